This is an optimization exercise on Yosys and OpenROAD, whose aim is small area, a short achievable clock period and few clock cycles per item, not a production implementation.
Where RTL was checked, it was by simulation tests only, not by an equivalence proof against the original.
Runs are listed by start time; runs that overlapped did not see each other's results, and the first one shown may already differ from the original design.
Some runs may be left out. An edit can pass the tests and still lose a function that they never use.
No functional check of the RTL was part of runs 1, 4 to 6, 8, 9, 16 to 18, 23 and 26.

==> flow/design.v <==
module fp_mul_arbiter #(
   parameter int unsigned CALC_CYCLES = 1
) (
   input  logic        clk,
   input  logic        rst,
   input  logic        req0_valid,
   input  logic        req1_valid,
   output logic        req0_ready,
   output logic        req1_ready,
   input  logic [31:0] req0_a,
   input  logic [31:0] req0_b,
   input  logic [31:0] req1_a,
   input  logic [31:0] req1_b,
   output logic        rsp_valid,
   input  logic        rsp_ready,
   output logic        rsp_id,
   output logic [31:0] rsp_data,
   output logic        busy
);
   logic        ptr_q;
   logic        adv, grant1, acc;
   logic        va_q, ida_q;
   logic [31:0] a_q, b_q;
   logic        vb_q, idb_q, sgnb_q, nanb_q, infb_q, zerob_q;
   logic [25:0] sb_q, cb_q;   
   logic        cib_q;        
   logic        stb_q;        
   logic [9:0]  eb_q;         
   logic        vr_q, idr_q;
   logic [31:0] dr_q;
   assign adv        = ~(vr_q & ~rsp_ready);
   assign grant1     = req1_valid & (~req0_valid | ptr_q);
   assign req0_ready = ~rst & adv & ~(req1_valid & ptr_q);
   assign req1_ready = ~rst & adv & (ptr_q | ~req0_valid);
   assign acc        = ~rst & adv & (req0_valid | req1_valid);
   assign rsp_valid = vr_q;
   assign rsp_id    = idr_q;
   assign rsp_data  = dr_q;
   assign busy      = va_q | vb_q | vr_q;
   logic [7:0]  e1, e2;
   logic [22:0] f1, f2;
   logic        nan1, nan2, inf1, inf2, zero1, zero2;
   logic [47:0] cs_s, cs_c, cs_sn, cs_cn;
   logic [22:0] lo;
   logic [21:0] zx;
   assign e1    = a_q[30:23];
   assign e2    = b_q[30:23];
   assign f1    = a_q[22:0];
   assign f2    = b_q[22:0];
   assign nan1  = (e1 == 8'hFF) && (f1 != 23'd0);
   assign nan2  = (e2 == 8'hFF) && (f2 != 23'd0);
   assign inf1  = (e1 == 8'hFF) && (f1 == 23'd0);
   assign inf2  = (e2 == 8'hFF) && (f2 == 23'd0);
   assign zero1 = (e1 == 8'd0);
   assign zero2 = (e2 == 8'd0);
   mul24_csn u_mul (.x(f1), .y(f2), .sn(cs_sn), .cn(cs_cn));
   assign cs_s = ~cs_sn;
   assign cs_c = ~cs_cn;
   assign lo = {1'b0, cs_s[21:0]} + {1'b0, cs_c[21:0]};
   assign zx = (cs_s[21:0] ^ cs_c[21:0]) ^ {cs_s[20:0] | cs_c[20:0], 1'b0};
   logic [26:0]       pbx;
   logic [25:0]       pb;     
   logic              p47, rnd0, rnd1, ovf0, ovf1, huge, tiny;
   logic [22:0]       inc0, inc1, frac;
   logic [9:0]        ex0, ex1, ex2;
   logic [7:0]        expo;
   logic [31:0]       res;
   assign pbx  = {sb_q, 1'b1} + {cb_q, cib_q};
   assign pb   = pbx[26:1];
   assign p47  = pb[25];
   assign inc0 = pb[23:1] + 23'd1;
   assign inc1 = pb[24:2] + 23'd1;
   assign rnd0 = pb[0] & (stb_q | pb[1]);
   assign rnd1 = pb[1] & (stb_q | pb[0] | pb[2]);
   assign ovf0 = rnd0 & (&pb[24:1]);
   assign ovf1 = rnd1 & (&pb[24:2]);
   assign ex0  = eb_q;
   assign ex1  = eb_q + 10'd1;
   assign ex2  = eb_q + 10'd2;
   always_comb begin
      logic [9:0] ex;
      if (p47) begin
         frac = rnd1 ? inc1 : pb[24:2];
         ex   = ovf1 ? ex2 : ex1;
      end else begin
         frac = rnd0 ? inc0 : pb[23:1];
         ex   = ovf0 ? ex1 : ex0;
      end
      expo  = ex[7:0];
      huge   = ~ex[9] & (ex[8] | (&ex[7:0]));    
      tiny = ex[9] | (ex == 10'd0);           
      if (nanb_q) begin
         res = 32'h7FC0_0000;
      end else if (infb_q || huge) begin
         res = {sgnb_q, 8'hFF, 23'd0};
      end else if (zerob_q || tiny) begin
         res = {sgnb_q, 31'd0};
      end else begin
         res = {sgnb_q, expo, frac};
      end
   end
   always_ff @(posedge clk) begin
      if (rst) begin
         ptr_q <= 1'b0;
         va_q  <= 1'b0;
         vb_q  <= 1'b0;
         vr_q  <= 1'b0;
      end else if (adv) begin
         if (acc) ptr_q <= ~grant1;
         va_q <= acc;
         vb_q <= va_q;
         vr_q <= vb_q;
      end
   end
   always_ff @(posedge clk) begin
      if (adv) begin
         ida_q   <= grant1;
         a_q     <= grant1 ? req1_a : req0_a;
         b_q     <= grant1 ? req1_b : req0_b;
         idb_q   <= ida_q;
         sgnb_q  <= a_q[31] ^ b_q[31];
         nanb_q  <= nan1 | nan2 | (inf1 & zero2) | (zero1 & inf2);
         infb_q  <= inf1 | inf2;
         zerob_q <= zero1 | zero2;
         eb_q    <= {2'b00, e1} + {2'b00, e2} - 10'd127;
         sb_q    <= cs_s[47:22];
         cb_q    <= cs_c[47:22];
         cib_q   <= lo[22];
         stb_q   <= |zx;
         idr_q   <= idb_q;
         dr_q    <= res;
      end
   end
endmodule
module mul24_csn (
   input  logic [22:0] x,
   input  logic [22:0] y,
   output logic [47:0] sn,
   output logic [47:0] cn
);
   wire w0 = ~(x[0] & y[0]);
   wire w1 = ~(x[1] & y[0]);
   wire w2 = ~(x[2] & y[0]);
   wire w3 = ~(x[3] & y[0]);
   wire w4 = ~(x[4] & y[0]);
   wire w5 = ~(x[5] & y[0]);
   wire w6 = ~(x[6] & y[0]);
   wire w7 = ~(x[7] & y[0]);
   wire w8 = ~(x[8] & y[0]);
   wire w9 = ~(x[9] & y[0]);
   wire w10 = ~(x[10] & y[0]);
   wire w11 = ~(x[11] & y[0]);
   wire w12 = ~(x[12] & y[0]);
   wire w13 = ~(x[13] & y[0]);
   wire w14 = ~(x[14] & y[0]);
   wire w15 = ~(x[15] & y[0]);
   wire w16 = ~(x[16] & y[0]);
   wire w17 = ~(x[17] & y[0]);
   wire w18 = ~(x[18] & y[0]);
   wire w19 = ~(x[19] & y[0]);
   wire w20 = ~(x[20] & y[0]);
   wire w21 = ~(x[21] & y[0]);
   wire w22 = ~(x[22] & y[0]);
   wire w23 = ~(y[0]);
   wire w24 = ~(x[0] & y[1]);
   wire w25 = ~(x[1] & y[1]);
   wire w26 = ~(x[2] & y[1]);
   wire w27 = ~(x[3] & y[1]);
   wire w28 = ~(x[4] & y[1]);
   wire w29 = ~(x[5] & y[1]);
   wire w30 = ~(x[6] & y[1]);
   wire w31 = ~(x[7] & y[1]);
   wire w32 = ~(x[8] & y[1]);
   wire w33 = ~(x[9] & y[1]);
   wire w34 = ~(x[10] & y[1]);
   wire w35 = ~(x[11] & y[1]);
   wire w36 = ~(x[12] & y[1]);
   wire w37 = ~(x[13] & y[1]);
   wire w38 = ~(x[14] & y[1]);
   wire w39 = ~(x[15] & y[1]);
   wire w40 = ~(x[16] & y[1]);
   wire w41 = ~(x[17] & y[1]);
   wire w42 = ~(x[18] & y[1]);
   wire w43 = ~(x[19] & y[1]);
   wire w44 = ~(x[20] & y[1]);
   wire w45 = ~(x[21] & y[1]);
   wire w46 = ~(x[22] & y[1]);
   wire w47 = ~(y[1]);
   wire w48 = ~(x[0] & y[2]);
   wire w49 = ~(x[1] & y[2]);
   wire w50 = ~(x[2] & y[2]);
   wire w51 = ~(x[3] & y[2]);
   wire w52 = ~(x[4] & y[2]);
   wire w53 = ~(x[5] & y[2]);
   wire w54 = ~(x[6] & y[2]);
   wire w55 = ~(x[7] & y[2]);
   wire w56 = ~(x[8] & y[2]);
   wire w57 = ~(x[9] & y[2]);
   wire w58 = ~(x[10] & y[2]);
   wire w59 = ~(x[11] & y[2]);
   wire w60 = ~(x[12] & y[2]);
   wire w61 = ~(x[13] & y[2]);
   wire w62 = ~(x[14] & y[2]);
   wire w63 = ~(x[15] & y[2]);
   wire w64 = ~(x[16] & y[2]);
   wire w65 = ~(x[17] & y[2]);
   wire w66 = ~(x[18] & y[2]);
   wire w67 = ~(x[19] & y[2]);
   wire w68 = ~(x[20] & y[2]);
   wire w69 = ~(x[21] & y[2]);
   wire w70 = ~(x[22] & y[2]);
   wire w71 = ~(y[2]);
   wire w72 = ~(x[0] & y[3]);
   wire w73 = ~(x[1] & y[3]);
   wire w74 = ~(x[2] & y[3]);
   wire w75 = ~(x[3] & y[3]);
   wire w76 = ~(x[4] & y[3]);
   wire w77 = ~(x[5] & y[3]);
   wire w78 = ~(x[6] & y[3]);
   wire w79 = ~(x[7] & y[3]);
   wire w80 = ~(x[8] & y[3]);
   wire w81 = ~(x[9] & y[3]);
   wire w82 = ~(x[10] & y[3]);
   wire w83 = ~(x[11] & y[3]);
   wire w84 = ~(x[12] & y[3]);
   wire w85 = ~(x[13] & y[3]);
   wire w86 = ~(x[14] & y[3]);
   wire w87 = ~(x[15] & y[3]);
   wire w88 = ~(x[16] & y[3]);
   wire w89 = ~(x[17] & y[3]);
   wire w90 = ~(x[18] & y[3]);
   wire w91 = ~(x[19] & y[3]);
   wire w92 = ~(x[20] & y[3]);
   wire w93 = ~(x[21] & y[3]);
   wire w94 = ~(x[22] & y[3]);
   wire w95 = ~(y[3]);
   wire w96 = ~(x[0] & y[4]);
   wire w97 = ~(x[1] & y[4]);
   wire w98 = ~(x[2] & y[4]);
   wire w99 = ~(x[3] & y[4]);
   wire w100 = ~(x[4] & y[4]);
   wire w101 = ~(x[5] & y[4]);
   wire w102 = ~(x[6] & y[4]);
   wire w103 = ~(x[7] & y[4]);
   wire w104 = ~(x[8] & y[4]);
   wire w105 = ~(x[9] & y[4]);
   wire w106 = ~(x[10] & y[4]);
   wire w107 = ~(x[11] & y[4]);
   wire w108 = ~(x[12] & y[4]);
   wire w109 = ~(x[13] & y[4]);
   wire w110 = ~(x[14] & y[4]);
   wire w111 = ~(x[15] & y[4]);
   wire w112 = ~(x[16] & y[4]);
   wire w113 = ~(x[17] & y[4]);
   wire w114 = ~(x[18] & y[4]);
   wire w115 = ~(x[19] & y[4]);
   wire w116 = ~(x[20] & y[4]);
   wire w117 = ~(x[21] & y[4]);
   wire w118 = ~(x[22] & y[4]);
   wire w119 = ~(y[4]);
   wire w120 = ~(x[0] & y[5]);
   wire w121 = ~(x[1] & y[5]);
   wire w122 = ~(x[2] & y[5]);
   wire w123 = ~(x[3] & y[5]);
   wire w124 = ~(x[4] & y[5]);
   wire w125 = ~(x[5] & y[5]);
   wire w126 = ~(x[6] & y[5]);
   wire w127 = ~(x[7] & y[5]);
   wire w128 = ~(x[8] & y[5]);
   wire w129 = ~(x[9] & y[5]);
   wire w130 = ~(x[10] & y[5]);
   wire w131 = ~(x[11] & y[5]);
   wire w132 = ~(x[12] & y[5]);
   wire w133 = ~(x[13] & y[5]);
   wire w134 = ~(x[14] & y[5]);
   wire w135 = ~(x[15] & y[5]);
   wire w136 = ~(x[16] & y[5]);
   wire w137 = ~(x[17] & y[5]);
   wire w138 = ~(x[18] & y[5]);
   wire w139 = ~(x[19] & y[5]);
   wire w140 = ~(x[20] & y[5]);
   wire w141 = ~(x[21] & y[5]);
   wire w142 = ~(x[22] & y[5]);
   wire w143 = ~(y[5]);
   wire w144 = ~(x[0] & y[6]);
   wire w145 = ~(x[1] & y[6]);
   wire w146 = ~(x[2] & y[6]);
   wire w147 = ~(x[3] & y[6]);
   wire w148 = ~(x[4] & y[6]);
   wire w149 = ~(x[5] & y[6]);
   wire w150 = ~(x[6] & y[6]);
   wire w151 = ~(x[7] & y[6]);
   wire w152 = ~(x[8] & y[6]);
   wire w153 = ~(x[9] & y[6]);
   wire w154 = ~(x[10] & y[6]);
   wire w155 = ~(x[11] & y[6]);
   wire w156 = ~(x[12] & y[6]);
   wire w157 = ~(x[13] & y[6]);
   wire w158 = ~(x[14] & y[6]);
   wire w159 = ~(x[15] & y[6]);
   wire w160 = ~(x[16] & y[6]);
   wire w161 = ~(x[17] & y[6]);
   wire w162 = ~(x[18] & y[6]);
   wire w163 = ~(x[19] & y[6]);
   wire w164 = ~(x[20] & y[6]);
   wire w165 = ~(x[21] & y[6]);
   wire w166 = ~(x[22] & y[6]);
   wire w167 = ~(y[6]);
   wire w168 = ~(x[0] & y[7]);
   wire w169 = ~(x[1] & y[7]);
   wire w170 = ~(x[2] & y[7]);
   wire w171 = ~(x[3] & y[7]);
   wire w172 = ~(x[4] & y[7]);
   wire w173 = ~(x[5] & y[7]);
   wire w174 = ~(x[6] & y[7]);
   wire w175 = ~(x[7] & y[7]);
   wire w176 = ~(x[8] & y[7]);
   wire w177 = ~(x[9] & y[7]);
   wire w178 = ~(x[10] & y[7]);
   wire w179 = ~(x[11] & y[7]);
   wire w180 = ~(x[12] & y[7]);
   wire w181 = ~(x[13] & y[7]);
   wire w182 = ~(x[14] & y[7]);
   wire w183 = ~(x[15] & y[7]);
   wire w184 = ~(x[16] & y[7]);
   wire w185 = ~(x[17] & y[7]);
   wire w186 = ~(x[18] & y[7]);
   wire w187 = ~(x[19] & y[7]);
   wire w188 = ~(x[20] & y[7]);
   wire w189 = ~(x[21] & y[7]);
   wire w190 = ~(x[22] & y[7]);
   wire w191 = ~(y[7]);
   wire w192 = ~(x[0] & y[8]);
   wire w193 = ~(x[1] & y[8]);
   wire w194 = ~(x[2] & y[8]);
   wire w195 = ~(x[3] & y[8]);
   wire w196 = ~(x[4] & y[8]);
   wire w197 = ~(x[5] & y[8]);
   wire w198 = ~(x[6] & y[8]);
   wire w199 = ~(x[7] & y[8]);
   wire w200 = ~(x[8] & y[8]);
   wire w201 = ~(x[9] & y[8]);
   wire w202 = ~(x[10] & y[8]);
   wire w203 = ~(x[11] & y[8]);
   wire w204 = ~(x[12] & y[8]);
   wire w205 = ~(x[13] & y[8]);
   wire w206 = ~(x[14] & y[8]);
   wire w207 = ~(x[15] & y[8]);
   wire w208 = ~(x[16] & y[8]);
   wire w209 = ~(x[17] & y[8]);
   wire w210 = ~(x[18] & y[8]);
   wire w211 = ~(x[19] & y[8]);
   wire w212 = ~(x[20] & y[8]);
   wire w213 = ~(x[21] & y[8]);
   wire w214 = ~(x[22] & y[8]);
   wire w215 = ~(y[8]);
   wire w216 = ~(x[0] & y[9]);
   wire w217 = ~(x[1] & y[9]);
   wire w218 = ~(x[2] & y[9]);
   wire w219 = ~(x[3] & y[9]);
   wire w220 = ~(x[4] & y[9]);
   wire w221 = ~(x[5] & y[9]);
   wire w222 = ~(x[6] & y[9]);
   wire w223 = ~(x[7] & y[9]);
   wire w224 = ~(x[8] & y[9]);
   wire w225 = ~(x[9] & y[9]);
   wire w226 = ~(x[10] & y[9]);
   wire w227 = ~(x[11] & y[9]);
   wire w228 = ~(x[12] & y[9]);
   wire w229 = ~(x[13] & y[9]);
   wire w230 = ~(x[14] & y[9]);
   wire w231 = ~(x[15] & y[9]);
   wire w232 = ~(x[16] & y[9]);
   wire w233 = ~(x[17] & y[9]);
   wire w234 = ~(x[18] & y[9]);
   wire w235 = ~(x[19] & y[9]);
   wire w236 = ~(x[20] & y[9]);
   wire w237 = ~(x[21] & y[9]);
   wire w238 = ~(x[22] & y[9]);
   wire w239 = ~(y[9]);
   wire w240 = ~(x[0] & y[10]);
   wire w241 = ~(x[1] & y[10]);
   wire w242 = ~(x[2] & y[10]);
   wire w243 = ~(x[3] & y[10]);
   wire w244 = ~(x[4] & y[10]);
   wire w245 = ~(x[5] & y[10]);
   wire w246 = ~(x[6] & y[10]);
   wire w247 = ~(x[7] & y[10]);
   wire w248 = ~(x[8] & y[10]);
   wire w249 = ~(x[9] & y[10]);
   wire w250 = ~(x[10] & y[10]);
   wire w251 = ~(x[11] & y[10]);
   wire w252 = ~(x[12] & y[10]);
   wire w253 = ~(x[13] & y[10]);
   wire w254 = ~(x[14] & y[10]);
   wire w255 = ~(x[15] & y[10]);
   wire w256 = ~(x[16] & y[10]);
   wire w257 = ~(x[17] & y[10]);
   wire w258 = ~(x[18] & y[10]);
   wire w259 = ~(x[19] & y[10]);
   wire w260 = ~(x[20] & y[10]);
   wire w261 = ~(x[21] & y[10]);
   wire w262 = ~(x[22] & y[10]);
   wire w263 = ~(y[10]);
   wire w264 = ~(x[0] & y[11]);
   wire w265 = ~(x[1] & y[11]);
   wire w266 = ~(x[2] & y[11]);
   wire w267 = ~(x[3] & y[11]);
   wire w268 = ~(x[4] & y[11]);
   wire w269 = ~(x[5] & y[11]);
   wire w270 = ~(x[6] & y[11]);
   wire w271 = ~(x[7] & y[11]);
   wire w272 = ~(x[8] & y[11]);
   wire w273 = ~(x[9] & y[11]);
   wire w274 = ~(x[10] & y[11]);
   wire w275 = ~(x[11] & y[11]);
   wire w276 = ~(x[12] & y[11]);
   wire w277 = ~(x[13] & y[11]);
   wire w278 = ~(x[14] & y[11]);
   wire w279 = ~(x[15] & y[11]);
   wire w280 = ~(x[16] & y[11]);
   wire w281 = ~(x[17] & y[11]);
   wire w282 = ~(x[18] & y[11]);
   wire w283 = ~(x[19] & y[11]);
   wire w284 = ~(x[20] & y[11]);
   wire w285 = ~(x[21] & y[11]);
   wire w286 = ~(x[22] & y[11]);
   wire w287 = ~(y[11]);
   wire w288 = ~(x[0] & y[12]);
   wire w289 = ~(x[1] & y[12]);
   wire w290 = ~(x[2] & y[12]);
   wire w291 = ~(x[3] & y[12]);
   wire w292 = ~(x[4] & y[12]);
   wire w293 = ~(x[5] & y[12]);
   wire w294 = ~(x[6] & y[12]);
   wire w295 = ~(x[7] & y[12]);
   wire w296 = ~(x[8] & y[12]);
   wire w297 = ~(x[9] & y[12]);
   wire w298 = ~(x[10] & y[12]);
   wire w299 = ~(x[11] & y[12]);
   wire w300 = ~(x[12] & y[12]);
   wire w301 = ~(x[13] & y[12]);
   wire w302 = ~(x[14] & y[12]);
   wire w303 = ~(x[15] & y[12]);
   wire w304 = ~(x[16] & y[12]);
   wire w305 = ~(x[17] & y[12]);
   wire w306 = ~(x[18] & y[12]);
   wire w307 = ~(x[19] & y[12]);
   wire w308 = ~(x[20] & y[12]);
   wire w309 = ~(x[21] & y[12]);
   wire w310 = ~(x[22] & y[12]);
   wire w311 = ~(y[12]);
   wire w312 = ~(x[0] & y[13]);
   wire w313 = ~(x[1] & y[13]);
   wire w314 = ~(x[2] & y[13]);
   wire w315 = ~(x[3] & y[13]);
   wire w316 = ~(x[4] & y[13]);
   wire w317 = ~(x[5] & y[13]);
   wire w318 = ~(x[6] & y[13]);
   wire w319 = ~(x[7] & y[13]);
   wire w320 = ~(x[8] & y[13]);
   wire w321 = ~(x[9] & y[13]);
   wire w322 = ~(x[10] & y[13]);
   wire w323 = ~(x[11] & y[13]);
   wire w324 = ~(x[12] & y[13]);
   wire w325 = ~(x[13] & y[13]);
   wire w326 = ~(x[14] & y[13]);
   wire w327 = ~(x[15] & y[13]);
   wire w328 = ~(x[16] & y[13]);
   wire w329 = ~(x[17] & y[13]);
   wire w330 = ~(x[18] & y[13]);
   wire w331 = ~(x[19] & y[13]);
   wire w332 = ~(x[20] & y[13]);
   wire w333 = ~(x[21] & y[13]);
   wire w334 = ~(x[22] & y[13]);
   wire w335 = ~(y[13]);
   wire w336 = ~(x[0] & y[14]);
   wire w337 = ~(x[1] & y[14]);
   wire w338 = ~(x[2] & y[14]);
   wire w339 = ~(x[3] & y[14]);
   wire w340 = ~(x[4] & y[14]);
   wire w341 = ~(x[5] & y[14]);
   wire w342 = ~(x[6] & y[14]);
   wire w343 = ~(x[7] & y[14]);
   wire w344 = ~(x[8] & y[14]);
   wire w345 = ~(x[9] & y[14]);
   wire w346 = ~(x[10] & y[14]);
   wire w347 = ~(x[11] & y[14]);
   wire w348 = ~(x[12] & y[14]);
   wire w349 = ~(x[13] & y[14]);
   wire w350 = ~(x[14] & y[14]);
   wire w351 = ~(x[15] & y[14]);
   wire w352 = ~(x[16] & y[14]);
   wire w353 = ~(x[17] & y[14]);
   wire w354 = ~(x[18] & y[14]);
   wire w355 = ~(x[19] & y[14]);
   wire w356 = ~(x[20] & y[14]);
   wire w357 = ~(x[21] & y[14]);
   wire w358 = ~(x[22] & y[14]);
   wire w359 = ~(y[14]);
   wire w360 = ~(x[0] & y[15]);
   wire w361 = ~(x[1] & y[15]);
   wire w362 = ~(x[2] & y[15]);
   wire w363 = ~(x[3] & y[15]);
   wire w364 = ~(x[4] & y[15]);
   wire w365 = ~(x[5] & y[15]);
   wire w366 = ~(x[6] & y[15]);
   wire w367 = ~(x[7] & y[15]);
   wire w368 = ~(x[8] & y[15]);
   wire w369 = ~(x[9] & y[15]);
   wire w370 = ~(x[10] & y[15]);
   wire w371 = ~(x[11] & y[15]);
   wire w372 = ~(x[12] & y[15]);
   wire w373 = ~(x[13] & y[15]);
   wire w374 = ~(x[14] & y[15]);
   wire w375 = ~(x[15] & y[15]);
   wire w376 = ~(x[16] & y[15]);
   wire w377 = ~(x[17] & y[15]);
   wire w378 = ~(x[18] & y[15]);
   wire w379 = ~(x[19] & y[15]);
   wire w380 = ~(x[20] & y[15]);
   wire w381 = ~(x[21] & y[15]);
   wire w382 = ~(x[22] & y[15]);
   wire w383 = ~(y[15]);
   wire w384 = ~(x[0] & y[16]);
   wire w385 = ~(x[1] & y[16]);
   wire w386 = ~(x[2] & y[16]);
   wire w387 = ~(x[3] & y[16]);
   wire w388 = ~(x[4] & y[16]);
   wire w389 = ~(x[5] & y[16]);
   wire w390 = ~(x[6] & y[16]);
   wire w391 = ~(x[7] & y[16]);
   wire w392 = ~(x[8] & y[16]);
   wire w393 = ~(x[9] & y[16]);
   wire w394 = ~(x[10] & y[16]);
   wire w395 = ~(x[11] & y[16]);
   wire w396 = ~(x[12] & y[16]);
   wire w397 = ~(x[13] & y[16]);
   wire w398 = ~(x[14] & y[16]);
   wire w399 = ~(x[15] & y[16]);
   wire w400 = ~(x[16] & y[16]);
   wire w401 = ~(x[17] & y[16]);
   wire w402 = ~(x[18] & y[16]);
   wire w403 = ~(x[19] & y[16]);
   wire w404 = ~(x[20] & y[16]);
   wire w405 = ~(x[21] & y[16]);
   wire w406 = ~(x[22] & y[16]);
   wire w407 = ~(y[16]);
   wire w408 = ~(x[0] & y[17]);
   wire w409 = ~(x[1] & y[17]);
   wire w410 = ~(x[2] & y[17]);
   wire w411 = ~(x[3] & y[17]);
   wire w412 = ~(x[4] & y[17]);
   wire w413 = ~(x[5] & y[17]);
   wire w414 = ~(x[6] & y[17]);
   wire w415 = ~(x[7] & y[17]);
   wire w416 = ~(x[8] & y[17]);
   wire w417 = ~(x[9] & y[17]);
   wire w418 = ~(x[10] & y[17]);
   wire w419 = ~(x[11] & y[17]);
   wire w420 = ~(x[12] & y[17]);
   wire w421 = ~(x[13] & y[17]);
   wire w422 = ~(x[14] & y[17]);
   wire w423 = ~(x[15] & y[17]);
   wire w424 = ~(x[16] & y[17]);
   wire w425 = ~(x[17] & y[17]);
   wire w426 = ~(x[18] & y[17]);
   wire w427 = ~(x[19] & y[17]);
   wire w428 = ~(x[20] & y[17]);
   wire w429 = ~(x[21] & y[17]);
   wire w430 = ~(x[22] & y[17]);
   wire w431 = ~(y[17]);
   wire w432 = ~(x[0] & y[18]);
   wire w433 = ~(x[1] & y[18]);
   wire w434 = ~(x[2] & y[18]);
   wire w435 = ~(x[3] & y[18]);
   wire w436 = ~(x[4] & y[18]);
   wire w437 = ~(x[5] & y[18]);
   wire w438 = ~(x[6] & y[18]);
   wire w439 = ~(x[7] & y[18]);
   wire w440 = ~(x[8] & y[18]);
   wire w441 = ~(x[9] & y[18]);
   wire w442 = ~(x[10] & y[18]);
   wire w443 = ~(x[11] & y[18]);
   wire w444 = ~(x[12] & y[18]);
   wire w445 = ~(x[13] & y[18]);
   wire w446 = ~(x[14] & y[18]);
   wire w447 = ~(x[15] & y[18]);
   wire w448 = ~(x[16] & y[18]);
   wire w449 = ~(x[17] & y[18]);
   wire w450 = ~(x[18] & y[18]);
   wire w451 = ~(x[19] & y[18]);
   wire w452 = ~(x[20] & y[18]);
   wire w453 = ~(x[21] & y[18]);
   wire w454 = ~(x[22] & y[18]);
   wire w455 = ~(y[18]);
   wire w456 = ~(x[0] & y[19]);
   wire w457 = ~(x[1] & y[19]);
   wire w458 = ~(x[2] & y[19]);
   wire w459 = ~(x[3] & y[19]);
   wire w460 = ~(x[4] & y[19]);
   wire w461 = ~(x[5] & y[19]);
   wire w462 = ~(x[6] & y[19]);
   wire w463 = ~(x[7] & y[19]);
   wire w464 = ~(x[8] & y[19]);
   wire w465 = ~(x[9] & y[19]);
   wire w466 = ~(x[10] & y[19]);
   wire w467 = ~(x[11] & y[19]);
   wire w468 = ~(x[12] & y[19]);
   wire w469 = ~(x[13] & y[19]);
   wire w470 = ~(x[14] & y[19]);
   wire w471 = ~(x[15] & y[19]);
   wire w472 = ~(x[16] & y[19]);
   wire w473 = ~(x[17] & y[19]);
   wire w474 = ~(x[18] & y[19]);
   wire w475 = ~(x[19] & y[19]);
   wire w476 = ~(x[20] & y[19]);
   wire w477 = ~(x[21] & y[19]);
   wire w478 = ~(x[22] & y[19]);
   wire w479 = ~(y[19]);
   wire w480 = ~(x[0] & y[20]);
   wire w481 = ~(x[1] & y[20]);
   wire w482 = ~(x[2] & y[20]);
   wire w483 = ~(x[3] & y[20]);
   wire w484 = ~(x[4] & y[20]);
   wire w485 = ~(x[5] & y[20]);
   wire w486 = ~(x[6] & y[20]);
   wire w487 = ~(x[7] & y[20]);
   wire w488 = ~(x[8] & y[20]);
   wire w489 = ~(x[9] & y[20]);
   wire w490 = ~(x[10] & y[20]);
   wire w491 = ~(x[11] & y[20]);
   wire w492 = ~(x[12] & y[20]);
   wire w493 = ~(x[13] & y[20]);
   wire w494 = ~(x[14] & y[20]);
   wire w495 = ~(x[15] & y[20]);
   wire w496 = ~(x[16] & y[20]);
   wire w497 = ~(x[17] & y[20]);
   wire w498 = ~(x[18] & y[20]);
   wire w499 = ~(x[19] & y[20]);
   wire w500 = ~(x[20] & y[20]);
   wire w501 = ~(x[21] & y[20]);
   wire w502 = ~(x[22] & y[20]);
   wire w503 = ~(y[20]);
   wire w504 = ~(x[0] & y[21]);
   wire w505 = ~(x[1] & y[21]);
   wire w506 = ~(x[2] & y[21]);
   wire w507 = ~(x[3] & y[21]);
   wire w508 = ~(x[4] & y[21]);
   wire w509 = ~(x[5] & y[21]);
   wire w510 = ~(x[6] & y[21]);
   wire w511 = ~(x[7] & y[21]);
   wire w512 = ~(x[8] & y[21]);
   wire w513 = ~(x[9] & y[21]);
   wire w514 = ~(x[10] & y[21]);
   wire w515 = ~(x[11] & y[21]);
   wire w516 = ~(x[12] & y[21]);
   wire w517 = ~(x[13] & y[21]);
   wire w518 = ~(x[14] & y[21]);
   wire w519 = ~(x[15] & y[21]);
   wire w520 = ~(x[16] & y[21]);
   wire w521 = ~(x[17] & y[21]);
   wire w522 = ~(x[18] & y[21]);
   wire w523 = ~(x[19] & y[21]);
   wire w524 = ~(x[20] & y[21]);
   wire w525 = ~(x[21] & y[21]);
   wire w526 = ~(x[22] & y[21]);
   wire w527 = ~(y[21]);
   wire w528 = ~(x[0] & y[22]);
   wire w529 = ~(x[1] & y[22]);
   wire w530 = ~(x[2] & y[22]);
   wire w531 = ~(x[3] & y[22]);
   wire w532 = ~(x[4] & y[22]);
   wire w533 = ~(x[5] & y[22]);
   wire w534 = ~(x[6] & y[22]);
   wire w535 = ~(x[7] & y[22]);
   wire w536 = ~(x[8] & y[22]);
   wire w537 = ~(x[9] & y[22]);
   wire w538 = ~(x[10] & y[22]);
   wire w539 = ~(x[11] & y[22]);
   wire w540 = ~(x[12] & y[22]);
   wire w541 = ~(x[13] & y[22]);
   wire w542 = ~(x[14] & y[22]);
   wire w543 = ~(x[15] & y[22]);
   wire w544 = ~(x[16] & y[22]);
   wire w545 = ~(x[17] & y[22]);
   wire w546 = ~(x[18] & y[22]);
   wire w547 = ~(x[19] & y[22]);
   wire w548 = ~(x[20] & y[22]);
   wire w549 = ~(x[21] & y[22]);
   wire w550 = ~(x[22] & y[22]);
   wire w551 = ~(y[22]);
   wire w552 = ~(x[0]);
   wire w553 = ~(x[1]);
   wire w554 = ~(x[2]);
   wire w555 = ~(x[3]);
   wire w556 = ~(x[4]);
   wire w557 = ~(x[5]);
   wire w558 = ~(x[6]);
   wire w559 = ~(x[7]);
   wire w560 = ~(x[8]);
   wire w561 = ~(x[9]);
   wire w562 = ~(x[10]);
   wire w563 = ~(x[11]);
   wire w564 = ~(x[12]);
   wire w565 = ~(x[13]);
   wire w566 = ~(x[14]);
   wire w567 = ~(x[15]);
   wire w568 = ~(x[16]);
   wire w569 = ~(x[17]);
   wire w570 = ~(x[18]);
   wire w571 = ~(x[19]);
   wire w572 = ~(x[20]);
   wire w573 = ~(x[21]);
   wire w574 = ~(x[22]);
   logic w575, w576;
   hai_cell h577 (.a(w2), .b(w25), .s(w575), .co(w576));
   logic w577, w578;
   fa_cell f579 (.a(w3), .b(w26), .c(w49), .s(w577), .co(w578));
   logic w579, w580;
   hai_cell h581 (.a(w72), .b(w576), .s(w579), .co(w580));
   logic w581, w582;
   fa_cell f583 (.a(w4), .b(w27), .c(w50), .s(w581), .co(w582));
   logic w583, w584;
   fa_cell f585 (.a(w73), .b(w96), .c(w578), .s(w583), .co(w584));
   logic w585, w586;
   hai_cell h587 (.a(w580), .b(w581), .s(w585), .co(w586));
   logic w587, w588;
   fa_cell f589 (.a(w5), .b(w28), .c(w51), .s(w587), .co(w588));
   logic w589, w590;
   fa_cell f591 (.a(w74), .b(w97), .c(w120), .s(w589), .co(w590));
   logic w591, w592;
   fa_cell f593 (.a(w582), .b(w587), .c(w589), .s(w591), .co(w592));
   logic w593, w594;
   hai_cell h595 (.a(w586), .b(w584), .s(w593), .co(w594));
   logic w595, w596;
   fa_cell f597 (.a(w6), .b(w29), .c(w52), .s(w595), .co(w596));
   logic w597, w598;
   fa_cell f599 (.a(w75), .b(w98), .c(w121), .s(w597), .co(w598));
   logic w599, w600;
   fa_cell f601 (.a(w144), .b(w588), .c(w590), .s(w599), .co(w600));
   logic w601, w602;
   fa_cell f603 (.a(w595), .b(w597), .c(w592), .s(w601), .co(w602));
   logic w603, w604;
   hai_cell h605 (.a(w599), .b(w594), .s(w603), .co(w604));
   logic w605, w606;
   fa_cell f607 (.a(w7), .b(w30), .c(w53), .s(w605), .co(w606));
   logic w607, w608;
   fa_cell f609 (.a(w76), .b(w99), .c(w122), .s(w607), .co(w608));
   logic w609, w610;
   fa_cell f611 (.a(w145), .b(w168), .c(w596), .s(w609), .co(w610));
   logic w611, w612;
   fa_cell f613 (.a(w598), .b(w605), .c(w607), .s(w611), .co(w612));
   logic w613, w614;
   fa_cell f615 (.a(w600), .b(w609), .c(w611), .s(w613), .co(w614));
   logic w615, w616;
   hai_cell h617 (.a(w602), .b(w604), .s(w615), .co(w616));
   logic w617, w618;
   fa_cell f619 (.a(w8), .b(w31), .c(w54), .s(w617), .co(w618));
   logic w619, w620;
   fa_cell f621 (.a(w77), .b(w100), .c(w123), .s(w619), .co(w620));
   logic w621, w622;
   fa_cell f623 (.a(w146), .b(w169), .c(w192), .s(w621), .co(w622));
   logic w623, w624;
   fa_cell f625 (.a(w606), .b(w608), .c(w617), .s(w623), .co(w624));
   logic w625, w626;
   fa_cell f627 (.a(w619), .b(w621), .c(w610), .s(w625), .co(w626));
   logic w627, w628;
   fa_cell f629 (.a(w612), .b(w623), .c(w625), .s(w627), .co(w628));
   logic w629, w630;
   hai_cell h631 (.a(w614), .b(w616), .s(w629), .co(w630));
   logic w631, w632;
   fa_cell f633 (.a(w9), .b(w32), .c(w55), .s(w631), .co(w632));
   logic w633, w634;
   fa_cell f635 (.a(w78), .b(w101), .c(w124), .s(w633), .co(w634));
   logic w635, w636;
   fa_cell f637 (.a(w147), .b(w170), .c(w193), .s(w635), .co(w636));
   logic w637, w638;
   fa_cell f639 (.a(w216), .b(w618), .c(w620), .s(w637), .co(w638));
   logic w639, w640;
   fa_cell f641 (.a(w622), .b(w631), .c(w633), .s(w639), .co(w640));
   logic w641, w642;
   fa_cell f643 (.a(w635), .b(w624), .c(w637), .s(w641), .co(w642));
   logic w643, w644;
   fa_cell f645 (.a(w639), .b(w626), .c(w641), .s(w643), .co(w644));
   logic w645, w646;
   hai_cell h647 (.a(w628), .b(w630), .s(w645), .co(w646));
   logic w647, w648;
   fa_cell f649 (.a(w10), .b(w33), .c(w56), .s(w647), .co(w648));
   logic w649, w650;
   fa_cell f651 (.a(w79), .b(w102), .c(w125), .s(w649), .co(w650));
   logic w651, w652;
   fa_cell f653 (.a(w148), .b(w171), .c(w194), .s(w651), .co(w652));
   logic w653, w654;
   fa_cell f655 (.a(w217), .b(w240), .c(w632), .s(w653), .co(w654));
   logic w655, w656;
   fa_cell f657 (.a(w634), .b(w636), .c(w647), .s(w655), .co(w656));
   logic w657, w658;
   fa_cell f659 (.a(w649), .b(w651), .c(w638), .s(w657), .co(w658));
   logic w659, w660;
   fa_cell f661 (.a(w640), .b(w653), .c(w655), .s(w659), .co(w660));
   logic w661, w662;
   fa_cell f663 (.a(w642), .b(w657), .c(w659), .s(w661), .co(w662));
   logic w663, w664;
   hai_cell h665 (.a(w644), .b(w661), .s(w663), .co(w664));
   logic w665, w666;
   fa_cell f667 (.a(w11), .b(w34), .c(w57), .s(w665), .co(w666));
   logic w667, w668;
   fa_cell f669 (.a(w80), .b(w103), .c(w126), .s(w667), .co(w668));
   logic w669, w670;
   fa_cell f671 (.a(w149), .b(w172), .c(w195), .s(w669), .co(w670));
   logic w671, w672;
   fa_cell f673 (.a(w218), .b(w241), .c(w264), .s(w671), .co(w672));
   logic w673, w674;
   fa_cell f675 (.a(w648), .b(w650), .c(w652), .s(w673), .co(w674));
   logic w675, w676;
   fa_cell f677 (.a(w665), .b(w667), .c(w669), .s(w675), .co(w676));
   logic w677, w678;
   fa_cell f679 (.a(w671), .b(w654), .c(w656), .s(w677), .co(w678));
   logic w679, w680;
   fa_cell f681 (.a(w673), .b(w675), .c(w658), .s(w679), .co(w680));
   logic w681, w682;
   fa_cell f683 (.a(w660), .b(w677), .c(w679), .s(w681), .co(w682));
   logic w683, w684;
   hai_cell h685 (.a(w662), .b(w664), .s(w683), .co(w684));
   logic w685, w686;
   fa_cell f687 (.a(w12), .b(w35), .c(w58), .s(w685), .co(w686));
   logic w687, w688;
   fa_cell f689 (.a(w81), .b(w104), .c(w127), .s(w687), .co(w688));
   logic w689, w690;
   fa_cell f691 (.a(w150), .b(w173), .c(w196), .s(w689), .co(w690));
   logic w691, w692;
   fa_cell f693 (.a(w219), .b(w242), .c(w265), .s(w691), .co(w692));
   logic w693, w694;
   fa_cell f695 (.a(w288), .b(w666), .c(w668), .s(w693), .co(w694));
   logic w695, w696;
   fa_cell f697 (.a(w670), .b(w672), .c(w685), .s(w695), .co(w696));
   logic w697, w698;
   fa_cell f699 (.a(w687), .b(w689), .c(w691), .s(w697), .co(w698));
   logic w699, w700;
   fa_cell f701 (.a(w674), .b(w676), .c(w693), .s(w699), .co(w700));
   logic w701, w702;
   fa_cell f703 (.a(w695), .b(w697), .c(w678), .s(w701), .co(w702));
   logic w703, w704;
   fa_cell f705 (.a(w699), .b(w680), .c(w701), .s(w703), .co(w704));
   logic w705, w706;
   hai_cell h707 (.a(w682), .b(w703), .s(w705), .co(w706));
   logic w707, w708;
   fa_cell f709 (.a(w13), .b(w36), .c(w59), .s(w707), .co(w708));
   logic w709, w710;
   fa_cell f711 (.a(w82), .b(w105), .c(w128), .s(w709), .co(w710));
   logic w711, w712;
   fa_cell f713 (.a(w151), .b(w174), .c(w197), .s(w711), .co(w712));
   logic w713, w714;
   fa_cell f715 (.a(w220), .b(w243), .c(w266), .s(w713), .co(w714));
   logic w715, w716;
   fa_cell f717 (.a(w289), .b(w312), .c(w686), .s(w715), .co(w716));
   logic w717, w718;
   fa_cell f719 (.a(w688), .b(w690), .c(w692), .s(w717), .co(w718));
   logic w719, w720;
   fa_cell f721 (.a(w707), .b(w709), .c(w711), .s(w719), .co(w720));
   logic w721, w722;
   fa_cell f723 (.a(w713), .b(w694), .c(w696), .s(w721), .co(w722));
   logic w723, w724;
   fa_cell f725 (.a(w698), .b(w715), .c(w717), .s(w723), .co(w724));
   logic w725, w726;
   fa_cell f727 (.a(w719), .b(w700), .c(w721), .s(w725), .co(w726));
   logic w727, w728;
   fa_cell f729 (.a(w723), .b(w702), .c(w725), .s(w727), .co(w728));
   logic w729, w730;
   hai_cell h731 (.a(w704), .b(w727), .s(w729), .co(w730));
   logic w731, w732;
   fa_cell f733 (.a(w14), .b(w37), .c(w60), .s(w731), .co(w732));
   logic w733, w734;
   fa_cell f735 (.a(w83), .b(w106), .c(w129), .s(w733), .co(w734));
   logic w735, w736;
   fa_cell f737 (.a(w152), .b(w175), .c(w198), .s(w735), .co(w736));
   logic w737, w738;
   fa_cell f739 (.a(w221), .b(w244), .c(w267), .s(w737), .co(w738));
   logic w739, w740;
   fa_cell f741 (.a(w290), .b(w313), .c(w336), .s(w739), .co(w740));
   logic w741, w742;
   fa_cell f743 (.a(w708), .b(w710), .c(w712), .s(w741), .co(w742));
   logic w743, w744;
   fa_cell f745 (.a(w714), .b(w731), .c(w733), .s(w743), .co(w744));
   logic w745, w746;
   fa_cell f747 (.a(w735), .b(w737), .c(w739), .s(w745), .co(w746));
   logic w747, w748;
   fa_cell f749 (.a(w716), .b(w718), .c(w720), .s(w747), .co(w748));
   logic w749, w750;
   fa_cell f751 (.a(w741), .b(w743), .c(w745), .s(w749), .co(w750));
   logic w751, w752;
   fa_cell f753 (.a(w722), .b(w724), .c(w747), .s(w751), .co(w752));
   logic w753, w754;
   fa_cell f755 (.a(w749), .b(w726), .c(w751), .s(w753), .co(w754));
   logic w755, w756;
   hai_cell h757 (.a(w728), .b(w753), .s(w755), .co(w756));
   logic w757, w758;
   fa_cell f759 (.a(w15), .b(w38), .c(w61), .s(w757), .co(w758));
   logic w759, w760;
   fa_cell f761 (.a(w84), .b(w107), .c(w130), .s(w759), .co(w760));
   logic w761, w762;
   fa_cell f763 (.a(w153), .b(w176), .c(w199), .s(w761), .co(w762));
   logic w763, w764;
   fa_cell f765 (.a(w222), .b(w245), .c(w268), .s(w763), .co(w764));
   logic w765, w766;
   fa_cell f767 (.a(w291), .b(w314), .c(w337), .s(w765), .co(w766));
   logic w767, w768;
   fa_cell f769 (.a(w360), .b(w732), .c(w734), .s(w767), .co(w768));
   logic w769, w770;
   fa_cell f771 (.a(w736), .b(w738), .c(w740), .s(w769), .co(w770));
   logic w771, w772;
   fa_cell f773 (.a(w757), .b(w759), .c(w761), .s(w771), .co(w772));
   logic w773, w774;
   fa_cell f775 (.a(w763), .b(w765), .c(w742), .s(w773), .co(w774));
   logic w775, w776;
   fa_cell f777 (.a(w744), .b(w746), .c(w767), .s(w775), .co(w776));
   logic w777, w778;
   fa_cell f779 (.a(w769), .b(w771), .c(w748), .s(w777), .co(w778));
   logic w779, w780;
   fa_cell f781 (.a(w773), .b(w750), .c(w775), .s(w779), .co(w780));
   logic w781, w782;
   fa_cell f783 (.a(w777), .b(w752), .c(w779), .s(w781), .co(w782));
   logic w783, w784;
   hai_cell h785 (.a(w754), .b(w781), .s(w783), .co(w784));
   logic w785, w786;
   fa_cell f787 (.a(w16), .b(w39), .c(w62), .s(w785), .co(w786));
   logic w787, w788;
   fa_cell f789 (.a(w85), .b(w108), .c(w131), .s(w787), .co(w788));
   logic w789, w790;
   fa_cell f791 (.a(w154), .b(w177), .c(w200), .s(w789), .co(w790));
   logic w791, w792;
   fa_cell f793 (.a(w223), .b(w246), .c(w269), .s(w791), .co(w792));
   logic w793, w794;
   fa_cell f795 (.a(w292), .b(w315), .c(w338), .s(w793), .co(w794));
   logic w795, w796;
   fa_cell f797 (.a(w361), .b(w384), .c(w758), .s(w795), .co(w796));
   logic w797, w798;
   fa_cell f799 (.a(w760), .b(w762), .c(w764), .s(w797), .co(w798));
   logic w799, w800;
   fa_cell f801 (.a(w766), .b(w785), .c(w787), .s(w799), .co(w800));
   logic w801, w802;
   fa_cell f803 (.a(w789), .b(w791), .c(w793), .s(w801), .co(w802));
   logic w803, w804;
   fa_cell f805 (.a(w768), .b(w770), .c(w772), .s(w803), .co(w804));
   logic w805, w806;
   fa_cell f807 (.a(w795), .b(w797), .c(w799), .s(w805), .co(w806));
   logic w807, w808;
   fa_cell f809 (.a(w801), .b(w774), .c(w776), .s(w807), .co(w808));
   logic w809, w810;
   fa_cell f811 (.a(w803), .b(w805), .c(w778), .s(w809), .co(w810));
   logic w811, w812;
   fa_cell f813 (.a(w807), .b(w780), .c(w809), .s(w811), .co(w812));
   logic w813, w814;
   hai_cell h815 (.a(w782), .b(w784), .s(w813), .co(w814));
   logic w815, w816;
   fa_cell f817 (.a(w17), .b(w40), .c(w63), .s(w815), .co(w816));
   logic w817, w818;
   fa_cell f819 (.a(w86), .b(w109), .c(w132), .s(w817), .co(w818));
   logic w819, w820;
   fa_cell f821 (.a(w155), .b(w178), .c(w201), .s(w819), .co(w820));
   logic w821, w822;
   fa_cell f823 (.a(w224), .b(w247), .c(w270), .s(w821), .co(w822));
   logic w823, w824;
   fa_cell f825 (.a(w293), .b(w316), .c(w339), .s(w823), .co(w824));
   logic w825, w826;
   fa_cell f827 (.a(w362), .b(w385), .c(w408), .s(w825), .co(w826));
   logic w827, w828;
   fa_cell f829 (.a(w786), .b(w788), .c(w790), .s(w827), .co(w828));
   logic w829, w830;
   fa_cell f831 (.a(w792), .b(w794), .c(w815), .s(w829), .co(w830));
   logic w831, w832;
   fa_cell f833 (.a(w817), .b(w819), .c(w821), .s(w831), .co(w832));
   logic w833, w834;
   fa_cell f835 (.a(w823), .b(w825), .c(w796), .s(w833), .co(w834));
   logic w835, w836;
   fa_cell f837 (.a(w798), .b(w800), .c(w802), .s(w835), .co(w836));
   logic w837, w838;
   fa_cell f839 (.a(w827), .b(w829), .c(w831), .s(w837), .co(w838));
   logic w839, w840;
   fa_cell f841 (.a(w804), .b(w833), .c(w806), .s(w839), .co(w840));
   logic w841, w842;
   fa_cell f843 (.a(w835), .b(w837), .c(w808), .s(w841), .co(w842));
   logic w843, w844;
   fa_cell f845 (.a(w839), .b(w810), .c(w841), .s(w843), .co(w844));
   logic w845, w846;
   hai_cell h847 (.a(w812), .b(w843), .s(w845), .co(w846));
   logic w847, w848;
   fa_cell f849 (.a(w18), .b(w41), .c(w64), .s(w847), .co(w848));
   logic w849, w850;
   fa_cell f851 (.a(w87), .b(w110), .c(w133), .s(w849), .co(w850));
   logic w851, w852;
   fa_cell f853 (.a(w156), .b(w179), .c(w202), .s(w851), .co(w852));
   logic w853, w854;
   fa_cell f855 (.a(w225), .b(w248), .c(w271), .s(w853), .co(w854));
   logic w855, w856;
   fa_cell f857 (.a(w294), .b(w317), .c(w340), .s(w855), .co(w856));
   logic w857, w858;
   fa_cell f859 (.a(w363), .b(w386), .c(w409), .s(w857), .co(w858));
   logic w859, w860;
   fa_cell f861 (.a(w432), .b(w816), .c(w818), .s(w859), .co(w860));
   logic w861, w862;
   fa_cell f863 (.a(w820), .b(w822), .c(w824), .s(w861), .co(w862));
   logic w863, w864;
   fa_cell f865 (.a(w826), .b(w847), .c(w849), .s(w863), .co(w864));
   logic w865, w866;
   fa_cell f867 (.a(w851), .b(w853), .c(w855), .s(w865), .co(w866));
   logic w867, w868;
   fa_cell f869 (.a(w857), .b(w828), .c(w830), .s(w867), .co(w868));
   logic w869, w870;
   fa_cell f871 (.a(w832), .b(w859), .c(w861), .s(w869), .co(w870));
   logic w871, w872;
   fa_cell f873 (.a(w863), .b(w865), .c(w834), .s(w871), .co(w872));
   logic w873, w874;
   fa_cell f875 (.a(w836), .b(w838), .c(w867), .s(w873), .co(w874));
   logic w875, w876;
   fa_cell f877 (.a(w869), .b(w871), .c(w840), .s(w875), .co(w876));
   logic w877, w878;
   fa_cell f879 (.a(w873), .b(w842), .c(w875), .s(w877), .co(w878));
   logic w879, w880;
   hai_cell h881 (.a(w844), .b(w877), .s(w879), .co(w880));
   logic w881, w882;
   fa_cell f883 (.a(w19), .b(w42), .c(w65), .s(w881), .co(w882));
   logic w883, w884;
   fa_cell f885 (.a(w88), .b(w111), .c(w134), .s(w883), .co(w884));
   logic w885, w886;
   fa_cell f887 (.a(w157), .b(w180), .c(w203), .s(w885), .co(w886));
   logic w887, w888;
   fa_cell f889 (.a(w226), .b(w249), .c(w272), .s(w887), .co(w888));
   logic w889, w890;
   fa_cell f891 (.a(w295), .b(w318), .c(w341), .s(w889), .co(w890));
   logic w891, w892;
   fa_cell f893 (.a(w364), .b(w387), .c(w410), .s(w891), .co(w892));
   logic w893, w894;
   fa_cell f895 (.a(w433), .b(w456), .c(w848), .s(w893), .co(w894));
   logic w895, w896;
   fa_cell f897 (.a(w850), .b(w852), .c(w854), .s(w895), .co(w896));
   logic w897, w898;
   fa_cell f899 (.a(w856), .b(w858), .c(w881), .s(w897), .co(w898));
   logic w899, w900;
   fa_cell f901 (.a(w883), .b(w885), .c(w887), .s(w899), .co(w900));
   logic w901, w902;
   fa_cell f903 (.a(w889), .b(w891), .c(w860), .s(w901), .co(w902));
   logic w903, w904;
   fa_cell f905 (.a(w862), .b(w864), .c(w866), .s(w903), .co(w904));
   logic w905, w906;
   fa_cell f907 (.a(w893), .b(w895), .c(w897), .s(w905), .co(w906));
   logic w907, w908;
   fa_cell f909 (.a(w899), .b(w868), .c(w870), .s(w907), .co(w908));
   logic w909, w910;
   fa_cell f911 (.a(w901), .b(w903), .c(w905), .s(w909), .co(w910));
   logic w911, w912;
   fa_cell f913 (.a(w872), .b(w907), .c(w874), .s(w911), .co(w912));
   logic w913, w914;
   fa_cell f915 (.a(w909), .b(w876), .c(w911), .s(w913), .co(w914));
   logic w915, w916;
   hai_cell h917 (.a(w878), .b(w913), .s(w915), .co(w916));
   logic w917, w918;
   fa_cell f919 (.a(w20), .b(w43), .c(w66), .s(w917), .co(w918));
   logic w919, w920;
   fa_cell f921 (.a(w89), .b(w112), .c(w135), .s(w919), .co(w920));
   logic w921, w922;
   fa_cell f923 (.a(w158), .b(w181), .c(w204), .s(w921), .co(w922));
   logic w923, w924;
   fa_cell f925 (.a(w227), .b(w250), .c(w273), .s(w923), .co(w924));
   logic w925, w926;
   fa_cell f927 (.a(w296), .b(w319), .c(w342), .s(w925), .co(w926));
   logic w927, w928;
   fa_cell f929 (.a(w365), .b(w388), .c(w411), .s(w927), .co(w928));
   logic w929, w930;
   fa_cell f931 (.a(w434), .b(w457), .c(w480), .s(w929), .co(w930));
   logic w931, w932;
   fa_cell f933 (.a(w882), .b(w884), .c(w886), .s(w931), .co(w932));
   logic w933, w934;
   fa_cell f935 (.a(w888), .b(w890), .c(w892), .s(w933), .co(w934));
   logic w935, w936;
   fa_cell f937 (.a(w917), .b(w919), .c(w921), .s(w935), .co(w936));
   logic w937, w938;
   fa_cell f939 (.a(w923), .b(w925), .c(w927), .s(w937), .co(w938));
   logic w939, w940;
   fa_cell f941 (.a(w929), .b(w894), .c(w896), .s(w939), .co(w940));
   logic w941, w942;
   fa_cell f943 (.a(w898), .b(w900), .c(w931), .s(w941), .co(w942));
   logic w943, w944;
   fa_cell f945 (.a(w933), .b(w935), .c(w937), .s(w943), .co(w944));
   logic w945, w946;
   fa_cell f947 (.a(w902), .b(w904), .c(w939), .s(w945), .co(w946));
   logic w947, w948;
   fa_cell f949 (.a(w906), .b(w941), .c(w943), .s(w947), .co(w948));
   logic w949, w950;
   fa_cell f951 (.a(w908), .b(w945), .c(w910), .s(w949), .co(w950));
   logic w951, w952;
   fa_cell f953 (.a(w947), .b(w912), .c(w949), .s(w951), .co(w952));
   logic w953, w954;
   hai_cell h955 (.a(w914), .b(w951), .s(w953), .co(w954));
   logic w955, w956;
   fa_cell f957 (.a(w21), .b(w44), .c(w67), .s(w955), .co(w956));
   logic w957, w958;
   fa_cell f959 (.a(w90), .b(w113), .c(w136), .s(w957), .co(w958));
   logic w959, w960;
   fa_cell f961 (.a(w159), .b(w182), .c(w205), .s(w959), .co(w960));
   logic w961, w962;
   fa_cell f963 (.a(w228), .b(w251), .c(w274), .s(w961), .co(w962));
   logic w963, w964;
   fa_cell f965 (.a(w297), .b(w320), .c(w343), .s(w963), .co(w964));
   logic w965, w966;
   fa_cell f967 (.a(w366), .b(w389), .c(w412), .s(w965), .co(w966));
   logic w967, w968;
   fa_cell f969 (.a(w435), .b(w458), .c(w481), .s(w967), .co(w968));
   logic w969, w970;
   fa_cell f971 (.a(w504), .b(w918), .c(w920), .s(w969), .co(w970));
   logic w971, w972;
   fa_cell f973 (.a(w922), .b(w924), .c(w926), .s(w971), .co(w972));
   logic w973, w974;
   fa_cell f975 (.a(w928), .b(w930), .c(w955), .s(w973), .co(w974));
   logic w975, w976;
   fa_cell f977 (.a(w957), .b(w959), .c(w961), .s(w975), .co(w976));
   logic w977, w978;
   fa_cell f979 (.a(w963), .b(w965), .c(w967), .s(w977), .co(w978));
   logic w979, w980;
   fa_cell f981 (.a(w932), .b(w934), .c(w936), .s(w979), .co(w980));
   logic w981, w982;
   fa_cell f983 (.a(w938), .b(w969), .c(w971), .s(w981), .co(w982));
   logic w983, w984;
   fa_cell f985 (.a(w973), .b(w975), .c(w977), .s(w983), .co(w984));
   logic w985, w986;
   fa_cell f987 (.a(w940), .b(w942), .c(w944), .s(w985), .co(w986));
   logic w987, w988;
   fa_cell f989 (.a(w979), .b(w981), .c(w983), .s(w987), .co(w988));
   logic w989, w990;
   fa_cell f991 (.a(w946), .b(w985), .c(w948), .s(w989), .co(w990));
   logic w991, w992;
   fa_cell f993 (.a(w987), .b(w950), .c(w989), .s(w991), .co(w992));
   logic w993, w994;
   hai_cell h995 (.a(w952), .b(w991), .s(w993), .co(w994));
   logic w995, w996;
   fa_cell f997 (.a(w22), .b(w45), .c(w68), .s(w995), .co(w996));
   logic w997, w998;
   fa_cell f999 (.a(w91), .b(w114), .c(w137), .s(w997), .co(w998));
   logic w999, w1000;
   fa_cell f1001 (.a(w160), .b(w183), .c(w206), .s(w999), .co(w1000));
   logic w1001, w1002;
   fa_cell f1003 (.a(w229), .b(w252), .c(w275), .s(w1001), .co(w1002));
   logic w1003, w1004;
   fa_cell f1005 (.a(w298), .b(w321), .c(w344), .s(w1003), .co(w1004));
   logic w1005, w1006;
   fa_cell f1007 (.a(w367), .b(w390), .c(w413), .s(w1005), .co(w1006));
   logic w1007, w1008;
   fa_cell f1009 (.a(w436), .b(w459), .c(w482), .s(w1007), .co(w1008));
   logic w1009, w1010;
   fa_cell f1011 (.a(w505), .b(w528), .c(w956), .s(w1009), .co(w1010));
   logic w1011, w1012;
   fa_cell f1013 (.a(w958), .b(w960), .c(w962), .s(w1011), .co(w1012));
   logic w1013, w1014;
   fa_cell f1015 (.a(w964), .b(w966), .c(w968), .s(w1013), .co(w1014));
   logic w1015, w1016;
   fa_cell f1017 (.a(w995), .b(w997), .c(w999), .s(w1015), .co(w1016));
   logic w1017, w1018;
   fa_cell f1019 (.a(w1001), .b(w1003), .c(w1005), .s(w1017), .co(w1018));
   logic w1019, w1020;
   fa_cell f1021 (.a(w1007), .b(w970), .c(w972), .s(w1019), .co(w1020));
   logic w1021, w1022;
   fa_cell f1023 (.a(w974), .b(w976), .c(w978), .s(w1021), .co(w1022));
   logic w1023, w1024;
   fa_cell f1025 (.a(w1009), .b(w1011), .c(w1013), .s(w1023), .co(w1024));
   logic w1025, w1026;
   fa_cell f1027 (.a(w1015), .b(w1017), .c(w980), .s(w1025), .co(w1026));
   logic w1027, w1028;
   fa_cell f1029 (.a(w982), .b(w1019), .c(w984), .s(w1027), .co(w1028));
   logic w1029, w1030;
   fa_cell f1031 (.a(w1021), .b(w1023), .c(w986), .s(w1029), .co(w1030));
   logic w1031, w1032;
   fa_cell f1033 (.a(w1025), .b(w1027), .c(w988), .s(w1031), .co(w1032));
   logic w1033, w1034;
   fa_cell f1035 (.a(w1029), .b(w990), .c(w1031), .s(w1033), .co(w1034));
   logic w1035, w1036;
   hai_cell h1037 (.a(w992), .b(w1033), .s(w1035), .co(w1036));
   logic w1037, w1038;
   fa_cell f1039 (.a(w23), .b(w552), .c(w46), .s(w1037), .co(w1038));
   logic w1039, w1040;
   fa_cell f1041 (.a(w69), .b(w92), .c(w115), .s(w1039), .co(w1040));
   logic w1041, w1042;
   fa_cell f1043 (.a(w138), .b(w161), .c(w184), .s(w1041), .co(w1042));
   logic w1043, w1044;
   fa_cell f1045 (.a(w207), .b(w230), .c(w253), .s(w1043), .co(w1044));
   logic w1045, w1046;
   fa_cell f1047 (.a(w276), .b(w299), .c(w322), .s(w1045), .co(w1046));
   logic w1047, w1048;
   fa_cell f1049 (.a(w345), .b(w368), .c(w391), .s(w1047), .co(w1048));
   logic w1049, w1050;
   fa_cell f1051 (.a(w414), .b(w437), .c(w460), .s(w1049), .co(w1050));
   logic w1051, w1052;
   fa_cell f1053 (.a(w483), .b(w506), .c(w529), .s(w1051), .co(w1052));
   logic w1053, w1054;
   fa_cell f1055 (.a(w996), .b(w998), .c(w1000), .s(w1053), .co(w1054));
   logic w1055, w1056;
   fa_cell f1057 (.a(w1002), .b(w1004), .c(w1006), .s(w1055), .co(w1056));
   logic w1057, w1058;
   fa_cell f1059 (.a(w1008), .b(w1037), .c(w1039), .s(w1057), .co(w1058));
   logic w1059, w1060;
   fa_cell f1061 (.a(w1041), .b(w1043), .c(w1045), .s(w1059), .co(w1060));
   logic w1061, w1062;
   fa_cell f1063 (.a(w1047), .b(w1049), .c(w1051), .s(w1061), .co(w1062));
   logic w1063, w1064;
   fa_cell f1065 (.a(w1010), .b(w1012), .c(w1014), .s(w1063), .co(w1064));
   logic w1065, w1066;
   fa_cell f1067 (.a(w1016), .b(w1018), .c(w1053), .s(w1065), .co(w1066));
   logic w1067, w1068;
   fa_cell f1069 (.a(w1055), .b(w1057), .c(w1059), .s(w1067), .co(w1068));
   logic w1069, w1070;
   fa_cell f1071 (.a(w1061), .b(w1020), .c(w1022), .s(w1069), .co(w1070));
   logic w1071, w1072;
   fa_cell f1073 (.a(w1024), .b(w1063), .c(w1065), .s(w1071), .co(w1072));
   logic w1073, w1074;
   fa_cell f1075 (.a(w1067), .b(w1026), .c(w1028), .s(w1073), .co(w1074));
   logic w1075, w1076;
   fa_cell f1077 (.a(w1069), .b(w1071), .c(w1030), .s(w1075), .co(w1076));
   logic w1077, w1078;
   fa_cell f1079 (.a(w1073), .b(w1032), .c(w1075), .s(w1077), .co(w1078));
   logic w1079, w1080;
   hai_cell h1081 (.a(w1034), .b(w1036), .s(w1079), .co(w1080));
   logic w1081, w1082;
   fa_cell f1083 (.a(w47), .b(w553), .c(w70), .s(w1081), .co(w1082));
   logic w1083, w1084;
   fa_cell f1085 (.a(w93), .b(w116), .c(w139), .s(w1083), .co(w1084));
   logic w1085, w1086;
   fa_cell f1087 (.a(w162), .b(w185), .c(w208), .s(w1085), .co(w1086));
   logic w1087, w1088;
   fa_cell f1089 (.a(w231), .b(w254), .c(w277), .s(w1087), .co(w1088));
   logic w1089, w1090;
   fa_cell f1091 (.a(w300), .b(w323), .c(w346), .s(w1089), .co(w1090));
   logic w1091, w1092;
   fa_cell f1093 (.a(w369), .b(w392), .c(w415), .s(w1091), .co(w1092));
   logic w1093, w1094;
   fa_cell f1095 (.a(w438), .b(w461), .c(w484), .s(w1093), .co(w1094));
   logic w1095, w1096;
   fa_cell f1097 (.a(w507), .b(w530), .c(w1038), .s(w1095), .co(w1096));
   logic w1097, w1098;
   fa_cell f1099 (.a(w1040), .b(w1042), .c(w1044), .s(w1097), .co(w1098));
   logic w1099, w1100;
   fa_cell f1101 (.a(w1046), .b(w1048), .c(w1050), .s(w1099), .co(w1100));
   logic w1101, w1102;
   fa_cell f1103 (.a(w1052), .b(w1081), .c(w1083), .s(w1101), .co(w1102));
   logic w1103, w1104;
   fa_cell f1105 (.a(w1085), .b(w1087), .c(w1089), .s(w1103), .co(w1104));
   logic w1105, w1106;
   fa_cell f1107 (.a(w1091), .b(w1093), .c(w1054), .s(w1105), .co(w1106));
   logic w1107, w1108;
   fa_cell f1109 (.a(w1056), .b(w1058), .c(w1060), .s(w1107), .co(w1108));
   logic w1109, w1110;
   fa_cell f1111 (.a(w1062), .b(w1095), .c(w1097), .s(w1109), .co(w1110));
   logic w1111, w1112;
   fa_cell f1113 (.a(w1099), .b(w1101), .c(w1103), .s(w1111), .co(w1112));
   logic w1113, w1114;
   fa_cell f1115 (.a(w1064), .b(w1066), .c(w1105), .s(w1113), .co(w1114));
   logic w1115, w1116;
   fa_cell f1117 (.a(w1068), .b(w1107), .c(w1109), .s(w1115), .co(w1116));
   logic w1117, w1118;
   fa_cell f1119 (.a(w1111), .b(w1070), .c(w1113), .s(w1117), .co(w1118));
   logic w1119, w1120;
   fa_cell f1121 (.a(w1072), .b(w1115), .c(w1074), .s(w1119), .co(w1120));
   logic w1121, w1122;
   fa_cell f1123 (.a(w1117), .b(w1076), .c(w1119), .s(w1121), .co(w1122));
   logic w1123, w1124;
   hai_cell h1125 (.a(w1078), .b(w1121), .s(w1123), .co(w1124));
   logic w1125, w1126;
   fa_cell f1127 (.a(w71), .b(w554), .c(w94), .s(w1125), .co(w1126));
   logic w1127, w1128;
   fa_cell f1129 (.a(w117), .b(w140), .c(w163), .s(w1127), .co(w1128));
   logic w1129, w1130;
   fa_cell f1131 (.a(w186), .b(w209), .c(w232), .s(w1129), .co(w1130));
   logic w1131, w1132;
   fa_cell f1133 (.a(w255), .b(w278), .c(w301), .s(w1131), .co(w1132));
   logic w1133, w1134;
   fa_cell f1135 (.a(w324), .b(w347), .c(w370), .s(w1133), .co(w1134));
   logic w1135, w1136;
   fa_cell f1137 (.a(w393), .b(w416), .c(w439), .s(w1135), .co(w1136));
   logic w1137, w1138;
   fa_cell f1139 (.a(w462), .b(w485), .c(w508), .s(w1137), .co(w1138));
   logic w1139, w1140;
   fa_cell f1141 (.a(w531), .b(w1082), .c(w1084), .s(w1139), .co(w1140));
   logic w1141, w1142;
   fa_cell f1143 (.a(w1086), .b(w1088), .c(w1090), .s(w1141), .co(w1142));
   logic w1143, w1144;
   fa_cell f1145 (.a(w1092), .b(w1094), .c(w1125), .s(w1143), .co(w1144));
   logic w1145, w1146;
   fa_cell f1147 (.a(w1127), .b(w1129), .c(w1131), .s(w1145), .co(w1146));
   logic w1147, w1148;
   fa_cell f1149 (.a(w1133), .b(w1135), .c(w1137), .s(w1147), .co(w1148));
   logic w1149, w1150;
   fa_cell f1151 (.a(w1096), .b(w1098), .c(w1100), .s(w1149), .co(w1150));
   logic w1151, w1152;
   fa_cell f1153 (.a(w1102), .b(w1104), .c(w1139), .s(w1151), .co(w1152));
   logic w1153, w1154;
   fa_cell f1155 (.a(w1141), .b(w1143), .c(w1145), .s(w1153), .co(w1154));
   logic w1155, w1156;
   fa_cell f1157 (.a(w1147), .b(w1106), .c(w1108), .s(w1155), .co(w1156));
   logic w1157, w1158;
   fa_cell f1159 (.a(w1110), .b(w1149), .c(w1112), .s(w1157), .co(w1158));
   logic w1159, w1160;
   fa_cell f1161 (.a(w1151), .b(w1153), .c(w1114), .s(w1159), .co(w1160));
   logic w1161, w1162;
   fa_cell f1163 (.a(w1155), .b(w1116), .c(w1157), .s(w1161), .co(w1162));
   logic w1163, w1164;
   fa_cell f1165 (.a(w1118), .b(w1159), .c(w1161), .s(w1163), .co(w1164));
   logic w1165, w1166;
   fa_cell f1167 (.a(w1120), .b(w1163), .c(w1122), .s(w1165), .co(w1166));
   logic w1167, w1168;
   fa_cell f1169 (.a(w95), .b(w555), .c(w118), .s(w1167), .co(w1168));
   logic w1169, w1170;
   fa_cell f1171 (.a(w141), .b(w164), .c(w187), .s(w1169), .co(w1170));
   logic w1171, w1172;
   fa_cell f1173 (.a(w210), .b(w233), .c(w256), .s(w1171), .co(w1172));
   logic w1173, w1174;
   fa_cell f1175 (.a(w279), .b(w302), .c(w325), .s(w1173), .co(w1174));
   logic w1175, w1176;
   fa_cell f1177 (.a(w348), .b(w371), .c(w394), .s(w1175), .co(w1176));
   logic w1177, w1178;
   fa_cell f1179 (.a(w417), .b(w440), .c(w463), .s(w1177), .co(w1178));
   logic w1179, w1180;
   fa_cell f1181 (.a(w486), .b(w509), .c(w532), .s(w1179), .co(w1180));
   logic w1181, w1182;
   fa_cell f1183 (.a(w1126), .b(w1128), .c(w1130), .s(w1181), .co(w1182));
   logic w1183, w1184;
   fa_cell f1185 (.a(w1132), .b(w1134), .c(w1136), .s(w1183), .co(w1184));
   logic w1185, w1186;
   fa_cell f1187 (.a(w1138), .b(w1167), .c(w1169), .s(w1185), .co(w1186));
   logic w1187, w1188;
   fa_cell f1189 (.a(w1171), .b(w1173), .c(w1175), .s(w1187), .co(w1188));
   logic w1189, w1190;
   fa_cell f1191 (.a(w1177), .b(w1179), .c(w1140), .s(w1189), .co(w1190));
   logic w1191, w1192;
   fa_cell f1193 (.a(w1142), .b(w1144), .c(w1146), .s(w1191), .co(w1192));
   logic w1193, w1194;
   fa_cell f1195 (.a(w1148), .b(w1181), .c(w1183), .s(w1193), .co(w1194));
   logic w1195, w1196;
   fa_cell f1197 (.a(w1185), .b(w1187), .c(w1150), .s(w1195), .co(w1196));
   logic w1197, w1198;
   fa_cell f1199 (.a(w1152), .b(w1189), .c(w1154), .s(w1197), .co(w1198));
   logic w1199, w1200;
   fa_cell f1201 (.a(w1191), .b(w1193), .c(w1156), .s(w1199), .co(w1200));
   logic w1201, w1202;
   fa_cell f1203 (.a(w1195), .b(w1158), .c(w1197), .s(w1201), .co(w1202));
   logic w1203, w1204;
   fa_cell f1205 (.a(w1160), .b(w1199), .c(w1162), .s(w1203), .co(w1204));
   logic w1205, w1206;
   fa_cell f1207 (.a(w1201), .b(w1164), .c(w1203), .s(w1205), .co(w1206));
   logic w1207, w1208;
   fa_cell f1209 (.a(w119), .b(w556), .c(w142), .s(w1207), .co(w1208));
   logic w1209, w1210;
   fa_cell f1211 (.a(w165), .b(w188), .c(w211), .s(w1209), .co(w1210));
   logic w1211, w1212;
   fa_cell f1213 (.a(w234), .b(w257), .c(w280), .s(w1211), .co(w1212));
   logic w1213, w1214;
   fa_cell f1215 (.a(w303), .b(w326), .c(w349), .s(w1213), .co(w1214));
   logic w1215, w1216;
   fa_cell f1217 (.a(w372), .b(w395), .c(w418), .s(w1215), .co(w1216));
   logic w1217, w1218;
   fa_cell f1219 (.a(w441), .b(w464), .c(w487), .s(w1217), .co(w1218));
   logic w1219, w1220;
   fa_cell f1221 (.a(w510), .b(w533), .c(w1168), .s(w1219), .co(w1220));
   logic w1221, w1222;
   fa_cell f1223 (.a(w1170), .b(w1172), .c(w1174), .s(w1221), .co(w1222));
   logic w1223, w1224;
   fa_cell f1225 (.a(w1176), .b(w1178), .c(w1180), .s(w1223), .co(w1224));
   logic w1225, w1226;
   fa_cell f1227 (.a(w1207), .b(w1209), .c(w1211), .s(w1225), .co(w1226));
   logic w1227, w1228;
   fa_cell f1229 (.a(w1213), .b(w1215), .c(w1217), .s(w1227), .co(w1228));
   logic w1229, w1230;
   fa_cell f1231 (.a(w1182), .b(w1184), .c(w1186), .s(w1229), .co(w1230));
   logic w1231, w1232;
   fa_cell f1233 (.a(w1188), .b(w1219), .c(w1221), .s(w1231), .co(w1232));
   logic w1233, w1234;
   fa_cell f1235 (.a(w1223), .b(w1225), .c(w1227), .s(w1233), .co(w1234));
   logic w1235, w1236;
   fa_cell f1237 (.a(w1190), .b(w1192), .c(w1194), .s(w1235), .co(w1236));
   logic w1237, w1238;
   fa_cell f1239 (.a(w1229), .b(w1231), .c(w1233), .s(w1237), .co(w1238));
   logic w1239, w1240;
   fa_cell f1241 (.a(w1196), .b(w1198), .c(w1235), .s(w1239), .co(w1240));
   logic w1241, w1242;
   fa_cell f1243 (.a(w1237), .b(w1200), .c(w1202), .s(w1241), .co(w1242));
   logic w1243, w1244;
   fa_cell f1245 (.a(w1239), .b(w1204), .c(w1241), .s(w1243), .co(w1244));
   logic w1245, w1246;
   fa_cell f1247 (.a(w143), .b(w557), .c(w166), .s(w1245), .co(w1246));
   logic w1247, w1248;
   fa_cell f1249 (.a(w189), .b(w212), .c(w235), .s(w1247), .co(w1248));
   logic w1249, w1250;
   fa_cell f1251 (.a(w258), .b(w281), .c(w304), .s(w1249), .co(w1250));
   logic w1251, w1252;
   fa_cell f1253 (.a(w327), .b(w350), .c(w373), .s(w1251), .co(w1252));
   logic w1253, w1254;
   fa_cell f1255 (.a(w396), .b(w419), .c(w442), .s(w1253), .co(w1254));
   logic w1255, w1256;
   fa_cell f1257 (.a(w465), .b(w488), .c(w511), .s(w1255), .co(w1256));
   logic w1257, w1258;
   fa_cell f1259 (.a(w534), .b(w1208), .c(w1210), .s(w1257), .co(w1258));
   logic w1259, w1260;
   fa_cell f1261 (.a(w1212), .b(w1214), .c(w1216), .s(w1259), .co(w1260));
   logic w1261, w1262;
   fa_cell f1263 (.a(w1218), .b(w1245), .c(w1247), .s(w1261), .co(w1262));
   logic w1263, w1264;
   fa_cell f1265 (.a(w1249), .b(w1251), .c(w1253), .s(w1263), .co(w1264));
   logic w1265, w1266;
   fa_cell f1267 (.a(w1255), .b(w1220), .c(w1222), .s(w1265), .co(w1266));
   logic w1267, w1268;
   fa_cell f1269 (.a(w1224), .b(w1226), .c(w1228), .s(w1267), .co(w1268));
   logic w1269, w1270;
   fa_cell f1271 (.a(w1257), .b(w1259), .c(w1261), .s(w1269), .co(w1270));
   logic w1271, w1272;
   fa_cell f1273 (.a(w1263), .b(w1230), .c(w1232), .s(w1271), .co(w1272));
   logic w1273, w1274;
   fa_cell f1275 (.a(w1265), .b(w1234), .c(w1267), .s(w1273), .co(w1274));
   logic w1275, w1276;
   fa_cell f1277 (.a(w1269), .b(w1236), .c(w1271), .s(w1275), .co(w1276));
   logic w1277, w1278;
   fa_cell f1279 (.a(w1238), .b(w1273), .c(w1240), .s(w1277), .co(w1278));
   logic w1279, w1280;
   fa_cell f1281 (.a(w1275), .b(w1242), .c(w1277), .s(w1279), .co(w1280));
   logic w1281, w1282;
   fa_cell f1283 (.a(w167), .b(w558), .c(w190), .s(w1281), .co(w1282));
   logic w1283, w1284;
   fa_cell f1285 (.a(w213), .b(w236), .c(w259), .s(w1283), .co(w1284));
   logic w1285, w1286;
   fa_cell f1287 (.a(w282), .b(w305), .c(w328), .s(w1285), .co(w1286));
   logic w1287, w1288;
   fa_cell f1289 (.a(w351), .b(w374), .c(w397), .s(w1287), .co(w1288));
   logic w1289, w1290;
   fa_cell f1291 (.a(w420), .b(w443), .c(w466), .s(w1289), .co(w1290));
   logic w1291, w1292;
   fa_cell f1293 (.a(w489), .b(w512), .c(w535), .s(w1291), .co(w1292));
   logic w1293, w1294;
   fa_cell f1295 (.a(w1246), .b(w1248), .c(w1250), .s(w1293), .co(w1294));
   logic w1295, w1296;
   fa_cell f1297 (.a(w1252), .b(w1254), .c(w1256), .s(w1295), .co(w1296));
   logic w1297, w1298;
   fa_cell f1299 (.a(w1281), .b(w1283), .c(w1285), .s(w1297), .co(w1298));
   logic w1299, w1300;
   fa_cell f1301 (.a(w1287), .b(w1289), .c(w1291), .s(w1299), .co(w1300));
   logic w1301, w1302;
   fa_cell f1303 (.a(w1258), .b(w1260), .c(w1262), .s(w1301), .co(w1302));
   logic w1303, w1304;
   fa_cell f1305 (.a(w1264), .b(w1293), .c(w1295), .s(w1303), .co(w1304));
   logic w1305, w1306;
   fa_cell f1307 (.a(w1297), .b(w1299), .c(w1266), .s(w1305), .co(w1306));
   logic w1307, w1308;
   fa_cell f1309 (.a(w1268), .b(w1270), .c(w1301), .s(w1307), .co(w1308));
   logic w1309, w1310;
   fa_cell f1311 (.a(w1303), .b(w1272), .c(w1305), .s(w1309), .co(w1310));
   logic w1311, w1312;
   fa_cell f1313 (.a(w1274), .b(w1307), .c(w1276), .s(w1311), .co(w1312));
   logic w1313, w1314;
   fa_cell f1315 (.a(w1309), .b(w1278), .c(w1311), .s(w1313), .co(w1314));
   logic w1315, w1316;
   fa_cell f1317 (.a(w191), .b(w559), .c(w214), .s(w1315), .co(w1316));
   logic w1317, w1318;
   fa_cell f1319 (.a(w237), .b(w260), .c(w283), .s(w1317), .co(w1318));
   logic w1319, w1320;
   fa_cell f1321 (.a(w306), .b(w329), .c(w352), .s(w1319), .co(w1320));
   logic w1321, w1322;
   fa_cell f1323 (.a(w375), .b(w398), .c(w421), .s(w1321), .co(w1322));
   logic w1323, w1324;
   fa_cell f1325 (.a(w444), .b(w467), .c(w490), .s(w1323), .co(w1324));
   logic w1325, w1326;
   fa_cell f1327 (.a(w513), .b(w536), .c(w1282), .s(w1325), .co(w1326));
   logic w1327, w1328;
   fa_cell f1329 (.a(w1284), .b(w1286), .c(w1288), .s(w1327), .co(w1328));
   logic w1329, w1330;
   fa_cell f1331 (.a(w1290), .b(w1292), .c(w1315), .s(w1329), .co(w1330));
   logic w1331, w1332;
   fa_cell f1333 (.a(w1317), .b(w1319), .c(w1321), .s(w1331), .co(w1332));
   logic w1333, w1334;
   fa_cell f1335 (.a(w1323), .b(w1294), .c(w1296), .s(w1333), .co(w1334));
   logic w1335, w1336;
   fa_cell f1337 (.a(w1298), .b(w1300), .c(w1325), .s(w1335), .co(w1336));
   logic w1337, w1338;
   fa_cell f1339 (.a(w1327), .b(w1329), .c(w1331), .s(w1337), .co(w1338));
   logic w1339, w1340;
   fa_cell f1341 (.a(w1302), .b(w1304), .c(w1333), .s(w1339), .co(w1340));
   logic w1341, w1342;
   fa_cell f1343 (.a(w1335), .b(w1337), .c(w1306), .s(w1341), .co(w1342));
   logic w1343, w1344;
   fa_cell f1345 (.a(w1339), .b(w1308), .c(w1310), .s(w1343), .co(w1344));
   logic w1345, w1346;
   fa_cell f1347 (.a(w1341), .b(w1312), .c(w1343), .s(w1345), .co(w1346));
   logic w1347, w1348;
   fa_cell f1349 (.a(w215), .b(w560), .c(w238), .s(w1347), .co(w1348));
   logic w1349, w1350;
   fa_cell f1351 (.a(w261), .b(w284), .c(w307), .s(w1349), .co(w1350));
   logic w1351, w1352;
   fa_cell f1353 (.a(w330), .b(w353), .c(w376), .s(w1351), .co(w1352));
   logic w1353, w1354;
   fa_cell f1355 (.a(w399), .b(w422), .c(w445), .s(w1353), .co(w1354));
   logic w1355, w1356;
   fa_cell f1357 (.a(w468), .b(w491), .c(w514), .s(w1355), .co(w1356));
   logic w1357, w1358;
   fa_cell f1359 (.a(w537), .b(w1316), .c(w1318), .s(w1357), .co(w1358));
   logic w1359, w1360;
   fa_cell f1361 (.a(w1320), .b(w1322), .c(w1324), .s(w1359), .co(w1360));
   logic w1361, w1362;
   fa_cell f1363 (.a(w1347), .b(w1349), .c(w1351), .s(w1361), .co(w1362));
   logic w1363, w1364;
   fa_cell f1365 (.a(w1353), .b(w1355), .c(w1326), .s(w1363), .co(w1364));
   logic w1365, w1366;
   fa_cell f1367 (.a(w1328), .b(w1330), .c(w1332), .s(w1365), .co(w1366));
   logic w1367, w1368;
   fa_cell f1369 (.a(w1357), .b(w1359), .c(w1361), .s(w1367), .co(w1368));
   logic w1369, w1370;
   fa_cell f1371 (.a(w1334), .b(w1336), .c(w1363), .s(w1369), .co(w1370));
   logic w1371, w1372;
   fa_cell f1373 (.a(w1338), .b(w1365), .c(w1367), .s(w1371), .co(w1372));
   logic w1373, w1374;
   fa_cell f1375 (.a(w1340), .b(w1369), .c(w1371), .s(w1373), .co(w1374));
   logic w1375, w1376;
   fa_cell f1377 (.a(w1342), .b(w1373), .c(w1344), .s(w1375), .co(w1376));
   logic w1377, w1378;
   fa_cell f1379 (.a(w239), .b(w561), .c(w262), .s(w1377), .co(w1378));
   logic w1379, w1380;
   fa_cell f1381 (.a(w285), .b(w308), .c(w331), .s(w1379), .co(w1380));
   logic w1381, w1382;
   fa_cell f1383 (.a(w354), .b(w377), .c(w400), .s(w1381), .co(w1382));
   logic w1383, w1384;
   fa_cell f1385 (.a(w423), .b(w446), .c(w469), .s(w1383), .co(w1384));
   logic w1385, w1386;
   fa_cell f1387 (.a(w492), .b(w515), .c(w538), .s(w1385), .co(w1386));
   logic w1387, w1388;
   fa_cell f1389 (.a(w1348), .b(w1350), .c(w1352), .s(w1387), .co(w1388));
   logic w1389, w1390;
   fa_cell f1391 (.a(w1354), .b(w1356), .c(w1377), .s(w1389), .co(w1390));
   logic w1391, w1392;
   fa_cell f1393 (.a(w1379), .b(w1381), .c(w1383), .s(w1391), .co(w1392));
   logic w1393, w1394;
   fa_cell f1395 (.a(w1385), .b(w1358), .c(w1360), .s(w1393), .co(w1394));
   logic w1395, w1396;
   fa_cell f1397 (.a(w1362), .b(w1387), .c(w1389), .s(w1395), .co(w1396));
   logic w1397, w1398;
   fa_cell f1399 (.a(w1391), .b(w1364), .c(w1366), .s(w1397), .co(w1398));
   logic w1399, w1400;
   fa_cell f1401 (.a(w1393), .b(w1368), .c(w1395), .s(w1399), .co(w1400));
   logic w1401, w1402;
   fa_cell f1403 (.a(w1370), .b(w1397), .c(w1372), .s(w1401), .co(w1402));
   logic w1403, w1404;
   fa_cell f1405 (.a(w1399), .b(w1374), .c(w1401), .s(w1403), .co(w1404));
   logic w1405, w1406;
   fa_cell f1407 (.a(w263), .b(w562), .c(w286), .s(w1405), .co(w1406));
   logic w1407, w1408;
   fa_cell f1409 (.a(w309), .b(w332), .c(w355), .s(w1407), .co(w1408));
   logic w1409, w1410;
   fa_cell f1411 (.a(w378), .b(w401), .c(w424), .s(w1409), .co(w1410));
   logic w1411, w1412;
   fa_cell f1413 (.a(w447), .b(w470), .c(w493), .s(w1411), .co(w1412));
   logic w1413, w1414;
   fa_cell f1415 (.a(w516), .b(w539), .c(w1378), .s(w1413), .co(w1414));
   logic w1415, w1416;
   fa_cell f1417 (.a(w1380), .b(w1382), .c(w1384), .s(w1415), .co(w1416));
   logic w1417, w1418;
   fa_cell f1419 (.a(w1386), .b(w1405), .c(w1407), .s(w1417), .co(w1418));
   logic w1419, w1420;
   fa_cell f1421 (.a(w1409), .b(w1411), .c(w1388), .s(w1419), .co(w1420));
   logic w1421, w1422;
   fa_cell f1423 (.a(w1390), .b(w1392), .c(w1413), .s(w1421), .co(w1422));
   logic w1423, w1424;
   fa_cell f1425 (.a(w1415), .b(w1417), .c(w1394), .s(w1423), .co(w1424));
   logic w1425, w1426;
   fa_cell f1427 (.a(w1419), .b(w1396), .c(w1421), .s(w1425), .co(w1426));
   logic w1427, w1428;
   fa_cell f1429 (.a(w1398), .b(w1423), .c(w1400), .s(w1427), .co(w1428));
   logic w1429, w1430;
   fa_cell f1431 (.a(w1425), .b(w1402), .c(w1427), .s(w1429), .co(w1430));
   logic w1431, w1432;
   fa_cell f1433 (.a(w287), .b(w563), .c(w310), .s(w1431), .co(w1432));
   logic w1433, w1434;
   fa_cell f1435 (.a(w333), .b(w356), .c(w379), .s(w1433), .co(w1434));
   logic w1435, w1436;
   fa_cell f1437 (.a(w402), .b(w425), .c(w448), .s(w1435), .co(w1436));
   logic w1437, w1438;
   fa_cell f1439 (.a(w471), .b(w494), .c(w517), .s(w1437), .co(w1438));
   logic w1439, w1440;
   fa_cell f1441 (.a(w540), .b(w1406), .c(w1408), .s(w1439), .co(w1440));
   logic w1441, w1442;
   fa_cell f1443 (.a(w1410), .b(w1412), .c(w1431), .s(w1441), .co(w1442));
   logic w1443, w1444;
   fa_cell f1445 (.a(w1433), .b(w1435), .c(w1437), .s(w1443), .co(w1444));
   logic w1445, w1446;
   fa_cell f1447 (.a(w1414), .b(w1416), .c(w1418), .s(w1445), .co(w1446));
   logic w1447, w1448;
   fa_cell f1449 (.a(w1439), .b(w1441), .c(w1443), .s(w1447), .co(w1448));
   logic w1449, w1450;
   fa_cell f1451 (.a(w1420), .b(w1422), .c(w1445), .s(w1449), .co(w1450));
   logic w1451, w1452;
   fa_cell f1453 (.a(w1447), .b(w1424), .c(w1426), .s(w1451), .co(w1452));
   logic w1453, w1454;
   fa_cell f1455 (.a(w1449), .b(w1428), .c(w1451), .s(w1453), .co(w1454));
   logic w1455, w1456;
   fa_cell f1457 (.a(w311), .b(w564), .c(w334), .s(w1455), .co(w1456));
   logic w1457, w1458;
   fa_cell f1459 (.a(w357), .b(w380), .c(w403), .s(w1457), .co(w1458));
   logic w1459, w1460;
   fa_cell f1461 (.a(w426), .b(w449), .c(w472), .s(w1459), .co(w1460));
   logic w1461, w1462;
   fa_cell f1463 (.a(w495), .b(w518), .c(w541), .s(w1461), .co(w1462));
   logic w1463, w1464;
   fa_cell f1465 (.a(w1432), .b(w1434), .c(w1436), .s(w1463), .co(w1464));
   logic w1465, w1466;
   fa_cell f1467 (.a(w1438), .b(w1455), .c(w1457), .s(w1465), .co(w1466));
   logic w1467, w1468;
   fa_cell f1469 (.a(w1459), .b(w1461), .c(w1440), .s(w1467), .co(w1468));
   logic w1469, w1470;
   fa_cell f1471 (.a(w1442), .b(w1444), .c(w1463), .s(w1469), .co(w1470));
   logic w1471, w1472;
   fa_cell f1473 (.a(w1465), .b(w1446), .c(w1467), .s(w1471), .co(w1472));
   logic w1473, w1474;
   fa_cell f1475 (.a(w1448), .b(w1469), .c(w1471), .s(w1473), .co(w1474));
   logic w1475, w1476;
   fa_cell f1477 (.a(w1450), .b(w1452), .c(w1473), .s(w1475), .co(w1476));
   logic w1477, w1478;
   fa_cell f1479 (.a(w335), .b(w565), .c(w358), .s(w1477), .co(w1478));
   logic w1479, w1480;
   fa_cell f1481 (.a(w381), .b(w404), .c(w427), .s(w1479), .co(w1480));
   logic w1481, w1482;
   fa_cell f1483 (.a(w450), .b(w473), .c(w496), .s(w1481), .co(w1482));
   logic w1483, w1484;
   fa_cell f1485 (.a(w519), .b(w542), .c(w1456), .s(w1483), .co(w1484));
   logic w1485, w1486;
   fa_cell f1487 (.a(w1458), .b(w1460), .c(w1462), .s(w1485), .co(w1486));
   logic w1487, w1488;
   fa_cell f1489 (.a(w1477), .b(w1479), .c(w1481), .s(w1487), .co(w1488));
   logic w1489, w1490;
   fa_cell f1491 (.a(w1464), .b(w1466), .c(w1483), .s(w1489), .co(w1490));
   logic w1491, w1492;
   fa_cell f1493 (.a(w1485), .b(w1487), .c(w1468), .s(w1491), .co(w1492));
   logic w1493, w1494;
   fa_cell f1495 (.a(w1470), .b(w1489), .c(w1472), .s(w1493), .co(w1494));
   logic w1495, w1496;
   fa_cell f1497 (.a(w1491), .b(w1474), .c(w1493), .s(w1495), .co(w1496));
   logic w1497, w1498;
   fa_cell f1499 (.a(w359), .b(w566), .c(w382), .s(w1497), .co(w1498));
   logic w1499, w1500;
   fa_cell f1501 (.a(w405), .b(w428), .c(w451), .s(w1499), .co(w1500));
   logic w1501, w1502;
   fa_cell f1503 (.a(w474), .b(w497), .c(w520), .s(w1501), .co(w1502));
   logic w1503, w1504;
   fa_cell f1505 (.a(w543), .b(w1478), .c(w1480), .s(w1503), .co(w1504));
   logic w1505, w1506;
   fa_cell f1507 (.a(w1482), .b(w1497), .c(w1499), .s(w1505), .co(w1506));
   logic w1507, w1508;
   fa_cell f1509 (.a(w1501), .b(w1484), .c(w1486), .s(w1507), .co(w1508));
   logic w1509, w1510;
   fa_cell f1511 (.a(w1488), .b(w1503), .c(w1505), .s(w1509), .co(w1510));
   logic w1511, w1512;
   fa_cell f1513 (.a(w1490), .b(w1507), .c(w1509), .s(w1511), .co(w1512));
   logic w1513, w1514;
   fa_cell f1515 (.a(w1492), .b(w1511), .c(w1494), .s(w1513), .co(w1514));
   logic w1515, w1516;
   fa_cell f1517 (.a(w383), .b(w567), .c(w406), .s(w1515), .co(w1516));
   logic w1517, w1518;
   fa_cell f1519 (.a(w429), .b(w452), .c(w475), .s(w1517), .co(w1518));
   logic w1519, w1520;
   fa_cell f1521 (.a(w498), .b(w521), .c(w544), .s(w1519), .co(w1520));
   logic w1521, w1522;
   fa_cell f1523 (.a(w1498), .b(w1500), .c(w1502), .s(w1521), .co(w1522));
   logic w1523, w1524;
   fa_cell f1525 (.a(w1515), .b(w1517), .c(w1519), .s(w1523), .co(w1524));
   logic w1525, w1526;
   fa_cell f1527 (.a(w1504), .b(w1506), .c(w1521), .s(w1525), .co(w1526));
   logic w1527, w1528;
   fa_cell f1529 (.a(w1523), .b(w1508), .c(w1510), .s(w1527), .co(w1528));
   logic w1529, w1530;
   fa_cell f1531 (.a(w1525), .b(w1527), .c(w1512), .s(w1529), .co(w1530));
   logic w1531, w1532;
   fa_cell f1533 (.a(w407), .b(w568), .c(w430), .s(w1531), .co(w1532));
   logic w1533, w1534;
   fa_cell f1535 (.a(w453), .b(w476), .c(w499), .s(w1533), .co(w1534));
   logic w1535, w1536;
   fa_cell f1537 (.a(w522), .b(w545), .c(w1516), .s(w1535), .co(w1536));
   logic w1537, w1538;
   fa_cell f1539 (.a(w1518), .b(w1520), .c(w1531), .s(w1537), .co(w1538));
   logic w1539, w1540;
   fa_cell f1541 (.a(w1533), .b(w1522), .c(w1524), .s(w1539), .co(w1540));
   logic w1541, w1542;
   fa_cell f1543 (.a(w1535), .b(w1537), .c(w1526), .s(w1541), .co(w1542));
   logic w1543, w1544;
   fa_cell f1545 (.a(w1539), .b(w1528), .c(w1541), .s(w1543), .co(w1544));
   logic w1545, w1546;
   fa_cell f1547 (.a(w431), .b(w569), .c(w454), .s(w1545), .co(w1546));
   logic w1547, w1548;
   fa_cell f1549 (.a(w477), .b(w500), .c(w523), .s(w1547), .co(w1548));
   logic w1549, w1550;
   fa_cell f1551 (.a(w546), .b(w1532), .c(w1534), .s(w1549), .co(w1550));
   logic w1551, w1552;
   fa_cell f1553 (.a(w1545), .b(w1547), .c(w1536), .s(w1551), .co(w1552));
   logic w1553, w1554;
   fa_cell f1555 (.a(w1538), .b(w1549), .c(w1540), .s(w1553), .co(w1554));
   logic w1555, w1556;
   fa_cell f1557 (.a(w1551), .b(w1542), .c(w1553), .s(w1555), .co(w1556));
   logic w1557, w1558;
   fa_cell f1559 (.a(w455), .b(w570), .c(w478), .s(w1557), .co(w1558));
   logic w1559, w1560;
   fa_cell f1561 (.a(w501), .b(w524), .c(w547), .s(w1559), .co(w1560));
   logic w1561, w1562;
   fa_cell f1563 (.a(w1546), .b(w1548), .c(w1557), .s(w1561), .co(w1562));
   logic w1563, w1564;
   fa_cell f1565 (.a(w1559), .b(w1550), .c(w1561), .s(w1563), .co(w1564));
   logic w1565, w1566;
   fa_cell f1567 (.a(w1552), .b(w1563), .c(w1554), .s(w1565), .co(w1566));
   logic w1567, w1568;
   fa_cell f1569 (.a(w479), .b(w571), .c(w502), .s(w1567), .co(w1568));
   logic w1569, w1570;
   fa_cell f1571 (.a(w525), .b(w548), .c(w1558), .s(w1569), .co(w1570));
   logic w1571, w1572;
   fa_cell f1573 (.a(w1560), .b(w1567), .c(w1562), .s(w1571), .co(w1572));
   logic w1573, w1574;
   fa_cell f1575 (.a(w1569), .b(w1564), .c(w1571), .s(w1573), .co(w1574));
   logic w1575, w1576;
   fa_cell f1577 (.a(w503), .b(w572), .c(w526), .s(w1575), .co(w1576));
   logic w1577, w1578;
   fa_cell f1579 (.a(w549), .b(w1568), .c(w1575), .s(w1577), .co(w1578));
   logic w1579, w1580;
   fa_cell f1581 (.a(w1570), .b(w1577), .c(w1572), .s(w1579), .co(w1580));
   logic w1581, w1582;
   fa_cell f1583 (.a(w527), .b(w573), .c(w550), .s(w1581), .co(w1582));
   logic w1583, w1584;
   fa_cell f1585 (.a(w1576), .b(w1581), .c(w1578), .s(w1583), .co(w1584));
   logic w1585, w1586;
   fa_cell f1587 (.a(w551), .b(w574), .c(w1582), .s(w1585), .co(w1586));
   assign sn = {1'b1, 1'b0, w1585, w1583, w1579, w1573, w1556, w1544, w1543, w1529, w1496, w1476, w1454, w1430, w1404, w1403, w1346, w1314, w1280, w1244, w1206, w1205, w1124, w1080, w1077, w994, w954, w916, w880, w846, w814, w811, w756, w730, w706, w684, w681, w646, w643, w627, w613, w601, w591, w585, w577, w48, w1, w0};
   assign cn = {1'b1, w1586, w1584, w1580, w1574, w1566, w1565, w1555, w1530, w1514, w1513, w1495, w1475, w1453, w1429, w1376, w1375, w1345, w1313, w1279, w1243, w1166, w1165, w1123, w1079, w1035, w993, w953, w915, w879, w845, w813, w783, w755, w729, w705, w683, w663, w645, w629, w615, w603, w593, w583, w579, w575, w24, 1'b1};
endmodule
module fa_cell (input logic a, input logic b, input logic c, output logic s, output logic co);
   assign s  = a ^ b ^ c;
   assign co = (a & b) | (a & c) | (b & c);
endmodule
module ha_cell (input logic a, input logic b, output logic s, output logic co);
   assign s  = a ^ b;
   assign co = a & b;
endmodule
module hai_cell (input logic a, input logic b, output logic s, output logic co);
   assign s  = ~(a ^ b);
   assign co = a | b;
endmodule
==> flow/run.sh <==
#!/bin/bash
# synth_recipe.tcl (not shown) runs the flow's synth.tcl, then flattens the netlist and writes it again
# the make line also repeats each setting of config.mk as NAME=value (left out here)
make -C /OpenROAD-flow-scripts/flow DESIGN_CONFIG=/design/flow/config.mk WORK_HOME=/design/flow/orfs CLKGATE_MAP_FILE= SYNTH_SCRIPT=/design/flow/synth_recipe.tcl finish
==> flow/config.mk <==
export PLATFORM = sky130hd
export DESIGN_NAME = fp_mul_arbiter
export DESIGN_NICKNAME = fp_mul_arbiter
export VERILOG_FILES = /design/flow/design.v
export SDC_FILE = /design/flow/constraint.sdc
export NUM_CORES = 4
export LEC_CHECK = 0
export CAP_MARGIN = 20
export CORE_MARGIN = 2
export CORE_UTILIZATION = 40
export SETUP_SLACK_MARGIN = 5
export SLEW_MARGIN = 20
export SYNTH_HIERARCHICAL = 1
==> flow/constraint.sdc <==
create_clock -name core_clock -period 11.0 [get_ports {clk}]
set_input_delay 2.2000 -clock core_clock [delete_from_list [all_inputs] [get_ports {clk}]]
set_output_delay 2.2000 -clock core_clock [all_outputs]
set_load 0.01 [all_outputs]
==> results.json, run 1 <==
{
  "outcome": "complete, no violations",
  "hold_end": "idr_q",
  "drcViolationCount": 0,
  "diodes": 0,
  "startpoint_type": "input port",
  "post-route-period-util_pct": 53.0,
  "cp-end-kind": "output pin",
  "hp-class": "flop to flop",
  "setup_violations": 0,
  "dp_cells": 3422,
  "fmax_mhz": 171,
  "maxSlewViolCount": 0,
  "finalNetCount": 3348,
  "hold_viol": 0,
  "min_path_cells": 0,
  "holdWs_ps": 414,
  "grt_pass1_wl_mm": 111,
  "routedWlPerCell_um": 20.1,
  "firstDrtPassIters": 5,
  "relSlewSlack_pct": 23.1,
  "cts.root.buffer_cell": "clkbuf_16",
  "fillCellCount": 6027,
  "synthArstFlopShare_pct": 0,
  "yosysMostFrequentCell": "nand2_1",
  "synth_edf_count": 167,
  "cts.htree.levels": 4,
  "wirelength_mm": 70.1,
  "hold_path.startpoint": "idb_q",
  "critical_path_arrival_ps": 3630,
  "rows": 93,
  "gr-total-overflow": 0,
  "cts_tree": "built",
  "cts_hold_buf": 0,
  "via_per_inst": 5.36,
  "via_count": 18700,
  "rr_worst_depth": 17,
  "synth_cells": 2576,
  "fp.coreArea_um2": 64000,
  "dieArea_um2": 66400,
  "clk_pin_slew_worst_paths_ps": 70,
  "clock_latency_ps": 480,
  "clock_skew_ps": 18.4,
  "r2r-end": "dr_q[13]",
  "path_class": "input port to output pin",
  "clock_path_buffers": 2,
  "fin_setup_tns_ps": 0,
  "syn_avg_cell_area_um2": 10.0,
  "design.portCount": 170,
  "syn2layout_area_growth_pct": 9.82,
  "drtAntennaViolNets": 0,
  "synth_commonest_cells": "787 x nand2_1, 485 x fa_1, 256 x inv_1",
  "synth_area_leader_cell": "fa_1",
  "start_util_pct": 40.2,
  "post-dp-hpwl_mm": 49.7,
  "antenna_found_initial": 0,
  "synth.distinct_cells": 79,
  "drive_above_1_share_pct": 6.99,
  "ys.flop_type": "edfxtp_1",
  "r2r_slack_ps": 5230,
  "max_cap_violations": 0,
  "synth_top_cell_area_share_pct": 37.7,
  "yosysSeqAreaShare_pct": 19.8,
  "ys.warnings.count": 7,
  "die_w_um": 258,
  "netlist_area_um2": 25800,
  "period_needed_ps": 5830,
  "gp_congestion": 0.905,
  "grt_pass1_vias": 20100,
  "die_h_um": 258,
  "clock-sinks": 171,
  "timing.rr.start": "cib_q",
  "critPathRequiredTime_ps": 8800,
  "path_max_fanout": 6,
  "port_buffers": 169,
  "synthTopCellsByArea": "fa_1 38%, edfxtp_1 19%, nand2_1 11%",
  "grt_start_max_net_pins": 68,
  "drt_iter0_drc": 1492,
  "worstMarginPinSlew_ps": 1150,
  "synth_seq_cells": 171,
  "cts_made_buffers": 17,
  "instances_no_fill": 3488,
  "grt_usage_pct": 21.5,
  "rsz0062_at_grt": "no"
}
## cell families (layout without fill, tap and decap cells)
kind of cell / after synthesis / count (layout) / synth area share, %
XOR/XNOR: 84 / 84 / 2.94
buffers and inverters: 487 / 541 / 11.3
adder cells (fa/ha/maj): 595 / 595 / 43.0
AND/OR/NAND/NOR: 981 / 981 / 15.7
other: 2 / 4 / 0.0292
flip-flops: 171 / 171 / 19.8
multiplexers: 4 / 4 / 0.165
AO/OA/AOI/OAI: 252 / 253 / 7.04
## Yosys stat by module (local to each module, per instance)
module          cells  cell area (um^2)  times used
hai_cell            5              27.5          23
fp_mul_arbiter   1213             11500           1
mul24_csn         765              3920           1
fa_cell             1              20.0         483
## sequential cells by signal (all words and copies together), names as in the netlist, 10 cells and up
name and cells:
sb_q 26, eb_q 10, a_q 32, cb_q 26, dr_q 32, b_q 32
## worst max-delay path by stage
stage            endpoint  slack, ps  cells past startpoint  startpoint
2_1_floorplan      a_q[0]       5420                      2   rsp_ready
3_3_place_gp     dr_q[12]       4600                     14       cib_q
3_5_place_dp     dr_q[12]       4550                     14       cib_q
4_1_cts             stb_q       5020                     16      b_q[3]
5_1_grt          dr_q[12]       5000                     17       cib_q
6_report       req0_ready       5170                      4   rsp_ready
## final cells by class
| cell class | count | area [um^2] | area share, % |
|---|---|---|---|
| tap | 855 | 1070 | 3.78 |
| sequential | 171 | 5090 | 18.0 |
| multi-input combinational | 1921 | 18000 | 63.5 |
| clock inverter | 13 | 144 | 0.509 |
| inverter | 257 | 968 | 3.42 |
| timing repair buffer | 252 | 2610 | 9.22 |
| clock buffer | 19 | 433 | 1.53 |
## cells in the final DEF (no fill, tap or decap), types with 19 or more instances in the layout
master and n:
nand3_1 19, xor2_1 24, nor4_1 21, edfxtp_1 167
buf_6 20, clkdlybuf4s50_1 169, xnor2_1 47, nand2_1 786
nand4_1 22, o21ai_0 45, buf_4 42, a21oi_1 66
inv_1 254, nor3_1 19, nor2_1 48, ha_1 109
fa_1 485
## worst max-delay path: stages
cell and delay [ps]:
clkdlybuf4s50_1 410, nor2b_1 430, a211oi_1 100, clkdlybuf4s50_1 500
## layer usage
metal  GRT usage, %  part of all wire, %
met5              0                    0
met4           8.98                  3.5
met3           4.24                  8.6
met2           34.1                   47
met1           29.0                   41
## repair_timing
| action | CTS | global route |
|---|---|---|
| pin swaps | 2 | 5 |
| endpoints found under the setup margin | 25 | 33 |
| cloned | 1 | 1 |
| setup buffers | 14 | 17 |
| hold endpoints to repair | 0 | 0 |
| resized for setup | 8 | 79 |
## metrics by stage
step | setup WS [ps] | instance area (um^2) | util [%]
final | 5170 | 28300 | 44.2
after global placement | 4600 | 27000 | 42.2
after global routing | 5000 | 28300 | 44.2
after detailed placement | 4550 | 27000 | 42.2
after CTS | 5020 | 27700 | 43.4
after floorplan | 5420 | 25800 | -
Power of run 1 is not shown: the default activity estimate is doubtful for this run.
==> run 2: changes to the inputs <==
--- a/flow/design.v
+++ b/flow/design.v
@@ -20,11 +20,11 @@
    logic        ptr_q;
    logic        adv, grant1, acc;
-   logic        va_q, ida_q;
-   logic [31:0] a_q, b_q;
+   logic        va_q, ida_q, sga_q;
+   logic [30:0] a_q, b_q;
    logic        vb_q, idb_q, sgnb_q, nanb_q, infb_q, zerob_q;
-   logic [25:0] sb_q, cb_q;   
-   logic        cib_q;        
-   logic        stb_q;        
-   logic [9:0]  eb_q;         
+   logic [25:0] sbn_q, cbn_q;  
+   logic        cib_q;         
+   logic        stb_q;         
+   logic [8:0]  esb_q;         
    logic        vr_q, idr_q;
    logic [31:0] dr_q;
@@ -41,5 +41,5 @@
    logic [22:0] f1, f2;
    logic        nan1, nan2, inf1, inf2, zero1, zero2;
-   logic [47:0] cs_s, cs_c, cs_sn, cs_cn;
+   logic [47:0] cs_sn, cs_cn, cs_s, cs_c;
    logic [22:0] lo;
    logic [21:0] zx;
@@ -63,8 +63,7 @@
    logic              p47, rnd0, rnd1, ovf0, ovf1, huge, tiny;
    logic [22:0]       inc0, inc1, frac;
-   logic [9:0]        ex0, ex1, ex2;
-   logic [7:0]        expo;
+   logic [9:0]        ex0, ex1, ex2, ex;
    logic [31:0]       res;
-   assign pbx  = {sb_q, 1'b1} + {cb_q, cib_q};
+   assign pbx  = {~sbn_q, 1'b1} + {~cbn_q, cib_q};
    assign pb   = pbx[26:1];
    assign p47  = pb[25];
@@ -75,9 +74,8 @@
    assign ovf0 = rnd0 & (&pb[24:1]);
    assign ovf1 = rnd1 & (&pb[24:2]);
-   assign ex0  = eb_q;
-   assign ex1  = eb_q + 10'd1;
-   assign ex2  = eb_q + 10'd2;
+   assign ex0  = {1'b0, esb_q} - 10'd127;
+   assign ex1  = {1'b0, esb_q} - 10'd126;
+   assign ex2  = {1'b0, esb_q} - 10'd125;
    always_comb begin
-      logic [9:0] ex;
       if (p47) begin
          frac = rnd1 ? inc1 : pb[24:2];
@@ -87,7 +85,6 @@
          ex   = ovf0 ? ex1 : ex0;
       end
-      expo  = ex[7:0];
-      huge   = ~ex[9] & (ex[8] | (&ex[7:0]));    
-      tiny = ex[9] | (ex == 10'd0);           
+      huge = ~ex[9] & (ex[8] | (&ex[7:0]));    
+      tiny = ex[9] | (ex == 10'd0);            
       if (nanb_q) begin
          res = 32'h7FC0_0000;
@@ -97,5 +94,5 @@
          res = {sgnb_q, 31'd0};
       end else begin
-         res = {sgnb_q, expo, frac};
+         res = {sgnb_q, ex[7:0], frac};
       end
    end
@@ -116,14 +113,15 @@
       if (adv) begin
          ida_q   <= grant1;
-         a_q     <= grant1 ? req1_a : req0_a;
-         b_q     <= grant1 ? req1_b : req0_b;
+         sga_q   <= grant1 ? (req1_a[31] ^ req1_b[31]) : (req0_a[31] ^ req0_b[31]);
+         a_q     <= grant1 ? req1_a[30:0] : req0_a[30:0];
+         b_q     <= grant1 ? req1_b[30:0] : req0_b[30:0];
          idb_q   <= ida_q;
-         sgnb_q  <= a_q[31] ^ b_q[31];
+         sgnb_q  <= sga_q;
          nanb_q  <= nan1 | nan2 | (inf1 & zero2) | (zero1 & inf2);
          infb_q  <= inf1 | inf2;
          zerob_q <= zero1 | zero2;
-         eb_q    <= {2'b00, e1} + {2'b00, e2} - 10'd127;
-         sb_q    <= cs_s[47:22];
-         cb_q    <= cs_c[47:22];
+         esb_q   <= {1'b0, e1} + {1'b0, e2};
+         sbn_q   <= cs_sn[47:22];
+         cbn_q   <= cs_cn[47:22];
          cib_q   <= lo[22];
          stb_q   <= |zx;
==> run 2 against run 1 <==
  * Fmax about the same
  * Clock skew up 5.0 ps
  * Synthesized cell count is 1.8% higher
  * Worst setup slack got worse by 5.7 ps
  * Via count is 2.1% higher
  * Count of clock-buffer cells in the layout shrank 2
  * Highest routed layer unchanged
==> results.json, run 2 <==
{
  "outcome": "complete, no violations",
  "post-dp-hpwl_mm": 51.9,
  "largest_reg_flops": 32,
  "yosysSeqAreaShare_pct": 19.3,
  "die_w_um": 259,
  "clk_pin_slew_worst_paths_ps": 80,
  "drtAntennaViolNets": 0,
  "startpoint_type": "flop",
  "synth_cells": 2622,
  "finalNetCount": 3407,
  "dieArea_um2": 67300,
  "worstMarginPinSlew_ps": 1160,
  "gr-total-overflow": 0,
  "clock_skew_ps": 23.5,
  "relSlewSlack_pct": 21.9,
  "antenna_found_initial": 0,
  "critical_path_arrival_ps": 6070,
  "via_count": 19100,
  "maxSlewViolCount": 0,
  "biggestRegsByFlops": "dr_q x32, a_q x31, b_q x31",
  "ys.warnings.count": 7,
  "pre_cts_slack_ps": 4590,
  "synth_edf_count": 165,
  "synth_area_leader_cell": "fa_1",
  "synth.distinct_cells": 81,
  "start_util_pct": 40.5,
  "post-route-period-util_pct": 53.1,
  "drcViolationCount": 0,
  "synth_top_cell_area_share_pct": 37.2,
  "setup_violations": 0,
  "grt_start_max_net_pins": 88,
  "gp_congestion": 0.898,
  "fin_ws_ps": 5160,
  "clock_latency_ps": 490,
  "cts_hold_buf": 0,
  "ys.flop_type": "edfxtp_1",
  "max_cap_violations": 0,
  "diodes": 0,
  "cts.root.buffer_cell": "clkbuf_16",
  "cts_tree": "built",
  "drt_iter0_drc": 1524,
  "synth_commonest_cells": "793 x nand2_1, 485 x fa_1, 259 x inv_1",
  "syn2layout_area_growth_pct": 9.63,
  "mostFrequentLayoutCell": "nand2_1",
  "rsz0062_at_grt": "no",
  "hp-class": "flop to flop",
  "rows": 93,
  "die_h_um": 259,
  "grt_pass1_vias": 20500,
  "path_class": "flop to flop",
  "grt_usage_pct": 22.2,
  "drive_above_1_share_pct": 7.23,
  "netlist_area_um2": 26100,
  "cp-end-kind": "flop",
  "clock_path_buffers": 2,
  "synth_seq_cells": 169,
  "top_register": "dr_q",
  "period_needed_ps": 5840,
  "routedWlPerCell_um": 20.6,
  "grt_pass1_wl_mm": 115,
  "layout_common_cells": "793 x nand2_1, 485 x fa_1, 258 x inv_1",
  "wirelength_mm": 73.1,
  "fp.coreArea_um2": 64500,
  "path_max_fanout": 25,
  "via_per_inst": 5.37,
  "cts_made_buffers": 17,
  "cts.htree.levels": 4,
  "design.portCount": 170,
  "fmax_mhz": 171,
  "fin_setup_tns_ps": 0,
  "hold_viol": 0,
  "yosysMostFrequentCell": "nand2_1",
  "firstDrtPassIters": 6,
  "clock-sinks": 169,
  "critPathRequiredTime_ps": 11230,
  "syn_avg_cell_area_um2": 9.95,
  "synthTopCellsByArea": "fa_1 37%, edfxtp_1 19%, nand2_1 11%",
  "synthArstFlopShare_pct": 0,
  "port_buffers": 169
}
## run 2: changes by cell type after synthesis, sizes merged, moves of 10 or more
cell,delta
xnor2,+23
nor4,+10
buf,+11
nor3,+25
a21oi,-15
o2111ai,+19
a2111oi,-18
o21ai,-23
## run 2: layer usage
layer,part of all wire (%),global-route usage [%],routed length (um)
met1,42,29.6,30600
met2,46,35.3,33600
met3,8.8,5.76,6410
met4,3.3,7.79,2420
met5,0,0,0
## run 2: logic make-up after synthesis
kind of cell	share of synthesized area (%)
simple gates	17.4
fa+ha+maj	42.2
buf+inv	11.5
compound gates	5.99
flops	19.3
xor+xnor	3.32
mux	0.240
other cells	0.0288
## run 2: through the flow
step / hold slack (ps) / util (%) / cells / area [um^2]
after floorplan: 400 / - / 2624 / 26100
after global placement: 401 / 42.1 / 3443 / 27100
after detailed placement: 406 / 42.1 / 3443 / 27100
after CTS: 422 / 43.6 / 3509 / 28100
after global routing: 443 / 44.4 / 3552 / 28600
final: 421 / 44.4 / 3552 / 28600
## run 2: critical path: stages, from the launching register on
cell and delay, ps:
edfxtp_1 320, buf_4 350, nand2_1 140, fa_1 500, fa_1 520, fa_1 410, fa_1 520, fa_1 440
fa_1 550, inv_1 60, ha_1 270, inv_1 50, inv_1 30, ha_1 320, xnor2_1 170, nor4_1 280
nand4_1 130, or4_1 530
## run 2: layout make-up
type	count	area [um^2]
multi-input cells	1955	18100
clock inverters	15	176
repair buffers	281	2820
well taps	855	1070
fillers	6096	35900
flip-flops and latches	169	5030
clock buffers	17	425
inverters	260	980
## run 2: worst paths after layout
| check | start | end | slack [ps] | cells after the start |
|---|---|---|---|---|
| setup / recovery | b_q[10] | stb_q | 5160 | 17 |
| hold / removal | idb_q | idr_q | 420 | 0 |
| setup reg to reg | b_q[10] | stb_q | 5160 | 17 |
| hold reg to reg | idb_q | idr_q | 420 | 0 |
## run 2: what timing repair did
item / CTS / global route
hold endpoints to repair: 0 / 0
setup buffers: 34 / 43
pin swaps: 0 / 0
gates resized for setup: 1 / 18
setup endpoints to repair: 5 / 2
cloned: 0 / 0
## run 2: Yosys stat by module, one instance, submodules excluded
module          cells  copies in the design
hai_cell            5                    23
fa_cell             1                   483
mul24_csn         765                     1
fp_mul_arbiter   1259                     1
Testbench counts for the RTL of run 2, summed over its fixed seeds: cycles 3,224, items 3,200.
Power of run 2 is not shown: the default activity estimate is doubtful for this run.
==> run 3: changes to the inputs <==
==> flow/flow/run.sh (new file) <==
#!/bin/bash
set -euo pipefail
bash standard.sh "BUFFER_PORTS_ARGS=-buffer_cell sky130_fd_sc_hd__buf_1" finish > make.log 2>&1
==> flow/standard.sh (new file) <==
#!/bin/bash
# synth_recipe.tcl (not shown) runs the flow's synth.tcl, then flattens the netlist and writes it again
# the make line also repeats each setting of config.mk as NAME=value (left out here)
make -C /OpenROAD-flow-scripts/flow DESIGN_CONFIG=/design/flow/config.mk WORK_HOME=/design/flow/orfs CLKGATE_MAP_FILE= SYNTH_SCRIPT=/design/flow/synth_recipe.tcl "${@:-finish}"
removed: flow/run.sh
==> run 3 against run 2 <==
  * Critical path depth stayed put
  * Critical path type unchanged
  * Highest routed layer is now met5
  * Global-route usage shrank 0.17 points
  * Clock skew up 1.1 ps
  * Hold slack is essentially flat
  * Sequential share of layout area rose by 0.80 points
  * Largest cell class unchanged
  * Area after synthesis did not move
  * Sequential cell count is the same
==> results.json, run 3 <==
{
  "outcome": "complete, no violations",
  "use_met3_pct": 5.73,
  "dpl_cell_area_um2": 26100,
  "synth_top_cell_area_share_pct": 37.2,
  "clock_latency_ps": 490,
  "yosysMostFrequentCell": "nand2_1",
  "crit_path_max_incr_delay_ps": 570,
  "grt_usage_pct": 22.1,
  "netlist_area_um2": 26100,
  "fillCellCount": 6207,
  "via_count": 19000,
  "ys.flop_type": "edfxtp_1",
  "final_cell_area_um2": 27400,
  "firstDrtPassIters": 8,
  "post-route-period-util_pct": 53.7,
  "path_buf_inv": 4,
  "wirelength_mm": 72.8,
  "gr-total-overflow": 0,
  "rsz0062_at_grt": "yes",
  "cp_cell_sequence": "buf_4 -> nand2_1 -> fa_1 -> fa_1 -> fa_1 -> fa_1 -> fa_1 -> fa_1 -> inv_1 -> ha_1 -> inv_1 -> inv_1 -> ha_1 -> xnor2_1 -> nor4_1 -> nand4_1 -> or4_1",
  "synth_seq_cells": 169,
  "design.portCount": 170,
  "instances_no_fill": 3539,
  "drtAntennaViolNets": 0,
  "cts.htree.levels": 4,
  "syn_avg_cell_area_um2": 9.95,
  "synth_area_leader_cell": "fa_1",
  "max_cap_violations": 0,
  "fp.coreArea_um2": 64500,
  "die_h_um": 259,
  "cts_made_buffers": 17,
  "path_class": "flop to flop",
  "cp_top_family": "adder cells",
  "largest_reg_flops": 32,
  "grt_use_met1_pct": 29.1,
  "synthTopCellsByArea": "fa_1 37%, edfxtp_1 19%, nand2_1 11%",
  "slowest_stage": "fa_1",
  "period_needed_ps": 5900,
  "dieArea_um2": 67300,
  "cp-end-kind": "flop",
  "syn2layout_area_growth_pct": 4.86,
  "grt_start_max_net_pins": 166,
  "relSlewSlack_pct": 24.9,
  "drive_above_1_share_pct": 6.74,
  "synth.distinct_cells": 81,
  "setup_violations": 0,
  "drcViolationCount": 0,
  "ys.warnings.count": 7,
  "antenna_found_initial": 1,
  "via_per_inst": 5.38,
  "start_util_pct": 40.5,
  "startpoint_type": "flop",
  "synthArstFlopShare_pct": 0,
  "synth_edf_count": 165,
  "grt_pass1_vias": 20200,
  "synth_commonest_cells": "793 x nand2_1, 485 x fa_1, 259 x inv_1",
  "hold_viol": 0,
  "top_usage_layer": "met2",
  "critical_path_arrival_ps": 6140,
  "layout_common_cells": "793 x nand2_1, 485 x fa_1, 258 x inv_1",
  "critPathRequiredTime_ps": 11240,
  "cts.root.buffer_cell": "clkbuf_16",
  "port_buffers": 169,
  "clk_pin_slew_worst_paths_ps": 80,
  "post-dp-hpwl_mm": 51.2,
  "globalRouteMet2Util_pct": 34.6,
  "biggestRegsByFlops": "dr_q x32, a_q x31, b_q x31",
  "top_register": "dr_q",
  "cts_hold_buf": 0,
  "clock_path_buffers": 2,
  "maxSlewViolCount": 0,
  "worstMarginPinSlew_ps": 1120,
  "synth_cells": 2622,
  "rows": 93,
  "gp_congestion": 0.879,
  "clock_skew_ps": 24.6,
  "yosysSeqAreaShare_pct": 19.3,
  "fmax_mhz": 169,
  "hp-class": "flop to flop",
  "timing.critical_path.mode_cell": "fa_1",
  "routedWlPerCell_um": 20.6,
  "finalNetCount": 3394,
  "diodes": 0,
  "fin_setup_tns_ps": 0,
  "die_w_um": 259,
  "fin_util_pct": 42.4,
  "mostFrequentLayoutCell": "nand2_1",
  "clock-sinks": 169,
  "grt_pass1_wl_mm": 113,
  "path_max_fanout": 25,
  "dp_cells": 3445,
  "cts_tree": "built",
  "drt_iter0_drc": 1596
}
run 3: cell counts after synthesis:
No cell type changed its count.
run 3: modules after synthesis, one instance, submodules excluded:
module / flip-flops and latches / area (um^2)
hai_cell: 0 / 27.5
fp_mul_arbiter: 169 / 11900
mul24_csn: 0 / 3920
fa_cell: 0 / 20.0
run 3: final timing paths:
kind	startpoint	to	slack [ps]	depth (start not counted)
max	b_q[10]	stb_q	5100	17
min	ida_q	idb_q	420	0
max reg2reg	b_q[10]	stb_q	5100	17
min reg2reg	ida_q	idb_q	420	0
run 3: kinds of logic (layout without fill, tap and decap cells):
kind of cell             after synthesis  count (layout)  share of synthesized area [%]
AO/OA/AOI/OAI                        221             221                           5.99
XOR/XNOR                              98              98                           3.32
adder cells (fa/ha/maj)              590             590                           42.2
buffers and inverters                500             560                           11.5
flip-flops                           169             169                           19.3
multiplexers                           6               6                          0.240
other                                  2               4                         0.0288
AND/OR/NAND/NOR                     1036            1036                           17.4
run 3: layout make-up:
class                   count  area [um^2]  area share (%)
inverters                 260          981            3.59
clock inverters            14          181           0.663
well taps                 855         1070            3.91
flip-flops and latches    169         5030            18.4
multi-input cells        1955        18100            66.2
clock buffers              18          429            1.57
repair buffers            268         1550            5.66
run 3: stage by stage:
stage               worst slack (ps)  hold slack (ps)
floorplan                       5450              400
global placement                4660              402
global route                    4900              435
detailed placement              4580              406
finish                          5100              421
CTS                             4920              421
run 3: timing repair:
item	in CTS	in global routing
endpoints found under the setup margin	25	25
pin swaps	0	0
setup buffers	16	46
gates resized for setup	1	9
run 3: per-layer routing:
layer  vias to the layer above  routed length, um
met3                       184               6900
li1                       8370                  -
met5                         -                 18
met1                      9481              30000
met2                       996              33200
met4                         2               2660
Power of run 3 is not shown: the default activity estimate is doubtful for this run.
==> run 4: changes to the inputs <==
--- a/flow/design.v
+++ b/flow/design.v
@@ -41,7 +41,8 @@
    logic [22:0] f1, f2;
    logic        nan1, nan2, inf1, inf2, zero1, zero2;
-   logic [47:0] cs_sn, cs_cn, cs_s, cs_c;
-   logic [22:0] lo;
-   logic [21:0] zx;
+   logic [47:0] cs_sn, cs_cn;
+   logic [23:0] lo;
+   logic [23:0] za, zb;
+   logic        low_zero;
    assign e1    = a_q[30:23];
    assign e2    = b_q[30:23];
@@ -55,8 +56,15 @@
    assign zero2 = (e2 == 8'd0);
    mul24_csn u_mul (.x(f1), .y(f2), .sn(cs_sn), .cn(cs_cn));
-   assign cs_s = ~cs_sn;
-   assign cs_c = ~cs_cn;
-   assign lo = {1'b0, cs_s[21:0]} + {1'b0, cs_c[21:0]};
-   assign zx = (cs_s[21:0] ^ cs_c[21:0]) ^ {cs_s[20:0] | cs_c[20:0], 1'b0};
+   assign lo = {cs_sn[21:0], 1'b1} + {cs_cn[21:0], 1'b1};
+   always_comb begin
+      za[0] = 1'b1;
+      zb[0] = 1'b1;
+      for (int k = 1; k < 24; k++) begin
+         za[k] = za[k-1] & ~f1[k-1];
+         zb[k] = zb[k-1] & ~f2[k-1];
+      end
+      low_zero = 1'b0;
+      for (int k = 0; k <= 22; k++) low_zero = low_zero | (za[k] & zb[22-k]);
+   end
    logic [26:0]       pbx;
    logic [25:0]       pb;     
@@ -65,6 +73,6 @@
    logic [9:0]        ex0, ex1, ex2, ex;
    logic [31:0]       res;
-   assign pbx  = {~sbn_q, 1'b1} + {~cbn_q, cib_q};
-   assign pb   = pbx[26:1];
+   assign pbx  = {sbn_q, 1'b1} + {cbn_q, ~cib_q};
+   assign pb   = ~pbx[26:1];
    assign p47  = pb[25];
    assign inc0 = pb[23:1] + 23'd1;
@@ -124,6 +132,6 @@
          sbn_q   <= cs_sn[47:22];
          cbn_q   <= cs_cn[47:22];
-         cib_q   <= lo[22];
-         stb_q   <= |zx;
+         cib_q   <= ~lo[23];
+         stb_q   <= ~low_zero;
          idr_q   <= idb_q;
          dr_q    <= res;
@@ -713,9 +721,11 @@
    wire w574 = ~(x[22]);
    logic w575, w576;
-   hai_cell h577 (.a(w2), .b(w25), .s(w575), .co(w576));
+   xnor_cell hx577 (.a(w2), .b(w25), .y(w575));
+   or_cell ho577 (.a(w2), .b(w25), .y(w576));
    logic w577, w578;
    fa_cell f579 (.a(w3), .b(w26), .c(w49), .s(w577), .co(w578));
    logic w579, w580;
-   hai_cell h581 (.a(w72), .b(w576), .s(w579), .co(w580));
+   xnor_cell hx581 (.a(w72), .b(w576), .y(w579));
+   or_cell ho581 (.a(w72), .b(w576), .y(w580));
    logic w581, w582;
    fa_cell f583 (.a(w4), .b(w27), .c(w50), .s(w581), .co(w582));
@@ -723,5 +733,6 @@
    fa_cell f585 (.a(w73), .b(w96), .c(w578), .s(w583), .co(w584));
    logic w585, w586;
-   hai_cell h587 (.a(w580), .b(w581), .s(w585), .co(w586));
+   xnor_cell hx587 (.a(w580), .b(w581), .y(w585));
+   or_cell ho587 (.a(w580), .b(w581), .y(w586));
    logic w587, w588;
    fa_cell f589 (.a(w5), .b(w28), .c(w51), .s(w587), .co(w588));
@@ -731,5 +742,6 @@
    fa_cell f593 (.a(w582), .b(w587), .c(w589), .s(w591), .co(w592));
    logic w593, w594;
-   hai_cell h595 (.a(w586), .b(w584), .s(w593), .co(w594));
+   xnor_cell hx595 (.a(w586), .b(w584), .y(w593));
+   or_cell ho595 (.a(w586), .b(w584), .y(w594));
    logic w595, w596;
    fa_cell f597 (.a(w6), .b(w29), .c(w52), .s(w595), .co(w596));
@@ -741,5 +753,6 @@
    fa_cell f603 (.a(w595), .b(w597), .c(w592), .s(w601), .co(w602));
    logic w603, w604;
-   hai_cell h605 (.a(w599), .b(w594), .s(w603), .co(w604));
+   xnor_cell hx605 (.a(w599), .b(w594), .y(w603));
+   or_cell ho605 (.a(w599), .b(w594), .y(w604));
    logic w605, w606;
    fa_cell f607 (.a(w7), .b(w30), .c(w53), .s(w605), .co(w606));
@@ -753,5 +766,6 @@
    fa_cell f615 (.a(w600), .b(w609), .c(w611), .s(w613), .co(w614));
    logic w615, w616;
-   hai_cell h617 (.a(w602), .b(w604), .s(w615), .co(w616));
+   xnor_cell hx617 (.a(w602), .b(w604), .y(w615));
+   or_cell ho617 (.a(w602), .b(w604), .y(w616));
    logic w617, w618;
    fa_cell f619 (.a(w8), .b(w31), .c(w54), .s(w617), .co(w618));
@@ -767,5 +781,6 @@
    fa_cell f629 (.a(w612), .b(w623), .c(w625), .s(w627), .co(w628));
    logic w629, w630;
-   hai_cell h631 (.a(w614), .b(w616), .s(w629), .co(w630));
+   xnor_cell hx631 (.a(w614), .b(w616), .y(w629));
+   or_cell ho631 (.a(w614), .b(w616), .y(w630));
    logic w631, w632;
    fa_cell f633 (.a(w9), .b(w32), .c(w55), .s(w631), .co(w632));
@@ -783,5 +798,6 @@
    fa_cell f645 (.a(w639), .b(w626), .c(w641), .s(w643), .co(w644));
    logic w645, w646;
-   hai_cell h647 (.a(w628), .b(w630), .s(w645), .co(w646));
+   xnor_cell hx647 (.a(w628), .b(w630), .y(w645));
+   or_cell ho647 (.a(w628), .b(w630), .y(w646));
    logic w647, w648;
    fa_cell f649 (.a(w10), .b(w33), .c(w56), .s(w647), .co(w648));
@@ -801,5 +817,6 @@
    fa_cell f663 (.a(w642), .b(w657), .c(w659), .s(w661), .co(w662));
    logic w663, w664;
-   hai_cell h665 (.a(w644), .b(w661), .s(w663), .co(w664));
+   xnor_cell hx665 (.a(w644), .b(w661), .y(w663));
+   or_cell ho665 (.a(w644), .b(w661), .y(w664));
    logic w665, w666;
    fa_cell f667 (.a(w11), .b(w34), .c(w57), .s(w665), .co(w666));
@@ -821,5 +838,6 @@
    fa_cell f683 (.a(w660), .b(w677), .c(w679), .s(w681), .co(w682));
    logic w683, w684;
-   hai_cell h685 (.a(w662), .b(w664), .s(w683), .co(w684));
+   xnor_cell hx685 (.a(w662), .b(w664), .y(w683));
+   or_cell ho685 (.a(w662), .b(w664), .y(w684));
    logic w685, w686;
    fa_cell f687 (.a(w12), .b(w35), .c(w58), .s(w685), .co(w686));
@@ -843,5 +861,6 @@
    fa_cell f705 (.a(w699), .b(w680), .c(w701), .s(w703), .co(w704));
    logic w705, w706;
-   hai_cell h707 (.a(w682), .b(w703), .s(w705), .co(w706));
+   xnor_cell hx707 (.a(w682), .b(w703), .y(w705));
+   or_cell ho707 (.a(w682), .b(w703), .y(w706));
    logic w707, w708;
    fa_cell f709 (.a(w13), .b(w36), .c(w59), .s(w707), .co(w708));
@@ -867,5 +886,6 @@
    fa_cell f729 (.a(w723), .b(w702), .c(w725), .s(w727), .co(w728));
    logic w729, w730;
-   hai_cell h731 (.a(w704), .b(w727), .s(w729), .co(w730));
+   xnor_cell hx731 (.a(w704), .b(w727), .y(w729));
+   or_cell ho731 (.a(w704), .b(w727), .y(w730));
    logic w731, w732;
    fa_cell f733 (.a(w14), .b(w37), .c(w60), .s(w731), .co(w732));
@@ -893,5 +913,6 @@
    fa_cell f755 (.a(w749), .b(w726), .c(w751), .s(w753), .co(w754));
    logic w755, w756;
-   hai_cell h757 (.a(w728), .b(w753), .s(w755), .co(w756));
+   xnor_cell hx757 (.a(w728), .b(w753), .y(w755));
+   or_cell ho757 (.a(w728), .b(w753), .y(w756));
    logic w757, w758;
    fa_cell f759 (.a(w15), .b(w38), .c(w61), .s(w757), .co(w758));
@@ -921,5 +942,6 @@
    fa_cell f783 (.a(w777), .b(w752), .c(w779), .s(w781), .co(w782));
    logic w783, w784;
-   hai_cell h785 (.a(w754), .b(w781), .s(w783), .co(w784));
+   xnor_cell hx785 (.a(w754), .b(w781), .y(w783));
+   or_cell ho785 (.a(w754), .b(w781), .y(w784));
    logic w785, w786;
    fa_cell f787 (.a(w16), .b(w39), .c(w62), .s(w785), .co(w786));
@@ -951,5 +973,6 @@
    fa_cell f813 (.a(w807), .b(w780), .c(w809), .s(w811), .co(w812));
    logic w813, w814;
-   hai_cell h815 (.a(w782), .b(w784), .s(w813), .co(w814));
+   xnor_cell hx815 (.a(w782), .b(w784), .y(w813));
+   or_cell ho815 (.a(w782), .b(w784), .y(w814));
    logic w815, w816;
    fa_cell f817 (.a(w17), .b(w40), .c(w63), .s(w815), .co(w816));
@@ -983,5 +1006,6 @@
    fa_cell f845 (.a(w839), .b(w810), .c(w841), .s(w843), .co(w844));
    logic w845, w846;
-   hai_cell h847 (.a(w812), .b(w843), .s(w845), .co(w846));
+   xnor_cell hx847 (.a(w812), .b(w843), .y(w845));
+   or_cell ho847 (.a(w812), .b(w843), .y(w846));
    logic w847, w848;
    fa_cell f849 (.a(w18), .b(w41), .c(w64), .s(w847), .co(w848));
@@ -1017,5 +1041,6 @@
    fa_cell f879 (.a(w873), .b(w842), .c(w875), .s(w877), .co(w878));
    logic w879, w880;
-   hai_cell h881 (.a(w844), .b(w877), .s(w879), .co(w880));
+   xnor_cell hx881 (.a(w844), .b(w877), .y(w879));
+   or_cell ho881 (.a(w844), .b(w877), .y(w880));
    logic w881, w882;
    fa_cell f883 (.a(w19), .b(w42), .c(w65), .s(w881), .co(w882));
@@ -1053,5 +1078,6 @@
    fa_cell f915 (.a(w909), .b(w876), .c(w911), .s(w913), .co(w914));
    logic w915, w916;
-   hai_cell h917 (.a(w878), .b(w913), .s(w915), .co(w916));
+   xnor_cell hx917 (.a(w878), .b(w913), .y(w915));
+   or_cell ho917 (.a(w878), .b(w913), .y(w916));
    logic w917, w918;
    fa_cell f919 (.a(w20), .b(w43), .c(w66), .s(w917), .co(w918));
@@ -1091,5 +1117,6 @@
    fa_cell f953 (.a(w947), .b(w912), .c(w949), .s(w951), .co(w952));
    logic w953, w954;
-   hai_cell h955 (.a(w914), .b(w951), .s(w953), .co(w954));
+   xnor_cell hx955 (.a(w914), .b(w951), .y(w953));
+   or_cell ho955 (.a(w914), .b(w951), .y(w954));
    logic w955, w956;
    fa_cell f957 (.a(w21), .b(w44), .c(w67), .s(w955), .co(w956));
@@ -1131,5 +1158,6 @@
    fa_cell f993 (.a(w987), .b(w950), .c(w989), .s(w991), .co(w992));
    logic w993, w994;
-   hai_cell h995 (.a(w952), .b(w991), .s(w993), .co(w994));
+   xnor_cell hx995 (.a(w952), .b(w991), .y(w993));
+   or_cell ho995 (.a(w952), .b(w991), .y(w994));
    logic w995, w996;
    fa_cell f997 (.a(w22), .b(w45), .c(w68), .s(w995), .co(w996));
@@ -1173,5 +1201,6 @@
    fa_cell f1035 (.a(w1029), .b(w990), .c(w1031), .s(w1033), .co(w1034));
    logic w1035, w1036;
-   hai_cell h1037 (.a(w992), .b(w1033), .s(w1035), .co(w1036));
+   xnor_cell hx1037 (.a(w992), .b(w1033), .y(w1035));
+   or_cell ho1037 (.a(w992), .b(w1033), .y(w1036));
    logic w1037, w1038;
    fa_cell f1039 (.a(w23), .b(w552), .c(w46), .s(w1037), .co(w1038));
@@ -1217,5 +1246,6 @@
    fa_cell f1079 (.a(w1073), .b(w1032), .c(w1075), .s(w1077), .co(w1078));
    logic w1079, w1080;
-   hai_cell h1081 (.a(w1034), .b(w1036), .s(w1079), .co(w1080));
+   xnor_cell hx1081 (.a(w1034), .b(w1036), .y(w1079));
+   or_cell ho1081 (.a(w1034), .b(w1036), .y(w1080));
    logic w1081, w1082;
    fa_cell f1083 (.a(w47), .b(w553), .c(w70), .s(w1081), .co(w1082));
@@ -1261,5 +1291,6 @@
    fa_cell f1123 (.a(w1117), .b(w1076), .c(w1119), .s(w1121), .co(w1122));
    logic w1123, w1124;
-   hai_cell h1125 (.a(w1078), .b(w1121), .s(w1123), .co(w1124));
+   xnor_cell hx1125 (.a(w1078), .b(w1121), .y(w1123));
+   or_cell ho1125 (.a(w1078), .b(w1121), .y(w1124));
    logic w1125, w1126;
    fa_cell f1127 (.a(w71), .b(w554), .c(w94), .s(w1125), .co(w1126));
@@ -1727,4 +1758,11 @@
    assign cn = {1'b1, w1586, w1584, w1580, w1574, w1566, w1565, w1555, w1530, w1514, w1513, w1495, w1475, w1453, w1429, w1376, w1375, w1345, w1313, w1279, w1243, w1166, w1165, w1123, w1079, w1035, w993, w953, w915, w879, w845, w813, w783, w755, w729, w705, w683, w663, w645, w629, w615, w603, w593, w583, w579, w575, w24, 1'b1};
 endmodule
+module bsel_cell (input logic one, input logic two, input logic neg, input logic a, input logic b,
+                  output logic pn);
+   assign pn = ~(((one & a) | (two & b)) ^ neg);
+endmodule
+module bsel1_cell (input logic one, input logic two, input logic a, input logic b, output logic pn);
+   assign pn = (one & a) | (two & b);
+endmodule
 module fa_cell (input logic a, input logic b, input logic c, output logic s, output logic co);
    assign s  = a ^ b ^ c;
@@ -1735,6 +1773,8 @@
    assign co = a & b;
 endmodule
-module hai_cell (input logic a, input logic b, output logic s, output logic co);
-   assign s  = ~(a ^ b);
-   assign co = a | b;
+module xnor_cell (input logic a, input logic b, output logic y);
+   assign y = ~(a ^ b);
+endmodule
+module or_cell (input logic a, input logic b, output logic y);
+   assign y = a | b;
 endmodule
==> run 4 against run 3 <==
  * Still clean on timing, DRC and antenna
  * Utilization decreased by 0.67 points
  * Non-clock buffer count decreased by 45
  * Die area decreased by 3.7%
  * Count of clock-buffer cells in the layout increased by 1
  * Global-route usage decreased by 0.29 points
  * First-iteration DRC count decreased by 0.38%
  * Worst setup slack improved by 240 ps
  * Hold slack improved by 2.4 ps
  * Wire length decreased by 5.3%
  * Area after synthesis decreased by 3.7%
  * Critical path type unchanged
==> results.json, run 4 <==
{
  "netlist_area_um2": 25100,
  "finalNetCount": 3131,
  "drt_iter0_drc": 1590,
  "synth_commonest_cells": "784 x nand2_1, 485 x fa_1, 165 x edfxtp_1",
  "cp_top_family": "simple AND/OR/NAND/NOR gates",
  "syn_avg_cell_area_um2": 10.3,
  "clock_path_buffers": 2,
  "mostFrequentLayoutCell": "nand2_1",
  "antenna_found_initial": 1,
  "relSlewSlack_pct": 35.9,
  "path_max_fanout": 31,
  "critPathRequiredTime_ps": 11180,
  "synth_comb_area_leader": "adder cells",
  "fin_ws_ps": 5330,
  "firstDrtPassIters": 5,
  "grt_usage_pct": 21.8,
  "biggestRegsByFlops": "dr_q x32, a_q x31, b_q x31",
  "diodes": 0,
  "die_h_um": 255,
  "clk_pin_slew_worst_paths_ps": 70,
  "grt_pass1_wl_mm": 109,
  "period_needed_ps": 5670,
  "fmax_mhz": 176,
  "cp_cell_sequence": "ha_1 -> nor2b_1 -> o21ai_0 -> or3b_2 -> nand2_1 -> ha_1 -> nand2_1 -> a2111oi_2 -> nand3_1 -> nor3_1 -> and4_1 -> nand3_2 -> mux2_2 -> a21o_1 -> or4b_4 -> o31ai_4 -> buf_6 -> a2111oi_0",
  "gp_congestion": 0.905,
  "design.portCount": 170,
  "synth_top_cell_area_share_pct": 38.6,
  "setup_violations": 0,
  "yosys.area_share.simple_pct": 18.1,
  "synth.distinct_cells": 88,
  "worstMarginPinSlew_ps": 962,
  "ys.warnings.count": 7,
  "fin_util_pct": 41.8,
  "path_buf_inv": 1,
  "synth-xor-area-share_pct": 3.27,
  "critical_path_arrival_ps": 5850,
  "cts_tree": "built",
  "synth_area_leader_cell": "fa_1",
  "rows": 91,
  "port_buffers": 169,
  "hp-class": "flop to flop",
  "routedWlPerCell_um": 20.9,
  "yosysSeqAreaShare_pct": 20.0,
  "clock-sinks": 169,
  "fp.coreArea_um2": 61900,
  "cp-end-kind": "flop",
  "synthTopCellsByArea": "fa_1 39%, edfxtp_1 20%, nand2_1 12%",
  "synth_fa_ha_area_share_pct": 41.6,
  "pre_cts_slack_ps": 5150,
  "drtAntennaViolNets": 0,
  "slowest_stage": "a2111oi_2",
  "post-route-period-util_pct": 51.5,
  "start_util_pct": 40.6,
  "synth_cells": 2446,
  "gr-total-overflow": 0,
  "max_cap_violations": 0,
  "grt_start_max_net_pins": 72,
  "hold_viol": 0,
  "drcViolationCount": 0,
  "top_register": "dr_q",
  "drive_above_1_share_pct": 5.56,
  "outcome": "complete, no violations",
  "clock_skew_ps": 16.4,
  "wirelength_mm": 68.9,
  "via_per_inst": 5.57,
  "muxShareOfSynthArea_pct": 0.498,
  "synth_seq_cells": 169,
  "yosysMostFrequentCell": "nand2_1",
  "clock_latency_ps": 450,
  "fin_setup_tns_ps": 0,
  "grt_pass1_vias": 19800,
  "post-dp-hpwl_mm": 48.9,
  "path_class": "flop to flop",
  "syn2layout_area_growth_pct": 2.98,
  "cts_made_buffers": 17,
  "largest_reg_flops": 32,
  "startpoint_type": "flop",
  "synthArstFlopShare_pct": 0,
  "cts.root.buffer_cell": "clkbuf_16",
  "ys.flop_type": "edfxtp_1",
  "maxSlewViolCount": 0,
  "synth_compound_area_share_pct": 7.51,
  "via_count": 18400,
  "crit_path_max_incr_delay_ps": 560,
  "synth_edf_count": 165,
  "dieArea_um2": 64800,
  "rsz0062_at_grt": "no",
  "layout_common_cells": "784 x nand2_1, 485 x fa_1, 169 x buf_1",
  "die_w_um": 255,
  "cts.htree.levels": 4
}
-- run 4: repair_timing --
action,CTS,global route
hold buffers,0,0
setup endpoints to repair,0,32
setup buffers,0,2
gates resized for setup,0,4
-- run 4: metal layers --
| metal | share of wire [%] | vias up | GRT usage, % |
|---|---|---|---|
| li1 | - | 7934 | - |
| met1 | 42 | 9322 | 29.4 |
| met2 | 47 | 977 | 34.6 |
| met3 | 9.0 | 154 | 4.99 |
| met4 | 2.7 | 0 | 7.64 |
| met5 | 0 | - | 0 |
-- run 4: layout make-up --
type | instances | area [um^2]
clock inverter | 13 | 129
sequential | 169 | 5030
tap | 837 | 1050
clock buffer | 19 | 433
fill | 6029 | 36100
multi-input combinational | 1975 | 17900
inverter | 67 | 255
timing repair buffer | 223 | 1060
-- run 4: kinds of logic after synthesis --
logic type / after synthesis
other: 2
and+or+nand+nor: 1065
muxes: 12
AOI/OAI and AO/OA: 256
adders and majority gates: 545
DFF: 169
xor gates and xnor gates: 93
buffers and inverters: 304
-- run 4: final timing paths --
kind / startpoint / endpoint / slack (ps) / cells after the start
max: sbn_q[0] / dr_q[21] / 5330 / 18
min: ida_q / idb_q / 420 / 0
max reg2reg: sbn_q[0] / dr_q[21] / 5330 / 18
min reg2reg: ida_q / idb_q / 420 / 0
-- run 4: stage by stage --
stage                     instance area [um^2]  instances  hold WS [ps]
after floorplan                          25100       2448           400
after global placement                   25200       3268           403
after detailed placement                 25200       3268           405
after CTS                                25800       3300           422
after global routing                     25900       3303           428
final                                    25900       3303           423
-- run 4: worst reg2reg max path: stages (launching register included) --
cell and delay (ps):
edfxtp_1 420, ha_1 330, nor2b_1 130, o21ai_0 160, or3b_2 530, nand2_1 210
ha_1 180, nand2_1 90, a2111oi_2 560, nand3_1 370, nor3_1 290, and4_1 280
nand3_2 140, mux2_2 310, a21o_1 190, or4b_4 550, o31ai_4 240, buf_6 290
a2111oi_0 140
-- run 4: per-module statistics from Yosys, one instance, submodules excluded --
module	cells	cell area, um^2	flip-flops and latches
fp_mul_arbiter	1152	11200	169
mul24_csn	765	3920	0
fa_cell	1	20.0	0
xnor_cell	1	8.76	0
or_cell	1	6.26	0
Power of run 4 is not shown: the default activity estimate is doubtful for this run.
==> run 5: changes to the inputs <==
--- a/flow/design.v
+++ b/flow/design.v
@@ -23,5 +23,6 @@
    logic [30:0] a_q, b_q;
    logic        vb_q, idb_q, sgnb_q, nanb_q, infb_q, zerob_q;
-   logic [25:0] sbn_q, cbn_q;  
+   logic [13:0] sbn_q, cbn_q;  
+   logic [11:0] hbn_q;         
    logic        cib_q;         
    logic        stb_q;         
@@ -43,4 +44,5 @@
    logic [47:0] cs_sn, cs_cn;
    logic [23:0] lo;
+   logic [11:0] hin;
    logic [23:0] za, zb;
    logic        low_zero;
@@ -57,4 +59,5 @@
    mul24_csn u_mul (.x(f1), .y(f2), .sn(cs_sn), .cn(cs_cn));
    assign lo = {cs_sn[21:0], 1'b1} + {cs_cn[21:0], 1'b1};
+   assign hin = cs_sn[47:36] + cs_cn[47:36] + 12'd1;
    always_comb begin
       za[0] = 1'b1;
@@ -67,5 +70,5 @@
       for (int k = 0; k <= 22; k++) low_zero = low_zero | (za[k] & zb[22-k]);
    end
-   logic [26:0]       pbx;
+   logic [15:0]       pbx;
    logic [25:0]       pb;     
    logic              p47, rnd0, rnd1, ovf0, ovf1, huge, tiny;
@@ -73,6 +76,6 @@
    logic [9:0]        ex0, ex1, ex2, ex;
    logic [31:0]       res;
-   assign pbx  = {sbn_q, 1'b1} + {cbn_q, ~cib_q};
-   assign pb   = ~pbx[26:1];
+   assign pbx  = {1'b0, sbn_q, 1'b1} + {1'b0, cbn_q, ~cib_q};
+   assign pb   = {~hbn_q + {11'd0, ~pbx[15]}, ~pbx[14:1]};
    assign p47  = pb[25];
    assign inc0 = pb[23:1] + 23'd1;
@@ -130,6 +133,7 @@
          zerob_q <= zero1 | zero2;
          esb_q   <= {1'b0, e1} + {1'b0, e2};
-         sbn_q   <= cs_sn[47:22];
-         cbn_q   <= cs_cn[47:22];
+         sbn_q   <= cs_sn[35:22];
+         cbn_q   <= cs_cn[35:22];
+         hbn_q   <= hin;
          cib_q   <= ~lo[23];
          stb_q   <= ~low_zero;
==> run 5 against run 4 <==
  * Still clean
  * Area after synthesis is 2.3% lower
  * Die area decreased by 2.2%
  * Hold slack got worse by 0.88 ps
  * Global-route usage down 0.058 points
  * Critical path type unchanged
  * Critical endpoint is now cib_q
  * Highest routed layer unchanged
==> results.json, run 5 <==
{
  "synth.distinct_cells": 85,
  "via_per_inst": 5.56,
  "synth_edf_count": 153,
  "routedWlPerCell_um": 21.4,
  "rows": 90,
  "cts.root.buffer_cell": "clkbuf_16",
  "synthTopCellsByArea": "fa_1 40%, edfxtp_1 19%, nand2_1 12%",
  "setup_violations": 0,
  "post-dp-hpwl_mm": 47.5,
  "drcViolationCount": 0,
  "r2r_slack_ps": 5260,
  "period_needed_ps": 5740,
  "ff_latch_area_um2": 4670,
  "cts_tree": "built",
  "mostFrequentLayoutCell": "nand2_1",
  "netlist_area_um2": 24600,
  "drt_iter0_drc": 1470,
  "fp.coreArea_um2": 60600,
  "synth_seq_cells": 157,
  "critPathRequiredTime_ps": 11280,
  "synth_top_cell_area_share_pct": 39.6,
  "biggestRegsByFlops": "dr_q x32, a_q x31, b_q x31",
  "design.portCount": 170,
  "antenna_found_initial": 0,
  "globalRouteMet2Util_pct": 35.3,
  "r2r-end": "cib_q",
  "drive_above_1_share_pct": 7.43,
  "die_w_um": 252,
  "hp-class": "flop to flop",
  "layout_common_cells": "772 x nand2_1, 484 x fa_1, 169 x buf_1",
  "grt_start_max_net_pins": 86,
  "yosysSeqAreaShare_pct": 19.0,
  "fillCellCount": 5781,
  "post-route-period-util_pct": 52.2,
  "grt_pass1_vias": 19200,
  "grt_usage_pct": 21.7,
  "clock_skew_ps": 16.7,
  "synth_commonest_cells": "773 x nand2_1, 486 x fa_1, 153 x edfxtp_1",
  "synth_area_leader_cell": "fa_1",
  "via_count": 18000,
  "synth_cells": 2401,
  "outcome": "complete, no violations",
  "syn2layout_area_growth_pct": 6.05,
  "relSlewSlack_pct": 28.2,
  "max_cap_violations": 0,
  "gr-total-overflow": 0,
  "critical_path_arrival_ps": 6020,
  "path_class": "flop to flop",
  "wirelength_mm": 69.3,
  "grt_pass1_wl_mm": 106,
  "path_max_fanout": 15,
  "hold_viol": 0,
  "start_util_pct": 40.5,
  "cp-end-kind": "flop",
  "ys.warnings.count": 7,
  "top_register": "dr_q",
  "cts_made_buffers": 17,
  "worstSetupEndpoint": "cib_q",
  "clock_path_buffers": 2,
  "fin_setup_tns_ps": 0,
  "clk_pin_slew_worst_paths_ps": 70,
  "yosysMostFrequentCell": "nand2_1",
  "top_usage_layer": "met2",
  "dieArea_um2": 63400,
  "grt_use_met1_pct": 28.7,
  "min_path_cells": 0,
  "multi_input_area_um2": 17900,
  "ys.flop_type": "edfxtp_1",
  "die_h_um": 252,
  "cts.htree.levels": 4,
  "drtAntennaViolNets": 0,
  "rsz0062_at_grt": "no",
  "crit_start": "a_q[6]",
  "worstMarginPinSlew_ps": 1070,
  "fin_util_pct": 43.0,
  "use_met3_pct": 4.02,
  "largest_reg_flops": 32,
  "port_buffers": 169,
  "synthArstFlopShare_pct": 0,
  "firstDrtPassIters": 5,
  "timing.rr.start": "a_q[6]",
  "clock_latency_ps": 470,
  "diodes": 0,
  "clock-sinks": 157,
  "rr_worst_depth": 16,
  "startpoint_type": "flop",
  "finalNetCount": 3118,
  "fmax_mhz": 174,
  "gp_congestion": 0.882,
  "syn_avg_cell_area_um2": 10.2,
  "maxSlewViolCount": 0,
  "cts_hold_buf": 0
}
run 5: changes by cell type after synthesis, moves of 9 or more:
cell	previous run	this run
xnor2_1	69	79
nor3_1	44	31
nand2_1	784	773
edfxtp_1	165	153
inv_1	66	83
buf_2	13	4
o21ai_0	38	29
nor2_1	73	83
run 5: final cells by class:
type | count | share of cell area, %
clock buffer | 17 | 1.63
tap | 782 | 3.76
clock inverter | 15 | 0.586
timing repair buffer | 245 | 6.32
multi-input combinational | 1932 | 68.5
inverter | 84 | 1.22
sequential | 157 | 17.9
run 5: per-layer routing:
metal	up-vias	wire length [um]
li1	7775	-
met1	9093	27800
met2	961	32600
met3	150	6450
met4	0	2410
met5	-	0
run 5: worst min-delay path by stage:
| stage | from | to |
|---|---|---|
| after floorplan | ida_q | idb_q |
| after global placement | ida_q | idb_q |
| after detailed placement | ida_q | idb_q |
| after CTS | ida_q | idb_q |
| after global routing | ida_q | idb_q |
| final | ida_q | idb_q |
run 5: Yosys stat by module (local to each module, per instance):
module / cells inside / times used / cell area (um^2)
fp_mul_arbiter: 1107 / 1 / 10600
fa_cell: 1 / 483 / 20.0
or_cell: 1 / 23 / 6.26
mul24_csn: 765 / 1 / 3920
xnor_cell: 1 / 23 / 8.76
run 5: what timing repair did:
action / CTS / global route
cloned: 1 / 8
gates resized for setup: 51 / 72
pin swaps: 2 / 11
endpoints found under the setup margin: 33 / 33
setup buffers: 8 / 10
run 5: critical path, stage by stage, from the launching register on:
cell,delay (ps)
edfxtp_1,840
buf_8,250
nand2_1,90
fa_1,430
fa_1,450
fa_1,430
fa_1,500
fa_1,570
fa_1,450
xnor2_1,200
ha_1,270
a21o_1,160
a21o_1,160
a21oi_1,170
nand2_1,90
a211oi_1,230
a211o_1,250
run 5: logic make-up after synthesis:
logic type | Yosys count | share of synthesized area [%]
buffers and inverters | 315 | 9.30
xor gates and xnor gates | 106 | 3.81
and+or+nand+nor | 1051 | 18.2
muxes | 1 | 0.0458
AOI/OAI and AO/OA | 221 | 6.79
DFF | 157 | 19.0
other | 2 | 0.0306
adders and majority gates | 548 | 42.8
run 5: stage by stage:
stage	hold WS (ps)	instances	setup slack, ps	area, um^2
after floorplan	400	2403	3790	24600
after global placement	403	3172	4370	24600
after detailed placement	407	3173	4190	24600
after CTS	424	3214	4990	25500
after global routing	435	3232	4980	26000
final	422	3232	5260	26000
Power of run 5 is not shown: the default activity estimate is doubtful for this run.
==> run 6: changes to the inputs <==
--- a/flow/design.v
+++ b/flow/design.v
@@ -23,6 +23,5 @@
    logic [30:0] a_q, b_q;
    logic        vb_q, idb_q, sgnb_q, nanb_q, infb_q, zerob_q;
-   logic [13:0] sbn_q, cbn_q;  
-   logic [11:0] hbn_q;         
+   logic [25:0] sbn_q, cbn_q;  
    logic        cib_q;         
    logic        stb_q;         
@@ -44,5 +43,4 @@
    logic [47:0] cs_sn, cs_cn;
    logic [23:0] lo;
-   logic [11:0] hin;
    logic [23:0] za, zb;
    logic        low_zero;
@@ -59,5 +57,4 @@
    mul24_csn u_mul (.x(f1), .y(f2), .sn(cs_sn), .cn(cs_cn));
    assign lo = {cs_sn[21:0], 1'b1} + {cs_cn[21:0], 1'b1};
-   assign hin = cs_sn[47:36] + cs_cn[47:36] + 12'd1;
    always_comb begin
       za[0] = 1'b1;
@@ -70,5 +67,5 @@
       for (int k = 0; k <= 22; k++) low_zero = low_zero | (za[k] & zb[22-k]);
    end
-   logic [15:0]       pbx;
+   logic [26:0]       pbx;
    logic [25:0]       pb;     
    logic              p47, rnd0, rnd1, ovf0, ovf1, huge, tiny;
@@ -76,6 +73,6 @@
    logic [9:0]        ex0, ex1, ex2, ex;
    logic [31:0]       res;
-   assign pbx  = {1'b0, sbn_q, 1'b1} + {1'b0, cbn_q, ~cib_q};
-   assign pb   = {~hbn_q + {11'd0, ~pbx[15]}, ~pbx[14:1]};
+   assign pbx  = {sbn_q, 1'b1} + {cbn_q, ~cib_q};
+   assign pb   = ~pbx[26:1];
    assign p47  = pb[25];
    assign inc0 = pb[23:1] + 23'd1;
@@ -133,7 +130,6 @@
          zerob_q <= zero1 | zero2;
          esb_q   <= {1'b0, e1} + {1'b0, e2};
-         sbn_q   <= cs_sn[35:22];
-         cbn_q   <= cs_cn[35:22];
-         hbn_q   <= hin;
+         sbn_q   <= cs_sn[47:22];
+         cbn_q   <= cs_cn[47:22];
          cib_q   <= ~lo[23];
          stb_q   <= ~low_zero;
==> flow/flow/run.sh (replaced) <==
#!/bin/bash
set -euo pipefail
bash standard.sh "BUFFER_PORTS_ARGS=-buffer_cell sky130_fd_sc_hd__buf_1" SETUP_SLACK_MARGIN=5.5 finish > make.log 2>&1
==> run 6 against run 5 <==
  * Via count is 2.4% higher
  * Count of clock-buffer cells in the layout unchanged
  * Hold slack is essentially flat
  * Wire length grew 0.28%
  * Highest routed layer unchanged
  * Largest cell class unchanged
  * Clock skew decreased by 2.9 ps
  * Final cell count grew 2.7%
  * Utilization fell by 0.72 points
  * Worst setup slack better by 420 ps
  * Register-to-register slack improved by 420 ps
==> results.json, run 6 <==
{
  "clk_pin_slew_worst_paths_ps": 70,
  "dieArea_um2": 64800,
  "ys.flop_type": "edfxtp_1",
  "multi_input_area_um2": 18000,
  "slowest_stage": "fa_1",
  "clock_latency_ps": 470,
  "timing.critical_path.mode_cell": "fa_1",
  "clock_path_buffers": 2,
  "antenna_found_initial": 1,
  "synth_commonest_cells": "784 x nand2_1, 485 x fa_1, 165 x edfxtp_1",
  "cp_top_family": "adder cells",
  "diodes": 0,
  "rr_worst_depth": 17,
  "worstMarginPinSlew_ps": 1010,
  "top_usage_layer": "met2",
  "globalRouteMet2Util_pct": 34.6,
  "dpl_cell_area_um2": 25200,
  "holdWs_ps": 422,
  "fin_setup_tns_ps": 0,
  "path_buf_inv": 1,
  "yosysMostFrequentCell": "nand2_1",
  "drcViolationCount": 0,
  "grt_usage_pct": 22.0,
  "cts_tree": "built",
  "synthTopCellsByArea": "fa_1 39%, edfxtp_1 20%, nand2_1 12%",
  "ys.warnings.count": 7,
  "grt_pass1_vias": 19600,
  "drtAntennaViolNets": 0,
  "yosysSeqAreaShare_pct": 20.0,
  "post-dp-hpwl_mm": 48.7,
  "cts.root.buffer_cell": "clkbuf_16",
  "grt_use_met1_pct": 30.1,
  "grt_start_max_net_pins": 66,
  "hold_path.startpoint": "sga_q",
  "path_class": "flop to flop",
  "mostFrequentLayoutCell": "nand2_1",
  "synth_cells": 2446,
  "fmax_mhz": 188,
  "die_h_um": 255,
  "rows": 91,
  "top_register": "dr_q",
  "design.portCount": 170,
  "syn_avg_cell_area_um2": 10.3,
  "relSlewSlack_pct": 32.7,
  "routedWlPerCell_um": 21.0,
  "max_cap_violations": 0,
  "start_util_pct": 40.6,
  "fillCellCount": 5914,
  "outcome": "complete, no violations",
  "maxSlewViolCount": 0,
  "cts_made_buffers": 17,
  "synth_top_cell_area_share_pct": 38.6,
  "syn2layout_area_growth_pct": 4.22,
  "synth_area_leader_cell": "fa_1",
  "largest_reg_flops": 32,
  "hold_viol": 0,
  "ff_latch_area_um2": 5030,
  "timing.rr.start": "a_q[6]",
  "cts.htree.levels": 4,
  "min_path_cells": 0,
  "wirelength_mm": 69.5,
  "synth.distinct_cells": 88,
  "port_buffers": 169,
  "synth_seq_cells": 169,
  "r2r_slack_ps": 5690,
  "pre_cts_slack_ps": 5090,
  "path_max_fanout": 26,
  "cts_hold_buf": 0,
  "biggestRegsByFlops": "dr_q x32, a_q x31, b_q x31",
  "drt_iter0_drc": 1452,
  "hp-class": "flop to flop",
  "via_count": 18400,
  "gp_congestion": 0.900,
  "via_per_inst": 5.55,
  "cp-end-kind": "flop",
  "r2r-end": "cib_q",
  "critPathRequiredTime_ps": 11320,
  "finalNetCount": 3146,
  "fin_ws_ps": 5690,
  "drive_above_1_share_pct": 6.65,
  "netlist_area_um2": 25100,
  "clock_skew_ps": 13.8,
  "gr-total-overflow": 0,
  "clock-sinks": 169,
  "setup_violations": 0,
  "cp_cell_sequence": "buf_4 -> nand2_1 -> fa_1 -> fa_1 -> fa_1 -> fa_1 -> fa_1 -> or2_1 -> or2_1 -> ha_1 -> nor2b_1 -> o21ai_0 -> nand2b_1 -> a21oi_1 -> o31ai_1 -> a21o_1 -> a21oi_1",
  "crit_path_max_incr_delay_ps": 560,
  "grt_pass1_wl_mm": 109,
  "synth_edf_count": 165,
  "use_met3_pct": 5.21,
  "period_needed_ps": 5310,
  "post-route-period-util_pct": 48.3,
  "hold_end": "sgnb_q",
  "critical_path_arrival_ps": 5630,
  "rsz0062_at_grt": "no",
  "firstDrtPassIters": 5,
  "final_cell_area_um2": 26200,
  "fp.coreArea_um2": 61900,
  "die_w_um": 255,
  "synthArstFlopShare_pct": 0,
  "startpoint_type": "flop",
  "layout_common_cells": "784 x nand2_1, 485 x fa_1, 169 x buf_1"
}
## run 6: cell families after synthesis
group	after synthesis	synth area share, %
buffers and inverters	304	8.91
other	2	0.0299
multiplexers	12	0.498
adder cells (fa/ha/maj)	545	41.6
AND/OR/NAND/NOR	1065	18.1
flip-flops	169	20.0
AO/OA/AOI/OAI	256	7.51
XOR/XNOR	93	3.27
## run 6: routing by layer
metal / routed length (um) / share of wire [%] / vias to the layer above
li1: - / - / 7962
met1: 28900 / 42 / 9308
met2: 32100 / 46 / 1000
met3: 6670 / 9.6 / 145
met4: 1840 / 2.6 / 0
met5: 0 / 0 / -
## run 6: metrics by stage
step / instances / utilization, %
after floorplan: 2448 / -
after global placement: 3266 / 40.7
after detailed placement: 3266 / 40.7
after CTS: 3301 / 41.8
after global routing: 3318 / 42.3
final: 3318 / 42.3
## run 6: timing repair
item                                    CTS  global route
pin swaps                                 0             2
resized for setup                         5            37
setup buffers                             3            17
endpoints found under the setup margin   32            32
## run 6: modules after synthesis, one instance, submodules excluded
module | cell area [um^2] | cells | flip-flops and latches
xnor_cell | 8.76 | 1 | 0
fa_cell | 20.0 | 1 | 0
or_cell | 6.26 | 1 | 0
fp_mul_arbiter | 11200 | 1152 | 169
mul24_csn | 3920 | 765 | 0
## run 6: area by class of cell
class,instances,area share (%)
repair buffers,238,4.76
well taps,837,4.00
clock buffers,17,1.62
flip-flops and latches,169,19.2
inverters,67,0.975
multi-input cells,1975,68.8
clock inverters,15,0.583
## run 6: worst max path at each step
| stage | start | endpoint | cells past startpoint |
|---|---|---|---|
| 2_1_floorplan | rsp_ready | a_q[0] | 2 |
| 3_3_place_gp | sbn_q[9] | dr_q[22] | 15 |
| 3_5_place_dp | cbn_q[9] | dr_q[20] | 15 |
| 4_1_cts | b_q[0] | cib_q | 16 |
| 5_1_grt | a_q[8] | cib_q | 17 |
| 6_report | a_q[6] | cib_q | 17 |
Power of run 6 is not shown: the default activity estimate is doubtful for this run.
==> run 7: changes to the inputs <==
--- a/flow/design.v
+++ b/flow/design.v
@@ -85,14 +85,19 @@
    assign ex1  = {1'b0, esb_q} - 10'd126;
    assign ex2  = {1'b0, esb_q} - 10'd125;
+   logic [2:0] hg, tn;
+   logic       sel2, sel1;
+   assign hg[0] = ~ex0[9] & (ex0[8] | (&ex0[7:0]));
+   assign hg[1] = ~ex1[9] & (ex1[8] | (&ex1[7:0]));
+   assign hg[2] = ~ex2[9] & (ex2[8] | (&ex2[7:0]));
+   assign tn[0] = ex0[9] | (ex0 == 10'd0);
+   assign tn[1] = ex1[9] | (ex1 == 10'd0);
+   assign tn[2] = ex2[9] | (ex2 == 10'd0);
+   assign sel2 = p47 & ovf1;
+   assign sel1 = p47 ? ~ovf1 : ovf0;
    always_comb begin
-      if (p47) begin
-         frac = rnd1 ? inc1 : pb[24:2];
-         ex   = ovf1 ? ex2 : ex1;
-      end else begin
-         frac = rnd0 ? inc0 : pb[23:1];
-         ex   = ovf0 ? ex1 : ex0;
-      end
-      huge = ~ex[9] & (ex[8] | (&ex[7:0]));    
-      tiny = ex[9] | (ex == 10'd0);            
+      frac = p47 ? (rnd1 ? inc1 : pb[24:2]) : (rnd0 ? inc0 : pb[23:1]);
+      ex   = sel2 ? ex2 : (sel1 ? ex1 : ex0);
+      huge = sel2 ? hg[2] : (sel1 ? hg[1] : hg[0]);
+      tiny = sel2 ? tn[2] : (sel1 ? tn[1] : tn[0]);
       if (nanb_q) begin
          res = 32'h7FC0_0000;
==> flow/flow/run.sh (replaced) <==
#!/bin/bash
set -euo pipefail
bash standard.sh "BUFFER_PORTS_ARGS=-buffer_cell sky130_fd_sc_hd__buf_1" finish > make.log 2>&1
==> run 7 against run 6 <==
  * Register-to-register slack got worse by 250 ps
  * Global-route usage fell by 0.40 points
  * Clock skew rose by 1.6 ps
  * Non-clock buffer count fell by 12
  * Area after synthesis fell by 0.75%
  * Utilization fell by 0.51 points
  * Design area fell by 1.6%
  * Critical path type is now input port to output pin
==> results.json, run 7 <==
{
  "layout_common_cells": "789 x nand2_1, 485 x fa_1, 169 x buf_1",
  "firstDrtPassIters": 5,
  "clock-sinks": 169,
  "synth.distinct_cells": 87,
  "max_cap_violations": 0,
  "setup_violations": 0,
  "worstMarginPinSlew_ps": 1010,
  "synth_top_cell_area_share_pct": 38.9,
  "via_count": 18200,
  "routedWlPerCell_um": 20.3,
  "clock_path_buffers": 2,
  "clock_skew_ps": 15.4,
  "yosysMostFrequentCell": "nand2_1",
  "outcome": "complete, no violations",
  "clk_pin_slew_worst_paths_ps": 70,
  "hp-class": "flop to flop",
  "grt_usage_pct": 21.6,
  "top_register": "dr_q",
  "mostFrequentLayoutCell": "nand2_1",
  "path_max_fanout": 24,
  "largest_reg_flops": 32,
  "drtAntennaViolNets": 0,
  "cts.root.buffer_cell": "clkbuf_16",
  "syn2layout_area_growth_pct": 3.36,
  "grt_pass1_vias": 19400,
  "fin_setup_tns_ps": 0,
  "design.portCount": 170,
  "die_h_um": 254,
  "netlist_area_um2": 24900,
  "period_needed_ps": 5660,
  "grt_pass1_wl_mm": 107,
  "synth_seq_cells": 169,
  "synthTopCellsByArea": "fa_1 39%, edfxtp_1 20%, nand2_1 12%",
  "slowest_stage": "clkinvlp_4",
  "drt_iter0_drc": 1579,
  "via_per_inst": 5.48,
  "fp.coreArea_um2": 61700,
  "cp_cell_sequence": "buf_1 -> nor2b_4 -> clkinvlp_4 -> and3b_1 -> buf_1",
  "grt_start_max_net_pins": 67,
  "gr-total-overflow": 0,
  "biggestRegsByFlops": "dr_q x32, a_q x31, b_q x31",
  "fmax_mhz": 177,
  "rsz0062_at_grt": "no",
  "post-dp-hpwl_mm": 47.2,
  "ys.warnings.count": 7,
  "startpoint_type": "input port",
  "timing.critical_path.mode_cell": "buf_1",
  "synth_cells": 2459,
  "yosysSeqAreaShare_pct": 20.2,
  "cts_made_buffers": 17,
  "diodes": 0,
  "antenna_found_initial": 0,
  "path_class": "input port to output pin",
  "crit_path_max_incr_delay_ps": 460,
  "cts_hold_buf": 0,
  "cts.htree.levels": 4,
  "clock_latency_ps": 460,
  "die_w_um": 254,
  "synth_commonest_cells": "790 x nand2_1, 485 x fa_1, 165 x edfxtp_1",
  "finalNetCount": 3154,
  "dieArea_um2": 64400,
  "synth_area_leader_cell": "fa_1",
  "post-route-period-util_pct": 51.5,
  "synthArstFlopShare_pct": 0,
  "maxSlewViolCount": 0,
  "hold_viol": 0,
  "cp-end-kind": "output pin",
  "fillCellCount": 6047,
  "start_util_pct": 40.4,
  "synth_edf_count": 165,
  "critPathRequiredTime_ps": 8800,
  "port_buffers": 169,
  "syn_avg_cell_area_um2": 10.1,
  "gp_congestion": 0.862,
  "drcViolationCount": 0,
  "relSlewSlack_pct": 32.4,
  "rows": 91,
  "critical_path_arrival_ps": 3460,
  "ys.flop_type": "edfxtp_1",
  "drive_above_1_share_pct": 5.23,
  "cts_tree": "built",
  "wirelength_mm": 67.6
}
[run 7: cell types whose count changed after synthesis, sizes merged, moves of 12 or more]
cell / change
a2111oi: -15
a21oi: +12
buf: -14
nand3: +20
nor2: +17
nor3: -12
xnor2: -12
[run 7: layer usage]
| layer | global-route usage, % | vias to the layer above | share of wire, % |
|---|---|---|---|
| li1 | - | 7965 | - |
| met1 | 29.5 | 9132 | 42 |
| met2 | 33.8 | 973 | 46 |
| met3 | 5.25 | 136 | 9.5 |
| met4 | 7.31 | 0 | 2.5 |
| met5 | 0 | - | 0 |
[run 7: cell families after synthesis]
| group | synth area share [%] |
|---|---|
| compound gates | 7.11 |
| xor+xnor | 2.89 |
| fa+ha+maj | 42.0 |
| buf+inv | 8.83 |
| flops | 20.2 |
| mux | 0.497 |
| other cells | 0.0301 |
| simple gates | 18.4 |
[run 7: worst paths after layout]
path | start | endpoint | slack [ps] | depth (start not counted)
setup / recovery | rsp_ready | req1_ready | 5340 | 5
hold reg to reg | ida_q | idb_q | 420 | 0
hold / removal | ida_q | idb_q | 420 | 0
setup reg to reg | a_q[13] | cib_q | 5440 | 18
[run 7: what timing repair did]
item / 4_1_cts / 5_1_grt
endpoints found under the setup margin: 2 / 1
setup buffers: 1 / 7
cloned: 1 / 0
gates resized for setup: 0 / 1
[run 7: final cells by class]
type / count / area [um^2] / share of cell area [%]
Clock inverter: 14 / 170 / 0.660
Timing Repair Buffer: 226 / 1100 / 4.27
Sequential cell: 169 / 5030 / 19.5
Inverter: 69 / 263 / 1.02
Tap cell: 837 / 1050 / 4.06
Clock buffer: 18 / 429 / 1.66
Timing Repair inverter: 1 / 5.00 / 0.0194
Multi-Input combinational cell: 1990 / 17700 / 68.8
[run 7: per-stage QoR]
| step | utilization, % | hold slack [ps] | area, um^2 | worst slack, ps | cells |
|---|---|---|---|---|---|
| final | 41.8 | 418 | 25800 | 5340 | 3324 |
| after global routing | 41.8 | 438 | 25800 | 5140 | 3324 |
| after global placement | 40.6 | 403 | 25100 | 4870 | 3283 |
| after detailed placement | 40.6 | 406 | 25100 | 4740 | 3283 |
| after CTS | 41.6 | 421 | 25700 | 5000 | 3317 |
| after floorplan | - | 400 | 25000 | 3620 | 2461 |
[run 7: Yosys stat by module (local to each module, per instance)]
| module | area (um^2) | times used |
|---|---|---|
| or_cell | 6.26 | 23 |
| fp_mul_arbiter | 11000 | 1 |
| mul24_csn | 3920 | 1 |
| xnor_cell | 8.76 | 23 |
| fa_cell | 20.0 | 483 |
[run 7: worst max-delay path, delay by kind of cell]
kind                   cells  cell delay [ps]
and+or+nand+nor            2              580
buffers and inverters      3              690
Testbench counts for the RTL of run 7, summed over its fixed seeds: cycles 3,224, items 3,200.
Power of run 7 is not shown: the default activity estimate is doubtful for this run.
==> run 8: changes to the inputs <==
--- a/flow/design.v
+++ b/flow/design.v
@@ -85,19 +85,14 @@
    assign ex1  = {1'b0, esb_q} - 10'd126;
    assign ex2  = {1'b0, esb_q} - 10'd125;
-   logic [2:0] hg, tn;
-   logic       sel2, sel1;
-   assign hg[0] = ~ex0[9] & (ex0[8] | (&ex0[7:0]));
-   assign hg[1] = ~ex1[9] & (ex1[8] | (&ex1[7:0]));
-   assign hg[2] = ~ex2[9] & (ex2[8] | (&ex2[7:0]));
-   assign tn[0] = ex0[9] | (ex0 == 10'd0);
-   assign tn[1] = ex1[9] | (ex1 == 10'd0);
-   assign tn[2] = ex2[9] | (ex2 == 10'd0);
-   assign sel2 = p47 & ovf1;
-   assign sel1 = p47 ? ~ovf1 : ovf0;
    always_comb begin
-      frac = p47 ? (rnd1 ? inc1 : pb[24:2]) : (rnd0 ? inc0 : pb[23:1]);
-      ex   = sel2 ? ex2 : (sel1 ? ex1 : ex0);
-      huge = sel2 ? hg[2] : (sel1 ? hg[1] : hg[0]);
-      tiny = sel2 ? tn[2] : (sel1 ? tn[1] : tn[0]);
+      if (p47) begin
+         frac = rnd1 ? inc1 : pb[24:2];
+         ex   = ovf1 ? ex2 : ex1;
+      end else begin
+         frac = rnd0 ? inc0 : pb[23:1];
+         ex   = ovf0 ? ex1 : ex0;
+      end
+      huge = ~ex[9] & (ex[8] | (&ex[7:0]));    
+      tiny = ex[9] | (ex == 10'd0);            
       if (nanb_q) begin
          res = 32'h7FC0_0000;
==> flow/flow/run.sh (replaced) <==
#!/bin/bash
set -euo pipefail
bash standard.sh "BUFFER_PORTS_ARGS=-buffer_cell sky130_fd_sc_hd__buf_1" SETUP_SLACK_MARGIN=6.0 finish > make.log 2>&1
==> run 8 against run 7 <==
  * Area after synthesis rose by 0.76%
  * Clock skew is 0.76 ps lower
  * Design area up 14%
  * Wire length up 17%
  * Worst setup slack better by 590 ps
  * Sequential share of layout area is 2.5 points lower
  * Final cell count rose by 5.1%
  * Utilization is 5.8 points higher
  * Sequential cell count is the same
  * Synthesized cell count fell by 0.53%
  * Critical endpoint is now cib_q
  * Still clean
==> results.json, run 8 <==
{
  "hold_viol": 0,
  "grt_start_max_net_pins": 161,
  "via_count": 19800,
  "period_needed_ps": 5070,
  "port_buffers": 169,
  "die_h_um": 255,
  "ys.warnings.count": 7,
  "maxSlewViolCount": 0,
  "synth_edf_count": 165,
  "synth_cells": 2446,
  "routedWlPerCell_um": 22.7,
  "mostFrequentLayoutCell": "nand2_1",
  "syn_avg_cell_area_um2": 10.3,
  "synthTopCellsByArea": "fa_1 39%, edfxtp_1 20%, nand2_1 12%",
  "design.portCount": 170,
  "post-route-period-util_pct": 46.1,
  "grt_usage_pct": 24.3,
  "biggestRegsByFlops": "dr_q x32, a_q x31, b_q x31",
  "wirelength_mm": 79.3,
  "drtAntennaViolNets": 0,
  "critical_path_arrival_ps": 5310,
  "cts.htree.levels": 4,
  "startpoint_type": "flop",
  "clock_path_buffers": 2,
  "clock_latency_ps": 480,
  "drt_iter0_drc": 2022,
  "path_class": "flop to flop",
  "cts_tree": "built",
  "cts.root.buffer_cell": "clkbuf_16",
  "drive_above_1_share_pct": 17.0,
  "outcome": "complete, no violations",
  "yosysSeqAreaShare_pct": 20.0,
  "hp-class": "flop to flop",
  "grt_pass1_vias": 20500,
  "rsz0062_at_grt": "yes",
  "ff_latch_area_um2": 5030,
  "critPathRequiredTime_ps": 11240,
  "path_max_fanout": 4,
  "top_register": "dr_q",
  "clock_skew_ps": 14.6,
  "dieArea_um2": 64800,
  "multi_input_area_um2": 18700,
  "fillCellCount": 5580,
  "synthArstFlopShare_pct": 0,
  "yosysMostFrequentCell": "nand2_1",
  "cts_hold_buf": 0,
  "layout_common_cells": "775 x nand2_1, 448 x fa_1, 165 x edfxtp_1, 165 x buf_1, 150 x buf_4",
  "cts_made_buffers": 17,
  "antenna_found_initial": 3,
  "clk_pin_slew_worst_paths_ps": 80,
  "syn2layout_area_growth_pct": 17.4,
  "via_per_inst": 5.67,
  "clock-sinks": 169,
  "rows": 91,
  "fin_setup_tns_ps": 0,
  "gp_congestion": 0.905,
  "synth_seq_cells": 169,
  "post-dp-hpwl_mm": 48.7,
  "grt_pass1_wl_mm": 119,
  "ys.flop_type": "edfxtp_1",
  "relSlewSlack_pct": 36.2,
  "synth_commonest_cells": "784 x nand2_1, 485 x fa_1, 165 x edfxtp_1",
  "firstDrtPassIters": 9,
  "max_cap_violations": 0,
  "setup_violations": 0,
  "worstMarginPinSlew_ps": 956,
  "gr-total-overflow": 0,
  "cp-end-kind": "flop",
  "die_w_um": 255,
  "fp.coreArea_um2": 61900,
  "synth_top_cell_area_share_pct": 38.6,
  "start_util_pct": 40.6,
  "largest_reg_flops": 32,
  "drcViolationCount": 0,
  "synth.distinct_cells": 88,
  "fmax_mhz": 197,
  "synth_area_leader_cell": "fa_1",
  "finalNetCount": 3319,
  "r2r_slack_ps": 5930,
  "netlist_area_um2": 25100
}
run 8: cell types whose count changed in the layout (fill, tap and decap cells not counted), moves of 13 or more:
cell       change
nor2_1        -19
a21oi_1       -23
bufbuf_16     +29
fa_1          -37
nand2_1       -14
buf_4         +96
fa_2          +37
buf_6         +14
ha_2          +14
buf_12        +39
ha_1          -17
nand3_1       -20
a211oi_1      -13
o21ai_0       -14
run 8: cells by family after synthesis:
group           count (synthesis)  synth area share, %
other cells                     2               0.0299
fa+ha+maj                     545                 41.6
flops                         169                 20.0
mux                            12                0.498
compound gates                256                 7.51
buf+inv                       304                 8.91
simple gates                 1065                 18.1
xor+xnor                       93                 3.27
run 8: per-layer routing:
layer | vias up | share of wire [%] | GRT usage (%)
met5 | - | 0 | 0
met4 | 0 | 4.2 | 10.8
met3 | 258 | 11 | 7.62
met2 | 1303 | 45 | 37.0
met1 | 9923 | 39 | 31.9
li1 | 8330 | - | -
run 8: critical path, stage by stage (launching register included):
cell and delay, ps:
edfxtp_1 440, buf_4 180, clkbuf_16 150, nand2_1 70
fa_1 440, fa_1 450, fa_1 410, fa_1 540
fa_1 450, fa_1 520, xnor2_1 170, ha_1 300
nand4_1 120, o31ai_2 310, a21o_1 200, a21oi_2 60
run 8: Yosys stat by module, one instance, submodules excluded:
module	cells	copies in the design	flops+latches	area, um^2
fp_mul_arbiter	1152	1	169	11200
mul24_csn	765	1	0	3920
fa_cell	1	483	0	20.0
xnor_cell	1	23	0	8.76
or_cell	1	23	0	6.26
run 8: worst paths after layout:
path,to,startpoint,cells after the start
setup / recovery,cib_q,b_q[10],15
hold / removal,sgnb_q,sga_q,0
setup reg to reg,cib_q,b_q[10],15
hold reg to reg,sgnb_q,sga_q,0
run 8: cell type report:
type / count / area share (%)
Multi-Input combinational cell: 1975 / 63.3
Sequential cell: 169 / 17.1
Timing Repair Buffer: 411 / 13.1
Tap cell: 837 / 3.55
Clock buffer: 17 / 1.44
Inverter: 67 / 0.866
Clock inverter: 15 / 0.620
Antenna cell: 2 / 0.0170
run 8: stage by stage:
step / area (um^2) / std cells / setup WS (ps) / hold slack [ps] / utilization (%)
2_1_floorplan: 25100 / 2448 / 5740 / 400 / -
3_3_place_gp: 25200 / 3266 / 5120 / 401 / 40.8
3_5_place_dp: 25200 / 3266 / 5070 / 406 / 40.8
4_1_cts: 28300 / 3427 / 6000 / 437 / 45.7
5_1_grt: 29500 / 3491 / 5820 / 451 / 47.6
6_report: 29500 / 3493 / 5930 / 427 / 47.6
run 8: timing repair:
action	4_1_cts	5_1_grt
resized for setup	147	134
gates cloned	29	7
setup endpoints to repair	41	37
pin swaps	17	68
setup buffers	100	57
Power of run 8 is not shown: the default activity estimate is doubtful for this run.
==> run 9: changes to the inputs <==
--- a/flow/design.v
+++ b/flow/design.v
@@ -20,27 +20,25 @@
    logic        ptr_q;
    logic        adv, grant1, acc;
+   logic [31:0] res;           
    logic        va_q, ida_q, sga_q;
    logic [30:0] a_q, b_q;
    logic        vb_q, idb_q, sgnb_q, nanb_q, infb_q, zerob_q;
-   logic [25:0] sbn_q, cbn_q;  
-   logic        cib_q;         
+   logic [25:0] pbn_q;         
    logic        stb_q;         
    logic [8:0]  esb_q;         
-   logic        vr_q, idr_q;
-   logic [31:0] dr_q;
-   assign adv        = ~(vr_q & ~rsp_ready);
+   assign adv        = ~(vb_q & ~rsp_ready);
    assign grant1     = req1_valid & (~req0_valid | ptr_q);
    assign req0_ready = ~rst & adv & ~(req1_valid & ptr_q);
    assign req1_ready = ~rst & adv & (ptr_q | ~req0_valid);
    assign acc        = ~rst & adv & (req0_valid | req1_valid);
-   assign rsp_valid = vr_q;
-   assign rsp_id    = idr_q;
-   assign rsp_data  = dr_q;
-   assign busy      = va_q | vb_q | vr_q;
+   assign rsp_valid = vb_q;
+   assign rsp_id    = idb_q;
+   assign rsp_data  = res;
+   assign busy      = va_q | vb_q;
    logic [7:0]  e1, e2;
    logic [22:0] f1, f2;
    logic        nan1, nan2, inf1, inf2, zero1, zero2;
    logic [47:0] cs_sn, cs_cn;
-   logic [23:0] lo;
+   logic [47:0] pn;
    logic [23:0] za, zb;
    logic        low_zero;
@@ -56,5 +54,5 @@
    assign zero2 = (e2 == 8'd0);
    mul24_csn u_mul (.x(f1), .y(f2), .sn(cs_sn), .cn(cs_cn));
-   assign lo = {cs_sn[21:0], 1'b1} + {cs_cn[21:0], 1'b1};
+   assign pn = cs_sn + cs_cn + 48'd1;
    always_comb begin
       za[0] = 1'b1;
@@ -67,12 +65,9 @@
       for (int k = 0; k <= 22; k++) low_zero = low_zero | (za[k] & zb[22-k]);
    end
-   logic [26:0]       pbx;
    logic [25:0]       pb;     
    logic              p47, rnd0, rnd1, ovf0, ovf1, huge, tiny;
    logic [22:0]       inc0, inc1, frac;
    logic [9:0]        ex0, ex1, ex2, ex;
-   logic [31:0]       res;
-   assign pbx  = {sbn_q, 1'b1} + {cbn_q, ~cib_q};
-   assign pb   = ~pbx[26:1];
+   assign pb   = ~pbn_q;
    assign p47  = pb[25];
    assign inc0 = pb[23:1] + 23'd1;
@@ -85,14 +80,19 @@
    assign ex1  = {1'b0, esb_q} - 10'd126;
    assign ex2  = {1'b0, esb_q} - 10'd125;
+   logic [2:0] hg, tn;
+   logic       sel2, sel1;
+   assign hg[0] = ~ex0[9] & (ex0[8] | (&ex0[7:0]));
+   assign hg[1] = ~ex1[9] & (ex1[8] | (&ex1[7:0]));
+   assign hg[2] = ~ex2[9] & (ex2[8] | (&ex2[7:0]));
+   assign tn[0] = ex0[9] | (ex0 == 10'd0);
+   assign tn[1] = ex1[9] | (ex1 == 10'd0);
+   assign tn[2] = ex2[9] | (ex2 == 10'd0);
+   assign sel2 = p47 & ovf1;
+   assign sel1 = p47 ? ~ovf1 : ovf0;
    always_comb begin
-      if (p47) begin
-         frac = rnd1 ? inc1 : pb[24:2];
-         ex   = ovf1 ? ex2 : ex1;
-      end else begin
-         frac = rnd0 ? inc0 : pb[23:1];
-         ex   = ovf0 ? ex1 : ex0;
-      end
-      huge = ~ex[9] & (ex[8] | (&ex[7:0]));    
-      tiny = ex[9] | (ex == 10'd0);            
+      frac = p47 ? (rnd1 ? inc1 : pb[24:2]) : (rnd0 ? inc0 : pb[23:1]);
+      ex   = sel2 ? ex2 : (sel1 ? ex1 : ex0);
+      huge = sel2 ? hg[2] : (sel1 ? hg[1] : hg[0]);
+      tiny = sel2 ? tn[2] : (sel1 ? tn[1] : tn[0]);
       if (nanb_q) begin
          res = 32'h7FC0_0000;
@@ -110,10 +110,8 @@
          va_q  <= 1'b0;
          vb_q  <= 1'b0;
-         vr_q  <= 1'b0;
       end else if (adv) begin
          if (acc) ptr_q <= ~grant1;
          va_q <= acc;
          vb_q <= va_q;
-         vr_q <= vb_q;
       end
    end
@@ -130,10 +128,6 @@
          zerob_q <= zero1 | zero2;
          esb_q   <= {1'b0, e1} + {1'b0, e2};
-         sbn_q   <= cs_sn[47:22];
-         cbn_q   <= cs_cn[47:22];
-         cib_q   <= ~lo[23];
+         pbn_q   <= pn[47:22];
          stb_q   <= ~low_zero;
-         idr_q   <= idb_q;
-         dr_q    <= res;
       end
    end
==> flow/flow/run.sh (replaced) <==
#!/bin/bash
set -euo pipefail
bash standard.sh "BUFFER_PORTS_ARGS=-buffer_cell sky130_fd_sc_hd__buf_1" SETUP_SLACK_MARGIN=5.5 finish > make.log 2>&1
==> run 9 against run 8 <==
  * Critical path depth rose by 6
  * Largest cell class unchanged
  * Count of clock-buffer cells in the layout is 7 lower
  * Utilization grew 0.51 points
  * Worst setup slack got worse by 1200 ps
  * Clock skew fell by 5.9 ps
  * Still clean
  * First-iteration DRC count grew 12%
  * Design area down 7.8%
  * Area after synthesis down 9.0%
==> results.json, run 9 <==
{
  "outcome": "complete, no violations",
  "synth_commonest_cells": "772 x nand2_1, 484 x fa_1, 105 x edfxtp_1",
  "hp-class": "flop to flop",
  "cp-end-kind": "flop",
  "antenna_found_initial": 2,
  "relSlewSlack_pct": 36.4,
  "grt_usage_pct": 24.6,
  "synth_top_cell_area_share_pct": 42.4,
  "setup_violations": 0,
  "multi_input_area_um2": 18600,
  "mostFrequentLayoutCell": "nand2_1",
  "dieArea_um2": 59100,
  "layout_common_cells": "753 x nand2_1, 393 x fa_1, 139 x buf_1",
  "clock_path_buffers": 2,
  "critical_path_arrival_ps": 6470,
  "firstDrtPassIters": 7,
  "synth_cells": 2369,
  "startpoint_type": "flop",
  "clock-sinks": 108,
  "fin_setup_tns_ps": 0,
  "port_buffers": 169,
  "yosysSeqAreaShare_pct": 14.0,
  "finalNetCount": 3238,
  "biggestRegsByFlops": "a_q x31, b_q x31, pbn_q x26",
  "fp.coreArea_um2": 56500,
  "drive_above_1_share_pct": 20.6,
  "max_cap_violations": 0,
  "ff_latch_area_um2": 3210,
  "drcViolationCount": 0,
  "clk_pin_slew_worst_paths_ps": 70,
  "gr-total-overflow": 0,
  "die_w_um": 243,
  "min_path_cells": 0,
  "hold_viol": 0,
  "start_util_pct": 40.5,
  "ys.flop_type": "edfxtp_1",
  "syn2layout_area_growth_pct": 18.8,
  "drtAntennaViolNets": 0,
  "via_count": 19300,
  "rr_worst_depth": 21,
  "routedWlPerCell_um": 23.5,
  "yosysMostFrequentCell": "nand2_1",
  "synthTopCellsByArea": "fa_1 42%, edfxtp_1 14%, nand2_1 13%",
  "wirelength_mm": 78.1,
  "synth.distinct_cells": 79,
  "die_h_um": 243,
  "worstMarginPinSlew_ps": 952,
  "post-route-period-util_pct": 57.2,
  "synth_edf_count": 105,
  "post-dp-hpwl_mm": 46.8,
  "synth_area_leader_cell": "fa_1",
  "synth_seq_cells": 108,
  "cts_tree": "built",
  "path_max_fanout": 5,
  "grt_start_max_net_pins": 66,
  "path_class": "flop to flop",
  "clock_latency_ps": 380,
  "rsz0062_at_grt": "yes",
  "fmax_mhz": 159,
  "grt_pass1_wl_mm": 112,
  "drt_iter0_drc": 2269,
  "cts_made_buffers": 9,
  "syn_avg_cell_area_um2": 9.66,
  "clock_skew_ps": 8.72,
  "rows": 87,
  "synthArstFlopShare_pct": 0,
  "gp_congestion": 0.896,
  "netlist_area_um2": 22900,
  "maxSlewViolCount": 0,
  "grt_pass1_vias": 19900,
  "fillCellCount": 5068,
  "via_per_inst": 5.81,
  "design.portCount": 170,
  "period_needed_ps": 6290,
  "cts.root.buffer_cell": "clkbuf_16",
  "ys.warnings.count": 7,
  "critPathRequiredTime_ps": 11180,
  "diodes": 0,
  "cts.htree.levels": 3
}
-- run 9: cell count changes in the layout (fill, tap and decap cells not counted), sizes merged, moves of 14 or more --
| cell | change |
|---|---|
| nor2 | +15 |
| nor3 | -15 |
| a21oi | +27 |
| bufbuf | -22 |
| a2111oi | -14 |
| edfxtp | -60 |
-- run 9: layer usage --
metal | part of all wire (%) | GRT usage [%] | up-vias
met1 | 37 | 31.7 | 9553
li1 | - | - | 8006
met2 | 45 | 39.0 | 1423
met4 | 5.4 | 10.1 | 0
met5 | 0 | 0 | -
met3 | 13 | 6.88 | 306
-- run 9: per-stage QoR --
step / cell area, um^2 / utilization [%] / cells / hold slack (ps) / setup slack [ps]
after floorplan: 23200 / - / 2371 / 400 / 4910
after global routing: 27200 / 48.1 / 3320 / 448 / 4540
after global placement: 23100 / 41.0 / 3109 / 404 / 3720
after CTS: 25600 / 45.4 / 3230 / 425 / 4810
final: 27200 / 48.1 / 3320 / 424 / 4710
after detailed placement: 23100 / 41.0 / 3109 / 407 / 3740
-- run 9: Yosys stat by module (local to each module, per instance) --
module,cells inside,flip-flops and latches
or_cell,1,0
xnor_cell,1,0
fp_mul_arbiter,1075,108
fa_cell,1,0
mul24_csn,765,0
-- run 9: timing repair --
item,in CTS,in global routing
gates resized for setup,242,161
endpoints found under the setup margin,57,57
setup buffers,89,68
endpoints found under the hold margin,0,0
hold buffers,0,0
pin swaps,44,86
gates cloned,16,22
-- run 9: final cells by class --
type	count	share of cell area, %
Sequential cell	108	11.8
Clock buffer	10	0.842
Clock inverter	6	0.221
Inverter	77	1.08
Tap cell	756	3.48
Multi-Input combinational cell	1958	68.6
Timing Repair Buffer	405	14.0
-- run 9: cells by family after synthesis --
family / after synthesis / synth area share (%)
xor+xnor: 86 / 3.29
fa+ha+maj: 546 / 45.7
flops: 108 / 14.0
buf+inv: 308 / 9.70
simple gates: 1049 / 19.5
compound gates: 268 / 7.61
other cells: 2 / 0.0328
mux: 2 / 0.0875
-- run 9: path summary, 6_finish.rpt --
kind	end	slack [ps]	startpoint
worst min register to register	sgnb_q	420	sga_q
worst max register to register	pbn_q[17]	4710	a_q[6]
worst min-delay path	sgnb_q	420	sga_q
worst max-delay path	pbn_q[17]	4710	a_q[6]
-- run 9: worst max-delay path, stage by stage, from the launching register on --
cell,delay [ps]
edfxtp_1,450
buf_6,150
buf_12,130
buf_8,130
nand2_4,50
fa_1,440
fa_2,430
fa_2,420
fa_2,370
fa_1,490
fa_2,530
or2_4,260
ha_4,260
a2111oi_4,290
o21ai_1,110
a211o_2,390
buf_4,160
buf_6,100
o21a_4,190
a21bo_4,240
a21o_1,180
a311oi_1,310
Power of run 9 is not shown: default switching activity piles up to over one toggle a cycle in this logic, so the estimate is an artifact.
==> run 10: changes to the inputs <==
==> flow/design.v: back to that of run 7 <==
==> run 10 against run 9 <==
  * Die area rose by 8.9%
  * First-iteration DRC count fell by 25%
  * Critical path depth fell by 3
  * Utilization fell by 5.4 points
  * Largest cell class unchanged
  * Wire length fell by 12%
  * Highest routed layer unchanged
  * Sequential share of layout area rose by 7.3 points
==> results.json, run 10 <==
{
  "clock_path_buffers": 2,
  "gp_congestion": 0.862,
  "max_cap_violations": 0,
  "critPathRequiredTime_ps": 11230,
  "path_class": "flop to flop",
  "startpoint_type": "flop",
  "rr_worst_depth": 18,
  "biggestRegsByFlops": "dr_q x32, a_q x31, b_q x31",
  "firstDrtPassIters": 7,
  "cts_hold_buf": 0,
  "top_register": "dr_q",
  "timing.rr.start": "b_q[14]",
  "routedWlPerCell_um": 20.5,
  "synth_seq_cells": 169,
  "clock_latency_ps": 460,
  "path_buf_inv": 1,
  "min_path_cells": 0,
  "gr-total-overflow": 0,
  "synth_edf_count": 165,
  "grt_usage_pct": 21.6,
  "cts_made_buffers": 17,
  "path_max_fanout": 27,
  "die_w_um": 254,
  "timing.critical_path.mode_cell": "fa_1",
  "drcViolationCount": 0,
  "antenna_found_initial": 0,
  "outcome": "complete, no violations",
  "maxSlewViolCount": 0,
  "synth_top_cell_area_share_pct": 38.9,
  "drt_iter0_drc": 1703,
  "mostFrequentLayoutCell": "nand2_1",
  "post-dp-hpwl_mm": 47.2,
  "largest_reg_flops": 32,
  "rsz0062_at_grt": "no",
  "syn_avg_cell_area_um2": 10.1,
  "hold_path.startpoint": "ida_q",
  "cp-end-kind": "flop",
  "yosys.area_share.simple_pct": 18.4,
  "post-route-period-util_pct": 48.4,
  "fmax_mhz": 188,
  "cts_tree": "built",
  "start_util_pct": 40.4,
  "wirelength_mm": 68.6,
  "muxShareOfSynthArea_pct": 0.497,
  "r2r_slack_ps": 5680,
  "yosysSeqAreaShare_pct": 20.2,
  "drive_above_1_share_pct": 6.14,
  "r2r-end": "cib_q",
  "fin_setup_tns_ps": 0,
  "hold_end": "idb_q",
  "cts.htree.levels": 4,
  "cts.root.buffer_cell": "clkbuf_16",
  "ys.warnings.count": 7,
  "grt_pass1_vias": 19500,
  "synth.distinct_cells": 87,
  "clock-sinks": 169,
  "synth-xor-area-share_pct": 2.89,
  "synth_fa_ha_area_share_pct": 42.0,
  "via_count": 18400,
  "diodes": 0,
  "grt_pass1_wl_mm": 107,
  "drtAntennaViolNets": 0,
  "syn2layout_area_growth_pct": 5.78,
  "hp-class": "flop to flop",
  "rows": 91,
  "crit_start": "b_q[14]",
  "cp_top_family": "adder cells",
  "fillCellCount": 5973,
  "relSlewSlack_pct": 31.9,
  "holdWs_ps": 418,
  "hold_viol": 0,
  "synth_commonest_cells": "790 x nand2_1, 485 x fa_1, 165 x edfxtp_1",
  "crit_path_max_incr_delay_ps": 550,
  "setup_violations": 0,
  "period_needed_ps": 5320,
  "layout_common_cells": "789 x nand2_1, 485 x fa_1, 169 x buf_1",
  "netlist_area_um2": 24900,
  "synth_area_leader_cell": "fa_1",
  "ys.flop_type": "edfxtp_1",
  "yosysMostFrequentCell": "nand2_1",
  "design.portCount": 170,
  "synthArstFlopShare_pct": 0,
  "dieArea_um2": 64400,
  "critical_path_arrival_ps": 5560,
  "slowest_stage": "fa_1",
  "synthTopCellsByArea": "fa_1 39%, edfxtp_1 20%, nand2_1 12%",
  "synth_compound_area_share_pct": 7.11,
  "via_per_inst": 5.50,
  "synth_cells": 2459,
  "clk_pin_slew_worst_paths_ps": 70,
  "die_h_um": 254,
  "clock_skew_ps": 14.6,
  "fp.coreArea_um2": 61700,
  "cp_cell_sequence": "buf_6 -> nand2_1 -> fa_1 -> fa_1 -> fa_1 -> fa_1 -> fa_1 -> or2_1 -> xnor2_1 -> ha_1 -> nor2b_1 -> o21ai_0 -> nand2b_1 -> a21oi_1 -> nor2b_1 -> o21ai_0 -> nand2b_1 -> a221oi_4",
  "port_buffers": 169,
  "finalNetCount": 3177,
  "synth_comb_area_leader": "adder cells",
  "grt_start_max_net_pins": 67,
  "worstMarginPinSlew_ps": 1020
}
run 10: cell types whose count changed after synthesis, moves of 9 or more:
cell / previous run / this run
nor4_1: 20 / 11
edfxtp_1: 105 / 165
nand3_1: 18 / 30
o21a_1: 8 / 17
a21oi_1: 91 / 76
nand2_1: 772 / 790
or3_1: 6 / 18
run 10: worst reg2reg max path: cells and delay by family, from the launching register on:
family | cells | cell delay [ps]
adder cells (fa/ha/maj) | 6 | 2630
AO/OA/AOI/OAI | 4 | 860
AND/OR/NAND/NOR | 6 | 790
flip-flops | 1 | 340
buffers and inverters | 1 | 320
XOR/XNOR | 1 | 170
run 10: cell type report:
cell class                 instances  area [um^2]  share of cell area, %
multi-input combinational       1990        17800                   67.3
sequential                       169         5030                   19.1
timing repair buffer             248         1670                   6.35
tap                              837         1050                   3.97
clock buffer                      18          429                   1.63
inverter                          69          263                  0.996
clock inverter                    14          170                  0.645
timing repair inverter             2         10.0                 0.0379
run 10: metrics by stage:
step	area, um^2	utilization, %	instances	setup WS (ps)
2_1_floorplan	25000	-	2461	3620
3_3_place_gp	25100	40.6	3283	4870
3_5_place_dp	25100	40.6	3283	4740
4_1_cts	25800	41.8	3328	5430
5_1_grt	26400	42.7	3347	5450
6_report	26400	42.7	3347	5680
run 10: what timing repair did:
item                                    in CTS  in global routing
pin swaps                                    0                  1
gates cloned                                 2                  8
resized for setup                            1                 74
endpoints found under the setup margin       2                 19
setup buffers                               11                 11
run 10: worst max path at each step:
stage	depth (start not counted)	end	slack (ps)
2_1_floorplan	3	req1_ready	3620
3_3_place_gp	17	cib_q	4870
3_5_place_dp	17	cib_q	4740
4_1_cts	18	cib_q	5430
5_1_grt	18	cib_q	5450
6_report	18	cib_q	5680
run 10: Yosys stat by module (local to each module, per instance):
| module | cell area [um^2] | copies in the design | cells inside |
|---|---|---|---|
| xnor_cell | 8.76 | 23 | 1 |
| fp_mul_arbiter | 11000 | 1 | 1165 |
| fa_cell | 20.0 | 483 | 1 |
| mul24_csn | 3920 | 1 | 765 |
| or_cell | 6.26 | 23 | 1 |
run 10: routing by layer:
layer	GRT usage, %	wire, um	up-vias
li1	-	-	8023
met1	29.3	28600	9287
met2	34.0	31900	987
met3	5.42	6710	113
met4	7.50	1440	0
met5	0	0	-
run 10: kinds of logic after synthesis:
group | count (synthesis)
DFF | 169
AOI/OAI and AO/OA | 263
adders and majority gates | 547
buffers and inverters | 302
muxes | 12
other | 2
xor gates and xnor gates | 79
and+or+nand+nor | 1085
Testbench counts for the RTL of run 10, summed over its fixed seeds: cycles 3,224, items 3,200.
Power of run 10 is not shown: the default activity estimate is doubtful for this run.
==> run 11: changes to the inputs <==
--- a/flow/config.mk
+++ b/flow/config.mk
@@ -8,5 +8,5 @@
 export CAP_MARGIN = 20
 export CORE_MARGIN = 2
-export CORE_UTILIZATION = 40
+export CORE_UTILIZATION = 55
 export SETUP_SLACK_MARGIN = 5
 export SLEW_MARGIN = 20
==> run 11 against run 10 <==
  * Final cell count down 7.3%
  * Area after synthesis unchanged
  * Hold slack improved by 12 ps
  * Highest routed layer is now met5
  * Sequential share of layout area rose by 0.42 points
  * Design area decreased by 2.2%
  * Count of clock-buffer cells in the layout fell by 1
  * Die area fell by 27%
==> results.json, run 11 <==
{
  "setup_violations": 0,
  "diodes": 0,
  "maxSlewViolCount": 0,
  "via_count": 18200,
  "clock_latency_ps": 510,
  "final_cell_area_um2": 25800,
  "dpl_cell_area_um2": 24800,
  "largest_reg_flops": 32,
  "synth.distinct_cells": 87,
  "outcome": "complete, no violations",
  "path_max_fanout": 26,
  "mostFrequentLayoutCell": "nand2_1",
  "netlist_area_um2": 24900,
  "biggestRegsByFlops": "dr_q x32, a_q x31, b_q x31",
  "routedWlPerCell_um": 21.8,
  "cts_hold_buf": 0,
  "ys.warnings.count": 7,
  "finalNetCount": 3169,
  "fin_setup_tns_ps": 0,
  "ys.flop_type": "edfxtp_1",
  "synth_commonest_cells": "790 x nand2_1, 485 x fa_1, 165 x edfxtp_1",
  "synth_area_leader_cell": "fa_1",
  "yosysSeqAreaShare_pct": 20.2,
  "cts.root.buffer_cell": "clkbuf_16",
  "period_needed_ps": 5260,
  "grt_usage_pct": 29.7,
  "fillCellCount": 3988,
  "r2r_slack_ps": 5740,
  "crit_start": "b_q[13]",
  "post-dp-hpwl_mm": 48.2,
  "holdWs_ps": 429,
  "ff_latch_area_um2": 5030,
  "cts_tree": "built",
  "drcViolationCount": 0,
  "drt_iter0_drc": 1674,
  "gp_congestion": 0.926,
  "startpoint_type": "flop",
  "hp-class": "flop to flop",
  "crit_path_max_incr_delay_ps": 550,
  "syn_avg_cell_area_um2": 10.1,
  "start_util_pct": 55.3,
  "synthTopCellsByArea": "fa_1 39%, edfxtp_1 20%, nand2_1 12%",
  "cp_top_family": "adder cells",
  "rows": 78,
  "min_path_cells": 0,
  "syn2layout_area_growth_pct": 3.50,
  "grt_start_max_net_pins": 74,
  "yosysMostFrequentCell": "nand2_1",
  "clk_pin_slew_worst_paths_ps": 70,
  "top_register": "dr_q",
  "die_w_um": 217,
  "critical_path_arrival_ps": 5550,
  "drtAntennaViolNets": 0,
  "port_buffers": 169,
  "synth_cells": 2459,
  "gr-total-overflow": 0,
  "firstDrtPassIters": 5,
  "wirelength_mm": 67.7,
  "drive_above_1_share_pct": 5.92,
  "die_h_um": 217,
  "cp_cell_sequence": "buf_4 -> nand2_1 -> fa_1 -> fa_1 -> fa_1 -> fa_1 -> fa_1 -> or2_1 -> xnor2_1 -> ha_1 -> nor2b_1 -> o21ai_0 -> nand2b_1 -> a21oi_1 -> nor2b_1 -> o21ai_0 -> nand2b_1 -> a221oi_1",
  "cts_made_buffers": 17,
  "layout_common_cells": "789 x nand2_1, 485 x fa_1, 169 x buf_1",
  "rsz0062_at_grt": "yes",
  "path_buf_inv": 1,
  "slowest_stage": "fa_1",
  "rr_worst_depth": 18,
  "critPathRequiredTime_ps": 11300,
  "grt_pass1_vias": 19300,
  "max_cap_violations": 0,
  "clock-sinks": 169,
  "multi_input_area_um2": 17700,
  "clock_skew_ps": 31.0,
  "cp-end-kind": "flop",
  "hold_end": "sgnb_q",
  "timing.rr.start": "b_q[13]",
  "synth_edf_count": 165,
  "cts.htree.levels": 4,
  "via_per_inst": 5.88,
  "synthArstFlopShare_pct": 0,
  "synth_seq_cells": 169,
  "fmax_mhz": 190,
  "worstMarginPinSlew_ps": 1030,
  "r2r-end": "cib_q",
  "antenna_found_initial": 2,
  "relSlewSlack_pct": 31.2,
  "dieArea_um2": 47100,
  "hold_viol": 0,
  "hold_path.startpoint": "sga_q",
  "grt_pass1_wl_mm": 106,
  "clock_path_buffers": 2,
  "timing.critical_path.mode_cell": "fa_1",
  "synth_top_cell_area_share_pct": 38.9,
  "post-route-period-util_pct": 47.8,
  "path_class": "flop to flop",
  "design.portCount": 170,
  "fp.coreArea_um2": 45100
}
==> run 11: cell counts after synthesis <==
No cell type changed its count.
==> run 11: layout make-up <==
cell class	count	area share, %
clock buffers	17	1.65
clock inverters	15	0.776
inverters	69	1.02
multi-input cells	1990	68.7
flip-flops and latches	169	19.5
well taps	600	2.91
repair buffers	240	5.37
repair inverters	2	0.0388
==> run 11: worst max-delay path by stage <==
stage	slack, ps	end	cells past startpoint
CTS	5480	req1_ready	5
detailed placement	4930	req1_ready	5
finish	5740	cib_q	18
global route	5430	cib_q	18
global placement	4950	req1_ready	5
floorplan	3620	req1_ready	3
==> run 11: layer usage <==
metal  global-route usage (%)  routed length [um]
met1                     42.2               28200
met2                     46.4               31700
met3                     7.28                6440
met4                     7.24                1360
met5                        0                  26
==> run 11: through the flow <==
| stage | worst slack [ps] | instances | util (%) |
|---|---|---|---|
| detailed placement | 4930 | 3045 | 55.1 |
| CTS | 5480 | 3094 | 56.8 |
| floorplan | 3620 | 2461 | - |
| finish | 5740 | 3102 | 57.2 |
| global placement | 4950 | 3039 | 54.8 |
| global route | 5430 | 3102 | 57.2 |
==> run 11: logic make-up (layout without fill, tap and decap cells) <==
family	count (synthesis)	in the layout	share of synthesized area (%)
compound gates	263	263	7.11
flops	169	169	20.2
buf+inv	302	343	8.83
simple gates	1085	1085	18.4
fa+ha+maj	547	547	42.0
mux	12	12	0.497
other cells	2	4	0.0301
xor+xnor	79	79	2.89
==> run 11: repair_timing <==
action	CTS	global route
resized for setup	2	21
setup buffers	15	7
endpoints found under the setup margin	3	8
cloned	2	1
==> run 11: modules after synthesis (local to each module, per instance) <==
module | times used | cells inside
or_cell | 23 | 1
fp_mul_arbiter | 1 | 1165
fa_cell | 483 | 1
xnor_cell | 23 | 1
mul24_csn | 1 | 765
Power of run 11 is not shown: the default activity estimate is doubtful for this run.
==> run 12: changes to the inputs <==
--- a/flow/config.mk
+++ b/flow/config.mk
@@ -8,5 +8,5 @@
 export CAP_MARGIN = 20
 export CORE_MARGIN = 2
-export CORE_UTILIZATION = 55
+export CORE_UTILIZATION = 65
 export SETUP_SLACK_MARGIN = 5
 export SLEW_MARGIN = 20
==> run 12 against run 11 <==
  * Critical path depth decreased by 12
  * Sequential cell count unchanged
  * Critical path type is now input port to output pin
  * Hold slack got worse by 5.7 ps
  * Highest routed layer is now met4
  * Design area decreased by 0.41%
  * Register-to-register slack improved by 30 ps
  * Non-clock buffer count decreased by 7
  * Worst setup slack got worse by 130 ps
  * Fmax decreased by 2.4%
  * Global-route usage increased by 4.9 points
  * Die area decreased by 15%
  * Clock skew decreased by 14 ps
  * Area after synthesis unchanged
==> results.json, run 12 <==
{
  "max_cap_violations": 0,
  "hold_path.startpoint": "ida_q",
  "cts.htree.levels": 4,
  "cts_made_buffers": 17,
  "synth_edf_count": 165,
  "finalNetCount": 3160,
  "via_per_inst": 6.19,
  "fmax_mhz": 186,
  "grt_usage_pct": 34.6,
  "layout_common_cells": "789 x nand2_1, 485 x fa_1, 169 x buf_1",
  "start_util_pct": 66.1,
  "relSlewSlack_pct": 38.6,
  "drt_iter0_drc": 1947,
  "cts_tree": "built",
  "synth_cells": 2459,
  "design.portCount": 170,
  "synthArstFlopShare_pct": 0,
  "holdWs_ps": 424,
  "synth.distinct_cells": 87,
  "cp-end-kind": "output pin",
  "hp-class": "flop to flop",
  "fp.coreArea_um2": 37800,
  "mostFrequentLayoutCell": "nand2_1",
  "setup_violations": 0,
  "critPathRequiredTime_ps": 8800,
  "clock_latency_ps": 460,
  "post-dp-hpwl_mm": 44.8,
  "fin_util_pct": 68.1,
  "period_needed_ps": 5380,
  "die_w_um": 200,
  "fin_setup_tns_ps": 0,
  "hold_end": "idb_q",
  "routedWlPerCell_um": 22.1,
  "yosysSeqAreaShare_pct": 20.2,
  "path_class": "input port to output pin",
  "clock-sinks": 169,
  "rr_worst_depth": 14,
  "r2r_slack_ps": 5770,
  "netlist_area_um2": 24900,
  "post-route-period-util_pct": 48.9,
  "dieArea_um2": 39900,
  "biggestRegsByFlops": "dr_q x32, a_q x31, b_q x31",
  "clk_pin_slew_worst_paths_ps": 70,
  "ys.flop_type": "edfxtp_1",
  "outcome": "complete, no violations",
  "rsz0062_at_grt": "no",
  "grt_pass1_vias": 19100,
  "top_register": "dr_q",
  "clock_skew_ps": 16.8,
  "wirelength_mm": 66.4,
  "syn2layout_area_growth_pct": 3.08,
  "synth_area_leader_cell": "fa_1",
  "gp_congestion": 0.902,
  "die_h_um": 200,
  "drtAntennaViolNets": 0,
  "grt_pass1_wl_mm": 104,
  "r2r-end": "cib_q",
  "grt_start_max_net_pins": 86,
  "drcViolationCount": 0,
  "synth_top_cell_area_share_pct": 38.9,
  "largest_reg_flops": 32,
  "worstMarginPinSlew_ps": 920,
  "port_buffers": 169,
  "firstDrtPassIters": 8,
  "ys.warnings.count": 7,
  "rows": 71,
  "syn_avg_cell_area_um2": 10.1,
  "synth_commonest_cells": "790 x nand2_1, 485 x fa_1, 165 x edfxtp_1",
  "diodes": 0,
  "critical_path_arrival_ps": 3180,
  "synthTopCellsByArea": "fa_1 39%, edfxtp_1 20%, nand2_1 12%",
  "hold_viol": 0,
  "timing.rr.start": "a_q[16]",
  "synth_seq_cells": 169,
  "yosysMostFrequentCell": "nand2_1",
  "clock_path_buffers": 2,
  "cts.root.buffer_cell": "clkbuf_16",
  "min_path_cells": 0,
  "startpoint_type": "input port",
  "path_max_fanout": 43,
  "gr-total-overflow": 0,
  "maxSlewViolCount": 0,
  "fillCellCount": 2931,
  "drive_above_1_share_pct": 5.50,
  "antenna_found_initial": 0,
  "via_count": 18600
}
run 12: worst max-delay path by stage:
| stage | start | endpoint | cells after the start |
|---|---|---|---|
| floorplan | rsp_ready | req1_ready | 3 |
| global placement | rsp_ready | req1_ready | 6 |
| detailed placement | rsp_ready | req1_ready | 6 |
| CTS | rsp_ready | req1_ready | 6 |
| global route | a_q[13] | cib_q | 18 |
| finish | rsp_ready | req1_ready | 6 |
run 12: layer usage:
layer | global-route usage, % | up-vias | routed length [um]
met3 | 9.76 | 200 | 7490
met5 | 0 | - | 0
met2 | 53.3 | 1163 | 30600
met1 | 47.4 | 9251 | 25900
li1 | - | 7990 | -
met4 | 13.0 | 0 | 2430
run 12: logic make-up after synthesis:
family                     count (synthesis)  share of synthesized area (%)
DFF                                      169                           20.2
adders and majority gates                547                           42.0
and+or+nand+nor                         1085                           18.4
AOI/OAI and AO/OA                        263                           7.11
other                                      2                         0.0301
buffers and inverters                    302                           8.83
muxes                                     12                          0.497
xor gates and xnor gates                  79                           2.89
run 12: area by class of cell:
cell class	instances	area, um^2	area share [%]
Timing Repair Buffer	233	1430	5.57
Tap cell	511	639	2.49
Multi-Input combinational cell	1990	17700	69.0
Sequential cell	169	5030	19.6
Inverter	69	263	1.02
Clock inverter	15	176	0.686
Clock buffer	17	425	1.65
run 12: through the flow:
step / instance area [um^2] / setup slack, ps / cells
after floorplan: 25000 / 3620 / 2461
after global placement: 24600 / 5230 / 2952
after detailed placement: 24600 / 5180 / 2952
after CTS: 25300 / 5510 / 2990
after global routing: 25700 / 5490 / 3004
final: 25700 / 5620 / 3004
run 12: modules after synthesis (local to each module, per instance):
module / cells / copies in the design / area [um^2] / flops+latches
fp_mul_arbiter: 1165 / 1 / 11000 / 169
or_cell: 1 / 23 / 6.26 / 0
xnor_cell: 1 / 23 / 8.76 / 0
mul24_csn: 765 / 1 / 3920 / 0
fa_cell: 1 / 483 / 20.0 / 0
run 12: worst max-delay path, stage by stage:
cell	delay, ps
buf_1	100
nor2b_4	180
clkinvlp_4	170
buf_16	210
and3b_1	190
buf_1	120
run 12: repair_timing:
action                                 CTS  global route
endpoints found under the hold margin    0             0
setup buffers                            5            13
gates resized for setup                  1            49
setup endpoints to repair                2            18
hold buffers                             0             0
gates cloned                             1             1
Power of run 12 is not shown: the default activity estimate is doubtful for this run.
==> run 13: changes to the inputs <==
--- a/flow/design.v
+++ b/flow/design.v
@@ -20,6 +20,7 @@
    logic        ptr_q;
    logic        adv, grant1, acc;
-   logic        va_q, ida_q, sga_q;
-   logic [30:0] a_q, b_q;
+   logic        va_q, ida_q, sga_q, nana_q, infa_q, zeroa_q;
+   logic [22:0] fa_q, fb_q;    
+   logic [8:0]  esa_q;         
    logic        vb_q, idb_q, sgnb_q, nanb_q, infb_q, zerob_q;
    logic [25:0] sbn_q, cbn_q;  
@@ -38,21 +39,24 @@
    assign rsp_data  = dr_q;
    assign busy      = va_q | vb_q | vr_q;
+   logic [31:0] as, bs;
    logic [7:0]  e1, e2;
-   logic [22:0] f1, f2;
    logic        nan1, nan2, inf1, inf2, zero1, zero2;
+   assign as    = grant1 ? req1_a : req0_a;
+   assign bs    = grant1 ? req1_b : req0_b;
+   assign e1    = as[30:23];
+   assign e2    = bs[30:23];
+   assign nan1  = (e1 == 8'hFF) && (as[22:0] != 23'd0);
+   assign nan2  = (e2 == 8'hFF) && (bs[22:0] != 23'd0);
+   assign inf1  = (e1 == 8'hFF) && (as[22:0] == 23'd0);
+   assign inf2  = (e2 == 8'hFF) && (bs[22:0] == 23'd0);
+   assign zero1 = (e1 == 8'd0);
+   assign zero2 = (e2 == 8'd0);
+   logic [22:0] f1, f2;
    logic [47:0] cs_sn, cs_cn;
    logic [23:0] lo;
    logic [23:0] za, zb;
    logic        low_zero;
-   assign e1    = a_q[30:23];
-   assign e2    = b_q[30:23];
-   assign f1    = a_q[22:0];
-   assign f2    = b_q[22:0];
-   assign nan1  = (e1 == 8'hFF) && (f1 != 23'd0);
-   assign nan2  = (e2 == 8'hFF) && (f2 != 23'd0);
-   assign inf1  = (e1 == 8'hFF) && (f1 == 23'd0);
-   assign inf2  = (e2 == 8'hFF) && (f2 == 23'd0);
-   assign zero1 = (e1 == 8'd0);
-   assign zero2 = (e2 == 8'd0);
+   assign f1    = fa_q;
+   assign f2    = fb_q;
    mul24_csn u_mul (.x(f1), .y(f2), .sn(cs_sn), .cn(cs_cn));
    assign lo = {cs_sn[21:0], 1'b1} + {cs_cn[21:0], 1'b1};
@@ -126,13 +130,17 @@
       if (adv) begin
          ida_q   <= grant1;
-         sga_q   <= grant1 ? (req1_a[31] ^ req1_b[31]) : (req0_a[31] ^ req0_b[31]);
-         a_q     <= grant1 ? req1_a[30:0] : req0_a[30:0];
-         b_q     <= grant1 ? req1_b[30:0] : req0_b[30:0];
+         sga_q   <= as[31] ^ bs[31];
+         fa_q    <= as[22:0];
+         fb_q    <= bs[22:0];
+         esa_q   <= {1'b0, e1} + {1'b0, e2};
+         nana_q  <= nan1 | nan2 | (inf1 & zero2) | (zero1 & inf2);
+         infa_q  <= inf1 | inf2;
+         zeroa_q <= zero1 | zero2;
          idb_q   <= ida_q;
          sgnb_q  <= sga_q;
-         nanb_q  <= nan1 | nan2 | (inf1 & zero2) | (zero1 & inf2);
-         infb_q  <= inf1 | inf2;
-         zerob_q <= zero1 | zero2;
-         esb_q   <= {1'b0, e1} + {1'b0, e2};
+         nanb_q  <= nana_q;
+         infb_q  <= infa_q;
+         zerob_q <= zeroa_q;
+         esb_q   <= esa_q;
          sbn_q   <= cs_sn[47:22];
          cbn_q   <= cs_cn[47:22];
--- a/flow/config.mk
+++ b/flow/config.mk
@@ -8,5 +8,5 @@
 export CAP_MARGIN = 20
 export CORE_MARGIN = 2
-export CORE_UTILIZATION = 65
+export CORE_UTILIZATION = 55
 export SETUP_SLACK_MARGIN = 5
 export SLEW_MARGIN = 20
==> run 13 against run 12 <==
  * Design area about the same
  * Synthesized cell count is 0.20% lower
  * Die area grew 18%
  * Critical path depth increased by 9
  * Via count rose by 0.16%
  * Largest cell class unchanged
==> results.json, run 13 <==
{
  "fp.coreArea_um2": 45200,
  "clock-sinks": 165,
  "largest_reg_flops": 32,
  "gp_congestion": 0.930,
  "clock_path_buffers": 2,
  "finalNetCount": 3167,
  "die_w_um": 217,
  "antenna_found_initial": 0,
  "synthArstFlopShare_pct": 0,
  "mostFrequentLayoutCell": "nand2_1",
  "top_register": "dr_q",
  "path_class": "flop to flop",
  "cp_cell_sequence": "inv_1 -> fa_1 -> a21o_1 -> a221oi_2 -> xor2_1 -> o21a_1 -> and4_1 -> nand4bb_1 -> nand4bb_1 -> o31ai_1 -> buf_4 -> o221ai_1 -> a31o_2 -> or4_4 -> nor3_2",
  "rsz0062_at_grt": "yes",
  "path_max_fanout": 22,
  "syn_avg_cell_area_um2": 10.2,
  "rr_worst_depth": 15,
  "critPathRequiredTime_ps": 11310,
  "crit_path_max_incr_delay_ps": 620,
  "maxSlewViolCount": 0,
  "r2r_slack_ps": 5760,
  "yosysMostFrequentCell": "nand2_1",
  "synth.distinct_cells": 91,
  "setup_violations": 0,
  "yosysSeqAreaShare_pct": 19.6,
  "final_cell_area_um2": 25700,
  "grt_use_met1_pct": 40.3,
  "start_util_pct": 55.5,
  "synth_seq_cells": 165,
  "hold_end": "esb_q[7]",
  "drive_above_1_share_pct": 6.53,
  "use_met3_pct": 8.95,
  "layout_common_cells": "741 x nand2_1, 485 x fa_1, 169 x buf_1",
  "syn2layout_area_growth_pct": 2.58,
  "globalRouteMet2Util_pct": 48.9,
  "firstDrtPassIters": 6,
  "clk_pin_slew_worst_paths_ps": 80,
  "hp-class": "flop to flop",
  "via_count": 18600,
  "relSlewSlack_pct": 30.0,
  "synth_cells": 2454,
  "cp-end-kind": "flop",
  "fin_setup_tns_ps": 0,
  "gr-total-overflow": 0,
  "synth_commonest_cells": "743 x nand2_1, 485 x fa_1, 161 x edfxtp_1",
  "slowest_stage": "or4_4",
  "grt_pass1_wl_mm": 110,
  "cts_tree": "built",
  "drtAntennaViolNets": 0,
  "hold_viol": 0,
  "rows": 78,
  "timing.critical_path.mode_cell": "nand4bb_1",
  "cts.root.buffer_cell": "clkbuf_16",
  "cts.htree.levels": 4,
  "routedWlPerCell_um": 22.9,
  "synth_top_cell_area_share_pct": 38.7,
  "biggestRegsByFlops": "dr_q x32, cbn_q x26, sbn_q x26",
  "netlist_area_um2": 25100,
  "synthTopCellsByArea": "fa_1 39%, edfxtp_1 19%, nand2_1 11%",
  "timing.rr.start": "cib_q",
  "grt_pass1_vias": 19500,
  "port_buffers": 169,
  "grt_start_max_net_pins": 78,
  "worstMarginPinSlew_ps": 1050,
  "cp_top_family": "simple AND/OR/NAND/NOR gates",
  "synth_edf_count": 161,
  "top_usage_layer": "met2",
  "design.portCount": 170,
  "clock_latency_ps": 500,
  "fin_ws_ps": 5760,
  "die_h_um": 217,
  "diodes": 0,
  "cts_made_buffers": 17,
  "drcViolationCount": 0,
  "synth_area_leader_cell": "fa_1",
  "post-route-period-util_pct": 47.6,
  "outcome": "complete, no violations",
  "startpoint_type": "flop",
  "hold_path.startpoint": "esa_q[7]",
  "wirelength_mm": 71.0,
  "min_path_cells": 0,
  "dpl_cell_area_um2": 24900,
  "grt_usage_pct": 31.1,
  "via_per_inst": 6.01,
  "critical_path_arrival_ps": 5550,
  "path_buf_inv": 2,
  "dieArea_um2": 47300,
  "clock_skew_ps": 18.1,
  "fillCellCount": 3969,
  "ys.flop_type": "edfxtp_1",
  "fmax_mhz": 191,
  "max_cap_violations": 0,
  "pre_cts_slack_ps": 5320,
  "post-dp-hpwl_mm": 48.3,
  "r2r-end": "dr_q[10]",
  "period_needed_ps": 5240,
  "drt_iter0_drc": 1957,
  "ys.warnings.count": 7
}
[run 13: Yosys stat by module, one instance, submodules excluded]
module	cells	flops+latches
fa_cell	1	0
fp_mul_arbiter	1160	165
mul24_csn	765	0
or_cell	1	0
xnor_cell	1	0
[run 13: logic make-up (layout without fill, tap and decap cells)]
family	Yosys count	count (layout)	synth area share, %
DFF	165	165	19.6
muxes	20	20	0.804
and+or+nand+nor	1061	1061	18.5
AOI/OAI and AO/OA	260	260	7.31
xor gates and xnor gates	85	85	2.97
other	2	4	0.0300
adders and majority gates	547	547	41.8
buffers and inverters	314	356	8.99
[run 13: metal layers]
layer  part of all wire [%]  vias to the layer above
li1                       -                     8011
met1                     40                     9376
met2                     46                     1031
met3                    9.8                      216
met4                    4.1                        0
met5                      0                        -
[run 13: how the worst max path moves through the flow]
stage | startpoint | depth (start not counted) | endpoint
floorplan | rsp_ready | 3 | req1_ready
global placement | fb_q[0] | 17 | cib_q
detailed placement | req0_valid | 18 | esa_q[8]
CTS | rsp_ready | 5 | req1_ready
global route | cib_q | 15 | dr_q[4]
finish | cib_q | 15 | dr_q[10]
[run 13: final cells by class]
class                           count  area [um^2]  area share (%)
Tap cell                          600          751            2.92
Sequential cell                   165         4910            19.1
Timing Repair Buffer              247         1260            4.91
Multi-Input combinational cell   1977        18000            69.8
Clock buffer                       17          425            1.65
Clock inverter                     13          100           0.389
Inverter                           79          300            1.17
[run 13: per-stage QoR]
| stage | util [%] | cells | hold WS (ps) |
|---|---|---|---|
| final | 56.9 | 3098 | 415 |
| after global routing | 56.9 | 3098 | 417 |
| after CTS | 56.4 | 3074 | 413 |
| after detailed placement | 55.1 | 3041 | 405 |
| after global placement | 55.1 | 3041 | 402 |
| after floorplan | - | 2456 | 400 |
[run 13: worst reg2reg max path, delay by kind of cell, from the launching register on]
kind	cells	cell delay (ps)
buffers and inverters	2	310
xor gates and xnor gates	1	330
adders and majority gates	1	470
and+or+nand+nor	5	1840
DFF	1	510
AOI/OAI and AO/OA	6	1590
[run 13: repair_timing]
action,in CTS,in global routing
pin swaps,0,2
setup endpoints to repair,1,33
hold buffers,0,0
setup buffers,3,24
gates resized for setup,0,13
Testbench counts for the RTL of run 13, summed over its fixed seeds: cycles 3,224, items 3,200.
Power of run 13 is not shown: the default activity estimate is doubtful for this run.
==> run 14: changes to the inputs <==
==> flow/design.v: back to that of run 7 <==
==> flow/flow/run.sh (replaced) <==
#!/bin/bash
set -euo pipefail
bash standard.sh "BUFFER_PORTS_ARGS=-buffer_cell sky130_fd_sc_hd__buf_1" SETUP_SLACK_MARGIN=5.7 finish > make.log 2>&1
==> run 14 against run 13 <==
  * Sequential share of layout area rose by 0.069 points
  * Register-to-register slack improved by 80 ps
  * Utilization rose by 1.3 points
  * Final cell count rose by 0.71%
==> results.json, run 14 <==
{
  "yosysSeqAreaShare_pct": 20.2,
  "design.portCount": 170,
  "die_h_um": 217,
  "grt_pass1_vias": 19300,
  "worstMarginPinSlew_ps": 1040,
  "synth_area_leader_cell": "fa_1",
  "dieArea_um2": 47100,
  "cts_tree": "built",
  "start_util_pct": 55.3,
  "wirelength_mm": 69.9,
  "clock_latency_ps": 510,
  "startpoint_type": "input port",
  "drtAntennaViolNets": 0,
  "synth_edf_count": 165,
  "path_class": "input port to output pin",
  "finalNetCount": 3187,
  "synth.distinct_cells": 87,
  "path_max_fanout": 7,
  "ys.warnings.count": 7,
  "yosysMostFrequentCell": "nand2_1",
  "r2r_slack_ps": 5840,
  "path_buf_inv": 3,
  "relSlewSlack_pct": 30.4,
  "synth_commonest_cells": "790 x nand2_1, 485 x fa_1, 165 x edfxtp_1",
  "final_cell_area_um2": 26200,
  "die_w_um": 217,
  "critPathRequiredTime_ps": 8800,
  "via_count": 18500,
  "crit_path_max_incr_delay_ps": 260,
  "fin_setup_tns_ps": 0,
  "synth_seq_cells": 169,
  "syn2layout_area_growth_pct": 5.24,
  "antenna_found_initial": 2,
  "gp_congestion": 0.926,
  "max_cap_violations": 0,
  "cp_cell_sequence": "buf_1 -> nor2b_4 -> clkinvlp_4 -> and3b_1 -> buf_1",
  "period_needed_ps": 5200,
  "firstDrtPassIters": 6,
  "cp-end-kind": "output pin",
  "clock-sinks": 169,
  "critical_path_arrival_ps": 3000,
  "cts.root.buffer_cell": "clkbuf_16",
  "via_per_inst": 5.92,
  "dpl_cell_area_um2": 24800,
  "syn_avg_cell_area_um2": 10.1,
  "port_buffers": 169,
  "slowest_stage": "nor2b_4",
  "cts_made_buffers": 17,
  "ys.flop_type": "edfxtp_1",
  "grt_pass1_wl_mm": 106,
  "biggestRegsByFlops": "dr_q x32, a_q x31, b_q x31",
  "rows": 78,
  "outcome": "complete, no violations",
  "layout_common_cells": "789 x nand2_1, 484 x fa_1, 169 x buf_1",
  "cts.htree.levels": 4,
  "timing.critical_path.mode_cell": "buf_1",
  "drive_above_1_share_pct": 6.71,
  "synthArstFlopShare_pct": 0,
  "synth_cells": 2459,
  "setup_violations": 0,
  "drcViolationCount": 0,
  "largest_reg_flops": 32,
  "clock_path_buffers": 2,
  "routedWlPerCell_um": 22.4,
  "synth_top_cell_area_share_pct": 38.9,
  "gr-total-overflow": 0,
  "post-route-period-util_pct": 47.2,
  "drt_iter0_drc": 1769,
  "diodes": 0,
  "netlist_area_um2": 24900,
  "fmax_mhz": 192,
  "grt_start_max_net_pins": 74,
  "fp.coreArea_um2": 45100,
  "grt_usage_pct": 29.8,
  "post-dp-hpwl_mm": 48.2,
  "clk_pin_slew_worst_paths_ps": 70,
  "mostFrequentLayoutCell": "nand2_1",
  "rsz0062_at_grt": "yes",
  "synthTopCellsByArea": "fa_1 39%, edfxtp_1 20%, nand2_1 12%",
  "hold_viol": 0,
  "clock_skew_ps": 36.6,
  "hp-class": "flop to flop",
  "top_register": "dr_q",
  "maxSlewViolCount": 0,
  "cp_top_family": "simple AND/OR/NAND/NOR gates"
}
-- run 14: cell count changes in the layout (fill, tap and decap cells not counted), sizes merged, moves of 6 or more --
| cell | delta |
|---|---|
| nand2 | +47 |
| nor4 | -18 |
| nand2b | -13 |
| clkbuf | +10 |
| mux2i | -10 |
| a21oi | +9 |
| inv | -8 |
| nand3 | +6 |
| o21ai | -6 |
-- run 14: final timing paths --
path | endpoint | from | depth (start not counted)
worst min register to register | sgnb_q | sga_q | 0
worst max-delay path | req1_ready | rsp_ready | 5
worst max register to register | cib_q | b_q[4] | 15
worst min-delay path | sgnb_q | sga_q | 0
-- run 14: layer usage --
layer | part of all wire [%] | global-route usage (%)
met5 | 0.019 | 0
met3 | 10 | 7.38
met4 | 2.1 | 7.37
met2 | 46 | 46.5
met1 | 41 | 42.1
-- run 14: through the flow --
| stage | worst slack [ps] | std cells | util (%) | hold slack [ps] |
|---|---|---|---|---|
| 6_report | 5800 | 3120 | 58.2 | 431 |
| 5_1_grt | 5670 | 3120 | 58.2 | 443 |
| 4_1_cts | 5700 | 3101 | 57.1 | 431 |
| 3_5_place_dp | 4930 | 3045 | 55.1 | 420 |
| 3_3_place_gp | 4950 | 3039 | 54.8 | 400 |
| 2_1_floorplan | 3620 | 2461 | - | 400 |
-- run 14: what timing repair did --
action | in CTS | in global routing
gates resized for setup | 17 | 45
endpoints found under the hold margin | 0 | 0
hold buffers | 0 | 0
pin swaps | 0 | 2
cloned | 2 | 9
endpoints found under the setup margin | 13 | 13
setup buffers | 22 | 10
-- run 14: final cells by class --
type | instances | area [um^2]
fill | 3929 | 18800
multi-input combinational | 1990 | 17800
clock inverter | 15 | 200
timing repair buffer | 258 | 1800
clock buffer | 17 | 425
sequential | 169 | 5030
tap | 600 | 751
timing repair inverter | 2 | 10.0
inverter | 69 | 263
-- run 14: Yosys stat by module (local to each module, per instance) --
| module | area [um^2] | cells inside |
|---|---|---|
| fa_cell | 20.0 | 1 |
| fp_mul_arbiter | 11000 | 1165 |
| mul24_csn | 3920 | 765 |
| or_cell | 6.26 | 1 |
| xnor_cell | 8.76 | 1 |
-- run 14: cells by family (layout without fill, tap and decap cells) --
group,count (synthesis),after routing,share of synthesized area [%]
xor gates and xnor gates,79,79,2.89
DFF,169,169,20.2
muxes,12,12,0.497
AOI/OAI and AO/OA,263,263,7.11
other,2,4,0.0301
buffers and inverters,302,361,8.83
and+or+nand+nor,1085,1085,18.4
adders and majority gates,547,547,42.0
Testbench counts for the RTL of run 14, summed over its fixed seeds: cycles 3,224, items 3,200.
Power of run 14 is not shown: the default activity estimate is doubtful for this run.
==> run 15: changes to the inputs <==
==> flow/design.v: back to that of run 13 <==
==> run 15 against run 14 <==
  * Wire length up 1.7%
  * Via count up 0.92%
  * Utilization down 0.78 points
  * Final cell count down 0.64%
  * Sequential share of layout area down 0.24 points
  * Critical endpoint is now dr_q[4]
  * Largest cell class unchanged
==> results.json, run 15 <==
{
  "outcome": "complete, no violations",
  "fin_setup_tns_ps": 0,
  "rsz0062_at_grt": "yes",
  "yosysSeqAreaShare_pct": 19.6,
  "final_cell_area_um2": 25900,
  "relSlewSlack_pct": 31.4,
  "maxSlewViolCount": 0,
  "slowest_stage": "or4_4",
  "diodes": 0,
  "drive_above_1_share_pct": 6.92,
  "port_buffers": 169,
  "layout_common_cells": "741 x nand2_1, 484 x fa_1, 169 x buf_1",
  "yosysMostFrequentCell": "nand2_1",
  "fp.coreArea_um2": 45200,
  "die_h_um": 217,
  "rr_worst_depth": 15,
  "hold_path.startpoint": "esa_q[7]",
  "clock_path_buffers": 2,
  "timing.rr.start": "cib_q",
  "synth_edf_count": 161,
  "biggestRegsByFlops": "dr_q x32, cbn_q x26, sbn_q x26",
  "r2r-end": "dr_q[4]",
  "cp-end-kind": "flop",
  "grt_pass1_wl_mm": 110,
  "drcViolationCount": 0,
  "synth_top_cell_area_share_pct": 38.7,
  "dieArea_um2": 47300,
  "crit_path_max_incr_delay_ps": 710,
  "synth_seq_cells": 165,
  "grt_start_max_net_pins": 78,
  "post-dp-hpwl_mm": 48.3,
  "clock_latency_ps": 500,
  "critical_path_arrival_ps": 5440,
  "design.portCount": 170,
  "drt_iter0_drc": 1909,
  "period_needed_ps": 5150,
  "netlist_area_um2": 25100,
  "synthTopCellsByArea": "fa_1 39%, edfxtp_1 19%, nand2_1 11%",
  "antenna_found_initial": 0,
  "syn2layout_area_growth_pct": 3.52,
  "clock-sinks": 165,
  "drtAntennaViolNets": 0,
  "path_max_fanout": 22,
  "path_buf_inv": 1,
  "fin_ws_ps": 5850,
  "clock_skew_ps": 18.6,
  "post-route-period-util_pct": 46.8,
  "mostFrequentLayoutCell": "nand2_1",
  "grt_usage_pct": 31.1,
  "path_class": "flop to flop",
  "start_util_pct": 55.5,
  "fillCellCount": 3925,
  "routedWlPerCell_um": 22.9,
  "synth.distinct_cells": 91,
  "syn_avg_cell_area_um2": 10.2,
  "gr-total-overflow": 0,
  "min_path_cells": 0,
  "setup_violations": 0,
  "via_per_inst": 6.01,
  "cts.root.buffer_cell": "clkbuf_16",
  "cp_cell_sequence": "inv_1 -> fa_1 -> a21o_1 -> a21oi_1 -> xor2_2 -> ha_1 -> o311a_1 -> nand4_1 -> nor4_1 -> nand2_1 -> nor4_2 -> mux2i_1 -> o21ai_0 -> or4_4 -> a311oi_1",
  "r2r_slack_ps": 5850,
  "wirelength_mm": 71.1,
  "startpoint_type": "flop",
  "synthArstFlopShare_pct": 0,
  "firstDrtPassIters": 6,
  "ys.flop_type": "edfxtp_1",
  "dpl_cell_area_um2": 24900,
  "largest_reg_flops": 32,
  "synth_cells": 2454,
  "hold_end": "esb_q[7]",
  "synth_commonest_cells": "743 x nand2_1, 485 x fa_1, 161 x edfxtp_1",
  "clk_pin_slew_worst_paths_ps": 80,
  "cp_top_family": "simple AND/OR/NAND/NOR gates",
  "cts.htree.levels": 4,
  "max_cap_violations": 0,
  "synth_area_leader_cell": "fa_1",
  "die_w_um": 217,
  "finalNetCount": 3169,
  "hp-class": "flop to flop",
  "cts_made_buffers": 17,
  "grt_pass1_vias": 19500,
  "hold_viol": 0,
  "fmax_mhz": 194,
  "top_register": "dr_q",
  "ys.warnings.count": 7,
  "gp_congestion": 0.930,
  "crit_start": "cib_q",
  "pre_cts_slack_ps": 5320,
  "via_count": 18600,
  "cts_tree": "built",
  "rows": 78,
  "worstMarginPinSlew_ps": 1030,
  "critPathRequiredTime_ps": 11290
}
==> run 15: changes by cell type after synthesis, sizes merged, moves of 5 or more <==
cell / change
a31o: +5
mux2i: +10
o21ai: +6
xnor2: +5
a21oi: -9
inv: +9
and3: -5
nor2: -5
nor4: +18
nand2b: +13
nand3: -6
nand2: -47
==> run 15: worst max-delay path by stage <==
stage / end / cells after the start
2_1_floorplan: req1_ready / 3
3_3_place_gp: cib_q / 17
3_5_place_dp: esa_q[8] / 18
4_1_cts: cib_q / 18
5_1_grt: dr_q[4] / 15
6_report: dr_q[4] / 15
==> run 15: logic make-up (layout without fill, tap and decap cells) <==
kind of cell / count (synthesis) / after routing / synth area share [%]
XOR/XNOR: 85 / 85 / 2.97
buffers and inverters: 314 / 358 / 8.99
multiplexers: 20 / 20 / 0.804
AO/OA/AOI/OAI: 260 / 260 / 7.31
flip-flops: 165 / 165 / 19.6
adder cells (fa/ha/maj): 547 / 547 / 41.8
other: 2 / 4 / 0.0300
AND/OR/NAND/NOR: 1061 / 1061 / 18.5
==> run 15: layer usage <==
| layer | up-vias | routed length, um | global-route usage, % |
|---|---|---|---|
| met5 | - | 0 | 0 |
| met4 | 0 | 2710 | 13.6 |
| met3 | 191 | 7250 | 8.95 |
| met2 | 1079 | 33200 | 48.9 |
| met1 | 9345 | 27900 | 40.3 |
| li1 | 8010 | - | - |
==> run 15: modules after synthesis, one instance, submodules excluded <==
module / cells / flip-flops and latches / times used / area, um^2
fa_cell: 1 / 0 / 483 / 20.0
xnor_cell: 1 / 0 / 23 / 8.76
or_cell: 1 / 0 / 23 / 6.26
mul24_csn: 765 / 0 / 1 / 3920
fp_mul_arbiter: 1160 / 165 / 1 / 11100
==> run 15: cell type report <==
type | instances | area (um^2) | area share [%]
multi-input combinational | 1977 | 18000 | 69.4
timing repair buffer | 249 | 1450 | 5.60
clock inverter | 13 | 100 | 0.386
tap | 600 | 751 | 2.89
inverter | 79 | 300 | 1.16
sequential | 165 | 4910 | 18.9
clock buffer | 17 | 425 | 1.64
==> run 15: repair_timing <==
action                                  in CTS  in global routing
hold endpoints to repair                     0                  0
endpoints found under the setup margin      18                 34
setup buffers                                4                 24
pin swaps                                    0                  2
hold buffers                                 0                  0
cloned                                       0                  1
resized for setup                            1                 63
==> run 15: stage by stage <==
| step | util, % | hold slack [ps] | instances |
|---|---|---|---|
| floorplan | - | 400 | 2456 |
| global placement | 55.1 | 402 | 3041 |
| detailed placement | 55.1 | 405 | 3041 |
| CTS | 56.4 | 413 | 3075 |
| global route | 57.4 | 417 | 3100 |
| finish | 57.4 | 415 | 3100 |
Testbench counts for the RTL of run 15, summed over its fixed seeds: cycles 3,224, items 3,200.
Power of run 15 is not shown: the default activity estimate is doubtful for this run.
==> run 16: changes to the inputs <==
--- a/flow/design.v
+++ b/flow/design.v
@@ -19,5 +19,5 @@
 );
    logic        ptr_q;
-   logic        adv, grant1, acc;
+   logic        adv, grant1, acc, ld0, ld1, hold;
    logic        va_q, ida_q, sga_q, nana_q, infa_q, zeroa_q;
    logic [22:0] fa_q, fb_q;    
@@ -35,4 +35,7 @@
    assign req1_ready = ~rst & adv & (ptr_q | ~req0_valid);
    assign acc        = ~rst & adv & (req0_valid | req1_valid);
+   assign ld0        = adv & ~grant1;
+   assign ld1        = adv & grant1;
+   assign hold       = ~adv;
    assign rsp_valid = vr_q;
    assign rsp_id    = idr_q;
@@ -128,9 +131,11 @@
    end
    always_ff @(posedge clk) begin
+      fa_q <= ({23{ld0}} & req0_a[22:0]) | ({23{ld1}} & req1_a[22:0]) | ({23{hold}} & fa_q);
+      fb_q <= ({23{ld0}} & req0_b[22:0]) | ({23{ld1}} & req1_b[22:0]) | ({23{hold}} & fb_q);
+   end
+   always_ff @(posedge clk) begin
       if (adv) begin
          ida_q   <= grant1;
          sga_q   <= as[31] ^ bs[31];
-         fa_q    <= as[22:0];
-         fb_q    <= bs[22:0];
          esa_q   <= {1'b0, e1} + {1'b0, e2};
          nana_q  <= nan1 | nan2 | (inf1 & zero2) | (zero1 & inf2);
==> flow/flow/run.sh (replaced) <==
#!/bin/bash
set -euo pipefail
bash standard.sh "BUFFER_PORTS_ARGS=-buffer_cell sky130_fd_sc_hd__buf_1" SETUP_SLACK_MARGIN=5.5 finish > make.log 2>&1
==> run 16 against run 15 <==
  * Sequential cell count is the same
  * Sequential share of layout area is 1.9 points lower
  * Design area increased by 3.0%
  * Via count increased by 4.8%
  * Highest routed layer is now met5
==> results.json, run 16 <==
{
  "routedWlPerCell_um": 23.8,
  "wirelength_mm": 75.4,
  "muxShareOfSynthArea_pct": 0.665,
  "grt_start_max_net_pins": 94,
  "r2r_slack_ps": 5600,
  "max_cap_violations": 0,
  "yosys.area_share.simple_pct": 18.5,
  "grt_pass1_wl_mm": 114,
  "yosysMostFrequentCell": "nand2_1",
  "multi_input_area_um2": 18400,
  "fillCellCount": 3939,
  "drt_iter0_drc": 1710,
  "start_util_pct": 55.4,
  "clock-sinks": 165,
  "via_count": 19500,
  "hold_path.startpoint": "esa_q[2]",
  "netlist_area_um2": 25000,
  "syn2layout_area_growth_pct": 6.72,
  "ff_latch_area_um2": 4560,
  "timing.critical_path.mode_cell": "fa_1",
  "relSlewSlack_pct": 33.1,
  "cts.htree.levels": 4,
  "synth.distinct_cells": 94,
  "grt_usage_pct": 31.7,
  "grt_pass1_vias": 20300,
  "largest_reg_flops": 32,
  "clock_skew_ps": 12.4,
  "critical_path_arrival_ps": 5670,
  "fin_ws_ps": 5600,
  "synth_area_leader_cell": "fa_1",
  "firstDrtPassIters": 5,
  "cp_cell_sequence": "buf_8 -> nand2_1 -> fa_1 -> fa_1 -> fa_1 -> fa_1 -> fa_1 -> fa_1 -> or2_1 -> ha_1 -> nand4_1 -> nor2_1 -> a221o_1 -> a31oi_4",
  "path_class": "flop to flop",
  "ys.warnings.count": 7,
  "outcome": "complete, no violations",
  "fp.coreArea_um2": 45200,
  "instances_no_fill": 3173,
  "gr-total-overflow": 0,
  "fin_setup_tns_ps": 0,
  "drcViolationCount": 0,
  "post-route-period-util_pct": 49.1,
  "clock_path_buffers": 2,
  "pre_cts_slack_ps": 4580,
  "finalNetCount": 3239,
  "hold_viol": 0,
  "critPathRequiredTime_ps": 11260,
  "cts_tree": "built",
  "top_register": "dr_q",
  "clock_latency_ps": 470,
  "cts_made_buffers": 17,
  "dieArea_um2": 47200,
  "rr_worst_depth": 14,
  "ys.flop_type": "edfxtp_1",
  "crit_path_max_incr_delay_ps": 530,
  "synth_compound_area_share_pct": 9.07,
  "synth_edf_count": 115,
  "gp_congestion": 0.918,
  "synthTopCellsByArea": "fa_1 39%, edfxtp_1 14%, nand2_1 10%",
  "via_per_inst": 6.15,
  "layout_common_cells": "689 x nand2_1, 481 x fa_1, 169 x buf_1",
  "drive_above_1_share_pct": 9.06,
  "rsz0062_at_grt": "yes",
  "synth_top_cell_area_share_pct": 38.8,
  "r2r-end": "cib_q",
  "min_path_cells": 0,
  "biggestRegsByFlops": "dr_q x32, cbn_q x26, sbn_q x26",
  "cp-end-kind": "flop",
  "timing.rr.start": "fb_q[15]",
  "yosysSeqAreaShare_pct": 17.8,
  "fmax_mhz": 185,
  "mostFrequentLayoutCell": "nand2_1",
  "drtAntennaViolNets": 0,
  "rows": 78,
  "hp-class": "flop to flop",
  "port_buffers": 169,
  "synth_fa_ha_area_share_pct": 41.9,
  "worstMarginPinSlew_ps": 996,
  "syn_avg_cell_area_um2": 9.97,
  "startpoint_type": "flop",
  "hold_end": "esb_q[2]",
  "synth_seq_cells": 165,
  "maxSlewViolCount": 0,
  "cts.root.buffer_cell": "clkbuf_16",
  "synth-xor-area-share_pct": 2.85,
  "holdWs_ps": 422,
  "post-dp-hpwl_mm": 51.9,
  "slowest_stage": "fa_1",
  "antenna_found_initial": 2,
  "dp_cells": 3079,
  "synth_cells": 2510,
  "clk_pin_slew_worst_paths_ps": 80,
  "synth_comb_area_leader": "adder cells",
  "design.portCount": 170,
  "path_max_fanout": 22,
  "synth_commonest_cells": "689 x nand2_1, 485 x fa_1, 123 x nor2_1",
  "die_w_um": 217,
  "period_needed_ps": 5400,
  "setup_violations": 0,
  "die_h_um": 217,
  "synthArstFlopShare_pct": 0
}
[run 16: cell type report]
class,instances,area share [%]
Multi-Input combinational cell,2021,68.9
Clock buffer,17,1.59
Inverter,78,1.19
Timing Repair inverter,1,0.0328
Clock inverter,15,0.670
Antenna cell,1,0.00937
Tap cell,600,2.81
Sequential cell,165,17.1
Timing Repair Buffer,275,7.77
[run 16: worst max-delay path by stage]
stage                    from    endpoint  cells past startpoint
global placement      fb_q[3]       cib_q                     18
CTS                   fb_q[0]       cib_q                     18
global route         fb_q[15]       cib_q                     14
detailed placement    fb_q[3]       cib_q                     18
finish               fb_q[15]       cib_q                     14
floorplan           rsp_ready  req1_ready                      4
[run 16: kinds of logic (layout without fill, tap and decap cells)]
kind of cell	after synthesis	count (layout)
simple gates	1048	1048
compound gates	325	326
other cells	2	5
buf+inv	328	386
xor+xnor	79	80
flops	165	165
mux	16	16
fa+ha+maj	547	547
[run 16: layer usage]
metal  global-route usage [%]  routed length [um]  vias to the layer above
met5                        0                  12                        -
met2                     47.7               33000                     1099
li1                         -                   -                     8360
met3                     6.65                8200                      157
met4                     11.8                2570                        2
met1                     45.4               31700                     9907
[run 16: through the flow]
stage                     util, %  cell area (um^2)
after floorplan                 -             25000
after global placement       54.9             24800
after detailed placement     54.9             24800
after CTS                    56.5             25500
after global routing         59.1             26700
final                        59.1             26700
[run 16: worst max-delay path, delay by kind of cell (launching register included)]
kind	cells	cell delay, ps
flip-flops	1	460
AO/OA/AOI/OAI	2	620
buffers and inverters	1	290
AND/OR/NAND/NOR	4	570
adder cells (fa/ha/maj)	7	3230
[run 16: repair_timing]
item,4_1_cts,5_1_grt
pin swaps,1,7
hold buffers,0,0
resized for setup,25,130
setup buffers,0,43
endpoints found under the setup margin,25,25
cloned,2,16
[run 16: Yosys stat by module (local to each module, per instance)]
module          times used  cells inside  flip-flops and latches
mul24_csn                1           765                       0
xnor_cell               23             1                       0
fp_mul_arbiter           1          1216                     165
or_cell                 23             1                       0
fa_cell                483             1                       0
Power of run 16 is not shown: the default activity estimate is doubtful for this run.
==> run 17: changes to the inputs <==
--- a/flow/design.v
+++ b/flow/design.v
@@ -19,5 +19,5 @@
 );
    logic        ptr_q;
-   logic        adv, grant1, acc, ld0, ld1, hold;
+   logic        adv, grant1, acc;
    logic        va_q, ida_q, sga_q, nana_q, infa_q, zeroa_q;
    logic [22:0] fa_q, fb_q;    
@@ -28,5 +28,5 @@
    logic        stb_q;         
    logic [8:0]  esb_q;         
-   logic        vr_q, idr_q;
+   logic        vr_q, idr_q, nanr_q, infr_q, zeror_q;
    logic [31:0] dr_q;
    assign adv        = ~(vr_q & ~rsp_ready);
@@ -35,10 +35,9 @@
    assign req1_ready = ~rst & adv & (ptr_q | ~req0_valid);
    assign acc        = ~rst & adv & (req0_valid | req1_valid);
-   assign ld0        = adv & ~grant1;
-   assign ld1        = adv & grant1;
-   assign hold       = ~adv;
    assign rsp_valid = vr_q;
    assign rsp_id    = idr_q;
-   assign rsp_data  = dr_q;
+   assign rsp_data  = nanr_q  ? 32'h7FC0_0000 :
+                      infr_q  ? {dr_q[31], 8'hFF, 23'd0} :
+                      zeror_q ? {dr_q[31], 31'd0} : dr_q;
    assign busy      = va_q | vb_q | vr_q;
    logic [31:0] as, bs;
@@ -80,4 +79,5 @@
    logic [9:0]        ex0, ex1, ex2, ex;
    logic [31:0]       res;
+   logic              res_inf, res_zero;
    assign pbx  = {sbn_q, 1'b1} + {cbn_q, ~cib_q};
    assign pb   = ~pbx[26:1];
@@ -107,13 +107,7 @@
       huge = sel2 ? hg[2] : (sel1 ? hg[1] : hg[0]);
       tiny = sel2 ? tn[2] : (sel1 ? tn[1] : tn[0]);
-      if (nanb_q) begin
-         res = 32'h7FC0_0000;
-      end else if (infb_q || huge) begin
-         res = {sgnb_q, 8'hFF, 23'd0};
-      end else if (zerob_q || tiny) begin
-         res = {sgnb_q, 31'd0};
-      end else begin
-         res = {sgnb_q, ex[7:0], frac};
-      end
+      res      = {sgnb_q, ex[7:0], frac};
+      res_inf  = infb_q | huge;
+      res_zero = zerob_q | tiny;
    end
    always_ff @(posedge clk) begin
@@ -131,11 +125,9 @@
    end
    always_ff @(posedge clk) begin
-      fa_q <= ({23{ld0}} & req0_a[22:0]) | ({23{ld1}} & req1_a[22:0]) | ({23{hold}} & fa_q);
-      fb_q <= ({23{ld0}} & req0_b[22:0]) | ({23{ld1}} & req1_b[22:0]) | ({23{hold}} & fb_q);
-   end
-   always_ff @(posedge clk) begin
       if (adv) begin
          ida_q   <= grant1;
          sga_q   <= as[31] ^ bs[31];
+         fa_q    <= as[22:0];
+         fb_q    <= bs[22:0];
          esa_q   <= {1'b0, e1} + {1'b0, e2};
          nana_q  <= nan1 | nan2 | (inf1 & zero2) | (zero1 & inf2);
@@ -154,4 +146,7 @@
          idr_q   <= idb_q;
          dr_q    <= res;
+         nanr_q  <= nanb_q;
+         infr_q  <= res_inf;
+         zeror_q <= res_zero;
       end
    end
==> run 17 against run 16 <==
  * Critical path depth increased by 2
  * Worst setup slack improved by 120 ps
  * Hold slack got worse by 4.7 ps
  * Register-to-register slack improved by 120 ps
  * Fmax increased by 2.2%
  * Largest cell class unchanged
==> results.json, run 17 <==
{
  "outcome": "complete, no violations",
  "critPathRequiredTime_ps": 11340,
  "via_per_inst": 5.96,
  "yosysMostFrequentCell": "nand2_1",
  "drt_iter0_drc": 1943,
  "synth_cells": 2468,
  "cts.root.buffer_cell": "clkbuf_16",
  "grt_usage_pct": 30.2,
  "gp_congestion": 0.905,
  "cts_hold_buf": 0,
  "synth_edf_count": 164,
  "mostFrequentLayoutCell": "nand2_1",
  "synth_fa_ha_area_share_pct": 41.7,
  "post-dp-hpwl_mm": 48.1,
  "firstDrtPassIters": 5,
  "fin_ws_ps": 5710,
  "grt_start_max_net_pins": 86,
  "maxSlewViolCount": 0,
  "critical_path_arrival_ps": 5630,
  "synth-xor-area-share_pct": 3.13,
  "synth.distinct_cells": 89,
  "drcViolationCount": 0,
  "synth_compound_area_share_pct": 7.16,
  "synth_area_leader_cell": "fa_1",
  "post-route-period-util_pct": 48.1,
  "finalNetCount": 3244,
  "period_needed_ps": 5290,
  "muxShareOfSynthArea_pct": 0.881,
  "top_register": "dr_q",
  "clock_skew_ps": 17.5,
  "crit_path_max_incr_delay_ps": 600,
  "design.portCount": 170,
  "dieArea_um2": 47500,
  "rows": 78,
  "die_h_um": 218,
  "clock_latency_ps": 490,
  "die_w_um": 218,
  "syn2layout_area_growth_pct": 6.93,
  "pre_cts_slack_ps": 5000,
  "cts_made_buffers": 17,
  "cts_tree": "built",
  "start_util_pct": 55.5,
  "fp.coreArea_um2": 45300,
  "ys.flop_type": "edfxtp_1",
  "layout_common_cells": "745 x nand2_1, 481 x fa_1, 169 x buf_1",
  "antenna_found_initial": 0,
  "synth_comb_area_leader": "adder cells",
  "largest_reg_flops": 32,
  "timing.critical_path.mode_cell": "fa_1",
  "clock-sinks": 168,
  "routedWlPerCell_um": 22.4,
  "r2r_slack_ps": 5710,
  "drive_above_1_share_pct": 8.15,
  "grt_pass1_vias": 19500,
  "setup_violations": 0,
  "port_buffers": 169,
  "synth_commonest_cells": "745 x nand2_1, 485 x fa_1, 164 x edfxtp_1",
  "slowest_stage": "fa_1",
  "worstMarginPinSlew_ps": 995,
  "startpoint_type": "flop",
  "cp_cell_sequence": "buf_12 -> buf_4 -> nand2_1 -> fa_1 -> fa_1 -> fa_1 -> fa_1 -> fa_1 -> fa_1 -> xnor2_1 -> ha_1 -> nor2b_1 -> o21ai_0 -> nand2b_1 -> a221o_1 -> a31oi_1",
  "synthArstFlopShare_pct": 0,
  "clock_path_buffers": 2,
  "via_count": 18900,
  "cp_top_family": "adder cells",
  "yosysSeqAreaShare_pct": 19.9,
  "wirelength_mm": 71.1,
  "rsz0062_at_grt": "yes",
  "synth_top_cell_area_share_pct": 38.6,
  "netlist_area_um2": 25100,
  "syn_avg_cell_area_um2": 10.2,
  "clk_pin_slew_worst_paths_ps": 70,
  "synthTopCellsByArea": "fa_1 39%, edfxtp_1 20%, nand2_1 11%",
  "yosys.area_share.simple_pct": 18.3,
  "grt_pass1_wl_mm": 107,
  "relSlewSlack_pct": 33.7,
  "diodes": 0,
  "gr-total-overflow": 0,
  "drtAntennaViolNets": 0,
  "fin_setup_tns_ps": 0,
  "fmax_mhz": 189,
  "path_class": "flop to flop",
  "hp-class": "flop to flop",
  "path_max_fanout": 11,
  "max_cap_violations": 0,
  "cts.htree.levels": 4,
  "biggestRegsByFlops": "dr_q x32, cbn_q x26, sbn_q x26",
  "cp-end-kind": "flop",
  "synth_seq_cells": 168,
  "ys.warnings.count": 7,
  "hold_viol": 0,
  "path_buf_inv": 2
}
## run 17: cell types whose count changed in the layout (fill, tap and decap cells not counted), sizes merged, moves of 8 or more
cell	before	now
a21oi	64	73
a31oi	64	8
and2	5	36
buf	259	294
dfxtp	50	4
edfxtp	115	164
nand2	690	745
nor2	123	58
o21ai	50	61
or4	17	7
xnor2	60	68
## run 17: area by class of cell
cell class / instances / area (um^2)
inverter: 84 / 319
multi-input combinational: 1986 / 18000
clock inverter: 15 / 175
tap: 600 / 751
clock buffer: 17 / 425
fill: 3827 / 18400
timing repair buffer: 307 / 2260
sequential: 168 / 5000
## run 17: what timing repair did
item / CTS / global route
pin swaps: 0 / 1
setup buffers: 57 / 26
gates cloned: 0 / 13
resized for setup: 2 / 62
setup endpoints to repair: 1 / 7
## run 17: path summary, 6_finish.rpt
check | startpoint | to | cells past startpoint
worst max-delay path | fa_q[14] | cib_q | 16
worst min-delay path | esa_q[5] | esb_q[5] | 0
worst max register to register | fa_q[14] | cib_q | 16
worst min register to register | esa_q[5] | esb_q[5] | 0
## run 17: kinds of logic (layout without fill, tap and decap cells)
kind of cell    after synthesis  after routing
compound gates              270            270
xor+xnor                     89             89
fa+ha+maj                   547            547
buf+inv                     316            423
flops                       168            168
mux                          22             22
other cells                   2              4
simple gates               1054           1054
## run 17: modules after synthesis, one instance, submodules excluded
module | cells inside | area (um^2) | times used | flops+latches
or_cell | 1 | 6.26 | 23 | 0
fa_cell | 1 | 20.0 | 483 | 0
mul24_csn | 765 | 3920 | 1 | 0
fp_mul_arbiter | 1174 | 11200 | 1 | 168
xnor_cell | 1 | 8.76 | 23 | 0
## run 17: layer usage
metal | up-vias | share of wire [%] | global-route usage, %
met2 | 1107 | 47 | 47.7
met4 | 0 | 3.8 | 13.7
met3 | 198 | 10 | 6.97
li1 | 8207 | - | -
met1 | 9425 | 39 | 40.0
met5 | - | 0 | 0
## run 17: per-stage QoR
step	hold slack (ps)	util [%]	area, um^2	std cells
finish	417	59.4	26900	3177
global placement	404	55.1	25000	3049
CTS	420	57.7	26100	3138
detailed placement	405	55.1	25000	3049
global route	427	59.4	26900	3177
floorplan	400	-	25200	2470
Power of run 17 is not shown: the default activity estimate is doubtful for this run.
==> run 18: changes to the inputs <==
==> flow/flow/run.sh (replaced) <==
#!/bin/bash
set -euo pipefail
bash standard.sh "BUFFER_PORTS_ARGS=-buffer_cell sky130_fd_sc_hd__buf_1" SETUP_SLACK_MARGIN=5.7 finish > make.log 2>&1
==> run 18 against run 17 <==
  * Design area grew 1.7%
  * Register-to-register slack gained 150 ps
  * First-iteration DRC count grew 0.46%
  * Sequential share of layout area shrank 0.31 points
  * Wire length grew 1.9%
  * Clock skew shrank 6.4 ps
  * Critical path type unchanged
  * Still clean on timing, DRC and antenna
  * Critical endpoint unchanged
==> results.json, run 18 <==
{
  "cts_tree": "built",
  "fin_util_pct": 60.4,
  "period_needed_ps": 5130,
  "synth_edf_count": 164,
  "rr_worst_depth": 14,
  "synthTopCellsByArea": "fa_1 39%, edfxtp_1 20%, nand2_1 11%",
  "cp_top_family": "adder cells",
  "timing.critical_path.mode_cell": "fa_1",
  "diodes": 0,
  "synth_area_leader_cell": "fa_1",
  "top_register": "dr_q",
  "cp.depth": 14,
  "clk_pin_slew_worst_paths_ps": 70,
  "cts.root.buffer_cell": "clkbuf_16",
  "netlist_area_um2": 25100,
  "yosysSeqAreaShare_pct": 19.9,
  "synth_comb_area_leader": "adder cells",
  "cp_cell_sequence": "buf_4 -> nand2_1 -> fa_1 -> fa_1 -> fa_1 -> fa_1 -> fa_1 -> fa_1 -> xnor2_2 -> ha_1 -> nand4_1 -> nor2_1 -> a221o_1 -> a31oi_1",
  "drt_iter0_drc": 1952,
  "largest_reg_flops": 32,
  "dp_cells": 3053,
  "fp.coreArea_um2": 45300,
  "critical_path_arrival_ps": 5480,
  "drive_above_1_share_pct": 9.83,
  "finalNetCount": 3272,
  "worstMarginPinSlew_ps": 1030,
  "layout_common_cells": "741 x nand2_1, 469 x fa_1, 169 x buf_1",
  "drcViolationCount": 0,
  "via_count": 19200,
  "grt_usage_pct": 30.2,
  "synth.distinct_cells": 89,
  "synth_cells": 2468,
  "instances_no_fill": 3205,
  "synth_seq_cells": 168,
  "port_buffers": 169,
  "path_max_fanout": 25,
  "path_class": "flop to flop",
  "cts.htree.levels": 4,
  "rows": 78,
  "clock_latency_ps": 490,
  "timing.rr.start": "fa_q[19]",
  "firstDrtPassIters": 8,
  "die_h_um": 218,
  "outcome": "complete, no violations",
  "rsz0062_at_grt": "yes",
  "cp-end-kind": "flop",
  "max_cap_violations": 0,
  "post-route-period-util_pct": 46.7,
  "hold_path.startpoint": "sga_q",
  "post-dp-hpwl_mm": 47.8,
  "path_buf_inv": 1,
  "yosysMostFrequentCell": "nand2_1",
  "fin_setup_tns_ps": 0,
  "die_w_um": 218,
  "via_per_inst": 5.99,
  "cts_made_buffers": 17,
  "slowest_stage": "fa_1",
  "mostFrequentLayoutCell": "nand2_1",
  "synthArstFlopShare_pct": 0,
  "muxShareOfSynthArea_pct": 0.881,
  "hp-class": "flop to flop",
  "synth_top_cell_area_share_pct": 38.6,
  "synth_commonest_cells": "745 x nand2_1, 485 x fa_1, 164 x edfxtp_1",
  "clock_skew_ps": 11.1,
  "gp_congestion": 0.918,
  "design.portCount": 170,
  "start_util_pct": 55.5,
  "dieArea_um2": 47500,
  "grt_start_max_net_pins": 79,
  "synth_fa_ha_area_share_pct": 41.7,
  "min_path_cells": 0,
  "startpoint_type": "flop",
  "syn2layout_area_growth_pct": 8.71,
  "routedWlPerCell_um": 22.6,
  "grt_pass1_vias": 19600,
  "yosys.area_share.simple_pct": 18.3,
  "synth_compound_area_share_pct": 7.16,
  "gr-total-overflow": 0,
  "maxSlewViolCount": 0,
  "antenna_found_initial": 0,
  "relSlewSlack_pct": 31.3,
  "clock-sinks": 168,
  "syn_avg_cell_area_um2": 10.2,
  "r2r_slack_ps": 5870,
  "crit_start": "fa_q[19]",
  "crit_path_max_incr_delay_ps": 600,
  "grt_pass1_wl_mm": 108,
  "drtAntennaViolNets": 0,
  "wirelength_mm": 72.5,
  "ys.warnings.count": 7,
  "synth-xor-area-share_pct": 3.13,
  "setup_violations": 0,
  "fmax_mhz": 195,
  "clock_path_buffers": 2,
  "hold_viol": 0,
  "critPathRequiredTime_ps": 11350,
  "ys.flop_type": "edfxtp_1",
  "biggestRegsByFlops": "dr_q x32, cbn_q x26, sbn_q x26"
}
run 18: final timing paths:
check           end
max reg2reg   cib_q
min reg2reg  sgnb_q
max           cib_q
min          sgnb_q
run 18: routing by layer:
metal | up-vias | GRT usage [%] | routed length, um
li1 | 8274 | - | -
met1 | 9563 | 39.7 | 28700
met2 | 1146 | 48.3 | 33800
met3 | 215 | 6.51 | 7180
met4 | 0 | 14.1 | 2780
met5 | - | 0 | 0
run 18: layout make-up:
class                   count  area (um^2)
multi-input cells        1986        18000
fillers                  3801        17900
flip-flops and latches    168         5000
repair buffers            335         2650
well taps                 600          751
clock buffers              18          429
inverters                  84          323
clock inverters            14          173
run 18: per-module statistics from Yosys (local to each module, per instance):
module / flops+latches / times used
fa_cell: 0 / 483
fp_mul_arbiter: 168 / 1
mul24_csn: 0 / 1
or_cell: 0 / 23
xnor_cell: 0 / 23
run 18: timing repair:
action                     4_1_cts  5_1_grt
setup buffers                   32       67
hold buffers                     0        0
gates resized for setup         23       86
pin swaps                        0       21
cloned                           0       21
setup endpoints to repair        1       13
run 18: cells by family (layout without fill, tap and decap cells):
kind of cell / after synthesis / count (layout)
compound gates: 270 / 270
other cells: 2 / 4
mux: 22 / 22
buf+inv: 316 / 451
fa+ha+maj: 547 / 547
simple gates: 1054 / 1054
xor+xnor: 89 / 89
flops: 168 / 168
run 18: worst register-to-register path: cells and delay by family (launching register included):
| kind | cells | cell delay [ps] |
|---|---|---|
| fa+ha+maj | 7 | 3280 |
| compound gates | 2 | 420 |
| xor+xnor | 1 | 260 |
| simple gates | 3 | 310 |
| buf+inv | 1 | 400 |
| flops | 1 | 330 |
run 18: metrics by stage:
step / cell area (um^2) / worst slack [ps] / hold WS (ps)
after floorplan: 25200 / 5750 / 400
after global placement: 25000 / 5230 / 402
after detailed placement: 25000 / 5090 / 406
after CTS: 26000 / 5700 / 421
after global routing: 27300 / 5670 / 421
final: 27300 / 5870 / 416
Power of run 18 is not shown: the default activity estimate is doubtful for this run.
==> run 19: changes to the inputs <==
--- a/flow/design.v
+++ b/flow/design.v
@@ -28,5 +28,5 @@
    logic        stb_q;         
    logic [8:0]  esb_q;         
-   logic        vr_q, idr_q, nanr_q, infr_q, zeror_q;
+   logic        vr_q, idr_q;
    logic [31:0] dr_q;
    assign adv        = ~(vr_q & ~rsp_ready);
@@ -37,7 +37,5 @@
    assign rsp_valid = vr_q;
    assign rsp_id    = idr_q;
-   assign rsp_data  = nanr_q  ? 32'h7FC0_0000 :
-                      infr_q  ? {dr_q[31], 8'hFF, 23'd0} :
-                      zeror_q ? {dr_q[31], 31'd0} : dr_q;
+   assign rsp_data  = dr_q;
    assign busy      = va_q | vb_q | vr_q;
    logic [31:0] as, bs;
@@ -79,5 +77,4 @@
    logic [9:0]        ex0, ex1, ex2, ex;
    logic [31:0]       res;
-   logic              res_inf, res_zero;
    assign pbx  = {sbn_q, 1'b1} + {cbn_q, ~cib_q};
    assign pb   = ~pbx[26:1];
@@ -107,7 +104,13 @@
       huge = sel2 ? hg[2] : (sel1 ? hg[1] : hg[0]);
       tiny = sel2 ? tn[2] : (sel1 ? tn[1] : tn[0]);
-      res      = {sgnb_q, ex[7:0], frac};
-      res_inf  = infb_q | huge;
-      res_zero = zerob_q | tiny;
+      if (nanb_q) begin
+         res = 32'h7FC0_0000;
+      end else if (infb_q || huge) begin
+         res = {sgnb_q, 8'hFF, 23'd0};
+      end else if (zerob_q || tiny) begin
+         res = {sgnb_q, 31'd0};
+      end else begin
+         res = {sgnb_q, ex[7:0], frac};
+      end
    end
    always_ff @(posedge clk) begin
@@ -146,7 +149,4 @@
          idr_q   <= idb_q;
          dr_q    <= res;
-         nanr_q  <= nanb_q;
-         infr_q  <= res_inf;
-         zeror_q <= res_zero;
       end
    end
--- a/flow/config.mk
+++ b/flow/config.mk
@@ -9,4 +9,6 @@
 export CORE_MARGIN = 2
 export CORE_UTILIZATION = 55
+export CTS_CLUSTER_DIAMETER = 100
+export CTS_CLUSTER_SIZE = 40
 export SETUP_SLACK_MARGIN = 5
 export SLEW_MARGIN = 20
==> run 19 against run 18 <==
  * Final cell count is 3.3% lower
  * Die area down 0.33%
  * First-iteration DRC count decreased by 2.2%
  * Hold slack worse by 1.2 ps
  * Count of clock-buffer cells in the layout down 1
  * Critical path type unchanged
  * Highest routed layer unchanged
==> results.json, run 19 <==
{
  "ys.warnings.count": 7,
  "clock_skew_ps": 18.6,
  "cp-end-kind": "flop",
  "layout_common_cells": "741 x nand2_1, 484 x fa_1, 169 x buf_1",
  "top_register": "dr_q",
  "path_max_fanout": 22,
  "synth_fa_ha_area_share_pct": 41.8,
  "relSlewSlack_pct": 31.4,
  "yosys.area_share.simple_pct": 18.5,
  "cts_hold_buf": 0,
  "synth_top_cell_area_share_pct": 38.7,
  "grt_usage_pct": 31.1,
  "gp_congestion": 0.930,
  "biggestRegsByFlops": "dr_q x32, cbn_q x26, sbn_q x26",
  "max_cap_violations": 0,
  "netlist_area_um2": 25100,
  "grt_pass1_vias": 19500,
  "cts_made_buffers": 17,
  "routedWlPerCell_um": 22.9,
  "via_per_inst": 6.01,
  "critical_path_arrival_ps": 5440,
  "min_path_cells": 0,
  "synth_edf_count": 161,
  "rows": 78,
  "muxShareOfSynthArea_pct": 0.804,
  "synth_commonest_cells": "743 x nand2_1, 485 x fa_1, 161 x edfxtp_1",
  "synth_seq_cells": 165,
  "syn_avg_cell_area_um2": 10.2,
  "cts.htree.levels": 4,
  "yosysSeqAreaShare_pct": 19.6,
  "design.portCount": 170,
  "fmax_mhz": 194,
  "outcome": "complete, no violations",
  "synthArstFlopShare_pct": 0,
  "via_count": 18600,
  "dieArea_um2": 47300,
  "diodes": 0,
  "hp-class": "flop to flop",
  "maxSlewViolCount": 0,
  "startpoint_type": "flop",
  "r2r-end": "dr_q[4]",
  "synth_comb_area_leader": "adder cells",
  "worstMarginPinSlew_ps": 1030,
  "fin_setup_tns_ps": 0,
  "synth_cells": 2454,
  "setup_violations": 0,
  "port_buffers": 169,
  "holdWs_ps": 415,
  "cts_tree": "built",
  "start_util_pct": 55.5,
  "wirelength_mm": 71.1,
  "gr-total-overflow": 0,
  "largest_reg_flops": 32,
  "yosysMostFrequentCell": "nand2_1",
  "drive_above_1_share_pct": 6.92,
  "syn2layout_area_growth_pct": 3.52,
  "firstDrtPassIters": 6,
  "antenna_found_initial": 0,
  "clk_pin_slew_worst_paths_ps": 80,
  "mostFrequentLayoutCell": "nand2_1",
  "post-dp-hpwl_mm": 48.3,
  "hold_end": "esb_q[7]",
  "synth_compound_area_share_pct": 7.31,
  "ys.flop_type": "edfxtp_1",
  "drt_iter0_drc": 1909,
  "post-route-period-util_pct": 46.8,
  "synth.distinct_cells": 91,
  "synth_area_leader_cell": "fa_1",
  "fp.coreArea_um2": 45200,
  "rsz0062_at_grt": "yes",
  "hold_path.startpoint": "esa_q[7]",
  "drcViolationCount": 0,
  "r2r_slack_ps": 5850,
  "die_w_um": 217,
  "cts.root.buffer_cell": "clkbuf_16",
  "drtAntennaViolNets": 0,
  "clock-sinks": 165,
  "die_h_um": 217,
  "finalNetCount": 3169,
  "hold_viol": 0,
  "clock_path_buffers": 2,
  "synthTopCellsByArea": "fa_1 39%, edfxtp_1 19%, nand2_1 11%",
  "rr_worst_depth": 15,
  "grt_pass1_wl_mm": 110,
  "period_needed_ps": 5150,
  "grt_start_max_net_pins": 78,
  "critPathRequiredTime_ps": 11290,
  "clock_latency_ps": 500,
  "synth-xor-area-share_pct": 2.97,
  "path_class": "flop to flop",
  "timing.rr.start": "cib_q",
  "fillCellCount": 3925
}
==> run 19: cell types whose count changed after synthesis, sizes merged, moves of 7 or more <==
cell	previous run	this run
a211oi	11	21
nand2b	15	23
nor2	58	85
and2	36	10
o21a	22	14
and3	14	7
==> run 19: layout make-up <==
cell class / count / area (um^2) / area share (%)
multi-input cells: 1977 / 18000 / 69.4
flip-flops and latches: 165 / 4910 / 18.9
repair buffers: 249 / 1450 / 5.60
well taps: 600 / 751 / 2.89
clock buffers: 17 / 425 / 1.64
inverters: 79 / 300 / 1.16
clock inverters: 13 / 100 / 0.386
==> run 19: per-stage QoR <==
stage	cell area (um^2)	util, %	cells	setup slack, ps
after global placement	24900	55.1	3041	5440
final	25900	57.4	3100	5850
after CTS	25500	56.4	3075	5630
after detailed placement	24900	55.1	3041	5320
after global routing	25900	57.4	3100	5630
after floorplan	25100	-	2456	3680
==> run 19: cells by family after synthesis <==
kind of cell,Yosys count
adder cells (fa/ha/maj),547
AND/OR/NAND/NOR,1061
XOR/XNOR,85
AO/OA/AOI/OAI,260
flip-flops,165
buffers and inverters,314
multiplexers,20
other,2
==> run 19: Yosys stat by module, one instance, submodules excluded <==
module	cells	times used	flip-flops and latches
fa_cell	1	483	0
or_cell	1	23	0
mul24_csn	765	1	0
xnor_cell	1	23	0
fp_mul_arbiter	1160	1	165
==> run 19: worst max-delay path: stages (launching register included) <==
cell and delay (ps):
edfxtp_1 500, inv_1 90, fa_1 470, a21o_1 240, a21oi_1 230, xor2_2 280, ha_1 220, o311a_1 300
nand4_1 270, nor4_1 310, nand2_1 260, nor4_2 350, mux2i_1 210, o21ai_0 160, or4_4 710, a311oi_1 310
==> run 19: metal layers <==
metal  track usage, %  share of wire, %  vias to the layer above
li1                 -                 -                     8010
met1             40.3                39                     9345
met2             48.9                47                     1079
met3             8.95                10                      191
met4             13.6               3.8                        0
met5                0                 0                        -
==> run 19: repair_timing <==
action                                  4_1_cts  5_1_grt
setup buffers                                 4       24
pin swaps                                     0        2
gates resized for setup                       1       63
endpoints found under the setup margin       18       34
gates cloned                                  0        1
==> run 19: worst max path at each step <==
stage	slack, ps	to	depth (start not counted)	from
floorplan	3680	req1_ready	3	rsp_ready
global placement	5440	cib_q	17	fb_q[0]
detailed placement	5320	esa_q[8]	18	req0_valid
CTS	5630	cib_q	18	fb_q[8]
global route	5630	dr_q[4]	15	cib_q
finish	5850	dr_q[4]	15	cib_q
Testbench counts for the RTL of run 19, summed over its fixed seeds: cycles 3,224, items 3,200.
Power of run 19 is not shown: the default activity estimate is doubtful for this run.
==> run 20: changes to the inputs <==
==> flow/flow/run.sh (replaced) <==
#!/bin/bash
set -euo pipefail
bash standard.sh "BUFFER_PORTS_ARGS=-buffer_cell sky130_fd_sc_hd__buf_1" SETUP_SLACK_MARGIN=5.9 finish > make.log 2>&1
--- a/flow/config.mk
+++ b/flow/config.mk
@@ -9,6 +9,4 @@
 export CORE_MARGIN = 2
 export CORE_UTILIZATION = 55
-export CTS_CLUSTER_DIAMETER = 100
-export CTS_CLUSTER_SIZE = 40
 export SETUP_SLACK_MARGIN = 5
 export SLEW_MARGIN = 20
==> run 20 against run 19 <==
  * Fmax grew 0.65%
  * Highest routed layer unchanged
  * Design area grew 3.9%
  * Global-route usage shrank 0.38 points
==> results.json, run 20 <==
{
  "outcome": "complete, no violations",
  "grt_pass1_vias": 19600,
  "drt_iter0_drc": 1905,
  "cts.htree.levels": 4,
  "grt_start_max_net_pins": 87,
  "wirelength_mm": 72.6,
  "drcViolationCount": 0,
  "post-dp-hpwl_mm": 49.0,
  "path_class": "input port to output pin",
  "port_buffers": 169,
  "critical_path_arrival_ps": 2910,
  "max_cap_violations": 0,
  "mostFrequentLayoutCell": "nand2_1",
  "clock_skew_ps": 24.8,
  "design.portCount": 170,
  "routedWlPerCell_um": 23.0,
  "clock_latency_ps": 490,
  "cp-end-kind": "output pin",
  "ys.flop_type": "edfxtp_1",
  "slowest_stage": "nor2b_4",
  "synth_commonest_cells": "743 x nand2_1, 485 x fa_1, 161 x edfxtp_1",
  "synthTopCellsByArea": "fa_1 39%, edfxtp_1 19%, nand2_1 11%",
  "worstMarginPinSlew_ps": 777,
  "ys.warnings.count": 7,
  "relSlewSlack_pct": 48.2,
  "syn2layout_area_growth_pct": 7.55,
  "finalNetCount": 3227,
  "cts_made_buffers": 17,
  "gr-total-overflow": 0,
  "maxSlewViolCount": 0,
  "antenna_found_initial": 1,
  "syn_avg_cell_area_um2": 10.2,
  "cp_cell_sequence": "buf_1 -> nor2b_4 -> clkinvlp_4 -> and3b_1 -> clkbuf_2",
  "clk_pin_slew_worst_paths_ps": 90,
  "grt_pass1_wl_mm": 109,
  "start_util_pct": 55.5,
  "crit_path_max_incr_delay_ps": 200,
  "fp.coreArea_um2": 45200,
  "netlist_area_um2": 25100,
  "synth_area_leader_cell": "fa_1",
  "post-route-period-util_pct": 46.5,
  "synth.distinct_cells": 91,
  "yosysMostFrequentCell": "nand2_1",
  "path_max_fanout": 5,
  "grt_usage_pct": 30.7,
  "path_buf_inv": 3,
  "hold_viol": 0,
  "cts_hold_buf": 0,
  "period_needed_ps": 5110,
  "cts.root.buffer_cell": "clkbuf_16",
  "via_per_inst": 6.03,
  "synth_top_cell_area_share_pct": 38.7,
  "die_w_um": 217,
  "rows": 78,
  "setup_violations": 0,
  "synthArstFlopShare_pct": 0,
  "synth_seq_cells": 165,
  "layout_common_cells": "741 x nand2_1, 479 x fa_1, 168 x buf_1",
  "hp-class": "flop to flop",
  "critPathRequiredTime_ps": 8800,
  "firstDrtPassIters": 6,
  "fmax_mhz": 196,
  "cp_top_family": "simple AND/OR/NAND/NOR gates",
  "clock-sinks": 165,
  "startpoint_type": "input port",
  "synth_edf_count": 161,
  "yosysSeqAreaShare_pct": 19.6,
  "gp_congestion": 0.889,
  "clock_path_buffers": 2,
  "diodes": 0,
  "rsz0062_at_grt": "yes",
  "largest_reg_flops": 32,
  "synth_cells": 2454,
  "die_h_um": 217,
  "biggestRegsByFlops": "dr_q x32, cbn_q x26, sbn_q x26",
  "cts_tree": "built",
  "fin_setup_tns_ps": 0,
  "drive_above_1_share_pct": 9.92,
  "drtAntennaViolNets": 0,
  "via_count": 19100,
  "dieArea_um2": 47300,
  "top_register": "dr_q",
  "fillCellCount": 3884
}
==> run 20: repair_timing <==
action | 4_1_cts | 5_1_grt
pin swaps | 5 | 10
endpoints found under the setup margin | 40 | 37
hold endpoints to repair | 0 | 0
gates cloned | 3 | 12
resized for setup | 39 | 83
setup buffers | 37 | 34
==> run 20: cells by family (layout without fill, tap and decap cells) <==
kind of cell | after synthesis | in the layout | synth area share (%)
and+or+nand+nor | 1061 | 1063 | 18.5
adders and majority gates | 547 | 547 | 41.8
buffers and inverters | 314 | 416 | 8.99
AOI/OAI and AO/OA | 260 | 260 | 7.31
DFF | 165 | 165 | 19.6
xor gates and xnor gates | 85 | 85 | 2.97
muxes | 20 | 20 | 0.804
other | 2 | 4 | 0.0300
==> run 20: Yosys stat by module, one instance, submodules excluded <==
module | times used | cell area (um^2)
fa_cell | 483 | 20.0
xnor_cell | 23 | 8.76
fp_mul_arbiter | 1 | 11100
or_cell | 23 | 6.26
mul24_csn | 1 | 3920
==> run 20: layer usage <==
metal | track usage (%) | part of all wire, % | vias to the layer above
li1 | - | - | 8146
met1 | 41.0 | 40 | 9591
met4 | 11.6 | 3.0 | 0
met5 | 0 | 0 | -
met2 | 48.8 | 47 | 1148
met3 | 7.48 | 10 | 177
==> run 20: metrics by stage <==
| step | setup slack [ps] | hold slack (ps) | instance area, um^2 | util (%) | instances |
|---|---|---|---|---|---|
| after CTS | 5790 | 416 | 26000 | 57.5 | 3113 |
| after floorplan | 3680 | 400 | 25100 | - | 2456 |
| after global placement | 4960 | 404 | 24900 | 55.0 | 3035 |
| after global routing | 5850 | 418 | 27000 | 59.7 | 3160 |
| final | 5890 | 406 | 27000 | 59.7 | 3160 |
| after detailed placement | 4960 | 405 | 25000 | 55.3 | 3041 |
==> run 20: area by class of cell <==
type	count	area (um^2)	share of cell area (%)
clock buffers	20	437	1.62
clock inverters	12	97.6	0.362
inverters	79	302	1.12
multi-input cells	1979	18200	67.5
flip-flops and latches	165	4910	18.2
well taps	600	751	2.78
repair buffers	303	2240	8.30
repair inverters	2	10.0	0.0371
==> run 20: final timing paths <==
| kind | startpoint | end | cells after the start | slack, ps |
|---|---|---|---|---|
| hold reg to reg | esa_q[4] | esb_q[4] | 0 | 410 |
| setup / recovery | rsp_ready | req1_ready | 5 | 5890 |
| hold / removal | esa_q[4] | esb_q[4] | 0 | 410 |
| setup reg to reg | fb_q[9] | cib_q | 18 | 6010 |
Power of run 20 is not shown: the default activity estimate is doubtful for this run.
==> run 21: changes to the inputs <==
==> flow/flow/run.sh (replaced) <==
#!/bin/bash
set -euo pipefail
bash standard.sh "BUFFER_PORTS_ARGS=-buffer_cell sky130_fd_sc_hd__buf_1" SETUP_SLACK_MARGIN=5.7 finish > make.log 2>&1
==> run 21 against run 20 <==
  * Largest cell class unchanged
  * Wire length decreased by 2.0%
  * Worst setup slack got worse by 33 ps
  * Sequential share of layout area increased by 0.71 points
  * Critical path type is now flop to flop
  * Non-clock buffer count decreased by 54
  * Global-route usage increased by 0.38 points
  * Clock skew decreased by 6.2 ps
  * First-iteration DRC count increased by 0.21%
  * Synthesized cell count unchanged
  * Sequential cell count unchanged
  * Area after synthesis unchanged
  * Count of clock-buffer cells in the layout decreased by 3
==> results.json, run 21 <==
{
  "drtAntennaViolNets": 0,
  "drcViolationCount": 0,
  "synth_compound_area_share_pct": 7.31,
  "mostFrequentLayoutCell": "nand2_1",
  "critPathRequiredTime_ps": 11290,
  "fmax_mhz": 194,
  "finalNetCount": 3169,
  "cp-end-kind": "flop",
  "synth_edf_count": 161,
  "synthArstFlopShare_pct": 0,
  "cts_tree": "built",
  "path_buf_inv": 1,
  "cp_cell_sequence": "inv_1 -> fa_1 -> a21o_1 -> a21oi_1 -> xor2_2 -> ha_1 -> o311a_1 -> nand4_1 -> nor4_1 -> nand2_1 -> nor4_2 -> mux2i_1 -> o21ai_0 -> or4_4 -> a311oi_1",
  "dpl_cell_area_um2": 24900,
  "grt_pass1_wl_mm": 110,
  "layout_common_cells": "741 x nand2_1, 484 x fa_1, 169 x buf_1",
  "cts.htree.levels": 4,
  "clock-sinks": 165,
  "port_buffers": 169,
  "synth-xor-area-share_pct": 2.97,
  "fin_setup_tns_ps": 0,
  "max_cap_violations": 0,
  "drive_above_1_share_pct": 6.92,
  "synth_cells": 2454,
  "crit_path_max_incr_delay_ps": 710,
  "synth.distinct_cells": 91,
  "grt_pass1_vias": 19500,
  "cts_made_buffers": 17,
  "diodes": 0,
  "worstMarginPinSlew_ps": 1030,
  "top_register": "dr_q",
  "rr_worst_depth": 15,
  "yosysSeqAreaShare_pct": 19.6,
  "hold_viol": 0,
  "clock_path_buffers": 2,
  "synth_area_leader_cell": "fa_1",
  "clk_pin_slew_worst_paths_ps": 80,
  "via_count": 18600,
  "dieArea_um2": 47300,
  "post-dp-hpwl_mm": 48.3,
  "largest_reg_flops": 32,
  "yosysMostFrequentCell": "nand2_1",
  "yosys.area_share.simple_pct": 18.5,
  "cp_top_family": "simple AND/OR/NAND/NOR gates",
  "post-route-period-util_pct": 46.8,
  "crit_start": "cib_q",
  "gp_congestion": 0.930,
  "worstSetupEndpoint": "dr_q[4]",
  "fin_util_pct": 57.4,
  "timing.rr.start": "cib_q",
  "die_w_um": 217,
  "cts.root.buffer_cell": "clkbuf_16",
  "synth_fa_ha_area_share_pct": 41.8,
  "pre_cts_slack_ps": 5320,
  "clock_latency_ps": 500,
  "synth_top_cell_area_share_pct": 38.7,
  "antenna_found_initial": 0,
  "synth_commonest_cells": "743 x nand2_1, 485 x fa_1, 161 x edfxtp_1",
  "biggestRegsByFlops": "dr_q x32, cbn_q x26, sbn_q x26",
  "ys.warnings.count": 7,
  "grt_start_max_net_pins": 78,
  "syn_avg_cell_area_um2": 10.2,
  "fp.coreArea_um2": 45200,
  "path_class": "flop to flop",
  "r2r-end": "dr_q[4]",
  "final_cell_area_um2": 25900,
  "r2r_slack_ps": 5850,
  "design.portCount": 170,
  "gr-total-overflow": 0,
  "netlist_area_um2": 25100,
  "cts_hold_buf": 0,
  "cp.depth": 15,
  "grt_usage_pct": 31.1,
  "via_per_inst": 6.01,
  "maxSlewViolCount": 0,
  "outcome": "complete, no violations",
  "period_needed_ps": 5150,
  "rows": 78,
  "critical_path_arrival_ps": 5440,
  "setup_violations": 0,
  "synth_comb_area_leader": "adder cells",
  "fin_ws_ps": 5850,
  "drt_iter0_drc": 1909,
  "fillCellCount": 3925,
  "ys.flop_type": "edfxtp_1",
  "startpoint_type": "flop",
  "clock_skew_ps": 18.6,
  "die_h_um": 217,
  "path_max_fanout": 22,
  "rsz0062_at_grt": "yes",
  "hp-class": "flop to flop",
  "syn2layout_area_growth_pct": 3.52,
  "routedWlPerCell_um": 22.9,
  "muxShareOfSynthArea_pct": 0.804,
  "start_util_pct": 55.5,
  "synth_seq_cells": 165,
  "slowest_stage": "or4_4",
  "firstDrtPassIters": 6,
  "wirelength_mm": 71.1,
  "synthTopCellsByArea": "fa_1 39%, edfxtp_1 19%, nand2_1 11%",
  "relSlewSlack_pct": 31.4
}
run 21: cell count changes in the layout (fill, tap and decap cells not counted), sizes merged:
cell	delta
clkbuf	-16
inv	+2
or4	-2
clkinvlp	-4
buf	-41
clkinv	+1
run 21: worst min-delay path by stage:
stage             start  endpoint  slack [ps]  depth (start not counted)
6_report       esa_q[7]  esb_q[7]         410                          0
5_1_grt        esa_q[7]  esb_q[7]         420                          0
4_1_cts        esa_q[7]  esb_q[7]         410                          0
3_5_place_dp   esa_q[3]  esb_q[3]         400                          0
3_3_place_gp      ida_q     idb_q         400                          0
2_1_floorplan  esa_q[0]  esb_q[0]         400                          0
run 21: per-stage QoR:
step / instances / hold slack (ps)
CTS: 3075 / 413
detailed placement: 3041 / 405
floorplan: 2456 / 400
global route: 3100 / 417
global placement: 3041 / 402
finish: 3100 / 415
run 21: cells by family (layout without fill, tap and decap cells):
logic type / Yosys count / count (layout)
other cells: 2 / 4
buf+inv: 314 / 358
compound gates: 260 / 260
flops: 165 / 165
fa+ha+maj: 547 / 547
mux: 20 / 20
xor+xnor: 85 / 85
simple gates: 1061 / 1061
run 21: worst register-to-register path: stages, from the launching register on:
cell      delay (ps)
edfxtp_1         500
inv_1             90
fa_1             470
a21o_1           240
a21oi_1          230
xor2_2           280
ha_1             220
o311a_1          300
nand4_1          280
nor4_1           310
nand2_1          260
nor4_2           350
mux2i_1          210
o21ai_0          160
or4_4            710
a311oi_1         310
run 21: routing by layer:
metal,part of all wire [%],global-route usage [%]
met1,39,40.3
met5,0,0
met3,10,8.95
met4,3.8,13.6
met2,47,48.9
run 21: final cells by class:
cell class / instances / area (um^2) / area share [%]
clock inverters: 13 / 100 / 0.386
repair buffers: 249 / 1450 / 5.60
multi-input cells: 1977 / 18000 / 69.4
flip-flops and latches: 165 / 4910 / 18.9
inverters: 79 / 300 / 1.16
well taps: 600 / 751 / 2.89
clock buffers: 17 / 425 / 1.64
run 21: Yosys stat by module (local to each module, per instance):
module	cells inside	copies in the design	area (um^2)
xnor_cell	1	23	8.76
mul24_csn	765	1	3920
fp_mul_arbiter	1160	1	11100
or_cell	1	23	6.26
fa_cell	1	483	20.0
run 21: what timing repair did:
| action | CTS | global route |
|---|---|---|
| setup buffers | 4 | 24 |
| resized for setup | 1 | 63 |
| pin swaps | 0 | 2 |
| gates cloned | 0 | 1 |
| setup endpoints to repair | 18 | 34 |
Power of run 21 is not shown: the default activity estimate is doubtful for this run.
==> run 22: changes to the inputs <==
--- a/flow/config.mk
+++ b/flow/config.mk
@@ -9,4 +9,5 @@
 export CORE_MARGIN = 2
 export CORE_UTILIZATION = 55
+export PLACE_DENSITY = 0.75
 export SETUP_SLACK_MARGIN = 5
 export SLEW_MARGIN = 20
==> run 22 against run 21 <==
  * Still clean on timing, DRC and antenna
  * Count of clock-buffer cells in the layout is 1 higher
  * Register-to-register slack worse by 30 ps
  * Hold slack improved by 3.2 ps
  * Die area is the same
  * Wire length fell by 2.0%
  * Critical path depth grew 3
  * Design area fell by 0.47%
  * Via count is 2.9% higher
  * Worst setup slack got worse by 31 ps
  * Area after synthesis did not move
  * Critical path type unchanged
  * Largest cell class unchanged
  * Highest routed layer unchanged
==> results.json, run 22 <==
{
  "ys.warnings.count": 7,
  "setup_violations": 0,
  "yosys.area_share.simple_pct": 18.5,
  "dieArea_um2": 47300,
  "synth_top_cell_area_share_pct": 38.7,
  "path_buf_inv": 1,
  "via_count": 19200,
  "drtAntennaViolNets": 0,
  "design.portCount": 170,
  "netlist_area_um2": 25100,
  "fmax_mhz": 193,
  "gp_congestion": 0.969,
  "worstMarginPinSlew_ps": 965,
  "r2r_slack_ps": 5820,
  "relSlewSlack_pct": 35.6,
  "die_h_um": 217,
  "synth_compound_area_share_pct": 7.31,
  "crit_path_max_incr_delay_ps": 580,
  "post-route-period-util_pct": 47.1,
  "cts_made_buffers": 17,
  "synth_fa_ha_area_share_pct": 41.8,
  "syn2layout_area_growth_pct": 3.04,
  "cts.root.buffer_cell": "clkbuf_16",
  "gr-total-overflow": 0,
  "grt_pass1_vias": 20100,
  "dp_cells": 3038,
  "grt_start_max_net_pins": 78,
  "rows": 78,
  "critical_path_arrival_ps": 5480,
  "fp.coreArea_um2": 45200,
  "drt_iter0_drc": 2576,
  "antenna_found_initial": 0,
  "synth.distinct_cells": 91,
  "fin_ws_ps": 5820,
  "fin_setup_tns_ps": 0,
  "port_buffers": 169,
  "critPathRequiredTime_ps": 11310,
  "start_util_pct": 55.5,
  "synthArstFlopShare_pct": 0,
  "grt_usage_pct": 30.0,
  "cp-end-kind": "flop",
  "cts_tree": "built",
  "cp_top_family": "adder cells",
  "clock-sinks": 165,
  "clk_pin_slew_worst_paths_ps": 80,
  "muxShareOfSynthArea_pct": 0.804,
  "hold_viol": 0,
  "rsz0062_at_grt": "yes",
  "grt_pass1_wl_mm": 109,
  "cts.htree.levels": 4,
  "diodes": 0,
  "fin_util_pct": 57.2,
  "drive_above_1_share_pct": 6.81,
  "finalNetCount": 3163,
  "yosysMostFrequentCell": "nand2_1",
  "biggestRegsByFlops": "dr_q x32, cbn_q x26, sbn_q x26",
  "layout_common_cells": "741 x nand2_1, 485 x fa_1, 169 x buf_1",
  "synth_edf_count": 161,
  "mostFrequentLayoutCell": "nand2_1",
  "yosysSeqAreaShare_pct": 19.6,
  "via_per_inst": 6.19,
  "outcome": "complete, no violations",
  "hp-class": "flop to flop",
  "slowest_stage": "fa_1",
  "syn_avg_cell_area_um2": 10.2,
  "synth-xor-area-share_pct": 2.97,
  "cp_cell_sequence": "buf_4 -> nand2_1 -> fa_1 -> fa_1 -> fa_1 -> fa_1 -> fa_1 -> or2_1 -> xnor2_1 -> ha_1 -> nor2b_1 -> o21ai_0 -> nand2b_1 -> a21oi_1 -> nor2b_1 -> o21ai_0 -> nand2b_1 -> a211oi_1",
  "max_cap_violations": 0,
  "wirelength_mm": 69.6,
  "synth_cells": 2454,
  "maxSlewViolCount": 0,
  "clock_latency_ps": 470,
  "routedWlPerCell_um": 22.5,
  "largest_reg_flops": 32,
  "top_register": "dr_q",
  "clock_path_buffers": 2,
  "post-dp-hpwl_mm": 47.8,
  "pre_cts_slack_ps": 5390,
  "period_needed_ps": 5180,
  "drcViolationCount": 0,
  "synthTopCellsByArea": "fa_1 39%, edfxtp_1 19%, nand2_1 11%",
  "ys.flop_type": "edfxtp_1",
  "synth_area_leader_cell": "fa_1",
  "synth_comb_area_leader": "adder cells",
  "instances_no_fill": 3096,
  "clock_skew_ps": 15.4,
  "fillCellCount": 3814,
  "synth_commonest_cells": "743 x nand2_1, 485 x fa_1, 161 x edfxtp_1",
  "startpoint_type": "flop",
  "synth_seq_cells": 165,
  "path_max_fanout": 25,
  "timing.critical_path.mode_cell": "fa_1",
  "firstDrtPassIters": 6,
  "die_w_um": 217,
  "path_class": "flop to flop"
}
-- run 22: metal layers --
layer  global-route usage [%]  share of wire, %  routed length [um]  up-vias
met3                     10.4                13                9150      309
met5                        0                 0                   0        -
met1                     37.5                36               25200     9381
li1                         -                 -                   -     8006
met4                     13.4               4.6                3180        0
met2                     47.3                46               32100     1461
-- run 22: kinds of logic (layout without fill, tap and decap cells) --
family | Yosys count | after routing
fa+ha+maj | 547 | 547
other cells | 2 | 4
simple gates | 1061 | 1062
buf+inv | 314 | 353
flops | 165 | 165
xor+xnor | 85 | 85
mux | 20 | 20
compound gates | 260 | 260
-- run 22: stage by stage --
step / instance area, um^2 / hold WS (ps)
2_1_floorplan: 25100 / 400
4_1_cts: 25500 / 421
3_3_place_gp: 24900 / 401
3_5_place_dp: 24900 / 405
5_1_grt: 25800 / 428
6_report: 25800 / 418
-- run 22: worst paths after layout --
kind,startpoint,to,cells after the start
worst max-delay path,fa_q[4],cib_q,18
worst min-delay path,zeroa_q,zerob_q,0
worst max register to register,fa_q[4],cib_q,18
worst min register to register,zeroa_q,zerob_q,0
-- run 22: repair_timing --
item / CTS / global route
gates resized for setup: 0 / 19
endpoints found under the hold margin: 0 / 0
endpoints found under the setup margin: 2 / 33
cloned: 1 / 1
hold buffers: 0 / 0
pin swaps: 0 / 4
setup buffers: 6 / 17
-- run 22: area by class of cell --
| type | instances | area [um^2] | area share (%) |
|---|---|---|---|
| tap | 600 | 751 | 2.91 |
| inverter | 79 | 300 | 1.16 |
| timing repair buffer | 241 | 1210 | 4.69 |
| clock buffer | 18 | 429 | 1.66 |
| sequential | 165 | 4910 | 19.0 |
| clock inverter | 14 | 161 | 0.625 |
| multi-input combinational | 1978 | 18100 | 69.9 |
| timing repair inverter | 1 | 5.00 | 0.0194 |
-- run 22: Yosys stat by module (local to each module, per instance) --
| module | flops+latches | cell area [um^2] | copies in the design |
|---|---|---|---|
| fa_cell | 0 | 20.0 | 483 |
| fp_mul_arbiter | 165 | 11100 | 1 |
| mul24_csn | 0 | 3920 | 1 |
| or_cell | 0 | 6.26 | 23 |
| xnor_cell | 0 | 8.76 | 23 |
Power of run 22 is not shown: the default activity estimate is doubtful for this run.
==> run 23: changes to the inputs <==
--- a/flow/design.v
+++ b/flow/design.v
@@ -25,5 +25,5 @@
    logic        vb_q, idb_q, sgnb_q, nanb_q, infb_q, zerob_q;
    logic [25:0] sbn_q, cbn_q;  
-   logic        cib_q;         
+   logic        cibn_q;        
    logic        stb_q;         
    logic [8:0]  esb_q;         
@@ -73,9 +73,9 @@
    logic [26:0]       pbx;
    logic [25:0]       pb;     
-   logic              p47, rnd0, rnd1, ovf0, ovf1, huge, tiny;
-   logic [22:0]       inc0, inc1, frac;
-   logic [9:0]        ex0, ex1, ex2, ex;
+   logic              p47, rnd0, rnd1, ovf0, ovf1;
+   logic [22:0]       inc0, inc1;
+   logic [9:0]        ex0, ex1, ex2;
    logic [31:0]       res;
-   assign pbx  = {sbn_q, 1'b1} + {cbn_q, ~cib_q};
+   assign pbx  = {sbn_q, 1'b1} + {cbn_q, cibn_q};
    assign pb   = ~pbx[26:1];
    assign p47  = pb[25];
@@ -90,5 +90,4 @@
    assign ex2  = {1'b0, esb_q} - 10'd125;
    logic [2:0] hg, tn;
-   logic       sel2, sel1;
    assign hg[0] = ~ex0[9] & (ex0[8] | (&ex0[7:0]));
    assign hg[1] = ~ex1[9] & (ex1[8] | (&ex1[7:0]));
@@ -97,21 +96,16 @@
    assign tn[1] = ex1[9] | (ex1 == 10'd0);
    assign tn[2] = ex2[9] | (ex2 == 10'd0);
-   assign sel2 = p47 & ovf1;
-   assign sel1 = p47 ? ~ovf1 : ovf0;
+   logic [31:0] res0, res1;
    always_comb begin
-      frac = p47 ? (rnd1 ? inc1 : pb[24:2]) : (rnd0 ? inc0 : pb[23:1]);
-      ex   = sel2 ? ex2 : (sel1 ? ex1 : ex0);
-      huge = sel2 ? hg[2] : (sel1 ? hg[1] : hg[0]);
-      tiny = sel2 ? tn[2] : (sel1 ? tn[1] : tn[0]);
-      if (nanb_q) begin
-         res = 32'h7FC0_0000;
-      end else if (infb_q || huge) begin
-         res = {sgnb_q, 8'hFF, 23'd0};
-      end else if (zerob_q || tiny) begin
-         res = {sgnb_q, 31'd0};
-      end else begin
-         res = {sgnb_q, ex[7:0], frac};
-      end
+      if (nanb_q)                               res0 = 32'h7FC0_0000;
+      else if (infb_q || (ovf0 ? hg[1] : hg[0])) res0 = {sgnb_q, 8'hFF, 23'd0};
+      else if (zerob_q || (ovf0 ? tn[1] : tn[0])) res0 = {sgnb_q, 31'd0};
+      else res0 = {sgnb_q, ovf0 ? ex1[7:0] : ex0[7:0], rnd0 ? inc0 : pb[23:1]};
+      if (nanb_q)                               res1 = 32'h7FC0_0000;
+      else if (infb_q || (ovf1 ? hg[2] : hg[1])) res1 = {sgnb_q, 8'hFF, 23'd0};
+      else if (zerob_q || (ovf1 ? tn[2] : tn[1])) res1 = {sgnb_q, 31'd0};
+      else res1 = {sgnb_q, ovf1 ? ex2[7:0] : ex1[7:0], rnd1 ? inc1 : pb[24:2]};
    end
+   assign res = p47 ? res1 : res0;
    always_ff @(posedge clk) begin
       if (rst) begin
@@ -145,5 +139,5 @@
          sbn_q   <= cs_sn[47:22];
          cbn_q   <= cs_cn[47:22];
-         cib_q   <= ~lo[23];
+         cibn_q  <= lo[23];
          stb_q   <= ~low_zero;
          idr_q   <= idb_q;
--- a/flow/config.mk
+++ b/flow/config.mk
@@ -9,5 +9,4 @@
 export CORE_MARGIN = 2
 export CORE_UTILIZATION = 55
-export PLACE_DENSITY = 0.75
 export SETUP_SLACK_MARGIN = 5
 export SLEW_MARGIN = 20
==> run 23 against run 22 <==
  * Still clean
  * Die area is 0.70% lower
  * Final cell count increased by 0.68%
  * Via count is 2.3% lower
  * Sequential share of layout area down 0.70 points
  * Fmax down 1.2%
  * Worst setup slack got worse by 63 ps
  * Area after synthesis down 0.71%
  * Register-to-register slack lost 60 ps
  * Synthesized cell count decreased by 1.4%
  * Design area rose by 3.8%
  * Critical endpoint is now cibn_q
  * Largest cell class unchanged
==> results.json, run 23 <==
{
  "clock_path_buffers": 2,
  "drtAntennaViolNets": 0,
  "routedWlPerCell_um": 23.6,
  "fmax_mhz": 191,
  "clock_skew_ps": 15.8,
  "synthTopCellsByArea": "fa_1 39%, edfxtp_1 19%, nand2_1 11%",
  "design.portCount": 170,
  "drcViolationCount": 0,
  "synth.distinct_cells": 77,
  "ff_latch_area_um2": 4910,
  "dieArea_um2": 47000,
  "grt_start_max_net_pins": 63,
  "multi_input_area_um2": 17900,
  "cts_made_buffers": 17,
  "syn_avg_cell_area_um2": 10.3,
  "clk_pin_slew_worst_paths_ps": 70,
  "top_register": "dr_q",
  "period_needed_ps": 5240,
  "gr-total-overflow": 0,
  "crit_start": "fb_q[17]",
  "maxSlewViolCount": 0,
  "fp.coreArea_um2": 44400,
  "clock-sinks": 165,
  "synthArstFlopShare_pct": 0,
  "gp_congestion": 0.915,
  "wirelength_mm": 73.7,
  "post-route-period-util_pct": 47.6,
  "fin_util_pct": 60.4,
  "layout_common_cells": "745 x nand2_1, 471 x fa_1, 169 x buf_1",
  "min_path_cells": 0,
  "mostFrequentLayoutCell": "nand2_1",
  "synth_seq_cells": 165,
  "cts_hold_buf": 0,
  "drt_iter0_drc": 2045,
  "start_util_pct": 56.0,
  "hold_viol": 0,
  "fillCellCount": 3792,
  "die_h_um": 217,
  "synth_cells": 2420,
  "cts.root.buffer_cell": "clkbuf_16",
  "largest_reg_flops": 32,
  "biggestRegsByFlops": "dr_q x32, cbn_q x26, sbn_q x26",
  "rows": 77,
  "fin_setup_tns_ps": 0,
  "via_count": 18700,
  "grt_pass1_wl_mm": 108,
  "grt_usage_pct": 30.4,
  "r2r-end": "cibn_q",
  "cp-end-kind": "flop",
  "timing.rr.start": "fb_q[17]",
  "synth_edf_count": 161,
  "pre_cts_slack_ps": 5010,
  "post-dp-hpwl_mm": 49.0,
  "setup_violations": 0,
  "firstDrtPassIters": 6,
  "syn2layout_area_growth_pct": 7.71,
  "path_max_fanout": 25,
  "r2r_slack_ps": 5760,
  "grt_pass1_vias": 19200,
  "rsz0062_at_grt": "yes",
  "critPathRequiredTime_ps": 11210,
  "clock_latency_ps": 460,
  "port_buffers": 169,
  "via_per_inst": 6.01,
  "rr_worst_depth": 14,
  "finalNetCount": 3191,
  "drive_above_1_share_pct": 8.24,
  "synth_area_leader_cell": "fa_1",
  "cts_tree": "built",
  "netlist_area_um2": 24900,
  "hold_end": "esb_q[1]",
  "ys.warnings.count": 7,
  "ys.flop_type": "edfxtp_1",
  "path_class": "flop to flop",
  "hp-class": "flop to flop",
  "outcome": "complete, no violations",
  "worstMarginPinSlew_ps": 1150,
  "synth_commonest_cells": "745 x nand2_1, 485 x fa_1, 161 x edfxtp_1",
  "die_w_um": 217,
  "startpoint_type": "flop",
  "fin_ws_ps": 5760,
  "relSlewSlack_pct": 23.4,
  "yosysSeqAreaShare_pct": 19.7,
  "antenna_found_initial": 2,
  "yosysMostFrequentCell": "nand2_1",
  "max_cap_violations": 0,
  "hold_path.startpoint": "esa_q[1]",
  "synth_top_cell_area_share_pct": 39.0,
  "cts.htree.levels": 4,
  "critical_path_arrival_ps": 5450
}
[run 23: changes by cell type in the layout (fill, tap and decap cells not counted), moves of 11 or more]
cell       before  now
buf_12          0   32
clkbuf_16      17   39
o21ai_0        50   32
xnor2_1        59   75
o22ai_1         6   21
fa_1          485  471
fa_2            0   14
nand2b_1       23   10
nand3_1        26   15
xor2_1         18   29
[run 23: logic make-up after synthesis]
| kind of cell | after synthesis | share of synthesized area, % |
|---|---|---|
| xor gates and xnor gates | 106 | 3.73 |
| DFF | 165 | 19.7 |
| AOI/OAI and AO/OA | 237 | 6.31 |
| and+or+nand+nor | 1025 | 17.8 |
| buffers and inverters | 309 | 9.00 |
| muxes | 29 | 1.26 |
| other | 2 | 0.0302 |
| adders and majority gates | 547 | 42.1 |
[run 23: per-stage QoR]
| step | instances | cell area (um^2) | hold WS (ps) |
|---|---|---|---|
| 2_1_floorplan | 2422 | 24900 | 400 |
| 6_report | 3117 | 26800 | 416 |
| 3_5_place_dp | 3003 | 24700 | 405 |
| 5_1_grt | 3116 | 26800 | 423 |
| 3_3_place_gp | 3003 | 24700 | 402 |
| 4_1_cts | 3049 | 25600 | 417 |
[run 23: modules after synthesis, one instance, submodules excluded]
| module | area (um^2) | cells inside | copies in the design | flip-flops and latches |
|---|---|---|---|---|
| fp_mul_arbiter | 10900 | 1126 | 1 | 165 |
| mul24_csn | 3920 | 765 | 1 | 0 |
| fa_cell | 20.0 | 1 | 483 | 0 |
| xnor_cell | 8.76 | 1 | 23 | 0 |
| or_cell | 6.26 | 1 | 23 | 0 |
[run 23: critical path: stages, from the launching register on]
cell	delay [ps]
edfxtp_1	320
buf_4	370
nand2_1	150
fa_1	460
fa_1	470
fa_1	440
fa_1	500
fa_1	540
fa_1	490
xnor2_1	270
ha_1	290
nand4_1	150
nor2_1	110
a221oi_2	310
o21ai_1	100
[run 23: area by class of cell]
| cell class | instances | share of cell area (%) |
|---|---|---|
| antenna | 1 | 0.00934 |
| clock buffer | 17 | 1.59 |
| clock inverter | 15 | 0.490 |
| inverter | 81 | 1.15 |
| multi-input combinational | 1949 | 66.6 |
| sequential | 165 | 18.3 |
| tap | 592 | 2.76 |
| timing repair buffer | 297 | 9.07 |
[run 23: how the worst max path moves through the flow]
stage,to,slack (ps),cells after the start
after detailed placement,cibn_q,5010,18
after global placement,cibn_q,5090,18
after CTS,cibn_q,5560,19
final,cibn_q,5760,14
after floorplan,esa_q[8],5750,16
after global routing,cibn_q,5560,19
[run 23: timing repair]
action	CTS	global route
cloned	0	23
endpoints found under the setup margin	18	19
setup buffers	14	43
hold endpoints to repair	0	0
pin swaps	0	13
gates resized for setup	38	86
[run 23: layer usage]
layer,vias to the layer above,wire length (um),global-route usage (%)
li1,8010,-,-
met1,9411,30300,44.1
met2,1151,32900,46.6
met3,147,8860,6.74
met4,4,1520,8.08
met5,-,115,0
Power of run 23 is not shown: the default activity estimate is doubtful for this run.
==> run 24: changes to the inputs <==
==> flow/design.v: back to that of run 13 <==
--- a/flow/config.mk
+++ b/flow/config.mk
@@ -8,5 +8,5 @@
 export CAP_MARGIN = 20
 export CORE_MARGIN = 2
-export CORE_UTILIZATION = 55
+export CORE_UTILIZATION = 60
 export SETUP_SLACK_MARGIN = 5
 export SLEW_MARGIN = 20
==> run 24 against run 23 <==
  * Synthesized cell count is 1.4% higher
  * Clock skew is 3.1 ps lower
  * Sequential cell count stayed put
  * First-iteration DRC count is 1.7% lower
  * Wire length is 2.6% lower
  * Count of clock-buffer cells in the layout stayed put
  * Non-clock buffer count is 25 lower
  * Hold slack better by 4.2 ps
  * Final cell count is 1.8% lower
==> results.json, run 24 <==
{
  "outcome": "complete, no violations",
  "worstSetupEndpoint": "req1_ready",
  "synth_edf_count": 161,
  "hp-class": "flop to flop",
  "crit_start": "rsp_ready",
  "grt_usage_pct": 33.4,
  "ys.flop_type": "edfxtp_1",
  "die_w_um": 208,
  "wirelength_mm": 71.8,
  "finalNetCount": 3196,
  "setup_violations": 0,
  "synth_cells": 2454,
  "post-route-period-util_pct": 47.5,
  "period_needed_ps": 5230,
  "ys.warnings.count": 7,
  "fillCellCount": 3333,
  "via_count": 18800,
  "syn_avg_cell_area_um2": 10.2,
  "design.portCount": 170,
  "synth_seq_cells": 165,
  "rows": 74,
  "fin_setup_tns_ps": 0,
  "r2r-end": "dr_q[8]",
  "cts_hold_buf": 0,
  "yosysMostFrequentCell": "nand2_1",
  "synthArstFlopShare_pct": 0,
  "cts_made_buffers": 17,
  "rsz0062_at_grt": "no",
  "ff_latch_area_um2": 4910,
  "grt_pass1_wl_mm": 110,
  "dp_cells": 2970,
  "r2r_slack_ps": 5850,
  "cts.htree.levels": 4,
  "worstMarginPinSlew_ps": 962,
  "startpoint_type": "input port",
  "instances_no_fill": 3061,
  "cts_tree": "built",
  "largest_reg_flops": 32,
  "drive_above_1_share_pct": 8.26,
  "clock_skew_ps": 12.7,
  "grt_pass1_vias": 19500,
  "gp_congestion": 0.908,
  "maxSlewViolCount": 0,
  "grt_start_max_net_pins": 71,
  "path_class": "input port to output pin",
  "top_register": "dr_q",
  "layout_common_cells": "741 x nand2_1, 485 x fa_1, 169 x buf_1",
  "diodes": 0,
  "netlist_area_um2": 25100,
  "dieArea_um2": 43400,
  "via_per_inst": 6.16,
  "gr-total-overflow": 0,
  "routedWlPerCell_um": 23.4,
  "die_h_um": 208,
  "post-dp-hpwl_mm": 48.2,
  "synthTopCellsByArea": "fa_1 39%, edfxtp_1 19%, nand2_1 11%",
  "drcViolationCount": 0,
  "max_cap_violations": 0,
  "syn2layout_area_growth_pct": 5.40,
  "synth.distinct_cells": 91,
  "clock-sinks": 165,
  "clock_latency_ps": 470,
  "fp.coreArea_um2": 41000,
  "relSlewSlack_pct": 35.5,
  "fmax_mhz": 191,
  "rr_worst_depth": 15,
  "hold_viol": 0,
  "critPathRequiredTime_ps": 8800,
  "biggestRegsByFlops": "dr_q x32, cbn_q x26, sbn_q x26",
  "cts.root.buffer_cell": "clkbuf_16",
  "start_util_pct": 61.1,
  "clk_pin_slew_worst_paths_ps": 70,
  "critical_path_arrival_ps": 3030,
  "mostFrequentLayoutCell": "nand2_1",
  "synth_area_leader_cell": "fa_1",
  "timing.rr.start": "sbn_q[12]",
  "cp-end-kind": "output pin",
  "port_buffers": 169,
  "synth_top_cell_area_share_pct": 38.7,
  "antenna_found_initial": 0,
  "clock_path_buffers": 2,
  "synth_commonest_cells": "743 x nand2_1, 485 x fa_1, 161 x edfxtp_1",
  "drt_iter0_drc": 2011,
  "drtAntennaViolNets": 0,
  "firstDrtPassIters": 9,
  "path_max_fanout": 7,
  "multi_input_area_um2": 18100,
  "yosysSeqAreaShare_pct": 19.6
}
run 24: cell families after synthesis:
family / Yosys count / share of synthesized area, %
and+or+nand+nor: 1061 / 18.5
buffers and inverters: 314 / 8.99
muxes: 20 / 0.804
DFF: 165 / 19.6
AOI/OAI and AO/OA: 260 / 7.31
xor gates and xnor gates: 85 / 2.97
other: 2 / 0.0300
adders and majority gates: 547 / 41.8
run 24: per-module statistics from Yosys (local to each module, per instance):
module,area (um^2),flip-flops and latches
fa_cell,20.0,0
mul24_csn,3920,0
xnor_cell,8.76,0
fp_mul_arbiter,11100,165
or_cell,6.26,0
run 24: stage by stage:
step | area [um^2] | hold WS [ps] | setup WS [ps] | utilization [%]
after floorplan | 25100 | 400 | 3680 | -
after global placement | 24800 | 401 | 5020 | 60.5
after detailed placement | 24800 | 405 | 4980 | 60.5
after CTS | 25600 | 422 | 5720 | 62.4
after global routing | 26400 | 434 | 5700 | 64.4
final | 26400 | 420 | 5770 | 64.4
run 24: worst max-delay path, cell delays in order:
cell	delay, ps
buf_1	100
nor2b_4	270
clkinvlp_4	150
and3b_1	190
buf_1	130
run 24: what timing repair did:
action,4_1_cts,5_1_grt
pin swaps,0,6
setup buffers,14,34
gates cloned,2,9
resized for setup,4,84
endpoints found under the hold margin,0,0
setup endpoints to repair,15,33
run 24: final cells by class:
cell class	instances	area share (%)
Multi-Input combinational cell	1979	68.4
Sequential cell	165	18.6
Timing Repair inverter	2	0.0379
Timing Repair Buffer	272	6.97
Tap cell	532	2.52
Clock inverter	15	0.682
Clock buffer	17	1.61
Inverter	79	1.14
run 24: worst min path at each step:
stage             start       end  slack (ps)  cells past startpoint
5_1_grt        esa_q[8]  esb_q[8]         430                      0
3_3_place_gp   esa_q[4]  esb_q[4]         400                      0
4_1_cts        esa_q[5]  esb_q[5]         420                      0
2_1_floorplan  esa_q[0]  esb_q[0]         400                      0
3_5_place_dp   esa_q[5]  esb_q[5]         400                      0
6_report       esa_q[5]  esb_q[5]         420                      0
run 24: routing by layer:
metal | track usage, % | vias up | part of all wire (%)
li1 | - | 8071 | -
met1 | 46.0 | 9421 | 40
met2 | 52.8 | 1175 | 47
met3 | 7.73 | 181 | 11
met4 | 10.8 | 0 | 3.2
met5 | 0 | - | 0
Testbench counts for the RTL of run 24, summed over its fixed seeds: cycles 3,224, items 3,200.
Power of run 24 is not shown: the default activity estimate is doubtful for this run.
==> run 25: changes to the inputs <==
--- a/flow/design.v
+++ b/flow/design.v
@@ -53,12 +53,11 @@
    assign zero2 = (e2 == 8'd0);
    logic [22:0] f1, f2;
-   logic [47:0] cs_sn, cs_cn;
-   logic [23:0] lo;
+   logic [47:22] cs_sn, cs_cn;
+   logic         cs_ci;
    logic [23:0] za, zb;
    logic        low_zero;
    assign f1    = fa_q;
    assign f2    = fb_q;
-   mul24_csn u_mul (.x(f1), .y(f2), .sn(cs_sn), .cn(cs_cn));
-   assign lo = {cs_sn[21:0], 1'b1} + {cs_cn[21:0], 1'b1};
+   mul24_csn u_mul (.x(f1), .y(f2), .sn(cs_sn), .cn(cs_cn), .ci(cs_ci));
    always_comb begin
       za[0] = 1'b1;
@@ -145,5 +144,5 @@
          sbn_q   <= cs_sn[47:22];
          cbn_q   <= cs_cn[47:22];
-         cib_q   <= ~lo[23];
+         cib_q   <= cs_ci;
          stb_q   <= ~low_zero;
          idr_q   <= idb_q;
@@ -155,6 +154,7 @@
    input  logic [22:0] x,
    input  logic [22:0] y,
-   output logic [47:0] sn,
-   output logic [47:0] cn
+   output logic [47:22] sn,
+   output logic [47:22] cn,
+   output logic        ci
 );
    wire w0 = ~(x[0] & y[0]);
@@ -1768,6 +1768,92 @@
    logic w1585, w1586;
    fa_cell f1587 (.a(w551), .b(w574), .c(w1582), .s(w1585), .co(w1586));
-   assign sn = {1'b1, 1'b0, w1585, w1583, w1579, w1573, w1556, w1544, w1543, w1529, w1496, w1476, w1454, w1430, w1404, w1403, w1346, w1314, w1280, w1244, w1206, w1205, w1124, w1080, w1077, w994, w954, w916, w880, w846, w814, w811, w756, w730, w706, w684, w681, w646, w643, w627, w613, w601, w591, w585, w577, w48, w1, w0};
-   assign cn = {1'b1, w1586, w1584, w1580, w1574, w1566, w1565, w1555, w1530, w1514, w1513, w1495, w1475, w1453, w1429, w1376, w1375, w1345, w1313, w1279, w1243, w1166, w1165, w1123, w1079, w1035, w993, w953, w915, w879, w845, w813, w783, w755, w729, w705, w683, w663, w645, w629, w615, w603, w593, w583, w579, w575, w24, 1'b1};
+   wire w1587 = ~w0;
+   wire w1588 = ~(w1 | w24);
+   wire w1589 = ~(w1 & w24);
+   wire w1590 = ~(w48 | w575);
+   wire w1591 = ~(w48 & w575);
+   wire w1592 = ~(w577 | w579);
+   wire w1593 = ~(w577 & w579);
+   wire w1594 = ~(w583 | w585);
+   wire w1595 = ~(w583 & w585);
+   wire w1596 = ~(w591 | w593);
+   wire w1597 = ~(w591 & w593);
+   wire w1598 = ~(w601 | w603);
+   wire w1599 = ~(w601 & w603);
+   wire w1600 = ~(w613 | w615);
+   wire w1601 = ~(w613 & w615);
+   wire w1602 = ~(w627 | w629);
+   wire w1603 = ~(w627 & w629);
+   wire w1604 = ~(w643 | w645);
+   wire w1605 = ~(w643 & w645);
+   wire w1606 = ~(w646 | w663);
+   wire w1607 = ~(w646 & w663);
+   wire w1608 = ~(w681 | w683);
+   wire w1609 = ~(w681 & w683);
+   wire w1610 = ~(w684 | w705);
+   wire w1611 = ~(w684 & w705);
+   wire w1612 = ~(w706 | w729);
+   wire w1613 = ~(w706 & w729);
+   wire w1614 = ~(w730 | w755);
+   wire w1615 = ~(w730 & w755);
+   wire w1616 = ~(w756 | w783);
+   wire w1617 = ~(w756 & w783);
+   wire w1618 = ~(w811 | w813);
+   wire w1619 = ~(w811 & w813);
+   wire w1620 = ~(w814 | w845);
+   wire w1621 = ~(w814 & w845);
+   wire w1622 = ~(w846 | w879);
+   wire w1623 = ~(w846 & w879);
+   wire w1624 = ~(w880 | w915);
+   wire w1625 = ~(w880 & w915);
+   wire w1626 = ~(w916 | w953);
+   wire w1627 = ~(w916 & w953);
+   wire w1628 = ~(w954 | w993);
+   wire w1629 = ~(w954 & w993);
+   logic w1630, w1631;
+   gp_cell m1632 (.gh(w1588), .ph(w1589), .gl(1'b0), .pl(w1587), .g(w1630), .p(w1631));
+   logic w1632, w1633;
+   gp_cell m1634 (.gh(w1590), .ph(w1591), .gl(w1630), .pl(w1631), .g(w1632), .p(w1633));
+   logic w1634, w1635;
+   gp_cell m1636 (.gh(w1592), .ph(w1593), .gl(w1632), .pl(w1633), .g(w1634), .p(w1635));
+   logic w1636, w1637;
+   gp_cell m1638 (.gh(w1594), .ph(w1595), .gl(w1634), .pl(w1635), .g(w1636), .p(w1637));
+   logic w1638, w1639;
+   gp_cell m1640 (.gh(w1596), .ph(w1597), .gl(w1636), .pl(w1637), .g(w1638), .p(w1639));
+   logic w1640, w1641;
+   gp_cell m1642 (.gh(w1598), .ph(w1599), .gl(w1638), .pl(w1639), .g(w1640), .p(w1641));
+   logic w1642, w1643;
+   gp_cell m1644 (.gh(w1600), .ph(w1601), .gl(w1640), .pl(w1641), .g(w1642), .p(w1643));
+   logic w1644, w1645;
+   gp_cell m1646 (.gh(w1602), .ph(w1603), .gl(w1642), .pl(w1643), .g(w1644), .p(w1645));
+   logic w1646, w1647;
+   gp_cell m1648 (.gh(w1604), .ph(w1605), .gl(w1644), .pl(w1645), .g(w1646), .p(w1647));
+   logic w1648, w1649;
+   gp_cell m1650 (.gh(w1606), .ph(w1607), .gl(w1646), .pl(w1647), .g(w1648), .p(w1649));
+   logic w1650, w1651;
+   gp_cell m1652 (.gh(w1608), .ph(w1609), .gl(w1648), .pl(w1649), .g(w1650), .p(w1651));
+   logic w1652, w1653;
+   gp_cell m1654 (.gh(w1612), .ph(w1613), .gl(w1610), .pl(w1611), .g(w1652), .p(w1653));
+   logic w1654, w1655;
+   gp_cell m1656 (.gh(w1616), .ph(w1617), .gl(w1614), .pl(w1615), .g(w1654), .p(w1655));
+   logic w1656, w1657;
+   gp_cell m1658 (.gh(w1652), .ph(w1653), .gl(w1650), .pl(w1651), .g(w1656), .p(w1657));
+   logic w1658, w1659;
+   gp_cell m1660 (.gh(w1618), .ph(w1619), .gl(w1654), .pl(w1655), .g(w1658), .p(w1659));
+   logic w1660, w1661;
+   gp_cell m1662 (.gh(w1622), .ph(w1623), .gl(w1620), .pl(w1621), .g(w1660), .p(w1661));
+   logic w1662, w1663;
+   gp_cell m1664 (.gh(w1658), .ph(w1659), .gl(w1656), .pl(w1657), .g(w1662), .p(w1663));
+   logic w1664, w1665;
+   gp_cell m1666 (.gh(w1626), .ph(w1627), .gl(w1624), .pl(w1625), .g(w1664), .p(w1665));
+   logic w1666, w1667;
+   gp_cell m1668 (.gh(w1660), .ph(w1661), .gl(w1662), .pl(w1663), .g(w1666), .p(w1667));
+   logic w1668, w1669;
+   gp_cell m1670 (.gh(w1628), .ph(w1629), .gl(w1664), .pl(w1665), .g(w1668), .p(w1669));
+   logic w1670, w1671;
+   gp_cell m1672 (.gh(w1668), .ph(w1669), .gl(w1666), .pl(w1667), .g(w1670), .p(w1671));
+   assign sn = {1'b1, 1'b0, w1585, w1583, w1579, w1573, w1556, w1544, w1543, w1529, w1496, w1476, w1454, w1430, w1404, w1403, w1346, w1314, w1280, w1244, w1206, w1205, w1124, w1080, w1077, w994};
+   assign cn = {1'b1, w1586, w1584, w1580, w1574, w1566, w1565, w1555, w1530, w1514, w1513, w1495, w1475, w1453, w1429, w1376, w1375, w1345, w1313, w1279, w1243, w1166, w1165, w1123, w1079, w1035};
+   assign ci = w1670;
 endmodule
 module bsel_cell (input logic one, input logic two, input logic neg, input logic a, input logic b,
@@ -1778,4 +1864,9 @@
    assign pn = (one & a) | (two & b);
 endmodule
+module gp_cell (input logic gh, input logic ph, input logic gl, input logic pl,
+                output logic g, output logic p);
+   assign g = gh | (ph & gl);
+   assign p = ph & pl;
+endmodule
 module fa_cell (input logic a, input logic b, input logic c, output logic s, output logic co);
    assign s  = a ^ b ^ c;
==> flow/flow/run.sh (replaced) <==
#!/bin/bash
set -euo pipefail
bash standard.sh "BUFFER_PORTS_ARGS=-buffer_cell sky130_fd_sc_hd__buf_1" SETUP_SLACK_MARGIN=6.0 finish > make.log 2>&1
--- a/flow/config.mk
+++ b/flow/config.mk
@@ -8,5 +8,5 @@
 export CAP_MARGIN = 20
 export CORE_MARGIN = 2
-export CORE_UTILIZATION = 60
+export CORE_UTILIZATION = 55
 export SETUP_SLACK_MARGIN = 5
 export SLEW_MARGIN = 20
==> run 25 against run 24 <==
  * Worst setup slack gained 170 ps
  * Synthesized cell count fell by 0.24%
  * Fmax increased by 3.3%
  * Critical endpoint unchanged
==> results.json, run 25 <==
{
  "outcome": "complete, no violations",
  "relSlewSlack_pct": 29.5,
  "gr-total-overflow": 0,
  "fillCellCount": 3853,
  "firstDrtPassIters": 7,
  "top_usage_layer": "met2",
  "syn2layout_area_growth_pct": 5.27,
  "cp_cell_sequence": "buf_6 -> nor2b_4 -> clkinvlp_4 -> and3b_1 -> buf_2",
  "via_count": 18800,
  "port_buffers": 169,
  "rows": 77,
  "startpoint_type": "input port",
  "clock_latency_ps": 510,
  "path_max_fanout": 3,
  "fp.coreArea_um2": 44100,
  "globalRouteMet2Util_pct": 49.5,
  "hp-class": "flop to flop",
  "cts_tree": "built",
  "grt_use_met1_pct": 40.6,
  "via_per_inst": 6.07,
  "dieArea_um2": 46400,
  "syn_avg_cell_area_um2": 10.0,
  "drcViolationCount": 0,
  "die_w_um": 215,
  "period_needed_ps": 5060,
  "die_h_um": 215,
  "max_cap_violations": 0,
  "clk_pin_slew_worst_paths_ps": 70,
  "start_util_pct": 55.7,
  "critPathRequiredTime_ps": 8800,
  "grt_pass1_wl_mm": 110,
  "gp_congestion": 0.906,
  "cts_made_buffers": 17,
  "cts.htree.levels": 4,
  "rsz0062_at_grt": "yes",
  "drt_iter0_drc": 1630,
  "critical_path_arrival_ps": 2860,
  "setup_violations": 0,
  "clock-sinks": 165,
  "fin_setup_tns_ps": 0,
  "clock_path_buffers": 2,
  "use_met3_pct": 9.26,
  "post-dp-hpwl_mm": 46.7,
  "layout_common_cells": "752 x nand2_1, 485 x fa_1, 166 x buf_1",
  "cts.root.buffer_cell": "clkbuf_16",
  "post-route-period-util_pct": 46.0,
  "ys.warnings.count": 7,
  "antenna_found_initial": 1,
  "wirelength_mm": 70.0,
  "maxSlewViolCount": 0,
  "finalNetCount": 3157,
  "hold_viol": 0,
  "worstMarginPinSlew_ps": 1060,
  "grt_start_max_net_pins": 84,
  "biggestRegsByFlops": "dr_q x32, cbn_q x26, sbn_q x26",
  "drtAntennaViolNets": 0,
  "top_register": "dr_q",
  "grt_pass1_vias": 19900,
  "crit_path_max_incr_delay_ps": 170,
  "clock_skew_ps": 26.2,
  "cp-end-kind": "output pin",
  "cts_hold_buf": 0,
  "synth_cells": 2448,
  "netlist_area_um2": 24600,
  "slowest_stage": "and3b_1",
  "path_class": "input port to output pin",
  "drive_above_1_share_pct": 5.69,
  "mostFrequentLayoutCell": "nand2_1",
  "fmax_mhz": 198,
  "design.portCount": 170,
  "grt_usage_pct": 31.3,
  "largest_reg_flops": 32,
  "routedWlPerCell_um": 22.6
}
[run 25: cell count changes in the layout (fill, tap and decap cells not counted), sizes merged, moves of 8 or more]
| cell | delta |
|---|---|
| nand2b | -13 |
| nor2 | +11 |
| buf | -36 |
| nand2 | +10 |
| a21o | +20 |
| a2111oi | +10 |
| ha | -21 |
| nor3 | +14 |
| inv | +13 |
| nor4 | -8 |
[run 25: per-layer routing]
| metal | up-vias | share of wire, % |
|---|---|---|
| li1 | 8092 | - |
| met1 | 9474 | 40 |
| met2 | 1072 | 47 |
| met3 | 197 | 10 |
| met4 | 0 | 3.6 |
| met5 | - | 0 |
[run 25: area by class of cell]
type                            instances  area [um^2]  area share (%)
Antenna cell                            1         2.50         0.00968
Clock buffer                           17          425            1.65
Clock inverter                         15          160           0.619
Inverter                               86          327            1.26
Multi-Input combinational cell       1998        18000            69.4
Sequential cell                       165         4910            19.0
Tap cell                              592          741            2.86
Timing Repair Buffer                  230         1330            5.15
[run 25: repair_timing]
item,4_1_cts,5_1_grt
gates resized for setup,5,60
setup buffers,4,2
endpoints found under the setup margin,27,37
cloned,1,0
[run 25: metrics by stage]
stage / area (um^2) / std cells / utilization (%) / worst slack, ps / hold slack [ps]
after floorplan: 24600 / 2450 / - / 3680 / 400
after global placement: 24900 / 3064 / 56.5 / 5770 / 403
after detailed placement: 24900 / 3064 / 56.5 / 5680 / 405
after CTS: 25600 / 3101 / 58.0 / 5960 / 418
after global routing: 25900 / 3103 / 58.6 / 5930 / 424
final: 25900 / 3104 / 58.6 / 5940 / 416
[run 25: final timing paths]
kind	from	cells after the start	to	slack, ps
worst max-delay path	rsp_ready	5	req1_ready	5940
worst min-delay path	esa_q[3]	0	esb_q[3]	420
worst max register to register	fa_q[11]	13	cib_q	6150
worst min register to register	esa_q[3]	0	esb_q[3]	420
[run 25: worst max-delay path: cells and delay by family]
| family | cells | cell delay, ps |
|---|---|---|
| buffers and inverters | 3 | 360 |
| and+or+nand+nor | 2 | 310 |
Testbench counts for the RTL of run 25, summed over its fixed seeds: cycles 3,224, items 3,200.
Power of run 25 is not shown: the default activity estimate is doubtful for this run.
==> run 26: changes to the inputs <==
--- a/flow/design.v
+++ b/flow/design.v
@@ -40,16 +40,24 @@
    assign busy      = va_q | vb_q | vr_q;
    logic [31:0] as, bs;
-   logic [7:0]  e1, e2;
-   logic        nan1, nan2, inf1, inf2, zero1, zero2;
-   assign as    = grant1 ? req1_a : req0_a;
-   assign bs    = grant1 ? req1_b : req0_b;
-   assign e1    = as[30:23];
-   assign e2    = bs[30:23];
-   assign nan1  = (e1 == 8'hFF) && (as[22:0] != 23'd0);
-   assign nan2  = (e2 == 8'hFF) && (bs[22:0] != 23'd0);
-   assign inf1  = (e1 == 8'hFF) && (as[22:0] == 23'd0);
-   assign inf2  = (e2 == 8'hFF) && (bs[22:0] == 23'd0);
-   assign zero1 = (e1 == 8'd0);
-   assign zero2 = (e2 == 8'd0);
+   logic [1:0]  nan_r, inf_r, zero_r;
+   always_comb begin
+      for (int r = 0; r < 2; r++) begin
+         logic [31:0] a, b;
+         logic        n1, n2, i1, i2, z1, z2;
+         a  = r ? req1_a : req0_a;
+         b  = r ? req1_b : req0_b;
+         n1 = (a[30:23] == 8'hFF) && (a[22:0] != 23'd0);
+         n2 = (b[30:23] == 8'hFF) && (b[22:0] != 23'd0);
+         i1 = (a[30:23] == 8'hFF) && (a[22:0] == 23'd0);
+         i2 = (b[30:23] == 8'hFF) && (b[22:0] == 23'd0);
+         z1 = (a[30:23] == 8'd0);
+         z2 = (b[30:23] == 8'd0);
+         nan_r[r]  = n1 | n2 | (i1 & z2) | (z1 & i2);
+         inf_r[r]  = i1 | i2;
+         zero_r[r] = z1 | z2;
+      end
+   end
+   assign as = grant1 ? req1_a : req0_a;
+   assign bs = grant1 ? req1_b : req0_b;
    logic [22:0] f1, f2;
    logic [47:22] cs_sn, cs_cn;
@@ -132,8 +140,8 @@
          fa_q    <= as[22:0];
          fb_q    <= bs[22:0];
-         esa_q   <= {1'b0, e1} + {1'b0, e2};
-         nana_q  <= nan1 | nan2 | (inf1 & zero2) | (zero1 & inf2);
-         infa_q  <= inf1 | inf2;
-         zeroa_q <= zero1 | zero2;
+         esa_q   <= {1'b0, as[30:23]} + {1'b0, bs[30:23]};
+         nana_q  <= grant1 ? nan_r[1] : nan_r[0];
+         infa_q  <= grant1 ? inf_r[1] : inf_r[0];
+         zeroa_q <= grant1 ? zero_r[1] : zero_r[0];
          idb_q   <= ida_q;
          sgnb_q  <= sga_q;
==> run 26 against run 25 <==
  * Still clean
  * Register-to-register slack got worse by 40 ps
  * Worst setup slack better by 92 ps
  * Count of clock-buffer cells in the layout unchanged
  * Fmax grew 1.9%
  * Non-clock buffer count grew 17
  * Area after synthesis is 1.5% higher
  * Hold slack gained 5.7 ps
  * Critical endpoint unchanged
==> results.json, run 26 <==
{
  "cts_made_buffers": 17,
  "fp.coreArea_um2": 44500,
  "firstDrtPassIters": 5,
  "gp_congestion": 0.922,
  "drive_above_1_share_pct": 7.32,
  "grt_pass1_wl_mm": 113,
  "fmax_mhz": 201,
  "hold_viol": 0,
  "relSlewSlack_pct": 38.0,
  "syn2layout_area_growth_pct": 6.03,
  "drt_iter0_drc": 1937,
  "drcViolationCount": 0,
  "finalNetCount": 3215,
  "ys.warnings.count": 7,
  "clk_pin_slew_worst_paths_ps": 60,
  "cp-end-kind": "output pin",
  "critical_path_arrival_ps": 2770,
  "path_max_fanout": 3,
  "port_buffers": 169,
  "cts_tree": "built",
  "cts.htree.levels": 4,
  "hp-class": "flop to flop",
  "grt_usage_pct": 31.7,
  "period_needed_ps": 4970,
  "grt_pass1_vias": 20700,
  "holdWs_ps": 422,
  "clock-sinks": 165,
  "antenna_found_initial": 4,
  "top_register": "dr_q",
  "design.portCount": 170,
  "globalRouteMet2Util_pct": 50.6,
  "use_met3_pct": 7.73,
  "mostFrequentLayoutCell": "nand2_1",
  "netlist_area_um2": 24900,
  "critPathRequiredTime_ps": 8800,
  "grt_start_max_net_pins": 67,
  "hold_path.startpoint": "esa_q[1]",
  "die_h_um": 217,
  "wirelength_mm": 73.0,
  "post-route-period-util_pct": 45.2,
  "worstMarginPinSlew_ps": 927,
  "biggestRegsByFlops": "dr_q x32, cbn_q x26, sbn_q x26",
  "timing.rr.start": "fa_q[14]",
  "post-dp-hpwl_mm": 49.5,
  "startpoint_type": "input port",
  "outcome": "complete, no violations",
  "maxSlewViolCount": 0,
  "clock_latency_ps": 480,
  "syn_avg_cell_area_um2": 9.99,
  "largest_reg_flops": 32,
  "fin_setup_tns_ps": 0,
  "clock_path_buffers": 2,
  "gr-total-overflow": 0,
  "crit_start": "req0_valid",
  "dieArea_um2": 47000,
  "die_w_um": 217,
  "drtAntennaViolNets": 0,
  "cts.root.buffer_cell": "clkbuf_16",
  "rsz0062_at_grt": "yes",
  "layout_common_cells": "780 x nand2_1, 482 x fa_1, 167 x buf_1",
  "rows": 77,
  "max_cap_violations": 0,
  "start_util_pct": 56.0,
  "routedWlPerCell_um": 23.1,
  "top_usage_layer": "met2",
  "path_class": "input port to output pin",
  "via_count": 19500,
  "via_per_inst": 6.16,
  "synth_cells": 2496,
  "grt_use_met1_pct": 42.0,
  "clock_skew_ps": 11.6,
  "setup_violations": 0
}
## run 26: changes by cell type in the layout (fill, tap and decap cells not counted), moves of 9 or more
cell     previous run  this run
inv_1              84        74
xnor2_1            57        48
nor4_1             23        38
buf_6              23        12
a31oi_1             5        14
mux2i_1            23         9
buf_12              7        19
buf_4              24        39
nand2_1           752       780
## run 26: layer usage
| metal | up-vias | wire length [um] |
|---|---|---|
| met1 | 9825 | 28700 |
| met3 | 180 | 7430 |
| met2 | 1148 | 33800 |
| met5 | - | 13 |
| met4 | 2 | 3010 |
| li1 | 8349 | - |
## run 26: path summary, 6_finish.rpt
kind / slack (ps) / end / cells past startpoint
worst min-delay path: 420 / esb_q[1] / 0
worst min register to register: 420 / esb_q[1] / 0
worst max register to register: 6110 / cib_q / 13
worst max-delay path: 6030 / req1_ready / 4
## run 26: worst max-delay path, cell delays in order
cell and delay, ps:
buf_1 80, nor2b_1 150, nor3_1 170, buf_2 170
## run 26: area by class of cell
class                   count  area (um^2)
well taps                 592          741
clock buffers              17          425
clock inverters            15          165
inverters                  76          289
diodes                      3         7.51
repair buffers            247         1610
multi-input cells        2049        18300
flip-flops and latches    165         4910
fillers                  3877        18100
## run 26: what timing repair did
item,4_1_cts,5_1_grt
setup buffers,2,20
setup endpoints to repair,33,35
pin swaps,3,8
hold endpoints to repair,0,0
cloned,1,5
hold buffers,0,0
gates resized for setup,42,89
## run 26: stage by stage
step | setup WS (ps) | instance area (um^2) | util (%) | cells
6_report | 6030 | 26400 | 59.4 | 3164
5_1_grt | 5940 | 26400 | 59.4 | 3164
4_1_cts | 5990 | 25800 | 58.0 | 3136
3_5_place_dp | 5420 | 25000 | 56.2 | 3101
3_3_place_gp | 5670 | 25000 | 56.2 | 3101
2_1_floorplan | 5800 | 24900 | - | 2498
Power of run 26 is not shown: the default activity estimate is doubtful for this run.
==> run 27: changes to the inputs <==
--- a/flow/design.v
+++ b/flow/design.v
@@ -40,24 +40,16 @@
    assign busy      = va_q | vb_q | vr_q;
    logic [31:0] as, bs;
-   logic [1:0]  nan_r, inf_r, zero_r;
-   always_comb begin
-      for (int r = 0; r < 2; r++) begin
-         logic [31:0] a, b;
-         logic        n1, n2, i1, i2, z1, z2;
-         a  = r ? req1_a : req0_a;
-         b  = r ? req1_b : req0_b;
-         n1 = (a[30:23] == 8'hFF) && (a[22:0] != 23'd0);
-         n2 = (b[30:23] == 8'hFF) && (b[22:0] != 23'd0);
-         i1 = (a[30:23] == 8'hFF) && (a[22:0] == 23'd0);
-         i2 = (b[30:23] == 8'hFF) && (b[22:0] == 23'd0);
-         z1 = (a[30:23] == 8'd0);
-         z2 = (b[30:23] == 8'd0);
-         nan_r[r]  = n1 | n2 | (i1 & z2) | (z1 & i2);
-         inf_r[r]  = i1 | i2;
-         zero_r[r] = z1 | z2;
-      end
-   end
-   assign as = grant1 ? req1_a : req0_a;
-   assign bs = grant1 ? req1_b : req0_b;
+   logic [7:0]  e1, e2;
+   logic        nan1, nan2, inf1, inf2, zero1, zero2;
+   assign as    = grant1 ? req1_a : req0_a;
+   assign bs    = grant1 ? req1_b : req0_b;
+   assign e1    = as[30:23];
+   assign e2    = bs[30:23];
+   assign nan1  = (e1 == 8'hFF) && (as[22:0] != 23'd0);
+   assign nan2  = (e2 == 8'hFF) && (bs[22:0] != 23'd0);
+   assign inf1  = (e1 == 8'hFF) && (as[22:0] == 23'd0);
+   assign inf2  = (e2 == 8'hFF) && (bs[22:0] == 23'd0);
+   assign zero1 = (e1 == 8'd0);
+   assign zero2 = (e2 == 8'd0);
    logic [22:0] f1, f2;
    logic [47:22] cs_sn, cs_cn;
@@ -140,8 +132,8 @@
          fa_q    <= as[22:0];
          fb_q    <= bs[22:0];
-         esa_q   <= {1'b0, as[30:23]} + {1'b0, bs[30:23]};
-         nana_q  <= grant1 ? nan_r[1] : nan_r[0];
-         infa_q  <= grant1 ? inf_r[1] : inf_r[0];
-         zeroa_q <= grant1 ? zero_r[1] : zero_r[0];
+         esa_q   <= {1'b0, e1} + {1'b0, e2};
+         nana_q  <= nan1 | nan2 | (inf1 & zero2) | (zero1 & inf2);
+         infa_q  <= inf1 | inf2;
+         zeroa_q <= zero1 | zero2;
          idb_q   <= ida_q;
          sgnb_q  <= sga_q;
==> flow/flow/run.sh (replaced) <==
#!/bin/bash
set -euo pipefail
bash standard.sh "BUFFER_PORTS_ARGS=-buffer_cell sky130_fd_sc_hd__buf_1" SETUP_SLACK_MARGIN=5.7 finish > make.log 2>&1
==> run 27 against run 26 <==
  * Non-clock buffer count shrank 14
  * Fmax shrank 2.6%
  * Register-to-register slack improved by 20 ps
  * Area after synthesis down 1.4%
  * Via count fell by 4.7%
  * Count of clock-buffer cells in the layout increased by 3
  * Critical path type unchanged
  * Critical endpoint unchanged
  * Largest cell class unchanged
  * Highest routed layer is now met4
==> results.json, run 27 <==
{
  "via_count": 18600,
  "critPathRequiredTime_ps": 8800,
  "syn2layout_area_growth_pct": 4.27,
  "maxSlewViolCount": 0,
  "setup_violations": 0,
  "die_h_um": 215,
  "clock_skew_ps": 24.8,
  "rows": 77,
  "gr-total-overflow": 0,
  "wirelength_mm": 68.9,
  "clock-sinks": 165,
  "fp.coreArea_um2": 44100,
  "grt_start_max_net_pins": 84,
  "hp-class": "flop to flop",
  "relSlewSlack_pct": 32.6,
  "drive_above_1_share_pct": 5.53,
  "fmax_mhz": 196,
  "startpoint_type": "input port",
  "port_buffers": 169,
  "ys.warnings.count": 7,
  "worstMarginPinSlew_ps": 1010,
  "cts_hold_buf": 0,
  "cts.root.buffer_cell": "clkbuf_16",
  "layout_common_cells": "752 x nand2_1, 485 x fa_1, 169 x buf_1",
  "cts_made_buffers": 17,
  "via_per_inst": 5.98,
  "gp_congestion": 0.909,
  "die_w_um": 215,
  "critical_path_arrival_ps": 2900,
  "clock_path_buffers": 2,
  "grt_pass1_vias": 19800,
  "mostFrequentLayoutCell": "nand2_1",
  "cts_tree": "built",
  "outcome": "complete, no violations",
  "dp_cells": 3063,
  "post-dp-hpwl_mm": 46.4,
  "cts.htree.levels": 4,
  "post-route-period-util_pct": 46.4,
  "design.portCount": 170,
  "drtAntennaViolNets": 0,
  "hold_viol": 0,
  "biggestRegsByFlops": "dr_q x32, cbn_q x26, sbn_q x26",
  "fin_setup_tns_ps": 0,
  "clk_pin_slew_worst_paths_ps": 70,
  "antenna_found_initial": 2,
  "grt_usage_pct": 30.7,
  "path_class": "input port to output pin",
  "dieArea_um2": 46400,
  "clock_latency_ps": 510,
  "max_cap_violations": 0,
  "r2r_slack_ps": 6130,
  "routedWlPerCell_um": 22.2,
  "rsz0062_at_grt": "no",
  "instances_no_fill": 3108,
  "top_register": "dr_q",
  "drcViolationCount": 0,
  "largest_reg_flops": 32,
  "grt_pass1_wl_mm": 108,
  "netlist_area_um2": 24600,
  "path_max_fanout": 5,
  "cp-end-kind": "output pin",
  "syn_avg_cell_area_um2": 10.0,
  "firstDrtPassIters": 7,
  "drt_iter0_drc": 1646,
  "finalNetCount": 3160,
  "synth_cells": 2448,
  "start_util_pct": 55.7,
  "period_needed_ps": 5100
}
run 27: timing repair:
item,in CTS,in global routing
setup buffers,2,8
setup endpoints to repair,8,33
resized for setup,0,7
gates cloned,0,1
pin swaps,0,1
run 27: metrics by stage:
stage / worst slack [ps] / hold WS (ps) / util [%] / area, um^2
final: 5900 / 404 / 58.0 / 25600
after global routing: 5830 / 422 / 58.0 / 25600
after CTS: 5670 / 408 / 57.7 / 25500
after detailed placement: 5270 / 406 / 56.5 / 24900
after global placement: 5370 / 401 / 56.5 / 24900
after floorplan: 3680 / 400 / - / 24600
run 27: worst max-delay path, stage by stage:
cell        delay (ps)
buf_1              110
nor2b_4            190
clkinvlp_4         110
and3b_1            170
buf_1              120
run 27: final cells by class:
cell class / count / area, um^2
Clock inverter: 12 / 93.8
Tap cell: 592 / 741
Timing Repair Buffer: 233 / 1160
Clock buffer: 20 / 437
Multi-Input combinational cell: 1998 / 17900
Antenna cell: 2 / 5.00
Fill cell: 3881 / 18500
Sequential cell: 165 / 4910
Inverter: 86 / 330
run 27: worst paths after layout:
kind,startpoint,to,cells after the start
setup / recovery,rsp_ready,req1_ready,5
hold / removal,esa_q[3],esb_q[3],0
setup reg to reg,fa_q[17],cib_q,13
hold reg to reg,esa_q[3],esb_q[3],0
run 27: layer usage:
metal  vias up  GRT usage [%]  wire length, um
met4         0           12.5             2520
met1      9305           39.5            27400
met5         -              0                0
met3       183           8.95             6630
li1       8098              -                -
met2       996           49.0            32300
Testbench counts for the RTL of run 27, summed over its fixed seeds: cycles 3,224, items 3,200.
Power of run 27 is not shown: the default activity estimate is doubtful for this run.
==> run 28: changes to the inputs <==
--- a/flow/design.v
+++ b/flow/design.v
@@ -32,6 +32,7 @@
    assign adv        = ~(vr_q & ~rsp_ready);
    assign grant1     = req1_valid & (~req0_valid | ptr_q);
-   assign req0_ready = ~rst & adv & ~(req1_valid & ptr_q);
-   assign req1_ready = ~rst & adv & (ptr_q | ~req0_valid);
+   ready_cell u_ready (.rst(rst), .rsp_ready(rsp_ready), .vr(vr_q), .ptr(ptr_q),
+                       .req0_valid(req0_valid), .req1_valid(req1_valid),
+                       .req0_ready(req0_ready), .req1_ready(req1_ready));
    assign acc        = ~rst & adv & (req0_valid | req1_valid);
    assign rsp_valid = vr_q;
@@ -40,16 +41,24 @@
    assign busy      = va_q | vb_q | vr_q;
    logic [31:0] as, bs;
-   logic [7:0]  e1, e2;
-   logic        nan1, nan2, inf1, inf2, zero1, zero2;
-   assign as    = grant1 ? req1_a : req0_a;
-   assign bs    = grant1 ? req1_b : req0_b;
-   assign e1    = as[30:23];
-   assign e2    = bs[30:23];
-   assign nan1  = (e1 == 8'hFF) && (as[22:0] != 23'd0);
-   assign nan2  = (e2 == 8'hFF) && (bs[22:0] != 23'd0);
-   assign inf1  = (e1 == 8'hFF) && (as[22:0] == 23'd0);
-   assign inf2  = (e2 == 8'hFF) && (bs[22:0] == 23'd0);
-   assign zero1 = (e1 == 8'd0);
-   assign zero2 = (e2 == 8'd0);
+   logic [1:0]  nan_r, inf_r, zero_r;
+   always_comb begin
+      for (int r = 0; r < 2; r++) begin
+         logic [31:0] a, b;
+         logic        n1, n2, i1, i2, z1, z2;
+         a  = r ? req1_a : req0_a;
+         b  = r ? req1_b : req0_b;
+         n1 = (a[30:23] == 8'hFF) && (a[22:0] != 23'd0);
+         n2 = (b[30:23] == 8'hFF) && (b[22:0] != 23'd0);
+         i1 = (a[30:23] == 8'hFF) && (a[22:0] == 23'd0);
+         i2 = (b[30:23] == 8'hFF) && (b[22:0] == 23'd0);
+         z1 = (a[30:23] == 8'd0);
+         z2 = (b[30:23] == 8'd0);
+         nan_r[r]  = n1 | n2 | (i1 & z2) | (z1 & i2);
+         inf_r[r]  = i1 | i2;
+         zero_r[r] = z1 | z2;
+      end
+   end
+   assign as = grant1 ? req1_a : req0_a;
+   assign bs = grant1 ? req1_b : req0_b;
    logic [22:0] f1, f2;
    logic [47:22] cs_sn, cs_cn;
@@ -132,8 +141,8 @@
          fa_q    <= as[22:0];
          fb_q    <= bs[22:0];
-         esa_q   <= {1'b0, e1} + {1'b0, e2};
-         nana_q  <= nan1 | nan2 | (inf1 & zero2) | (zero1 & inf2);
-         infa_q  <= inf1 | inf2;
-         zeroa_q <= zero1 | zero2;
+         esa_q   <= {1'b0, as[30:23]} + {1'b0, bs[30:23]};
+         nana_q  <= grant1 ? nan_r[1] : nan_r[0];
+         infa_q  <= grant1 ? inf_r[1] : inf_r[0];
+         zeroa_q <= grant1 ? zero_r[1] : zero_r[0];
          idb_q   <= ida_q;
          sgnb_q  <= sga_q;
@@ -151,4 +160,17 @@
    end
 endmodule
+module ready_cell (
+   input  logic rst,
+   input  logic rsp_ready,
+   input  logic vr,
+   input  logic ptr,
+   input  logic req0_valid,
+   input  logic req1_valid,
+   output logic req0_ready,
+   output logic req1_ready
+);
+   assign req0_ready = ~rst & (~vr | rsp_ready) & (~ptr | ~req1_valid);
+   assign req1_ready = ~rst & (~vr | rsp_ready) & (ptr | ~req0_valid);
+endmodule
 module mul24_csn (
    input  logic [22:0] x,
==> run 28 against run 27 <==
  * Wire length grew 6.2%
  * Critical path depth decreased by 1
  * Critical path type unchanged
  * Clock skew shrank 3.0 ps
  * Register-to-register slack worse by 180 ps
  * Synthesized cell count grew 0.33%
  * Design area about the same
  * Die area barely moved
  * Worst setup slack got worse by 73 ps
  * Area after synthesis barely moved
==> results.json, run 28 <==
{
  "timing.critical_path.mode_cell": "buf_1",
  "path_max_fanout": 2,
  "antenna_found_initial": 2,
  "setup_violations": 0,
  "clk_pin_slew_worst_paths_ps": 70,
  "hold_end": "esb_q[8]",
  "largest_reg_flops": 32,
  "slowest_stage": "a221oi_1",
  "cts_tree": "built",
  "fp.coreArea_um2": 44100,
  "r2r_slack_ps": 5950,
  "post-dp-hpwl_mm": 51.3,
  "routedWlPerCell_um": 23.4,
  "fin_setup_tns_ps": 0,
  "grt_usage_pct": 32.5,
  "drive_above_1_share_pct": 5.82,
  "outcome": "complete, no violations",
  "design.portCount": 170,
  "drcViolationCount": 0,
  "cp_top_family": "compound AO/OA/AOI/OAI gates",
  "hold_viol": 0,
  "critical_path_arrival_ps": 2970,
  "timing.rr.start": "fa_q[16]",
  "die_h_um": 215,
  "relSlewSlack_pct": 34.7,
  "clock_latency_ps": 480,
  "grt_start_max_net_pins": 69,
  "clock_skew_ps": 21.9,
  "clock_path_buffers": 2,
  "fmax_mhz": 193,
  "hp-class": "flop to flop",
  "port_buffers": 169,
  "via_count": 19000,
  "period_needed_ps": 5170,
  "critPathRequiredTime_ps": 8800,
  "maxSlewViolCount": 0,
  "biggestRegsByFlops": "dr_q x32, cbn_q x26, sbn_q x26",
  "worstMarginPinSlew_ps": 976,
  "startpoint_type": "input port",
  "syn2layout_area_growth_pct": 4.44,
  "rsz0062_at_grt": "yes",
  "min_path_cells": 0,
  "max_cap_violations": 0,
  "clock-sinks": 165,
  "die_w_um": 215,
  "grt_pass1_vias": 20400,
  "r2r-end": "cib_q",
  "wirelength_mm": 73.1,
  "netlist_area_um2": 24500,
  "rows": 77,
  "syn_avg_cell_area_um2": 9.99,
  "start_util_pct": 55.6,
  "cts.root.buffer_cell": "clkbuf_16",
  "cts_hold_buf": 0,
  "path_buf_inv": 3,
  "via_per_inst": 6.08,
  "crit_path_max_incr_delay_ps": 420,
  "drtAntennaViolNets": 0,
  "rr_worst_depth": 12,
  "cts_made_buffers": 17,
  "cts.htree.levels": 4,
  "fillCellCount": 3904,
  "post-route-period-util_pct": 47.0,
  "cp-end-kind": "output pin",
  "layout_common_cells": "802 x nand2_1, 485 x fa_1, 169 x buf_1",
  "top_register": "dr_q",
  "synth_cells": 2456,
  "cp_cell_sequence": "buf_1 -> inv_1 -> a221oi_1 -> buf_1",
  "firstDrtPassIters": 6,
  "path_class": "input port to output pin",
  "ys.warnings.count": 7,
  "mostFrequentLayoutCell": "nand2_1",
  "grt_pass1_wl_mm": 114,
  "dieArea_um2": 46300,
  "hold_path.startpoint": "esa_q[8]",
  "gp_congestion": 0.914,
  "drt_iter0_drc": 1726,
  "finalNetCount": 3174,
  "gr-total-overflow": 0
}
[run 28: cell types whose count changed in the layout (fill, tap and decap cells not counted), moves of 13 or more]
cell	delta
inv_1	-17
mux2i_1	-13
nand2_1	+50
nor2_1	+18
nor3_1	-21
nor4_1	+15
[run 28: per-layer routing]
metal | track usage [%] | wire, um | up-vias
li1 | - | - | 8100
met1 | 42.7 | 28800 | 9549
met5 | 0 | 0 | -
met4 | 11.9 | 2650 | 0
met3 | 7.93 | 7040 | 182
met2 | 52.8 | 34600 | 1134
[run 28: through the flow]
step	util (%)	instances	hold WS [ps]	setup WS, ps	instance area (um^2)
global route	58.1	3120	429	5670	25600
CTS	58.0	3117	414	5820	25600
floorplan	-	2458	400	6140	24500
detailed placement	56.6	3083	405	5360	25000
finish	58.1	3120	412	5830	25600
global placement	56.5	3081	401	5370	24900
[run 28: worst max-delay path by stage]
stage | start | end | slack (ps) | depth (start not counted)
detailed placement | cib_q | dr_q[16] | 5360 | 17
finish | rsp_ready | req0_ready | 5830 | 4
global placement | cib_q | dr_q[9] | 5370 | 17
CTS | rsp_ready | req0_ready | 5820 | 4
floorplan | rsp_ready | cbn_q[0] | 6140 | 2
global route | cib_q | dr_q[16] | 5670 | 14
[run 28: area by class of cell]
class	instances	area [um^2]	area share [%]
Multi-Input combinational cell	2037	18100	70.5
Tap cell	592	741	2.89
Sequential cell	165	4910	19.2
Clock inverter	14	140	0.547
Inverter	68	255	0.996
Antenna cell	1	2.50	0.00976
Clock buffer	17	425	1.66
Timing Repair Buffer	226	1080	4.20
[run 28: what timing repair did]
action	in CTS	in global routing
gates resized for setup	6	3
setup endpoints to repair	22	23
setup buffers	3	1
endpoints found under the hold margin	0	0
pin swaps	1	1
gates cloned	0	1
Testbench counts for the RTL of run 28, summed over its fixed seeds: cycles 3,224, items 3,200.
Power of run 28 is not shown: the default activity estimate is doubtful for this run.
==> run 29: changes to the inputs <==
==> flow/flow/run.sh (replaced) <==
#!/bin/bash
set -euo pipefail
bash standard.sh "BUFFER_PORTS_ARGS=-buffer_cell sky130_fd_sc_hd__buf_1" SETUP_SLACK_MARGIN=6.2 finish > make.log 2>&1
==> run 29 against run 28 <==
  * Die area did not move
  * Register-to-register slack improved by 330 ps
  * Synthesized cell count did not move
  * Area after synthesis did not move
  * Critical path depth fell by 1
  * Sequential share of layout area fell by 0.93 points
  * Utilization rose by 3.0 points
  * Wire length rose by 5.7%
  * Hold slack improved by 3.5 ps
  * Worst setup slack improved by 160 ps
  * Count of clock-buffer cells in the layout did not move
  * Critical endpoint unchanged
==> results.json, run 29 <==
{
  "cp-end-kind": "output pin",
  "wirelength_mm": 77.3,
  "cts_tree": "built",
  "synth_cells": 2456,
  "netlist_area_um2": 24500,
  "syn2layout_area_growth_pct": 9.77,
  "cts.root.buffer_cell": "clkbuf_16",
  "relSlewSlack_pct": 37.6,
  "routedWlPerCell_um": 24.4,
  "setup_violations": 0,
  "min_path_cells": 0,
  "drtAntennaViolNets": 0,
  "outcome": "complete, no violations",
  "grt_pass1_vias": 20400,
  "syn_avg_cell_area_um2": 9.99,
  "fp.coreArea_um2": 44100,
  "clock_path_buffers": 2,
  "holdWs_ps": 415,
  "via_count": 19500,
  "cp_top_family": "buffers and inverters",
  "via_per_inst": 6.15,
  "cts.htree.levels": 4,
  "grt_start_max_net_pins": 68,
  "mostFrequentLayoutCell": "nand2_1",
  "ys.warnings.count": 7,
  "grt_use_met1_pct": 42.3,
  "cp.depth": 3,
  "fin_ws_ps": 5980,
  "clock_skew_ps": 30.1,
  "cts_made_buffers": 17,
  "cp_cell_sequence": "buf_2 -> a221oi_4 -> buf_2",
  "drive_above_1_share_pct": 8.61,
  "worstMarginPinSlew_ps": 932,
  "design.portCount": 170,
  "die_h_um": 215,
  "drt_iter0_drc": 2123,
  "hold_viol": 0,
  "rsz0062_at_grt": "yes",
  "gr-total-overflow": 0,
  "pre_cts_slack_ps": 5350,
  "globalRouteMet2Util_pct": 52.3,
  "fin_setup_tns_ps": 0,
  "dpl_cell_area_um2": 24900,
  "die_w_um": 215,
  "gp_congestion": 0.990,
  "post-dp-hpwl_mm": 50.5,
  "start_util_pct": 55.6,
  "rr_worst_depth": 10,
  "max_cap_violations": 0,
  "clock_latency_ps": 490,
  "startpoint_type": "input port",
  "crit_path_max_incr_delay_ps": 290,
  "fmax_mhz": 199,
  "maxSlewViolCount": 0,
  "grt_usage_pct": 32.4,
  "timing.critical_path.mode_cell": "buf_2",
  "finalNetCount": 3225,
  "grt_pass1_wl_mm": 114,
  "dieArea_um2": 46300,
  "layout_common_cells": "801 x nand2_1, 482 x fa_1, 163 x buf_1",
  "use_met3_pct": 8.70,
  "diodes": 0,
  "firstDrtPassIters": 8,
  "clock-sinks": 165,
  "critPathRequiredTime_ps": 8800,
  "final_cell_area_um2": 26900,
  "top_register": "dr_q",
  "critical_path_arrival_ps": 2820,
  "slowest_stage": "a221oi_4",
  "largest_reg_flops": 32,
  "path_max_fanout": 4,
  "antenna_found_initial": 1,
  "port_buffers": 169,
  "clk_pin_slew_worst_paths_ps": 60,
  "biggestRegsByFlops": "dr_q x32, cbn_q x26, sbn_q x26",
  "path_buf_inv": 2,
  "path_class": "input port to output pin",
  "hp-class": "flop to flop",
  "period_needed_ps": 5020,
  "top_usage_layer": "met2",
  "drcViolationCount": 0,
  "rows": 77,
  "post-route-period-util_pct": 45.6
}
## run 29: path summary, 6_finish.rpt
path | start | endpoint | slack, ps
max | req1_valid | req0_ready | 5980
min | infa_q | infb_q | 420
max reg2reg | fb_q[18] | cbn_q[3] | 6280
min reg2reg | infa_q | infb_q | 420
## run 29: repair_timing
item,in CTS,in global routing
hold buffers,0,0
endpoints found under the setup margin,49,39
pin swaps,5,8
resized for setup,43,112
setup buffers,12,28
cloned,1,18
## run 29: cell type report
class	count	area [um^2]
well taps	592	741
inverters	68	258
clock inverters	15	161
fillers	3774	17200
flip-flops and latches	165	4910
repair buffers	277	2280
clock buffers	17	425
multi-input cells	2037	18200
## run 29: routing by layer
metal,wire (um),vias up
met5,0,-
met4,3050,0
met3,9900,230
met2,35600,1347
met1,28700,9709
li1,-,8203
## run 29: per-stage QoR
stage	util [%]	cells
after floorplan	-	2458
after global placement	56.5	3080
after detailed placement	56.5	3080
after CTS	58.5	3125
after global routing	61.1	3171
final	61.1	3171
Power of run 29 is not shown: the default activity estimate is doubtful for this run.
==> run 30: changes to the inputs <==
==> flow/flow/run.sh (replaced) <==
#!/bin/bash
set -euo pipefail
bash standard.sh "BUFFER_PORTS_ARGS=-buffer_cell sky130_fd_sc_hd__buf_1" SETUP_SLACK_MARGIN=6.0 finish > make.log 2>&1
==> run 30 against run 29 <==
  * Critical endpoint unchanged
  * Final cell count decreased by 1.3%
  * Count of clock-buffer cells in the layout unchanged
  * Die area unchanged
  * Still clean on timing, DRC and antenna
  * Fmax increased by 0.76%
==> results.json, run 30 <==
{
  "outcome": "complete, no violations",
  "timing.critical_path.mode_cell": "buf_2",
  "hp-class": "flop to flop",
  "r2r-end": "cib_q",
  "finalNetCount": 3184,
  "start_util_pct": 55.6,
  "clock_latency_ps": 480,
  "path_buf_inv": 2,
  "rows": 77,
  "drt_iter0_drc": 1681,
  "biggestRegsByFlops": "dr_q x32, cbn_q x26, sbn_q x26",
  "mostFrequentLayoutCell": "nand2_1",
  "largest_reg_flops": 32,
  "worstMarginPinSlew_ps": 981,
  "post-dp-hpwl_mm": 51.3,
  "antenna_found_initial": 3,
  "cp-end-kind": "output pin",
  "grt_pass1_wl_mm": 114,
  "period_needed_ps": 4980,
  "via_per_inst": 6.06,
  "fmax_mhz": 201,
  "dieArea_um2": 46300,
  "clock-sinks": 165,
  "port_buffers": 169,
  "cts_tree": "built",
  "crit_path_max_incr_delay_ps": 260,
  "via_count": 19000,
  "maxSlewViolCount": 0,
  "instances_no_fill": 3131,
  "clk_pin_slew_worst_paths_ps": 70,
  "grt_pass1_vias": 20400,
  "drcViolationCount": 0,
  "top_register": "dr_q",
  "gp_congestion": 0.914,
  "routedWlPerCell_um": 23.4,
  "ys.warnings.count": 7,
  "r2r_slack_ps": 6130,
  "cts.root.buffer_cell": "clkbuf_16",
  "min_path_cells": 0,
  "clock_skew_ps": 24.8,
  "gr-total-overflow": 0,
  "syn2layout_area_growth_pct": 5.23,
  "cp_cell_sequence": "buf_2 -> a221oi_4 -> buf_2",
  "hold_path.startpoint": "esa_q[8]",
  "hold_viol": 0,
  "die_h_um": 215,
  "design.portCount": 170,
  "drtAntennaViolNets": 0,
  "multi_input_area_um2": 18100,
  "die_w_um": 215,
  "wirelength_mm": 73.3,
  "layout_common_cells": "802 x nand2_1, 485 x fa_1, 165 x buf_1",
  "hold_end": "esb_q[8]",
  "fin_util_pct": 58.5,
  "rsz0062_at_grt": "no",
  "fp.coreArea_um2": 44100,
  "slowest_stage": "a221oi_4",
  "cp_top_family": "buffers and inverters",
  "grt_start_max_net_pins": 69,
  "grt_usage_pct": 32.6,
  "critical_path_arrival_ps": 2780,
  "fillCellCount": 3899,
  "setup_violations": 0,
  "path_class": "input port to output pin",
  "max_cap_violations": 0,
  "clock_path_buffers": 2,
  "firstDrtPassIters": 7,
  "synth_cells": 2456,
  "rr_worst_depth": 13,
  "ff_latch_area_um2": 4910,
  "cts_made_buffers": 17,
  "post-route-period-util_pct": 45.3,
  "drive_above_1_share_pct": 6.46,
  "critPathRequiredTime_ps": 8800,
  "dp_cells": 3083,
  "netlist_area_um2": 24500,
  "startpoint_type": "input port",
  "path_max_fanout": 4,
  "relSlewSlack_pct": 34.3,
  "final_cell_area_um2": 25800,
  "timing.rr.start": "fa_q[11]",
  "cts.htree.levels": 4,
  "syn_avg_cell_area_um2": 9.99,
  "dpl_cell_area_um2": 25000,
  "fin_setup_tns_ps": 0
}
## run 30: metrics by stage
step | hold slack, ps | worst slack, ps
global placement | 401 | 5370
floorplan | 400 | 6140
finish | 410 | 6020
detailed placement | 405 | 5360
CTS | 414 | 6000
global route | 429 | 6000
## run 30: worst max-delay path by stage
| stage | start | to | slack, ps | cells after the start |
|---|---|---|---|---|
| detailed placement | cib_q | dr_q[16] | 5360 | 17 |
| CTS | rsp_ready | req0_ready | 6000 | 4 |
| floorplan | rsp_ready | cbn_q[0] | 6140 | 2 |
| global placement | cib_q | dr_q[9] | 5370 | 17 |
| finish | req1_valid | req0_ready | 6020 | 3 |
| global route | fa_q[2] | cib_q | 6000 | 14 |
## run 30: per-layer routing
metal	track usage (%)	share of wire, %	up-vias
met2	52.8	47	1164
met4	12.1	3.7	0
met3	8.04	10	181
met1	42.9	39	9496
li1	-	-	8122
met5	0	0	-
## run 30: worst register-to-register path: cells and delay by family (launching register included)
family / cells / cell delay, ps
AND/OR/NAND/NOR: 2 / 280
AO/OA/AOI/OAI: 3 / 480
buffers and inverters: 1 / 380
flip-flops: 1 / 330
adder cells (fa/ha/maj): 6 / 2940
XOR/XNOR: 1 / 240
## run 30: cell type report
| cell class | count | area share, % |
|---|---|---|
| inverter | 68 | 0.998 |
| clock buffer | 17 | 1.65 |
| sequential | 165 | 19.0 |
| clock inverter | 14 | 0.543 |
| antenna | 2 | 0.0194 |
| multi-input combinational | 2037 | 70.1 |
| timing repair buffer | 236 | 4.84 |
| tap | 592 | 2.87 |
## run 30: what timing repair did
action | in CTS | in global routing
cloned | 1 | 1
pin swaps | 3 | 7
hold buffers | 0 | 0
endpoints found under the setup margin | 34 | 38
resized for setup | 19 | 12
setup buffers | 4 | 9
Power of run 30 is not shown: the default activity estimate is doubtful for this run.
==> run 31: changes to the inputs <==
--- a/flow/config.mk
+++ b/flow/config.mk
@@ -9,4 +9,5 @@
 export CORE_MARGIN = 2
 export CORE_UTILIZATION = 55
+export PLACE_DENSITY = 0.75
 export SETUP_SLACK_MARGIN = 5
 export SLEW_MARGIN = 20
==> run 31 against run 30 <==
  * Sequential share of layout area shrank 0.065 points
  * First-iteration DRC count grew 29%
  * Still clean on timing, DRC and antenna
  * Hold slack gained 8.8 ps
  * Wire length shrank 5.7%
  * Highest routed layer unchanged
  * Utilization grew 0.20 points
  * Synthesized cell count is the same
  * Critical endpoint is now req1_ready
  * Fmax grew 0.22%
==> results.json, run 31 <==
{
  "critical_path_arrival_ps": 2770,
  "biggestRegsByFlops": "dr_q x32, cbn_q x26, sbn_q x26",
  "cp-end-kind": "output pin",
  "setup_violations": 0,
  "layout_common_cells": "802 x nand2_1, 485 x fa_1, 166 x buf_1",
  "cts.htree.levels": 4,
  "rr_worst_depth": 13,
  "path_max_fanout": 2,
  "via_count": 19400,
  "fin_setup_tns_ps": 0,
  "grt_usage_pct": 30.3,
  "cts_made_buffers": 17,
  "start_util_pct": 55.6,
  "drtAntennaViolNets": 0,
  "largest_reg_flops": 32,
  "antenna_found_initial": 0,
  "syn2layout_area_growth_pct": 5.59,
  "timing.rr.start": "fa_q[10]",
  "hp-class": "flop to flop",
  "netlist_area_um2": 24500,
  "grt_pass1_wl_mm": 109,
  "dieArea_um2": 46300,
  "maxSlewViolCount": 0,
  "slowest_stage": "a221oi_2",
  "path_class": "input port to output pin",
  "post-dp-hpwl_mm": 48.1,
  "period_needed_ps": 4970,
  "die_h_um": 215,
  "finalNetCount": 3195,
  "cp_cell_sequence": "buf_6 -> inv_2 -> a221oi_2 -> buf_2",
  "cts_hold_buf": 0,
  "synth_cells": 2456,
  "gr-total-overflow": 0,
  "routedWlPerCell_um": 22.0,
  "fp.coreArea_um2": 44100,
  "gp_congestion": 1.01,
  "path_buf_inv": 3,
  "ys.warnings.count": 7,
  "wirelength_mm": 69.1,
  "max_cap_violations": 0,
  "hold_viol": 0,
  "clock_latency_ps": 460,
  "die_w_um": 215,
  "fin_ws_ps": 6030,
  "startpoint_type": "input port",
  "r2r-end": "cib_q",
  "drcViolationCount": 0,
  "fmax_mhz": 201,
  "hold_path.startpoint": "ida_q",
  "cts.root.buffer_cell": "clkbuf_16",
  "cts_tree": "built",
  "syn_avg_cell_area_um2": 9.99,
  "rows": 77,
  "top_register": "dr_q",
  "pre_cts_slack_ps": 5280,
  "outcome": "complete, no violations",
  "via_per_inst": 6.17,
  "drt_iter0_drc": 2171,
  "clock-sinks": 165,
  "firstDrtPassIters": 6,
  "min_path_cells": 0,
  "r2r_slack_ps": 6100,
  "cp_top_family": "buffers and inverters",
  "design.portCount": 170,
  "worstMarginPinSlew_ps": 993,
  "critPathRequiredTime_ps": 8800,
  "crit_path_max_incr_delay_ps": 280,
  "post-route-period-util_pct": 45.2,
  "port_buffers": 169,
  "rsz0062_at_grt": "yes",
  "mostFrequentLayoutCell": "nand2_1",
  "crit_start": "rsp_ready",
  "clk_pin_slew_worst_paths_ps": 60,
  "grt_pass1_vias": 20600,
  "drive_above_1_share_pct": 7.02,
  "grt_start_max_net_pins": 68,
  "clock_path_buffers": 2,
  "hold_end": "idb_q",
  "relSlewSlack_pct": 33.6,
  "clock_skew_ps": 21.9
}
run 31: worst register-to-register path, stage by stage, from the launching register on:
cell and delay, ps:
edfxtp_1 330, buf_4 410, nand2_1 160, fa_1 440, fa_1 480, fa_1 470, fa_1 530, fa_1 560
fa_1 460, xnor2_1 250, nand2_1 120, a21o_1 170, a21o_1 170, a21o_1 140
run 31: cell type report:
| cell class | count | area [um^2] |
|---|---|---|
| well taps | 592 | 741 |
| multi-input cells | 2037 | 18100 |
| clock inverters | 13 | 101 |
| flip-flops and latches | 165 | 4910 |
| clock buffers | 19 | 433 |
| repair buffers | 247 | 1350 |
| diodes | 1 | 2.50 |
| fillers | 3735 | 18200 |
| inverters | 68 | 255 |
run 31: metrics by stage:
stage	instances	util [%]	hold slack (ps)	instance area [um^2]
global route	3141	58.7	422	25900
finish	3142	58.7	419	25900
detailed placement	3078	56.5	405	24900
floorplan	2458	-	400	24500
CTS	3124	58.1	420	25600
global placement	3078	56.5	400	24900
run 31: timing repair:
action | in CTS | in global routing
setup buffers | 13 | 17
resized for setup | 15 | 18
setup endpoints to repair | 39 | 37
pin swaps | 4 | 6
gates cloned | 1 | 0
run 31: worst max path at each step:
stage	endpoint	slack (ps)	cells after the start
5_1_grt	dr_q[9]	5970	17
3_5_place_dp	dr_q[16]	5280	17
3_3_place_gp	dr_q[16]	5500	17
4_1_cts	req1_ready	6000	4
6_report	req1_ready	6030	4
2_1_floorplan	cbn_q[0]	6140	2
run 31: per-layer routing:
metal	GRT usage (%)	wire length, um	vias to the layer above
met1	38.1	24600	9497
met5	0	0	-
met3	9.67	9130	305
li1	-	-	8139
met2	48.5	32300	1455
met4	13.3	3100	0
Power of run 31 is not shown: the default activity estimate is doubtful for this run.
==> run 32: changes to the inputs <==
--- a/flow/config.mk
+++ b/flow/config.mk
@@ -8,6 +8,5 @@
 export CAP_MARGIN = 20
 export CORE_MARGIN = 2
-export CORE_UTILIZATION = 55
-export PLACE_DENSITY = 0.75
+export CORE_UTILIZATION = 50
 export SETUP_SLACK_MARGIN = 5
 export SLEW_MARGIN = 20
==> run 32 against run 31 <==
  * First-iteration DRC count is 28% lower
  * Highest routed layer unchanged
  * Count of clock-buffer cells in the layout is 2 lower
  * Fmax is 0.97% higher
  * Non-clock buffer count is 7 lower
  * Still clean on timing, DRC and antenna
  * Register-to-register slack better by 60 ps
  * Wire length is 3.8% higher
  * Design area is 0.33% higher
  * Area after synthesis stayed put
==> results.json, run 32 <==
{
  "synth_cells": 2456,
  "grt_pass1_vias": 20100,
  "design.portCount": 170,
  "rsz0062_at_grt": "no",
  "gr-total-overflow": 0,
  "dieArea_um2": 50900,
  "mostFrequentLayoutCell": "nand2_1",
  "drt_iter0_drc": 1561,
  "period_needed_ps": 4920,
  "clock-sinks": 165,
  "top_register": "dr_q",
  "maxSlewViolCount": 0,
  "gp_congestion": 0.908,
  "clk_pin_slew_worst_paths_ps": 70,
  "via_per_inst": 5.94,
  "antenna_found_initial": 0,
  "drive_above_1_share_pct": 6.85,
  "diodes": 0,
  "timing.rr.start": "fa_q[10]",
  "critPathRequiredTime_ps": 8800,
  "hp-class": "flop to flop",
  "hold_path.startpoint": "esa_q[4]",
  "layout_common_cells": "802 x nand2_1, 485 x fa_1, 166 x buf_1",
  "ys.warnings.count": 7,
  "biggestRegsByFlops": "dr_q x32, cbn_q x26, sbn_q x26",
  "worstMarginPinSlew_ps": 1030,
  "r2r_slack_ps": 6160,
  "largest_reg_flops": 32,
  "outcome": "complete, no violations",
  "drcViolationCount": 0,
  "firstDrtPassIters": 6,
  "grt_start_max_net_pins": 69,
  "grt_usage_pct": 29.4,
  "fp.coreArea_um2": 48600,
  "relSlewSlack_pct": 31.2,
  "clock_latency_ps": 480,
  "grt_pass1_wl_mm": 112,
  "cp-end-kind": "output pin",
  "syn2layout_area_growth_pct": 5.94,
  "netlist_area_um2": 24500,
  "crit_start": "rst",
  "syn_avg_cell_area_um2": 9.99,
  "clock_path_buffers": 2,
  "dp_cells": 3108,
  "cts.root.buffer_cell": "clkbuf_16",
  "fin_setup_tns_ps": 0,
  "fmax_mhz": 203,
  "cts.htree.levels": 4,
  "path_max_fanout": 6,
  "rr_worst_depth": 14,
  "port_buffers": 169,
  "max_cap_violations": 0,
  "wirelength_mm": 71.7,
  "finalNetCount": 3188,
  "fillCellCount": 4371,
  "startpoint_type": "input port",
  "instances_no_fill": 3164,
  "routedWlPerCell_um": 22.7,
  "worstSetupEndpoint": "req1_ready",
  "fin_util_pct": 53.4,
  "r2r-end": "cib_q",
  "rows": 81,
  "cts_made_buffers": 17,
  "setup_violations": 0,
  "cts_tree": "built",
  "post-dp-hpwl_mm": 50.3,
  "post-route-period-util_pct": 44.7,
  "die_h_um": 226,
  "path_class": "input port to output pin",
  "hold_viol": 0,
  "die_w_um": 226,
  "clock_skew_ps": 21.6,
  "critical_path_arrival_ps": 2720,
  "via_count": 18800,
  "start_util_pct": 50.4,
  "drtAntennaViolNets": 0
}
[run 32: worst min-delay path by stage]
stage / to / depth (start not counted)
6_report: esb_q[4] / 0
5_1_grt: esb_q[4] / 0
4_1_cts: esb_q[4] / 0
3_5_place_dp: sgnb_q / 0
3_3_place_gp: esb_q[1] / 0
2_1_floorplan: esb_q[0] / 0
[run 32: area by class of cell]
cell class | count | area, um^2 | share of cell area [%]
timing repair buffer | 240 | 1320 | 5.08
tap | 622 | 778 | 2.99
sequential | 165 | 4910 | 18.9
multi-input combinational | 2037 | 18100 | 69.7
clock buffer | 17 | 425 | 1.64
clock inverter | 15 | 189 | 0.727
inverter | 68 | 255 | 0.982
[run 32: worst max-delay path, cell delays in order]
cell	delay (ps)
buf_1	160
a221oi_2	190
buf_2	170
[run 32: repair_timing]
| item | 4_1_cts | 5_1_grt |
|---|---|---|
| hold buffers | 0 | 0 |
| resized for setup | 10 | 26 |
| cloned | 1 | 0 |
| setup endpoints to repair | 40 | 38 |
| setup buffers | 8 | 15 |
| pin swaps | 2 | 8 |
| endpoints found under the hold margin | 0 | 0 |
[run 32: stage by stage]
step	hold WS (ps)	instance area, um^2	setup slack (ps)
after floorplan	400	24500	6140
after global placement	401	25000	5490
after detailed placement	405	25000	5340
after CTS	421	25700	6000
after global routing	420	26000	6000
final	418	26000	6080
[run 32: metal layers]
metal  global-route usage [%]  up-vias  part of all wire (%)
met3                     8.88      150                   9.3
met4                     8.52        0                   2.7
met5                        0        -                     0
met2                     47.3      965                    47
met1                     38.5     9560                    41
li1                         -     8115                     -
Power of run 32 is not shown: the default activity estimate is doubtful for this run.
==> run 33: changes to the inputs <==
--- a/flow/config.mk
+++ b/flow/config.mk
@@ -9,4 +9,5 @@
 export CORE_MARGIN = 2
 export CORE_UTILIZATION = 50
+export CTS_BUF_LIST = sky130_fd_sc_hd__clkbuf_8
 export SETUP_SLACK_MARGIN = 5
 export SLEW_MARGIN = 20
==> run 33 against run 32 <==
  * Non-clock buffer count down 1
  * Sequential share of layout area up 0.15 points
  * Fmax barely moved
  * Sequential cell count unchanged
  * Synthesized cell count unchanged
  * Die area did not move
  * Via count about the same
  * Critical path type unchanged
==> results.json, run 33 <==
{
  "globalRouteMet2Util_pct": 47.5,
  "fmax_mhz": 203,
  "port_buffers": 169,
  "max_cap_violations": 0,
  "largest_reg_flops": 32,
  "rsz0062_at_grt": "no",
  "syn_avg_cell_area_um2": 9.99,
  "via_per_inst": 5.94,
  "cts_made_buffers": 17,
  "drive_above_1_share_pct": 6.89,
  "routedWlPerCell_um": 22.7,
  "grt_start_max_net_pins": 69,
  "grt_usage_pct": 29.3,
  "grt_use_met1_pct": 38.7,
  "diodes": 0,
  "startpoint_type": "input port",
  "die_w_um": 226,
  "path_buf_inv": 2,
  "firstDrtPassIters": 6,
  "critPathRequiredTime_ps": 8800,
  "gr-total-overflow": 0,
  "syn2layout_area_growth_pct": 5.12,
  "wirelength_mm": 71.7,
  "top_usage_layer": "met2",
  "grt_pass1_wl_mm": 112,
  "cp-end-kind": "output pin",
  "ys.warnings.count": 7,
  "worstMarginPinSlew_ps": 1010,
  "outcome": "complete, no violations",
  "antenna_found_initial": 0,
  "biggestRegsByFlops": "dr_q x32, cbn_q x26, sbn_q x26",
  "relSlewSlack_pct": 32.5,
  "fin_setup_tns_ps": 0,
  "path_max_fanout": 6,
  "post-route-period-util_pct": 44.7,
  "setup_violations": 0,
  "cts_hold_buf": 0,
  "cts.htree.levels": 4,
  "hold_viol": 0,
  "cp_top_family": "buffers and inverters",
  "via_count": 18800,
  "synth_cells": 2456,
  "design.portCount": 170,
  "cts.root.buffer_cell": "clkbuf_8",
  "mostFrequentLayoutCell": "nand2_1",
  "cts_tree": "built",
  "gp_congestion": 0.908,
  "clock-sinks": 165,
  "die_h_um": 226,
  "clock_latency_ps": 530,
  "period_needed_ps": 4920,
  "drcViolationCount": 0,
  "layout_common_cells": "802 x nand2_1, 485 x fa_1, 166 x buf_1",
  "top_register": "dr_q",
  "dieArea_um2": 50900,
  "drt_iter0_drc": 1405,
  "hp-class": "flop to flop",
  "clock_skew_ps": 35.7,
  "fin_util_pct": 53.0,
  "crit_path_max_incr_delay_ps": 190,
  "cp_cell_sequence": "buf_1 -> a221oi_2 -> buf_2",
  "rows": 81,
  "slowest_stage": "a221oi_2",
  "drtAntennaViolNets": 0,
  "path_class": "input port to output pin",
  "finalNetCount": 3187,
  "maxSlewViolCount": 0,
  "netlist_area_um2": 24500,
  "clk_pin_slew_worst_paths_ps": 90,
  "start_util_pct": 50.4,
  "clock_path_buffers": 2,
  "fp.coreArea_um2": 48600,
  "critical_path_arrival_ps": 2720,
  "use_met3_pct": 7.98,
  "post-dp-hpwl_mm": 50.3,
  "grt_pass1_vias": 20000
}
run 33: cell type report:
class,count,area (um^2)
repair buffers,239,1290
flip-flops and latches,165,4910
clock buffers,17,234
inverters,68,255
clock inverters,15,189
fillers,4387,22800
well taps,622,778
multi-input cells,2037,18100
run 33: through the flow:
stage	hold WS [ps]	area, um^2	worst slack (ps)	cells
after global placement	401	25000	5490	3108
final	425	25800	6080	3163
after global routing	430	25800	6000	3163
after detailed placement	405	25000	5340	3108
after floorplan	400	24500	6140	2458
after CTS	429	25500	6000	3148
run 33: per-layer routing:
| metal | vias up | part of all wire (%) |
|---|---|---|
| met1 | 9540 | 40 |
| met5 | - | 0 |
| met4 | 0 | 2.6 |
| met3 | 139 | 9.7 |
| li1 | 8102 | - |
| met2 | 1006 | 47 |
run 33: path summary, 6_finish.rpt:
path | from | cells past startpoint | end | slack (ps)
min reg2reg | esa_q[4] | 0 | esb_q[4] | 430
max | rst | 3 | req1_ready | 6080
max reg2reg | fa_q[10] | 13 | cib_q | 6160
min | esa_q[4] | 0 | esb_q[4] | 430
run 33: repair_timing:
action / 4_1_cts / 5_1_grt
pin swaps: 1 / 9
resized for setup: 9 / 28
endpoints found under the setup margin: 40 / 29
hold endpoints to repair: 0 / 0
gates cloned: 0 / 1
setup buffers: 8 / 14
Power of run 33 is not shown: the default activity estimate is doubtful for this run.
==> run 34: changes to the inputs <==
--- a/flow/config.mk
+++ b/flow/config.mk
@@ -8,5 +8,5 @@
 export CAP_MARGIN = 20
 export CORE_MARGIN = 2
-export CORE_UTILIZATION = 50
+export CORE_UTILIZATION = 55
 export CTS_BUF_LIST = sky130_fd_sc_hd__clkbuf_8
 export SETUP_SLACK_MARGIN = 5
==> run 34 against run 33 <==
  * Clock skew fell by 7.3 ps
  * Count of clock-buffer cells in the layout did not move
  * Critical path type unchanged
  * Die area fell by 8.9%
  * Sequential cell count did not move
  * Register-to-register slack got worse by 30 ps
  * Hold slack got worse by 15 ps
  * Area after synthesis did not move
  * Synthesized cell count did not move
  * Global-route usage rose by 3.4 points
  * Critical endpoint is now req0_ready
==> results.json, run 34 <==
{
  "via_per_inst": 6.05,
  "grt_pass1_wl_mm": 114,
  "die_w_um": 215,
  "fin_setup_tns_ps": 0,
  "gp_congestion": 0.914,
  "grt_pass1_vias": 20400,
  "globalRouteMet2Util_pct": 52.7,
  "cts.htree.levels": 4,
  "antenna_found_initial": 4,
  "r2r_slack_ps": 6130,
  "maxSlewViolCount": 0,
  "cts_tree": "built",
  "rsz0062_at_grt": "no",
  "period_needed_ps": 4970,
  "synth_cells": 2456,
  "rr_worst_depth": 14,
  "path_max_fanout": 4,
  "relSlewSlack_pct": 34.6,
  "fmax_mhz": 201,
  "top_usage_layer": "met2",
  "startpoint_type": "input port",
  "syn_avg_cell_area_um2": 9.99,
  "start_util_pct": 55.6,
  "netlist_area_um2": 24500,
  "gr-total-overflow": 0,
  "drtAntennaViolNets": 0,
  "post-route-period-util_pct": 45.2,
  "setup_violations": 0,
  "hold_viol": 0,
  "hold_path.startpoint": "esa_q[8]",
  "cts_made_buffers": 17,
  "drcViolationCount": 0,
  "cp-end-kind": "output pin",
  "clock_path_buffers": 2,
  "critical_path_arrival_ps": 2770,
  "rows": 77,
  "grt_start_max_net_pins": 69,
  "clock_skew_ps": 28.4,
  "die_h_um": 215,
  "outcome": "complete, no violations",
  "port_buffers": 169,
  "hold_end": "esb_q[8]",
  "min_path_cells": 0,
  "max_cap_violations": 0,
  "layout_common_cells": "802 x nand2_1, 485 x fa_1, 165 x buf_1",
  "cts.root.buffer_cell": "clkbuf_8",
  "clock-sinks": 165,
  "biggestRegsByFlops": "dr_q x32, cbn_q x26, sbn_q x26",
  "ys.warnings.count": 7,
  "hp-class": "flop to flop",
  "firstDrtPassIters": 7,
  "fin_util_pct": 58.0,
  "grt_use_met1_pct": 42.8,
  "syn2layout_area_growth_pct": 4.32,
  "design.portCount": 170,
  "via_count": 18900,
  "largest_reg_flops": 32,
  "path_class": "input port to output pin",
  "dieArea_um2": 46300,
  "worstMarginPinSlew_ps": 978,
  "wirelength_mm": 73.2,
  "r2r-end": "cib_q",
  "clock_latency_ps": 540,
  "grt_usage_pct": 32.6,
  "routedWlPerCell_um": 23.4,
  "critPathRequiredTime_ps": 8800,
  "mostFrequentLayoutCell": "nand2_1",
  "use_met3_pct": 8.54,
  "clk_pin_slew_worst_paths_ps": 90,
  "drt_iter0_drc": 1728,
  "fp.coreArea_um2": 44100,
  "finalNetCount": 3184,
  "drive_above_1_share_pct": 6.46,
  "top_register": "dr_q",
  "timing.rr.start": "fa_q[8]",
  "cts_hold_buf": 0,
  "post-dp-hpwl_mm": 51.3
}
[run 34: area by class of cell]
type	instances	area, um^2
diodes	2	5.00
clock buffers	17	234
clock inverters	14	140
fillers	3927	18500
inverters	68	258
multi-input cells	2037	18100
flip-flops and latches	165	4910
well taps	592	741
repair buffers	236	1220
[run 34: how the worst max path moves through the flow]
stage | endpoint | from | slack [ps]
final | req0_ready | req1_valid | 6030
after global routing | cib_q | fb_q[6] | 6000
after CTS | req0_ready | rsp_ready | 6000
after detailed placement | dr_q[16] | cib_q | 5360
after global placement | dr_q[9] | cib_q | 5370
after floorplan | cbn_q[0] | rsp_ready | 6140
[run 34: critical path, stage by stage]
cell and delay, ps:
buf_2 130, a221oi_4 260, buf_2 180
[run 34: what timing repair did]
item	CTS	global route
gates resized for setup	18	9
pin swaps	3	7
setup buffers	4	10
setup endpoints to repair	33	39
gates cloned	1	0
[run 34: per-layer routing]
layer	part of all wire, %	vias up
li1	-	8118
met1	39	9450
met2	47	1189
met3	11	184
met4	3.7	2
met5	0.018	-
[run 34: per-stage QoR]
stage                     hold slack, ps  setup slack (ps)  instance area, um^2  instances
after floorplan                      400              6140                24500       2458
after global placement               401              5370                24900       3081
after detailed placement             405              5360                25000       3083
after CTS                            410              6000                25500       3119
after global routing                 430              6000                25600       3131
final                                410              6030                25600       3131
Power of run 34 is not shown: the default activity estimate is doubtful for this run.
==> run 35: changes to the inputs <==
==> flow/flow/run.sh (replaced) <==
#!/bin/bash
set -euo pipefail
bash standard.sh "BUFFER_PORTS_ARGS=-buffer_cell sky130_fd_sc_hd__buf_1" SETUP_SLACK_MARGIN=6.0 \
  "CTS_ARGS=-sink_clustering_enable -repair_clock_nets -buf_list sky130_fd_sc_hd__clkbuf_8 -dont_use_dummy_load" \
  finish > make.log 2>&1
==> run 35 against run 34 <==
  * Final cell count down 0.48%
  * Largest cell class unchanged
  * Fmax is 0.20% lower
  * Design area shrank 0.59%
  * Still clean on timing, DRC and antenna
  * Worst setup slack got worse by 9.9 ps
  * Critical path type unchanged
  * First-iteration DRC count increased by 0.93%
  * Area after synthesis unchanged
  * Non-clock buffer count down 1
==> results.json, run 35 <==
{
  "cp_cell_sequence": "buf_2 -> a221oi_4 -> buf_2",
  "drive_above_1_share_pct": 5.95,
  "biggestRegsByFlops": "dr_q x32, cbn_q x26, sbn_q x26",
  "grt_pass1_vias": 20300,
  "clock_skew_ps": 38.7,
  "rows": 77,
  "drt_iter0_drc": 1744,
  "setup_violations": 0,
  "grt_start_max_net_pins": 69,
  "synth_cells": 2456,
  "fillCellCount": 3928,
  "maxSlewViolCount": 0,
  "wl_met3_mm": 7.41,
  "rsz0062_at_grt": "no",
  "clock-sinks": 165,
  "ys.warnings.count": 7,
  "outcome": "complete, no violations",
  "drtAntennaViolNets": 0,
  "finalNetCount": 3183,
  "die_h_um": 215,
  "layout_common_cells": "802 x nand2_1, 485 x fa_1, 165 x buf_1",
  "fin_setup_tns_ps": 0,
  "fmax_mhz": 201,
  "largest_reg_flops": 32,
  "cp_top_family": "buffers and inverters",
  "dieArea_um2": 46300,
  "max_cap_violations": 0,
  "hp-class": "flop to flop",
  "top_layer": "met4",
  "timing.critical_path.mode_cell": "buf_2",
  "path_max_fanout": 4,
  "critical_path_arrival_ps": 2780,
  "grt_pass1_wl_mm": 114,
  "clock_path_buffers": 2,
  "post-route-period-util_pct": 45.3,
  "fin_ws_ps": 6020,
  "critPathRequiredTime_ps": 8800,
  "routed-wl-met2_mm": 34.4,
  "routedWlPerCell_um": 23.5,
  "startpoint_type": "input port",
  "pre_cts_slack_ps": 5360,
  "start_util_pct": 55.6,
  "fp.coreArea_um2": 44100,
  "port_buffers": 169,
  "design.portCount": 170,
  "die_w_um": 215,
  "crit_path_max_incr_delay_ps": 260,
  "wl_met1_mm": 28.5,
  "clock_latency_ps": 540,
  "period_needed_ps": 4980,
  "cts_tree": "built",
  "cts.htree.levels": 4,
  "grt_usage_pct": 32.6,
  "worstMarginPinSlew_ps": 976,
  "path_class": "input port to output pin",
  "hold_viol": 0,
  "drcViolationCount": 0,
  "cp-end-kind": "output pin",
  "netlist_area_um2": 24500,
  "post-dp-hpwl_mm": 51.3,
  "via_count": 18900,
  "gr-total-overflow": 0,
  "mostFrequentLayoutCell": "nand2_1",
  "multi_input_area_um2": 18100,
  "cts_hold_buf": 0,
  "antenna_found_initial": 3,
  "ff_latch_area_um2": 4910,
  "firstDrtPassIters": 7,
  "gp_congestion": 0.914,
  "path_buf_inv": 2,
  "cts.root.buffer_cell": "clkbuf_8",
  "cts_made_buffers": 17,
  "wirelength_mm": 73.1,
  "r2r_slack_ps": 6110,
  "syn2layout_area_growth_pct": 3.70,
  "syn_avg_cell_area_um2": 9.99,
  "clk_pin_slew_worst_paths_ps": 80,
  "top_register": "dr_q",
  "slowest_stage": "a221oi_4",
  "via_per_inst": 6.07,
  "relSlewSlack_pct": 34.7
}
run 35: through the flow:
stage	cell area [um^2]	hold WS, ps	std cells	utilization (%)
after floorplan	24500	400	2458	-
after global placement	24900	401	3081	56.5
after detailed placement	25000	405	3083	56.6
after CTS	25300	400	3105	57.4
after global routing	25400	419	3116	57.7
final	25400	400	3116	57.7
run 35: layout make-up:
type	count	area share, %
Inverter	68	1.01
Multi-Input combinational cell	2037	71.1
Antenna cell	2	0.0197
Timing Repair Buffer	235	4.73
Tap cell	592	2.91
Sequential cell	165	19.3
Clock buffer	17	0.919
run 35: final timing paths:
path,cells past startpoint,to,from
worst max register to register,14,cib_q,fa_q[3]
worst max-delay path,3,req0_ready,req1_valid
worst min-delay path,0,esb_q[8],esa_q[8]
worst min register to register,0,esb_q[8],esa_q[8]
run 35: what timing repair did:
item / in CTS / in global routing
resized for setup: 18 / 8
setup buffers: 4 / 9
cloned: 1 / 0
pin swaps: 3 / 7
setup endpoints to repair: 33 / 38
run 35: per-layer routing:
layer / global-route usage (%) / vias up
li1: - / 8096
met1: 42.7 / 9526
met3: 8.22 / 181
met2: 52.7 / 1121
met5: 0 / -
met4: 11.8 / 0
Power of run 35 is not shown: the default activity estimate is doubtful for this run.
==> run 36: changes to the inputs <==
--- a/flow/config.mk
+++ b/flow/config.mk
@@ -8,5 +8,5 @@
 export CAP_MARGIN = 20
 export CORE_MARGIN = 2
-export CORE_UTILIZATION = 55
+export CORE_UTILIZATION = 50
 export CTS_BUF_LIST = sky130_fd_sc_hd__clkbuf_8
 export SETUP_SLACK_MARGIN = 5
==> run 36 against run 35 <==
  * Largest cell class unchanged
  * Die area rose by 9.8%
  * Critical endpoint is now req1_ready
  * Critical path type unchanged
  * Synthesized cell count did not move
  * Critical path depth did not move
  * Sequential share of layout area fell by 0.12 points
  * Sequential cell count did not move
  * Wire length fell by 2.3%
  * Global-route usage fell by 3.4 points
  * Hold slack improved by 14 ps
  * Via count fell by 0.92%
  * Worst setup slack improved by 62 ps
  * Register-to-register slack improved by 40 ps
  * Clock skew fell by 2.1 ps
==> results.json, run 36 <==
{
  "drt_iter0_drc": 1564,
  "startpoint_type": "input port",
  "hold_path.startpoint": "esa_q[3]",
  "dieArea_um2": 50900,
  "cp-end-kind": "output pin",
  "drive_above_1_share_pct": 6.26,
  "via_per_inst": 5.96,
  "outcome": "complete, no violations",
  "grt_usage_pct": 29.2,
  "cts.root.buffer_cell": "clkbuf_8",
  "ys.warnings.count": 7,
  "die_w_um": 226,
  "drcViolationCount": 0,
  "cp_top_family": "buffers and inverters",
  "path_buf_inv": 2,
  "rows": 81,
  "path_class": "input port to output pin",
  "cts.htree.levels": 4,
  "mostFrequentLayoutCell": "nand2_1",
  "largest_reg_flops": 32,
  "port_buffers": 169,
  "path_max_fanout": 6,
  "clock-sinks": 165,
  "clock_path_buffers": 2,
  "relSlewSlack_pct": 32.9,
  "cp_cell_sequence": "buf_1 -> a221oi_2 -> buf_2",
  "syn2layout_area_growth_pct": 4.34,
  "netlist_area_um2": 24500,
  "final_cell_area_um2": 25600,
  "top_register": "dr_q",
  "biggestRegsByFlops": "dr_q x32, cbn_q x26, sbn_q x26",
  "timing.rr.start": "fa_q[12]",
  "post-dp-hpwl_mm": 50.3,
  "die_h_um": 226,
  "firstDrtPassIters": 6,
  "period_needed_ps": 4920,
  "via_count": 18800,
  "fin_setup_tns_ps": 0,
  "maxSlewViolCount": 0,
  "cts_tree": "built",
  "clk_pin_slew_worst_paths_ps": 80,
  "fillCellCount": 4411,
  "syn_avg_cell_area_um2": 9.99,
  "gp_congestion": 0.908,
  "crit_start": "rst",
  "multi_input_area_um2": 18100,
  "design.portCount": 170,
  "hold_viol": 0,
  "clock_latency_ps": 510,
  "cts_made_buffers": 17,
  "layout_common_cells": "802 x nand2_1, 485 x fa_1, 166 x buf_1",
  "antenna_found_initial": 0,
  "critical_path_arrival_ps": 2720,
  "ff_latch_area_um2": 4910,
  "worstMarginPinSlew_ps": 1000,
  "critPathRequiredTime_ps": 8800,
  "synth_cells": 2456,
  "diodes": 0,
  "fp.coreArea_um2": 48600,
  "finalNetCount": 3186,
  "gr-total-overflow": 0,
  "crit_path_max_incr_delay_ps": 190,
  "drtAntennaViolNets": 0,
  "fmax_mhz": 203,
  "slowest_stage": "a221oi_2",
  "routedWlPerCell_um": 22.7,
  "dpl_cell_area_um2": 25000,
  "max_cap_violations": 0,
  "grt_pass1_vias": 20100,
  "grt_start_max_net_pins": 69,
  "fin_ws_ps": 6080,
  "wirelength_mm": 71.5,
  "start_util_pct": 50.4,
  "rsz0062_at_grt": "no",
  "setup_violations": 0,
  "grt_pass1_wl_mm": 111,
  "hp-class": "flop to flop",
  "clock_skew_ps": 36.5,
  "post-route-period-util_pct": 44.7,
  "pre_cts_slack_ps": 5340
}
-- run 36: cell types whose count changed in the layout (fill, tap and decap cells not counted), moves of 2 or more --
cell,delta
a221oi_2,+2
buf_4,-12
inv_2,+2
diode_2,-2
xnor2_1,-2
buf_12,+2
buf_6,+13
xnor2_2,+2
-- run 36: area by class of cell --
class / count / area share [%]
well taps: 622 / 3.04
clock buffers: 17 / 0.914
flip-flops and latches: 165 / 19.2
inverters: 68 / 0.997
repair buffers: 238 / 5.08
multi-input cells: 2037 / 70.8
-- run 36: path summary, 6_finish.rpt --
kind / endpoint / slack [ps] / cells past startpoint
max: req1_ready / 6080 / 3
min: esb_q[3] / 410 / 0
max reg2reg: cib_q / 6150 / 13
min reg2reg: esb_q[3] / 410 / 0
-- run 36: timing repair --
| item | in CTS | in global routing |
|---|---|---|
| gates resized for setup | 8 | 32 |
| setup endpoints to repair | 40 | 30 |
| cloned | 0 | 1 |
| pin swaps | 1 | 8 |
| hold buffers | 0 | 0 |
| setup buffers | 8 | 13 |
-- run 36: through the flow --
stage	util (%)	hold slack [ps]	cells
final	52.6	414	3147
after global routing	52.6	417	3147
after CTS	52.0	416	3133
after detailed placement	51.3	405	3108
after global placement	51.3	401	3108
after floorplan	-	400	2458
-- run 36: routing by layer --
metal  global-route usage, %  part of all wire [%]
met1                    38.5                    40
met2                    47.5                    47
met3                    8.24                   9.8
met4                    8.37                   2.7
met5                       0                     0
-- run 36: worst reg2reg max path, cell delays in order (launching register included) --
cell and delay, ps:
edfxtp_1 330, buf_4 390, nand2_1 160, fa_1 540, fa_1 470, fa_1 410
fa_1 510, fa_1 550, fa_1 470, xnor2_1 230, nand2_1 90, a21o_1 170
a21o_1 170, a21o_1 150
Power of run 36 is not shown: the default activity estimate is doubtful for this run.

-- static timing again, ports no longer ideal --
No port has a modelled driver above. Below, the same layouts with a new extraction and two added sets of constraints.
Step 1, drivers: a clkbuf_16 drives clk and a buf_2 each remaining input, both assumed.
Step 2 moves the port delays by t, midway between the first and last clock arrival at a register: inputs arrive t later, outputs are due t later. That takes back most of the time a late clock gives input paths.
a / b / c = ideal / step 1 / step 2; a / b = the first two.
run	t, ns	setup slack, ns	slew at the worst register clock pin (ns)	cell pins on the clock port's net
run 1	0.532	5.167 / 5.134 / 5.134	0.08 / 0.08	1
run 2	0.532	5.161 / 5.128 / 5.128	0.08 / 0.08	1
run 3	0.536	5.096 / 5.096 / 5.096	0.08 / 0.08	1
run 4	0.505	5.332 / 5.332 / 5.332	0.07 / 0.07	1
run 5	0.510	5.262 / 5.262 / 5.262	0.08 / 0.08	1
run 6	0.523	5.686 / 5.686 / 5.686	0.07 / 0.07	1
run 7	0.493	5.336 / 5.316 / 5.316	0.07 / 0.07	1
run 8	0.533	5.929 / 5.929 / 5.929	0.08 / 0.08	1
run 9	0.429	4.709 / 4.709 / 4.709	0.08 / 0.08	1
run 10	0.493	5.676 / 5.676 / 5.676	0.07 / 0.07	1
run 11	0.547	5.745 / 5.735 / 5.735	0.10 / 0.10	1
run 12	0.508	5.618 / 5.597 / 5.597	0.08 / 0.08	1
run 13	0.551	5.759 / 5.746 / 5.470	0.08 / 0.08	1
run 14	0.551	5.803 / 5.779 / 5.779	0.11 / 0.11	1
run 15	0.552	5.855 / 5.855 / 5.630	0.08 / 0.08	1
run 16	0.522	5.596 / 5.596 / 5.467	0.08 / 0.08	1
run 17	0.548	5.713 / 5.713 / 5.315	0.08 / 0.08	1
run 18	0.551	5.866 / 5.866 / 5.525	0.07 / 0.07	1
run 19	0.552	5.855 / 5.855 / 5.630	0.08 / 0.08	1
run 20	0.542	5.888 / 5.862 / 5.580	0.09 / 0.09	1
run 21	0.552	5.855 / 5.855 / 5.630	0.08 / 0.08	1
run 22	0.514	5.824 / 5.824 / 5.481	0.08 / 0.08	1
run 23	0.512	5.761 / 5.761 / 5.542	0.08 / 0.08	1
run 24	0.520	5.771 / 5.744 / 5.585	0.07 / 0.07	1
run 25	0.559	5.941 / 5.892 / 5.815	0.09 / 0.09	1
run 26	0.532	6.033 / 6.003 / 5.772	0.08 / 0.08	1
run 27	0.559	5.899 / 5.879 / 5.614	0.09 / 0.09	1
run 28	0.522	5.827 / 5.768 / 5.550	0.08 / 0.08	1
run 29	0.531	5.982 / 5.936 / 5.936	0.09 / 0.09	1
run 30	0.522	6.020 / 5.937 / 5.800	0.08 / 0.08	1
run 31	0.499	6.031 / 5.994 / 5.962	0.08 / 0.08	1
run 32	0.518	6.078 / 6.045 / 5.814	0.09 / 0.09	1
run 33	0.558	6.078 / 6.047 / 5.823	0.12 / 0.12	1
run 34	0.585	6.027 / 5.943 / 5.780	0.12 / 0.12	1
run 35	0.571	6.017 / 5.934 / 5.767	0.10 / 0.10	1
run 36	0.543	6.080 / 6.046 / 5.845	0.10 / 0.10	1
After both steps every run listed still meets setup and hold. For run 17, which loses most, drivers alone change the setup slack by 0.000 ns; drivers and shift together by -0.398 ns.
